Background: an optimization exercise with open tools, aiming at small area, a short achievable clock period and few clock cycles per item. Do not read the settings as production practice.
RTL that was checked went through simulation tests only; none was proved equivalent to the original.
Runs are listed by start time; runs that overlapped did not see each other's results, and the first one shown may already differ from the original design.
The series may have gaps, and a smaller design here may also do less where the tests do not look.
No functional check of the RTL was part of run 2.
Power is estimated from default activity; no workload was simulated.

[flow/config.mk]
export PLATFORM = sky130hd
export DESIGN_NAME = alu_exec_unit
export DESIGN_NICKNAME = alu_exec_unit
export VERILOG_FILES = /design/flow/design.v
export SDC_FILE = /design/flow/constraint.sdc
export NUM_CORES = 4
export LEC_CHECK = 0
export CAP_MARGIN = 20
export CORE_MARGIN = 2
export CORE_UTILIZATION = 40
export SLEW_MARGIN = 20
[flow/run.sh]
#!/bin/bash
# synth_recipe.tcl (not shown) runs the flow's synth.tcl, then flattens the netlist and writes it again
# the make line also repeats each setting of config.mk as NAME=value (left out here)
make -C /OpenROAD-flow-scripts/flow DESIGN_CONFIG=/design/flow/config.mk WORK_HOME=/design/flow/orfs CLKGATE_MAP_FILE= SYNTH_SCRIPT=/design/flow/synth_recipe.tcl finish
[flow/constraint.sdc]
create_clock -name core_clock -period 10.0 [get_ports {clk}]
set_input_delay 2.0000 -clock core_clock [delete_from_list [all_inputs] [get_ports {clk}]]
set_output_delay 2.0000 -clock core_clock [all_outputs]
set_load 0.01 [all_outputs]
[flow/design.v]
package alu_exec_pkg;
  localparam logic [3:0] CTRL_AND  = 4'b0000;
  localparam logic [3:0] CTRL_OR   = 4'b0001;
  localparam logic [3:0] CTRL_ADD  = 4'b0010;
  localparam logic [3:0] CTRL_SLL  = 4'b0011;
  localparam logic [3:0] CTRL_SLT  = 4'b0100;
  localparam logic [3:0] CTRL_SLTU = 4'b0101;
  localparam logic [3:0] CTRL_BEQ  = 4'b0110;
  localparam logic [3:0] CTRL_XOR  = 4'b0111;
  localparam logic [3:0] CTRL_SRL  = 4'b1000;
  localparam logic [3:0] CTRL_JAL  = 4'b1001;
  localparam logic [3:0] CTRL_SRA  = 4'b1010;
  localparam logic [3:0] CTRL_REM  = 4'b1011;
  localparam logic [3:0] CTRL_NOP  = 4'b1100;
  localparam logic [3:0] CTRL_DIV  = 4'b1101;
  localparam logic [3:0] CTRL_MUL  = 4'b1110;
  localparam logic [3:0] CTRL_BNEQ = 4'b1111;
  localparam logic [1:0] IDLE    = 2'd0;
  localparam logic [1:0] ITER    = 2'd1;
  localparam logic [1:0] FIX     = 2'd2;
  localparam logic [1:0] MDU_MUL = 2'd0;
  localparam logic [1:0] MDU_DIV = 2'd1;
  localparam logic [1:0] MDU_REM = 2'd2;
  function automatic logic is_multicycle(input logic [3:0] ctrl);
    is_multicycle = (ctrl == CTRL_DIV) || (ctrl == CTRL_REM) || (ctrl == CTRL_MUL);
  endfunction
  function automatic logic [1:0] to_mdu_op(input logic [3:0] ctrl);
    case (ctrl)
      CTRL_DIV: to_mdu_op = MDU_DIV;
      CTRL_REM: to_mdu_op = MDU_REM;
      default:  to_mdu_op = MDU_MUL;
    endcase
  endfunction
endpackage
import alu_exec_pkg::*;
module mdu_iter #(
  parameter int WIDTH = 32
) (
  input  logic             clk,
  input  logic             reset,
  input  logic             start,
  input  logic [1:0]       op,
  input  logic [WIDTH-1:0] a,
  input  logic [WIDTH-1:0] b,
  output logic             busy,
  output logic             done,
  output logic [WIDTH-1:0] prod,
  output logic [WIDTH-1:0] quot,
  output logic [WIDTH-1:0] rem
);
  localparam int CW = $clog2(WIDTH);
  localparam logic [WIDTH-1:0] MOST_NEG = {1'b1, {(WIDTH-1){1'b0}}};
  logic [1:0]       state_q, state_d;
  logic [CW-1:0]    cnt_q;
  logic [1:0]       op_q;
  logic [WIDTH-1:0] a_q, b_q;
  logic             neg_q;
  logic [WIDTH-1:0] acc_q, mcand_q, mplier_q;
  logic [WIDTH-1:0] rem_q, quo_q, dvsr_q;
  logic [WIDTH:0]   shifted, diff;
  logic             dz, ovf;
  always_ff @(posedge clk) begin
    if (reset) state_q <= IDLE;
    else       state_q <= state_d;
  end
  always_comb begin
    state_d = state_q;
    case (state_q)
      IDLE:    if (start) state_d = ITER;
      ITER:    if (cnt_q == '0) state_d = FIX;
      FIX:     state_d = IDLE;
      default: state_d = IDLE;
    endcase
  end
  assign shifted = {rem_q, quo_q[WIDTH-1]};
  assign diff    = shifted - {1'b0, dvsr_q};
  always_ff @(posedge clk) begin
    if (reset) begin
      cnt_q    <= '0;
      op_q     <= MDU_MUL;
      a_q      <= '0;
      b_q      <= '0;
      neg_q    <= 1'b0;
      acc_q    <= '0;
      mcand_q  <= '0;
      mplier_q <= '0;
      rem_q    <= '0;
      quo_q    <= '0;
      dvsr_q   <= '0;
    end else if (state_q == IDLE && start) begin
      cnt_q    <= CW'(WIDTH - 1);
      op_q     <= op;
      a_q      <= a;
      b_q      <= b;
      neg_q    <= a[WIDTH-1] ^ b[WIDTH-1];
      acc_q    <= '0;
      mcand_q  <= a;
      mplier_q <= b;
      rem_q    <= '0;
      quo_q    <= a[WIDTH-1] ? -a : a;
      dvsr_q   <= b[WIDTH-1] ? -b : b;
    end else if (state_q == ITER) begin
      cnt_q <= cnt_q - CW'(1);
      if (op_q == MDU_MUL) begin
        if (mplier_q[0]) acc_q <= acc_q + mcand_q;
        mcand_q  <= mcand_q << 1;
        mplier_q <= mplier_q >> 1;
      end else if (!diff[WIDTH]) begin
        rem_q <= diff[WIDTH-1:0];
        quo_q <= {quo_q[WIDTH-2:0], 1'b1};
      end else begin
        rem_q <= shifted[WIDTH-1:0];
        quo_q <= {quo_q[WIDTH-2:0], 1'b0};
      end
    end
  end
  assign dz  = (b_q == '0);
  assign ovf = (a_q == MOST_NEG) && (b_q == '1);
  always_comb begin
    prod = acc_q;
    if (dz)         quot = '1;
    else if (ovf)   quot = a_q;
    else if (neg_q) quot = -quo_q;
    else            quot = quo_q;
    if (dz)                 rem = a_q;
    else if (ovf)           rem = '0;
    else if (a_q[WIDTH-1])  rem = -rem_q;
    else                    rem = rem_q;
  end
  assign busy = (state_q != IDLE);
  assign done = (state_q == FIX);
endmodule
import alu_exec_pkg::*;
module alu_exec_unit #(
  parameter int WIDTH = 32,
  parameter int SHW   = $clog2(WIDTH)
) (
  input  logic             clk,
  input  logic             reset,
  input  logic             valid_in,
  output logic             ready,
  input  logic [3:0]       alu_ctrl,
  input  logic [WIDTH-1:0] op_a,
  input  logic [WIDTH-1:0] op_b,
  output logic             valid_out,
  output logic [WIDTH-1:0] result,
  output logic             zero,
  output logic             branch_taken
);
  logic             accept, multi, eq, br_now;
  logic [SHW-1:0]   sh;
  logic [WIDTH-1:0] diff, alu_res, mdu_res;
  logic             mdu_busy, mdu_done;
  logic [WIDTH-1:0] mdu_prod, mdu_quot, mdu_rem;
  logic             zero_pend;
  logic [1:0]       mop_pend;
  assign ready  = !mdu_busy;
  assign accept = valid_in && ready;
  assign multi  = alu_exec_pkg::is_multicycle(alu_ctrl);
  assign sh     = op_b[SHW-1:0];
  assign diff   = op_a - op_b;
  assign eq     = (diff == '0);
  assign br_now = (alu_ctrl == CTRL_BEQ) ? eq : (alu_ctrl == CTRL_BNEQ) ? !eq : 1'b0;
  always_comb begin
    alu_res = '0;
    case (alu_ctrl)
      CTRL_AND:  alu_res = op_a & op_b;
      CTRL_OR:   alu_res = op_a | op_b;
      CTRL_ADD:  alu_res = op_a + op_b;
      CTRL_SLL:  alu_res = op_a << sh;
      CTRL_SLT:  alu_res = WIDTH'($signed(op_a) < $signed(op_b));
      CTRL_SLTU: alu_res = WIDTH'(op_a < op_b);
      CTRL_BEQ:  alu_res = diff;
      CTRL_XOR:  alu_res = op_a ^ op_b;
      CTRL_SRL:  alu_res = op_a >> sh;
      CTRL_JAL:  alu_res = op_a + WIDTH'(4);
      CTRL_SRA:  alu_res = $signed(op_a) >>> sh;
      CTRL_BNEQ: alu_res = diff;
      default:   alu_res = '0;
    endcase
  end
  mdu_iter #(.WIDTH(WIDTH)) u_mdu (
    .clk   (clk),
    .reset (reset),
    .start (accept && multi),
    .op    (alu_exec_pkg::to_mdu_op(alu_ctrl)),
    .a     (op_a),
    .b     (op_b),
    .busy  (mdu_busy),
    .done  (mdu_done),
    .prod  (mdu_prod),
    .quot  (mdu_quot),
    .rem   (mdu_rem)
  );
  always_comb begin
    case (mop_pend)
      MDU_DIV: mdu_res = mdu_quot;
      MDU_REM: mdu_res = mdu_rem;
      default: mdu_res = mdu_prod;
    endcase
  end
  always_ff @(posedge clk) begin
    if (reset) begin
      valid_out    <= 1'b0;
      result       <= '0;
      zero         <= 1'b0;
      branch_taken <= 1'b0;
      zero_pend    <= 1'b0;
      mop_pend     <= MDU_MUL;
    end else begin
      valid_out <= 1'b0;
      if (accept && !multi) begin
        valid_out    <= 1'b1;
        result       <= alu_res;
        zero         <= eq;
        branch_taken <= br_now;
      end
      if (accept && multi) begin
        zero_pend <= eq;
        mop_pend  <= alu_exec_pkg::to_mdu_op(alu_ctrl);
      end
      if (mdu_done) begin
        valid_out    <= 1'b1;
        result       <= mdu_res;
        zero         <= zero_pend;
        branch_taken <= 1'b0;
      end
    end
  end
endmodule
==> results of run 1 <==
## power breakdown
| group | internal (mW) | leakage (nW) | switching [mW] |
|---|---|---|---|
| registers | 1.26 | 2.46 | 0.0562 |
| clock network | 0.988 | 0.679 | 0.604 |
| logic | 0.441 | 8.55 | 0.898 |
## path summary, 6_finish.rpt
path / slack [ns] / end / cells past startpoint
max reg2reg: 4.79 / u_mdu.rem_q[7] / 16
min reg2reg: 0.46 / zero_pend / 2
max: 3.46 / zero / 13
min: 0.46 / zero_pend / 2
## final cells by class
type | count | area (um2)
Sequential cell | 303 | 6070
Fill cell | 7375 | 39600
Clock buffer | 45 | 1020
Clock inverter | 21 | 388
Antenna cell | 3 | 7.51
Multi-Input combinational cell | 3180 | 20900
Timing Repair Buffer | 185 | 1650
Inverter | 162 | 609
Tap cell | 950 | 1190
## routing by layer
metal | GRT usage [%] | vias up | routed length, um
met5 | 0 | - | 19
met4 | 22.6 | 4 | 10300
met3 | 8.78 | 398 | 17000
met2 | 51.7 | 2005 | 56500
met1 | 49.3 | 15200 | 56000
li1 | - | 14200 | -
## synthesized netlist by cell type, drive strengths merged, types with 75 or more instances
library cell	count
nand2	586
xnor2	151
a311oi	99
dfxtp	303
nor3	88
ha	180
a211oi	79
a21oi	335
inv	157
nor2	414
clkbuf	258
xor2	75
o21ai	270
## registers in the layout (all words and copies together), names as in the netlist, 5 cells and up
name / flops
u_mdu.rem_q: 32
u_mdu.mplier_q: 32
u_mdu.acc_q: 32
u_mdu.b_q: 31
u_mdu.cnt_q: 5
u_mdu.mcand_q: 32
u_mdu.a_q: 32
u_mdu.quo_q: 32
u_mdu.dvsr_q: 32
result: 32
## metrics by stage
step / hold WS [ns] / setup slack, ns / power [mW]
after floorplan: 0.432 / 4.12 / 2.15
after global placement: 0.453 / 3.26 / 2.63
after detailed placement: 0.453 / 3.09 / 2.62
after CTS: 0.463 / 3.70 / 4.20
after global routing: 0.486 / 3.29 / 4.38
final: 0.464 / 3.46 / 4.25
## kinds of logic (layout without fill, tap and decap cells)
| kind of cell | Yosys count | count (layout) | share of synthesized area, % |
|---|---|---|---|
| simple gates | 1423 | 1423 | 22.1 |
| flops | 303 | 303 | 21.1 |
| xor+xnor | 226 | 226 | 6.88 |
| buf+inv | 468 | 413 | 6.67 |
| compound gates | 1233 | 1233 | 28.6 |
| mux | 114 | 114 | 6.64 |
| fa+ha+maj | 184 | 184 | 8.11 |
| other cells | 0 | 3 | 0 |
## tightest hold or removal path, cell delays in order (launching register included)
cell and delay (ns):
dfxtp_1 0.31, nand2_1 0.06, a21oi_1 0.05
==> summary.txt, run 1 <==
GRT
  • First-pass GRT wire length: 200,000 um
  • Vias in the first global route: roughly 29,000
  • Initial antenna violation count: 5
  • Largest net degree at the start of global routing: 105
  • GRT Resource Usage Total: 36.4%
  • Overflow after GRT: 0

STA
  • Final hold vios: 0
  • Clock skew: approximately 0.018 ns
  • Setup violations, final: 0
  • Unrepaired setup endpoints after global routing: false
  • Period utilization: 65.4%
  • Max Clk Rate: around 150 MHz
  • Rel. slew slack: about a fifth
  • Fin. max-slew vios: 0
  • Final setup TNS: 0 ns
  • Least-Margin Pin Slew: between 1 and 1.5 ns
  • Fin crit period: roughly 6.5 ns

CTS
  • CTS Root Cell: clkbuf_16
  • TritonCTS Buffers: 37
  • Clock Path Buffers: 3
  • Post-cts hold buffer count: 0
  • H-Tree Depth: 2
  • Clock latency at the later pin of the worst-skew pair: between 0.5 and 0.6 ns
  • Clock-pin slew on the worst setup and hold paths: 0.07 ns
  • CTS Sinks: between 300 and 400
  • Setup Buffers After CTS: 0
  • # resized after CTS: 0
  • TritonCTS clock tree: done

Cells and area
  • Cell area after layout: 31,800 um2
  • Leading cell type in the layout, fill and taps excluded: nand2_1
  • Most frequent cells in the layout: nand2_1, nor2_1, a21oi_1, dfxtp_1, o21ai_0
  • Share of cells above drive strength 1: 7.26%
  • Nets: 4,124
  • Final non-filler cell total: slightly below 5,000
  • Util after Layout: 44.5%
  • Layout area overhead: 10.5%

Floorplanning
  • Die area: 74,100 um2
  • Core Area: roughly 70,000 um2
  • Top Ports: 107
  • Initial Util: 40.3%
  • Horiz. Die Dim: 272 um
  • Row count: 98
  • Die H: ~270 um

Yosys
  • Synth cell types: 110
  • Most area-consuming cells after synthesis: dfxtp_1, ha_1, nand2_1
  • Post-synthesis cell area: ~29,000 um2
  • Synth area leader: dfxtp_1
  • Register bit total from synthesis: 303
  • Syn Nets: 4,206
  • Post-synthesis cell count: 3,951
  • Ys async rst share: 0%
  • Mean area per synthesized cell: 7.28 um2
  • Main synth FF type: dfxtp_1
  • Yosys warns: 2
  • Yosys top cell area share: 21.1%
  • Register area share after synthesis: 21.1%
  • Number of synthesized flops with an enable pin: 0

Setup path
  • Crit path cell chain: clkdlybuf4s50_1 -> inv_1 -> ha_1 -> a221oi_1 -> a2111o_1 -> a31oi_1 -> a2bb2oi_1 -> nand4_1 -> nor4bb_1 -> nand4b_1 -> nor4_2 -> nand2_1 -> a211oi_2
  • Crit path max-delay cell type: clkdlybuf4s50_1
  • Critical path fanouts, max: 18
  • CP startpoint: op_b[23]
  • Critical Path End Type: flop
  • Max stage delay on crit path: 0.83 ns
  • WS Path Type: primary input to flop
  • Top Family by Delay on Critical Path: compound AO/OA/AOI/OAI gates
  • Worst Path Arrival: around 7.0 ns
  • Bufs and invs on worst path: 2
  • Worst flop-to-flop path startpoint: u_mdu.quo_q[31]
  • CP required: between 10 and 15 ns
  • Critical path startpoint category: primary input

Route
  • WL/cell: just under 30 um
  • Starting DRT DRC Count: 4,926
  • Residual DRC count: 0
  • Remaining antenna violation count: 0
  • Number of vias per cell: 6.56
  • Drt first pass iters: 7
  • Routed WL: 140,000 um
  • Via count: 31,800

Placement
  • DP HPWL: 102,000 um
  • Dpl cells: 4,780
  • Port Buffers: 106
  • Post-place instance area: between 30,000 and 40,000 um2
  • Routability Congestion: 1.07

Min path
  • Min-delay worst type: flop to flop
  • Hold Path Origin: zero_pend

Run
  • MaxCap Viol Count: 0

Run status
  • Status: no timing/DRC/antenna violations

Power
  • Max VDD drop: between 0.1 and 0.15 mV
  • LEAKAGE: 11.7 nW
  • PD cells: 134 nW/um2
Testbench counts, summed over its fixed seeds: cycles 128,346, items 24,000.
==> inputs of run 2 (changes only) <==
==> flow/design.v (replaced) <==
package alu_exec_pkg;
  localparam logic [3:0] CTRL_AND  = 4'b0000;
  localparam logic [3:0] CTRL_OR   = 4'b0001;
  localparam logic [3:0] CTRL_ADD  = 4'b0010;
  localparam logic [3:0] CTRL_SLL  = 4'b0011;
  localparam logic [3:0] CTRL_SLT  = 4'b0100;
  localparam logic [3:0] CTRL_SLTU = 4'b0101;
  localparam logic [3:0] CTRL_BEQ  = 4'b0110;
  localparam logic [3:0] CTRL_XOR  = 4'b0111;
  localparam logic [3:0] CTRL_SRL  = 4'b1000;
  localparam logic [3:0] CTRL_JAL  = 4'b1001;
  localparam logic [3:0] CTRL_SRA  = 4'b1010;
  localparam logic [3:0] CTRL_REM  = 4'b1011;
  localparam logic [3:0] CTRL_NOP  = 4'b1100;
  localparam logic [3:0] CTRL_DIV  = 4'b1101;
  localparam logic [3:0] CTRL_MUL  = 4'b1110;
  localparam logic [3:0] CTRL_BNEQ = 4'b1111;
  localparam logic [1:0] PH_0  = 2'd0;   
  localparam logic [1:0] PH_1  = 2'd1;   
  localparam logic [1:0] PH_IT = 2'd2;   
  localparam logic [1:0] PH_F  = 2'd3;   
endpackage
module mdu_bitlen (
  input  logic [31:0] x,
  output logic        nz,
  output logic [4:0]  pos
);
  logic [3:0] bnz;
  logic [2:0] bpos [4];
  always_comb begin
    for (int j = 0; j < 4; j++) begin
      logic [7:0] v;
      v       = x[8*j +: 8];
      bnz[j]  = |v;
      bpos[j][2] = |v[7:4];
      bpos[j][1] = bpos[j][2] ? |v[7:6] : |v[3:2];
      if (bpos[j][2]) bpos[j][0] = bpos[j][1] ? v[7] : v[5];
      else            bpos[j][0] = bpos[j][1] ? v[3] : v[1];
    end
    nz = |bnz;
    if (bnz[3])      pos = {2'd3, bpos[3]};
    else if (bnz[2]) pos = {2'd2, bpos[2]};
    else if (bnz[1]) pos = {2'd1, bpos[1]};
    else             pos = {2'd0, bpos[0]};
  end
endmodule
import alu_exec_pkg::*;
module alu_exec_unit #(
  parameter int WIDTH = 32,
  parameter int SHW   = $clog2(WIDTH)
) (
  input  logic             clk,
  input  logic             reset,
  input  logic             valid_in,
  output logic             ready,
  input  logic [3:0]       alu_ctrl,
  input  logic [WIDTH-1:0] op_a,
  input  logic [WIDTH-1:0] op_b,
  output logic             valid_out,
  output logic [WIDTH-1:0] result,
  output logic             zero,
  output logic             branch_taken
);
  localparam int W1 = WIDTH + 1;
  logic [W1-1:0]  a_q, b_q, r_q;
  logic           v_q, rdy_q, vout_q, zero_q, br_q;
  logic [1:0]     ph_q;
  logic [SHW-1:0] cnt_q, amt_q;
  logic           sa_q, sb_q, dz_q, zp_q;
  logic           f_mdu, f_mul, f_rem, f_beq, f_bneq;
  logic           c_xa, c_xinv, c_yb, c_yb2, c_yr, c_y4, c_yinv, c_cin;
  logic           c_rmul, c_rdv, c_rsh, c_rsum, c_and, c_or, c_xor, c_slt, c_sltu;
  logic           c_shl, c_sha, c_shm, c_asum, c_bkeep;
  assign ready        = rdy_q;
  assign valid_out    = vout_q;
  assign result       = r_q[WIDTH-1:0];
  assign zero         = zero_q;
  assign branch_taken = br_q;
  logic mdu, ph0;
  assign mdu = v_q && f_mdu;
  assign ph0 = (ph_q == PH_0);
  logic [WIDTH-1:0] x_ab;
  logic             eq;
  assign x_ab = a_q[WIDTH-1:0] ^ b_q[WIDTH-1:0];
  assign eq   = ~|x_ab;
  logic [W1-1:0] xop, yop, sum;
  logic [W1+1:0] sum_w;
  assign xop   = ({W1{c_xa}} & a_q) ^ {W1{c_xinv}};
  assign yop   = (({W1{c_yb}} & b_q) | ({W1{c_yb2}} & {b_q[W1-2:0], 1'b0})
                 | ({W1{c_yr}} & r_q) | (W1'(c_y4) << 2)) ^ {W1{c_yinv}};
  assign sum_w = {1'b0, xop, 1'b1} + {1'b0, yop, c_cin};
  assign sum   = sum_w[W1:1];
  logic [SHW-1:0] sh_amt;
  logic [W1-1:0]  sh_in, sh_r, sh_out;
  logic           sh_fill;
  logic [W1:0]    sh_wide;
  assign sh_amt = c_shm ? amt_q : b_q[SHW-1:0];
  always_comb begin
    sh_fill = ~c_shl & c_sha & a_q[W1-1];
    for (int i = 0; i < W1; i++) sh_in[i] = c_shl ? a_q[W1-1-i] : a_q[i];
    if (!c_shl) sh_in[W1-1] = sh_fill;
    sh_wide = $signed({sh_fill, sh_in}) >>> sh_amt;
    sh_r    = sh_wide[W1-1:0];
    for (int i = 0; i < W1; i++) sh_out[i] = c_shl ? sh_r[W1-1-i] : sh_r[i];
  end
  logic [WIDTH-1:0] mpl;
  logic             mul_last, mul_next_last;
  assign mpl           = ph0 ? a_q[WIDTH-1:0] : r_q[WIDTH-1:0];
  assign mul_last      = (mpl[WIDTH-1:1] == '0) || (mpl[WIDTH-1:1] == '1);
  assign mul_next_last = (mpl[WIDTH-1:3] == '0) || (mpl[WIDTH-1:3] == '1);
  function automatic logic [2:0] booth(input logic [1:0] m, input logic p);
    booth = {m[0] ^ p, (m[1] & ~m[0] & ~p) | (~m[1] & m[0] & p), m[1] & ~(m[0] & p)};
  endfunction
  logic dsub, qneg, dsucc, div_last, div_next_last;
  assign dsub          = ~(sa_q ^ sb_q);           
  assign qneg          = (sa_q ^ sb_q) & ~dz_q;
  assign dsucc         = (sum[W1-1] == sa_q);
  assign div_last      = (ph_q == PH_F);
  assign div_next_last = (ph_q == PH_IT) && (cnt_q == '0);
  logic           nza, nzb;
  logic [4:0]     pa, pb;
  logic [6:0]     dab, dax;
  logic [SHW-1:0] nalign;
  mdu_bitlen u_la (.x(a_q[WIDTH-1:0] ^ {WIDTH{a_q[WIDTH-1]}}), .nz(nza), .pos(pa));
  mdu_bitlen u_lb (.x(b_q[WIDTH-1:0] ^ {WIDTH{b_q[WIDTH-1]}}), .nz(nzb), .pos(pb));
  assign dab = 7'(pa) - 7'(pb) + 7'(a_q[WIDTH-1]);       
  assign dax = 7'(pa) + 7'(1) + 7'(a_q[WIDTH-1]);        
  always_comb begin
    if (b_q[WIDTH-1:0] == '0)
      nalign = '1;
    else if (!nza)
      nalign = SHW'(a_q[WIDTH-1] & ~nzb);
    else if (!nzb)
      nalign = dax[5] ? '1 : dax[SHW-1:0];
    else if (dab[6])
      nalign = '0;
    else
      nalign = dab[5] ? '1 : dab[SHW-1:0];
  end
  logic last, next_last;
  assign last      = f_mul ? mul_last : div_last;
  assign next_last = f_mul ? mul_next_last : div_next_last;
  logic sel_sum, sel_sh, sel_rsh2, sel_hold;
  assign sel_sum  = c_rsum | (c_rmul & mul_last) | (c_rdv & dsucc);
  assign sel_sh   = c_rsh | (c_rmul & ~mul_last & ph0);
  assign sel_rsh2 = c_rmul & ~mul_last & ~ph0;
  assign sel_hold = c_rdv & ~dsucc;
  logic [W1-1:0] r_next;
  assign r_next = ({W1{sel_sum}}  & sum)
                | ({W1{sel_sh}}   & sh_out)
                | ({W1{sel_rsh2}} & {r_q[W1-1], r_q[W1-1], r_q[W1-1:2]})
                | ({W1{sel_hold}} & r_q)
                | ({W1{c_and}}    & {1'b0, a_q[WIDTH-1:0] & b_q[WIDTH-1:0]})
                | ({W1{c_or}}     & {1'b0, a_q[WIDTH-1:0] | b_q[WIDTH-1:0]})
                | ({W1{c_xor}}    & {1'b0, x_ab})
                | W1'(c_slt & sum[WIDTH])
                | W1'(c_sltu & (sum[WIDTH] ^ a_q[WIDTH-1] ^ b_q[WIDTH-1]));
  logic             swap;
  logic [WIDTH-1:0] in_a, in_b;
  logic a16, b16, a8, b8;
  assign a16  = (op_a[WIDTH-1:15] == '0) || (op_a[WIDTH-1:15] == '1) || (op_a[WIDTH-1:16] == '0);
  assign b16  = (op_b[WIDTH-1:15] == '0) || (op_b[WIDTH-1:15] == '1) || (op_b[WIDTH-1:16] == '0);
  assign a8   = (op_a[WIDTH-1:7] == '0) || (op_a[WIDTH-1:7] == '1) || (op_a[WIDTH-1:8] == '0);
  assign b8   = (op_b[WIDTH-1:7] == '0) || (op_b[WIDTH-1:7] == '1) || (op_b[WIDTH-1:8] == '0);
  assign swap = (alu_ctrl == CTRL_MUL) && ((!a16 && b16) || (!a8 && b8));
  assign in_a = swap ? op_b : op_a;
  assign in_b = swap ? op_a : op_b;
  logic n_xa, n_xinv, n_yb, n_yb2, n_yr, n_y4, n_yinv, n_cin;
  logic n_rmul, n_rdv, n_rsh, n_rsum, n_and, n_or, n_xor, n_slt, n_sltu;
  logic n_shl, n_sha, n_shm, n_asum, n_bkeep;
  logic [SHW-1:0] n_amt;
  logic [2:0] bz;
  always_comb begin
    n_xa = 1'b1; n_xinv = 1'b0; n_yb = 1'b1; n_yb2 = 1'b0; n_yr = 1'b0; n_y4 = 1'b0;
    n_yinv = 1'b0; n_cin = 1'b0;
    n_rmul = 1'b0; n_rdv = 1'b0; n_rsh = 1'b0; n_rsum = 1'b0;
    n_and = 1'b0; n_or = 1'b0; n_xor = 1'b0; n_slt = 1'b0; n_sltu = 1'b0;
    n_shl = 1'b0; n_sha = 1'b0; n_shm = 1'b0; n_amt = '0; n_asum = 1'b1; n_bkeep = 1'b0;
    bz = '0;
    if (rdy_q) begin
      case (alu_ctrl)
        CTRL_AND:  n_and = 1'b1;
        CTRL_OR:   n_or  = 1'b1;
        CTRL_XOR:  n_xor = 1'b1;
        CTRL_ADD:  n_rsum = 1'b1;
        CTRL_BEQ, CTRL_BNEQ: begin n_rsum = 1'b1; n_yinv = 1'b1; n_cin = 1'b1; end
        CTRL_SLT:  begin n_slt  = 1'b1; n_yinv = 1'b1; n_cin = 1'b1; end
        CTRL_SLTU: begin n_sltu = 1'b1; n_yinv = 1'b1; n_cin = 1'b1; end
        CTRL_JAL:  begin n_rsum = 1'b1; n_yb = 1'b0; n_y4 = 1'b1; end
        CTRL_SLL:  begin n_rsh = 1'b1; n_shl = 1'b1; end
        CTRL_SRL:  n_rsh = 1'b1;
        CTRL_SRA:  begin n_rsh = 1'b1; n_sha = 1'b1; end
        CTRL_MUL: begin
          bz = booth(in_a[1:0], 1'b0);
          n_rmul = 1'b1; n_xa = 1'b0; n_yb = bz[2]; n_yb2 = bz[1]; n_yinv = bz[0];
          n_cin = bz[0]; n_shm = 1'b1; n_sha = 1'b1; n_amt = SHW'(2);
        end
        CTRL_DIV, CTRL_REM: begin
          n_rsh = 1'b1; n_xa = 1'b0; n_shm = 1'b1; n_sha = 1'b1;
        end
        default: ;   
      endcase
    end else if (f_mul) begin
      bz = booth(mpl[3:2], mpl[1]);
      n_rmul = 1'b1; n_yb = bz[2]; n_yb2 = bz[1]; n_yinv = bz[0]; n_cin = bz[0];
    end else begin
      case (ph_q)
        PH_0: begin
          n_rsum = 1'b1; n_xa = 1'b0; n_xinv = a_q[WIDTH-1]; n_yb = 1'b0; n_yr = 1'b1;
          n_shm = 1'b1; n_shl = 1'b1; n_amt = nalign; n_asum = 1'b0;
        end
        default: begin
          if (ph_q == PH_IT && cnt_q == '0) begin
            n_rsum = 1'b1; n_xa = 1'b0;
            if (f_rem) begin n_yb = 1'b0; n_yr = 1'b1; n_cin = sa_q; end
            else       begin n_yinv = qneg; n_cin = qneg; end
          end else begin
            n_rdv = 1'b1; n_xinv = dsub; n_yb = 1'b0; n_yr = 1'b1; n_cin = dsub;
            n_shm = 1'b1; n_sha = 1'b1; n_amt = SHW'(1); n_asum = 1'b0; n_bkeep = 1'b1;
          end
        end
      endcase
    end
  end
  always_ff @(posedge clk) begin
    r_q <= r_next;
    if (rdy_q) begin
      a_q <= {in_a[WIDTH-1], in_a};
      b_q <= {in_b[WIDTH-1], in_b};
      f_mdu  <= (alu_ctrl == CTRL_MUL) || (alu_ctrl == CTRL_DIV) || (alu_ctrl == CTRL_REM);
      f_mul  <= (alu_ctrl == CTRL_MUL);
      f_rem  <= (alu_ctrl == CTRL_REM);
      f_beq  <= (alu_ctrl == CTRL_BEQ);
      f_bneq <= (alu_ctrl == CTRL_BNEQ);
    end else begin
      a_q <= c_asum ? sum : sh_out;
      b_q <= f_mul ? {b_q[W1-3:0], 2'b00} : ({b_q[W1-2:0], dsucc} & {W1{c_bkeep}});
    end
    {c_xa, c_xinv, c_yb, c_yb2, c_yr, c_y4, c_yinv, c_cin} <=
      {n_xa, n_xinv, n_yb, n_yb2, n_yr, n_y4, n_yinv, n_cin};
    {c_rmul, c_rdv, c_rsh, c_rsum, c_and, c_or, c_xor, c_slt, c_sltu} <=
      {n_rmul, n_rdv, n_rsh, n_rsum, n_and, n_or, n_xor, n_slt, n_sltu};
    {c_shl, c_sha, c_shm, c_asum, c_bkeep} <= {n_shl, n_sha, n_shm, n_asum, n_bkeep};
    amt_q <= n_amt;
    if (!(mdu && !ph0)) begin
      zp_q <= eq;
      sa_q <= a_q[WIDTH-1];
      sb_q <= b_q[WIDTH-1];
      dz_q <= (b_q[WIDTH-1:0] == '0);
    end
    if (ph0) cnt_q <= nalign;
    else if (ph_q == PH_IT) cnt_q <= cnt_q - 1'b1;
    zero_q <= (mdu && !ph0) ? zp_q : eq;
    br_q   <= (f_beq & eq) | (f_bneq & ~eq);
    if (reset) begin
      v_q    <= 1'b0;
      rdy_q  <= 1'b1;
      vout_q <= 1'b0;
      ph_q   <= PH_0;
    end else begin
      vout_q <= v_q && (!mdu || last);
      if (rdy_q) begin
        v_q   <= valid_in;
        ph_q  <= PH_0;
        rdy_q <= !(valid_in && (alu_ctrl == CTRL_MUL || alu_ctrl == CTRL_DIV
                                || alu_ctrl == CTRL_REM));
      end else if (last) begin
        v_q   <= 1'b0;
        rdy_q <= 1'b1;
      end else begin
        rdy_q <= next_last;
        case (ph_q)
          PH_0:    ph_q <= f_mul ? PH_IT : PH_1;
          PH_1:    ph_q <= PH_IT;
          PH_IT:   if (!f_mul && cnt_q == '0) ph_q <= PH_F;
          default: ph_q <= PH_F;
        endcase
      end
    end
  end
endmodule
==> flow/flow/run.sh (new file) <==
#!/bin/bash
set -euo pipefail
MARGIN=6.2
sed "s/SETUP_SLACK_MARGIN=[0-9.]*/SETUP_SLACK_MARGIN=${MARGIN}/" standard.sh > standard_margin.sh
grep -q "SETUP_SLACK_MARGIN=${MARGIN}" standard_margin.sh
bash standard_margin.sh > orfs_make.log 2>&1
==> flow/standard.sh (new file) <==
#!/bin/bash
# synth_recipe.tcl (not shown) runs the flow's synth.tcl, then flattens the netlist and writes it again
# the make line also repeats each setting of config.mk as NAME=value (left out here)
make -C /OpenROAD-flow-scripts/flow DESIGN_CONFIG=/design/flow/config.mk WORK_HOME=/design/flow/orfs CLKGATE_MAP_FILE= SYNTH_SCRIPT=/design/flow/synth_recipe.tcl "${@:-finish}"
--- a/flow/config.mk
+++ b/flow/config.mk
@@ -7,5 +7,7 @@
 export LEC_CHECK = 0
 export CAP_MARGIN = 20
 export CORE_MARGIN = 2
-export CORE_UTILIZATION = 40
+export CORE_UTILIZATION = 30
+export PLACE_DENSITY = 0.4
+export SETUP_SLACK_MARGIN = 5
 export SLEW_MARGIN = 20
removed: flow/run.sh
==> run 2 against run 1 <==
- non-clock buffer count increased by 43
- utilization decreased by 6.7 points
- clock skew increased by 0.0022 ns
- largest power group is now combinational logic
- wire length decreased by 37%
- sequential cell count decreased by 158
==> summary.txt, run 2 <==
CTS
  • H-Tree Depth: 4 (+2)
  • TritonCTS clock tree: done
  • Clock latency at the later pin of the worst-skew pair: 0.51 ns (-0.06 ns)
  • CTS Sinks: 145 (-52%)
  • TritonCTS Buffers: 17 (-54%)
  • Clock-pin slew on the worst setup and hold paths: 0.07 ns (about the same)
  • Clock Path Buffers: 2 (-1)
  • Post-cts hold buffer count: 0 (unchanged)
  • CTS Root Cell: clkbuf_16

Route
  • Starting DRT DRC Count: 2,326 (-53%)
  • Drt first pass iters: 10 (+3)
  • WL/cell: 29.8 um (+3.4%)
  • Residual DRC count: 0 (unchanged)
  • Number of vias per cell: 6.12 (-6.7%)
  • Remaining antenna violation count: 0 (unchanged)
  • Routed WL: 87,600 um (-37%)
  • Via count: 18,000 (-44%)

Yosys
  • Register area share after synthesis: 18.3% (-2.8 points)
  • Post-synthesis cell area: 16,600 um2 (-42%)
  • Syn Nets: 2,308 (-45%)
  • Post-synthesis cell count: 2,126 (-46%)
  • Main synth FF type: dfxtp_1
  • Synth cell types: 88 (-20%)
  • Number of synthesized flops with an enable pin: 14 (+14)
  • Post-synth top cells: nand2_1, o21ai_0, mux2i_1
  • Most area-consuming cells after synthesis: dfxtp_1, mux2i_1, ha_1
  • Count leader, synth: nand2_1
  • Register bit total from synthesis: 145 (-52%)
  • Mean area per synthesized cell: 7.82 um2 (+7.3%)
  • Yosys warns: 3 (+1)
  • Ys async rst share: 0% (unchanged)
  • Yosys top cell area share: 15.8% (-5.3 points)
  • Synth area leader: dfxtp_1

STA
  • PnR worst setup slack: 5.63 ns (+2.17 ns)
  • Final setup TNS: 0 ns (unchanged)
  • Rel. slew slack: 22.0% (+2.0 points)
  • Fin. max-slew vios: 0 (unchanged)
  • Clock skew: 0.0202 ns (+0.00216 ns)
  • Final hold vios: 0 (unchanged)
  • Period utilization: 43.7% (-22 points)
  • Unrepaired setup endpoints after global routing: true
  • Least-Margin Pin Slew: 1.16 ns (-0.0253 ns)
  • Setup violations, final: 0 (unchanged)
  • Max Clk Rate: 229 MHz (+50%)
  • Fin crit period: 4.37 ns (-2.17 ns)

Setup path
  • Crit path max-delay cell type: o311a_4
  • Bufs and invs on worst path: 2 (unchanged)
  • Crit path cell chain: buf_4 -> nand2_4 -> a31o_4 -> o41ai_4 -> a211o_1 -> a311o_1 -> nand2_1 -> nand2_1 -> a22oi_2 -> o32ai_4 -> ha_2 -> fa_2 -> xnor2_2 -> nand3_2 -> o311a_4 -> o31ai_4 -> nor2_2 -> buf_4 -> a311oi_2 -> nor3_1
  • R2R depth: 20 (+4)
  • WS Path Type: flop to flop
  • CP required: 10.38 ns (-0.11 ns)
  • Worst flop-to-flop path startpoint: b_q[2]
  • Critical path fanouts, max: 5 (-13)
  • Max stage delay on crit path: 0.46 ns (-0.37 ns)
  • Top Family by Delay on Critical Path: compound AO/OA/AOI/OAI gates
  • Worst Path Arrival: 4.74 ns (-2.28 ns)
  • CP startpoint: b_q[2]
  • Reg2reg end: amt_q[3]
  • Critical path startpoint category: flop
  • Flop2flop setup slack: 5.63 ns (+0.84 ns)
  • Critical Path End Type: flop

Cells and area
  • Share of cells above drive strength 1: 22.9% (+16 points)
  • Nets: 2,356 (-43%)
  • Biggest regs: a_q x33, b_q x33, r_q x33
  • Most frequent cells in the layout: nand2_1, mux2i_1, o21ai_0, ha_1
  • Cell area after layout: 20,800 um2 (-34%)
  • Final non-filler cell total: 2,936 (-39%)
  • Layout area overhead: 25.3%
  • Leading cell type in the layout, fill and taps excluded: nand2_1

Run
  • MaxCap Viol Count: 0 (unchanged)

GRT
  • Largest net degree at the start of global routing: 85 (-19%)
  • Overflow after GRT: 0 (unchanged)
  • GRT Resource Usage Total: 29.9% (-6.5 points)
  • Vias in the first global route: 16,800 (-41%)
  • Initial antenna violation count: 2 (-3)
  • First-pass GRT wire length: 123,000 um (-38%)

Power
  • Max VDD drop: 0.120 mV (-9.1%)
  • Net Sw Power: 1.96 mW (+26%)
  • LEAKAGE: 7.89 nW (-33%)
  • Net Sw Frac: 49.9% (+13 points)
  • Sequential share of power: 24.3% (-6.7 points)
  • Clock Power Share: 16.3% (-21 points)
  • Int Power: 1.97 mW (-27%)
  • Combinational Power Share: 59.3% (+28 points)
  • PD cells: 188 nW/um2 (+41%)

Floorplanning
  • Die H: 239 um (-12%)
  • Core Area: 55,000 um2 (-23%)
  • Horiz. Die Dim: 239 um (-12%)
  • Row count: 86 (-12%)
  • Die area: 57,300 um2 (-23%)
  • Top Ports: 107 (unchanged)
  • Initial Util: 30.2% (-10 points)

Placement
  • Pre-CTS WS: 4.45 ns (+1.36 ns)
  • Post-place instance area: 18,000 um2 (-41%)
  • DP HPWL: 62,600 um (-39%)
  • Port Buffers: 106 (unchanged)
  • Routability Congestion: 0.952 (-11%)
  • Dpl cells: 2,810 (-41%)

Min path
  • Hold Path Origin: f_mdu
  • Min-delay worst type: flop to flop
  • Hold EP: vout_q
  • Hold Path Depth: 1 (-1)

Run status
  • Status: no timing/DRC/antenna violations
[run 2: per-layer routing]
metal | global-route usage, % | share of wire, % | vias up
met5 | 0 | 0.011 | -
met4 | 15.8 | 5.6 | 2
met3 | 5.31 | 9.3 | 156
met2 | 42.2 | 40 | 933
met1 | 42.9 | 45 | 8816
li1 | - | - | 8074
[run 2: worst max path at each step]
stage	endpoint	slack [ns]	depth (start not counted)
after global placement	a_q[31]	4.52	10
final	amt_q[3]	5.63	20
after detailed placement	a_q[31]	4.45	10
after floorplan	cnt_q[0]	6.14	19
after global routing	amt_q[3]	5.50	19
after CTS	cnt_q[3]	5.73	21
[run 2: cell families after synthesis]
logic type,count (synthesis),synth area share (%)
AOI/OAI and AO/OA,663,27.8
DFF,145,18.3
muxes,213,14.4
xor gates and xnor gates,113,6.00
adders and majority gates,111,8.45
buffers and inverters,316,8.54
and+or+nand+nor,565,16.4
[run 2: cell type report]
| type | count | area [um2] |
|---|---|---|
| timing repair buffer | 228 | 2160 |
| fill | 5687 | 34200 |
| sequential | 145 | 3190 |
| antenna | 1 | 2.50 |
| clock buffer | 18 | 429 |
| tap | 748 | 936 |
| clock inverter | 14 | 106 |
| multi-input combinational | 1672 | 13600 |
| inverter | 110 | 427 |
[run 2: what timing repair did]
item	4_1_cts	5_1_grt
setup buffers	66	14
pin swaps	57	57
hold endpoints to repair	0	0
setup endpoints to repair	114	109
resized for setup	349	160
cloned	12	1
[run 2: power by group through the flow]
stage	sequential [mW]	combinational (mW)	clock, mW
floorplan	0.790	1.30	0
global placement	0.952	1.85	0
detailed placement	0.949	1.84	0
CTS	0.938	2.10	0.657
global route	0.958	2.45	0.672
finish	0.955	2.33	0.641
[run 2: stage by stage]
step | total power [mW] | hold WS (ns) | util, %
final | 3.93 | 0.465 | 37.9
after global routing | 4.08 | 0.482 | 37.9
after CTS | 3.69 | 0.472 | 36.8
after detailed placement | 2.79 | 0.463 | 32.8
after global placement | 2.80 | 0.462 | 32.8
after floorplan | 2.09 | 0.423 | -
==> inputs of run 3 (changes only) <==
--- a/flow/design.v
+++ b/flow/design.v
@@ -65,12 +65,13 @@
   logic [W1-1:0]  a_q, b_q, r_q;
   logic           v_q, rdy_q, vout_q, zero_q, br_q;
   logic [1:0]     ph_q;
-  logic [SHW-1:0] cnt_q, amt_q;
+  logic [SHW-1:0] cnt_q;
+  logic [1:0]     amt_q;
   logic           sa_q, sb_q, dz_q, zp_q;
   logic           f_mdu, f_mul, f_rem, f_beq, f_bneq;
   logic           c_xa, c_xinv, c_yb, c_yb2, c_yr, c_y4, c_yinv, c_cin;
   logic           c_rmul, c_rdv, c_rsh, c_rsum, c_and, c_or, c_xor, c_slt, c_sltu;
-  logic           c_shl, c_sha, c_shm, c_asum, c_bkeep;
+  logic           c_shl, c_sha, c_shm, c_shn, c_asum, c_bkeep;
   assign ready        = rdy_q;
   assign valid_out    = vout_q;
   assign result       = r_q[WIDTH-1:0];
@@ -94,7 +95,7 @@
   logic [W1-1:0]  sh_in, sh_r, sh_out;
   logic           sh_fill;
   logic [W1:0]    sh_wide;
-  assign sh_amt = c_shm ? amt_q : b_q[SHW-1:0];
+  assign sh_amt = c_shn ? nalign : c_shm ? SHW'(amt_q) : b_q[SHW-1:0];
   always_comb begin
     sh_fill = ~c_shl & c_sha & a_q[W1-1];
     for (int i = 0; i < W1; i++) sh_in[i] = c_shl ? a_q[W1-1-i] : a_q[i];
@@ -117,20 +118,20 @@
   assign dsucc         = (sum[W1-1] == sa_q);
   assign div_last      = (ph_q == PH_F);
   assign div_next_last = (ph_q == PH_IT) && (cnt_q == '0);
-  logic           nza, nzb;
-  logic [4:0]     pa, pb;
+  logic           nza, nzb, nza_q, nzb_q;
+  logic [4:0]     pa, pb, pa_q, pb_q;
   logic [6:0]     dab, dax;
   logic [SHW-1:0] nalign;
   mdu_bitlen u_la (.x(a_q[WIDTH-1:0] ^ {WIDTH{a_q[WIDTH-1]}}), .nz(nza), .pos(pa));
   mdu_bitlen u_lb (.x(b_q[WIDTH-1:0] ^ {WIDTH{b_q[WIDTH-1]}}), .nz(nzb), .pos(pb));
-  assign dab = 7'(pa) - 7'(pb) + 7'(a_q[WIDTH-1]);       
-  assign dax = 7'(pa) + 7'(1) + 7'(a_q[WIDTH-1]);        
-  always_comb begin
-    if (b_q[WIDTH-1:0] == '0)
+  assign dab = 7'(pa_q) - 7'(pb_q) + 7'(sa_q);       
+  assign dax = 7'(pa_q) + 7'(1) + 7'(sa_q);          
+  always_comb begin
+    if (dz_q)
       nalign = '1;
-    else if (!nza)
-      nalign = SHW'(a_q[WIDTH-1] & ~nzb);
-    else if (!nzb)
+    else if (!nza_q)
+      nalign = SHW'(sa_q & ~nzb_q);
+    else if (!nzb_q)
       nalign = dax[5] ? '1 : dax[SHW-1:0];
     else if (dab[6])
       nalign = '0;
@@ -167,15 +168,15 @@
   assign in_b = swap ? op_a : op_b;
   logic n_xa, n_xinv, n_yb, n_yb2, n_yr, n_y4, n_yinv, n_cin;
   logic n_rmul, n_rdv, n_rsh, n_rsum, n_and, n_or, n_xor, n_slt, n_sltu;
-  logic n_shl, n_sha, n_shm, n_asum, n_bkeep;
-  logic [SHW-1:0] n_amt;
+  logic n_shl, n_sha, n_shm, n_shn, n_asum, n_bkeep;
+  logic [1:0] n_amt;
   logic [2:0] bz;
   always_comb begin
     n_xa = 1'b1; n_xinv = 1'b0; n_yb = 1'b1; n_yb2 = 1'b0; n_yr = 1'b0; n_y4 = 1'b0;
     n_yinv = 1'b0; n_cin = 1'b0;
     n_rmul = 1'b0; n_rdv = 1'b0; n_rsh = 1'b0; n_rsum = 1'b0;
     n_and = 1'b0; n_or = 1'b0; n_xor = 1'b0; n_slt = 1'b0; n_sltu = 1'b0;
-    n_shl = 1'b0; n_sha = 1'b0; n_shm = 1'b0; n_amt = '0; n_asum = 1'b1; n_bkeep = 1'b0;
+    n_shl = 1'b0; n_sha = 1'b0; n_shm = 1'b0; n_shn = 1'b0; n_amt = '0; n_asum = 1'b1; n_bkeep = 1'b0;
     bz = '0;
     if (rdy_q) begin
       case (alu_ctrl)
@@ -193,7 +194,7 @@
         CTRL_MUL: begin
           bz = booth(in_a[1:0], 1'b0);
           n_rmul = 1'b1; n_xa = 1'b0; n_yb = bz[2]; n_yb2 = bz[1]; n_yinv = bz[0];
-          n_cin = bz[0]; n_shm = 1'b1; n_sha = 1'b1; n_amt = SHW'(2);
+          n_cin = bz[0]; n_shm = 1'b1; n_sha = 1'b1; n_amt = 2'd2;
         end
         CTRL_DIV, CTRL_REM: begin
           n_rsh = 1'b1; n_xa = 1'b0; n_shm = 1'b1; n_sha = 1'b1;
@@ -207,7 +208,7 @@
       case (ph_q)
         PH_0: begin
           n_rsum = 1'b1; n_xa = 1'b0; n_xinv = a_q[WIDTH-1]; n_yb = 1'b0; n_yr = 1'b1;
-          n_shm = 1'b1; n_shl = 1'b1; n_amt = nalign; n_asum = 1'b0;
+          n_shn = 1'b1; n_shl = 1'b1; n_asum = 1'b0;
         end
         default: begin
           if (ph_q == PH_IT && cnt_q == '0) begin
@@ -216,7 +217,7 @@
             else       begin n_yinv = qneg; n_cin = qneg; end
           end else begin
             n_rdv = 1'b1; n_xinv = dsub; n_yb = 1'b0; n_yr = 1'b1; n_cin = dsub;
-            n_shm = 1'b1; n_sha = 1'b1; n_amt = SHW'(1); n_asum = 1'b0; n_bkeep = 1'b1;
+            n_shm = 1'b1; n_sha = 1'b1; n_amt = 2'd1; n_asum = 1'b0; n_bkeep = 1'b1;
           end
         end
       endcase
@@ -240,7 +241,7 @@
       {n_xa, n_xinv, n_yb, n_yb2, n_yr, n_y4, n_yinv, n_cin};
     {c_rmul, c_rdv, c_rsh, c_rsum, c_and, c_or, c_xor, c_slt, c_sltu} <=
       {n_rmul, n_rdv, n_rsh, n_rsum, n_and, n_or, n_xor, n_slt, n_sltu};
-    {c_shl, c_sha, c_shm, c_asum, c_bkeep} <= {n_shl, n_sha, n_shm, n_asum, n_bkeep};
+    {c_shl, c_sha, c_shm, c_shn, c_asum, c_bkeep} <= {n_shl, n_sha, n_shm, n_shn, n_asum, n_bkeep};
     amt_q <= n_amt;
     if (!(mdu && !ph0)) begin
       zp_q <= eq;
@@ -248,7 +249,10 @@
       sb_q <= b_q[WIDTH-1];
       dz_q <= (b_q[WIDTH-1:0] == '0);
     end
-    if (ph0) cnt_q <= nalign;
+    if (ph0) begin
+      nza_q <= nza; nzb_q <= nzb; pa_q <= pa; pb_q <= pb;
+    end
+    if (ph_q == PH_1) cnt_q <= nalign;
     else if (ph_q == PH_IT) cnt_q <= cnt_q - 1'b1;
     zero_q <= (mdu && !ph0) ? zp_q : eq;
     br_q   <= (f_beq & eq) | (f_bneq & ~eq);
--- a/flow/config.mk
+++ b/flow/config.mk
@@ -5,6 +5,7 @@
 export SDC_FILE = /design/flow/constraint.sdc
 export NUM_CORES = 4
 export LEC_CHECK = 0
+export ABC_AREA = 1
 export CAP_MARGIN = 20
 export CORE_MARGIN = 2
 export CORE_UTILIZATION = 30
==> run 3 against run 2 <==
- synthesized cell count is 33% higher
- sequential cell count is 9 higher
- first-iteration DRC count is 8.7% higher
- hold slack worse by 0.024 ns
- utilization is 2.0 points higher
- clock skew is 0.0018 ns lower
- cell area is 10% higher
- register-to-register slack better by 0.60 ns
- largest cell class unchanged
- largest power group unchanged
==> summary.txt, run 3 <==
Run
  • MaxCap Viol Count: 0 (unchanged)

Run status
  • Status: no timing/DRC/antenna violations

Cells and area
  • Cell area after layout: 23,000 um2 (+10%)
  • Layout area overhead: 31.9%
  • Share of cells above drive strength 1: 21.9% (-0.99 points)
  • Most frequent cells in the layout: nand2_1, inv_1, nand3_1, o21ai_0, nor2_1
  • Leading cell type in the layout, fill and taps excluded: nand2_1
  • Nets: 3,127 (+33%)
  • Filler cells: 6,204 (+9.1%)
  • Util after Layout: 39.9% (+2.0 points)
  • Biggest regs: a_q x33, b_q x33, r_q x33

Floorplanning
  • Horiz. Die Dim: 245 um (+2.3%)
  • Die area: 60,000 um2 (+4.7%)
  • Row count: 88 (+2.3%)
  • Die H: 245 um (+2.3%)
  • Core Area: 57,600 um2 (+4.7%)
  • Initial Util: 30.3% (about the same)
  • Top Ports: 107 (unchanged)

CTS
  • H-Tree Depth: 4 (unchanged)
  • Clock latency at the later pin of the worst-skew pair: 0.51 ns (about the same)
  • CTS Root Cell: clkbuf_16
  • Clock-pin slew on the worst setup and hold paths: 0.09 ns (+0.02 ns)
  • TritonCTS Buffers: 17 (unchanged)
  • TritonCTS clock tree: done
  • Clock Path Buffers: 2 (unchanged)
  • CTS Sinks: 154 (+6.2%)

STA
  • Final setup TNS: 0 ns (unchanged)
  • Least-Margin Pin Slew: 0.956 ns (-0.205 ns)
  • Max Clk Rate: 256 MHz (+12%)
  • Unrepaired setup endpoints after global routing: true
  • Fin crit period: 3.90 ns (-0.460 ns)
  • Fin. max-slew vios: 0 (unchanged)
  • Clock skew: 0.0184 ns (-0.00177 ns)
  • Final hold vios: 0 (unchanged)
  • PnR worst setup slack: 6.10 ns (+0.460 ns)
  • Rel. slew slack: 36.2% (+14 points)
  • Setup violations, final: 0 (unchanged)
  • Period utilization: 39.0% (-4.6 points)

GRT
  • Met1 usage: 45.3% (+2.3 points)
  • First-pass GRT wire length: 145,000 um (+17%)
  • Vias in the first global route: 19,600 (+17%)
  • Largest net degree at the start of global routing: 64 (-25%)
  • M3 GR Usage: 4.41% (-0.91 points)
  • Overflow after GRT: 0 (unchanged)
  • Met2 usage: 53.4% (+11 points)
  • Initial antenna violation count: 0 (-2)
  • GRT Resource Usage Total: 33.6% (+3.7 points)
  • Top Usage Layer GRT: met2

Yosys
  • Number of synthesized flops with an enable pin: 26 (+12)
  • Register bit total from synthesis: 154 (+6.2%)
  • Ys async rst share: 0% (unchanged)
  • Synth cell types: 61 (-31%)
  • Syn Nets: 3,020 (+31%)
  • Post-synthesis cell area: 17,400 um2 (+4.8%)
  • Mean area per synthesized cell: 6.15 um2 (-21%)
  • Main synth FF type: dfxtp_1
  • Register area share after synthesis: 19.2% (+0.88 points)
  • Count leader, synth: nand2_1
  • Most area-consuming cells after synthesis: nand2_1, dfxtp_1, nand3_1
  • Post-synth top cells: nand2_1, nand3_1, inv_1
  • Yosys top cell area share: 16.1% (+0.29 points)
  • Post-synthesis cell count: 2,833 (+33%)
  • Yosys warns: 3 (unchanged)
  • Synth area leader: nand2_1

Placement
  • Pre-CTS WS: 4.49 ns (+0.0335 ns)
  • DP HPWL: 78,400 um (+25%)
  • Port Buffers: 106 (unchanged)
  • Routability Congestion: 0.992 (+4.2%)
  • Post-place instance area: 18,800 um2 (+4.2%)

Power
  • LEAKAGE: 10.6 nW (+34%)
  • Max VDD drop: 0.120 mV (-0.33%)
  • Power, Total: 4.24 mW (+7.9%)
  • PD cells: 184 nW/um2 (-2.2%)

Route
  • Remaining antenna violation count: 0 (unchanged)
  • Starting DRT DRC Count: 2,528 (+8.7%)
  • Via count: 21,700 (+20%)
  • Routed WL: 106,000 um (+21%)
  • Number of vias per cell: 5.82 (-4.9%)
  • WL/cell: 28.5 um (-4.4%)
  • Residual DRC count: 0 (unchanged)
  • Drt first pass iters: 8 (-2)

Setup path
  • Critical path startpoint category: primary input
  • Reg2reg end: a_q[9]
  • WS Path Type: primary input to flop
  • Critical Path End Type: flop
  • Worst flop-to-flop path startpoint: pb_q[0]
  • Flop2flop setup slack: 6.23 ns (+0.60 ns)
  • Critical path fanouts, max: 18 (+13)
  • CP required: 10.36 ns (-0.02 ns)
  • Worst Path Arrival: 4.27 ns (-0.47 ns)
  • R2R depth: 26 (+30%)

Min path
  • Hold Path Origin: f_mdu
  • Min-delay worst type: flop to flop
  • Hold EP: vout_q
  • Hold Path Depth: 1 (unchanged)
==> run 3: logic make-up (layout without fill, tap and decap cells) <==
logic type      count (synthesis)  count (layout)  share of synthesized area (%)
xor+xnor                      110             110                           5.53
buf+inv                       502             611                           12.2
fa+ha+maj                     116             116                           8.42
flops                         154             154                           19.2
simple gates                 1408            1416                           34.9
compound gates                540             543                           19.6
other cells                     0               1                              0
mux                             3               3                          0.187
==> run 3: worst max-delay path, cell delays in order <==
cell and delay (ns):
clkdlybuf4s50_1 0.52, nor4_1 0.31, a32oi_1 0.15, a22o_1 0.28, nand2_4 0.12, buf_12 0.14, inv_16 0.06, o211ai_1 0.57
nand2_1 0.11
==> run 3: per-stage QoR <==
stage / hold slack, ns / cells
finish: 0.441 / 3719
global route: 0.491 / 3718
CTS: 0.449 / 3666
detailed placement: 0.450 / 3560
global placement: 0.452 / 3560
floorplan: 0.426 / 2833
==> run 3: layer usage <==
metal,vias to the layer above,share of wire [%]
met5,-,0
li1,9860,-
met1,10500,43
met4,0,5.3
met3,197,6.7
met2,1062,45
==> run 3: where the power goes <==
group	internal (mW)	switching [mW]	leakage (nW)
sequential	0.733	0.217	1.34
combinational	0.883	1.69	8.93
clock	0.342	0.370	0.298
total	1.96	2.28	10.6
==> run 3: timing repair <==
action                     in CTS  in global routing
gates cloned                   19                 10
setup buffers                  55                 42
pin swaps                      42                108
resized for setup             337                378
hold buffers                    0                  0
setup endpoints to repair     106                104
==> run 3: how the worst max path moves through the flow <==
| stage | startpoint | to | slack (ns) | depth (start not counted) |
|---|---|---|---|---|
| 3_3_place_gp | op_b[27] | c_cin | 4.52 | 15 |
| 3_5_place_dp | c_yb | r_q[20] | 4.49 | 18 |
| 4_1_cts | c_yb | a_q[23] | 6.19 | 24 |
| 6_report | op_a[11] | a_q[27] | 6.10 | 9 |
| 2_1_floorplan | a_q[31] | r_q[23] | 6.21 | 20 |
| 5_1_grt | op_b[30] | a_q[17] | 6.04 | 13 |
==> run 3: final cells by class <==
type	count	area, um2	area share (%)
Multi-Input combinational cell	2188	14100	61.2
Tap cell	765	957	4.17
Timing Repair inverter	5	40.0	0.174
Clock inverter	15	195	0.850
Timing Repair Buffer	249	2530	11.0
Inverter	325	1340	5.81
Sequential cell	154	3420	14.9
Clock buffer	17	425	1.85
Antenna cell	1	2.50	0.0109
Testbench counts for the RTL of run 3, summed over its fixed seeds: cycles 47,752, items 24,000.
==> inputs of run 4 (changes only) <==
--- a/flow/design.v
+++ b/flow/design.v
@@ -116,21 +116,28 @@
   assign dsub          = ~(sa_q ^ sb_q);           
   assign qneg          = (sa_q ^ sb_q) & ~dz_q;
   assign dsucc         = (sum[W1-1] == sa_q);
-  assign div_last      = (ph_q == PH_F);
-  assign div_next_last = (ph_q == PH_IT) && (cnt_q == '0);
-  logic           nza, nzb, nza_q, nzb_q;
+  logic rem_nofix;
+  assign rem_nofix     = f_rem & ~sa_q;
+  assign div_last      = (ph_q == PH_F) || ((ph_q == PH_IT) && (cnt_q == '0) && rem_nofix);
+  assign div_next_last = ((ph_q == PH_IT) && (cnt_q == '0) && !rem_nofix)
+                      || ((ph_q == PH_IT) && (cnt_q == SHW'(1)) && rem_nofix)
+                      || (ph0 && (nalign == '0) && f_rem && !dsa);
+  logic           nza, nzb, nza_q, nzb_q, dsa, dsb, ddz;
   logic [4:0]     pa, pb, pa_q, pb_q;
   logic [6:0]     dab, dax;
   logic [SHW-1:0] nalign;
-  mdu_bitlen u_la (.x(a_q[WIDTH-1:0] ^ {WIDTH{a_q[WIDTH-1]}}), .nz(nza), .pos(pa));
-  mdu_bitlen u_lb (.x(b_q[WIDTH-1:0] ^ {WIDTH{b_q[WIDTH-1]}}), .nz(nzb), .pos(pb));
-  assign dab = 7'(pa_q) - 7'(pb_q) + 7'(sa_q);       
-  assign dax = 7'(pa_q) + 7'(1) + 7'(sa_q);          
-  always_comb begin
-    if (dz_q)
+  mdu_bitlen u_la (.x(op_a ^ {WIDTH{op_a[WIDTH-1]}}), .nz(nza), .pos(pa));
+  mdu_bitlen u_lb (.x(op_b ^ {WIDTH{op_b[WIDTH-1]}}), .nz(nzb), .pos(pb));
+  assign dsa = b_q[WIDTH-1];                         
+  assign dsb = a_q[WIDTH-1];                         
+  assign ddz = ~nzb_q & ~dsb;                        
+  assign dab = 7'(pa_q) - 7'(pb_q) + 7'(dsa);        
+  assign dax = 7'(pa_q) + 7'(1) + 7'(dsa);           
+  always_comb begin
+    if (ddz)
       nalign = '1;
     else if (!nza_q)
-      nalign = SHW'(sa_q & ~nzb_q);
+      nalign = SHW'(dsa & ~nzb_q);
     else if (!nzb_q)
       nalign = dax[5] ? '1 : dax[SHW-1:0];
     else if (dab[6])
@@ -163,7 +170,8 @@
   assign b16  = (op_b[WIDTH-1:15] == '0) || (op_b[WIDTH-1:15] == '1) || (op_b[WIDTH-1:16] == '0);
   assign a8   = (op_a[WIDTH-1:7] == '0) || (op_a[WIDTH-1:7] == '1) || (op_a[WIDTH-1:8] == '0);
   assign b8   = (op_b[WIDTH-1:7] == '0) || (op_b[WIDTH-1:7] == '1) || (op_b[WIDTH-1:8] == '0);
-  assign swap = (alu_ctrl == CTRL_MUL) && ((!a16 && b16) || (!a8 && b8));
+  assign swap = ((alu_ctrl == CTRL_MUL) && ((!a16 && b16) || (!a8 && b8)))
+              || (alu_ctrl == CTRL_DIV) || (alu_ctrl == CTRL_REM);
   assign in_a = swap ? op_b : op_a;
   assign in_b = swap ? op_a : op_b;
   logic n_xa, n_xinv, n_yb, n_yb2, n_yr, n_y4, n_yinv, n_cin;
@@ -171,6 +179,8 @@
   logic n_shl, n_sha, n_shm, n_shn, n_asum, n_bkeep;
   logic [1:0] n_amt;
   logic [2:0] bz;
+  logic       dsub_n;
+  assign dsub_n = ph0 ? ~(dsa ^ dsb) : dsub;
   always_comb begin
     n_xa = 1'b1; n_xinv = 1'b0; n_yb = 1'b1; n_yb2 = 1'b0; n_yr = 1'b0; n_y4 = 1'b0;
     n_yinv = 1'b0; n_cin = 1'b0;
@@ -197,7 +207,8 @@
           n_cin = bz[0]; n_shm = 1'b1; n_sha = 1'b1; n_amt = 2'd2;
         end
         CTRL_DIV, CTRL_REM: begin
-          n_rsh = 1'b1; n_xa = 1'b0; n_shm = 1'b1; n_sha = 1'b1;
+          n_rsum = 1'b1; n_xa = 1'b0; n_xinv = op_a[WIDTH-1];
+          n_shn = 1'b1; n_shl = 1'b1; n_asum = 1'b0;
         end
         default: ;   
       endcase
@@ -205,22 +216,14 @@
       bz = booth(mpl[3:2], mpl[1]);
       n_rmul = 1'b1; n_yb = bz[2]; n_yb2 = bz[1]; n_yinv = bz[0]; n_cin = bz[0];
     end else begin
-      case (ph_q)
-        PH_0: begin
-          n_rsum = 1'b1; n_xa = 1'b0; n_xinv = a_q[WIDTH-1]; n_yb = 1'b0; n_yr = 1'b1;
-          n_shn = 1'b1; n_shl = 1'b1; n_asum = 1'b0;
-        end
-        default: begin
-          if (ph_q == PH_IT && cnt_q == '0) begin
-            n_rsum = 1'b1; n_xa = 1'b0;
-            if (f_rem) begin n_yb = 1'b0; n_yr = 1'b1; n_cin = sa_q; end
-            else       begin n_yinv = qneg; n_cin = qneg; end
-          end else begin
-            n_rdv = 1'b1; n_xinv = dsub; n_yb = 1'b0; n_yr = 1'b1; n_cin = dsub;
-            n_shm = 1'b1; n_sha = 1'b1; n_amt = 2'd1; n_asum = 1'b0; n_bkeep = 1'b1;
-          end
-        end
-      endcase
+      if (ph_q == PH_IT && cnt_q == '0) begin
+        n_rsum = 1'b1; n_xa = 1'b0;
+        if (f_rem) begin n_yb = 1'b0; n_yr = 1'b1; n_cin = sa_q; end
+        else       begin n_yinv = qneg; n_cin = qneg; end
+      end else begin
+        n_rdv = 1'b1; n_xinv = dsub_n; n_yb = 1'b0; n_yr = 1'b1; n_cin = dsub_n;
+        n_shm = 1'b1; n_sha = 1'b1; n_amt = 2'd1; n_asum = 1'b0; n_bkeep = 1'b1;
+      end
     end
   end
   always_ff @(posedge clk) begin
@@ -245,14 +248,14 @@
     amt_q <= n_amt;
     if (!(mdu && !ph0)) begin
       zp_q <= eq;
-      sa_q <= a_q[WIDTH-1];
-      sb_q <= b_q[WIDTH-1];
-      dz_q <= (b_q[WIDTH-1:0] == '0);
-    end
-    if (ph0) begin
+      sa_q <= dsa;
+      sb_q <= dsb;
+      dz_q <= ddz;
+    end
+    if (rdy_q) begin
       nza_q <= nza; nzb_q <= nzb; pa_q <= pa; pb_q <= pb;
     end
-    if (ph_q == PH_1) cnt_q <= nalign;
+    if (ph0) cnt_q <= nalign;
     else if (ph_q == PH_IT) cnt_q <= cnt_q - 1'b1;
     zero_q <= (mdu && !ph0) ? zp_q : eq;
     br_q   <= (f_beq & eq) | (f_bneq & ~eq);
@@ -274,8 +277,7 @@
       end else begin
         rdy_q <= next_last;
         case (ph_q)
-          PH_0:    ph_q <= f_mul ? PH_IT : PH_1;
-          PH_1:    ph_q <= PH_IT;
+          PH_0:    ph_q <= PH_IT;
           PH_IT:   if (!f_mul && cnt_q == '0) ph_q <= PH_F;
           default: ph_q <= PH_F;
         endcase
==> run 4 against run 3 <==
- synthesized cell count down 1.1%
- sequential power down 0.8%
- cell area up 9.8%
- via count up 3.0%
- sequential share of layout area down 1.5 points
- total power up 6.3%
- global-route usage up 1.6 points
- final cell count up 2.2%
- non-clock buffer count up 90
==> summary.txt, run 4 <==
Run status
  • Status: no timing/DRC/antenna violations

CTS
  • CTS Root Cell: clkbuf_16
  • Post-cts hold buffer count: 0 (unchanged)
  • Clock latency at the later pin of the worst-skew pair: 0.50 ns (about the same)
  • Clock-pin slew on the worst setup and hold paths: 0.08 ns (about the same)
  • H-Tree Depth: 4 (unchanged)
  • TritonCTS Buffers: 17 (unchanged)
  • TritonCTS clock tree: done
  • Clock Path Buffers: 2 (unchanged)
  • CTS Sinks: 154 (unchanged)

Setup path
  • Critical Path End Type: flop
  • Flop2flop setup slack: 5.98 ns (-0.25 ns)
  • WS Path Type: primary input to flop
  • Critical path startpoint category: primary input
  • Worst Path Arrival: 4.46 ns (+0.19 ns)
  • R2R depth: 19 (-27%)
  • CP startpoint: op_a[9]
  • Worst flop-to-flop path startpoint: c_yb
  • Worst setup path endpoint: b_q[23]
  • CP required: 10.37 ns (about the same)
  • Reg2reg end: r_q[28]
  • Critical path fanouts, max: 7 (-11)

STA
  • Clock skew: 0.0125 ns (-0.00590 ns)
  • Setup violations, final: 0 (unchanged)
  • Final hold vios: 0 (unchanged)
  • Hold_ws: 0.476 ns (+0.0347 ns)
  • Unrepaired setup endpoints after global routing: true
  • Fin crit period: 4.09 ns (+0.186 ns)
  • Period utilization: 40.9% (+1.9 points)
  • Final setup TNS: 0 ns (unchanged)
  • Fin. max-slew vios: 0 (unchanged)
  • Rel. slew slack: 22.7% (-14 points)
  • Least-Margin Pin Slew: 1.15 ns (+0.197 ns)
  • Max Clk Rate: 244 MHz (-4.5%)

Yosys
  • Mean area per synthesized cell: 6.18 um2 (+0.53%)
  • Ys async rst share: 0% (unchanged)
  • Most area-consuming cells after synthesis: dfxtp_1, nand2_1, nand3_1
  • Number of synthesized flops with an enable pin: 26 (unchanged)
  • Post-synthesis cell area: 17,300 um2 (-0.54%)
  • Main synth FF type: dfxtp_1
  • Synth cell types: 69 (+13%)
  • Register area share after synthesis: 19.3% (+0.10 points)
  • Yosys warns: 3 (unchanged)
  • Synth area leader: dfxtp_1
  • Count leader, synth: nand2_1
  • Yosys top cell area share: 14.8% (-1.3 points)
  • Register bit total from synthesis: 154 (unchanged)
  • Post-synth top cells: nand2_1, nand3_1, inv_1
  • Post-synthesis cell count: 2,803 (-1.1%)
  • Syn Nets: 2,988 (-1.1%)

Route
  • Via count: 22,300 (+3.0%)
  • Number of vias per cell: 5.87 (+0.76%)
  • Starting DRT DRC Count: 2,598 (+2.8%)
  • Routed WL: 110,000 um (+4.0%)
  • Residual DRC count: 0 (unchanged)
  • Remaining antenna violation count: 0 (unchanged)
  • WL/cell: 29.0 um (+1.7%)
  • Drt first pass iters: 6 (-2)

Placement
  • Port Buffers: 106 (unchanged)
  • Routability Congestion: 0.970 (-2.2%)
  • DP HPWL: 75,500 um (-3.7%)

Cells and area
  • Biggest regs: a_q x33, b_q x33, r_q x33
  • Ant. Diodes: 0 (-1)
  • Nets: 3,209 (+2.6%)
  • Share of cells above drive strength 1: 30.0% (+8.2 points)
  • Layout area overhead: 45.6%
  • Most frequent cells in the layout: nand2_1, inv_1, nand3_1, buf_4, o21ai_0
  • Leading cell type in the layout, fill and taps excluded: nand2_1
  • Filler cells: 5,991 (-3.4%)

Floorplanning
  • Initial Util: 30.2% (-0.047 points)
  • Core Area: 57,400 um2 (-0.38%)
  • Horiz. Die Dim: 244 um (-0.27%)
  • Die H: 244 um (-0.27%)
  • Die area: 59,700 um2 (-0.53%)
  • Row count: 88 (unchanged)
  • Top Ports: 107 (unchanged)

Power
  • LEAKAGE: 11.3 nW (+6.5%)
  • PD cells: 179 nW/um2 (-3.2%)
  • Max VDD drop: 0.150 mV (+26%)

Min path
  • Min-delay worst type: flop to flop
  • Hold Path Depth: 2 (+1)

GRT
  • Largest net degree at the start of global routing: 51 (-20%)
  • First-pass GRT wire length: 152,000 um (+4.7%)
  • Overflow after GRT: 0 (unchanged)
  • Vias in the first global route: 21,000 (+7.5%)
  • Initial antenna violation count: 1 (+1)
  • GRT Resource Usage Total: 35.2% (+1.6 points)

Run
  • MaxCap Viol Count: 0 (unchanged)
## run 4: changes by cell type after synthesis, moves of 27 or more
| cell | delta |
|---|---|
| o221ai_1 | -35 |
| nand2_1 | -118 |
| nor2_1 | -38 |
| o211ai_1 | +27 |
| nand3_1 | +27 |
| a21oi_1 | +92 |
## run 4: worst min-delay path by stage
stage | start | to | slack (ns)
after floorplan | v_q | vout_q | 0.43
after global placement | f_beq | br_q | 0.46
after detailed placement | v_q | vout_q | 0.46
after CTS | v_q | vout_q | 0.48
after global routing | f_mdu | vout_q | 0.51
final | v_q | vout_q | 0.48
## run 4: layer usage
metal,GRT usage [%],vias up,wire [um]
li1,-,10000,-
met1,46.5,10800,45800
met2,54.9,1186,48500
met3,6.54,304,9170
met4,17.5,0,6790
met5,0,-,0
## run 4: through the flow
step                utilization (%)  std cells  power, mW  instance area, um2  setup slack, ns
finish                         44.0       3802       4.50               25200             5.91
global route                   44.0       3802       4.72               25200             5.90
CTS                            40.6       3732       4.17               23300             6.07
detailed placement             32.7       3527       2.97               18800             4.00
global placement               32.7       3527       2.99               18800             3.99
floorplan                         -       2803       2.22               17500             5.95
## run 4: kinds of logic after synthesis
group / share of synthesized area, %
adder cells (fa/ha/maj): 8.32
buffers and inverters: 12.6
multiplexers: 0.123
flip-flops: 19.3
AND/OR/NAND/NOR: 32.4
XOR/XNOR: 5.76
AO/OA/AOI/OAI: 21.5
## run 4: area by class of cell
class                   count  area, um2  area share (%)
multi-input cells        2158      15200            60.4
repair buffers            339       3530            14.0
flip-flops and latches    154       3390            13.4
inverters                 349       1460            5.80
well taps                 765        957            3.79
clock buffers              18        450            1.79
clock inverters            14        150           0.595
repair inverters            5       58.8           0.233
## run 4: where the power goes
| group | switching, mW | internal (mW) |
|---|---|---|
| clock network | 0.355 | 0.347 |
| logic | 1.79 | 1.07 |
| registers | 0.189 | 0.753 |
| total | 2.33 | 2.17 |
## run 4: critical path, stage by stage
cell	delay, ns
clkdlybuf4s15_1	0.44
inv_1	0.19
nor4_4	0.23
nand4_1	0.13
o211ai_1	0.36
nand3_4	0.20
buf_12	0.19
buf_12	0.12
buf_16	0.15
nand2_8	0.16
a21oi_2	0.07
o21ai_1	0.12
o211ai_1	0.10
## run 4: repair_timing
action / CTS / global route
setup buffers: 133 / 63
pin swaps: 142 / 136
resized for setup: 755 / 340
endpoints found under the setup margin: 117 / 109
gates cloned: 40 / 7
Testbench counts for the RTL of run 4, summed over its fixed seeds: cycles 46,174, items 24,000.
==> inputs of run 5 (changes only) <==
--- a/flow/design.v
+++ b/flow/design.v
@@ -116,28 +116,25 @@
   assign dsub          = ~(sa_q ^ sb_q);           
   assign qneg          = (sa_q ^ sb_q) & ~dz_q;
   assign dsucc         = (sum[W1-1] == sa_q);
-  logic rem_nofix;
-  assign rem_nofix     = f_rem & ~sa_q;
-  assign div_last      = (ph_q == PH_F) || ((ph_q == PH_IT) && (cnt_q == '0) && rem_nofix);
-  assign div_next_last = ((ph_q == PH_IT) && (cnt_q == '0) && !rem_nofix)
-                      || ((ph_q == PH_IT) && (cnt_q == SHW'(1)) && rem_nofix)
-                      || (ph0 && (nalign == '0) && f_rem && !dsa);
-  logic           nza, nzb, nza_q, nzb_q, dsa, dsb, ddz;
+  logic rem2, rem2_n, fix2_q;
+  assign rem2          = f_rem & sa_q & ~sb_q & ~b_q[0];   
+  assign rem2_n        = f_rem & sa_q & ~sb_q & ~dsucc;    
+  assign div_last      = (ph_q == PH_F) && (fix2_q || !rem2);
+  assign div_next_last = ((ph_q == PH_IT) && (cnt_q == '0) && !rem2_n)
+                      || ((ph_q == PH_F) && !fix2_q && rem2);
+  logic           nza, nzb, nza_q, nzb_q;
   logic [4:0]     pa, pb, pa_q, pb_q;
   logic [6:0]     dab, dax;
   logic [SHW-1:0] nalign;
-  mdu_bitlen u_la (.x(op_a ^ {WIDTH{op_a[WIDTH-1]}}), .nz(nza), .pos(pa));
-  mdu_bitlen u_lb (.x(op_b ^ {WIDTH{op_b[WIDTH-1]}}), .nz(nzb), .pos(pb));
-  assign dsa = b_q[WIDTH-1];                         
-  assign dsb = a_q[WIDTH-1];                         
-  assign ddz = ~nzb_q & ~dsb;                        
-  assign dab = 7'(pa_q) - 7'(pb_q) + 7'(dsa);        
-  assign dax = 7'(pa_q) + 7'(1) + 7'(dsa);           
+  mdu_bitlen u_la (.x(a_q[WIDTH-1:0] ^ {WIDTH{a_q[WIDTH-1]}}), .nz(nza), .pos(pa));
+  mdu_bitlen u_lb (.x(b_q[WIDTH-1:0] ^ {WIDTH{b_q[WIDTH-1]}}), .nz(nzb), .pos(pb));
+  assign dab = 7'(pa_q) - 7'(pb_q) + 7'(sa_q);       
+  assign dax = 7'(pa_q) + 7'(1) + 7'(sa_q);          
   always_comb begin
-    if (ddz)
+    if (dz_q)
       nalign = '1;
     else if (!nza_q)
-      nalign = SHW'(dsa & ~nzb_q);
+      nalign = SHW'(sa_q & ~nzb_q);
     else if (!nzb_q)
       nalign = dax[5] ? '1 : dax[SHW-1:0];
     else if (dab[6])
@@ -148,16 +145,14 @@
   logic last, next_last;
   assign last      = f_mul ? mul_last : div_last;
   assign next_last = f_mul ? mul_next_last : div_next_last;
-  logic sel_sum, sel_sh, sel_rsh2, sel_hold;
-  assign sel_sum  = c_rsum | (c_rmul & mul_last) | (c_rdv & dsucc);
+  logic sel_sum, sel_sh, sel_rsh2;
+  assign sel_sum  = c_rsum | (c_rmul & mul_last) | c_rdv;
   assign sel_sh   = c_rsh | (c_rmul & ~mul_last & ph0);
   assign sel_rsh2 = c_rmul & ~mul_last & ~ph0;
-  assign sel_hold = c_rdv & ~dsucc;
   logic [W1-1:0] r_next;
   assign r_next = ({W1{sel_sum}}  & sum)
                 | ({W1{sel_sh}}   & sh_out)
                 | ({W1{sel_rsh2}} & {r_q[W1-1], r_q[W1-1], r_q[W1-1:2]})
-                | ({W1{sel_hold}} & r_q)
                 | ({W1{c_and}}    & {1'b0, a_q[WIDTH-1:0] & b_q[WIDTH-1:0]})
                 | ({W1{c_or}}     & {1'b0, a_q[WIDTH-1:0] | b_q[WIDTH-1:0]})
                 | ({W1{c_xor}}    & {1'b0, x_ab})
@@ -170,8 +165,7 @@
   assign b16  = (op_b[WIDTH-1:15] == '0) || (op_b[WIDTH-1:15] == '1) || (op_b[WIDTH-1:16] == '0);
   assign a8   = (op_a[WIDTH-1:7] == '0) || (op_a[WIDTH-1:7] == '1) || (op_a[WIDTH-1:8] == '0);
   assign b8   = (op_b[WIDTH-1:7] == '0) || (op_b[WIDTH-1:7] == '1) || (op_b[WIDTH-1:8] == '0);
-  assign swap = ((alu_ctrl == CTRL_MUL) && ((!a16 && b16) || (!a8 && b8)))
-              || (alu_ctrl == CTRL_DIV) || (alu_ctrl == CTRL_REM);
+  assign swap = (alu_ctrl == CTRL_MUL) && ((!a16 && b16) || (!a8 && b8));
   assign in_a = swap ? op_b : op_a;
   assign in_b = swap ? op_a : op_b;
   logic n_xa, n_xinv, n_yb, n_yb2, n_yr, n_y4, n_yinv, n_cin;
@@ -179,8 +173,6 @@
   logic n_shl, n_sha, n_shm, n_shn, n_asum, n_bkeep;
   logic [1:0] n_amt;
   logic [2:0] bz;
-  logic       dsub_n;
-  assign dsub_n = ph0 ? ~(dsa ^ dsb) : dsub;
   always_comb begin
     n_xa = 1'b1; n_xinv = 1'b0; n_yb = 1'b1; n_yb2 = 1'b0; n_yr = 1'b0; n_y4 = 1'b0;
     n_yinv = 1'b0; n_cin = 1'b0;
@@ -207,8 +199,7 @@
           n_cin = bz[0]; n_shm = 1'b1; n_sha = 1'b1; n_amt = 2'd2;
         end
         CTRL_DIV, CTRL_REM: begin
-          n_rsum = 1'b1; n_xa = 1'b0; n_xinv = op_a[WIDTH-1];
-          n_shn = 1'b1; n_shl = 1'b1; n_asum = 1'b0;
+          n_rsh = 1'b1; n_xa = 1'b0; n_shm = 1'b1; n_sha = 1'b1;
         end
         default: ;   
       endcase
@@ -216,18 +207,39 @@
       bz = booth(mpl[3:2], mpl[1]);
       n_rmul = 1'b1; n_yb = bz[2]; n_yb2 = bz[1]; n_yinv = bz[0]; n_cin = bz[0];
     end else begin
-      if (ph_q == PH_IT && cnt_q == '0) begin
-        n_rsum = 1'b1; n_xa = 1'b0;
-        if (f_rem) begin n_yb = 1'b0; n_yr = 1'b1; n_cin = sa_q; end
-        else       begin n_yinv = qneg; n_cin = qneg; end
-      end else begin
-        n_rdv = 1'b1; n_xinv = dsub_n; n_yb = 1'b0; n_yr = 1'b1; n_cin = dsub_n;
-        n_shm = 1'b1; n_sha = 1'b1; n_amt = 2'd1; n_asum = 1'b0; n_bkeep = 1'b1;
-      end
+      case (ph_q)
+        PH_0: begin
+          n_rsum = 1'b1; n_xa = 1'b0; n_xinv = a_q[WIDTH-1]; n_yb = 1'b0; n_yr = 1'b1;
+          n_shn = 1'b1; n_shl = 1'b1; n_asum = 1'b0;
+        end
+        PH_F: begin
+          n_rsum = 1'b1; n_xa = 1'b0; n_yb = 1'b0; n_yr = 1'b1; n_cin = 1'b1;
+        end
+        default: begin
+          if (ph_q == PH_IT && cnt_q == '0) begin
+            n_rsum = 1'b1;
+            if (f_rem) begin
+              n_yb = 1'b0; n_yr = 1'b1;
+              if (dsucc) begin n_xa = 1'b0; n_cin = sa_q; end
+              else       begin n_xinv = sa_q ^ sb_q; n_cin = sa_q | sb_q; end
+            end else begin
+              n_xa = 1'b0; n_yinv = qneg; n_cin = qneg;
+            end
+          end else begin
+            n_rdv = 1'b1; n_yb = 1'b0; n_yr = 1'b1;
+            n_xinv = (ph_q == PH_1) ? dsub : (dsub ^ ~dsucc);
+            n_cin  = n_xinv;
+            n_shm = 1'b1; n_sha = 1'b1; n_asum = 1'b0; n_bkeep = 1'b1;
+            n_amt = (((ph_q == PH_1) ? nalign : cnt_q) == SHW'((ph_q == PH_1) ? 0 : 1)) ? 2'd0 : 2'd1;
+          end
+        end
+      endcase
     end
   end
   always_ff @(posedge clk) begin
     r_q <= r_next;
+    if (rdy_q)                     fix2_q <= 1'b0;
+    else if (ph_q == PH_F && rem2) fix2_q <= 1'b1;
     if (rdy_q) begin
       a_q <= {in_a[WIDTH-1], in_a};
       b_q <= {in_b[WIDTH-1], in_b};
@@ -248,14 +260,14 @@
     amt_q <= n_amt;
     if (!(mdu && !ph0)) begin
       zp_q <= eq;
-      sa_q <= dsa;
-      sb_q <= dsb;
-      dz_q <= ddz;
-    end
-    if (rdy_q) begin
+      sa_q <= a_q[WIDTH-1];
+      sb_q <= b_q[WIDTH-1];
+      dz_q <= (b_q[WIDTH-1:0] == '0);
+    end
+    if (ph0) begin
       nza_q <= nza; nzb_q <= nzb; pa_q <= pa; pb_q <= pb;
     end
-    if (ph0) cnt_q <= nalign;
+    if (ph_q == PH_1) cnt_q <= nalign;
     else if (ph_q == PH_IT) cnt_q <= cnt_q - 1'b1;
     zero_q <= (mdu && !ph0) ? zp_q : eq;
     br_q   <= (f_beq & eq) | (f_bneq & ~eq);
@@ -277,7 +289,8 @@
       end else begin
         rdy_q <= next_last;
         case (ph_q)
-          PH_0:    ph_q <= PH_IT;
+          PH_0:    ph_q <= f_mul ? PH_IT : PH_1;
+          PH_1:    ph_q <= PH_IT;
           PH_IT:   if (!f_mul && cnt_q == '0) ph_q <= PH_F;
           default: ph_q <= PH_F;
         endcase
==> flow/flow/run.sh (replaced) <==
#!/bin/bash
set -euo pipefail
MARGIN=6.2
sed "s/SETUP_SLACK_MARGIN=[0-9.]*/SETUP_SLACK_MARGIN=${MARGIN} SKIP_INCREMENTAL_REPAIR=1/" standard.sh > standard_margin.sh
grep -q "SETUP_SLACK_MARGIN=${MARGIN} SKIP_INCREMENTAL_REPAIR=1" standard_margin.sh
bash standard_margin.sh > orfs_make.log 2>&1
==> run 5 against run 4 <==
- critical path depth up 11
- critical endpoint is now r_q[1]
- via count down 6.2%
- sequential power about the same
- critical path type is now flop to flop
- cell area down 16%
- non-clock buffer count down 131
- largest power group unchanged
- sequential cell count up 2
- global-route usage down 0.41 points
- wire length down 4.7%
- setup slack better by 0.18 ns
- first-iteration DRC count down 11%
==> summary.txt, run 5 <==
Yosys
  • Synth cell types: 62 (-10%)
  • Main synth FF type: dfxtp_1
  • Register area share after synthesis: 19.5% (+0.19 points)
  • Synth area leader: nand2_1
  • Post-synthesis cell area: 17,400 um2 (+0.20%)
  • Count leader, synth: nand2_1
  • Ys async rst share: 0% (unchanged)
  • Number of synthesized flops with an enable pin: 26 (unchanged)
  • Post-synthesis cell count: 2,853 (+1.8%)
  • Yosys warns: 3 (unchanged)
  • Yosys top cell area share: 18.6% (+3.8 points)
  • Register bit total from synthesis: 156 (+1.3%)
  • Post-synth top cells: nand2_1, inv_1, nand3_1
  • Most area-consuming cells after synthesis: nand2_1, dfxtp_1, nand3_1
  • Syn Nets: 3,041 (+1.8%)
  • Mean area per synthesized cell: 6.09 um2 (-1.6%)

STA
  • Final hold vios: 0 (unchanged)
  • Rel. slew slack: 29.4% (+6.7 points)
  • Fin crit period: 3.91 ns (-0.176 ns)
  • PnR worst setup slack: 6.09 ns (+0.176 ns)
  • Hold_ws: 0.479 ns (+0.00257 ns)
  • Max Clk Rate: 255 MHz (+4.5%)
  • Period utilization: 39.1% (-1.8 points)
  • Least-Margin Pin Slew: 1.05 ns (-0.103 ns)
  • Setup violations, final: 0 (unchanged)
  • Clock skew: 0.0221 ns (+0.00959 ns)
  • Final setup TNS: 0 ns (unchanged)
  • Fin. max-slew vios: 0 (unchanged)

GRT
  • Largest net degree at the start of global routing: 84 (+65%)
  • Initial antenna violation count: 5 (+4)
  • Vias in the first global route: 20,000 (-5.0%)
  • GRT Resource Usage Total: 34.8% (-0.41 points)
  • First-pass GRT wire length: 148,000 um (-2.5%)
  • Overflow after GRT: 0 (unchanged)

Min path
  • Hold Path Origin: v_q
  • Hold EP: vout_q
  • Hold Path Depth: 2 (unchanged)
  • Min-delay worst type: flop to flop

CTS
  • CTS Sinks: 156 (+1.3%)
  • Setup Buffers After CTS: 54 (-59%)
  • H-Tree Depth: 4 (unchanged)
  • TritonCTS Buffers: 17 (unchanged)
  • TritonCTS clock tree: done
  • Clock Path Buffers: 2 (unchanged)
  • CTS Root Cell: clkbuf_16
  • # resized after CTS: 389 (-48%)
  • Clock latency at the later pin of the worst-skew pair: 0.51 ns (about the same)
  • Post-cts hold buffer count: 0 (unchanged)
  • Clock-pin slew on the worst setup and hold paths: 0.07 ns (about the same)

Run
  • MaxCap Viol Count: 0 (unchanged)

Power
  • PD cells: 192 nW/um2 (+7.5%)
  • Power, Total: 4.07 mW (-9.7%)
  • LEAKAGE: 10.2 nW (-9.4%)
  • Max VDD drop: 0.140 mV (-7.0%)

Setup path
  • Crit path cell chain: inv_1 -> ha_2 -> fa_1 -> inv_1 -> ha_1 -> nand3_1 -> nor2_1 -> nand3_1 -> nand2_2 -> nand2_1 -> nand2_1 -> nand2_4 -> nand3_4 -> buf_12 -> nand2_4 -> nand2_1 -> nand3_1 -> nand2_1 -> nand2_1 -> nand3_1 -> nand3_2 -> nand3_4 -> o21ai_2 -> a21o_1
  • Critical path startpoint category: flop
  • Crit-path most repeated cell: nand2_1
  • Top Family by Delay on Critical Path: simple AND/OR/NAND/NOR gates
  • Crit path max-delay cell type: fa_1
  • Reg2reg end: r_q[1]
  • Critical path fanouts, max: 10 (+3)
  • CP required: 10.38 ns (about the same)
  • WS Path Type: flop to flop
  • R2R depth: 24 (+5)
  • Bufs and invs on worst path: 3 (-2)
  • Worst flop-to-flop path startpoint: pa_q[0]
  • Flop2flop setup slack: 6.09 ns (+0.11 ns)
  • Worst Path Arrival: 4.30 ns (-0.16 ns)
  • Max stage delay on crit path: 0.41 ns (-0.03 ns)
  • Critical Path End Type: flop

Placement
  • Dpl cells: 3,594 (+1.9%)
  • Pre-CTS WS: 4.78 ns (+0.786 ns)
  • Routability Congestion: 0.984 (+1.4%)
  • DP HPWL: 82,600 um (+9.4%)
  • Port Buffers: 106 (unchanged)
  • Post-place instance area: 18,800 um2 (+0.39%)

Floorplanning
  • Initial Util: 30.2% (about the same)
  • Horiz. Die Dim: 245 um (about the same)
  • Die H: 245 um (about the same)
  • Core Area: 57,500 um2 (+0.19%)
  • Top Ports: 107 (unchanged)
  • Row count: 88 (unchanged)
  • Die area: 59,800 um2 (+0.20%)

Cells and area
  • Cell area after layout: 21,200 um2 (-16%)
  • Final non-filler cell total: 3,696 (-2.8%)
  • Layout area overhead: 22.0%
  • Most frequent cells in the layout: nand2_1, inv_1, nand3_1, nor2_1, o21ai_0
  • Leading cell type in the layout, fill and taps excluded: nand2_1
  • Nets: 3,102 (-3.3%)
  • Biggest regs: a_q x33, b_q x33, r_q x33
  • Share of cells above drive strength 1: 12.9% (-17 points)
  • Util after Layout: 36.9% (-7.1 points)

Route
  • Routed WL: 105,000 um (-4.7%)
  • Number of vias per cell: 5.66 (-3.5%)
  • M1 WL: 44,600 um (-2.6%)
  • Remaining antenna violation count: 0 (unchanged)
  • DR top layer: met4
  • Starting DRT DRC Count: 2,314 (-11%)
  • Via count: 20,900 (-6.2%)
  • Met2 Routed Length: 46,800 um (-3.5%)
  • WL/cell: 28.4 um (-2.0%)
  • Residual DRC count: 0 (unchanged)
  • Met3 Wirelength: 7820 um (-15%)
  • Drt first pass iters: 6 (unchanged)

Run status
  • Status: no timing/DRC/antenna violations
run 5: changes by cell type in the layout (fill, tap and decap cells not counted), sizes merged, moves of 7 or more:
| cell | before | now |
|---|---|---|
| a211oi | 5 | 15 |
| a21oi | 193 | 123 |
| a22o | 15 | 6 |
| buf | 256 | 113 |
| clkbuf | 27 | 19 |
| clkdlybuf4s50 | 50 | 68 |
| nand2 | 662 | 869 |
| nand3 | 381 | 306 |
| nor2 | 151 | 164 |
| nor4 | 23 | 37 |
| o21ai | 238 | 185 |
| or2 | 22 | 3 |
| xnor2 | 22 | 15 |
run 5: worst max-delay path by stage:
stage,depth (start not counted),startpoint,slack (ns),end
6_report,24,pa_q[0],6.09,r_q[1]
2_1_floorplan,13,op_b[20],6.22,b_q[4]
4_1_cts,27,pa_q[0],6.16,a_q[32]
3_3_place_gp,15,op_a[24],4.69,a_q[31]
5_1_grt,27,pa_q[0],5.83,a_q[32]
3_5_place_dp,16,op_b[20],4.78,a_q[31]
run 5: worst min-delay path, cell delays in order (launching register included):
cell and delay (ns):
dfxtp_1 0.34, inv_1 0.06, a211oi_1 0.04
run 5: per-layer routing:
metal | vias up | track usage, %
met2 | 1018 | 54.9
met4 | 0 | 18.4
met5 | - | 0
met3 | 201 | 5.78
met1 | 10000 | 45.3
li1 | 9664 | -
run 5: layout make-up:
| class | count | area, um2 |
|---|---|---|
| clock inverter | 13 | 151 |
| multi-input combinational | 2189 | 12600 |
| timing repair buffer | 208 | 2240 |
| inverter | 342 | 1320 |
| tap | 765 | 957 |
| fill | 6422 | 36300 |
| antenna | 4 | 10.0 |
| clock buffer | 19 | 454 |
| sequential | 156 | 3420 |
run 5: power by group:
part	switching [mW]	internal, mW
Clock	0.327	0.388
Sequential	0.203	0.737
Combinational	1.62	0.788
run 5: logic make-up after synthesis:
kind of cell             Yosys count  share of synthesized area [%]
AO/OA/AOI/OAI                    523                           19.3
XOR/XNOR                         104                           5.25
adder cells (fa/ha/maj)          117                           8.52
buffers and inverters            512                           12.4
flip-flops                       156                           19.5
multiplexers                       1                         0.0649
AND/OR/NAND/NOR                 1440                           35.0
Testbench counts for the RTL of run 5, summed over its fixed seeds: cycles 47,844, items 24,000.
==> inputs of run 6 (changes only) <==
==> flow/flow/run.sh (replaced) <==
#!/bin/bash
set -euo pipefail
MARGIN=6.2
sed "s/SETUP_SLACK_MARGIN=[0-9.]*/SETUP_SLACK_MARGIN=${MARGIN} SKIP_INCREMENTAL_REPAIR=1 'BUFFER_PORTS_ARGS=-buffer_cell sky130_fd_sc_hd__buf_2'/" standard.sh > standard_margin.sh
grep -q "SKIP_INCREMENTAL_REPAIR=1 'BUFFER_PORTS_ARGS=-buffer_cell sky130_fd_sc_hd__buf_2'" standard_margin.sh
bash standard_margin.sh > orfs_make.log 2>&1
==> run 6 against run 5 <==
- critical path type is now primary input to flop
- global-route usage rose by 0.53 points
- critical path depth down 12
- register-to-register slack lost 0.16 ns
- highest routed layer is now met5
- still clean
- via count is 1.5% higher
==> summary.txt, run 6 <==
Yosys
  • Mean area per synthesized cell: 6.09 um2 (unchanged)
  • Number of synthesized flops with an enable pin: 26 (unchanged)
  • Post-synth top cells: nand2_1, inv_1, nand3_1
  • Synth area leader: nand2_1
  • Register bit total from synthesis: 156 (unchanged)
  • Yosys top cell area share: 18.6% (unchanged)
  • Main synth FF type: dfxtp_1
  • Synth cell types: 62 (unchanged)
  • Register area share after synthesis: 19.5% (unchanged)
  • Post-synthesis cell area: 17,400 um2 (unchanged)
  • Syn Nets: 3,041 (unchanged)
  • Most area-consuming cells after synthesis: nand2_1, dfxtp_1, nand3_1
  • Ys async rst share: 0% (unchanged)
  • Post-synthesis cell count: 2,853 (unchanged)
  • Yosys warns: 3 (unchanged)
  • Count leader, synth: nand2_1

CTS
  • CTS Root Cell: clkbuf_16
  • CTS Sinks: 156 (unchanged)
  • # resized after CTS: 278 (-29%)
  • TritonCTS clock tree: done
  • Setup Buffers After CTS: 53 (-1.9%)
  • Post-cts hold buffer count: 0 (unchanged)
  • TritonCTS Buffers: 17 (unchanged)
  • Clock latency at the later pin of the worst-skew pair: 0.52 ns (about the same)
  • Clock Path Buffers: 2 (unchanged)
  • H-Tree Depth: 4 (unchanged)
  • Clock-pin slew on the worst setup and hold paths: 0.09 ns (+0.02 ns)

STA
  • Hold_ws: 0.478 ns (-0.000533 ns)
  • Setup violations, final: 0 (unchanged)
  • Max Clk Rate: 244 MHz (-4.4%)
  • Least-Margin Pin Slew: 1.26 ns (+0.213 ns)
  • Final hold vios: 0 (unchanged)
  • Rel. slew slack: 15.1% (-14 points)
  • Final setup TNS: 0 ns (unchanged)
  • Period utilization: 40.9% (+1.8 points)
  • Clock skew: 0.0201 ns (-0.00200 ns)
  • Fin crit period: 4.09 ns (+0.179 ns)
  • Fin. max-slew vios: 0 (unchanged)

Placement
  • Dpl cells: 3,594 (unchanged)
  • Post-place instance area: 18,300 um2 (-2.7%)
  • DP HPWL: 81,900 um (-0.85%)
  • Port Buffers: 106 (unchanged)
  • Routability Congestion: 0.991 (+0.66%)

GRT
  • Initial antenna violation count: 3 (-2)
  • Largest net degree at the start of global routing: 69 (-18%)
  • First-pass GRT wire length: 151,000 um (+1.9%)
  • Vias in the first global route: 20,200 (+1.2%)
  • GRT Resource Usage Total: 35.3% (+0.53 points)
  • Overflow after GRT: 0 (unchanged)

Route
  • Drt first pass iters: 8 (+2)
  • Met2 Routed Length: 47,700 um (+1.9%)
  • WL/cell: 28.9 um (+1.7%)
  • Via count: 21,200 (+1.5%)
  • Remaining antenna violation count: 0 (unchanged)
  • Residual DRC count: 0 (unchanged)
  • Starting DRT DRC Count: 2,451 (+5.9%)
  • Routed WL: 107,000 um (+1.8%)
  • M1 WL: 43,900 um (-1.7%)
  • Number of vias per cell: 5.74 (+1.4%)
  • DR top layer: met5
  • Met3 Wirelength: 8810 um (+13%)

Setup path
  • WS Path Type: primary input to flop
  • Critical Path End Type: flop
  • Worst path depth: 12 (-50%)
  • Worst Path Arrival: 4.45 ns (+0.15 ns)
  • CP startpoint: op_b[27]
  • Worst setup path endpoint: b_q[6]
  • Bufs and invs on worst path: 3 (unchanged)
  • Critical path startpoint category: primary input
  • Worst flop-to-flop path startpoint: c_yb
  • Flop2flop setup slack: 5.93 ns (-0.16 ns)
  • Crit path cell chain: buf_8 -> inv_4 -> nor4_4 -> nand2_1 -> nor2_1 -> nand4_1 -> o31ai_2 -> a22o_1 -> nand2_4 -> buf_12 -> o211ai_1 -> o221ai_1
  • Crit path max-delay cell type: o211ai_1
  • CP required: 10.36 ns (-0.02 ns)
  • Critical path fanouts, max: 7 (-3)
  • R2R depth: 23 (-4.2%)
  • Max stage delay on crit path: 0.55 ns (+0.14 ns)
  • Reg2reg end: c_cin
  • Top Family by Delay on Critical Path: compound AO/OA/AOI/OAI gates

Floorplanning
  • Die area: 59,800 um2 (unchanged)
  • Top Ports: 107 (unchanged)
  • Initial Util: 30.2% (unchanged)
  • Horiz. Die Dim: 245 um (unchanged)
  • Die H: 245 um (unchanged)
  • Row count: 88 (unchanged)
  • Core Area: 57,500 um2 (unchanged)

Power
  • PD cells: 192 nW/um2 (-0.20%)
  • Combinational Power Share: 58.7% (-0.6 points)
  • Clock Power Share: 18.0% (+0.4 points)
  • Sequential share of power: 23.4% (+0.3 points)
  • LEAKAGE: 10.3 nW (+0.94%)
  • Int Power: 1.81 mW (-5.5%)
  • Net Sw Power: 2.20 mW (+2.0%)
  • Net Sw Frac: 54.9% (+1.9 points)
  • Max VDD drop: 0.151 mV (+8.4%)

Cells and area
  • Most frequent cells in the layout: nand2_1, inv_1, nand3_1, nor2_1, o21ai_0
  • Nets: 3,108 (+0.19%)
  • Leading cell type in the layout, fill and taps excluded: nand2_1
  • Reg area: 3430 um2 (+0.15%)
  • Util after Layout: 36.4% (-0.48 points)
  • Filler cells: 6,465 (+0.67%)
  • Biggest regs: a_q x33, b_q x33, r_q x33
  • Share of cells above drive strength 1: 15.8% (+2.8 points)
  • Layout area overhead: 20.4%
  • Cell area after layout: 20,900 um2 (-1.3%)
  • Multi-input gate area: 12,600 um2 (-0.31%)
  • Final non-filler cell total: 3,699 (+0.081%)

Run
  • MaxCap Viol Count: 0 (unchanged)

Run status
  • Status: no timing/DRC/antenna violations

Min path
  • Min-delay worst type: flop to flop
## run 6: cell counts after synthesis
Identical to the previous run, type by type.
## run 6: power by group through the flow
| stage | logic (mW) | registers [mW] | clock network (mW) |
|---|---|---|---|
| 2_1_floorplan | 1.29 | 0.817 | 0 |
| 4_1_cts | 2.30 | 0.934 | 0.719 |
| 3_5_place_dp | 2.00 | 0.950 | 0 |
| 3_3_place_gp | 2.01 | 0.954 | 0 |
| 6_report | 2.35 | 0.937 | 0.719 |
| 5_1_grt | 2.50 | 0.938 | 0.750 |
## run 6: cells by family (layout without fill, tap and decap cells)
family / Yosys count / in the layout / share of synthesized area, %
compound gates: 523 / 524 / 19.3
flops: 156 / 156 / 19.5
fa+ha+maj: 117 / 117 / 8.52
buf+inv: 512 / 587 / 12.4
simple gates: 1440 / 1444 / 35.0
xor+xnor: 104 / 104 / 5.25
other cells: 0 / 1 / 0
mux: 1 / 1 / 0.0649
## run 6: cell type report
class | count | share of cell area (%)
clock inverters | 15 | 0.880
inverters | 342 | 6.32
repair buffers | 213 | 9.57
multi-input cells | 2190 | 60.2
well taps | 765 | 4.58
flip-flops and latches | 156 | 16.4
diodes | 1 | 0.0120
clock buffers | 17 | 2.03
## run 6: layer usage
metal | vias up | GRT usage (%)
met5 | - | 0
met2 | 1133 | 56.1
li1 | 9672 | -
met4 | 2 | 19.8
met1 | 10200 | 44.7
met3 | 234 | 6.77
## run 6: worst min path at each step
stage	cells after the start	slack [ns]	to	startpoint
3_3_place_gp	1	0.45	br_q	f_beq
2_1_floorplan	2	0.43	vout_q	v_q
3_5_place_dp	1	0.47	br_q	f_beq
4_1_cts	1	0.48	br_q	f_beq
6_report	1	0.48	br_q	f_bneq
5_1_grt	1	0.50	br_q	f_bneq
## run 6: worst register-to-register path, delay by kind of cell, from the launching register on
| family | cells | cell delay, ns |
|---|---|---|
| AOI/OAI and AO/OA | 6 | 1.14 |
| xor gates and xnor gates | 2 | 0.40 |
| adders and majority gates | 2 | 0.63 |
| buffers and inverters | 4 | 0.49 |
| DFF | 1 | 0.38 |
| and+or+nand+nor | 9 | 0.94 |
## run 6: stage by stage
| step | setup WS, ns | power [mW] |
|---|---|---|
| final | 5.91 | 4.01 |
| after global routing | 5.74 | 4.19 |
| after CTS | 5.98 | 3.95 |
| after detailed placement | 4.49 | 2.95 |
| after global placement | 4.45 | 2.96 |
| after floorplan | 6.22 | 2.10 |
==> inputs of run 7 (changes only) <==
--- a/flow/design.v
+++ b/flow/design.v
@@ -116,25 +116,28 @@
   assign dsub          = ~(sa_q ^ sb_q);           
   assign qneg          = (sa_q ^ sb_q) & ~dz_q;
   assign dsucc         = (sum[W1-1] == sa_q);
-  logic rem2, rem2_n, fix2_q;
+  logic rem2, rem2_n;
   assign rem2          = f_rem & sa_q & ~sb_q & ~b_q[0];   
   assign rem2_n        = f_rem & sa_q & ~sb_q & ~dsucc;    
-  assign div_last      = (ph_q == PH_F) && (fix2_q || !rem2);
+  assign div_last      = ((ph_q == PH_F) && !rem2) || (ph_q == PH_1);
   assign div_next_last = ((ph_q == PH_IT) && (cnt_q == '0) && !rem2_n)
-                      || ((ph_q == PH_F) && !fix2_q && rem2);
-  logic           nza, nzb, nza_q, nzb_q;
+                      || ((ph_q == PH_F) && rem2);
+  logic           nza, nzb, nza_q, nzb_q, dsa, dsb, ddz;
   logic [4:0]     pa, pb, pa_q, pb_q;
   logic [6:0]     dab, dax;
   logic [SHW-1:0] nalign;
-  mdu_bitlen u_la (.x(a_q[WIDTH-1:0] ^ {WIDTH{a_q[WIDTH-1]}}), .nz(nza), .pos(pa));
-  mdu_bitlen u_lb (.x(b_q[WIDTH-1:0] ^ {WIDTH{b_q[WIDTH-1]}}), .nz(nzb), .pos(pb));
-  assign dab = 7'(pa_q) - 7'(pb_q) + 7'(sa_q);       
-  assign dax = 7'(pa_q) + 7'(1) + 7'(sa_q);          
-  always_comb begin
-    if (dz_q)
+  mdu_bitlen u_la (.x(op_a ^ {WIDTH{op_a[WIDTH-1]}}), .nz(nza), .pos(pa));
+  mdu_bitlen u_lb (.x(op_b ^ {WIDTH{op_b[WIDTH-1]}}), .nz(nzb), .pos(pb));
+  assign dsa = b_q[WIDTH-1];                         
+  assign dsb = a_q[WIDTH-1];                         
+  assign ddz = ~nzb_q & ~dsb;                        
+  assign dab = 7'(pa_q) - 7'(pb_q) + 7'(dsa);        
+  assign dax = 7'(pa_q) + 7'(1) + 7'(dsa);           
+  always_comb begin
+    if (ddz)
       nalign = '1;
     else if (!nza_q)
-      nalign = SHW'(sa_q & ~nzb_q);
+      nalign = SHW'(dsa & ~nzb_q);
     else if (!nzb_q)
       nalign = dax[5] ? '1 : dax[SHW-1:0];
     else if (dab[6])
@@ -165,7 +168,8 @@
   assign b16  = (op_b[WIDTH-1:15] == '0) || (op_b[WIDTH-1:15] == '1) || (op_b[WIDTH-1:16] == '0);
   assign a8   = (op_a[WIDTH-1:7] == '0) || (op_a[WIDTH-1:7] == '1) || (op_a[WIDTH-1:8] == '0);
   assign b8   = (op_b[WIDTH-1:7] == '0) || (op_b[WIDTH-1:7] == '1) || (op_b[WIDTH-1:8] == '0);
-  assign swap = (alu_ctrl == CTRL_MUL) && ((!a16 && b16) || (!a8 && b8));
+  assign swap = ((alu_ctrl == CTRL_MUL) && ((!a16 && b16) || (!a8 && b8)))
+              || (alu_ctrl == CTRL_DIV) || (alu_ctrl == CTRL_REM);
   assign in_a = swap ? op_b : op_a;
   assign in_b = swap ? op_a : op_b;
   logic n_xa, n_xinv, n_yb, n_yb2, n_yr, n_y4, n_yinv, n_cin;
@@ -173,6 +177,8 @@
   logic n_shl, n_sha, n_shm, n_shn, n_asum, n_bkeep;
   logic [1:0] n_amt;
   logic [2:0] bz;
+  logic       dsub_n;
+  assign dsub_n = ph0 ? ~(dsa ^ dsb) : (dsub ^ ~dsucc);
   always_comb begin
     n_xa = 1'b1; n_xinv = 1'b0; n_yb = 1'b1; n_yb2 = 1'b0; n_yr = 1'b0; n_y4 = 1'b0;
     n_yinv = 1'b0; n_cin = 1'b0;
@@ -199,7 +205,8 @@
           n_cin = bz[0]; n_shm = 1'b1; n_sha = 1'b1; n_amt = 2'd2;
         end
         CTRL_DIV, CTRL_REM: begin
-          n_rsh = 1'b1; n_xa = 1'b0; n_shm = 1'b1; n_sha = 1'b1;
+          n_rsum = 1'b1; n_xa = 1'b0; n_xinv = op_a[WIDTH-1];
+          n_shn = 1'b1; n_shl = 1'b1; n_asum = 1'b0;
         end
         default: ;   
       endcase
@@ -207,39 +214,26 @@
       bz = booth(mpl[3:2], mpl[1]);
       n_rmul = 1'b1; n_yb = bz[2]; n_yb2 = bz[1]; n_yinv = bz[0]; n_cin = bz[0];
     end else begin
-      case (ph_q)
-        PH_0: begin
-          n_rsum = 1'b1; n_xa = 1'b0; n_xinv = a_q[WIDTH-1]; n_yb = 1'b0; n_yr = 1'b1;
-          n_shn = 1'b1; n_shl = 1'b1; n_asum = 1'b0;
+      if (ph_q == PH_F) begin
+        n_rsum = 1'b1; n_xa = 1'b0; n_yb = 1'b0; n_yr = 1'b1; n_cin = 1'b1;
+      end else if (ph_q == PH_IT && cnt_q == '0) begin
+        n_rsum = 1'b1;
+        if (f_rem) begin
+          n_yb = 1'b0; n_yr = 1'b1;
+          if (dsucc) begin n_xa = 1'b0; n_cin = sa_q; end
+          else       begin n_xinv = sa_q ^ sb_q; n_cin = sa_q | sb_q; end
+        end else begin
+          n_xa = 1'b0; n_yinv = qneg; n_cin = qneg;
         end
-        PH_F: begin
-          n_rsum = 1'b1; n_xa = 1'b0; n_yb = 1'b0; n_yr = 1'b1; n_cin = 1'b1;
-        end
-        default: begin
-          if (ph_q == PH_IT && cnt_q == '0) begin
-            n_rsum = 1'b1;
-            if (f_rem) begin
-              n_yb = 1'b0; n_yr = 1'b1;
-              if (dsucc) begin n_xa = 1'b0; n_cin = sa_q; end
-              else       begin n_xinv = sa_q ^ sb_q; n_cin = sa_q | sb_q; end
-            end else begin
-              n_xa = 1'b0; n_yinv = qneg; n_cin = qneg;
-            end
-          end else begin
-            n_rdv = 1'b1; n_yb = 1'b0; n_yr = 1'b1;
-            n_xinv = (ph_q == PH_1) ? dsub : (dsub ^ ~dsucc);
-            n_cin  = n_xinv;
-            n_shm = 1'b1; n_sha = 1'b1; n_asum = 1'b0; n_bkeep = 1'b1;
-            n_amt = (((ph_q == PH_1) ? nalign : cnt_q) == SHW'((ph_q == PH_1) ? 0 : 1)) ? 2'd0 : 2'd1;
-          end
-        end
-      endcase
+      end else begin
+        n_rdv = 1'b1; n_xinv = dsub_n; n_yb = 1'b0; n_yr = 1'b1; n_cin = dsub_n;
+        n_shm = 1'b1; n_sha = 1'b1; n_asum = 1'b0; n_bkeep = 1'b1;
+        n_amt = (ph0 ? (nalign == '0) : (cnt_q == SHW'(1))) ? 2'd0 : 2'd1;
+      end
     end
   end
   always_ff @(posedge clk) begin
     r_q <= r_next;
-    if (rdy_q)                     fix2_q <= 1'b0;
-    else if (ph_q == PH_F && rem2) fix2_q <= 1'b1;
     if (rdy_q) begin
       a_q <= {in_a[WIDTH-1], in_a};
       b_q <= {in_b[WIDTH-1], in_b};
@@ -260,14 +254,14 @@
     amt_q <= n_amt;
     if (!(mdu && !ph0)) begin
       zp_q <= eq;
-      sa_q <= a_q[WIDTH-1];
-      sb_q <= b_q[WIDTH-1];
-      dz_q <= (b_q[WIDTH-1:0] == '0);
-    end
-    if (ph0) begin
+      sa_q <= dsa;
+      sb_q <= dsb;
+      dz_q <= ddz;
+    end
+    if (rdy_q) begin
       nza_q <= nza; nzb_q <= nzb; pa_q <= pa; pb_q <= pb;
     end
-    if (ph_q == PH_1) cnt_q <= nalign;
+    if (ph0) cnt_q <= nalign;
     else if (ph_q == PH_IT) cnt_q <= cnt_q - 1'b1;
     zero_q <= (mdu && !ph0) ? zp_q : eq;
     br_q   <= (f_beq & eq) | (f_bneq & ~eq);
@@ -289,10 +283,10 @@
       end else begin
         rdy_q <= next_last;
         case (ph_q)
-          PH_0:    ph_q <= f_mul ? PH_IT : PH_1;
-          PH_1:    ph_q <= PH_IT;
+          PH_0:    ph_q <= PH_IT;
           PH_IT:   if (!f_mul && cnt_q == '0) ph_q <= PH_F;
-          default: ph_q <= PH_F;
+          PH_F:    ph_q <= PH_1;
+          default: ph_q <= PH_1;
         endcase
       end
     end
==> run 7 against run 6 <==
- critical path depth rose by 12
- largest cell class unchanged
- synthesized area shrank 0.17%
- count of clock-buffer cells in the layout grew 1
- sequential power is essentially flat
- combinational power is essentially flat
- still clean on timing, DRC and antenna
- clock skew fell by 0.0039 ns
- fmax increased by 1.6%
- via count decreased by 4.4%
- clock power fell by 4.2%
==> summary.txt, run 7 <==
Route
  • Via count: 20,300 (-4.4%)
  • Number of vias per cell: 5.51 (-4.0%)
  • Starting DRT DRC Count: 2,290 (-6.6%)
  • Residual DRC count: 0 (unchanged)
  • Remaining antenna violation count: 0 (unchanged)
  • WL/cell: 25.7 um (-11%)
  • Drt first pass iters: 6 (-2)
  • Routed WL: 94,800 um (-11%)

Yosys
  • Post-synthesis cell count: 2,853 (unchanged)
  • Synth cell types: 69 (+11%)
  • Register area share after synthesis: 19.4% (-0.083 points)
  • Largest family of logic cells by synthesized area: simple AND/OR/NAND/NOR gates
  • Most area-consuming cells after synthesis: nand2_1, dfxtp_1, nand3_1
  • Adder-cell share of the synthesized area: 8.46% (-0.058 points)
  • Count leader, synth: nand2_1
  • Ys async rst share: 0% (unchanged)
  • Yosys top cell area share: 16.5% (-2.1 points)
  • Yosys warns: 3 (unchanged)
  • Register bit total from synthesis: 155 (-0.64%)
  • Post-synthesis cell area: 17,300 um2 (-0.17%)
  • Post-synth top cells: nand2_1, inv_1, nand3_1
  • XOR/XNOR Fraction of Synth Area: 5.36% (+0.11 points)
  • Complex-gate fraction of the synthesized area: 20.8% (+1.6 points)
  • Synth area leader: nand2_1
  • Syn Nets: 3,040 (-0.033%)
  • Mux contribution to synthesized area: 0.0650% (+0.00011 points)
  • Main synth FF type: dfxtp_1
  • Mean area per synthesized cell: 6.08 um2 (-0.17%)
  • Simple-gate area share of the yosys netlist: 32.9% (-2.1 points)
  • Number of synthesized flops with an enable pin: 26 (unchanged)

STA
  • Final hold vios: 0 (unchanged)
  • Max Clk Rate: 248 MHz (+1.6%)
  • Period utilization: 40.3% (-0.66 points)
  • Clock skew: 0.0162 ns (-0.00391 ns)
  • Final setup TNS: 0 ns (unchanged)
  • Rel. slew slack: 15.4% (+0.33 points)
  • Setup violations, final: 0 (unchanged)
  • Fin. max-slew vios: 0 (unchanged)
  • Least-Margin Pin Slew: 1.26 ns (+0.000750 ns)
  • Fin crit period: 4.03 ns (-0.0660 ns)

Setup path
  • WS Path Type: flop to flop
  • Critical Path End Type: flop
  • Worst Path Arrival: 4.43 ns (-0.02 ns)
  • Critical path fanouts, max: 7 (unchanged)
  • CP required: 10.41 ns (+0.05 ns)
  • Crit path cell chain: buf_12 -> clkinvlp_4 -> buf_12 -> buf_16 -> o221ai_4 -> xor2_1 -> ha_1 -> a21oi_2 -> nor2_1 -> nor2_2 -> o221ai_4 -> a31oi_4 -> nand3_4 -> xor2_1 -> buf_4 -> or2_4 -> nand2_2 -> inv_2 -> ha_4 -> nand2_2 -> a21oi_2 -> o21ai_1 -> nand2_1 -> nand2_1
  • Critical path startpoint category: flop
  • Top Family by Delay on Critical Path: compound AO/OA/AOI/OAI gates
  • Max stage delay on crit path: 0.34 ns (-0.21 ns)
  • Bufs and invs on worst path: 6 (+3)
  • Crit path max-delay cell type: dfxtp_2

Placement
  • Routability Congestion: 0.972 (-1.9%)
  • Port Buffers: 106 (unchanged)
  • DP HPWL: 73,400 um (-10%)
  • Post-place instance area: 18,300 um2 (about the same)

GRT
  • Overflow after GRT: 0 (unchanged)
  • Largest net degree at the start of global routing: 59 (-14%)
  • Vias in the first global route: 19,200 (-4.8%)
  • First-pass GRT wire length: 136,000 um (-9.6%)
  • Initial antenna violation count: 0 (-3)
  • GRT Resource Usage Total: 31.3% (-4.1 points)

Power
  • PD cells: 192 nW/um2 (about the same)
  • Net Sw Power: 2.06 mW (-6.4%)
  • Max VDD drop: 0.150 mV (-0.91%)
  • Clock Power Share: 17.4% (-0.6 points)
  • Int Power: 1.90 mW (+5.3%)
  • LEAKAGE: 10.0 nW (-2.6%)
  • Combinational Power Share: 58.9% (+0.2 points)
  • Net Sw Frac: 51.9% (-2.9 points)
  • Sequential share of power: 23.7% (+0.3 points)

CTS
  • TritonCTS clock tree: done
  • CTS Root Cell: clkbuf_16
  • Clock Path Buffers: 2 (unchanged)
  • Post-cts hold buffer count: 0 (unchanged)
  • Clock latency at the later pin of the worst-skew pair: 0.51 ns (about the same)
  • CTS Sinks: 155 (-0.64%)
  • H-Tree Depth: 4 (unchanged)
  • TritonCTS Buffers: 17 (unchanged)
  • # resized after CTS: 258 (-7.2%)
  • Clock-pin slew on the worst setup and hold paths: 0.08 ns (about the same)
  • Setup Buffers After CTS: 50 (-5.7%)

Cells and area
  • Nets: 3,093 (-0.48%)
  • Biggest regs: a_q x33, b_q x33, r_q x33
  • Leading cell type in the layout, fill and taps excluded: nand2_1
  • Most frequent cells in the layout: nand2_1, inv_1, nand3_1, nor2_1, o21ai_0
  • Cell area after layout: 20,700 um2 (-1.1%)
  • Ant. Diodes: 0 (-1)
  • Share of cells above drive strength 1: 15.2% (-0.54 points)
  • Layout area overhead: 19.3%

Run status
  • Status: no timing/DRC/antenna violations

Floorplanning
  • Core Area: 57,400 um2 (-0.19%)
  • Horiz. Die Dim: 244 um (about the same)
  • Top Ports: 107 (unchanged)
  • Die area: 59,700 um2 (-0.16%)
  • Die H: 244 um (about the same)
  • Initial Util: 30.2% (about the same)
  • Row count: 88 (unchanged)

Run
  • MaxCap Viol Count: 0 (unchanged)

Min path
  • Min-delay worst type: flop to flop
==> run 7: changes by cell type after synthesis, moves of 14 or more <==
cell and delta:
o211ai_1 -41, o21ai_0 +70, a21oi_1 +50, nor4_1 -14, inv_1 +27, nand2_1 -99
==> run 7: cells by family after synthesis <==
| group | after synthesis |
|---|---|
| AOI/OAI and AO/OA | 594 |
| xor gates and xnor gates | 106 |
| adders and majority gates | 116 |
| buffers and inverters | 538 |
| DFF | 155 |
| muxes | 1 |
| and+or+nand+nor | 1343 |
==> run 7: power by group through the flow <==
stage	clock, mW	sequential [mW]	combinational, mW
final	0.689	0.940	2.33
after global routing	0.722	0.945	2.52
after CTS	0.703	0.931	2.27
after detailed placement	0	0.941	1.97
after global placement	0	0.943	1.98
after floorplan	0	0.842	1.40
==> run 7: path summary, 6_finish.rpt <==
| kind | cells after the start | from | slack, ns | endpoint |
|---|---|---|---|---|
| setup reg to reg | 24 | c_yr | 5.97 | c_cin |
| setup / recovery | 24 | c_yr | 5.97 | c_cin |
| hold reg to reg | 2 | c_slt | 0.45 | r_q[0] |
| hold / removal | 2 | c_slt | 0.45 | r_q[0] |
==> run 7: routing by layer <==
metal	up-vias	routed length, um	track usage, %
met5	-	0	0
met4	0	2960	10.0
met3	99	6620	4.63
met2	884	41800	49.2
met1	9699	43400	43.6
li1	9631	-	-
==> run 7: worst reg2reg max path, stage by stage (launching register included) <==
cell and delay, ns:
dfxtp_2 0.34, buf_12 0.10, clkinvlp_4 0.09, buf_12 0.15, buf_16 0.16, o221ai_4 0.17, xor2_1 0.22, ha_1 0.30
a21oi_2 0.17, nor2_1 0.08, nor2_2 0.19, o221ai_4 0.17, a31oi_4 0.30, nand3_4 0.13, xor2_1 0.16, buf_4 0.16
or2_4 0.24, nand2_2 0.06, inv_2 0.05, ha_4 0.26, nand2_2 0.05, a21oi_2 0.19, o21ai_1 0.08, nand2_1 0.07
nand2_1 0.05
==> run 7: metrics by stage <==
| stage | utilization (%) | hold slack (ns) | cells | power, mW | setup slack [ns] |
|---|---|---|---|---|---|
| 5_1_grt | 36.0 | 0.487 | 3684 | 4.19 | 5.75 |
| 3_3_place_gp | 31.9 | 0.447 | 3585 | 2.92 | 4.29 |
| 6_report | 36.0 | 0.454 | 3684 | 3.96 | 5.97 |
| 4_1_cts | 36.0 | 0.455 | 3684 | 3.91 | 6.11 |
| 2_1_floorplan | - | 0.412 | 2853 | 2.24 | 6.07 |
| 3_5_place_dp | 31.9 | 0.443 | 3586 | 2.92 | 4.29 |
==> run 7: area by class of cell <==
cell class	instances	area [um2]
Clock buffer	18	429
Clock inverter	14	154
Fill cell	6325	36700
Inverter	371	1480
Multi-Input combinational cell	2166	12600
Sequential cell	155	3370
Tap cell	765	957
Timing Repair Buffer	193	1630
Timing Repair inverter	2	15.0
Testbench counts for the RTL of run 7, summed over its fixed seeds: cycles 46,571, items 24,000.
==> inputs of run 8 (changes only) <==
--- a/flow/design.v
+++ b/flow/design.v
@@ -95,7 +95,7 @@
   logic [W1-1:0]  sh_in, sh_r, sh_out;
   logic           sh_fill;
   logic [W1:0]    sh_wide;
-  assign sh_amt = c_shn ? nalign : c_shm ? SHW'(amt_q) : b_q[SHW-1:0];
+  assign sh_amt = c_shn ? cnt_q : c_shm ? SHW'(amt_q) : b_q[SHW-1:0];
   always_comb begin
     sh_fill = ~c_shl & c_sha & a_q[W1-1];
     for (int i = 0; i < W1; i++) sh_in[i] = c_shl ? a_q[W1-1-i] : a_q[i];
@@ -116,29 +116,27 @@
   assign dsub          = ~(sa_q ^ sb_q);           
   assign qneg          = (sa_q ^ sb_q) & ~dz_q;
   assign dsucc         = (sum[W1-1] == sa_q);
-  logic rem2, rem2_n;
+  logic rem2, rem2_n, fix2_q;
   assign rem2          = f_rem & sa_q & ~sb_q & ~b_q[0];   
   assign rem2_n        = f_rem & sa_q & ~sb_q & ~dsucc;    
-  assign div_last      = ((ph_q == PH_F) && !rem2) || (ph_q == PH_1);
+  assign div_last      = (ph_q == PH_F) && (fix2_q || !rem2);
   assign div_next_last = ((ph_q == PH_IT) && (cnt_q == '0) && !rem2_n)
-                      || ((ph_q == PH_F) && rem2);
-  logic           nza, nzb, nza_q, nzb_q, dsa, dsb, ddz;
-  logic [4:0]     pa, pb, pa_q, pb_q;
+                      || ((ph_q == PH_F) && !fix2_q && rem2);
+  logic           nza, nzb, dsa;
+  logic [4:0]     pa, pb;
   logic [6:0]     dab, dax;
   logic [SHW-1:0] nalign;
-  mdu_bitlen u_la (.x(op_a ^ {WIDTH{op_a[WIDTH-1]}}), .nz(nza), .pos(pa));
-  mdu_bitlen u_lb (.x(op_b ^ {WIDTH{op_b[WIDTH-1]}}), .nz(nzb), .pos(pb));
-  assign dsa = b_q[WIDTH-1];                         
-  assign dsb = a_q[WIDTH-1];                         
-  assign ddz = ~nzb_q & ~dsb;                        
-  assign dab = 7'(pa_q) - 7'(pb_q) + 7'(dsa);        
-  assign dax = 7'(pa_q) + 7'(1) + 7'(dsa);           
-  always_comb begin
-    if (ddz)
-      nalign = '1;
-    else if (!nza_q)
-      nalign = SHW'(dsa & ~nzb_q);
-    else if (!nzb_q)
+  mdu_bitlen u_la (.x(a_q[WIDTH-1:0] ^ {WIDTH{a_q[WIDTH-1]}}), .nz(nza), .pos(pa));
+  mdu_bitlen u_lb (.x(b_q[WIDTH-1:0] ^ {WIDTH{b_q[WIDTH-1]}}), .nz(nzb), .pos(pb));
+  assign dsa = a_q[WIDTH-1];
+  assign dab = 7'(pa) - 7'(pb) + 7'(dsa);            
+  assign dax = 7'(pa) + 7'(1) + 7'(dsa);             
+  always_comb begin
+    if (!nzb && !b_q[WIDTH-1])
+      nalign = '1;                                   
+    else if (!nza)
+      nalign = SHW'(dsa & ~nzb);
+    else if (!nzb)
       nalign = dax[5] ? '1 : dax[SHW-1:0];
     else if (dab[6])
       nalign = '0;
@@ -168,8 +166,7 @@
   assign b16  = (op_b[WIDTH-1:15] == '0) || (op_b[WIDTH-1:15] == '1) || (op_b[WIDTH-1:16] == '0);
   assign a8   = (op_a[WIDTH-1:7] == '0) || (op_a[WIDTH-1:7] == '1) || (op_a[WIDTH-1:8] == '0);
   assign b8   = (op_b[WIDTH-1:7] == '0) || (op_b[WIDTH-1:7] == '1) || (op_b[WIDTH-1:8] == '0);
-  assign swap = ((alu_ctrl == CTRL_MUL) && ((!a16 && b16) || (!a8 && b8)))
-              || (alu_ctrl == CTRL_DIV) || (alu_ctrl == CTRL_REM);
+  assign swap = (alu_ctrl == CTRL_MUL) && ((!a16 && b16) || (!a8 && b8));
   assign in_a = swap ? op_b : op_a;
   assign in_b = swap ? op_a : op_b;
   logic n_xa, n_xinv, n_yb, n_yb2, n_yr, n_y4, n_yinv, n_cin;
@@ -177,8 +174,6 @@
   logic n_shl, n_sha, n_shm, n_shn, n_asum, n_bkeep;
   logic [1:0] n_amt;
   logic [2:0] bz;
-  logic       dsub_n;
-  assign dsub_n = ph0 ? ~(dsa ^ dsb) : (dsub ^ ~dsucc);
   always_comb begin
     n_xa = 1'b1; n_xinv = 1'b0; n_yb = 1'b1; n_yb2 = 1'b0; n_yr = 1'b0; n_y4 = 1'b0;
     n_yinv = 1'b0; n_cin = 1'b0;
@@ -205,8 +200,7 @@
           n_cin = bz[0]; n_shm = 1'b1; n_sha = 1'b1; n_amt = 2'd2;
         end
         CTRL_DIV, CTRL_REM: begin
-          n_rsum = 1'b1; n_xa = 1'b0; n_xinv = op_a[WIDTH-1];
-          n_shn = 1'b1; n_shl = 1'b1; n_asum = 1'b0;
+          n_rsh = 1'b1; n_xa = 1'b0; n_shm = 1'b1; n_sha = 1'b1;
         end
         default: ;   
       endcase
@@ -214,26 +208,39 @@
       bz = booth(mpl[3:2], mpl[1]);
       n_rmul = 1'b1; n_yb = bz[2]; n_yb2 = bz[1]; n_yinv = bz[0]; n_cin = bz[0];
     end else begin
-      if (ph_q == PH_F) begin
-        n_rsum = 1'b1; n_xa = 1'b0; n_yb = 1'b0; n_yr = 1'b1; n_cin = 1'b1;
-      end else if (ph_q == PH_IT && cnt_q == '0) begin
-        n_rsum = 1'b1;
-        if (f_rem) begin
-          n_yb = 1'b0; n_yr = 1'b1;
-          if (dsucc) begin n_xa = 1'b0; n_cin = sa_q; end
-          else       begin n_xinv = sa_q ^ sb_q; n_cin = sa_q | sb_q; end
-        end else begin
-          n_xa = 1'b0; n_yinv = qneg; n_cin = qneg;
-        end
-      end else begin
-        n_rdv = 1'b1; n_xinv = dsub_n; n_yb = 1'b0; n_yr = 1'b1; n_cin = dsub_n;
-        n_shm = 1'b1; n_sha = 1'b1; n_asum = 1'b0; n_bkeep = 1'b1;
-        n_amt = (ph0 ? (nalign == '0) : (cnt_q == SHW'(1))) ? 2'd0 : 2'd1;
-      end
+      case (ph_q)
+        PH_0: begin
+          n_rsum = 1'b1; n_xa = 1'b0; n_xinv = a_q[WIDTH-1]; n_yb = 1'b0; n_yr = 1'b1;
+          n_shn = 1'b1; n_shl = 1'b1; n_asum = 1'b0;
+        end
+        PH_F: begin
+          n_rsum = 1'b1; n_xa = 1'b0; n_yb = 1'b0; n_yr = 1'b1; n_cin = 1'b1;
+        end
+        default: begin
+          if (ph_q == PH_IT && cnt_q == '0) begin
+            n_rsum = 1'b1;
+            if (f_rem) begin
+              n_yb = 1'b0; n_yr = 1'b1;
+              if (dsucc) begin n_xa = 1'b0; n_cin = sa_q; end
+              else       begin n_xinv = sa_q ^ sb_q; n_cin = sa_q | sb_q; end
+            end else begin
+              n_xa = 1'b0; n_yinv = qneg; n_cin = qneg;
+            end
+          end else begin
+            n_rdv = 1'b1; n_yb = 1'b0; n_yr = 1'b1;
+            n_xinv = (ph_q == PH_1) ? dsub : (dsub ^ ~dsucc);
+            n_cin  = n_xinv;
+            n_shm = 1'b1; n_sha = 1'b1; n_asum = 1'b0; n_bkeep = 1'b1;
+            n_amt = (cnt_q == SHW'((ph_q == PH_1) ? 0 : 1)) ? 2'd0 : 2'd1;
+          end
+        end
+      endcase
     end
   end
   always_ff @(posedge clk) begin
     r_q <= r_next;
+    if (rdy_q)                     fix2_q <= 1'b0;
+    else if (ph_q == PH_F && rem2) fix2_q <= 1'b1;
     if (rdy_q) begin
       a_q <= {in_a[WIDTH-1], in_a};
       b_q <= {in_b[WIDTH-1], in_b};
@@ -254,12 +261,9 @@
     amt_q <= n_amt;
     if (!(mdu && !ph0)) begin
       zp_q <= eq;
-      sa_q <= dsa;
-      sb_q <= dsb;
-      dz_q <= ddz;
-    end
-    if (rdy_q) begin
-      nza_q <= nza; nzb_q <= nzb; pa_q <= pa; pb_q <= pb;
+      sa_q <= a_q[WIDTH-1];
+      sb_q <= b_q[WIDTH-1];
+      dz_q <= (b_q[WIDTH-1:0] == '0);
     end
     if (ph0) cnt_q <= nalign;
     else if (ph_q == PH_IT) cnt_q <= cnt_q - 1'b1;
@@ -283,10 +287,10 @@
       end else begin
         rdy_q <= next_last;
         case (ph_q)
-          PH_0:    ph_q <= PH_IT;
+          PH_0:    ph_q <= f_mul ? PH_IT : PH_1;
+          PH_1:    ph_q <= PH_IT;
           PH_IT:   if (!f_mul && cnt_q == '0) ph_q <= PH_F;
-          PH_F:    ph_q <= PH_1;
-          default: ph_q <= PH_1;
+          default: ph_q <= PH_F;
         endcase
       end
     end
==> run 8 against run 7 <==
- largest power group unchanged
- cell area fell by 7.3%
- utilization fell by 2.1 points
- critical path depth rose by 3
- final cell count fell by 1.9%
- sequential power fell by 6.2%
- critical endpoint is now cnt_q[0]
==> summary.txt, run 8 <==
STA
  • Max Clk Rate: 247 MHz (-0.36%)
  • Final setup TNS: 0 ns (unchanged)
  • Least-Margin Pin Slew: 1.32 ns (+0.0599 ns)
  • Final hold vios: 0 (unchanged)
  • PnR worst setup slack: 5.96 ns (-0.0145 ns)
  • Fin. max-slew vios: 0 (unchanged)
  • Clock skew: 0.0198 ns (+0.00362 ns)
  • Rel. slew slack: 11.0% (-4.4 points)
  • Period utilization: 40.4% (+0.14 points)
  • Setup violations, final: 0 (unchanged)
  • Fin crit period: 4.04 ns (+0.0145 ns)

Yosys
  • Post-synth top cells: nand2_1, inv_1, nor2_1
  • Most area-consuming cells after synthesis: nand2_1, dfxtp_1, ha_1
  • Synth area leader: nand2_1
  • Yosys top cell area share: 18.1% (+1.6 points)
  • Syn Nets: 3,014 (-0.86%)
  • Number of synthesized flops with an enable pin: 14 (-46%)
  • Post-synthesis cell count: 2,827 (-0.91%)
  • Register bit total from synthesis: 144 (-7.1%)
  • Main synth FF type: dfxtp_1
  • Yosys warns: 3 (unchanged)
  • Post-synthesis cell area: 17,100 um2 (-1.2%)
  • Mean area per synthesized cell: 6.06 um2 (-0.27%)
  • Count leader, synth: nand2_1
  • Register area share after synthesis: 17.6% (-1.8 points)
  • Ys async rst share: 0% (unchanged)
  • Synth cell types: 74 (+7.2%)

Placement
  • Dpl cells: 3,550 (-1.0%)
  • Port Buffers: 106 (unchanged)
  • Post-place instance area: 17,900 um2 (-2.4%)
  • Pre-CTS WS: 4.88 ns (+0.596 ns)
  • Routability Congestion: 0.990 (+1.8%)
  • DP HPWL: 74,100 um (+0.87%)

Route
  • Remaining antenna violation count: 0 (unchanged)
  • Routed WL: 93,700 um (-1.2%)
  • Residual DRC count: 0 (unchanged)
  • Via count: 19,900 (-2.2%)
  • Starting DRT DRC Count: 1,861 (-19%)
  • WL/cell: 25.9 um (+0.75%)
  • Number of vias per cell: 5.50 (-0.30%)
  • Drt first pass iters: 6 (unchanged)

Setup path
  • Bufs and invs on worst path: 4 (-2)
  • Worst path depth: 27 (+13%)
  • Crit path max-delay cell type: dfxtp_4
  • Max stage delay on crit path: 0.44 ns (+0.10 ns)
  • WS Path Type: flop to flop
  • Critical Path End Type: flop
  • R2R depth: 27 (+13%)
  • Flop2flop setup slack: 5.96 ns (about the same)
  • Worst setup path endpoint: cnt_q[0]
  • Crit-path most repeated cell: nor2_1
  • Worst Path Arrival: 4.30 ns (-0.13 ns)
  • Top Family by Delay on Critical Path: compound AO/OA/AOI/OAI gates
  • CP required: 10.25 ns (-0.16 ns)
  • Worst flop-to-flop path startpoint: a_q[31]
  • Critical path fanouts, max: 7 (unchanged)
  • Critical path startpoint category: flop
  • CP startpoint: a_q[31]
  • Reg2reg end: cnt_q[0]

Cells and area
  • Leading cell type in the layout, fill and taps excluded: nand2_1
  • Biggest regs: a_q x33, b_q x33, r_q x33
  • Layout area overhead: 11.9%
  • Most frequent cells in the layout: nand2_1, inv_1, nor2_1, o21ai_0, nand3_1
  • Nets: 3,031 (-2.0%)
  • Final non-filler cell total: 3,614 (-1.9%)
  • Cell area after layout: 19,200 um2 (-7.3%)
  • Share of cells above drive strength 1: 12.7% (-2.5 points)

GRT
  • Vias in the first global route: 18,700 (-2.6%)
  • Met1 usage: 38.5% (-5.2 points)
  • Initial antenna violation count: 2 (+2)
  • Largest net degree at the start of global routing: 87 (+47%)
  • Overflow after GRT: 0 (unchanged)
  • GRT Resource Usage Total: 31.1% (-0.21 points)
  • Top Usage Layer GRT: met2
  • M3 GR Usage: 4.92% (+0.29 points)
  • First-pass GRT wire length: 133,000 um (-2.6%)
  • Met2 usage: 52.4% (+3.2 points)

Power
  • PD cells: 183 nW/um2 (-4.7%)
  • LEAKAGE: 9.31 nW (-7.2%)
  • Power, Total: 3.50 mW (-12%)
  • Max VDD drop: 0.105 mV (-30%)

Floorplanning
  • Die area: 59,000 um2 (-1.2%)
  • Core Area: 56,400 um2 (-1.7%)
  • Top Ports: 107 (unchanged)
  • Initial Util: 30.4% (+0.16 points)
  • Die H: 243 um (-0.58%)
  • Horiz. Die Dim: 243 um (-0.58%)
  • Row count: 87 (-1.1%)

CTS
  • CTS Sinks: 144 (-7.1%)
  • TritonCTS Buffers: 17 (unchanged)
  • Post-cts hold buffer count: 0 (unchanged)
  • Clock latency at the later pin of the worst-skew pair: 0.50 ns (about the same)
  • CTS Root Cell: clkbuf_16
  • TritonCTS clock tree: done
  • Clock-pin slew on the worst setup and hold paths: 0.09 ns (about the same)
  • H-Tree Depth: 4 (unchanged)
  • # resized after CTS: 133 (-48%)
  • Setup Buffers After CTS: 28 (-44%)
  • Clock Path Buffers: 2 (unchanged)

Run
  • MaxCap Viol Count: 0 (unchanged)

Run status
  • Status: no timing/DRC/antenna violations

Min path
  • Min-delay worst type: flop to flop
run 8: cell count changes in the layout (fill, tap and decap cells not counted), moves of 34 or more:
cell	delta
a21oi_1	-48
inv_1	-40
nand2_1	+88
nand3_1	-116
nor2_1	+49
o21ai_1	+34
run 8: layout make-up:
cell class	count	area (um2)
Clock inverter	15	166
Timing Repair Buffer	165	1130
Tap cell	756	946
Inverter	332	1300
Multi-Input combinational cell	2184	12100
Clock buffer	17	425
Fill cell	6466	37200
Sequential cell	144	3080
Antenna cell	1	2.50
run 8: worst min path at each step:
stage           from     end  slack [ns]  cells after the start
2_1_floorplan  f_mdu  vout_q        0.43                      1
3_3_place_gp   f_mdu  vout_q        0.45                      1
3_5_place_dp   f_mdu  vout_q        0.45                      1
4_1_cts        f_mdu  vout_q        0.47                      1
5_1_grt        f_mdu  vout_q        0.48                      1
6_report       f_mdu  vout_q        0.46                      1
run 8: per-layer routing:
metal | wire (um) | part of all wire [%]
met1 | 39600 | 42
met2 | 44400 | 47
met3 | 4900 | 5.2
met4 | 4820 | 5.1
met5 | 26 | 0.028
run 8: worst reg2reg max path, cell delays in order, from the launching register on:
cell,delay (ns)
dfxtp_4,0.44
buf_12,0.16
nand2_2,0.06
a21oi_2,0.18
nand2_2,0.10
o21ai_4,0.23
inv_1,0.06
nand2_1,0.09
a21oi_2,0.06
a21oi_1,0.11
nor2_1,0.05
o21ai_1,0.16
a21oi_1,0.10
nor2_2,0.16
ha_2,0.21
fa_2,0.44
inv_2,0.08
nand2_2,0.05
nor2_1,0.08
nand3_1,0.11
nor2_2,0.16
xor2_2,0.11
o21ai_1,0.16
inv_1,0.05
o21ai_1,0.11
o31ai_1,0.08
nor2_1,0.11
nor2_1,0.05
run 8: stage by stage:
step	hold WS, ns	util [%]
final	0.459	34.0
after global placement	0.450	31.7
after global routing	0.485	34.0
after CTS	0.466	34.0
after detailed placement	0.452	31.7
after floorplan	0.426	-
run 8: report_power, final:
group	total, mW	switching [mW]	internal (mW)
clock network	0.687	0.353	0.334
logic	1.93	1.32	0.610
registers	0.882	0.196	0.686
total	3.50	1.87	1.63
run 8: kinds of logic after synthesis:
group	after synthesis	share of synthesized area (%)
buf+inv	499	12.9
flops	144	17.6
fa+ha+maj	116	8.56
mux	4	0.241
xor+xnor	100	5.11
simple gates	1352	33.5
compound gates	612	22.0
Testbench counts for the RTL of run 8, summed over its fixed seeds: cycles 47,844, items 24,000.
==> inputs of run 9 (changes only) <==
--- a/flow/design.v
+++ b/flow/design.v
@@ -161,12 +161,10 @@
                 | W1'(c_sltu & (sum[WIDTH] ^ a_q[WIDTH-1] ^ b_q[WIDTH-1]));
   logic             swap;
   logic [WIDTH-1:0] in_a, in_b;
-  logic a16, b16, a8, b8;
-  assign a16  = (op_a[WIDTH-1:15] == '0) || (op_a[WIDTH-1:15] == '1) || (op_a[WIDTH-1:16] == '0);
+  logic b16, a8;
   assign b16  = (op_b[WIDTH-1:15] == '0) || (op_b[WIDTH-1:15] == '1) || (op_b[WIDTH-1:16] == '0);
   assign a8   = (op_a[WIDTH-1:7] == '0) || (op_a[WIDTH-1:7] == '1) || (op_a[WIDTH-1:8] == '0);
-  assign b8   = (op_b[WIDTH-1:7] == '0) || (op_b[WIDTH-1:7] == '1) || (op_b[WIDTH-1:8] == '0);
-  assign swap = (alu_ctrl == CTRL_MUL) && ((!a16 && b16) || (!a8 && b8));
+  assign swap = (alu_ctrl == CTRL_MUL) && b16 && !a8;
   assign in_a = swap ? op_b : op_a;
   assign in_b = swap ? op_a : op_b;
   logic n_xa, n_xinv, n_yb, n_yb2, n_yr, n_y4, n_yinv, n_cin;
==> run 9 against run 8 <==
- critical path depth down 2
- sequential cell count stayed put
- die area shrank 2.0%
- largest power group unchanged
- first-iteration DRC count grew 9.1%
- still clean on timing, DRC and antenna
- critical path type unchanged
- via count is 0.75% lower
- synthesized cell count shrank 1.4%
- highest routed layer is now met4
- sequential power is 0.8% lower
- cell area is 0.20% lower
==> summary.txt, run 9 <==
Run status
  • Status: no timing/DRC/antenna violations

Setup path
  • Flop2flop setup slack: 6.02 ns (+0.06 ns)
  • CP startpoint: b_q[31]
  • Worst flop-to-flop path startpoint: b_q[31]
  • Top Family by Delay on Critical Path: simple AND/OR/NAND/NOR gates
  • CP required: 10.35 ns (+0.10 ns)
  • Max stage delay on crit path: 0.44 ns (about the same)
  • Critical path startpoint category: flop
  • Worst Path Arrival: 4.33 ns (+0.03 ns)
  • Reg2reg end: cnt_q[3]
  • WS Path Type: flop to flop
  • Worst path depth: 25 (-7.4%)
  • Crit path max-delay cell type: dfxtp_4
  • Critical Path End Type: flop
  • Bufs and invs on worst path: 3 (-1)
  • Crit-path most repeated cell: nand2_1
  • Critical path fanouts, max: 8 (+1)
  • R2R depth: 25 (-7.4%)
  • Worst setup path endpoint: cnt_q[3]

Placement
  • DP HPWL: 72,700 um (-1.9%)
  • Dpl cells: 3,503 (-1.3%)
  • Routability Congestion: 0.974 (-1.5%)
  • Post-place instance area: 17,600 um2 (-1.8%)
  • Port Buffers: 106 (unchanged)

Cells and area
  • Util after Layout: 34.6% (+0.66 points)
  • Cell area after layout: 19,100 um2 (-0.20%)
  • Share of cells above drive strength 1: 13.5% (+0.82 points)
  • Final non-filler cell total: 3,594 (-0.55%)
  • Leading cell type in the layout, fill and taps excluded: nand2_1
  • Biggest regs: a_q x33, b_q x33, r_q x33
  • Most frequent cells in the layout: nand2_1, inv_1, o21ai_0, nor2_1, nand3_1
  • Filler cells: 6,179 (-4.4%)
  • Reg area: 3100 um2 (+0.81%)
  • Layout area overhead: 14.0%
  • Ant. Diodes: 0 (-1)
  • Nets: 3,020 (-0.36%)
  • Multi-input gate area: 11,900 um2 (-2.0%)

GRT
  • GRT Resource Usage Total: 32.1% (+1.0 points)
  • Overflow after GRT: 0 (unchanged)
  • First-pass GRT wire length: 133,000 um (-0.16%)
  • Largest net degree at the start of global routing: 88 (+1.1%)
  • Vias in the first global route: 18,700 (-0.13%)
  • Initial antenna violation count: 1 (-1)

STA
  • Period utilization: 39.8% (-0.58 points)
  • Setup violations, final: 0 (unchanged)
  • Fin crit period: 3.98 ns (-0.0579 ns)
  • Max Clk Rate: 251 MHz (+1.5%)
  • Final hold vios: 0 (unchanged)
  • Clock skew: 0.0141 ns (-0.00565 ns)
  • Least-Margin Pin Slew: 1.23 ns (-0.0890 ns)
  • Fin. max-slew vios: 0 (unchanged)
  • Rel. slew slack: 16.4% (+5.4 points)
  • Final setup TNS: 0 ns (unchanged)

CTS
  • Setup Buffers After CTS: 57 (+100%)
  • Post-cts hold buffer count: 0 (unchanged)
  • H-Tree Depth: 4 (unchanged)
  • Clock Path Buffers: 2 (unchanged)
  • TritonCTS clock tree: done
  • Clock latency at the later pin of the worst-skew pair: 0.49 ns (about the same)
  • Clock-pin slew on the worst setup and hold paths: 0.07 ns (-0.02 ns)
  • # resized after CTS: 177 (+33%)
  • TritonCTS Buffers: 17 (unchanged)
  • CTS Sinks: 144 (unchanged)
  • CTS Root Cell: clkbuf_16

Yosys
  • Adder-cell share of the synthesized area: 8.74% (+0.18 points)
  • Yosys warns: 3 (unchanged)
  • Post-synthesis cell count: 2,788 (-1.4%)
  • Post-synth top cells: nand2_1, inv_1, o21ai_0
  • Simple-gate area share of the yosys netlist: 32.7% (-0.77 points)
  • Ys async rst share: 0% (unchanged)
  • Post-synthesis cell area: 16,800 um2 (-2.0%)
  • XOR/XNOR Fraction of Synth Area: 5.22% (+0.11 points)
  • Synth cell types: 70 (-5.4%)
  • Syn Nets: 2,975 (-1.3%)
  • Number of synthesized flops with an enable pin: 14 (unchanged)
  • Mux contribution to synthesized area: 0.246% (+0.0050 points)
  • Count leader, synth: nand2_1
  • Most area-consuming cells after synthesis: nand2_1, dfxtp_1, ha_1
  • Yosys top cell area share: 18.5% (+0.38 points)
  • Mean area per synthesized cell: 6.02 um2 (-0.66%)
  • Register area share after synthesis: 18.0% (+0.37 points)
  • Synth area leader: nand2_1
  • Register bit total from synthesis: 144 (unchanged)
  • Complex-gate fraction of the synthesized area: 22.5% (+0.51 points)
  • Main synth FF type: dfxtp_1
  • Largest family of logic cells by synthesized area: simple AND/OR/NAND/NOR gates

Power
  • Power, Total: 3.50 mW (about the same)
  • PD cells: 183 nW/um2 (+0.26%)
  • Sequential share of power: 25.0% (-0.2 points)
  • LEAKAGE: 9.13 nW (-1.9%)
  • Clock Power Share: 19.6% (about the same)
  • Combinational Power Share: 55.4% (+0.2 points)
  • Max VDD drop: 0.103 mV (-2.0%)
  • Int Power: 1.68 mW (+3.2%)
  • Net Sw Frac: 51.9% (-1.5 points)
  • Net Sw Power: 1.82 mW (-2.7%)

Floorplanning
  • Horiz. Die Dim: 241 um (-1.0%)
  • Top Ports: 107 (unchanged)
  • Row count: 86 (-1.1%)
  • Core Area: 55,200 um2 (-2.1%)
  • Die H: 241 um (-1.0%)
  • Initial Util: 30.4% (about the same)
  • Die area: 57,800 um2 (-2.0%)

Route
  • Residual DRC count: 0 (unchanged)
  • Via count: 19,700 (-0.75%)
  • Remaining antenna violation count: 0 (unchanged)
  • Starting DRT DRC Count: 2,030 (+9.1%)
  • Routed WL: 93,200 um (-0.55%)
  • WL/cell: 25.9 um (about the same)
  • Number of vias per cell: 5.49 (-0.20%)
  • Drt first pass iters: 6 (unchanged)

Min path
  • Min-delay worst type: flop to flop

Run
  • MaxCap Viol Count: 0 (unchanged)
run 9: changes by cell type after synthesis, sizes merged, moves of 5 or more:
cell    delta
buf       -21
inv       -22
a21oi     +33
nand2      -6
o21bai     -5
a221oi     -5
o211ai     +5
and2       -6
clkbuf    +23
nor2      -31
run 9: cell families (layout without fill, tap and decap cells):
| family | after synthesis | count (layout) |
|---|---|---|
| adder cells (fa/ha/maj) | 116 | 116 |
| multiplexers | 4 | 4 |
| flip-flops | 144 | 144 |
| XOR/XNOR | 100 | 100 |
| AND/OR/NAND/NOR | 1310 | 1310 |
| buffers and inverters | 479 | 537 |
| AO/OA/AOI/OAI | 635 | 635 |
run 9: metrics by stage:
stage	hold WS (ns)	setup slack, ns
after global placement	0.459	5.20
final	0.460	6.02
after detailed placement	0.451	5.19
after CTS	0.463	6.12
after global routing	0.493	5.75
after floorplan	0.428	6.24
run 9: power by group through the flow:
stage / Sequential (mW) / Combinational [mW] / Clock (mW)
4_1_cts: 0.872 / 1.90 / 0.699
5_1_grt: 0.877 / 2.11 / 0.715
2_1_floorplan: 0.767 / 1.25 / 0
3_5_place_dp: 0.881 / 1.78 / 0
6_report: 0.875 / 1.94 / 0.686
3_3_place_gp: 0.884 / 1.79 / 0
run 9: cell type report:
| type | instances | area share, % |
|---|---|---|
| multi-input cells | 2165 | 62.1 |
| flip-flops and latches | 144 | 16.2 |
| repair buffers | 195 | 7.27 |
| inverters | 310 | 6.49 |
| well taps | 748 | 4.89 |
| clock buffers | 17 | 2.22 |
| clock inverters | 15 | 0.824 |
run 9: metal layers:
layer	vias up	part of all wire [%]	global-route usage, %
met5	-	0	0
met4	0	5.7	16.7
met3	173	5.3	4.21
met2	789	46	52.2
met1	9380	43	41.3
li1	9376	-	-
run 9: how the worst min path moves through the flow:
stage	from	end	slack, ns	cells after the start
2_1_floorplan	c_slt	r_q[0]	0.43	2
3_3_place_gp	c_slt	r_q[0]	0.46	2
3_5_place_dp	c_slt	r_q[0]	0.45	2
4_1_cts	c_slt	r_q[0]	0.46	2
5_1_grt	f_beq	br_q	0.49	1
6_report	c_slt	r_q[0]	0.46	2
run 9: worst register-to-register path, delay by kind of cell (launching register included):
kind,cells,cell delay (ns)
DFF,1,0.44
buffers and inverters,3,0.23
adders and majority gates,3,0.81
muxes,1,0.19
AOI/OAI and AO/OA,5,0.72
and+or+nand+nor,13,1.49
Testbench counts for the RTL of run 9, summed over its fixed seeds: cycles 47,809, items 24,000.
==> inputs of run 10 (changes only) <==
--- a/flow/design.v
+++ b/flow/design.v
@@ -95,7 +95,7 @@
   logic [W1-1:0]  sh_in, sh_r, sh_out;
   logic           sh_fill;
   logic [W1:0]    sh_wide;
-  assign sh_amt = c_shn ? cnt_q : c_shm ? SHW'(amt_q) : b_q[SHW-1:0];
+  assign sh_amt = c_shn ? nalign : c_shm ? SHW'(amt_q) : b_q[SHW-1:0];
   always_comb begin
     sh_fill = ~c_shl & c_sha & a_q[W1-1];
     for (int i = 0; i < W1; i++) sh_in[i] = c_shl ? a_q[W1-1-i] : a_q[i];
@@ -116,27 +116,29 @@
   assign dsub          = ~(sa_q ^ sb_q);           
   assign qneg          = (sa_q ^ sb_q) & ~dz_q;
   assign dsucc         = (sum[W1-1] == sa_q);
-  logic rem2, rem2_n, fix2_q;
+  logic rem2, rem2_n;
   assign rem2          = f_rem & sa_q & ~sb_q & ~b_q[0];   
   assign rem2_n        = f_rem & sa_q & ~sb_q & ~dsucc;    
-  assign div_last      = (ph_q == PH_F) && (fix2_q || !rem2);
+  assign div_last      = ((ph_q == PH_F) && !rem2) || (ph_q == PH_1);
   assign div_next_last = ((ph_q == PH_IT) && (cnt_q == '0) && !rem2_n)
-                      || ((ph_q == PH_F) && !fix2_q && rem2);
-  logic           nza, nzb, dsa;
-  logic [4:0]     pa, pb;
+                      || ((ph_q == PH_F) && rem2);
+  logic           nza, nzb, nza_q, nzb_q, dsa, dsb, ddz;
+  logic [4:0]     pa, pb, pa_q, pb_q;
   logic [6:0]     dab, dax;
   logic [SHW-1:0] nalign;
-  mdu_bitlen u_la (.x(a_q[WIDTH-1:0] ^ {WIDTH{a_q[WIDTH-1]}}), .nz(nza), .pos(pa));
-  mdu_bitlen u_lb (.x(b_q[WIDTH-1:0] ^ {WIDTH{b_q[WIDTH-1]}}), .nz(nzb), .pos(pb));
-  assign dsa = a_q[WIDTH-1];
-  assign dab = 7'(pa) - 7'(pb) + 7'(dsa);            
-  assign dax = 7'(pa) + 7'(1) + 7'(dsa);             
-  always_comb begin
-    if (!nzb && !b_q[WIDTH-1])
-      nalign = '1;                                   
-    else if (!nza)
-      nalign = SHW'(dsa & ~nzb);
-    else if (!nzb)
+  mdu_bitlen u_la (.x(op_a ^ {WIDTH{op_a[WIDTH-1]}}), .nz(nza), .pos(pa));
+  mdu_bitlen u_lb (.x(op_b ^ {WIDTH{op_b[WIDTH-1]}}), .nz(nzb), .pos(pb));
+  assign dsa = b_q[WIDTH-1];                         
+  assign dsb = a_q[WIDTH-1];                         
+  assign ddz = ~nzb_q & ~dsb;                        
+  assign dab = 7'(pa_q) - 7'(pb_q) + 7'(dsa);        
+  assign dax = 7'(pa_q) + 7'(1) + 7'(dsa);           
+  always_comb begin
+    if (ddz)
+      nalign = '1;
+    else if (!nza_q)
+      nalign = SHW'(dsa & ~nzb_q);
+    else if (!nzb_q)
       nalign = dax[5] ? '1 : dax[SHW-1:0];
     else if (dab[6])
       nalign = '0;
@@ -164,7 +166,8 @@
   logic b16, a8;
   assign b16  = (op_b[WIDTH-1:15] == '0) || (op_b[WIDTH-1:15] == '1) || (op_b[WIDTH-1:16] == '0);
   assign a8   = (op_a[WIDTH-1:7] == '0) || (op_a[WIDTH-1:7] == '1) || (op_a[WIDTH-1:8] == '0);
-  assign swap = (alu_ctrl == CTRL_MUL) && b16 && !a8;
+  assign swap = ((alu_ctrl == CTRL_MUL) && b16 && !a8)
+              || (alu_ctrl == CTRL_DIV) || (alu_ctrl == CTRL_REM);
   assign in_a = swap ? op_b : op_a;
   assign in_b = swap ? op_a : op_b;
   logic n_xa, n_xinv, n_yb, n_yb2, n_yr, n_y4, n_yinv, n_cin;
@@ -172,6 +175,8 @@
   logic n_shl, n_sha, n_shm, n_shn, n_asum, n_bkeep;
   logic [1:0] n_amt;
   logic [2:0] bz;
+  logic       dsub_n;
+  assign dsub_n = ph0 ? ~(dsa ^ dsb) : (dsub ^ ~dsucc);
   always_comb begin
     n_xa = 1'b1; n_xinv = 1'b0; n_yb = 1'b1; n_yb2 = 1'b0; n_yr = 1'b0; n_y4 = 1'b0;
     n_yinv = 1'b0; n_cin = 1'b0;
@@ -198,7 +203,8 @@
           n_cin = bz[0]; n_shm = 1'b1; n_sha = 1'b1; n_amt = 2'd2;
         end
         CTRL_DIV, CTRL_REM: begin
-          n_rsh = 1'b1; n_xa = 1'b0; n_shm = 1'b1; n_sha = 1'b1;
+          n_rsum = 1'b1; n_xa = 1'b0; n_xinv = op_a[WIDTH-1];
+          n_shn = 1'b1; n_shl = 1'b1; n_asum = 1'b0;
         end
         default: ;   
       endcase
@@ -206,39 +212,26 @@
       bz = booth(mpl[3:2], mpl[1]);
       n_rmul = 1'b1; n_yb = bz[2]; n_yb2 = bz[1]; n_yinv = bz[0]; n_cin = bz[0];
     end else begin
-      case (ph_q)
-        PH_0: begin
-          n_rsum = 1'b1; n_xa = 1'b0; n_xinv = a_q[WIDTH-1]; n_yb = 1'b0; n_yr = 1'b1;
-          n_shn = 1'b1; n_shl = 1'b1; n_asum = 1'b0;
+      if (ph_q == PH_F) begin
+        n_rsum = 1'b1; n_xa = 1'b0; n_yb = 1'b0; n_yr = 1'b1; n_cin = 1'b1;
+      end else if (ph_q == PH_IT && cnt_q == '0) begin
+        n_rsum = 1'b1;
+        if (f_rem) begin
+          n_yb = 1'b0; n_yr = 1'b1;
+          if (dsucc) begin n_xa = 1'b0; n_cin = sa_q; end
+          else       begin n_xinv = sa_q ^ sb_q; n_cin = sa_q | sb_q; end
+        end else begin
+          n_xa = 1'b0; n_yinv = qneg; n_cin = qneg;
         end
-        PH_F: begin
-          n_rsum = 1'b1; n_xa = 1'b0; n_yb = 1'b0; n_yr = 1'b1; n_cin = 1'b1;
-        end
-        default: begin
-          if (ph_q == PH_IT && cnt_q == '0) begin
-            n_rsum = 1'b1;
-            if (f_rem) begin
-              n_yb = 1'b0; n_yr = 1'b1;
-              if (dsucc) begin n_xa = 1'b0; n_cin = sa_q; end
-              else       begin n_xinv = sa_q ^ sb_q; n_cin = sa_q | sb_q; end
-            end else begin
-              n_xa = 1'b0; n_yinv = qneg; n_cin = qneg;
-            end
-          end else begin
-            n_rdv = 1'b1; n_yb = 1'b0; n_yr = 1'b1;
-            n_xinv = (ph_q == PH_1) ? dsub : (dsub ^ ~dsucc);
-            n_cin  = n_xinv;
-            n_shm = 1'b1; n_sha = 1'b1; n_asum = 1'b0; n_bkeep = 1'b1;
-            n_amt = (cnt_q == SHW'((ph_q == PH_1) ? 0 : 1)) ? 2'd0 : 2'd1;
-          end
-        end
-      endcase
+      end else begin
+        n_rdv = 1'b1; n_xinv = dsub_n; n_yb = 1'b0; n_yr = 1'b1; n_cin = dsub_n;
+        n_shm = 1'b1; n_sha = 1'b1; n_asum = 1'b0; n_bkeep = 1'b1;
+        n_amt = (ph0 ? (nalign == '0) : (cnt_q == SHW'(1))) ? 2'd0 : 2'd1;
+      end
     end
   end
   always_ff @(posedge clk) begin
     r_q <= r_next;
-    if (rdy_q)                     fix2_q <= 1'b0;
-    else if (ph_q == PH_F && rem2) fix2_q <= 1'b1;
     if (rdy_q) begin
       a_q <= {in_a[WIDTH-1], in_a};
       b_q <= {in_b[WIDTH-1], in_b};
@@ -259,9 +252,12 @@
     amt_q <= n_amt;
     if (!(mdu && !ph0)) begin
       zp_q <= eq;
-      sa_q <= a_q[WIDTH-1];
-      sb_q <= b_q[WIDTH-1];
-      dz_q <= (b_q[WIDTH-1:0] == '0);
+      sa_q <= dsa;
+      sb_q <= dsb;
+      dz_q <= ddz;
+    end
+    if (rdy_q) begin
+      nza_q <= nza; nzb_q <= nzb; pa_q <= pa; pb_q <= pb;
     end
     if (ph0) cnt_q <= nalign;
     else if (ph_q == PH_IT) cnt_q <= cnt_q - 1'b1;
@@ -285,10 +281,10 @@
       end else begin
         rdy_q <= next_last;
         case (ph_q)
-          PH_0:    ph_q <= f_mul ? PH_IT : PH_1;
-          PH_1:    ph_q <= PH_IT;
+          PH_0:    ph_q <= PH_IT;
           PH_IT:   if (!f_mul && cnt_q == '0) ph_q <= PH_F;
-          default: ph_q <= PH_F;
+          PH_F:    ph_q <= PH_1;
+          default: ph_q <= PH_1;
         endcase
       end
     end
==> run 10 against run 9 <==
- now fails the layout checks on max-capacitance violations, max-slew violations
- count of clock-buffer cells in the layout up 3
- synthesized area increased by 2.5%
- via count increased by 0.95%
- sequential cell count is 11 higher
- combinational power increased by 27%
- sequential power rose by 7.3%
- first-iteration DRC count down 14%
- global-route usage down 1.6 points
- register-to-register slack better by 0.03 ns
- sequential share of layout area grew 0.52 points
- final cell count up 0.86%
- clock power is essentially flat
- largest cell class unchanged
- highest routed layer unchanged
==> summary.txt, run 10 <==
Run status
  • Status: complete, but fails checks
  • Failed Checks: max-capacitance violations, max-slew violations

Min path
  • Hold EP: br_q
  • Hold Path Depth: 1 (-1)
  • Hold Path Origin: f_beq
  • Min-delay worst type: flop to flop

Setup path
  • Worst flop-to-flop path startpoint: b_q[17]
  • Critical path fanouts, max: 6 (-2)
  • Flop2flop setup slack: 6.05 ns (+0.03 ns)
  • Worst Path Arrival: 4.34 ns (about the same)
  • WS Path Type: flop to flop
  • CP required: 10.38 ns (+0.03 ns)
  • Critical Path End Type: flop
  • Critical path startpoint category: flop
  • Reg2reg end: c_cin
  • R2R depth: 21 (-16%)

STA
  • Least-Margin Pin Slew: 1.65 ns (+0.414 ns)
  • Rel. slew slack: -10.4% (-27 points)
  • Period utilization: 39.5% (-0.30 points)
  • Setup violations, final: 0 (unchanged)
  • Fin crit period: 3.95 ns (-0.0296 ns)
  • Max Clk Rate: 253 MHz (+0.75%)
  • Fin. max-slew vios: 5 (+5)
  • Clock skew: 0.0232 ns (+0.00904 ns)
  • Final hold vios: 0 (unchanged)
  • Final setup TNS: 0 ns (unchanged)

Placement
  • Dpl cells: 3,536 (+0.94%)
  • Routability Congestion: 0.969 (-0.53%)
  • Post-place instance area: 18,000 um2 (+2.7%)
  • DP HPWL: 69,300 um (-4.6%)
  • Port Buffers: 106 (unchanged)

GRT
  • Initial antenna violation count: 0 (-1)
  • Overflow after GRT: 0 (unchanged)
  • Largest net degree at the start of global routing: 69 (-22%)
  • First-pass GRT wire length: 133,000 um (+0.42%)
  • GRT Resource Usage Total: 30.5% (-1.6 points)
  • Vias in the first global route: 19,500 (+4.4%)

Power
  • LEAKAGE: 10.0 nW (+10%)
  • Clock Power Share: 16.8% (-2.8 points)
  • PD cells: 203 nW/um2 (+11%)
  • Net Sw Frac: 52.8% (+0.84 points)
  • Net Sw Power: 2.17 mW (+19%)
  • Int Power: 1.94 mW (+15%)
  • Max VDD drop: 0.147 mV (+42%)
  • Sequential share of power: 22.9% (-2.1 points)
  • Combinational Power Share: 60.3% (+4.9 points)

Yosys
  • Yosys top cell area share: 17.4% (-1.1 points)
  • Main synth FF type: dfxtp_1
  • Count leader, synth: nand2_1
  • Yosys warns: 3 (unchanged)
  • Ys async rst share: 0% (unchanged)
  • Number of synthesized flops with an enable pin: 26 (+12)
  • Post-synthesis cell area: 17,200 um2 (+2.5%)
  • Synth area leader: nand2_1
  • Mean area per synthesized cell: 6.10 um2 (+1.3%)
  • Register area share after synthesis: 19.6% (+1.5 points)
  • Syn Nets: 3,007 (+1.1%)
  • Post-synthesis cell count: 2,820 (+1.1%)
  • Register bit total from synthesis: 155 (+7.6%)
  • Post-synth top cells: nand2_1, inv_1, nand3_1
  • Most area-consuming cells after synthesis: nand2_1, dfxtp_1, ha_1
  • Synth cell types: 69 (-1.4%)

CTS
  • CTS Sinks: 155 (+7.6%)
  • Setup Buffers After CTS: 41 (-28%)
  • CTS Root Cell: clkbuf_16
  • TritonCTS Buffers: 17 (unchanged)
  • TritonCTS clock tree: done
  • # resized after CTS: 238 (+34%)
  • Clock Path Buffers: 2 (unchanged)
  • Post-cts hold buffer count: 0 (unchanged)
  • H-Tree Depth: 4 (unchanged)
  • Clock-pin slew on the worst setup and hold paths: 0.08 ns (about the same)
  • Clock latency at the later pin of the worst-skew pair: 0.49 ns (about the same)

Route
  • Routed WL: 91,800 um (-1.5%)
  • Drt first pass iters: 8 (+2)
  • Starting DRT DRC Count: 1,742 (-14%)
  • Via count: 19,900 (+0.95%)
  • WL/cell: 25.3 um (-2.3%)
  • Remaining antenna violation count: 0 (unchanged)
  • Residual DRC count: 0 (unchanged)
  • Number of vias per cell: 5.49 (about the same)

Run
  • MaxCap Viol Count: 1 (+1)

Cells and area
  • Nets: 3,043 (+0.76%)
  • Ant. Diodes: 0 (unchanged)
  • Cell area after layout: 20,200 um2 (+5.5%)
  • Filler cells: 6,331 (+2.5%)
  • Most frequent cells in the layout: nand2_1, inv_1, nand3_1, nor2_1, o21ai_0
  • Final non-filler cell total: 3,625 (+0.86%)
  • Leading cell type in the layout, fill and taps excluded: nand2_1
  • Reg area: 3380 um2 (+8.9%)
  • Util after Layout: 35.7% (+1.1 points)
  • Share of cells above drive strength 1: 14.7% (+1.2 points)
  • Layout area overhead: 17.3%
  • Multi-input gate area: 12,400 um2 (+4.7%)
  • Biggest regs: a_q x33, b_q x33, r_q x33

Floorplanning
  • Initial Util: 30.4% (+0.047 points)
  • Horiz. Die Dim: 243 um (+1.2%)
  • Core Area: 56,500 um2 (+2.3%)
  • Top Ports: 107 (unchanged)
  • Row count: 87 (+1.2%)
  • Die area: 59,300 um2 (+2.5%)
  • Die H: 243 um (+1.2%)
-- run 10: logic make-up (layout without fill, tap and decap cells) --
family,after synthesis,count (layout),synth area share (%)
mux,1,1,0.0655
xor+xnor,110,110,5.60
buf+inv,537,576,13.0
fa+ha+maj,116,116,8.52
compound gates,549,550,20.0
flops,155,155,19.6
simple gates,1352,1361,33.3
-- run 10: routing by layer --
layer	GRT usage (%)	part of all wire [%]
met3	4.29	6.2
met5	0	0
met1	40.4	45
met4	11.0	3.4
met2	50.2	46
-- run 10: layout make-up --
class	instances	area share, %
Clock buffer	20	2.37
Clock inverter	12	0.577
Inverter	368	7.16
Multi-Input combinational cell	2138	61.6
Sequential cell	155	16.8
Tap cell	756	4.69
Timing Repair Buffer	175	6.80
Timing Repair inverter	1	0.0372
-- run 10: power by group through the flow --
stage / clock network, mW / logic (mW) / registers (mW)
2_1_floorplan: 0 / 1.52 / 0.846
3_3_place_gp: 0 / 2.14 / 0.947
3_5_place_dp: 0 / 2.13 / 0.944
4_1_cts: 0.698 / 2.42 / 0.934
5_1_grt: 0.715 / 2.69 / 0.946
6_report: 0.689 / 2.47 / 0.939
-- run 10: how the worst max path moves through the flow --
stage,endpoint,slack [ns],startpoint
finish,c_cin,6.05,b_q[17]
global route,a_q[8],5.80,a_q[31]
CTS,c_yinv,6.15,op_b[21]
detailed placement,c_yinv,4.87,op_a[31]
global placement,a_q[32],4.93,op_a[31]
floorplan,b_q[2],6.20,op_b[31]
-- run 10: stage by stage --
| step | power [mW] | setup WS [ns] | hold slack (ns) |
|---|---|---|---|
| 2_1_floorplan | 2.37 | 6.20 | 0.419 |
| 3_3_place_gp | 3.09 | 4.93 | 0.456 |
| 3_5_place_dp | 3.08 | 4.87 | 0.459 |
| 4_1_cts | 4.05 | 6.15 | 0.481 |
| 5_1_grt | 4.35 | 5.80 | 0.487 |
| 6_report | 4.10 | 6.05 | 0.475 |
-- run 10: critical path, cell delays in order (launching register included) --
cell and delay, ns:
dfxtp_1 0.46, inv_1 0.21, o221ai_2 0.26, xor2_1 0.19, ha_1 0.29, a21oi_1 0.25
nor2_1 0.07, nor2_1 0.18, o221ai_2 0.21, a31oi_4 0.24, nand3_2 0.17, xor2_2 0.20
inv_2 0.12, nand2_1 0.08, nand2_1 0.07, inv_2 0.07, ha_1 0.28, nand2_1 0.05
a21oi_1 0.20, o21ai_0 0.13, nand2_1 0.08, nand2_1 0.05
Testbench counts for the RTL of run 10, summed over its fixed seeds: cycles 46,536, items 24,000.
==> inputs of run 11 (changes only) <==
==> flow/design.v: back to that of run 9 <==
--- a/flow/config.mk
+++ b/flow/config.mk
@@ -8,7 +8,7 @@
 export ABC_AREA = 1
 export CAP_MARGIN = 20
 export CORE_MARGIN = 2
-export CORE_UTILIZATION = 30
-export PLACE_DENSITY = 0.4
+export CORE_UTILIZATION = 45
+export PLACE_DENSITY = 0.5
 export SETUP_SLACK_MARGIN = 5
 export SLEW_MARGIN = 20
==> run 11 against run 10 <==
- now clean on timing, DRC and antenna
- sequential cell count fell by 11
- cell area fell by 6.1%
- clock power rose by 0.6%
- via count rose by 2.8%
- fmax fell by 2.7%
- largest power group unchanged
- highest routed layer is now met5
==> summary.txt, run 11 <==
CTS
  • Setup Buffers After CTS: 60 (+46%)
  • TritonCTS clock tree: done
  • H-Tree Depth: 4 (unchanged)
  • Clock Path Buffers: 2 (unchanged)
  • TritonCTS Buffers: 17 (unchanged)
  • Clock latency at the later pin of the worst-skew pair: 0.46 ns (-0.03 ns)
  • Post-cts hold buffer count: 0 (unchanged)
  • Clock-pin slew on the worst setup and hold paths: 0.07 ns (about the same)
  • CTS Root Cell: clkbuf_16
  • # resized after CTS: 188 (-21%)
  • CTS Sinks: 144 (-7.1%)

Min path
  • Min-delay worst type: flop to flop
  • Hold Path Depth: 2 (+1)

Placement
  • DP HPWL: 63,200 um (-8.8%)
  • Pre-CTS WS: 4.42 ns (-0.449 ns)
  • Routability Congestion: 1.03 (+6.3%)
  • Port Buffers: 106 (unchanged)
  • Post-place instance area: 17,100 um2 (-4.9%)

Run status
  • Status: no timing/DRC/antenna violations

Setup path
  • Worst flop-to-flop path startpoint: a_q[31]
  • Crit path max-delay cell type: dfxtp_4
  • Worst setup path endpoint: cnt_q[3]
  • Flop2flop setup slack: 5.93 ns (-0.11 ns)
  • Critical Path End Type: flop
  • Max stage delay on crit path: 0.44 ns (-0.02 ns)
  • CP required: 10.21 ns (-0.17 ns)
  • WS Path Type: flop to flop
  • CP startpoint: a_q[31]
  • Reg2reg end: cnt_q[3]
  • Critical path fanouts, max: 4 (-2)
  • Critical path startpoint category: flop
  • Worst Path Arrival: 4.28 ns (-0.06 ns)
  • R2R depth: 26 (+24%)

Cells and area
  • Most frequent cells in the layout: nand2_1, inv_1, o21ai_0, nor2_1, nand3_1
  • Nets: 3,019 (-0.79%)
  • Leading cell type in the layout, fill and taps excluded: nand2_1
  • Ant. Diodes: 0 (unchanged)
  • Filler cells: 3,900 (-38%)
  • Share of cells above drive strength 1: 14.0% (-0.65 points)
  • Biggest regs: a_q x33, b_q x33, r_q x33
  • Layout area overhead: 12.8%
  • Cell area after layout: 18,900 um2 (-6.1%)
  • Reg area: 3100 um2 (-8.4%)
  • Multi-input gate area: 12,000 um2 (-3.2%)

Route
  • Residual DRC count: 0 (unchanged)
  • Via count: 20,500 (+2.8%)
  • WL/cell: 25.2 um (-0.66%)
  • Number of vias per cell: 6.18 (+12%)
  • Routed WL: 83,300 um (-9.2%)
  • Remaining antenna violation count: 0 (unchanged)
  • Starting DRT DRC Count: 2,664 (+53%)
  • Drt first pass iters: 10 (+2)

Power
  • Int Power: 1.70 mW (-12%)
  • LEAKAGE: 9.25 nW (-7.9%)
  • PD cells: 184 nW/um2 (-9.5%)
  • Sequential share of power: 25.3% (+2.4 points)
  • Combinational Power Share: 54.8% (-5.5 points)
  • Clock Power Share: 19.9% (+3.1 points)
  • Net Sw Power: 1.79 mW (-17%)
  • Max VDD drop: 0.128 mV (-13%)
  • Net Sw Frac: 51.3% (-1.4 points)
  • Power, Total: 3.48 mW (-15%)

STA
  • Max Clk Rate: 246 MHz (-2.7%)
  • PnR worst setup slack: 5.93 ns (-0.111 ns)
  • Final hold vios: 0 (unchanged)
  • Clock skew: 0.0122 ns (-0.0110 ns)
  • Setup violations, final: 0 (unchanged)
  • Fin crit period: 4.07 ns (+0.111 ns)
  • Hold_ws: 0.456 ns (-0.0193 ns)
  • Least-Margin Pin Slew: 1.31 ns (-0.341 ns)
  • Final setup TNS: 0 ns (unchanged)
  • Period utilization: 40.7% (+1.1 points)
  • Rel. slew slack: 11.5% (+22 points)
  • Fin. max-slew vios: 0 (-5)

Floorplanning
  • Top Ports: 107 (unchanged)
  • Horiz. Die Dim: 197 um (-19%)
  • Die H: 197 um (-19%)
  • Initial Util: 45.7% (+15 points)
  • Row count: 70 (-20%)
  • Die area: 38,900 um2 (-34%)
  • Core Area: 36,700 um2 (-35%)

GRT
  • Initial antenna violation count: 3 (+3)
  • Vias in the first global route: 18,800 (-3.9%)
  • GRT Resource Usage Total: 42.2% (+12 points)
  • Overflow after GRT: 0 (unchanged)
  • Largest net degree at the start of global routing: 74 (+7.2%)
  • First-pass GRT wire length: 121,000 um (-9.2%)

Yosys
  • Register area share after synthesis: 18.0% (-1.5 points)
  • Mean area per synthesized cell: 6.02 um2 (-1.3%)
  • Syn Nets: 2,975 (-1.1%)
  • Number of synthesized flops with an enable pin: 14 (-46%)
  • Post-synthesis cell count: 2,788 (-1.1%)
  • Post-synthesis cell area: 16,800 um2 (-2.4%)
  • Main synth FF type: dfxtp_1
  • Yosys top cell area share: 18.5% (+1.1 points)
  • Most area-consuming cells after synthesis: nand2_1, dfxtp_1, ha_1
  • Synth area leader: nand2_1
  • Post-synth top cells: nand2_1, inv_1, o21ai_0
  • Yosys warns: 3 (unchanged)
  • Ys async rst share: 0% (unchanged)
  • Register bit total from synthesis: 144 (-7.1%)
  • Synth cell types: 70 (+1.4%)
  • Count leader, synth: nand2_1

Run
  • MaxCap Viol Count: 0 (-1)
## run 11: cell types whose count changed after synthesis, sizes merged, moves of 21 or more
cell | before | now
o221ai | 64 | 35
o21ai | 215 | 305
o211ai | 35 | 56
inv | 366 | 310
nand2 | 809 | 831
nand3 | 258 | 162
## run 11: worst min path at each step
stage	start	endpoint	slack (ns)
floorplan	c_slt	r_q[0]	0.43
global placement	c_slt	r_q[0]	0.44
detailed placement	c_slt	r_q[0]	0.45
CTS	c_slt	r_q[0]	0.46
global route	f_mdu	vout_q	0.49
finish	c_slt	r_q[0]	0.46
## run 11: critical path: cells and delay by family (launching register included)
family                   cells  cell delay, ns
buffers and inverters        7            0.72
AND/OR/NAND/NOR              9            0.95
flip-flops                   1            0.44
XOR/XNOR                     2            0.35
AO/OA/AOI/OAI                6            0.77
adder cells (fa/ha/maj)      2            0.59
## run 11: power groups by stage
stage | Combinational [mW] | Sequential [mW] | Clock [mW]
2_1_floorplan | 1.25 | 0.767 | 0
3_3_place_gp | 1.70 | 0.878 | 0
3_5_place_dp | 1.71 | 0.877 | 0
4_1_cts | 1.84 | 0.868 | 0.691
5_1_grt | 2.07 | 0.880 | 0.715
6_report | 1.91 | 0.882 | 0.693
## run 11: kinds of logic after synthesis
family,share of synthesized area [%]
AO/OA/AOI/OAI,22.5
XOR/XNOR,5.22
adder cells (fa/ha/maj),8.74
buffers and inverters,12.6
flip-flops,18.0
multiplexers,0.246
AND/OR/NAND/NOR,32.7
## run 11: stage by stage
stage                     util [%]  instances
after global routing          51.6       3313
after global placement        46.7       3214
final                         51.6       3313
after floorplan                  -       2788
after detailed placement      46.7       3214
after CTS                     51.6       3313
## run 11: per-layer routing
metal / wire length (um) / GRT usage, % / vias to the layer above
li1: - / - / 9380
met1: 32300 / 52.7 / 9561
met2: 35800 / 65.3 / 1202
met3: 8180 / 8.04 / 311
met4: 7060 / 30.4 / 6
met5: 36 / 0 / -
## run 11: final cells by class
| cell class | instances | share of cell area (%) |
|---|---|---|
| tap | 468 | 3.09 |
| clock inverter | 15 | 1.00 |
| sequential | 144 | 16.4 |
| multi-input combinational | 2167 | 63.5 |
| timing repair buffer | 192 | 7.33 |
| clock buffer | 17 | 2.25 |
| inverter | 310 | 6.44 |
Testbench counts for the RTL of run 11, summed over its fixed seeds: cycles 47,809, items 24,000.
==> inputs of run 12 (changes only) <==
==> flow/flow/run.sh (replaced) <==
#!/bin/bash
set -euo pipefail
MARGIN=6.2
PORTS="'BUFFER_PORTS_ARGS=-buffer_cell sky130_fd_sc_hd__buf_2'"
sed "s/SETUP_SLACK_MARGIN=[0-9.]*/SETUP_SLACK_MARGIN=${MARGIN} ${PORTS}/" standard.sh > standard_cts.sh
sed "s/SETUP_SLACK_MARGIN=[0-9.]*/SETUP_SLACK_MARGIN=0 ${PORTS}/" standard.sh > standard_fin.sh
grep -q "SETUP_SLACK_MARGIN=${MARGIN} 'BUFFER_PORTS_ARGS" standard_cts.sh
grep -q "SETUP_SLACK_MARGIN=0 'BUFFER_PORTS_ARGS" standard_fin.sh
bash standard_cts.sh cts > orfs_make_cts.log 2>&1
bash standard_fin.sh > orfs_make_finish.log 2>&1
--- a/flow/config.mk
+++ b/flow/config.mk
@@ -8,7 +8,7 @@
 export ABC_AREA = 1
 export CAP_MARGIN = 20
 export CORE_MARGIN = 2
-export CORE_UTILIZATION = 45
-export PLACE_DENSITY = 0.5
+export CORE_UTILIZATION = 30
+export PLACE_DENSITY = 0.4
 export SETUP_SLACK_MARGIN = 5
 export SLEW_MARGIN = 20
==> run 12 against run 11 <==
- register-to-register slack improved by 0.08 ns
- global-route usage decreased by 10 points
- die area increased by 49%
- first-iteration DRC count decreased by 24%
- cell area increased by 1.0%
- clock skew increased by 0.0020 ns
- count of clock-buffer cells in the layout unchanged
- wire length increased by 12%
- largest power group unchanged
==> summary.txt, run 12 <==
STA
  • Fin crit period: 3.98 ns (-0.0818 ns)
  • Least-Margin Pin Slew: 1.23 ns (-0.0732 ns)
  • Final setup TNS: 0 ns (unchanged)
  • Period utilization: 39.8% (-0.82 points)
  • Unrepaired setup endpoints after global routing: false
  • Setup violations, final: 0 (unchanged)
  • PnR worst setup slack: 6.02 ns (+0.0818 ns)
  • Fin. max-slew vios: 0 (unchanged)
  • Clock skew: 0.0141 ns (+0.00198 ns)
  • Final hold vios: 0 (unchanged)
  • Hold_ws: 0.460 ns (+0.00409 ns)
  • Max Clk Rate: 251 MHz (+2.1%)
  • Rel. slew slack: 16.4% (+5.0 points)

Yosys
  • Complex-gate fraction of the synthesized area: 22.5% (unchanged)
  • Mean area per synthesized cell: 6.02 um2 (unchanged)
  • Synth area leader: nand2_1
  • Ys async rst share: 0% (unchanged)
  • Adder-cell share of the synthesized area: 8.74% (unchanged)
  • Main synth FF type: dfxtp_1
  • Post-synth top cells: nand2_1, inv_1, o21ai_0
  • Register area share after synthesis: 18.0% (unchanged)
  • Largest family of logic cells by synthesized area: simple AND/OR/NAND/NOR gates
  • Number of synthesized flops with an enable pin: 14 (unchanged)
  • Yosys warns: 3 (unchanged)
  • Simple-gate area share of the yosys netlist: 32.7% (unchanged)
  • Most area-consuming cells after synthesis: nand2_1, dfxtp_1, ha_1
  • Post-synthesis cell count: 2,788 (unchanged)
  • Synth cell types: 70 (unchanged)
  • Mux contribution to synthesized area: 0.246% (unchanged)
  • Register bit total from synthesis: 144 (unchanged)
  • Yosys top cell area share: 18.5% (unchanged)
  • Post-synthesis cell area: 16,800 um2 (unchanged)
  • Syn Nets: 2,975 (unchanged)
  • Count leader, synth: nand2_1
  • XOR/XNOR Fraction of Synth Area: 5.22% (unchanged)

Setup path
  • Worst Path Arrival: 4.33 ns (+0.05 ns)
  • Bufs and invs on worst path: 3 (-4)
  • WS Path Type: flop to flop
  • Critical path startpoint category: flop
  • Flop2flop setup slack: 6.02 ns (+0.08 ns)
  • Critical Path End Type: flop
  • CP required: 10.35 ns (+0.14 ns)
  • Top Family by Delay on Critical Path: simple AND/OR/NAND/NOR gates
  • Crit path max-delay cell type: dfxtp_4
  • Max stage delay on crit path: 0.44 ns (about the same)
  • Critical path fanouts, max: 8 (+4)
  • Crit-path most repeated cell: nand2_1

CTS
  • Clock Path Buffers: 2 (unchanged)
  • CTS Sinks: 144 (unchanged)
  • CTS Root Cell: clkbuf_16
  • TritonCTS Buffers: 17 (unchanged)
  • Clock latency at the later pin of the worst-skew pair: 0.49 ns (+0.03 ns)
  • Post-cts hold buffer count: 0 (unchanged)
  • TritonCTS clock tree: done
  • H-Tree Depth: 4 (unchanged)
  • Clock-pin slew on the worst setup and hold paths: 0.07 ns (about the same)

Cells and area
  • Biggest regs: a_q x33, b_q x33, r_q x33
  • Share of cells above drive strength 1: 13.5% (-0.53 points)
  • Most frequent cells in the layout: nand2_1, inv_1, o21ai_0, nor2_1, nand3_1
  • Ant. Diodes: 0 (unchanged)
  • Cell area after layout: 19,100 um2 (+1.0%)
  • Filler cells: 6,179 (+58%)
  • Leading cell type in the layout, fill and taps excluded: nand2_1
  • Util after Layout: 34.6% (-17 points)
  • Nets: 3,020 (+0.033%)
  • Layout area overhead: 14.0%
  • Final non-filler cell total: 3,594 (+8.5%)

Route
  • Residual DRC count: 0 (unchanged)
  • Routed WL: 93,200 um (+12%)
  • Via count: 19,700 (-3.6%)
  • Number of vias per cell: 5.49 (-11%)
  • Starting DRT DRC Count: 2,030 (-24%)
  • Remaining antenna violation count: 0 (unchanged)
  • WL/cell: 25.9 um (+3.0%)
  • Drt first pass iters: 6 (-4)

Placement
  • Routability Congestion: 0.974 (-5.4%)
  • Dpl cells: 3,503 (+9.0%)
  • DP HPWL: 72,700 um (+15%)
  • Port Buffers: 106 (unchanged)
  • Post-place instance area: 17,600 um2 (+2.4%)
  • Pre-CTS WS: 5.19 ns (+0.763 ns)

GRT
  • GRT Resource Usage Total: 32.1% (-10 points)
  • First-pass GRT wire length: 133,000 um (+9.6%)
  • Initial antenna violation count: 1 (-2)
  • Vias in the first global route: 18,700 (-0.35%)
  • Largest net degree at the start of global routing: 88 (+19%)
  • Overflow after GRT: 0 (unchanged)

Power
  • LEAKAGE: 9.13 nW (-1.3%)
  • Power, Total: 3.50 mW (+0.51%)
  • PD cells: 183 nW/um2 (-0.49%)
  • Max VDD drop: 0.103 mV (-20%)

Min path
  • Min-delay worst type: flop to flop

Floorplanning
  • Horiz. Die Dim: 241 um (+22%)
  • Initial Util: 30.4% (-15 points)
  • Top Ports: 107 (unchanged)
  • Row count: 86 (+23%)
  • Die area: 57,800 um2 (+49%)
  • Core Area: 55,200 um2 (+50%)
  • Die H: 241 um (+22%)

Run
  • MaxCap Viol Count: 0 (unchanged)

Run status
  • Status: no timing/DRC/antenna violations
==> run 12: worst reg2reg max path, stage by stage (launching register included) <==
cell and delay [ns]:
dfxtp_4 0.44, nand2_1 0.10, o21ai_1 0.18, nand2_1 0.12, inv_2 0.10, nand2_1 0.11, o21ai_2 0.13, nand3b_1 0.11
o211ai_1 0.14, o31ai_2 0.15, nand2_1 0.08, nand3b_1 0.09, mux2i_1 0.19, ha_2 0.23, fa_2 0.44, inv_2 0.07
ha_1 0.14, inv_1 0.06, nor2_2 0.13, nand3_1 0.13, nand2_2 0.13, nand2_1 0.07, or2_2 0.29, nand2_1 0.07
nand2_1 0.06, a21oi_1 0.12
==> run 12: final cells by class <==
class                      count  area, um2  area share (%)
clock inverter                15        158           0.824
sequential                   144       3100            16.2
tap                          748        936            4.89
inverter                     310       1240            6.49
multi-input combinational   2165      11900            62.1
clock buffer                  17        425            2.22
timing repair buffer         195       1390            7.27
==> run 12: what timing repair did <==
action                     CTS  global route
gates resized for setup    177             0
setup buffers               57             0
setup endpoints to repair   74             0
==> run 12: layer usage <==
metal	global-route usage [%]	vias up	part of all wire [%]	wire, um
met4	16.7	0	5.7	5280
li1	-	9376	-	-
met3	4.21	173	5.3	4980
met5	0	-	0	0
met2	52.2	789	46	42700
met1	41.3	9380	43	40200
==> run 12: logic make-up (layout without fill, tap and decap cells) <==
kind of cell | after synthesis | count (layout)
adder cells (fa/ha/maj) | 116 | 116
flip-flops | 144 | 144
AO/OA/AOI/OAI | 635 | 635
multiplexers | 4 | 4
XOR/XNOR | 100 | 100
AND/OR/NAND/NOR | 1310 | 1310
buffers and inverters | 479 | 537
==> run 12: worst paths after layout <==
kind / start / to / depth (start not counted)
worst min-delay path: c_slt / r_q[0] / 2
worst max register to register: b_q[31] / cnt_q[3] / 25
worst min register to register: c_slt / r_q[0] / 2
worst max-delay path: b_q[31] / cnt_q[3] / 25
==> run 12: power breakdown <==
part	total, mW	internal [mW]	switching [mW]
clock	0.686	0.369	0.317
sequential	0.875	0.687	0.188
combinational	1.94	0.626	1.31
total	3.50	1.68	1.82
==> inputs of run 13 (changes only) <==
--- a/flow/flow/run.sh
+++ b/flow/flow/run.sh
@@ -1,6 +1,6 @@
 #!/bin/bash
 set -euo pipefail
-MARGIN=6.2
+MARGIN=6.6
 PORTS="'BUFFER_PORTS_ARGS=-buffer_cell sky130_fd_sc_hd__buf_2'"
 sed "s/SETUP_SLACK_MARGIN=[0-9.]*/SETUP_SLACK_MARGIN=${MARGIN} ${PORTS}/" standard.sh > standard_cts.sh
 sed "s/SETUP_SLACK_MARGIN=[0-9.]*/SETUP_SLACK_MARGIN=0 ${PORTS}/" standard.sh > standard_fin.sh
==> run 13 against run 12 <==
- final cell count is 1.1% higher
- sequential power grew 0.7%
- cell area increased by 5.7%
- synthesized area unchanged
- die area is the same
- non-clock buffer count increased by 36
- first-iteration DRC count down 15%
- fmax fell by 1.3%
- wire length increased by 0.24%
- sequential cell count stayed put
- count of clock-buffer cells in the layout grew 2
- critical path type unchanged
- critical endpoint unchanged
- largest cell class unchanged
==> summary.txt, run 13 <==
CTS
  • Clock-pin slew on the worst setup and hold paths: 0.07 ns (about the same)
  • TritonCTS clock tree: done
  • CTS Sinks: 144 (unchanged)
  • H-Tree Depth: 4 (unchanged)
  • TritonCTS Buffers: 17 (unchanged)
  • CTS Root Cell: clkbuf_16
  • Post-cts hold buffer count: 0 (unchanged)
  • Clock latency at the later pin of the worst-skew pair: 0.50 ns (about the same)
  • Clock Path Buffers: 2 (unchanged)

Yosys
  • Post-synthesis cell count: 2,788 (unchanged)
  • Ys async rst share: 0% (unchanged)
  • Yosys warns: 3 (unchanged)
  • Syn Nets: 2,975 (unchanged)
  • Synth cell types: 70 (unchanged)
  • Synth area leader: nand2_1
  • Post-synth top cells: nand2_1, inv_1, o21ai_0
  • Mean area per synthesized cell: 6.02 um2 (unchanged)
  • Main synth FF type: dfxtp_1
  • Number of synthesized flops with an enable pin: 14 (unchanged)
  • Most area-consuming cells after synthesis: nand2_1, dfxtp_1, ha_1
  • Post-synthesis cell area: 16,800 um2 (unchanged)
  • Count leader, synth: nand2_1
  • Yosys top cell area share: 18.5% (unchanged)
  • Register bit total from synthesis: 144 (unchanged)
  • Register area share after synthesis: 18.0% (unchanged)

GRT
  • First-pass GRT wire length: 133,000 um (+0.21%)
  • Initial antenna violation count: 1 (unchanged)
  • Overflow after GRT: 0 (unchanged)
  • GRT Resource Usage Total: 32.2% (+0.16 points)
  • Largest net degree at the start of global routing: 88 (unchanged)
  • Vias in the first global route: 18,600 (-0.42%)

Floorplanning
  • Initial Util: 30.4% (unchanged)
  • Core Area: 55,200 um2 (unchanged)
  • Row count: 86 (unchanged)
  • Horiz. Die Dim: 241 um (unchanged)
  • Die area: 57,800 um2 (unchanged)
  • Die H: 241 um (unchanged)
  • Top Ports: 107 (unchanged)

STA
  • Final setup TNS: 0 ns (unchanged)
  • Period utilization: 40.4% (+0.51 points)
  • Rel. slew slack: 34.3% (+18 points)
  • Setup violations, final: 0 (unchanged)
  • Unrepaired setup endpoints after global routing: false
  • Least-Margin Pin Slew: 0.977 ns (-0.257 ns)
  • Final hold vios: 0 (unchanged)
  • Fin. max-slew vios: 0 (unchanged)
  • Max Clk Rate: 248 MHz (-1.3%)
  • Fin crit period: 4.04 ns (+0.0514 ns)
  • Clock skew: 0.0103 ns (-0.00385 ns)

Setup path
  • WS Path Type: flop to flop
  • Worst flop-to-flop path startpoint: a_q[31]
  • Crit path max-delay cell type: dfxtp_4
  • Crit-path most repeated cell: buf_4
  • CP required: 10.26 ns (-0.09 ns)
  • Critical Path End Type: flop
  • CP startpoint: a_q[31]
  • Worst Path Arrival: 4.29 ns (-0.04 ns)
  • Max stage delay on crit path: 0.41 ns (-0.03 ns)
  • Critical path startpoint category: flop
  • Critical path fanouts, max: 6 (-2)

Power
  • Max VDD drop: 0.138 mV (+34%)
  • LEAKAGE: 9.58 nW (+5.0%)
  • PD cells: 179 nW/um2 (-2.3%)

Placement
  • Port Buffers: 106 (unchanged)
  • Post-place instance area: 17,700 um2 (+0.88%)
  • Routability Congestion: 0.966 (-0.87%)
  • DP HPWL: 71,200 um (-1.9%)

Cells and area
  • Share of cells above drive strength 1: 18.1% (+4.6 points)
  • Util after Layout: 36.6% (+2.0 points)
  • Nets: 3,060 (+1.3%)
  • Biggest regs: a_q x33, b_q x33, r_q x33
  • Layout area overhead: 20.5%
  • Leading cell type in the layout, fill and taps excluded: nand2_1
  • Cell area after layout: 20,200 um2 (+5.7%)
  • Most frequent cells in the layout: nand2_1, inv_1, nor2_1, o21ai_0, nand3_1

Route
  • WL/cell: 25.7 um (-0.89%)
  • Routed WL: 93,400 um (+0.24%)
  • Via count: 19,900 (+1.1%)
  • Remaining antenna violation count: 0 (unchanged)
  • Number of vias per cell: 5.48 (about the same)
  • Starting DRT DRC Count: 1,727 (-15%)
  • Drt first pass iters: 6 (unchanged)
  • Residual DRC count: 0 (unchanged)

Min path
  • Hold Path Origin: v_q
  • Min-delay worst type: flop to flop

Run status
  • Status: no timing/DRC/antenna violations

Run
  • MaxCap Viol Count: 0 (unchanged)
run 13: cell counts after synthesis:
Identical to the previous run, type by type.
run 13: metrics by stage:
| step | power (mW) | instances | setup slack [ns] | hold slack (ns) |
|---|---|---|---|---|
| floorplan | 2.04 | 2788 | 6.60 | 0.428 |
| global placement | 2.71 | 3504 | 5.04 | 0.460 |
| detailed placement | 2.70 | 3504 | 4.94 | 0.455 |
| CTS | 3.59 | 3634 | 6.04 | 0.469 |
| global route | 3.82 | 3634 | 5.70 | 0.484 |
| finish | 3.62 | 3635 | 5.96 | 0.464 |
run 13: worst max-delay path: cells and delay by family, from the launching register on:
family          cells  cell delay (ns)
buf+inv            18             2.20
simple gates        8             0.85
flops               1             0.41
compound gates      3             0.31
run 13: cell type report:
type | instances | area [um2]
fill | 6120 | 35000
multi-input combinational | 2167 | 12400
clock inverter | 13 | 129
clock buffer | 19 | 433
tap | 748 | 936
sequential | 144 | 3080
timing repair buffer | 231 | 1920
timing repair inverter | 2 | 13.8
antenna | 1 | 2.50
inverter | 310 | 1260
run 13: layer usage:
layer | vias to the layer above | wire length [um] | GRT usage (%)
li1 | 9470 | - | -
met1 | 9673 | 40200 | 40.7
met2 | 654 | 44200 | 54.3
met3 | 133 | 4340 | 3.86
met4 | 0 | 4670 | 15.7
met5 | - | 0 | 0
run 13: cells by family after synthesis:
| kind of cell | share of synthesized area (%) |
|---|---|
| DFF | 18.0 |
| buffers and inverters | 12.6 |
| muxes | 0.246 |
| xor gates and xnor gates | 5.22 |
| AOI/OAI and AO/OA | 22.5 |
| adders and majority gates | 8.74 |
| and+or+nand+nor | 32.7 |
run 13: what timing repair did:
action | in CTS | in global routing
endpoints found under the setup margin | 106 | 0
setup buffers | 85 | 0
gates resized for setup | 298 | 0
run 13: path summary, 6_finish.rpt:
check | endpoint | slack, ns | cells after the start
min reg2reg | vout_q | 0.46 | 2
max reg2reg | cnt_q[3] | 5.96 | 29
min | vout_q | 0.46 | 2
max | cnt_q[3] | 5.96 | 29
run 13: power by group:
group / switching (mW) / total (mW) / internal, mW
combinational: 1.37 / 2.07 / 0.695
clock: 0.325 / 0.671 / 0.346
sequential: 0.193 / 0.881 / 0.687
==> inputs of run 14 (changes only) <==
--- a/flow/design.v
+++ b/flow/design.v
@@ -62,7 +62,8 @@
   output logic             branch_taken
 );
   localparam int W1 = WIDTH + 1;
-  logic [W1-1:0]  a_q, b_q, r_q;
+  logic [W1-1:0]  a_q, r_q;
+  logic [WIDTH-1:0] b_q;              
   logic           v_q, rdy_q, vout_q, zero_q, br_q;
   logic [1:0]     ph_q;
   logic [SHW-1:0] cnt_q;
@@ -87,7 +88,7 @@
   logic [W1-1:0] xop, yop, sum;
   logic [W1+1:0] sum_w;
   assign xop   = ({W1{c_xa}} & a_q) ^ {W1{c_xinv}};
-  assign yop   = (({W1{c_yb}} & b_q) | ({W1{c_yb2}} & {b_q[W1-2:0], 1'b0})
+  assign yop   = (({W1{c_yb}} & {b_q[WIDTH-1], b_q}) | ({W1{c_yb2}} & {b_q, 1'b0})
                  | ({W1{c_yr}} & r_q) | (W1'(c_y4) << 2)) ^ {W1{c_yinv}};
   assign sum_w = {1'b0, xop, 1'b1} + {1'b0, yop, c_cin};
   assign sum   = sum_w[W1:1];
@@ -241,7 +242,7 @@
     else if (ph_q == PH_F && rem2) fix2_q <= 1'b1;
     if (rdy_q) begin
       a_q <= {in_a[WIDTH-1], in_a};
-      b_q <= {in_b[WIDTH-1], in_b};
+      b_q <= in_b;
       f_mdu  <= (alu_ctrl == CTRL_MUL) || (alu_ctrl == CTRL_DIV) || (alu_ctrl == CTRL_REM);
       f_mul  <= (alu_ctrl == CTRL_MUL);
       f_rem  <= (alu_ctrl == CTRL_REM);
@@ -249,7 +250,7 @@
       f_bneq <= (alu_ctrl == CTRL_BNEQ);
     end else begin
       a_q <= c_asum ? sum : sh_out;
-      b_q <= f_mul ? {b_q[W1-3:0], 2'b00} : ({b_q[W1-2:0], dsucc} & {W1{c_bkeep}});
+      b_q <= f_mul ? {b_q[WIDTH-3:0], 2'b00} : ({b_q[WIDTH-2:0], dsucc} & {WIDTH{c_bkeep}});
     end
     {c_xa, c_xinv, c_yb, c_yb2, c_yr, c_y4, c_yinv, c_cin} <=
       {n_xa, n_xinv, n_yb, n_yb2, n_yr, n_y4, n_yinv, n_cin};
--- a/flow/flow/run.sh
+++ b/flow/flow/run.sh
@@ -1,6 +1,6 @@
 #!/bin/bash
 set -euo pipefail
-MARGIN=6.6
+MARGIN=6.2
 PORTS="'BUFFER_PORTS_ARGS=-buffer_cell sky130_fd_sc_hd__buf_2'"
 sed "s/SETUP_SLACK_MARGIN=[0-9.]*/SETUP_SLACK_MARGIN=${MARGIN} ${PORTS}/" standard.sh > standard_cts.sh
 sed "s/SETUP_SLACK_MARGIN=[0-9.]*/SETUP_SLACK_MARGIN=0 ${PORTS}/" standard.sh > standard_fin.sh
==> run 14 against run 13 <==
- first-iteration DRC count up 21%
- sequential power fell by 0.5%
- synthesized area down 0.44%
- setup slack worse by 0.089 ns
- sequential share of layout area up 1.0 points
- clock skew about the same
- still clean on timing, DRC and antenna
- global-route usage is 0.32 points higher
==> summary.txt, run 14 <==
Yosys
  • Syn Nets: 2,996 (+0.71%)
  • Synth area leader: nand2_1
  • Mean area per synthesized cell: 5.95 um2 (-1.2%)
  • Most area-consuming cells after synthesis: nand2_1, dfxtp_1, o21ai_0
  • Yosys top cell area share: 18.0% (-0.48 points)
  • Yosys warns: 3 (unchanged)
  • Post-synth top cells: nand2_1, inv_1, o21ai_0
  • Synth cell types: 69 (-1.4%)
  • Number of synthesized flops with an enable pin: 14 (unchanged)
  • Post-synthesis cell count: 2,809 (+0.75%)
  • Register bit total from synthesis: 143 (-0.69%)
  • Post-synthesis cell area: 16,700 um2 (-0.44%)
  • Main synth FF type: dfxtp_1
  • Count leader, synth: nand2_1
  • Register area share after synthesis: 18.0% (-0.040 points)
  • Ys async rst share: 0% (unchanged)

STA
  • Clock skew: 0.0103 ns (-0.0000327 ns)
  • Max Clk Rate: 242 MHz (-2.1%)
  • Fin crit period: 4.12 ns (+0.0885 ns)
  • Least-Margin Pin Slew: 1.14 ns (+0.168 ns)
  • Setup violations, final: 0 (unchanged)
  • Period utilization: 41.2% (+0.89 points)
  • Final setup TNS: 0 ns (unchanged)
  • Unrepaired setup endpoints after global routing: false
  • Fin. max-slew vios: 0 (unchanged)
  • Rel. slew slack: 23.7% (-11 points)
  • Final hold vios: 0 (unchanged)

CTS
  • H-Tree Depth: 4 (unchanged)
  • Post-cts hold buffer count: 0 (unchanged)
  • CTS Root Cell: clkbuf_16
  • Clock latency at the later pin of the worst-skew pair: 0.47 ns (-0.03 ns)
  • TritonCTS clock tree: done
  • Clock Path Buffers: 2 (unchanged)
  • Clock-pin slew on the worst setup and hold paths: 0.07 ns (about the same)
  • CTS Sinks: 143 (-0.69%)
  • TritonCTS Buffers: 17 (unchanged)

GRT
  • Overflow after GRT: 0 (unchanged)
  • Largest net degree at the start of global routing: 63 (-28%)
  • Vias in the first global route: 18,800 (+1.1%)
  • Initial antenna violation count: 5 (+4)
  • GRT Resource Usage Total: 32.6% (+0.32 points)
  • First-pass GRT wire length: 135,000 um (+1.6%)

Min path
  • Hold Path Origin: f_mdu
  • Min-delay worst type: flop to flop
  • Hold Path Depth: 1 (-1)
  • Hold EP: vout_q

Route
  • Routed WL: 94,300 um (+0.98%)
  • WL/cell: 26.3 um (+2.4%)
  • Via count: 20,000 (+0.20%)
  • Number of vias per cell: 5.57 (+1.6%)
  • Remaining antenna violation count: 0 (unchanged)
  • Residual DRC count: 0 (unchanged)
  • Drt first pass iters: 9 (+3)
  • Starting DRT DRC Count: 2,090 (+21%)

Setup path
  • Reg2reg end: cnt_q[2]
  • Critical Path End Type: flop
  • Worst flop-to-flop path startpoint: b_q[31]
  • R2R depth: 26 (-10%)
  • Worst Path Arrival: 4.34 ns (+0.05 ns)
  • WS Path Type: flop to flop
  • Critical path startpoint category: flop
  • CP required: 10.22 ns (-0.04 ns)
  • Critical path fanouts, max: 9 (+3)
  • Flop2flop setup slack: 5.88 ns (-0.09 ns)

Floorplanning
  • Horiz. Die Dim: 240 um (-0.22%)
  • Core Area: 55,100 um2 (-0.19%)
  • Die H: 240 um (-0.22%)
  • Row count: 86 (unchanged)
  • Initial Util: 30.3% (-0.075 points)
  • Die area: 57,600 um2 (-0.43%)
  • Top Ports: 107 (unchanged)

Run
  • MaxCap Viol Count: 0 (unchanged)

Cells and area
  • Most frequent cells in the layout: nand2_1, inv_1, o21ai_0, nor2_1, nand3_1
  • Nets: 3,009 (-1.7%)
  • Leading cell type in the layout, fill and taps excluded: nand2_1
  • Biggest regs: a_q x33, r_q x33, b_q x32
  • Share of cells above drive strength 1: 11.0% (-7.2 points)
  • Layout area overhead: 12.6%

Power
  • PD cells: 185 nW/um2 (+3.4%)
  • Max VDD drop: 0.112 mV (-19%)
  • LEAKAGE: 9.05 nW (-5.5%)
  • Power, Total: 3.48 mW (-3.8%)

Placement
  • Routability Congestion: 0.998 (+3.4%)
  • Port Buffers: 106 (unchanged)
  • DP HPWL: 74,100 um (+4.0%)

Run status
  • Status: no timing/DRC/antenna violations
## run 14: timing repair
item	in CTS	in global routing
setup buffers	22	0
resized for setup	131	0
endpoints found under the setup margin	110	0
## run 14: routing by layer
layer | GRT usage [%] | wire length, um | vias up
li1 | - | - | 9353
met1 | 44.7 | 42000 | 9473
met2 | 49.6 | 40100 | 973
met3 | 5.88 | 7600 | 166
met4 | 14.1 | 4510 | 4
met5 | 0 | 23 | -
## run 14: per-stage QoR
stage	hold WS [ns]	setup WS [ns]	instances	cell area [um2]	utilization, %
after floorplan	0.426	6.21	2809	16700	-
after global placement	0.451	4.53	3524	17600	31.9
after detailed placement	0.448	4.94	3524	17600	31.9
after CTS	0.458	5.99	3583	18800	34.1
after global routing	0.466	5.59	3583	18800	34.1
final	0.452	5.88	3585	18800	34.1
## run 14: cell type report
| class | count | area (um2) |
|---|---|---|
| Antenna cell | 2 | 5.00 |
| Clock buffer | 17 | 425 |
| Clock inverter | 15 | 141 |
| Fill cell | 6308 | 36300 |
| Inverter | 306 | 1190 |
| Multi-Input combinational cell | 2186 | 11900 |
| Sequential cell | 143 | 3060 |
| Tap cell | 748 | 936 |
| Timing Repair Buffer | 167 | 1160 |
| Timing Repair inverter | 1 | 5.00 |
## run 14: cell families after synthesis
group	share of synthesized area, %
buffers and inverters	12.4
AOI/OAI and AO/OA	21.7
muxes	0.187
and+or+nand+nor	33.5
adders and majority gates	8.78
DFF	18.0
xor gates and xnor gates	5.40
## run 14: worst max path at each step
stage | start | endpoint | slack [ns] | cells after the start
after floorplan | b_q[31] | cnt_q[2] | 6.21 | 26
after global placement | op_b[28] | a_q[31] | 4.53 | 10
after detailed placement | op_b[19] | a_q[19] | 4.94 | 10
after CTS | a_q[31] | cnt_q[2] | 5.99 | 26
after global routing | a_q[20] | cnt_q[2] | 5.59 | 24
final | b_q[31] | cnt_q[2] | 5.88 | 26
## run 14: critical path, cell delays in order, from the launching register on
cell      delay [ns]
dfxtp_4         0.39
buf_12          0.16
nor2_1          0.14
nand2_1         0.09
o21ai_2         0.09
nand2_2         0.14
or2_0           0.23
nand2_2         0.14
nand3b_1        0.11
o211ai_1        0.16
o31ai_4         0.14
nand2_1         0.09
nand4_1         0.08
nand2_1         0.09
ha_2            0.18
fa_2            0.44
inv_2           0.07
nand2_1         0.05
nor2_1          0.10
nand3_1         0.11
nor2_1          0.15
xnor2_1         0.18
inv_1           0.11
o21ai_1         0.14
nand2_1         0.06
a31oi_1         0.17
a21oi_1         0.07
## run 14: power by group
part           leakage [nW]  switching, mW  total [mW]  internal (mW)
Sequential             1.24          0.195       0.877          0.682
Combinational          7.53           1.35        1.95          0.600
Clock                 0.280          0.324       0.654          0.330
Total                  9.05           1.87        3.48           1.61
Testbench counts for the RTL of run 14, summed over its fixed seeds: cycles 47,809, items 24,000.
==> inputs of run 15 (changes only) <==
--- a/flow/design.v
+++ b/flow/design.v
@@ -62,8 +62,7 @@
   output logic             branch_taken
 );
   localparam int W1 = WIDTH + 1;
-  logic [W1-1:0]  a_q, r_q;
-  logic [WIDTH-1:0] b_q;              
+  logic [W1-1:0]  a_q, b_q, r_q;
   logic           v_q, rdy_q, vout_q, zero_q, br_q;
   logic [1:0]     ph_q;
   logic [SHW-1:0] cnt_q;
@@ -88,7 +87,7 @@
   logic [W1-1:0] xop, yop, sum;
   logic [W1+1:0] sum_w;
   assign xop   = ({W1{c_xa}} & a_q) ^ {W1{c_xinv}};
-  assign yop   = (({W1{c_yb}} & {b_q[WIDTH-1], b_q}) | ({W1{c_yb2}} & {b_q, 1'b0})
+  assign yop   = (({W1{c_yb}} & b_q) | ({W1{c_yb2}} & {b_q[W1-2:0], 1'b0})
                  | ({W1{c_yr}} & r_q) | (W1'(c_y4) << 2)) ^ {W1{c_yinv}};
   assign sum_w = {1'b0, xop, 1'b1} + {1'b0, yop, c_cin};
   assign sum   = sum_w[W1:1];
@@ -242,7 +241,7 @@
     else if (ph_q == PH_F && rem2) fix2_q <= 1'b1;
     if (rdy_q) begin
       a_q <= {in_a[WIDTH-1], in_a};
-      b_q <= in_b;
+      b_q <= {in_b[WIDTH-1], in_b};
       f_mdu  <= (alu_ctrl == CTRL_MUL) || (alu_ctrl == CTRL_DIV) || (alu_ctrl == CTRL_REM);
       f_mul  <= (alu_ctrl == CTRL_MUL);
       f_rem  <= (alu_ctrl == CTRL_REM);
@@ -250,7 +249,7 @@
       f_bneq <= (alu_ctrl == CTRL_BNEQ);
     end else begin
       a_q <= c_asum ? sum : sh_out;
-      b_q <= f_mul ? {b_q[WIDTH-3:0], 2'b00} : ({b_q[WIDTH-2:0], dsucc} & {WIDTH{c_bkeep}});
+      b_q <= f_mul ? {b_q[W1-3:0], 2'b00} : ({b_q[W1-2:0], dsucc} & {W1{c_bkeep}});
     end
     {c_xa, c_xinv, c_yb, c_yb2, c_yr, c_y4, c_yinv, c_cin} <=
       {n_xa, n_xinv, n_yb, n_yb2, n_yr, n_y4, n_yinv, n_cin};
--- a/flow/flow/run.sh
+++ b/flow/flow/run.sh
@@ -1,6 +1,6 @@
 #!/bin/bash
 set -euo pipefail
-MARGIN=6.2
+MARGIN=5.9
 PORTS="'BUFFER_PORTS_ARGS=-buffer_cell sky130_fd_sc_hd__buf_2'"
 sed "s/SETUP_SLACK_MARGIN=[0-9.]*/SETUP_SLACK_MARGIN=${MARGIN} ${PORTS}/" standard.sh > standard_cts.sh
 sed "s/SETUP_SLACK_MARGIN=[0-9.]*/SETUP_SLACK_MARGIN=0 ${PORTS}/" standard.sh > standard_fin.sh
==> run 15 against run 14 <==
- largest power group unchanged
- count of clock-buffer cells in the layout up 1
- global-route usage down 1.6 points
- still clean on timing, DRC and antenna
- largest cell class unchanged
- critical path type unchanged
- combinational power down 5%
- clock skew up 0.0088 ns
- setup slack worse by 0.12 ns
- critical endpoint is now cnt_q[3]
- hold slack better by 0.022 ns
==> summary.txt, run 15 <==
Run status
  • Status: no timing/DRC/antenna violations

Setup path
  • WS Path Type: flop to flop
  • Reg2reg end: cnt_q[3]
  • Critical path fanouts, max: 17 (+8)
  • Flop2flop setup slack: 5.76 ns (-0.12 ns)
  • Critical Path End Type: flop
  • CP required: 10.35 ns (+0.13 ns)
  • R2R depth: 22 (-15%)
  • Critical path startpoint category: flop
  • Worst Path Arrival: 4.59 ns (+0.25 ns)
  • Worst flop-to-flop path startpoint: b_q[31]

Floorplanning
  • Initial Util: 30.4% (+0.075 points)
  • Die area: 57,800 um2 (+0.43%)
  • Row count: 86 (unchanged)
  • Top Ports: 107 (unchanged)
  • Core Area: 55,200 um2 (+0.20%)
  • Die H: 241 um (+0.22%)
  • Horiz. Die Dim: 241 um (+0.22%)

Min path
  • Hold Path Depth: 2 (+1)
  • Min-delay worst type: flop to flop
  • Hold EP: r_q[0]
  • Hold Path Origin: c_slt

CTS
  • TritonCTS Buffers: 17 (unchanged)
  • TritonCTS clock tree: done
  • Clock-pin slew on the worst setup and hold paths: 0.08 ns (about the same)
  • H-Tree Depth: 4 (unchanged)
  • Post-cts hold buffer count: 0 (unchanged)
  • Clock Path Buffers: 2 (unchanged)
  • CTS Root Cell: clkbuf_16
  • CTS Sinks: 144 (+0.70%)
  • Clock latency at the later pin of the worst-skew pair: 0.50 ns (+0.03 ns)

Cells and area
  • Biggest regs: a_q x33, b_q x33, r_q x33
  • Multi-input gate area: 11,800 um2 (-1.1%)
  • Ant. Diodes: 0 (-2)
  • Util after Layout: 33.7% (-0.40 points)
  • Cell area after layout: 18,600 um2 (-0.97%)
  • Filler cells: 6,214 (-1.5%)
  • Reg area: 3070 um2 (+0.53%)
  • Share of cells above drive strength 1: 10.9% (-0.060 points)
  • Layout area overhead: 11.0%
  • Most frequent cells in the layout: nand2_1, inv_1, o21ai_0, nor2_1, nand3_1
  • Leading cell type in the layout, fill and taps excluded: nand2_1
  • Nets: 2,988 (-0.70%)

Power
  • Sequential share of power: 25.5% (+0.3 points)
  • Net Sw Frac: 52.1% (-1.6 points)
  • Max VDD drop: 0.117 mV (+4.4%)
  • PD cells: 184 nW/um2 (-0.48%)
  • Combinational Power Share: 53.9% (-2.1 points)
  • LEAKAGE: 8.91 nW (-1.6%)
  • Int Power: 1.64 mW (+2.0%)
  • Clock Power Share: 20.6% (+1.8 points)
  • Net Sw Power: 1.79 mW (-4.4%)

GRT
  • Largest net degree at the start of global routing: 88 (+40%)
  • Vias in the first global route: 18,000 (-4.6%)
  • First-pass GRT wire length: 128,000 um (-5.2%)
  • Overflow after GRT: 0 (unchanged)
  • Initial antenna violation count: 1 (-4)
  • GRT Resource Usage Total: 31.0% (-1.6 points)

STA
  • Least-Margin Pin Slew: 1.19 ns (+0.0428 ns)
  • Fin crit period: 4.24 ns (+0.118 ns)
  • Rel. slew slack: 19.6% (-4.1 points)
  • Unrepaired setup endpoints after global routing: false
  • Final hold vios: 0 (unchanged)
  • Setup violations, final: 0 (unchanged)
  • Final setup TNS: 0 ns (unchanged)
  • Max Clk Rate: 236 MHz (-2.8%)
  • Clock skew: 0.0191 ns (+0.00880 ns)
  • Fin. max-slew vios: 0 (unchanged)
  • Period utilization: 42.4% (+1.2 points)

Placement
  • DP HPWL: 70,900 um (-4.3%)
  • Port Buffers: 106 (unchanged)
  • Post-place instance area: 17,600 um2 (about the same)
  • Routability Congestion: 0.950 (-4.9%)

Yosys
  • Register bit total from synthesis: 144 (+0.70%)
  • Most area-consuming cells after synthesis: nand2_1, dfxtp_1, ha_1
  • Post-synth top cells: nand2_1, inv_1, o21ai_0
  • Synth cell types: 70 (+1.4%)
  • Register area share after synthesis: 18.0% (+0.040 points)
  • Synth area leader: nand2_1
  • Yosys top cell area share: 18.5% (+0.48 points)
  • Yosys warns: 3 (unchanged)
  • Main synth FF type: dfxtp_1
  • Number of synthesized flops with an enable pin: 14 (unchanged)
  • Post-synthesis cell area: 16,800 um2 (+0.44%)
  • Mean area per synthesized cell: 6.02 um2 (+1.2%)
  • Syn Nets: 2,975 (-0.70%)
  • Post-synthesis cell count: 2,788 (-0.75%)
  • Count leader, synth: nand2_1
  • Ys async rst share: 0% (unchanged)

Route
  • Residual DRC count: 0 (unchanged)
  • Starting DRT DRC Count: 1,682 (-20%)
  • Remaining antenna violation count: 0 (unchanged)
  • Number of vias per cell: 5.45 (-2.2%)
  • Routed WL: 90,200 um (-4.3%)
  • WL/cell: 25.3 um (-3.7%)
  • Drt first pass iters: 7 (-2)
  • Via count: 19,400 (-2.8%)

Run
  • MaxCap Viol Count: 0 (unchanged)
-- run 15: cell types whose count changed in the layout (fill, tap and decap cells not counted), sizes merged, moves of 8 or more --
cell,previous run,this run
nor2,229,201
nand2,805,831
o21ai,329,305
o221ai,13,35
o211ai,37,56
a22oi,20,4
nand3,174,162
a21oi,138,146
-- run 15: cell families (layout without fill, tap and decap cells) --
family,count (synthesis),after routing,synth area share [%]
xor gates and xnor gates,100,100,5.22
buffers and inverters,479,505,12.6
adders and majority gates,116,116,8.74
AOI/OAI and AO/OA,635,635,22.5
muxes,4,4,0.246
DFF,144,144,18.0
and+or+nand+nor,1310,1310,32.7
-- run 15: cell type report --
class	count	area share (%)
Clock buffer	18	2.30
Clock inverter	14	0.887
Inverter	310	6.59
Multi-Input combinational cell	2165	63.1
Sequential cell	144	16.5
Tap cell	748	5.02
Timing Repair Buffer	163	5.55
-- run 15: through the flow --
step / setup slack, ns / hold slack, ns / instances / power [mW]
final: 5.76 / 0.474 / 3562 / 3.43
after global routing: 5.40 / 0.498 / 3562 / 3.64
after CTS: 5.87 / 0.477 / 3562 / 3.40
after detailed placement: 4.74 / 0.456 / 3503 / 2.64
after global placement: 4.79 / 0.461 / 3503 / 2.65
after floorplan: 6.17 / 0.428 / 2788 / 2.02
-- run 15: repair_timing --
action | in CTS | in global routing
resized for setup | 93 | 0
setup buffers | 26 | 0
setup endpoints to repair | 66 | 0
-- run 15: worst max-delay path by stage --
| stage | slack, ns | end | from |
|---|---|---|---|
| finish | 5.76 | cnt_q[3] | b_q[31] |
| global route | 5.40 | cnt_q[3] | b_q[2] |
| detailed placement | 4.74 | a_q[32] | alu_ctrl[1] |
| CTS | 5.87 | cnt_q[3] | b_q[2] |
| floorplan | 6.17 | cnt_q[2] | b_q[31] |
| global placement | 4.79 | a_q[32] | alu_ctrl[1] |
-- run 15: power groups by stage --
stage          Combinational, mW  Sequential (mW)  Clock, mW
2_1_floorplan               1.25            0.767          0
3_3_place_gp                1.76            0.883          0
3_5_place_dp                1.76            0.881          0
4_1_cts                     1.82            0.871      0.713
5_1_grt                     2.03            0.879      0.731
6_report                    1.85            0.875      0.705
-- run 15: worst max-delay path, stage by stage, from the launching register on --
cell,delay [ns]
dfxtp_2,0.40
buf_12,0.18
nor2_1,0.07
o21ai_0,0.36
a21oi_4,0.12
o21ai_0,0.09
o21ai_0,0.12
a32o_2,0.32
nand3b_1,0.18
mux2i_1,0.26
ha_2,0.26
fa_2,0.42
inv_1,0.09
ha_1,0.14
inv_1,0.06
nor2_1,0.14
nand3_1,0.12
nand2_1,0.14
nand2_1,0.08
or2_2,0.29
nand2_1,0.07
nand2_1,0.05
a21oi_1,0.12
-- run 15: layer usage --
metal  track usage (%)  vias up  routed length (um)  share of wire, %
li1                  -     9301                   -                 -
met1              39.7     9297               39200                43
met2              50.9      673               41700                46
met3              4.94      137                5020               5.6
met4              14.5        2                4360               4.8
met5                 0        -                   8            0.0089
Testbench counts for the RTL of run 15, summed over its fixed seeds: cycles 47,809, items 24,000.
==> inputs of run 16 (changes only) <==
--- a/flow/flow/run.sh
+++ b/flow/flow/run.sh
@@ -1,6 +1,6 @@
 #!/bin/bash
 set -euo pipefail
-MARGIN=5.9
+MARGIN=6.2
 PORTS="'BUFFER_PORTS_ARGS=-buffer_cell sky130_fd_sc_hd__buf_2'"
 sed "s/SETUP_SLACK_MARGIN=[0-9.]*/SETUP_SLACK_MARGIN=${MARGIN} ${PORTS}/" standard.sh > standard_cts.sh
 sed "s/SETUP_SLACK_MARGIN=[0-9.]*/SETUP_SLACK_MARGIN=0 ${PORTS}/" standard.sh > standard_fin.sh
--- a/flow/config.mk
+++ b/flow/config.mk
@@ -9,6 +9,7 @@
 export CAP_MARGIN = 20
 export CORE_MARGIN = 2
 export CORE_UTILIZATION = 30
+export CTS_BUF_LIST = sky130_fd_sc_hd__clkbuf_4 sky130_fd_sc_hd__clkbuf_8
 export PLACE_DENSITY = 0.4
 export SETUP_SLACK_MARGIN = 5
 export SLEW_MARGIN = 20
==> run 16 against run 15 <==
- cell area increased by 0.62%
- hold slack got worse by 0.0080 ns
- clock power decreased by 26%
- setup slack improved by 0.22 ns
- critical path depth increased by 4
- sequential cell count unchanged
- final cell count increased by 0.45%
- sequential share of layout area increased by 0.078 points
- non-clock buffer count increased by 15
- critical path type unchanged
- highest routed layer is now met4
==> summary.txt, run 16 <==
Run status
  • Status: no timing/DRC/antenna violations

Cells and area
  • Nets: 3,003 (+0.50%)
  • Final non-filler cell total: 3,578 (+0.45%)
  • Layout area overhead: 11.7%
  • Filler cells: 6,206 (-0.13%)
  • Biggest regs: a_q x33, b_q x33, r_q x33
  • Share of cells above drive strength 1: 12.9% (+2.0 points)
  • Most frequent cells in the layout: nand2_1, inv_1, o21ai_0, nor2_1, nand3_1
  • Leading cell type in the layout, fill and taps excluded: nand2_1

Route
  • Residual DRC count: 0 (unchanged)
  • Routed WL: 93,000 um (+3.0%)
  • WL/cell: 26.0 um (+2.6%)
  • Starting DRT DRC Count: 1,999 (+19%)
  • Remaining antenna violation count: 0 (unchanged)
  • Via count: 19,600 (+1.1%)
  • Drt first pass iters: 6 (-1)
  • Number of vias per cell: 5.48 (+0.61%)

Yosys
  • Synth cell types: 70 (unchanged)
  • Yosys top cell area share: 18.5% (unchanged)
  • Adder-cell share of the synthesized area: 8.74% (unchanged)
  • Number of synthesized flops with an enable pin: 14 (unchanged)
  • Simple-gate area share of the yosys netlist: 32.7% (unchanged)
  • Largest family of logic cells by synthesized area: simple AND/OR/NAND/NOR gates
  • Mean area per synthesized cell: 6.02 um2 (unchanged)
  • Ys async rst share: 0% (unchanged)
  • XOR/XNOR Fraction of Synth Area: 5.22% (unchanged)
  • Most area-consuming cells after synthesis: nand2_1, dfxtp_1, ha_1
  • Synth area leader: nand2_1
  • Count leader, synth: nand2_1
  • Post-synth top cells: nand2_1, inv_1, o21ai_0
  • Syn Nets: 2,975 (unchanged)
  • Post-synthesis cell area: 16,800 um2 (unchanged)
  • Complex-gate fraction of the synthesized area: 22.5% (unchanged)
  • Yosys warns: 3 (unchanged)
  • Post-synthesis cell count: 2,788 (unchanged)
  • Register area share after synthesis: 18.0% (unchanged)
  • Mux contribution to synthesized area: 0.246% (unchanged)
  • Register bit total from synthesis: 144 (unchanged)
  • Main synth FF type: dfxtp_1

GRT
  • Overflow after GRT: 0 (unchanged)
  • Initial antenna violation count: 1 (unchanged)
  • First-pass GRT wire length: 132,000 um (+3.2%)
  • GRT Resource Usage Total: 32.0% (+1.0 points)
  • Largest net degree at the start of global routing: 88 (unchanged)
  • Vias in the first global route: 18,600 (+3.7%)

CTS
  • CTS Root Cell: clkbuf_8
  • TritonCTS Buffers: 17 (unchanged)
  • Clock-pin slew on the worst setup and hold paths: 0.10 ns (+0.02 ns)
  • Clock Path Buffers: 2 (unchanged)
  • Clock latency at the later pin of the worst-skew pair: 0.57 ns (+0.07 ns)
  • TritonCTS clock tree: done
  • H-Tree Depth: 4 (unchanged)
  • CTS Sinks: 144 (unchanged)

Run
  • MaxCap Viol Count: 0 (unchanged)

Power
  • LEAKAGE: 8.95 nW (+0.50%)
  • Power, Total: 3.31 mW (-3.6%)
  • PD cells: 176 nW/um2 (-4.2%)
  • Max VDD drop: 0.0932 mV (-20%)

Floorplanning
  • Die area: 57,800 um2 (unchanged)
  • Die H: 241 um (unchanged)
  • Top Ports: 107 (unchanged)
  • Initial Util: 30.4% (unchanged)
  • Core Area: 55,200 um2 (unchanged)
  • Horiz. Die Dim: 241 um (unchanged)
  • Row count: 86 (unchanged)

Placement
  • Dpl cells: 3,503 (unchanged)
  • Routability Congestion: 0.974 (+2.6%)
  • Port Buffers: 106 (unchanged)
  • DP HPWL: 72,700 um (+2.5%)

Setup path
  • R2R depth: 26 (+18%)
  • Critical path fanouts, max: 9 (-8)
  • Critical Path End Type: flop
  • WS Path Type: flop to flop
  • Worst Path Arrival: 4.45 ns (-0.14 ns)
  • Critical path startpoint category: flop
  • CP required: 10.43 ns (+0.08 ns)

STA
  • Final hold vios: 0 (unchanged)
  • Period utilization: 40.2% (-2.2 points)
  • Clock skew: 0.0152 ns (-0.00382 ns)
  • Fin. max-slew vios: 0 (unchanged)
  • Max Clk Rate: 249 MHz (+5.6%)
  • Fin crit period: 4.02 ns (-0.224 ns)
  • Least-Margin Pin Slew: 1.17 ns (-0.0209 ns)
  • Rel. slew slack: 21.0% (+1.4 points)
  • Final setup TNS: 0 ns (unchanged)
  • Unrepaired setup endpoints after global routing: false
  • Setup violations, final: 0 (unchanged)

Min path
  • Hold Path Depth: 2 (unchanged)
  • Min-delay worst type: flop to flop
## run 16: cell counts after synthesis
Identical to the previous run, type by type.
## run 16: worst paths after layout
path,startpoint,to,slack [ns]
min reg2reg,c_slt,r_q[0],0.47
min,c_slt,r_q[0],0.47
max reg2reg,b_q[31],cnt_q[3],5.98
max,b_q[31],cnt_q[3],5.98
## run 16: logic make-up after synthesis
kind of cell             count (synthesis)
AO/OA/AOI/OAI                          635
XOR/XNOR                               100
AND/OR/NAND/NOR                       1310
flip-flops                             144
multiplexers                             4
adder cells (fa/ha/maj)                116
buffers and inverters                  479
## run 16: area by class of cell
cell class | instances | area, um2 | share of cell area (%)
Multi-Input combinational cell | 2165 | 11900 | 63.2
Sequential cell | 144 | 3110 | 16.6
Inverter | 310 | 1240 | 6.62
Timing Repair Buffer | 178 | 1210 | 6.48
Tap cell | 748 | 936 | 4.99
Clock buffer | 17 | 234 | 1.25
Clock inverter | 15 | 158 | 0.841
Antenna cell | 1 | 2.50 | 0.0134
## run 16: stage by stage
| step | setup slack [ns] | hold slack (ns) | utilization [%] | area, um2 |
|---|---|---|---|---|
| finish | 5.98 | 0.466 | 34.0 | 18700 |
| global route | 5.72 | 0.499 | 34.0 | 18700 |
| CTS | 6.11 | 0.469 | 34.0 | 18700 |
| detailed placement | 5.19 | 0.451 | 31.8 | 17600 |
| global placement | 5.20 | 0.459 | 31.8 | 17600 |
| floorplan | 6.24 | 0.428 | - | 16800 |
## run 16: critical path, cell delays in order (launching register included)
cell	delay (ns)
dfxtp_4	0.40
buf_12	0.15
nand2_1	0.07
o21ai_0	0.18
nand2_1	0.12
inv_2	0.13
nand2_4	0.08
o21ai_4	0.10
nand3b_1	0.10
o211ai_1	0.14
o31ai_2	0.13
nand2_1	0.08
nand3b_1	0.09
mux2i_1	0.18
ha_2	0.23
fa_2	0.44
inv_2	0.07
ha_1	0.14
inv_1	0.06
nor2_2	0.14
nand3_1	0.14
nand2_2	0.13
nand2_1	0.07
or2_2	0.29
nand2_1	0.07
nand2_1	0.05
a21oi_1	0.12
## run 16: layer usage
layer | GRT usage, % | up-vias | wire length [um]
met1 | 41.0 | 9325 | 40000
met5 | 0 | - | 0
met2 | 50.7 | 757 | 41600
met4 | 19.5 | 0 | 6190
li1 | - | 9340 | -
met3 | 4.75 | 194 | 5210
## run 16: power breakdown
part	switching [mW]	internal [mW]	total, mW
Sequential	0.189	0.687	0.876
Combinational	1.30	0.605	1.91
Clock	0.299	0.224	0.522
Total	1.79	1.51	3.31
## run 16: repair_timing
| item | in CTS | in global routing |
|---|---|---|
| gates resized for setup | 170 | 0 |
| hold endpoints to repair | 0 | 0 |
| setup buffers | 41 | 0 |
| setup endpoints to repair | 72 | 0 |
| hold buffers | 0 | 0 |
==> inputs of run 17 (changes only) <==
--- a/flow/design.v
+++ b/flow/design.v
@@ -62,7 +62,8 @@
   output logic             branch_taken
 );
   localparam int W1 = WIDTH + 1;
-  logic [W1-1:0]  a_q, b_q, r_q;
+  logic [W1-1:0]  a_q, r_q;
+  logic [WIDTH-1:0] b_q;              
   logic           v_q, rdy_q, vout_q, zero_q, br_q;
   logic [1:0]     ph_q;
   logic [SHW-1:0] cnt_q;
@@ -87,7 +88,7 @@
   logic [W1-1:0] xop, yop, sum;
   logic [W1+1:0] sum_w;
   assign xop   = ({W1{c_xa}} & a_q) ^ {W1{c_xinv}};
-  assign yop   = (({W1{c_yb}} & b_q) | ({W1{c_yb2}} & {b_q[W1-2:0], 1'b0})
+  assign yop   = (({W1{c_yb}} & {b_q[WIDTH-1], b_q}) | ({W1{c_yb2}} & {b_q, 1'b0})
                  | ({W1{c_yr}} & r_q) | (W1'(c_y4) << 2)) ^ {W1{c_yinv}};
   assign sum_w = {1'b0, xop, 1'b1} + {1'b0, yop, c_cin};
   assign sum   = sum_w[W1:1];
@@ -241,7 +242,7 @@
     else if (ph_q == PH_F && rem2) fix2_q <= 1'b1;
     if (rdy_q) begin
       a_q <= {in_a[WIDTH-1], in_a};
-      b_q <= {in_b[WIDTH-1], in_b};
+      b_q <= in_b;
       f_mdu  <= (alu_ctrl == CTRL_MUL) || (alu_ctrl == CTRL_DIV) || (alu_ctrl == CTRL_REM);
       f_mul  <= (alu_ctrl == CTRL_MUL);
       f_rem  <= (alu_ctrl == CTRL_REM);
@@ -249,7 +250,7 @@
       f_bneq <= (alu_ctrl == CTRL_BNEQ);
     end else begin
       a_q <= c_asum ? sum : sh_out;
-      b_q <= f_mul ? {b_q[W1-3:0], 2'b00} : ({b_q[W1-2:0], dsucc} & {W1{c_bkeep}});
+      b_q <= f_mul ? {b_q[WIDTH-3:0], 2'b00} : ({b_q[WIDTH-2:0], dsucc} & {WIDTH{c_bkeep}});
     end
     {c_xa, c_xinv, c_yb, c_yb2, c_yr, c_y4, c_yinv, c_cin} <=
       {n_xa, n_xinv, n_yb, n_yb2, n_yr, n_y4, n_yinv, n_cin};
==> run 17 against run 16 <==
- sequential power hardly changed
- die area is 0.43% lower
- cell area down 1.0%
- sequential cell count is 1 lower
- wire length grew 1.4%
- fmax shrank 2.5%
- combinational power is 2% higher
- sequential share of layout area down 0.10 points
- clock skew fell by 0.00076 ns
- count of clock-buffer cells in the layout unchanged
- synthesized area decreased by 0.44%
- hold slack got worse by 0.010 ns
==> summary.txt, run 17 <==
Route
  • Drt first pass iters: 6 (unchanged)
  • Remaining antenna violation count: 0 (unchanged)
  • WL/cell: 26.3 um (+1.2%)
  • Starting DRT DRC Count: 2,128 (+6.5%)
  • Routed WL: 94,200 um (+1.4%)
  • Via count: 19,900 (+1.6%)
  • Residual DRC count: 0 (unchanged)
  • Number of vias per cell: 5.56 (+1.4%)

Floorplanning
  • Core Area: 55,100 um2 (-0.19%)
  • Row count: 86 (unchanged)
  • Die area: 57,600 um2 (-0.43%)
  • Initial Util: 30.3% (-0.075 points)
  • Top Ports: 107 (unchanged)
  • Horiz. Die Dim: 240 um (-0.22%)
  • Die H: 240 um (-0.22%)

STA
  • Unrepaired setup endpoints after global routing: false
  • Fin crit period: 4.12 ns (+0.103 ns)
  • Hold_ws: 0.455 ns (-0.0104 ns)
  • Max Clk Rate: 243 MHz (-2.5%)
  • Least-Margin Pin Slew: 1.14 ns (-0.0312 ns)
  • Period utilization: 41.2% (+1.0 points)
  • Clock skew: 0.0145 ns (-0.000760 ns)
  • Setup violations, final: 0 (unchanged)
  • Final hold vios: 0 (unchanged)
  • Rel. slew slack: 24.3% (+3.3 points)
  • Final setup TNS: 0 ns (unchanged)
  • Fin. max-slew vios: 0 (unchanged)

Yosys
  • Syn Nets: 2,996 (+0.71%)
  • Register area share after synthesis: 18.0% (-0.040 points)
  • Count leader, synth: nand2_1
  • Post-synthesis cell area: 16,700 um2 (-0.44%)
  • Ys async rst share: 0% (unchanged)
  • Post-synth top cells: nand2_1, inv_1, o21ai_0
  • Register bit total from synthesis: 143 (-0.69%)
  • Yosys warns: 3 (unchanged)
  • Most area-consuming cells after synthesis: nand2_1, dfxtp_1, o21ai_0
  • Post-synthesis cell count: 2,809 (+0.75%)
  • Synth area leader: nand2_1
  • Main synth FF type: dfxtp_1
  • Mean area per synthesized cell: 5.95 um2 (-1.2%)
  • Synth cell types: 69 (-1.4%)
  • Yosys top cell area share: 18.0% (-0.48 points)
  • Number of synthesized flops with an enable pin: 14 (unchanged)

Run
  • MaxCap Viol Count: 0 (unchanged)

CTS
  • Clock Path Buffers: 2 (unchanged)
  • Clock-pin slew on the worst setup and hold paths: 0.10 ns (about the same)
  • TritonCTS Buffers: 17 (unchanged)
  • TritonCTS clock tree: done
  • CTS Root Cell: clkbuf_8
  • Clock latency at the later pin of the worst-skew pair: 0.53 ns (-0.04 ns)
  • CTS Sinks: 143 (-0.69%)
  • H-Tree Depth: 4 (unchanged)

Power
  • Clock Power Share: 14.7% (-1.1 points)
  • Net Sw Frac: 55.8% (+1.6 points)
  • Sequential share of power: 26.5% (about the same)
  • LEAKAGE: 8.93 nW (-0.27%)
  • Combinational Power Share: 58.8% (+1.1 points)
  • Net Sw Power: 1.85 mW (+2.9%)
  • Int Power: 1.46 mW (-3.5%)
  • PD cells: 178 nW/um2 (+1.0%)
  • Max VDD drop: 0.0879 mV (-5.7%)

Setup path
  • Bufs and invs on worst path: 3 (-1)
  • Crit path cell chain: bufbuf_16 -> nand2_1 -> o21ai_0 -> a21oi_1 -> nand2_1 -> o21ai_1 -> nor2_1 -> o211ai_1 -> o21ai_0 -> o21ai_2 -> ha_2 -> fa_2 -> inv_2 -> nand2_2 -> nor2_1 -> nand3_1 -> nor2_1 -> xnor2_1 -> inv_1 -> o21ai_1 -> nand2_1 -> a31oi_1 -> a21oi_1
  • Flop2flop setup slack: 5.88 ns (-0.10 ns)
  • Top Family by Delay on Critical Path: compound AO/OA/AOI/OAI gates
  • Crit path max-delay cell type: fa_2
  • CP startpoint: a_q[31]
  • Critical path fanouts, max: 16 (+7)
  • WS Path Type: flop to flop
  • Max stage delay on crit path: 0.44 ns (about the same)
  • Critical Path End Type: flop
  • Worst flop-to-flop path startpoint: a_q[31]
  • Worst Path Arrival: 4.40 ns (-0.05 ns)
  • CP required: 10.28 ns (-0.15 ns)
  • Critical path startpoint category: flop

Cells and area
  • Filler cells: 6,335 (+2.1%)
  • Cell area after layout: 18,600 um2 (-1.0%)
  • Biggest regs: a_q x33, r_q x33, b_q x32
  • Multi-input gate area: 11,900 um2 (+0.11%)
  • Layout area overhead: 11.0%
  • Util after Layout: 33.7% (-0.29 points)
  • Share of cells above drive strength 1: 10.9% (-2.0 points)
  • Most frequent cells in the layout: nand2_1, inv_1, o21ai_0, nor2_1, nand3_1
  • Nets: 3,008 (+0.17%)
  • Leading cell type in the layout, fill and taps excluded: nand2_1
  • Reg area: 3060 um2 (-1.7%)

Placement
  • DP HPWL: 74,100 um (+2.0%)
  • Port Buffers: 106 (unchanged)
  • Post-place instance area: 17,600 um2 (about the same)
  • Routability Congestion: 0.998 (+2.5%)

Min path
  • Min-delay worst type: flop to flop
  • Hold Path Origin: f_mdu

GRT
  • Overflow after GRT: 0 (unchanged)
  • First-pass GRT wire length: 135,000 um (+2.1%)
  • Initial antenna violation count: 3 (+2)
  • Largest net degree at the start of global routing: 63 (-28%)
  • GRT Resource Usage Total: 32.5% (+0.53 points)
  • Vias in the first global route: 18,900 (+1.4%)

Run status
  • Status: no timing/DRC/antenna violations
[run 17: cell types whose count changed after synthesis, moves of 6 or more]
cell and delta:
nand3_1 +14, a22oi_1 +16, o21ai_1 -45, a21oi_1 -8, o221ai_1 -22, o211ai_1 -17, nor2_1 +30, nand2_1 -25
o21ai_0 +74, and2_1 +6, buf_6 -6
[run 17: stage by stage]
step | cells | setup WS (ns) | power, mW
floorplan | 2809 | 6.21 | 2.00
global placement | 3524 | 4.53 | 2.72
detailed placement | 3524 | 4.94 | 2.70
CTS | 3582 | 5.99 | 3.26
global route | 3582 | 5.58 | 3.52
finish | 3584 | 5.88 | 3.31
[run 17: power groups by stage]
| stage | Sequential, mW | Clock, mW | Combinational [mW] |
|---|---|---|---|
| 2_1_floorplan | 0.760 | 0 | 1.24 |
| 3_3_place_gp | 0.885 | 0 | 1.83 |
| 3_5_place_dp | 0.882 | 0 | 1.82 |
| 4_1_cts | 0.873 | 0.489 | 1.90 |
| 5_1_grt | 0.883 | 0.512 | 2.12 |
| 6_report | 0.877 | 0.485 | 1.95 |
[run 17: layer usage]
| layer | vias up | track usage [%] | share of wire, % |
|---|---|---|---|
| met4 | 4 | 13.8 | 4.6 |
| met1 | 9457 | 44.6 | 44 |
| li1 | 9348 | - | - |
| met3 | 165 | 6.22 | 8.3 |
| met2 | 950 | 49.7 | 43 |
| met5 | - | 0 | 0.027 |
[run 17: area by class of cell]
cell class | count | area share, %
inverter | 306 | 6.38
clock inverter | 15 | 0.762
tap | 748 | 5.05
timing repair buffer | 166 | 6.06
sequential | 143 | 16.5
multi-input combinational | 2186 | 64.0
antenna | 2 | 0.0270
timing repair inverter | 1 | 0.0270
clock buffer | 17 | 1.26
[run 17: what timing repair did]
action,CTS,global route
endpoints found under the setup margin,110,0
resized for setup,123,0
setup buffers,22,0
hold buffers,0,0
[run 17: final timing paths]
check	to	cells past startpoint
max	cnt_q[2]	23
min	vout_q	1
max reg2reg	cnt_q[2]	23
min reg2reg	vout_q	1
[run 17: cells by family after synthesis]
kind of cell,after synthesis,synth area share (%)
xor gates and xnor gates,103,5.40
and+or+nand+nor,1336,33.5
buffers and inverters,480,12.4
DFF,143,18.0
adders and majority gates,116,8.78
AOI/OAI and AO/OA,628,21.7
muxes,3,0.187
Testbench counts for the RTL of run 17, summed over its fixed seeds: cycles 47,809, items 24,000.
==> inputs of run 18 (changes only) <==
--- a/flow/design.v
+++ b/flow/design.v
@@ -62,8 +62,7 @@
   output logic             branch_taken
 );
   localparam int W1 = WIDTH + 1;
-  logic [W1-1:0]  a_q, r_q;
-  logic [WIDTH-1:0] b_q;              
+  logic [W1-1:0]  a_q, b_q, r_q;
   logic           v_q, rdy_q, vout_q, zero_q, br_q;
   logic [1:0]     ph_q;
   logic [SHW-1:0] cnt_q;
@@ -88,7 +87,7 @@
   logic [W1-1:0] xop, yop, sum;
   logic [W1+1:0] sum_w;
   assign xop   = ({W1{c_xa}} & a_q) ^ {W1{c_xinv}};
-  assign yop   = (({W1{c_yb}} & {b_q[WIDTH-1], b_q}) | ({W1{c_yb2}} & {b_q, 1'b0})
+  assign yop   = (({W1{c_yb}} & b_q) | ({W1{c_yb2}} & {b_q[W1-2:0], 1'b0})
                  | ({W1{c_yr}} & r_q) | (W1'(c_y4) << 2)) ^ {W1{c_yinv}};
   assign sum_w = {1'b0, xop, 1'b1} + {1'b0, yop, c_cin};
   assign sum   = sum_w[W1:1];
@@ -242,7 +241,7 @@
     else if (ph_q == PH_F && rem2) fix2_q <= 1'b1;
     if (rdy_q) begin
       a_q <= {in_a[WIDTH-1], in_a};
-      b_q <= in_b;
+      b_q <= {in_b[WIDTH-1], in_b};
       f_mdu  <= (alu_ctrl == CTRL_MUL) || (alu_ctrl == CTRL_DIV) || (alu_ctrl == CTRL_REM);
       f_mul  <= (alu_ctrl == CTRL_MUL);
       f_rem  <= (alu_ctrl == CTRL_REM);
@@ -250,7 +249,7 @@
       f_bneq <= (alu_ctrl == CTRL_BNEQ);
     end else begin
       a_q <= c_asum ? sum : sh_out;
-      b_q <= f_mul ? {b_q[WIDTH-3:0], 2'b00} : ({b_q[WIDTH-2:0], dsucc} & {WIDTH{c_bkeep}});
+      b_q <= f_mul ? {b_q[W1-3:0], 2'b00} : ({b_q[W1-2:0], dsucc} & {W1{c_bkeep}});
     end
     {c_xa, c_xinv, c_yb, c_yb2, c_yr, c_y4, c_yinv, c_cin} <=
       {n_xa, n_xinv, n_yb, n_yb2, n_yr, n_y4, n_yinv, n_cin};
--- a/flow/flow/run.sh
+++ b/flow/flow/run.sh
@@ -1,7 +1,7 @@
 #!/bin/bash
 set -euo pipefail
 MARGIN=6.2
-PORTS="'BUFFER_PORTS_ARGS=-buffer_cell sky130_fd_sc_hd__buf_2'"
+PORTS="'BUFFER_PORTS_ARGS=-buffer_cell sky130_fd_sc_hd__buf_1'"
 sed "s/SETUP_SLACK_MARGIN=[0-9.]*/SETUP_SLACK_MARGIN=${MARGIN} ${PORTS}/" standard.sh > standard_cts.sh
 sed "s/SETUP_SLACK_MARGIN=[0-9.]*/SETUP_SLACK_MARGIN=0 ${PORTS}/" standard.sh > standard_fin.sh
 grep -q "SETUP_SLACK_MARGIN=${MARGIN} 'BUFFER_PORTS_ARGS" standard_cts.sh
==> run 18 against run 17 <==
- critical path type unchanged
- sequential cell count grew 1
- clock skew rose by 0.0051 ns
- first-iteration DRC count grew 6.1%
- synthesized area increased by 0.44%
- cell area is 1.5% higher
- highest routed layer is now met4
==> summary.txt, run 18 <==
Run status
  • Status: no timing/DRC/antenna violations

Floorplanning
  • Top Ports: 107 (unchanged)
  • Core Area: 55,200 um2 (+0.20%)
  • Die H: 241 um (+0.22%)
  • Row count: 86 (unchanged)
  • Horiz. Die Dim: 241 um (+0.22%)
  • Initial Util: 30.4% (+0.075 points)
  • Die area: 57,800 um2 (+0.43%)

Run
  • MaxCap Viol Count: 0 (unchanged)

Cells and area
  • Final non-filler cell total: 3,600 (+0.45%)
  • Ant. Diodes: 0 (-2)
  • Cell area after layout: 18,800 um2 (+1.5%)
  • Nets: 3,026 (+0.60%)
  • Share of cells above drive strength 1: 10.2% (-0.70 points)
  • Leading cell type in the layout, fill and taps excluded: nand2_1
  • Biggest regs: a_q x33, b_q x33, r_q x33
  • Util after Layout: 34.1% (+0.44 points)
  • Most frequent cells in the layout: nand2_1, inv_1, o21ai_0, nor2_1, nand3_1
  • Layout area overhead: 12.2%

Route
  • Met3 Wirelength: 5720 um (-27%)
  • Met2 Routed Length: 41,700 um (+3.8%)
  • Routed WL: 92,300 um (-2.1%)
  • Remaining antenna violation count: 0 (unchanged)
  • Via count: 19,800 (-0.45%)
  • Number of vias per cell: 5.51 (-0.89%)
  • WL/cell: 25.6 um (-2.5%)
  • M1 WL: 39,100 um (-6.4%)
  • Drt first pass iters: 5 (-1)
  • Starting DRT DRC Count: 2,258 (+6.1%)
  • DR top layer: met4
  • Residual DRC count: 0 (unchanged)

STA
  • Unrepaired setup endpoints after global routing: false
  • Max Clk Rate: 244 MHz (+0.39%)
  • Final setup TNS: 0 ns (unchanged)
  • Period utilization: 41.0% (-0.16 points)
  • Least-Margin Pin Slew: 1.04 ns (-0.0981 ns)
  • Hold_ws: 0.474 ns (+0.0191 ns)
  • Clock skew: 0.0196 ns (+0.00515 ns)
  • PnR worst setup slack: 5.90 ns (+0.0161 ns)
  • Rel. slew slack: 30.2% (+5.9 points)
  • Fin. max-slew vios: 0 (unchanged)
  • Final hold vios: 0 (unchanged)
  • Fin crit period: 4.10 ns (-0.0161 ns)
  • Setup violations, final: 0 (unchanged)

GRT
  • GRT Resource Usage Total: 31.6% (-0.91 points)
  • Vias in the first global route: 18,500 (-1.9%)
  • Initial antenna violation count: 1 (-2)
  • First-pass GRT wire length: 131,000 um (-3.0%)
  • Overflow after GRT: 0 (unchanged)
  • Largest net degree at the start of global routing: 88 (+40%)

Yosys
  • Mean area per synthesized cell: 6.02 um2 (+1.2%)
  • Yosys warns: 3 (unchanged)
  • Count leader, synth: nand2_1
  • Register bit total from synthesis: 144 (+0.70%)
  • Post-synth top cells: nand2_1, inv_1, o21ai_0
  • Post-synthesis cell count: 2,788 (-0.75%)
  • Synth cell types: 70 (+1.4%)
  • Synth area leader: nand2_1
  • Main synth FF type: dfxtp_1
  • Number of synthesized flops with an enable pin: 14 (unchanged)
  • Ys async rst share: 0% (unchanged)
  • Register area share after synthesis: 18.0% (+0.040 points)
  • Yosys top cell area share: 18.5% (+0.48 points)
  • Syn Nets: 2,975 (-0.70%)
  • Most area-consuming cells after synthesis: nand2_1, dfxtp_1, ha_1
  • Post-synthesis cell area: 16,800 um2 (+0.44%)

CTS
  • H-Tree Depth: 4 (unchanged)
  • TritonCTS clock tree: done
  • Clock Path Buffers: 2 (unchanged)
  • Clock-pin slew on the worst setup and hold paths: 0.10 ns (about the same)
  • TritonCTS Buffers: 17 (unchanged)
  • CTS Sinks: 144 (+0.70%)
  • Clock latency at the later pin of the worst-skew pair: 0.58 ns (+0.05 ns)
  • CTS Root Cell: clkbuf_8

Power
  • PD cells: 175 nW/um2 (-1.8%)
  • Power, Total: 3.30 mW (-0.31%)
  • Max VDD drop: 0.0756 mV (-14%)
  • LEAKAGE: 8.78 nW (-1.7%)

Setup path
  • Crit path cell chain: a21oi_1 -> a21oi_1 -> nand2_1 -> nor2_4 -> buf_4 -> inv_1 -> nor2_1 -> o221ai_1 -> nand3b_1 -> o21ai_2 -> ha_2 -> fa_2 -> o21ai_2 -> xor2_1 -> inv_1 -> nor2_1 -> xnor2_1 -> inv_1 -> a21oi_2 -> or2_4 -> nand2_1 -> nand2_1 -> a21oi_1
  • WS Path Type: flop to flop
  • Crit path max-delay cell type: dfxtp_1
  • Critical path startpoint category: flop
  • CP required: 10.34 ns (+0.06 ns)
  • Critical path fanouts, max: 6 (-10)
  • Critical Path End Type: flop
  • Worst Path Arrival: 4.44 ns (+0.04 ns)
  • Max stage delay on crit path: 0.63 ns (+0.19 ns)

Min path
  • Min-delay worst type: flop to flop

Placement
  • Port Buffers: 106 (unchanged)
  • Post-place instance area: 17,400 um2 (-0.76%)
  • DP HPWL: 70,600 um (-4.7%)
  • Dpl cells: 3,503 (-0.60%)
  • Routability Congestion: 0.977 (-2.1%)
  • Pre-CTS WS: 5.16 ns (+0.222 ns)
[run 18: changes by cell type after synthesis, moves of 8 or more]
cell | previous run | this run
a21oi_1 | 136 | 144
a22oi_1 | 20 | 4
nand2_1 | 802 | 827
nand3_1 | 174 | 160
nor2_1 | 225 | 195
o211ai_1 | 37 | 54
o21ai_0 | 285 | 211
o21ai_1 | 40 | 85
o221ai_1 | 13 | 35
[run 18: logic make-up (layout without fill, tap and decap cells)]
logic type / after synthesis / in the layout / synth area share, %
AOI/OAI and AO/OA: 635 / 635 / 22.5
xor gates and xnor gates: 100 / 100 / 5.22
adders and majority gates: 116 / 116 / 8.74
buffers and inverters: 479 / 543 / 12.6
DFF: 144 / 144 / 18.0
muxes: 4 / 4 / 0.246
and+or+nand+nor: 1310 / 1310 / 32.7
[run 18: worst paths after layout]
check / start / to / slack, ns / cells after the start
setup / recovery: a_q[22] / cnt_q[3] / 5.90 / 23
hold / removal: v_q / vout_q / 0.47 / 2
setup reg to reg: a_q[22] / cnt_q[3] / 5.90 / 23
hold reg to reg: v_q / vout_q / 0.47 / 2
[run 18: layer usage]
layer	global-route usage, %	vias up
met5	0	-
met4	18.6	0
met3	4.32	181
met2	50.8	835
met1	40.4	9432
li1	-	9387
[run 18: power by group]
part           internal, mW  switching [mW]  leakage, nW
registers             0.687           0.197         1.25
clock network         0.181           0.301        0.179
logic                 0.616            1.32         7.34
total                  1.48            1.81         8.78
[run 18: worst max-delay path, delay by kind of cell, from the launching register on]
family                     cells  cell delay (ns)
and+or+nand+nor                8             0.94
buffers and inverters          4             0.46
xor gates and xnor gates       2             0.40
AOI/OAI and AO/OA              7             0.87
adders and majority gates      2             0.57
DFF                            1             0.63
[run 18: timing repair]
action                                 4_1_cts  5_1_grt
resized for setup                          176        0
hold buffers                                 0        0
setup endpoints to repair                   92        0
endpoints found under the hold margin        0        0
setup buffers                               60        0
[run 18: layout make-up]
class,instances,area (um2)
clock buffer,20,256
inverter,310,1220
timing repair inverter,1,8.76
sequential,144,3100
fill,6209,36400
clock inverter,12,85.1
tap,748,936
multi-input combinational,2165,11900
timing repair buffer,200,1300
Testbench counts for the RTL of run 18, summed over its fixed seeds: cycles 47,809, items 24,000.
==> inputs of run 19 (changes only) <==
==> flow/flow/run.sh (replaced) <==
#!/bin/bash
set -euo pipefail
MARGIN=6.2
FINMARGIN=5.9
PORTS="'BUFFER_PORTS_ARGS=-buffer_cell sky130_fd_sc_hd__buf_2'"
sed "s/SETUP_SLACK_MARGIN=[0-9.]*/SETUP_SLACK_MARGIN=${MARGIN} ${PORTS}/" standard.sh > standard_cts.sh
sed "s/SETUP_SLACK_MARGIN=[0-9.]*/SETUP_SLACK_MARGIN=${FINMARGIN} ${PORTS}/" standard.sh > standard_fin.sh
grep -q "SETUP_SLACK_MARGIN=${MARGIN} 'BUFFER_PORTS_ARGS" standard_cts.sh
grep -q "SETUP_SLACK_MARGIN=${FINMARGIN} 'BUFFER_PORTS_ARGS" standard_fin.sh
bash standard_cts.sh cts > orfs_make_cts.log 2>&1
bash standard_fin.sh > orfs_make_finish.log 2>&1
==> run 19 against run 18 <==
- still clean
- first-iteration DRC count decreased by 14%
- wire length increased by 1.1%
- count of clock-buffer cells in the layout is 3 lower
- via count down 0.85%
- synthesized area did not move
- clock skew down 0.0021 ns
- die area unchanged
- hold slack got worse by 0.0091 ns
- global-route usage up 0.38 points
- largest cell class unchanged
==> summary.txt, run 19 <==
Run status
  • Status: no timing/DRC/antenna violations

Yosys
  • Most area-consuming cells after synthesis: nand2_1, dfxtp_1, ha_1
  • Count leader, synth: nand2_1
  • Synth cell types: 70 (unchanged)
  • Number of synthesized flops with an enable pin: 14 (unchanged)
  • Main synth FF type: dfxtp_1
  • Mux contribution to synthesized area: 0.246% (unchanged)
  • Yosys warns: 3 (unchanged)
  • Mean area per synthesized cell: 6.02 um2 (unchanged)
  • Post-synth top cells: nand2_1, inv_1, o21ai_0
  • Largest family of logic cells by synthesized area: simple AND/OR/NAND/NOR gates
  • Synth area leader: nand2_1
  • Post-synthesis cell count: 2,788 (unchanged)
  • Register area share after synthesis: 18.0% (unchanged)
  • Complex-gate fraction of the synthesized area: 22.5% (unchanged)
  • Simple-gate area share of the yosys netlist: 32.7% (unchanged)
  • Syn Nets: 2,975 (unchanged)
  • Register bit total from synthesis: 144 (unchanged)
  • Ys async rst share: 0% (unchanged)
  • Post-synthesis cell area: 16,800 um2 (unchanged)
  • Yosys top cell area share: 18.5% (unchanged)
  • XOR/XNOR Fraction of Synth Area: 5.22% (unchanged)
  • Adder-cell share of the synthesized area: 8.74% (unchanged)

Route
  • Via count: 19,700 (-0.85%)
  • WL/cell: 26.0 um (+1.5%)
  • Drt first pass iters: 6 (+1)
  • Routed WL: 93,300 um (+1.1%)
  • Residual DRC count: 0 (unchanged)
  • Remaining antenna violation count: 0 (unchanged)
  • Starting DRT DRC Count: 1,939 (-14%)
  • Number of vias per cell: 5.48 (-0.49%)

STA
  • Final hold vios: 0 (unchanged)
  • Final setup TNS: 0 ns (unchanged)
  • Clock skew: 0.0175 ns (-0.00211 ns)
  • Period utilization: 40.2% (-0.82 points)
  • Rel. slew slack: 21.5% (-8.7 points)
  • Least-Margin Pin Slew: 1.16 ns (+0.122 ns)
  • Fin. max-slew vios: 0 (unchanged)
  • Fin crit period: 4.02 ns (-0.0823 ns)
  • Unrepaired setup endpoints after global routing: true
  • Setup violations, final: 0 (unchanged)
  • Max Clk Rate: 249 MHz (+2.0%)

CTS
  • H-Tree Depth: 4 (unchanged)
  • Clock-pin slew on the worst setup and hold paths: 0.10 ns (about the same)
  • CTS Root Cell: clkbuf_8
  • TritonCTS Buffers: 17 (unchanged)
  • Post-cts hold buffer count: 0 (unchanged)
  • CTS Sinks: 144 (unchanged)
  • Clock latency at the later pin of the worst-skew pair: 0.57 ns (about the same)
  • TritonCTS clock tree: done
  • Clock Path Buffers: 2 (unchanged)

Setup path
  • Critical Path End Type: flop
  • Worst path depth: 25 (+8.7%)
  • Critical path startpoint category: flop
  • CP required: 10.43 ns (+0.09 ns)
  • Worst Path Arrival: 4.46 ns (+0.02 ns)
  • WS Path Type: flop to flop
  • R2R depth: 25 (+8.7%)
  • Crit path max-delay cell type: fa_2
  • Max stage delay on crit path: 0.42 ns (-0.21 ns)
  • Critical path fanouts, max: 9 (+3)
  • Top Family by Delay on Critical Path: simple AND/OR/NAND/NOR gates
  • Bufs and invs on worst path: 4 (unchanged)

Cells and area
  • Final non-filler cell total: 3,587 (-0.36%)
  • Biggest regs: a_q x33, b_q x33, r_q x33
  • Nets: 3,012 (-0.46%)
  • Layout area overhead: 13.2%
  • Leading cell type in the layout, fill and taps excluded: nand2_1
  • Share of cells above drive strength 1: 14.2% (+4.0 points)
  • Filler cells: 6,187 (-0.35%)
  • Reg area: 3120 um2 (+0.52%)
  • Multi-input gate area: 12,000 um2 (+0.59%)
  • Most frequent cells in the layout: nand2_1, inv_1, o21ai_0, nor2_1, nand3_1

Floorplanning
  • Horiz. Die Dim: 241 um (unchanged)
  • Top Ports: 107 (unchanged)
  • Die area: 57,800 um2 (unchanged)
  • Die H: 241 um (unchanged)
  • Initial Util: 30.4% (unchanged)
  • Core Area: 55,200 um2 (unchanged)
  • Row count: 86 (unchanged)

Min path
  • Min-delay worst type: flop to flop
  • Hold Path Depth: 2 (unchanged)

Placement
  • Routability Congestion: 0.974 (-0.29%)
  • Port Buffers: 106 (unchanged)
  • DP HPWL: 72,700 um (+2.9%)
  • Dpl cells: 3,503 (unchanged)

Run
  • MaxCap Viol Count: 0 (unchanged)

GRT
  • Vias in the first global route: 18,600 (+0.47%)
  • Overflow after GRT: 0 (unchanged)
  • GRT Resource Usage Total: 32.0% (+0.38 points)
  • Met1 usage: 41.0% (+0.57 points)
  • Initial antenna violation count: 1 (unchanged)
  • M3 GR Usage: 4.75% (+0.44 points)
  • First-pass GRT wire length: 132,000 um (+0.97%)
  • Largest net degree at the start of global routing: 88 (unchanged)
  • Met2 usage: 50.7% (-0.079 points)
  • Top Usage Layer GRT: met2

Power
  • LEAKAGE: 9.03 nW (+2.9%)
  • PD cells: 176 nW/um2 (+0.74%)
  • Power, Total: 3.35 mW (+1.6%)
  • Max VDD drop: 0.0925 mV (+22%)
==> run 19: worst paths after layout <==
check	from	end	slack [ns]
max	a_q[31]	cnt_q[3]	5.98
min	c_slt	r_q[0]	0.47
max reg2reg	a_q[31]	cnt_q[3]	5.98
min reg2reg	c_slt	r_q[0]	0.47
==> run 19: kinds of logic after synthesis <==
group           after synthesis
fa+ha+maj                   116
xor+xnor                    100
compound gates              635
mux                           4
flops                       144
simple gates               1310
buf+inv                     479
==> run 19: worst reg2reg max path, cell delays in order, from the launching register on <==
cell      delay [ns]
dfxtp_4         0.38
buf_12          0.15
nand2_1         0.06
o21ai_0         0.07
a21oi_1         0.23
nand2_2         0.13
nor2_4          0.21
nand2_2         0.09
inv_2           0.07
o311ai_2        0.11
a21oi_2         0.15
nand3b_1        0.15
o21ai_2         0.09
ha_2            0.20
fa_2            0.42
o21ai_2         0.18
xor2_2          0.23
inv_2           0.08
nor2_4          0.13
xnor2_2         0.08
inv_2           0.11
a21oi_2         0.04
or2_2           0.28
nand2_1         0.07
nand2_1         0.07
a21oi_2         0.12
==> run 19: cell type report <==
type / count / area share [%]
Tap cell: 748 / 4.93
Antenna cell: 1 / 0.0132
Sequential cell: 144 / 16.4
Clock buffer: 17 / 1.23
Timing Repair Buffer: 187 / 6.89
Inverter: 310 / 6.57
Clock inverter: 15 / 0.830
Multi-Input combinational cell: 2165 / 63.1
==> run 19: per-layer routing <==
metal / vias to the layer above / routed length, um / part of all wire, %
met3: 190 / 5370 / 5.8
met5: - / 0 / 0
met4: 0 / 6300 / 6.8
met2: 752 / 41600 / 45
li1: 9359 / - / -
met1: 9365 / 40000 / 43
==> run 19: what timing repair did <==
item	in CTS	in global routing
pin swaps	19	24
hold endpoints to repair	0	0
setup buffers	41	8
cloned	1	1
endpoints found under the setup margin	72	6
resized for setup	170	47
==> run 19: metrics by stage <==
step | setup slack, ns | util, % | hold slack (ns) | area (um2)
after floorplan | 6.24 | - | 0.428 | 16800
final | 5.98 | 34.4 | 0.465 | 19000
after CTS | 6.11 | 34.0 | 0.469 | 18700
after global routing | 5.81 | 34.4 | 0.499 | 19000
after global placement | 5.20 | 31.8 | 0.459 | 17600
after detailed placement | 5.19 | 31.8 | 0.451 | 17600
==> run 19: power breakdown <==
group | leakage (nW) | internal, mW | switching [mW]
logic | 7.58 | 0.626 | 1.33
clock network | 0.191 | 0.224 | 0.298
registers | 1.25 | 0.687 | 0.191
==> inputs of run 20 (changes only) <==
--- a/flow/design.v
+++ b/flow/design.v
@@ -122,21 +122,21 @@
   assign div_last      = (ph_q == PH_F) && (fix2_q || !rem2);
   assign div_next_last = ((ph_q == PH_IT) && (cnt_q == '0) && !rem2_n)
                       || ((ph_q == PH_F) && !fix2_q && rem2);
-  logic           nza, nzb, dsa;
-  logic [4:0]     pa, pb;
+  logic           nza, nzb, nza_q, nzb_q, dsa;
+  logic [4:0]     pa, pb, pa_q, pb_q;
   logic [6:0]     dab, dax;
   logic [SHW-1:0] nalign;
-  mdu_bitlen u_la (.x(a_q[WIDTH-1:0] ^ {WIDTH{a_q[WIDTH-1]}}), .nz(nza), .pos(pa));
-  mdu_bitlen u_lb (.x(b_q[WIDTH-1:0] ^ {WIDTH{b_q[WIDTH-1]}}), .nz(nzb), .pos(pb));
+  mdu_bitlen u_la (.x(op_a ^ {WIDTH{op_a[WIDTH-1]}}), .nz(nza), .pos(pa));
+  mdu_bitlen u_lb (.x(op_b ^ {WIDTH{op_b[WIDTH-1]}}), .nz(nzb), .pos(pb));
   assign dsa = a_q[WIDTH-1];
-  assign dab = 7'(pa) - 7'(pb) + 7'(dsa);            
-  assign dax = 7'(pa) + 7'(1) + 7'(dsa);             
-  always_comb begin
-    if (!nzb && !b_q[WIDTH-1])
+  assign dab = 7'(pa_q) - 7'(pb_q) + 7'(dsa);        
+  assign dax = 7'(pa_q) + 7'(1) + 7'(dsa);           
+  always_comb begin
+    if (!nzb_q && !b_q[WIDTH-1])
       nalign = '1;                                   
-    else if (!nza)
-      nalign = SHW'(dsa & ~nzb);
-    else if (!nzb)
+    else if (!nza_q)
+      nalign = SHW'(dsa & ~nzb_q);
+    else if (!nzb_q)
       nalign = dax[5] ? '1 : dax[SHW-1:0];
     else if (dab[6])
       nalign = '0;
@@ -240,6 +240,7 @@
     if (rdy_q)                     fix2_q <= 1'b0;
     else if (ph_q == PH_F && rem2) fix2_q <= 1'b1;
     if (rdy_q) begin
+      nza_q <= nza; nzb_q <= nzb; pa_q <= pa; pb_q <= pb;
       a_q <= {in_a[WIDTH-1], in_a};
       b_q <= {in_b[WIDTH-1], in_b};
       f_mdu  <= (alu_ctrl == CTRL_MUL) || (alu_ctrl == CTRL_DIV) || (alu_ctrl == CTRL_REM);
==> flow/flow/run.sh (replaced) <==
#!/bin/bash
set -euo pipefail
MARGIN=6.2
PORTS="'BUFFER_PORTS_ARGS=-buffer_cell sky130_fd_sc_hd__buf_2'"
sed "s/SETUP_SLACK_MARGIN=[0-9.]*/SETUP_SLACK_MARGIN=${MARGIN} ${PORTS}/" standard.sh > standard_cts.sh
sed "s/SETUP_SLACK_MARGIN=[0-9.]*/SETUP_SLACK_MARGIN=0 ${PORTS}/" standard.sh > standard_fin.sh
grep -q "SETUP_SLACK_MARGIN=${MARGIN} 'BUFFER_PORTS_ARGS" standard_cts.sh
grep -q "SETUP_SLACK_MARGIN=0 'BUFFER_PORTS_ARGS" standard_fin.sh
bash standard_cts.sh cts > orfs_make_cts.log 2>&1
bash standard_fin.sh > orfs_make_finish.log 2>&1
==> run 20 against run 19 <==
- highest routed layer is now met5
- still clean on timing, DRC and antenna
- critical path type unchanged
- clock power decreased by 3.8%
- count of clock-buffer cells in the layout increased by 1
- largest power group unchanged
- utilization decreased by 1.1 points
==> summary.txt, run 20 <==
Yosys
  • Post-synth top cells: nand2_1, inv_1, nor2_1, o21ai_0, a21oi_1
  • Syn Nets: 2,924 (-1.7%)
  • Yosys top cell area share: 16.3% (-2.2 points)
  • Ys async rst share: 0% (unchanged)
  • Post-synthesis cell area: 16,900 um2 (+0.43%)
  • Most area-consuming cells after synthesis: nand2_1, dfxtp_1, ha_1
  • Count leader, synth: nand2_1
  • Register bit total from synthesis: 156 (+8.3%)
  • Yosys warns: 3 (unchanged)
  • Number of synthesized flops with an enable pin: 26 (+12)
  • Synth area leader: nand2_1
  • Register area share after synthesis: 20.1% (+2.1 points)
  • Main synth FF type: dfxtp_1
  • Post-synthesis cell count: 2,736 (-1.9%)
  • Synth cell types: 62 (-11%)
  • Mean area per synthesized cell: 6.16 um2 (+2.3%)

Power
  • Combinational Power Share: 55.8% (-2.4 points)
  • Int Power: 1.48 mW (-3.6%)
  • Net Sw Frac: 53.5% (-0.69 points)
  • LEAKAGE: 8.88 nW (-1.6%)
  • Net Sw Power: 1.70 mW (-6.2%)
  • Sequential share of power: 28.4% (+2.2 points)
  • Max VDD drop: 0.109 mV (+18%)
  • Clock Power Share: 15.8% (+0.2 points)
  • Power, Total: 3.18 mW (-5.0%)
  • PD cells: 173 nW/um2 (-2.1%)

GRT
  • Overflow after GRT: 0 (unchanged)
  • GRT Resource Usage Total: 30.9% (-1.1 points)
  • Initial antenna violation count: 4 (+3)
  • Largest net degree at the start of global routing: 68 (-23%)
  • First-pass GRT wire length: 128,000 um (-3.0%)
  • Vias in the first global route: 18,100 (-2.8%)

STA
  • Max Clk Rate: 253 MHz (+1.8%)
  • Final setup TNS: 0 ns (unchanged)
  • Fin. max-slew vios: 0 (unchanged)
  • Clock skew: 0.0257 ns (+0.00822 ns)
  • Period utilization: 39.5% (-0.72 points)
  • Setup violations, final: 0 (unchanged)
  • Fin crit period: 3.95 ns (-0.0724 ns)
  • Rel. slew slack: 22.7% (+1.2 points)
  • Unrepaired setup endpoints after global routing: false
  • Hold_ws: 0.465 ns (-0.000100 ns)
  • Least-Margin Pin Slew: 1.13 ns (-0.0295 ns)
  • Final hold vios: 0 (unchanged)

Route
  • Routed WL: 90,500 um (-3.0%)
  • Number of vias per cell: 5.55 (+1.2%)
  • Via count: 19,400 (-1.3%)
  • WL/cell: 25.9 um (-0.52%)
  • Drt first pass iters: 6 (unchanged)
  • Starting DRT DRC Count: 2,103 (+8.5%)
  • Residual DRC count: 0 (unchanged)
  • Remaining antenna violation count: 0 (unchanged)

Floorplanning
  • Row count: 86 (unchanged)
  • Horiz. Die Dim: 241 um (+0.21%)
  • Core Area: 55,300 um2 (+0.19%)
  • Top Ports: 107 (unchanged)
  • Initial Util: 30.5% (+0.072 points)
  • Die H: 241 um (+0.21%)
  • Die area: 58,100 um2 (+0.42%)

Min path
  • Hold Path Origin: f_mdu
  • Min-delay worst type: flop to flop
  • Hold EP: vout_q
  • Hold Path Depth: 1 (-1)

Setup path
  • Reg2reg end: a_q[26]
  • Flop2flop setup slack: 6.05 ns (+0.07 ns)
  • WS Path Type: flop to flop
  • Critical Path End Type: flop
  • R2R depth: 19 (-24%)
  • Critical path fanouts, max: 17 (+8)
  • Worst flop-to-flop path startpoint: c_yb
  • Worst Path Arrival: 4.41 ns (-0.05 ns)
  • CP required: 10.46 ns (+0.03 ns)
  • Critical path startpoint category: flop

CTS
  • Post-cts hold buffer count: 0 (unchanged)
  • Clock-pin slew on the worst setup and hold paths: 0.11 ns (about the same)
  • H-Tree Depth: 4 (unchanged)
  • TritonCTS Buffers: 17 (unchanged)
  • TritonCTS clock tree: done
  • CTS Root Cell: clkbuf_8
  • Clock Path Buffers: 2 (unchanged)
  • Clock latency at the later pin of the worst-skew pair: 0.57 ns (about the same)
  • CTS Sinks: 156 (+8.3%)

Run status
  • Status: no timing/DRC/antenna violations

Cells and area
  • Biggest regs: a_q x33, b_q x33, r_q x33
  • Most frequent cells in the layout: nand2_1, inv_1, nor2_1, o21ai_0, o21ai_1
  • Share of cells above drive strength 1: 8.96% (-5.2 points)
  • Util after Layout: 33.3% (-1.1 points)
  • Layout area overhead: 9.32%
  • Filler cells: 6,328 (+2.3%)
  • Multi-input gate area: 11,500 um2 (-3.9%)
  • Leading cell type in the layout, fill and taps excluded: nand2_1
  • Nets: 2,921 (-3.0%)
  • Reg area: 3400 um2 (+9.0%)

Placement
  • Routability Congestion: 0.945 (-3.1%)
  • DP HPWL: 72,100 um (-0.83%)
  • Port Buffers: 106 (unchanged)

Run
  • MaxCap Viol Count: 0 (unchanged)
-- run 20: routing by layer --
layer / share of wire [%] / global-route usage (%)
met4: 2.8 / 9.54
met5: 0.014 / 0
met1: 46 / 43.2
met2: 45 / 49.0
met3: 6.1 / 4.01
-- run 20: cell families (layout without fill, tap and decap cells) --
kind of cell	Yosys count	count (layout)	synth area share [%]
xor+xnor	109	109	5.66
other cells	0	3	0
mux	3	3	0.186
buf+inv	488	498	12.1
simple gates	1179	1179	29.1
flops	156	156	20.1
fa+ha+maj	117	117	8.78
compound gates	684	684	24.1
-- run 20: power groups by stage --
stage | clock [mW] | combinational (mW) | sequential (mW)
detailed placement | 0 | 1.71 | 0.911
global route | 0.533 | 1.94 | 0.908
CTS | 0.515 | 1.74 | 0.896
finish | 0.502 | 1.78 | 0.904
global placement | 0 | 1.71 | 0.915
floorplan | 0 | 1.18 | 0.819
-- run 20: critical path: stages (launching register included) --
cell,delay [ns]
dfxtp_4,0.60
inv_1,0.13
o22ai_1,0.18
a211oi_1,0.08
xnor2_1,0.15
ha_1,0.38
nand2_1,0.12
inv_1,0.04
nand2_1,0.06
nand2_1,0.14
nor2_1,0.23
o21bai_2,0.15
nand3_1,0.21
nand4_1,0.32
nand2_1,0.16
nand2_1,0.15
xor2_1,0.20
or2_2,0.28
nand3_1,0.17
nand2_1,0.07
-- run 20: final cells by class --
type,count,share of cell area [%]
sequential,156,18.5
multi-input combinational,2092,62.5
timing repair buffer,141,5.09
tap,748,5.08
clock inverter,14,0.754
antenna,3,0.0407
clock buffer,18,1.31
inverter,325,6.72
-- run 20: through the flow --
stage	std cells	setup WS, ns	area, um2
after floorplan	2736	6.19	16900
after global placement	3455	4.64	17700
after detailed placement	3457	4.57	17800
after CTS	3493	6.20	18400
after global routing	3495	5.85	18400
final	3497	6.05	18400
-- run 20: repair_timing --
action | in CTS | in global routing
endpoints found under the setup margin | 115 | 0
setup buffers | 3 | 0
gates resized for setup | 52 | 0
-- run 20: worst max-delay path by stage --
stage | startpoint | to | slack (ns) | cells after the start
floorplan | op_b[31] | pb_q[0] | 6.19 | 13
global placement | op_a[31] | c_yinv | 4.64 | 14
detailed placement | op_a[31] | c_yinv | 4.57 | 14
CTS | op_b[19] | a_q[14] | 6.20 | 10
global route | c_yb | c_cin | 5.85 | 25
finish | c_yb | a_q[26] | 6.05 | 19
Testbench counts for the RTL of run 20, summed over its fixed seeds: cycles 47,809, items 24,000.
==> inputs of run 21 (changes only) <==
--- a/flow/flow/run.sh
+++ b/flow/flow/run.sh
@@ -1,6 +1,6 @@
 #!/bin/bash
 set -euo pipefail
-MARGIN=6.2
+MARGIN=6.5
 PORTS="'BUFFER_PORTS_ARGS=-buffer_cell sky130_fd_sc_hd__buf_2'"
 sed "s/SETUP_SLACK_MARGIN=[0-9.]*/SETUP_SLACK_MARGIN=${MARGIN} ${PORTS}/" standard.sh > standard_cts.sh
 sed "s/SETUP_SLACK_MARGIN=[0-9.]*/SETUP_SLACK_MARGIN=0 ${PORTS}/" standard.sh > standard_fin.sh
==> run 21 against run 20 <==
- first-iteration DRC count decreased by 7.1%
- sequential cell count unchanged
- highest routed layer unchanged
- clock skew down 0.0074 ns
- non-clock buffer count increased by 9
==> summary.txt, run 21 <==
GRT
  • First-pass GRT wire length: 128,000 um (-0.26%)
  • Initial antenna violation count: 3 (-1)
  • Vias in the first global route: 18,200 (+0.78%)
  • Overflow after GRT: 0 (unchanged)
  • GRT Resource Usage Total: 30.8% (-0.13 points)
  • Largest net degree at the start of global routing: 75 (+10%)

Setup path
  • Crit path max-delay cell type: dfxtp_1
  • Worst Path Arrival: 4.11 ns (-0.30 ns)
  • WS Path Type: flop to flop
  • Crit path cell chain: inv_1 -> o221ai_1 -> xor2_1 -> ha_1 -> nand2_1 -> o21ai_0 -> a21oi_2 -> inv_1 -> nand3_1 -> nand3_2 -> nand2_1 -> nand2_1 -> a21boi_1 -> or2_2 -> nand3_1 -> nand3_2 -> nand2_1
  • Max stage delay on crit path: 0.63 ns (+0.03 ns)
  • CP startpoint: b_q[4]
  • Critical path fanouts, max: 5 (-12)
  • Critical path startpoint category: flop
  • Worst flop-to-flop path startpoint: b_q[4]
  • Critical Path End Type: flop
  • CP required: 10.47 ns (about the same)
  • Crit-path most repeated cell: nand2_1

Placement
  • Post-place instance area: 17,800 um2 (+0.25%)
  • Port Buffers: 106 (unchanged)
  • Pre-CTS WS: 5.06 ns (+0.491 ns)
  • Routability Congestion: 0.966 (+2.2%)
  • DP HPWL: 71,500 um (-0.81%)
  • Dpl cells: 3,455 (-0.058%)

CTS
  • Post-cts hold buffer count: 0 (unchanged)
  • TritonCTS Buffers: 17 (unchanged)
  • Clock Path Buffers: 2 (unchanged)
  • H-Tree Depth: 4 (unchanged)
  • CTS Root Cell: clkbuf_8
  • Clock-pin slew on the worst setup and hold paths: 0.10 ns (about the same)
  • Clock latency at the later pin of the worst-skew pair: 0.57 ns (about the same)
  • TritonCTS clock tree: done
  • CTS Sinks: 156 (unchanged)

Yosys
  • Synth cell types: 62 (unchanged)
  • Syn Nets: 2,924 (unchanged)
  • Post-synthesis cell area: 16,900 um2 (unchanged)
  • Mux contribution to synthesized area: 0.186% (unchanged)
  • Simple-gate area share of the yosys netlist: 29.1% (unchanged)
  • Ys async rst share: 0% (unchanged)
  • Largest family of logic cells by synthesized area: simple AND/OR/NAND/NOR gates
  • XOR/XNOR Fraction of Synth Area: 5.66% (unchanged)
  • Post-synth top cells: nand2_1, inv_1, nor2_1, o21ai_0, a21oi_1
  • Main synth FF type: dfxtp_1
  • Synth area leader: nand2_1
  • Adder-cell share of the synthesized area: 8.78% (unchanged)
  • Yosys top cell area share: 16.3% (unchanged)
  • Count leader, synth: nand2_1
  • Most area-consuming cells after synthesis: nand2_1, dfxtp_1, ha_1
  • Mean area per synthesized cell: 6.16 um2 (unchanged)
  • Yosys warns: 3 (unchanged)
  • Number of synthesized flops with an enable pin: 26 (unchanged)
  • Complex-gate fraction of the synthesized area: 24.1% (unchanged)
  • Register area share after synthesis: 20.1% (unchanged)
  • Register bit total from synthesis: 156 (unchanged)
  • Post-synthesis cell count: 2,736 (unchanged)

STA
  • Least-Margin Pin Slew: 1.06 ns (-0.0691 ns)
  • Fin crit period: 3.65 ns (-0.302 ns)
  • Clock skew: 0.0184 ns (-0.00737 ns)
  • Unrepaired setup endpoints after global routing: false
  • Final setup TNS: 0 ns (unchanged)
  • Max Clk Rate: 274 MHz (+8.3%)
  • Fin. max-slew vios: 0 (unchanged)
  • Final hold vios: 0 (unchanged)
  • Setup violations, final: 0 (unchanged)
  • Period utilization: 36.5% (-3.0 points)
  • Hold_ws: 0.466 ns (+0.000726 ns)
  • PnR worst setup slack: 6.35 ns (+0.302 ns)
  • Rel. slew slack: 28.8% (+6.1 points)

Power
  • Max VDD drop: 0.108 mV (-0.78%)
  • PD cells: 170 nW/um2 (-1.7%)
  • Sequential share of power: 28.2% (-0.2 points)
  • Int Power: 1.48 mW (+0.18%)
  • Clock Power Share: 15.2% (-0.6 points)
  • Combinational Power Share: 56.6% (+0.8 points)
  • Net Sw Power: 1.70 mW (-0.16%)
  • Net Sw Frac: 53.4% (-0.083 points)
  • Power, Total: 3.18 mW (about the same)
  • LEAKAGE: 9.02 nW (+1.5%)

Route
  • Drt first pass iters: 6 (unchanged)
  • Via count: 19,400 (-0.30%)
  • Number of vias per cell: 5.52 (-0.50%)
  • Remaining antenna violation count: 0 (unchanged)
  • Routed WL: 90,100 um (-0.38%)
  • Residual DRC count: 0 (unchanged)
  • WL/cell: 25.7 um (-0.58%)
  • Starting DRT DRC Count: 1,953 (-7.1%)

Cells and area
  • Share of cells above drive strength 1: 10.8% (+1.8 points)
  • Most frequent cells in the layout: nand2_1, inv_1, nor2_1, o21ai_0, o21ai_1
  • Leading cell type in the layout, fill and taps excluded: nand2_1
  • Util after Layout: 33.9% (+0.57 points)
  • Reg area: 3400 um2 (about the same)
  • Multi-input gate area: 11,700 um2 (+1.5%)
  • Cell area after layout: 18,700 um2 (+1.7%)
  • Final non-filler cell total: 3,504 (+0.20%)
  • Layout area overhead: 11.2%
  • Nets: 2,930 (+0.31%)
  • Biggest regs: a_q x33, b_q x33, r_q x33
  • Filler cells: 6,317 (-0.17%)

Floorplanning
  • Initial Util: 30.5% (unchanged)
  • Top Ports: 107 (unchanged)
  • Horiz. Die Dim: 241 um (unchanged)
  • Row count: 86 (unchanged)
  • Core Area: 55,300 um2 (unchanged)
  • Die H: 241 um (unchanged)
  • Die area: 58,100 um2 (unchanged)

Min path
  • Hold Path Origin: f_mdu
  • Min-delay worst type: flop to flop

Run
  • MaxCap Viol Count: 0 (unchanged)

Run status
  • Status: no timing/DRC/antenna violations
## run 21: cell count changes in the layout (fill, tap and decap cells not counted), sizes merged
cell      delta
buf          +7
inv          +5
clkinv       -4
bufbuf       +2
diode        -2
bufinv       -1
clkbuf       +1
clkinvlp     -1
## run 21: critical path: cells and delay by family, from the launching register on
kind                     cells  cell delay, ns
AO/OA/AOI/OAI                4            0.87
XOR/XNOR                     1            0.10
adder cells (fa/ha/maj)      1            0.38
buffers and inverters        2            0.39
flip-flops                   1            0.63
AND/OR/NAND/NOR              9            1.21
## run 21: cells by family (layout without fill, tap and decap cells)
family | after synthesis | count (layout)
XOR/XNOR | 109 | 109
AND/OR/NAND/NOR | 1179 | 1179
buffers and inverters | 488 | 507
flip-flops | 156 | 156
multiplexers | 3 | 3
adder cells (fa/ha/maj) | 117 | 117
AO/OA/AOI/OAI | 684 | 684
other | 0 | 1
## run 21: metal layers
layer	global-route usage (%)	up-vias	routed length, um
li1	-	9176	-
met1	42.8	9302	41900
met2	48.2	744	39700
met3	3.65	129	4990
met4	12.0	2	3530
met5	0	-	13
## run 21: cell type report
| class | count | share of cell area [%] |
|---|---|---|
| Clock buffer | 19 | 1.36 |
| Antenna cell | 1 | 0.0134 |
| Multi-Input combinational cell | 2092 | 62.4 |
| Tap cell | 748 | 4.99 |
| Clock inverter | 13 | 0.587 |
| Inverter | 325 | 6.64 |
| Sequential cell | 156 | 18.1 |
| Timing Repair Buffer | 150 | 5.89 |
## run 21: power by group through the flow
stage	registers [mW]	logic, mW	clock network (mW)
3_5_place_dp	0.910	1.71	0
2_1_floorplan	0.819	1.18	0
3_3_place_gp	0.914	1.71	0
4_1_cts	0.893	1.77	0.495
5_1_grt	0.903	1.96	0.512
6_report	0.897	1.80	0.485
## run 21: final timing paths
kind,to,slack [ns],cells after the start
setup / recovery,a_q[29],6.35,17
hold / removal,vout_q,0.47,1
setup reg to reg,a_q[29],6.35,17
hold reg to reg,vout_q,0.47,1
## run 21: timing repair
action / 4_1_cts / 5_1_grt
endpoints found under the setup margin: 115 / 0
setup buffers: 12 / 0
gates resized for setup: 108 / 0
==> inputs of run 22 (changes only) <==
--- a/flow/design.v
+++ b/flow/design.v
@@ -162,8 +162,8 @@
   logic             swap;
   logic [WIDTH-1:0] in_a, in_b;
   logic b16, a8;
-  assign b16  = (op_b[WIDTH-1:15] == '0) || (op_b[WIDTH-1:15] == '1) || (op_b[WIDTH-1:16] == '0);
-  assign a8   = (op_a[WIDTH-1:7] == '0) || (op_a[WIDTH-1:7] == '1) || (op_a[WIDTH-1:8] == '0);
+  assign b16  = (op_b[WIDTH-1:16] == '0) || (op_b[WIDTH-1:16] == '1);
+  assign a8   = (op_a[WIDTH-1:8] == '0) || (op_a[WIDTH-1:8] == '1);
   assign swap = (alu_ctrl == CTRL_MUL) && b16 && !a8;
   assign in_a = swap ? op_b : op_a;
   assign in_b = swap ? op_a : op_b;
--- a/flow/flow/run.sh
+++ b/flow/flow/run.sh
@@ -1,6 +1,6 @@
 #!/bin/bash
 set -euo pipefail
-MARGIN=6.5
+MARGIN=6.2
 PORTS="'BUFFER_PORTS_ARGS=-buffer_cell sky130_fd_sc_hd__buf_2'"
 sed "s/SETUP_SLACK_MARGIN=[0-9.]*/SETUP_SLACK_MARGIN=${MARGIN} ${PORTS}/" standard.sh > standard_cts.sh
 sed "s/SETUP_SLACK_MARGIN=[0-9.]*/SETUP_SLACK_MARGIN=0 ${PORTS}/" standard.sh > standard_fin.sh
--- a/flow/config.mk
+++ b/flow/config.mk
@@ -9,7 +9,7 @@
 export CAP_MARGIN = 20
 export CORE_MARGIN = 2
 export CORE_UTILIZATION = 30
-export CTS_BUF_LIST = sky130_fd_sc_hd__clkbuf_4 sky130_fd_sc_hd__clkbuf_8
+export CTS_BUF_LIST = sky130_fd_sc_hd__clkbuf_8
 export PLACE_DENSITY = 0.4
 export SETUP_SLACK_MARGIN = 5
 export SLEW_MARGIN = 20
==> run 22 against run 21 <==
- utilization decreased by 1.0 points
- total power increased by 3.1%
- clock power increased by 12%
- count of clock-buffer cells in the layout decreased by 2
- hold slack improved by 0.0055 ns
- sequential cell count unchanged
- largest cell class unchanged
==> summary.txt, run 22 <==
GRT
  • Largest net degree at the start of global routing: 64 (-15%)
  • GRT Resource Usage Total: 30.2% (-0.54 points)
  • First-pass GRT wire length: 130,000 um (+1.5%)
  • Initial antenna violation count: 1 (-2)
  • Vias in the first global route: 18,100 (-0.85%)
  • Overflow after GRT: 0 (unchanged)

CTS
  • TritonCTS clock tree: done
  • H-Tree Depth: 4 (unchanged)
  • Clock latency at the later pin of the worst-skew pair: 0.55 ns (-0.02 ns)
  • Clock-pin slew on the worst setup and hold paths: 0.11 ns (about the same)
  • Post-cts hold buffer count: 0 (unchanged)
  • Clock Path Buffers: 2 (unchanged)
  • CTS Root Cell: clkbuf_8
  • TritonCTS Buffers: 17 (unchanged)
  • CTS Sinks: 156 (unchanged)

Floorplanning
  • Row count: 87 (+1.2%)
  • Core Area: 56,200 um2 (+1.6%)
  • Die area: 58,600 um2 (+0.89%)
  • Initial Util: 30.3% (-0.20 points)
  • Horiz. Die Dim: 242 um (+0.44%)
  • Top Ports: 107 (unchanged)
  • Die H: 242 um (+0.44%)

Setup path
  • Critical path fanouts, max: 20 (+15)
  • Critical Path End Type: flop
  • Worst Path Arrival: 4.34 ns (+0.23 ns)
  • Critical path startpoint category: flop
  • CP required: 10.40 ns (-0.07 ns)
  • WS Path Type: flop to flop

Yosys
  • Syn Nets: 2,944 (+0.68%)
  • Synth area leader: nand2_1
  • XOR/XNOR Fraction of Synth Area: 5.56% (-0.10 points)
  • Simple-gate area share of the yosys netlist: 30.5% (+1.3 points)
  • Main synth FF type: dfxtp_1
  • Count leader, synth: nand2_1
  • Yosys warns: 3 (unchanged)
  • Post-synth top cells: nand2_1, inv_1, o21ai_0
  • Synth cell types: 68 (+9.7%)
  • Mean area per synthesized cell: 6.17 um2 (+0.24%)
  • Ys async rst share: 0% (unchanged)
  • Post-synthesis cell count: 2,754 (+0.66%)
  • Complex-gate fraction of the synthesized area: 23.2% (-0.92 points)
  • Number of synthesized flops with an enable pin: 26 (unchanged)
  • Register bit total from synthesis: 156 (unchanged)
  • Register area share after synthesis: 19.9% (-0.18 points)
  • Most area-consuming cells after synthesis: nand2_1, dfxtp_1, ha_1
  • Post-synthesis cell area: 17,000 um2 (+0.90%)
  • Yosys top cell area share: 17.4% (+1.1 points)
  • Largest family of logic cells by synthesized area: simple AND/OR/NAND/NOR gates
  • Mux contribution to synthesized area: 0.309% (+0.12 points)
  • Adder-cell share of the synthesized area: 8.84% (+0.069 points)

Cells and area
  • Layout area overhead: 8.63%
  • Leading cell type in the layout, fill and taps excluded: nand2_1
  • Biggest regs: a_q x33, b_q x33, r_q x33
  • Final non-filler cell total: 3,519 (+0.43%)
  • Multi-input gate area: 11,700 um2 (+0.34%)
  • Reg area: 3390 um2 (-0.29%)
  • Nets: 2,939 (+0.31%)
  • Most frequent cells in the layout: nand2_1, inv_1, o21ai_0, nor2_1, dfxtp_1
  • Filler cells: 6,402 (+1.3%)
  • Share of cells above drive strength 1: 8.98% (-1.8 points)

Placement
  • Dpl cells: 3,483 (+0.81%)
  • DP HPWL: 73,400 um (+2.7%)
  • Port Buffers: 106 (unchanged)
  • Routability Congestion: 0.962 (-0.38%)

STA
  • Period utilization: 39.4% (+2.9 points)
  • Max Clk Rate: 254 MHz (-7.3%)
  • Final setup TNS: 0 ns (unchanged)
  • Final hold vios: 0 (unchanged)
  • Unrepaired setup endpoints after global routing: false
  • Setup violations, final: 0 (unchanged)
  • Rel. slew slack: 29.0% (+0.19 points)
  • Fin. max-slew vios: 0 (unchanged)
  • Least-Margin Pin Slew: 1.06 ns (-0.000242 ns)
  • Clock skew: 0.0329 ns (+0.0145 ns)
  • Fin crit period: 3.94 ns (+0.288 ns)

Route
  • WL/cell: 25.9 um (+0.79%)
  • Routed WL: 91,200 um (+1.2%)
  • Via count: 19,400 (+0.13%)
  • Residual DRC count: 0 (unchanged)
  • Remaining antenna violation count: 0 (unchanged)
  • Number of vias per cell: 5.51 (-0.30%)
  • Drt first pass iters: 5 (-1)
  • Starting DRT DRC Count: 2,029 (+3.9%)

Power
  • Sequential share of power: 27.5% (-0.7 points)
  • LEAKAGE: 8.81 nW (-2.2%)
  • Clock Power Share: 16.5% (+1.3 points)
  • PD cells: 178 nW/um2 (+4.6%)
  • Power, Total: 3.28 mW (+3.1%)
  • Net Sw Frac: 54.5% (+1.1 points)
  • Max VDD drop: 0.0918 mV (-15%)
  • Combinational Power Share: 56.1% (-0.5 points)
  • Int Power: 1.49 mW (+0.60%)
  • Net Sw Power: 1.79 mW (+5.3%)

Run status
  • Status: no timing/DRC/antenna violations

Min path
  • Min-delay worst type: flop to flop

Run
  • MaxCap Viol Count: 0 (unchanged)
## run 22: cell types whose count changed after synthesis, moves of 6 or more
cell | previous run | this run
o21ai_0 | 195 | 215
buf_1 | 28 | 13
nor2_1 | 195 | 207
o21ai_1 | 142 | 102
buf_2 | 24 | 35
nand3_1 | 118 | 124
inv_1 | 307 | 296
nand2_1 | 734 | 790
a21oi_1 | 144 | 107
o211ai_1 | 47 | 56
## run 22: path summary, 6_finish.rpt
check	start	to	slack (ns)	cells after the start
min	v_q	vout_q	0.47	2
min reg2reg	v_q	vout_q	0.47	2
max reg2reg	c_yb	rdy_q	6.06	17
max	c_yb	rdy_q	6.06	17
## run 22: cells by family after synthesis
group / after synthesis
buffers and inverters: 472
DFF: 156
adders and majority gates: 119
muxes: 5
xor gates and xnor gates: 108
and+or+nand+nor: 1247
AOI/OAI and AO/OA: 647
## run 22: stage by stage
step	hold WS (ns)	area (um2)	utilization [%]	setup slack, ns
6_report	0.471	18500	32.9	6.06
5_1_grt	0.494	18500	32.9	5.75
4_1_cts	0.472	18500	32.9	6.12
3_5_place_dp	0.449	17900	31.8	4.91
3_3_place_gp	0.452	17900	31.8	4.98
2_1_floorplan	0.427	17000	-	6.21
## run 22: power by group through the flow
stage / combinational (mW) / sequential (mW) / clock [mW]
3_3_place_gp: 1.78 / 0.910 / 0
6_report: 1.84 / 0.901 / 0.541
3_5_place_dp: 1.77 / 0.909 / 0
2_1_floorplan: 1.18 / 0.822 / 0
4_1_cts: 1.80 / 0.895 / 0.543
5_1_grt: 1.99 / 0.906 / 0.566
## run 22: layout make-up
class	instances	share of cell area (%)
Antenna cell	1	0.0135
Tap cell	756	5.12
Clock inverter	15	0.901
Sequential cell	156	18.3
Inverter	311	6.46
Clock buffer	17	1.27
Timing Repair Buffer	137	4.39
Multi-Input combinational cell	2126	63.5
## run 22: what timing repair did
action / CTS / global route
setup buffers: 3 / 0
endpoints found under the setup margin: 104 / 0
resized for setup: 41 / 0
## run 22: worst max-delay path, stage by stage, from the launching register on
cell and delay [ns]:
dfxtp_1 0.37, buf_8 0.24, clkinvlp_4 0.25, buf_12 0.20
o221ai_1 0.35, xor2_1 0.13, ha_1 0.40, nand2_1 0.13
nor2_1 0.16, nand2_1 0.12, nor2_2 0.24, nand2_1 0.22
nand3_1 0.17, nand2_1 0.16, o21ai_0 0.21, o21ai_0 0.10
o21ai_0 0.21, a22oi_1 0.09
## run 22: layer usage
layer | up-vias | wire [um] | global-route usage, % | part of all wire, %
li1 | 9207 | - | - | -
met1 | 9343 | 43200 | 43.6 | 47
met2 | 743 | 40100 | 47.0 | 44
met3 | 85 | 5850 | 4.14 | 6.4
met4 | 0 | 2080 | 7.75 | 2.3
met5 | - | 0 | 0 | 0
Testbench counts for the RTL of run 22, summed over its fixed seeds: cycles 47,797, items 24,000.
==> inputs of run 23 (changes only) <==
--- a/flow/design.v
+++ b/flow/design.v
@@ -162,8 +162,8 @@
   logic             swap;
   logic [WIDTH-1:0] in_a, in_b;
   logic b16, a8;
-  assign b16  = (op_b[WIDTH-1:16] == '0) || (op_b[WIDTH-1:16] == '1);
-  assign a8   = (op_a[WIDTH-1:8] == '0) || (op_a[WIDTH-1:8] == '1);
+  assign b16  = (op_b[WIDTH-1:15] == '0) || (op_b[WIDTH-1:15] == '1) || (op_b[WIDTH-1:16] == '0);
+  assign a8   = (op_a[WIDTH-1:7] == '0) || (op_a[WIDTH-1:7] == '1) || (op_a[WIDTH-1:8] == '0);
   assign swap = (alu_ctrl == CTRL_MUL) && b16 && !a8;
   assign in_a = swap ? op_b : op_a;
   assign in_b = swap ? op_a : op_b;
--- a/flow/flow/run.sh
+++ b/flow/flow/run.sh
@@ -1,6 +1,6 @@
 #!/bin/bash
 set -euo pipefail
-MARGIN=6.2
+MARGIN=7.0
 PORTS="'BUFFER_PORTS_ARGS=-buffer_cell sky130_fd_sc_hd__buf_2'"
 sed "s/SETUP_SLACK_MARGIN=[0-9.]*/SETUP_SLACK_MARGIN=${MARGIN} ${PORTS}/" standard.sh > standard_cts.sh
 sed "s/SETUP_SLACK_MARGIN=[0-9.]*/SETUP_SLACK_MARGIN=0 ${PORTS}/" standard.sh > standard_fin.sh
--- a/flow/config.mk
+++ b/flow/config.mk
@@ -9,7 +9,7 @@
 export CAP_MARGIN = 20
 export CORE_MARGIN = 2
 export CORE_UTILIZATION = 30
-export CTS_BUF_LIST = sky130_fd_sc_hd__clkbuf_8
+export CTS_BUF_LIST = sky130_fd_sc_hd__clkbuf_4 sky130_fd_sc_hd__clkbuf_8
 export PLACE_DENSITY = 0.4
 export SETUP_SLACK_MARGIN = 5
 export SLEW_MARGIN = 20
==> run 23 against run 22 <==
- non-clock buffer count up 158
- fmax up 15%
- register-to-register slack better by 0.59 ns
- highest routed layer is now met5
- clock power up 5.5%
- total power up 18%
- via count up 5.6%
- sequential share of layout area down 2.8 points
- sequential cell count unchanged
- critical path depth down 6
- clock skew down 0.0037 ns
- utilization up 8.0 points
==> summary.txt, run 23 <==
Placement
  • Post-place instance area: 17,800 um2 (-0.22%)
  • Routability Congestion: 0.988 (+2.7%)
  • Pre-CTS WS: 4.83 ns (-0.0783 ns)
  • Port Buffers: 106 (unchanged)
  • DP HPWL: 71,400 um (-2.8%)

Setup path
  • Flop2flop setup slack: 6.65 ns (+0.59 ns)
  • R2R depth: 24 (+7)
  • Critical path fanouts, max: 10 (-50%)
  • Top Family by Delay on Critical Path: compound AO/OA/AOI/OAI gates
  • Critical Path End Type: flop
  • Worst flop-to-flop path startpoint: c_yr
  • Bufs and invs on worst path: 4 (+1)
  • WS Path Type: primary input to flop
  • CP required: 10.44 ns (+0.04 ns)
  • Worst path depth: 11 (-6)
  • Reg2reg end: c_cin
  • Crit path cell chain: buf_6 -> inv_2 -> nand4_1 -> nor2_1 -> nand4_1 -> o21ai_2 -> nand4_4 -> buf_12 -> bufbuf_16 -> o21ai_1 -> o21ai_1
  • Crit path max-delay cell type: bufbuf_16
  • Worst Path Arrival: 3.86 ns (-0.48 ns)
  • Max stage delay on crit path: 0.28 ns (-0.12 ns)
  • Critical path startpoint category: primary input

Floorplanning
  • Top Ports: 107 (unchanged)
  • Horiz. Die Dim: 241 um (-0.44%)
  • Die H: 241 um (-0.44%)
  • Initial Util: 30.5% (+0.20 points)
  • Die area: 58,100 um2 (-0.88%)
  • Row count: 86 (-1.1%)
  • Core Area: 55,300 um2 (-1.5%)

CTS
  • Clock Path Buffers: 2 (unchanged)
  • TritonCTS clock tree: done
  • CTS Root Cell: clkbuf_8
  • Clock-pin slew on the worst setup and hold paths: 0.11 ns (about the same)
  • H-Tree Depth: 4 (unchanged)
  • Clock latency at the later pin of the worst-skew pair: 0.57 ns (+0.02 ns)
  • TritonCTS Buffers: 17 (unchanged)
  • CTS Sinks: 156 (unchanged)
  • Post-cts hold buffer count: 0 (unchanged)

Cells and area
  • Leading cell type in the layout, fill and taps excluded: nand2_1
  • Cell area after layout: 22,600 um2 (+22%)
  • Most frequent cells in the layout: nand2_1, inv_1, o21ai_1, nor2_1, buf_4
  • Layout area overhead: 34.1%
  • Biggest regs: a_q x33, b_q x33, r_q x33
  • Nets: 3,078 (+4.7%)
  • Share of cells above drive strength 1: 25.7% (+17 points)

STA
  • Clock skew: 0.0292 ns (-0.00372 ns)
  • Fin crit period: 3.42 ns (-0.515 ns)
  • PnR worst setup slack: 6.58 ns (+0.515 ns)
  • Rel. slew slack: 27.9% (-1.2 points)
  • Max Clk Rate: 292 MHz (+15%)
  • Unrepaired setup endpoints after global routing: false
  • Least-Margin Pin Slew: 1.08 ns (+0.0201 ns)
  • Period utilization: 34.2% (-5.1 points)
  • Fin. max-slew vios: 0 (unchanged)
  • Setup violations, final: 0 (unchanged)
  • Final setup TNS: 0 ns (unchanged)
  • Hold_ws: 0.469 ns (-0.00242 ns)
  • Final hold vios: 0 (unchanged)

GRT
  • Overflow after GRT: 0 (unchanged)
  • Initial antenna violation count: 4 (+3)
  • Vias in the first global route: 19,700 (+9.0%)
  • Largest net degree at the start of global routing: 80 (+25%)
  • GRT Resource Usage Total: 32.9% (+2.7 points)
  • First-pass GRT wire length: 138,000 um (+6.1%)

Run status
  • Status: no timing/DRC/antenna violations

Yosys
  • Syn Nets: 2,924 (-0.68%)
  • Mean area per synthesized cell: 6.16 um2 (-0.24%)
  • Synth area leader: nand2_1
  • Number of synthesized flops with an enable pin: 26 (unchanged)
  • Yosys warns: 3 (unchanged)
  • Post-synthesis cell area: 16,900 um2 (-0.89%)
  • Register area share after synthesis: 20.1% (+0.18 points)
  • Yosys top cell area share: 16.3% (-1.1 points)
  • Ys async rst share: 0% (unchanged)
  • Post-synth top cells: nand2_1, inv_1, nor2_1, o21ai_0, a21oi_1
  • Synth cell types: 62 (-8.8%)
  • Register bit total from synthesis: 156 (unchanged)
  • Post-synthesis cell count: 2,736 (-0.65%)
  • Main synth FF type: dfxtp_1
  • Most area-consuming cells after synthesis: nand2_1, dfxtp_1, ha_1
  • Count leader, synth: nand2_1

Route
  • Drt first pass iters: 6 (+1)
  • Routed WL: 96,100 um (+5.3%)
  • Residual DRC count: 0 (unchanged)
  • WL/cell: 26.3 um (+1.4%)
  • Remaining antenna violation count: 0 (unchanged)
  • Number of vias per cell: 5.60 (+1.7%)
  • Via count: 20,500 (+5.6%)
  • Starting DRT DRC Count: 2,189 (+7.9%)

Power
  • Max VDD drop: 0.104 mV (+13%)
  • Power, Total: 3.87 mW (+18%)
  • LEAKAGE: 10.4 nW (+18%)
  • PD cells: 171 nW/um2 (-3.7%)

Min path
  • Hold EP: vout_q
  • Min-delay worst type: flop to flop
  • Hold Path Depth: 1 (-1)
  • Hold Path Origin: f_mdu

Run
  • MaxCap Viol Count: 0 (unchanged)
## run 23: changes by cell type after synthesis, moves of 5 or more
cell,change
nand2_1,-56
o21ai_1,+40
a21oi_1,+37
o21ai_0,-20
buf_1,+15
nor2_1,-12
buf_2,-11
inv_1,+11
o211ai_1,-9
nand3_1,-6
and2_1,+5
nand4_1,+5
o21ai_2,-5
## run 23: where the power goes
group,internal (mW),leakage (nW),switching (mW)
clock,0.236,0.218,0.335
combinational,0.882,8.83,1.50
sequential,0.765,1.37,0.152
total,1.88,10.4,1.98
## run 23: metal layers
metal	track usage (%)	share of wire, %
met1	45.2	45
met5	0	0.029
met4	12.0	3.8
met2	51.6	44
met3	5.58	6.8
## run 23: cell type report
| cell class | count | area, um2 |
|---|---|---|
| repair buffers | 295 | 2960 |
| fillers | 5951 | 32700 |
| well taps | 748 | 936 |
| flip-flops and latches | 156 | 3500 |
| diodes | 3 | 7.51 |
| clock buffers | 17 | 234 |
| multi-input cells | 2092 | 13400 |
| clock inverters | 15 | 201 |
| repair inverters | 3 | 25.0 |
| inverters | 325 | 1320 |
## run 23: cells by family after synthesis
group,count (synthesis),share of synthesized area (%)
flops,156,20.1
fa+ha+maj,117,8.78
mux,3,0.186
buf+inv,488,12.1
xor+xnor,109,5.66
compound gates,684,24.1
simple gates,1179,29.1
## run 23: per-stage QoR
stage	utilization, %	instances
global route	40.9	3652
finish	40.9	3654
global placement	32.3	3447
floorplan	-	2736
detailed placement	32.3	3447
CTS	40.8	3650
## run 23: timing repair
item	in CTS	in global routing
setup buffers	154	0
gates resized for setup	672	0
endpoints found under the setup margin	158	0
## run 23: worst max path at each step
stage / start / to / slack (ns)
2_1_floorplan: op_b[31] / pb_q[0] / 6.38
3_3_place_gp: op_a[31] / c_yinv / 4.83
3_5_place_dp: op_a[31] / a_q[18] / 4.83
4_1_cts: op_a[28] / a_q[18] / 6.68
5_1_grt: op_b[19] / c_cin / 6.47
6_report: op_b[20] / a_q[8] / 6.58
Testbench counts for the RTL of run 23, summed over its fixed seeds: cycles 47,809, items 24,000.
==> inputs of run 24 (changes only) <==
--- a/flow/design.v
+++ b/flow/design.v
@@ -162,8 +162,8 @@
   logic             swap;
   logic [WIDTH-1:0] in_a, in_b;
   logic b16, a8;
-  assign b16  = (op_b[WIDTH-1:15] == '0) || (op_b[WIDTH-1:15] == '1) || (op_b[WIDTH-1:16] == '0);
-  assign a8   = (op_a[WIDTH-1:7] == '0) || (op_a[WIDTH-1:7] == '1) || (op_a[WIDTH-1:8] == '0);
+  assign b16  = (op_b[WIDTH-1:16] == '0) || (op_b[WIDTH-1:16] == '1);
+  assign a8   = (op_a[WIDTH-1:8] == '0) || (op_a[WIDTH-1:8] == '1);
   assign swap = (alu_ctrl == CTRL_MUL) && b16 && !a8;
   assign in_a = swap ? op_b : op_a;
   assign in_b = swap ? op_a : op_b;
--- a/flow/flow/run.sh
+++ b/flow/flow/run.sh
@@ -1,6 +1,6 @@
 #!/bin/bash
 set -euo pipefail
-MARGIN=7.0
+MARGIN=6.5
 PORTS="'BUFFER_PORTS_ARGS=-buffer_cell sky130_fd_sc_hd__buf_2'"
 sed "s/SETUP_SLACK_MARGIN=[0-9.]*/SETUP_SLACK_MARGIN=${MARGIN} ${PORTS}/" standard.sh > standard_cts.sh
 sed "s/SETUP_SLACK_MARGIN=[0-9.]*/SETUP_SLACK_MARGIN=0 ${PORTS}/" standard.sh > standard_fin.sh
==> run 24 against run 23 <==
- highest routed layer is now met4
- sequential share of layout area grew 2.4 points
- register-to-register slack worse by 0.40 ns
- die area grew 0.89%
- fmax is 8.6% lower
- via count is 3.0% lower
- first-iteration DRC count grew 2.4%
- cell area is 16% lower
==> summary.txt, run 24 <==
Yosys
  • Post-synth top cells: nand2_1, inv_1, o21ai_0
  • Synth cell types: 68 (+9.7%)
  • Yosys top cell area share: 17.4% (+1.1 points)
  • Yosys warns: 3 (unchanged)
  • Post-synthesis cell area: 17,000 um2 (+0.90%)
  • Synth area leader: nand2_1
  • Count leader, synth: nand2_1
  • Main synth FF type: dfxtp_1
  • Syn Nets: 2,944 (+0.68%)
  • Most area-consuming cells after synthesis: nand2_1, dfxtp_1, ha_1
  • Number of synthesized flops with an enable pin: 26 (unchanged)
  • Post-synthesis cell count: 2,754 (+0.66%)
  • Register area share after synthesis: 19.9% (-0.18 points)
  • Mean area per synthesized cell: 6.17 um2 (+0.24%)
  • Register bit total from synthesis: 156 (unchanged)
  • Ys async rst share: 0% (unchanged)

Setup path
  • Max stage delay on crit path: 0.52 ns (+0.24 ns)
  • Crit path max-delay cell type: o21ai_0
  • Critical path startpoint category: flop
  • Top Family by Delay on Critical Path: compound AO/OA/AOI/OAI gates
  • Critical path fanouts, max: 18 (+8)
  • CP required: 10.47 ns (+0.03 ns)
  • WS Path Type: flop to flop
  • Critical Path End Type: flop
  • Worst Path Arrival: 4.22 ns (+0.36 ns)
  • CP startpoint: c_yr
  • Crit-path most repeated cell: nand2_1
  • Bufs and invs on worst path: 4 (unchanged)
  • Crit path cell chain: buf_6 -> clkinv_8 -> o221ai_1 -> xor2_1 -> ha_1 -> nand2_1 -> inv_1 -> nand2_1 -> o21ai_0 -> a21oi_1 -> inv_1 -> nand3_1 -> nand3_1 -> nand2_1 -> o21ai_1 -> o21ai_1
  • Worst flop-to-flop path startpoint: c_yr

Cells and area
  • Util after Layout: 33.8% (-7.1 points)
  • Most frequent cells in the layout: nand2_1, inv_1, nor2_1, o21ai_0, nand3_1
  • Biggest regs: a_q x33, b_q x33, r_q x33
  • Nets: 2,953 (-4.1%)
  • Share of cells above drive strength 1: 10.9% (-15 points)
  • Cell area after layout: 19,000 um2 (-16%)
  • Final non-filler cell total: 3,535 (-3.3%)
  • Leading cell type in the layout, fill and taps excluded: nand2_1
  • Layout area overhead: 11.5%

CTS
  • Clock-pin slew on the worst setup and hold paths: 0.12 ns (about the same)
  • TritonCTS clock tree: done
  • CTS Root Cell: clkbuf_8
  • Clock Path Buffers: 2 (unchanged)
  • H-Tree Depth: 4 (unchanged)
  • TritonCTS Buffers: 17 (unchanged)
  • Clock latency at the later pin of the worst-skew pair: 0.60 ns (+0.03 ns)
  • Post-cts hold buffer count: 0 (unchanged)
  • CTS Sinks: 156 (unchanged)

GRT
  • First-pass GRT wire length: 132,000 um (-4.0%)
  • GRT Resource Usage Total: 30.9% (-2.0 points)
  • Vias in the first global route: 18,700 (-5.4%)
  • Overflow after GRT: 0 (unchanged)
  • Largest net degree at the start of global routing: 78 (-2.5%)
  • Initial antenna violation count: 5 (+1)

STA
  • Least-Margin Pin Slew: 1.11 ns (+0.0337 ns)
  • Setup violations, final: 0 (unchanged)
  • Period utilization: 37.5% (+3.2 points)
  • Unrepaired setup endpoints after global routing: false
  • Fin crit period: 3.75 ns (+0.324 ns)
  • Final hold vios: 0 (unchanged)
  • Rel. slew slack: 25.6% (-2.3 points)
  • Fin. max-slew vios: 0 (unchanged)
  • Clock skew: 0.0246 ns (-0.00459 ns)
  • PnR worst setup slack: 6.25 ns (-0.324 ns)
  • Final setup TNS: 0 ns (unchanged)
  • Max Clk Rate: 267 MHz (-8.6%)

Min path
  • Min-delay worst type: flop to flop
  • Hold Path Origin: v_q

Route
  • Drt first pass iters: 7 (+1)
  • Starting DRT DRC Count: 2,242 (+2.4%)
  • Remaining antenna violation count: 0 (unchanged)
  • Routed WL: 93,100 um (-3.1%)
  • Residual DRC count: 0 (unchanged)
  • Via count: 19,800 (-3.0%)
  • WL/cell: 26.3 um (+0.16%)
  • Number of vias per cell: 5.61 (+0.23%)

Floorplanning
  • Die area: 58,600 um2 (+0.89%)
  • Core Area: 56,200 um2 (+1.6%)
  • Initial Util: 30.3% (-0.20 points)
  • Row count: 87 (+1.2%)
  • Top Ports: 107 (unchanged)
  • Horiz. Die Dim: 242 um (+0.44%)
  • Die H: 242 um (+0.44%)

Placement
  • Pre-CTS WS: 4.78 ns (-0.0523 ns)
  • Post-place instance area: 17,900 um2 (+0.41%)
  • Dpl cells: 3,481 (+0.99%)
  • Routability Congestion: 0.987 (about the same)
  • DP HPWL: 73,900 um (+3.5%)
  • Port Buffers: 106 (unchanged)

Run status
  • Status: no timing/DRC/antenna violations

Run
  • MaxCap Viol Count: 0 (unchanged)

Power
  • PD cells: 173 nW/um2 (+0.87%)
  • Max VDD drop: 0.109 mV (+4.7%)
  • LEAKAGE: 8.99 nW (-14%)
-- run 24: worst paths after layout --
| check | slack [ns] | cells past startpoint | endpoint |
|---|---|---|---|
| min reg2reg | 0.46 | 2 | vout_q |
| max reg2reg | 6.25 | 16 | a_q[17] |
| max | 6.25 | 16 | a_q[17] |
| min | 0.46 | 2 | vout_q |
-- run 24: cells by family (layout without fill, tap and decap cells) --
kind of cell | Yosys count | count (layout) | share of synthesized area, %
muxes | 5 | 5 | 0.309
buffers and inverters | 472 | 493 | 11.8
AOI/OAI and AO/OA | 647 | 647 | 23.2
DFF | 156 | 156 | 19.9
adders and majority gates | 119 | 119 | 8.84
and+or+nand+nor | 1247 | 1248 | 30.5
other | 0 | 3 | 0
xor gates and xnor gates | 108 | 108 | 5.56
-- run 24: final cells by class --
type,instances,area [um2]
diodes,3,7.51
fillers,6448,37200
clock inverters,14,133
flip-flops and latches,156,3400
clock buffers,18,241
repair buffers,150,1080
well taps,756,946
multi-input cells,2127,11900
inverters,311,1220
-- run 24: tightest hold or removal path: cells and delay by family, from the launching register on --
family                 cells  cell delay [ns]
AOI/OAI and AO/OA          1             0.04
DFF                        1             0.34
buffers and inverters      1             0.05
-- run 24: timing repair --
action	in CTS	in global routing
setup buffers	15	0
resized for setup	118	0
endpoints found under the setup margin	116	0
-- run 24: layer usage --
metal  up-vias  part of all wire, %  global-route usage, %
met2       850                   45                   49.3
met1      9623                   45                   42.9
li1       9248                    -                      -
met5         -                    0                      0
met4         0                  3.0                   9.80
met3       126                  7.2                   4.53
-- run 24: where the power goes --
part / total (mW) / internal [mW] / leakage (nW) / switching [mW]
combinational: 1.85 / 0.567 / 7.45 / 1.28
clock: 0.511 / 0.184 / 0.189 / 0.327
sequential: 0.911 / 0.743 / 1.35 / 0.168
-- run 24: metrics by stage --
step	power, mW	hold WS, ns
finish	3.27	0.461
global route	3.46	0.501
CTS	3.23	0.467
detailed placement	2.64	0.457
global placement	2.66	0.450
floorplan	2.01	0.427
Testbench counts for the RTL of run 24, summed over its fixed seeds: cycles 47,797, items 24,000.
==> inputs of run 25 (changes only) <==
--- a/flow/design.v
+++ b/flow/design.v
@@ -162,8 +162,8 @@
   logic             swap;
   logic [WIDTH-1:0] in_a, in_b;
   logic b16, a8;
-  assign b16  = (op_b[WIDTH-1:16] == '0) || (op_b[WIDTH-1:16] == '1);
-  assign a8   = (op_a[WIDTH-1:8] == '0) || (op_a[WIDTH-1:8] == '1);
+  assign b16  = (op_b[WIDTH-1:15] == '0) || (op_b[WIDTH-1:15] == '1) || (op_b[WIDTH-1:16] == '0);
+  assign a8   = (op_a[WIDTH-1:7] == '0) || (op_a[WIDTH-1:7] == '1) || (op_a[WIDTH-1:8] == '0);
   assign swap = (alu_ctrl == CTRL_MUL) && b16 && !a8;
   assign in_a = swap ? op_b : op_a;
   assign in_b = swap ? op_a : op_b;
--- a/flow/flow/run.sh
+++ b/flow/flow/run.sh
@@ -1,6 +1,6 @@
 #!/bin/bash
 set -euo pipefail
-MARGIN=6.5
+MARGIN=6.6
 PORTS="'BUFFER_PORTS_ARGS=-buffer_cell sky130_fd_sc_hd__buf_2'"
 sed "s/SETUP_SLACK_MARGIN=[0-9.]*/SETUP_SLACK_MARGIN=${MARGIN} ${PORTS}/" standard.sh > standard_cts.sh
 sed "s/SETUP_SLACK_MARGIN=[0-9.]*/SETUP_SLACK_MARGIN=0 ${PORTS}/" standard.sh > standard_fin.sh
==> run 25 against run 24 <==
- combinational power about the same
- wire length decreased by 1.9%
- sequential share of layout area decreased by 0.29 points
- largest cell class unchanged
==> summary.txt, run 25 <==
Yosys
  • Most area-consuming cells after synthesis: nand2_1, dfxtp_1, ha_1
  • Post-synth top cells: nand2_1, inv_1, nor2_1, o21ai_0, a21oi_1
  • Yosys warns: 3 (unchanged)
  • Count leader, synth: nand2_1
  • Main synth FF type: dfxtp_1
  • Ys async rst share: 0% (unchanged)
  • Register area share after synthesis: 20.1% (+0.18 points)
  • Mean area per synthesized cell: 6.16 um2 (-0.24%)
  • Post-synthesis cell count: 2,736 (-0.65%)
  • Synth area leader: nand2_1
  • Yosys top cell area share: 16.3% (-1.1 points)
  • Number of synthesized flops with an enable pin: 26 (unchanged)
  • Register bit total from synthesis: 156 (unchanged)
  • Synth cell types: 62 (-8.8%)
  • Syn Nets: 2,924 (-0.68%)
  • Post-synthesis cell area: 16,900 um2 (-0.89%)

Route
  • Remaining antenna violation count: 0 (unchanged)
  • Residual DRC count: 0 (unchanged)
  • Starting DRT DRC Count: 2,387 (+6.5%)
  • WL/cell: 25.9 um (-1.6%)
  • Number of vias per cell: 5.56 (-0.92%)
  • Drt first pass iters: 5 (-2)
  • Routed WL: 91,300 um (-1.9%)
  • Via count: 19,600 (-1.2%)

Power
  • PD cells: 170 nW/um2 (-1.6%)
  • Max VDD drop: 0.100 mV (-7.8%)
  • LEAKAGE: 9.25 nW (+2.9%)

Cells and area
  • Filler cells: 6,273 (-2.7%)
  • Share of cells above drive strength 1: 13.3% (+2.4 points)
  • Layout area overhead: 14.6%
  • Most frequent cells in the layout: nand2_1, inv_1, nor2_1, o21ai_1, o21ai_0
  • Biggest regs: a_q x33, b_q x33, r_q x33
  • Util after Layout: 34.9% (+1.1 points)
  • Leading cell type in the layout, fill and taps excluded: nand2_1
  • Final non-filler cell total: 3,525 (-0.28%)
  • Nets: 2,951 (-0.068%)

Floorplanning
  • Core Area: 55,300 um2 (-1.5%)
  • Die H: 241 um (-0.44%)
  • Horiz. Die Dim: 241 um (-0.44%)
  • Top Ports: 107 (unchanged)
  • Initial Util: 30.5% (+0.20 points)
  • Die area: 58,100 um2 (-0.88%)
  • Row count: 86 (-1.1%)

STA
  • Unrepaired setup endpoints after global routing: false
  • Hold_ws: 0.472 ns (+0.0113 ns)
  • PnR worst setup slack: 6.42 ns (+0.169 ns)
  • Period utilization: 35.8% (-1.7 points)
  • Rel. slew slack: 28.6% (+3.0 points)
  • Setup violations, final: 0 (unchanged)
  • Max Clk Rate: 280 MHz (+4.7%)
  • Final setup TNS: 0 ns (unchanged)
  • Fin. max-slew vios: 0 (unchanged)
  • Least-Margin Pin Slew: 1.07 ns (-0.0445 ns)
  • Clock skew: 0.0277 ns (+0.00308 ns)
  • Final hold vios: 0 (unchanged)
  • Fin crit period: 3.58 ns (-0.169 ns)

GRT
  • Overflow after GRT: 0 (unchanged)
  • GRT Resource Usage Total: 31.2% (+0.28 points)
  • Largest net degree at the start of global routing: 70 (-10%)
  • Vias in the first global route: 18,100 (-2.8%)
  • First-pass GRT wire length: 130,000 um (-1.7%)
  • Initial antenna violation count: 6 (+1)

CTS
  • CTS Sinks: 156 (unchanged)
  • CTS Root Cell: clkbuf_8
  • TritonCTS clock tree: done
  • Post-cts hold buffer count: 0 (unchanged)
  • H-Tree Depth: 4 (unchanged)
  • Clock Path Buffers: 2 (unchanged)
  • Clock latency at the later pin of the worst-skew pair: 0.60 ns (about the same)
  • TritonCTS Buffers: 17 (unchanged)
  • Clock-pin slew on the worst setup and hold paths: 0.12 ns (about the same)

Placement
  • DP HPWL: 71,400 um (-3.3%)
  • Dpl cells: 3,452 (-0.83%)
  • Port Buffers: 106 (unchanged)
  • Pre-CTS WS: 5.03 ns (+0.244 ns)
  • Routability Congestion: 0.982 (-0.53%)

Run
  • MaxCap Viol Count: 0 (unchanged)

Min path
  • Min-delay worst type: flop to flop

Setup path
  • WS Path Type: flop to flop
  • CP required: 10.49 ns (+0.02 ns)
  • Worst Path Arrival: 4.07 ns (-0.15 ns)
  • Critical path startpoint category: flop
  • Critical Path End Type: flop
  • Critical path fanouts, max: 29 (+11)

Run status
  • Status: no timing/DRC/antenna violations
run 25: per-layer routing:
metal | vias up | global-route usage, % | wire [um]
met5 | - | 0 | 7
met2 | 841 | 48.1 | 40100
met4 | 2 | 9.52 | 2760
met3 | 122 | 4.90 | 6110
li1 | 9242 | - | -
met1 | 9401 | 44.5 | 42400
run 25: cells by family after synthesis:
logic type	count (synthesis)	synth area share, %
AO/OA/AOI/OAI	684	24.1
XOR/XNOR	109	5.66
adder cells (fa/ha/maj)	117	8.78
buffers and inverters	488	12.1
flip-flops	156	20.1
multiplexers	3	0.186
AND/OR/NAND/NOR	1179	29.1
run 25: final timing paths:
path	end	startpoint	depth (start not counted)	slack [ns]
worst max-delay path	c_cin	c_yr	21	6.42
worst min register to register	vout_q	f_mdu	1	0.47
worst min-delay path	vout_q	f_mdu	1	0.47
worst max register to register	c_cin	c_yr	21	6.42
run 25: where the power goes:
| part | switching, mW | internal [mW] |
|---|---|---|
| combinational | 1.27 | 0.574 |
| sequential | 0.168 | 0.743 |
| clock | 0.313 | 0.208 |
run 25: area by class of cell:
type / instances / area [um2] / share of cell area [%]
antenna: 1 / 2.50 / 0.0130
clock buffer: 19 / 249 / 1.29
clock inverter: 13 / 135 / 0.700
inverter: 325 / 1260 / 6.55
multi-input combinational: 2092 / 11900 / 61.6
sequential: 156 / 3410 / 17.6
tap: 748 / 936 / 4.85
timing repair buffer: 170 / 1410 / 7.32
timing repair inverter: 1 / 8.76 / 0.0453
run 25: what timing repair did:
action	in CTS	in global routing
setup buffers	30	0
setup endpoints to repair	122	0
resized for setup	187	0
run 25: through the flow:
stage               cell area (um2)  power [mW]
global route                  19300        3.48
global placement              17800        2.63
detailed placement            17800        2.62
CTS                           19300        3.24
finish                        19300        3.28
floorplan                     17100        2.00
run 25: critical path, stage by stage (launching register included):
cell and delay (ns):
dfxtp_4 0.40, inv_1 0.10, buf_12 0.20, o221ai_2 0.17, xor2_1 0.16, ha_1 0.41
nand2_1 0.28, o21ai_0 0.17, a21oi_1 0.23, nand2_4 0.18, nand2_4 0.12, nand2_1 0.07
nand2_1 0.11, nand3_1 0.09, nand2_2 0.15, nand3_1 0.09, nand3_1 0.11, nand2_1 0.06
nand2_1 0.05, nand2_1 0.05, nand2_1 0.14, nand2_1 0.07
Testbench counts for the RTL of run 25, summed over its fixed seeds: cycles 47,809, items 24,000.
==> inputs of run 26 (changes only) <==
--- a/flow/flow/run.sh
+++ b/flow/flow/run.sh
@@ -1,6 +1,6 @@
 #!/bin/bash
 set -euo pipefail
-MARGIN=6.6
+MARGIN=6.5
 PORTS="'BUFFER_PORTS_ARGS=-buffer_cell sky130_fd_sc_hd__buf_2'"
 sed "s/SETUP_SLACK_MARGIN=[0-9.]*/SETUP_SLACK_MARGIN=${MARGIN} ${PORTS}/" standard.sh > standard_cts.sh
 sed "s/SETUP_SLACK_MARGIN=[0-9.]*/SETUP_SLACK_MARGIN=0 ${PORTS}/" standard.sh > standard_fin.sh
--- a/flow/config.mk
+++ b/flow/config.mk
@@ -9,7 +9,7 @@
 export CAP_MARGIN = 20
 export CORE_MARGIN = 2
 export CORE_UTILIZATION = 30
-export CTS_BUF_LIST = sky130_fd_sc_hd__clkbuf_4 sky130_fd_sc_hd__clkbuf_8
+export CTS_BUF_LIST = sky130_fd_sc_hd__clkbuf_8 sky130_fd_sc_hd__clkbuf_16
 export PLACE_DENSITY = 0.4
 export SETUP_SLACK_MARGIN = 5
 export SLEW_MARGIN = 20
==> run 26 against run 25 <==
- still clean
- fmax fell by 2.6%
- clock skew fell by 0.014 ns
- final cell count fell by 0.54%
- via count fell by 1.5%
- die area did not move
- utilization fell by 0.59 points
- critical path type is now primary input to flop
==> summary.txt, run 26 <==
Run status
  • Status: no timing/DRC/antenna violations

Floorplanning
  • Row count: 86 (unchanged)
  • Die H: 241 um (unchanged)
  • Horiz. Die Dim: 241 um (unchanged)
  • Top Ports: 107 (unchanged)
  • Die area: 58,100 um2 (unchanged)
  • Initial Util: 30.5% (unchanged)
  • Core Area: 55,300 um2 (unchanged)

Yosys
  • Main synth FF type: dfxtp_1
  • Mean area per synthesized cell: 6.16 um2 (unchanged)
  • Register bit total from synthesis: 156 (unchanged)
  • Post-synthesis cell count: 2,736 (unchanged)
  • Ys async rst share: 0% (unchanged)
  • Synth area leader: nand2_1
  • Syn Nets: 2,924 (unchanged)
  • Most area-consuming cells after synthesis: nand2_1, dfxtp_1, ha_1
  • Synth cell types: 62 (unchanged)
  • Count leader, synth: nand2_1
  • Post-synthesis cell area: 16,900 um2 (unchanged)
  • Yosys warns: 3 (unchanged)
  • Number of synthesized flops with an enable pin: 26 (unchanged)
  • Post-synth top cells: nand2_1, inv_1, nor2_1, o21ai_0, a21oi_1
  • Yosys top cell area share: 16.3% (unchanged)
  • Register area share after synthesis: 20.1% (unchanged)

Route
  • Routed WL: 90,300 um (-1.1%)
  • Drt first pass iters: 5 (unchanged)
  • WL/cell: 25.8 um (-0.61%)
  • Residual DRC count: 0 (unchanged)
  • Via count: 19,300 (-1.5%)
  • Remaining antenna violation count: 0 (unchanged)
  • Starting DRT DRC Count: 2,001 (-16%)
  • Number of vias per cell: 5.51 (-0.92%)

Min path
  • Hold Path Depth: 1 (unchanged)
  • Min-delay worst type: flop to flop
  • Hold Path Origin: f_mdu
  • Hold EP: vout_q

Setup path
  • Critical path startpoint category: primary input
  • Crit-path most repeated cell: nand2_1
  • Top Family by Delay on Critical Path: simple AND/OR/NAND/NOR gates
  • Worst flop-to-flop path startpoint: c_yr
  • Bufs and invs on worst path: 4 (+2)
  • Critical Path End Type: flop
  • Flop2flop setup slack: 6.34 ns (-0.08 ns)
  • CP startpoint: op_a[9]
  • Crit path cell chain: buf_2 -> inv_2 -> nor3_1 -> nand4_1 -> nand4_4 -> buf_12 -> inv_6 -> or2_1 -> o211ai_1 -> nand2_1 -> a21oi_2 -> nand2_1
  • Critical path fanouts, max: 26 (-10%)
  • Reg2reg end: a_q[29]
  • Max stage delay on crit path: 0.36 ns (-0.05 ns)
  • R2R depth: 18 (-14%)
  • CP required: 10.38 ns (-0.11 ns)
  • Worst Path Arrival: 4.05 ns (-0.02 ns)
  • WS Path Type: primary input to flop
  • Crit path max-delay cell type: nor3_1

CTS
  • TritonCTS Buffers: 17 (unchanged)
  • H-Tree Depth: 4 (unchanged)
  • CTS Sinks: 156 (unchanged)
  • Clock Path Buffers: 2 (unchanged)
  • CTS Root Cell: clkbuf_16
  • Post-cts hold buffer count: 0 (unchanged)
  • TritonCTS clock tree: done
  • Clock-pin slew on the worst setup and hold paths: 0.07 ns (-0.05 ns)
  • Clock latency at the later pin of the worst-skew pair: 0.50 ns (-0.10 ns)

Power
  • PD cells: 177 nW/um2 (+4.0%)
  • Net Sw Frac: 51.4% (-2.1 points)
  • Int Power: 1.63 mW (+6.7%)
  • Sequential share of power: 26.8% (-1.0 points)
  • LEAKAGE: 9.12 nW (-1.5%)
  • Clock Power Share: 19.3% (+3.4 points)
  • Combinational Power Share: 53.8% (-2.5 points)
  • Max VDD drop: 0.136 mV (+35%)
  • Net Sw Power: 1.72 mW (-1.8%)

STA
  • Setup violations, final: 0 (unchanged)
  • Clock skew: 0.0133 ns (-0.0144 ns)
  • Max Clk Rate: 272 MHz (-2.6%)
  • Unrepaired setup endpoints after global routing: false
  • Least-Margin Pin Slew: 1.08 ns (+0.0112 ns)
  • Fin crit period: 3.67 ns (+0.0952 ns)
  • Period utilization: 36.7% (+0.95 points)
  • Fin. max-slew vios: 0 (unchanged)
  • Final setup TNS: 0 ns (unchanged)
  • Rel. slew slack: 27.5% (-1.1 points)
  • Final hold vios: 0 (unchanged)

Cells and area
  • Share of cells above drive strength 1: 11.1% (-2.2 points)
  • Leading cell type in the layout, fill and taps excluded: nand2_1
  • Layout area overhead: 12.7%
  • Util after Layout: 34.3% (-0.59 points)
  • Most frequent cells in the layout: nand2_1, inv_1, nor2_1, o21ai_0, o21ai_1
  • Nets: 2,932 (-0.64%)
  • Biggest regs: a_q x33, b_q x33, r_q x33
  • Filler cells: 6,289 (+0.26%)

GRT
  • Vias in the first global route: 18,200 (+0.61%)
  • Largest net degree at the start of global routing: 75 (+7.1%)
  • Overflow after GRT: 0 (unchanged)
  • First-pass GRT wire length: 128,000 um (-1.6%)
  • Initial antenna violation count: 4 (-2)
  • GRT Resource Usage Total: 30.7% (-0.49 points)

Placement
  • Port Buffers: 106 (unchanged)
  • Routability Congestion: 0.966 (-1.6%)
  • DP HPWL: 71,500 um (about the same)

Run
  • MaxCap Viol Count: 0 (unchanged)
run 26: per-layer routing:
metal | wire (um) | GRT usage [%] | share of wire, %
met5 | 13 | 0 | 0.014
met4 | 3170 | 11.5 | 3.5
met2 | 40300 | 48.7 | 45
met1 | 42000 | 42.5 | 46
met3 | 4840 | 3.81 | 5.4
run 26: cell families after synthesis:
kind of cell | share of synthesized area (%)
AOI/OAI and AO/OA | 24.1
xor gates and xnor gates | 5.66
adders and majority gates | 8.78
buffers and inverters | 12.1
DFF | 20.1
muxes | 0.186
and+or+nand+nor | 29.1
run 26: area by class of cell:
cell class | instances | area (um2) | share of cell area [%]
Multi-Input combinational cell | 2092 | 11700 | 61.7
Tap cell | 748 | 936 | 4.93
Antenna cell | 1 | 2.50 | 0.0132
Inverter | 325 | 1250 | 6.56
Timing Repair Buffer | 152 | 1130 | 5.96
Clock inverter | 14 | 114 | 0.600
Clock buffer | 18 | 439 | 2.31
Sequential cell | 156 | 3400 | 17.9
run 26: worst max-delay path by stage:
stage | endpoint | cells past startpoint
2_1_floorplan | pb_q[0] | 13
3_3_place_gp | c_yinv | 12
3_5_place_dp | c_cin | 12
4_1_cts | c_yinv | 13
5_1_grt | c_cin | 25
6_report | c_yinv | 12
run 26: stage by stage:
| stage | instances | area [um2] | hold slack, ns | setup WS (ns) | power [mW] |
|---|---|---|---|---|---|
| 2_1_floorplan | 2736 | 17000 | 0.425 | 6.38 | 2.00 |
| 3_3_place_gp | 3454 | 17800 | 0.446 | 5.10 | 2.62 |
| 3_5_place_dp | 3455 | 17800 | 0.449 | 5.06 | 2.62 |
| 4_1_cts | 3505 | 19000 | 0.462 | 6.45 | 3.33 |
| 5_1_grt | 3505 | 19000 | 0.484 | 6.19 | 3.55 |
| 6_report | 3506 | 19000 | 0.464 | 6.33 | 3.35 |
run 26: power by group through the flow:
stage | logic (mW) | clock network [mW] | registers [mW]
after floorplan | 1.18 | 0 | 0.819
after detailed placement | 1.71 | 0 | 0.910
after CTS | 1.78 | 0.658 | 0.893
final | 1.80 | 0.648 | 0.899
after global placement | 1.71 | 0 | 0.914
after global routing | 1.97 | 0.676 | 0.903
run 26: repair_timing:
action | CTS | global route
gates resized for setup | 127 | 0
setup buffers | 14 | 0
endpoints found under the setup margin | 118 | 0
==> inputs of run 27 (changes only) <==
--- a/flow/flow/run.sh
+++ b/flow/flow/run.sh
@@ -1,6 +1,6 @@
 #!/bin/bash
 set -euo pipefail
-MARGIN=6.5
+MARGIN=6.7
 PORTS="'BUFFER_PORTS_ARGS=-buffer_cell sky130_fd_sc_hd__buf_2'"
 sed "s/SETUP_SLACK_MARGIN=[0-9.]*/SETUP_SLACK_MARGIN=${MARGIN} ${PORTS}/" standard.sh > standard_cts.sh
 sed "s/SETUP_SLACK_MARGIN=[0-9.]*/SETUP_SLACK_MARGIN=0 ${PORTS}/" standard.sh > standard_fin.sh
==> run 27 against run 26 <==
- via count up 3.0%
- combinational power up 3%
- clock power up 8.6%
- critical path depth up 4
- setup slack worse by 0.050 ns
- register-to-register slack worse by 0.06 ns
- count of clock-buffer cells in the layout down 1
- first-iteration DRC count up 3.7%
- largest power group unchanged
- still clean on timing, DRC and antenna
- synthesized cell count unchanged
- clock skew up 0.0045 ns
- total power up 3.5%
- largest cell class unchanged
==> summary.txt, run 27 <==
Placement
  • Port Buffers: 106 (unchanged)
  • DP HPWL: 70,700 um (-1.0%)
  • Routability Congestion: 0.978 (+1.3%)

CTS
  • TritonCTS clock tree: done
  • Clock Path Buffers: 2 (unchanged)
  • Clock latency at the later pin of the worst-skew pair: 0.51 ns (about the same)
  • Post-cts hold buffer count: 0 (unchanged)
  • CTS Root Cell: clkbuf_16
  • Clock-pin slew on the worst setup and hold paths: 0.09 ns (+0.02 ns)
  • TritonCTS Buffers: 17 (unchanged)
  • H-Tree Depth: 4 (unchanged)
  • CTS Sinks: 156 (unchanged)

Yosys
  • Register area share after synthesis: 20.1% (unchanged)
  • Complex-gate fraction of the synthesized area: 24.1% (unchanged)
  • Synth area leader: nand2_1
  • Mux contribution to synthesized area: 0.186% (unchanged)
  • Ys async rst share: 0% (unchanged)
  • Post-synth top cells: nand2_1, inv_1, nor2_1, o21ai_0, a21oi_1
  • Most area-consuming cells after synthesis: nand2_1, dfxtp_1, ha_1
  • Register bit total from synthesis: 156 (unchanged)
  • Post-synthesis cell count: 2,736 (unchanged)
  • Count leader, synth: nand2_1
  • Simple-gate area share of the yosys netlist: 29.1% (unchanged)
  • Synth cell types: 62 (unchanged)
  • Yosys top cell area share: 16.3% (unchanged)
  • Adder-cell share of the synthesized area: 8.78% (unchanged)
  • XOR/XNOR Fraction of Synth Area: 5.66% (unchanged)
  • Number of synthesized flops with an enable pin: 26 (unchanged)
  • Yosys warns: 3 (unchanged)
  • Mean area per synthesized cell: 6.16 um2 (unchanged)
  • Post-synthesis cell area: 16,900 um2 (unchanged)
  • Syn Nets: 2,924 (unchanged)
  • Largest family of logic cells by synthesized area: simple AND/OR/NAND/NOR gates
  • Main synth FF type: dfxtp_1

Setup path
  • CP required: 10.40 ns (+0.02 ns)
  • Reg2reg end: a_q[26]
  • Critical path startpoint category: flop
  • Worst flop-to-flop path startpoint: c_yr
  • Critical Path End Type: flop
  • R2R depth: 16 (-2)
  • Critical path fanouts, max: 29 (+12%)
  • CP startpoint: c_yr
  • Worst setup path endpoint: a_q[26]
  • Flop2flop setup slack: 6.28 ns (-0.06 ns)
  • Worst Path Arrival: 4.12 ns (+0.07 ns)
  • WS Path Type: flop to flop

Floorplanning
  • Initial Util: 30.5% (unchanged)
  • Top Ports: 107 (unchanged)
  • Die area: 58,100 um2 (unchanged)
  • Die H: 241 um (unchanged)
  • Horiz. Die Dim: 241 um (unchanged)
  • Row count: 86 (unchanged)
  • Core Area: 55,300 um2 (unchanged)

Min path
  • Min-delay worst type: flop to flop
  • Hold Path Depth: 1 (unchanged)

STA
  • Final hold vios: 0 (unchanged)
  • Period utilization: 37.2% (+0.50 points)
  • Unrepaired setup endpoints after global routing: false
  • Setup violations, final: 0 (unchanged)
  • Clock skew: 0.0178 ns (+0.00452 ns)
  • Least-Margin Pin Slew: 1.09 ns (+0.0127 ns)
  • Fin. max-slew vios: 0 (unchanged)
  • Rel. slew slack: 27.0% (-0.50 points)
  • Fin crit period: 3.72 ns (+0.0503 ns)
  • Max Clk Rate: 269 MHz (-1.4%)
  • Final setup TNS: 0 ns (unchanged)

Cells and area
  • Most frequent cells in the layout: nand2_1, inv_1, nor2_1, o21ai_1, o21ai_0
  • Leading cell type in the layout, fill and taps excluded: nand2_1
  • Filler cells: 6,171 (-1.9%)
  • Biggest regs: a_q x33, b_q x33, r_q x33
  • Share of cells above drive strength 1: 15.8% (+4.6 points)
  • Layout area overhead: 21.3%
  • Util after Layout: 37.0% (+2.6 points)
  • Nets: 2,982 (+1.7%)

Route
  • Residual DRC count: 0 (unchanged)
  • Number of vias per cell: 5.60 (+1.5%)
  • WL/cell: 25.9 um (+0.45%)
  • Via count: 19,900 (+3.0%)
  • Remaining antenna violation count: 0 (unchanged)
  • Starting DRT DRC Count: 2,075 (+3.7%)
  • Drt first pass iters: 6 (+1)
  • Routed WL: 92,000 um (+1.9%)

GRT
  • GRT Resource Usage Total: 31.6% (+0.83 points)
  • Initial antenna violation count: 3 (-1)
  • First-pass GRT wire length: 132,000 um (+3.1%)
  • Largest net degree at the start of global routing: 67 (-11%)
  • Overflow after GRT: 0 (unchanged)
  • Vias in the first global route: 18,600 (+2.1%)

Run status
  • Status: no timing/DRC/antenna violations

Run
  • MaxCap Viol Count: 0 (unchanged)

Power
  • Max VDD drop: 0.147 mV (+8.0%)
  • Power, Total: 3.47 mW (+3.5%)
  • LEAKAGE: 9.61 nW (+5.4%)
  • PD cells: 170 nW/um2 (-3.9%)
-- run 27: power by group --
| part | internal [mW] | switching, mW | leakage (nW) |
|---|---|---|---|
| combinational | 0.586 | 1.28 | 7.95 |
| sequential | 0.743 | 0.160 | 1.36 |
| clock | 0.341 | 0.363 | 0.299 |
| total | 1.67 | 1.80 | 9.61 |
-- run 27: how the worst min path moves through the flow --
stage,from,end,slack [ns]
6_report,f_mdu,vout_q,0.45
5_1_grt,f_mdu,vout_q,0.50
4_1_cts,f_mdu,vout_q,0.46
3_5_place_dp,f_mdu,vout_q,0.45
3_3_place_gp,f_mdu,vout_q,0.46
2_1_floorplan,c_slt,r_q[0],0.43
-- run 27: worst max-delay path, stage by stage (launching register included) --
cell,delay [ns]
dfxtp_4,0.38
inv_1,0.10
buf_12,0.21
o221ai_1,0.17
xor2_1,0.17
ha_1,0.45
nand2_1,0.20
nor4_2,0.51
nand3_1,0.24
nand4_1,0.15
buf_4,0.15
nand2_1,0.08
nand2_1,0.16
xor2_1,0.11
or2_2,0.29
nand3_1,0.12
nand2_1,0.07
-- run 27: cells by family after synthesis --
family / count (synthesis)
DFF: 156
muxes: 3
adders and majority gates: 117
and+or+nand+nor: 1179
AOI/OAI and AO/OA: 684
buffers and inverters: 488
xor gates and xnor gates: 109
-- run 27: repair_timing --
action,in CTS,in global routing
setup buffers,56,0
resized for setup,316,0
setup endpoints to repair,123,0
-- run 27: cell type report --
| class | instances | area [um2] | share of cell area [%] |
|---|---|---|---|
| repair buffers | 197 | 1830 | 8.97 |
| clock buffers | 17 | 425 | 2.08 |
| clock inverters | 15 | 181 | 0.887 |
| inverters | 325 | 1300 | 6.36 |
| diodes | 1 | 2.50 | 0.0122 |
| flip-flops and latches | 156 | 3410 | 16.7 |
| well taps | 748 | 936 | 4.58 |
| multi-input cells | 2093 | 12300 | 60.3 |
| repair inverters | 4 | 31.3 | 0.153 |
-- run 27: stage by stage --
stage | cell area [um2] | hold slack (ns) | instances | worst slack [ns]
2_1_floorplan | 17200 | 0.425 | 2736 | 6.38
3_3_place_gp | 17900 | 0.455 | 3450 | 4.93
3_5_place_dp | 17900 | 0.452 | 3450 | 4.87
4_1_cts | 20400 | 0.455 | 3553 | 6.46
5_1_grt | 20400 | 0.497 | 3555 | 6.13
6_report | 20400 | 0.451 | 3556 | 6.28
-- run 27: per-layer routing --
metal,GRT usage (%),vias up,part of all wire [%]
met2,48.7,874,44
met5,0,-,0.013
met1,43.4,9562,45
met4,12.6,2,3.9
li1,-,9314,-
met3,5.56,144,7.5

[separate check: timing with driven ports]
The results above use ideal ports. As a check the final layouts listed here were re-extracted and re-timed, cells and wires unchanged.
Step 1 (the two cells are an assumption about what drives the block):
set clk [get_ports {clk}]
set_driving_cell -lib_cell sky130_fd_sc_hd__clkbuf_16 $clk
set_driving_cell -lib_cell sky130_fd_sc_hd__buf_2 [delete_from_list [all_inputs] $clk]
Step 2 moves the port delays by t, midway between the first and last clock arrival at a register: inputs arrive t later, outputs are due t later. That takes back most of the time a late clock gives input paths.
Slacks: no drivers / after step 1 / after step 2; pairs: no drivers / after step 1.
run | t (ns) | setup WS [ns] | worst register clock-pin slew, ns
run 1 | 0.617 | 3.463 / 3.501 / 2.884 | 0.07 / 0.07
run 2 | 0.556 | 5.635 / 5.635 / 5.635 | 0.09 / 0.09
run 3 | 0.561 | 6.095 / 6.126 / 5.565 | 0.09 / 0.09
run 4 | 0.562 | 5.909 / 5.922 / 5.359 | 0.08 / 0.08
run 5 | 0.558 | 6.085 / 6.085 / 5.553 | 0.08 / 0.08
run 6 | 0.574 | 5.907 / 5.922 / 5.348 | 0.09 / 0.09
run 7 | 0.565 | 5.973 / 5.973 / 5.507 | 0.08 / 0.08
run 8 | 0.554 | 5.958 / 5.958 / 5.591 | 0.09 / 0.09
run 9 | 0.545 | 6.016 / 6.016 / 5.635 | 0.08 / 0.08
run 10 | 0.530 | 6.046 / 6.046 / 5.578 | 0.08 / 0.08
run 11 | 0.512 | 5.934 / 5.934 / 5.670 | 0.07 / 0.07
run 12 | 0.545 | 6.016 / 6.016 / 5.635 | 0.08 / 0.08
run 13 | 0.561 | 5.965 / 5.965 / 5.965 | 0.07 / 0.07
run 14 | 0.518 | 5.876 / 5.876 / 5.669 | 0.08 / 0.08
run 15 | 0.552 | 5.758 / 5.758 / 5.302 | 0.08 / 0.08
run 16 | 0.613 | 5.982 / 5.982 / 5.539 | 0.10 / 0.10
run 17 | 0.577 | 5.879 / 5.879 / 5.562 | 0.11 / 0.11
run 18 | 0.631 | 5.895 / 5.895 / 5.420 | 0.10 / 0.10
run 19 | 0.609 | 5.978 / 5.978 / 5.528 | 0.10 / 0.10
run 20 | 0.617 | 6.050 / 6.050 / 5.519 | 0.11 / 0.11
run 21 | 0.613 | 6.352 / 6.352 / 5.780 | 0.11 / 0.11
run 22 | 0.595 | 6.064 / 6.064 / 5.618 | 0.12 / 0.12
run 23 | 0.611 | 6.579 / 6.588 / 5.977 | 0.12 / 0.12
run 24 | 0.642 | 6.255 / 6.255 / 5.744 | 0.12 / 0.12
run 25 | 0.640 | 6.423 / 6.423 / 5.878 | 0.12 / 0.12
run 26 | 0.548 | 6.328 / 6.342 / 5.814 | 0.08 / 0.08
run 27 | 0.570 | 6.278 / 6.278 / 5.857 | 0.09 / 0.09
The setup slack of run 23, which loses most, moves by +0.009 ns with the drivers and by -0.602 ns with both steps.
